Source: an optimization exercise on an open RTL-to-GDS flow (aim: small area, a short achievable clock period and few clock cycles). Production flows keep margins and buffers that such runs may drop. RTL that was checked went through simulation tests only; none was proved equivalent to the original. Runs are listed by start time; runs that overlapped did not see each other's results, and the first one shown may already differ from the original design. The series may have gaps, and a smaller design here may also do less where the tests do not look. For runs 2 to 4, 6, 8 to 11, 14 and 16, only the layout was checked, not whether the RTL still works. The flow treats the clock pin as an ideal source, which a real chip does not have. Power figures rest on the tool's default switching activity, not on a simulated workload.

==> flow/design.v <==
package w21_col_mac_seq_pkg;
    localparam int N_IN   = 300;
    localparam int ADDR_W = 9;
    localparam int D_W    = 21;
    localparam int FRAC   = 10;
    localparam int ACC_W  = 51;
    localparam int PROD_W = 2 * D_W;
    typedef enum logic [1:0] {
        IDLE  = 2'd0,
        RUN   = 2'd1,
        DRAIN = 2'd2,
        DONE  = 2'd3
    } state_t;
    localparam logic signed [D_W-1:0] SAT_MAX = {1'b0, {(D_W-1){1'b1}}};
    localparam logic signed [D_W-1:0] SAT_MIN = {1'b1, {(D_W-1){1'b0}}};
endpackage
import w21_col_mac_seq_pkg::*;
module mac_sat_21 (
    input  logic                  clk,
    input  logic                  rst,
    input  logic                  sample,
    input  logic                  clear,
    input  logic                  load,
    input  logic signed [D_W-1:0] w_in,
    input  logic signed [D_W-1:0] x_in,
    output logic                  pending,
    output logic signed [D_W-1:0] result
);
    logic signed [PROD_W-1:0] prod_p0;
    logic                     vld_p0;
    logic signed [ACC_W-1:0]  acc_p1;
    logic signed [ACC_W-1:0]  prod_ext;
    function automatic logic signed [D_W-1:0] rescale_sat(input logic signed [ACC_W-1:0] acc);
        logic signed [ACC_W-1:0] tmp;
        logic signed [ACC_W-1:0] hi;
        logic signed [ACC_W-1:0] lo;
        tmp = acc >>> FRAC;
        hi  = {{(ACC_W-D_W){SAT_MAX[D_W-1]}}, SAT_MAX};
        lo  = {{(ACC_W-D_W){SAT_MIN[D_W-1]}}, SAT_MIN};
        if (tmp > hi)
            rescale_sat = SAT_MAX;
        else if (tmp < lo)
            rescale_sat = SAT_MIN;
        else
            rescale_sat = tmp[D_W-1:0];
    endfunction
    assign prod_ext = {{(ACC_W-PROD_W){prod_p0[PROD_W-1]}}, prod_p0};
    assign pending  = vld_p0;
    always_ff @(posedge clk or posedge rst) begin
        if (rst) begin
            prod_p0 <= '0;
            vld_p0  <= 1'b0;
            acc_p1  <= '0;
            result  <= '0;
        end else begin
            vld_p0 <= sample;
            if (sample)
                prod_p0 <= w_in * x_in;
            if (clear)
                acc_p1 <= '0;
            else if (vld_p0)
                acc_p1 <= acc_p1 + prod_ext;
            if (load)
                result <= rescale_sat(acc_p1);
        end
    end
endmodule
import w21_col_mac_seq_pkg::*;
module w21_col_mac_seq (
    input  logic                    clk,
    input  logic                    rst,
    input  logic                    start,
    output logic [ADDR_W-1:0]       adrs_clm,
    input  logic signed [D_W-1:0]   w_in,
    input  logic signed [D_W-1:0]   x_in,
    output logic                    busy,
    output logic                    done,
    output logic signed [D_W-1:0]   result
);
    localparam logic [ADDR_W-1:0] LAST_ADDR = ADDR_W'(N_IN - 1);
    w21_col_mac_seq_pkg::state_t state;
    w21_col_mac_seq_pkg::state_t state_nx;
    logic [ADDR_W-1:0] addr;
    logic              accept;
    logic              pending;
    assign accept = start && (state == IDLE || state == DONE);
    always_ff @(posedge clk or posedge rst) begin
        if (rst)
            state <= IDLE;
        else
            state <= state_nx;
    end
    always_ff @(posedge clk or posedge rst) begin
        if (rst)
            addr <= '0;
        else if (accept)
            addr <= '0;
        else if (state == RUN)
            addr <= (addr == LAST_ADDR) ? '0 : addr + 1'b1;
    end
    always_comb begin
        state_nx = state;
        case (state)
            IDLE:    if (start) state_nx = RUN;
            RUN:     if (addr == LAST_ADDR) state_nx = DRAIN;
            DRAIN:   if (!pending) state_nx = DONE;
            DONE:    state_nx = start ? RUN : IDLE;
            default: state_nx = IDLE;
        endcase
    end
    always_comb begin
        busy     = (state == RUN) || (state == DRAIN);
        done     = (state == DONE);
        adrs_clm = (state == RUN) ? addr : '0;
    end
    mac_sat_21 u_mac (
        .clk     (clk),
        .rst     (rst),
        .sample  (state == RUN),
        .clear   (accept),
        .load    ((state == DRAIN) && !pending),
        .w_in    (w_in),
        .x_in    (x_in),
        .pending (pending),
        .result  (result)
    );
endmodule
==> flow/run.sh <==
#!/bin/bash
# synth_recipe.tcl (not shown) runs the flow's synth.tcl, then flattens the netlist and writes it again
# the make line also repeats each setting of config.mk as NAME=value (left out here)
make -C /OpenROAD-flow-scripts/flow DESIGN_CONFIG=/design/flow/config.mk WORK_HOME=/design/flow/orfs CLKGATE_MAP_FILE= SYNTH_SCRIPT=/design/flow/synth_recipe.tcl finish
==> flow/config.mk <==
export PLATFORM = sky130hd
export DESIGN_NAME = w21_col_mac_seq
export DESIGN_NICKNAME = w21_col_mac_seq
export VERILOG_FILES = /design/flow/design.v
export SDC_FILE = /design/flow/constraint.sdc
export NUM_CORES = 4
export LEC_CHECK = 0
export CAP_MARGIN = 20
export CORE_MARGIN = 2
export CORE_UTILIZATION = 40
export SLEW_MARGIN = 20
==> flow/constraint.sdc <==
create_clock -name core_clock -period 9.0 [get_ports {clk}]
set_input_delay 1.8000 -clock core_clock [delete_from_list [all_inputs] [get_ports {clk}]]
set_output_delay 1.8000 -clock core_clock [all_outputs]
set_load 0.01 [all_outputs]
==> results of run 1 <==
[through the flow]
stage	area, um2	std cells	util (%)	hold WS (ps)	setup slack [ps]
6_report	27400	3586	45.4	518	444
5_1_grt	27400	3586	45.4	541	25.2
4_1_cts	27400	3586	45.4	524	487
3_5_place_dp	26800	3554	44.4	509	13.7
3_3_place_gp	26800	3554	44.4	503	56.5
2_1_floorplan	24500	2702	-	458	754
[worst paths after layout]
check                      cells after the start                 to  slack, ps
max                                           24  u_mac.prod_p0[38]        440
min                                            1  u_mac.prod_p0[35]        520
max reg2reg                                   13   u_mac.acc_p1[50]       5510
min reg2reg                                    1  u_mac.prod_p0[35]        520
max in group asynchronous                      3       u_mac.vld_p0       5800
min in group asynchronous                      2   u_mac.acc_p1[26]       1890
[synth_stat cells, drive strengths merged (17+ instances only)]
cell type  instances
dfrtp            126
o21ai             67
a21o              49
inv              558
clkbuf           112
mux2              26
fa               460
xor2              17
nand3             28
a21oi            104
nor2b             21
nor3              19
nor2             137
mux2i             29
and2             210
nand2            305
xnor2             57
ha               167
[logic make-up after synthesis]
| family | Yosys count | synth area share [%] |
|---|---|---|
| AND/OR/NAND/NOR | 799 | 16.0 |
| AO/OA/AOI/OAI | 341 | 9.56 |
| flip-flops | 126 | 12.9 |
| XOR/XNOR | 74 | 2.64 |
| multiplexers | 55 | 2.38 |
| buffers and inverters | 680 | 10.4 |
| adder cells (fa/ha/maj) | 627 | 46.1 |
[layer usage]
metal | part of all wire, % | GRT usage [%]
met1 | 47 | 28.2
met2 | 46 | 32.0
met3 | 5.2 | 2.75
met4 | 1.6 | 4.20
met5 | 0 | 0
[cell type report]
type / instances / area (um2)
clock buffer: 18 / 439
clock inverter: 14 / 155
fill: 5778 / 33000
inverter: 560 / 2100
multi-input combinational: 1896 / 18800
sequential: 126 / 3150
tap: 782 / 978
timing repair buffer: 190 / 1780
[worst max-delay path, stage by stage]
cell	delay (ps)
clkdlybuf4s50_1	570
buf_4	290
and2_1	180
fa_1	540
inv_1	60
fa_1	490
fa_1	520
inv_1	50
fa_1	460
fa_1	510
fa_1	550
inv_1	50
fa_1	530
inv_1	50
ha_1	360
a211o_1	290
a21oi_1	110
o21ai_0	100
a31oi_1	170
o21ai_1	130
a31o_2	310
a211oi_1	300
nor3_1	90
or3b_1	350
[registers in the layout, summed over array words and instances (netlist names)]
| signal | flops |
|---|---|
| u_mac.acc_p1 | 51 |
| addr | 9 |
| u_mac.vld_p0 | 1 |
| u_mac.prod_p0 | 42 |
| u_mac.result | 21 |
| state | 2 |
==> key figures, run 1 <==
Placement
  • GPL Wtd Cong: 0.914
  • HPWL Detailed: 50400 um
  • # port buffers: 76

Floorplan
  • Die Y: 252 um
  • # IOs: 77
  • Chip Width: 252 um
  • Die area: 63300 um2
  • Area of the core: 60500 um2
  • Row count: 90
  • Initial core utilization: 40.5%

Worst setup path
  • CP startpoint kind: input pin
  • Arr. time, crit path: 8850 ps
  • Critical Path End Type: flip-flop
  • RR Startpoint: u_mac.acc_p1[0]
  • WP data required: 9300 ps
  • CP startpoint: w_in[10]
  • WS Path Type: in2reg
  • Largest fanout on the critical path: 17

Drt
  • 1st-pass router iterations: 5
  • DRC Markers: 0
  • Vias/cell: 5.06
  • Routed wire length per instance: 16.6 um
  • First-iteration detailed-routing DRC count: 867
  • Final ANT Viol Nets: 0
  • Vias: 18162
  • WL final: 59700 um

Yosys
  • Syn Inst Count: 2702
  • Sequential area share after synthesis: 12.9%
  • EDFF count, synth: 0
  • Net Count, Synth: 3374
  • Ys flop type: dfrtp_1
  • Synthesized cell area: 24500 um2
  • Synthesized flop and latch total: 126
  • Yosys top cell area share: 37.6%
  • Async SR Flop Fraction: 100%
  • Distinct cells, synth: 88
  • Syn avg cell area: 9.07 um2
  • Ranking of synthesized cells by area: fa_1 38%, dfrtp_1 13%, inv_1 8.5%
  • Synth area leader: fa_1
  • Yosys warns: 2

Timing
  • Final setup vio count: 0
  • RSZ-0062 raised after global routing: false
  • Tmin final: 8560 ps
  • Hold violation total from the final report: 0
  • F_max: 117 MHz
  • Worst Max-Slew Pin Slew: 811 ps
  • Clock skew: 12.8 ps
  • Max Slew Vio Count: 0
  • Slew headroom: 46.0%
  • Fin crit share: 95.1%
  • Sum Neg Setup Slack: 0 ps

GRT
  • Initial antenna violation count: 0
  • Vias in the first global route: 19474
  • Gr usage total: 19.7%
  • First-pass GRT wire length: 101000 um
  • GRT overflow: 0
  • Pin count of the biggest net entering global routing: 65

CTS
  • Clk slew on worst S/H paths: 60 ps
  • CTS tree: done
  • Clk Latency, worst-skew pair: 430 ps
  • Setup bufs post-CTS: 0
  • Inserted Clock Buffers: 17
  • Hold Buf Count CTS: 0
  • CTS H-Tree Depth: 4
  • Root buf cell: clkbuf_16
  • CTS Sinks: 126
  • Max clock buf depth: 2
  • CTS-repair resized insts: 0

Finish
  • Commonest non-fill, non-tap cell in the layout: inv_1
  • Final #Nets: 3463
  • Area grow syn2layout: 11.9%
  • # diodes: 0
  • Most frequent cells in the layout: 557 x inv_1, 460 x fa_1, 305 x nand2_1, 208 x and2_1, 166 x ha_1
  • Ratio of cells with drive above 1 in the final layout: 7.31%

Status
  • Run status: complete, no violations

Run
  • Number of max-cap violations: 0

Worst hold path
  • Worst hold path class: reg2reg
  • Hold Crit Start: u_mac.prod_p0[35]
Testbench counts, summed over its fixed seeds: cycles 14,552.
Power of run 1 is left out: the tool's default activity adds up to more than one toggle a clock period on the data nets, which glitch-free logic cannot reach.
==> inputs of run 2 (changes only) <==
==> flow/design.v (replaced) <==
package w21_col_mac_seq_pkg;
    localparam int N_IN   = 300;
    localparam int ADDR_W = 9;
    localparam int D_W    = 21;
    localparam int FRAC   = 10;
    localparam int ACC_W  = 50;               
    localparam int NDIG   = (D_W + 1) / 2;    
    localparam logic signed [D_W-1:0] SAT_MAX = {1'b0, {(D_W-1){1'b1}}};
    localparam logic signed [D_W-1:0] SAT_MIN = {1'b1, {(D_W-1){1'b0}}};
endpackage
import w21_col_mac_seq_pkg::*;
module mac_sat_21 (
    input  logic                  clk,
    input  logic                  first,      
    input  logic signed [D_W-1:0] w_in,
    input  logic signed [D_W-1:0] x_in,
    output logic signed [D_W-1:0] result      
);
    logic signed [D_W-1:0] w_q;
    logic [NDIG-1:0] one_q, two_q, neg_q;
    logic [NDIG-1:0] one_d, two_d, neg_d;
    logic [ACC_W-1:0] acc_a, acc_b;
    logic [ACC_W-1:0] nxt_a, nxt_b;
    logic [ACC_W-1:0] sum;
    logic [D_W:0]     x_ext;
    logic s1;
    logic c2;
    logic s3;
    logic c4;
    logic s5;
    logic c6;
    logic s7;
    logic c8;
    logic s9;
    logic c10;
    logic s11;
    logic c12;
    logic s13;
    logic c14;
    logic s15;
    logic c16;
    logic s17;
    logic c18;
    logic s19;
    logic c20;
    logic s21;
    logic c22;
    logic s23;
    logic c24;
    logic s25;
    logic c26;
    logic s27;
    logic c28;
    logic s29;
    logic c30;
    logic s31;
    logic c32;
    logic s33;
    logic c34;
    logic s35;
    logic c36;
    logic s37;
    logic c38;
    logic s39;
    logic c40;
    logic s41;
    logic c42;
    logic s43;
    logic c44;
    logic s45;
    logic c46;
    logic s47;
    logic c48;
    logic s49;
    logic c50;
    logic s51;
    logic c52;
    logic s53;
    logic c54;
    logic s55;
    logic c56;
    logic s57;
    logic c58;
    logic s59;
    logic c60;
    logic s61;
    logic c62;
    logic s63;
    logic c64;
    logic s65;
    logic c66;
    logic s67;
    logic c68;
    logic s69;
    logic c70;
    logic s71;
    logic c72;
    logic s73;
    logic c74;
    logic s75;
    logic c76;
    logic s77;
    logic c78;
    logic s79;
    logic c80;
    logic s81;
    logic c82;
    logic s83;
    logic c84;
    logic s85;
    logic c86;
    logic s87;
    logic c88;
    logic s89;
    logic c90;
    logic s91;
    logic c92;
    logic s93;
    logic c94;
    logic s95;
    logic c96;
    logic s97;
    logic c98;
    logic s99;
    logic c100;
    logic s101;
    logic c102;
    logic s103;
    logic c104;
    logic s105;
    logic c106;
    logic s107;
    logic c108;
    logic s109;
    logic c110;
    logic s111;
    logic c112;
    logic s113;
    logic c114;
    logic s115;
    logic c116;
    logic s117;
    logic c118;
    logic s119;
    logic c120;
    logic s121;
    logic c122;
    logic s123;
    logic c124;
    logic s125;
    logic c126;
    logic s127;
    logic c128;
    logic s129;
    logic c130;
    logic s131;
    logic c132;
    logic s133;
    logic c134;
    logic s135;
    logic c136;
    logic s137;
    logic c138;
    logic s139;
    logic c140;
    logic s141;
    logic c142;
    logic s143;
    logic c144;
    logic s145;
    logic c146;
    logic s147;
    logic c148;
    logic s149;
    logic c150;
    logic s151;
    logic c152;
    logic s153;
    logic c154;
    logic s155;
    logic c156;
    logic s157;
    logic c158;
    logic s159;
    logic c160;
    logic s161;
    logic c162;
    logic s163;
    logic c164;
    logic s165;
    logic c166;
    logic s167;
    logic c168;
    logic s169;
    logic c170;
    logic s171;
    logic c172;
    logic s173;
    logic c174;
    logic s175;
    logic c176;
    logic s177;
    logic c178;
    logic s179;
    logic c180;
    logic s181;
    logic c182;
    logic s183;
    logic c184;
    logic s185;
    logic c186;
    logic s187;
    logic c188;
    logic s189;
    logic c190;
    logic s191;
    logic c192;
    logic s193;
    logic c194;
    logic s195;
    logic c196;
    logic s197;
    logic c198;
    logic s199;
    logic c200;
    logic s201;
    logic c202;
    logic s203;
    logic c204;
    logic s205;
    logic c206;
    logic s207;
    logic c208;
    logic s209;
    logic c210;
    logic s211;
    logic c212;
    logic s213;
    logic c214;
    logic s215;
    logic c216;
    logic s217;
    logic c218;
    logic s219;
    logic c220;
    logic s221;
    logic c222;
    logic s223;
    logic c224;
    logic s225;
    logic c226;
    logic s227;
    logic c228;
    logic s229;
    logic c230;
    logic s231;
    logic c232;
    logic s233;
    logic c234;
    logic s235;
    logic c236;
    logic s237;
    logic c238;
    logic s239;
    logic c240;
    logic s241;
    logic c242;
    logic s243;
    logic c244;
    logic s245;
    logic c246;
    logic s247;
    logic c248;
    logic s249;
    logic c250;
    logic s251;
    logic c252;
    logic s253;
    logic c254;
    logic s255;
    logic c256;
    logic s257;
    logic c258;
    logic s259;
    logic c260;
    logic s261;
    logic c262;
    logic s263;
    logic c264;
    logic s265;
    logic c266;
    logic s267;
    logic c268;
    logic s269;
    logic c270;
    logic s271;
    logic c272;
    logic s273;
    logic c274;
    logic s275;
    logic c276;
    logic s277;
    logic c278;
    logic s279;
    logic c280;
    logic s281;
    logic c282;
    logic s283;
    logic c284;
    logic s285;
    logic c286;
    logic s287;
    logic c288;
    logic s289;
    logic c290;
    logic s291;
    logic c292;
    logic s293;
    logic c294;
    logic s295;
    logic c296;
    logic s297;
    logic c298;
    logic s299;
    logic c300;
    logic s301;
    logic c302;
    logic s303;
    logic c304;
    logic s305;
    logic c306;
    logic s307;
    logic c308;
    logic s309;
    logic c310;
    logic s311;
    logic c312;
    logic s313;
    logic c314;
    logic s315;
    logic c316;
    logic s317;
    logic c318;
    logic s319;
    logic c320;
    logic s321;
    logic c322;
    logic s323;
    logic c324;
    logic s325;
    logic c326;
    logic s327;
    logic c328;
    logic s329;
    logic c330;
    logic s331;
    logic c332;
    logic s333;
    logic c334;
    logic s335;
    logic c336;
    logic s337;
    logic c338;
    logic s339;
    logic c340;
    logic s341;
    logic c342;
    logic s343;
    logic c344;
    logic s345;
    logic c346;
    logic s347;
    logic c348;
    logic s349;
    logic c350;
    logic s351;
    logic c352;
    logic s353;
    logic c354;
    logic s355;
    logic c356;
    logic s357;
    logic c358;
    logic s359;
    logic c360;
    logic s361;
    logic c362;
    logic s363;
    logic c364;
    logic s365;
    logic c366;
    logic s367;
    logic c368;
    logic s369;
    logic c370;
    logic s371;
    logic c372;
    logic s373;
    logic c374;
    logic s375;
    logic c376;
    logic s377;
    logic c378;
    logic s379;
    logic c380;
    logic s381;
    logic c382;
    logic s383;
    logic c384;
    logic s385;
    logic c386;
    logic s387;
    logic c388;
    logic s389;
    logic c390;
    logic s391;
    logic c392;
    logic s393;
    logic c394;
    logic s395;
    logic c396;
    logic s397;
    logic c398;
    logic s399;
    logic c400;
    logic s401;
    logic c402;
    logic s403;
    logic c404;
    logic s405;
    logic c406;
    logic s407;
    logic c408;
    logic s409;
    logic c410;
    logic s411;
    logic c412;
    logic s413;
    logic c414;
    logic s415;
    logic c416;
    logic s417;
    logic c418;
    logic s419;
    logic c420;
    logic s421;
    logic c422;
    logic s423;
    logic c424;
    logic s425;
    logic c426;
    logic s427;
    logic c428;
    logic s429;
    logic c430;
    logic s431;
    logic c432;
    logic s433;
    logic c434;
    logic s435;
    logic c436;
    logic s437;
    logic c438;
    logic s439;
    logic c440;
    logic s441;
    logic c442;
    logic s443;
    logic c444;
    logic s445;
    logic c446;
    logic s447;
    logic c448;
    logic s449;
    logic c450;
    logic s451;
    logic c452;
    logic s453;
    logic c454;
    logic s455;
    logic c456;
    logic s457;
    logic c458;
    logic s459;
    logic c460;
    logic s461;
    logic c462;
    logic s463;
    logic c464;
    logic s465;
    logic c466;
    logic s467;
    logic c468;
    logic s469;
    logic c470;
    logic s471;
    logic c472;
    logic s473;
    logic c474;
    logic s475;
    logic c476;
    logic s477;
    logic c478;
    logic s479;
    logic c480;
    logic s481;
    logic c482;
    logic s483;
    logic c484;
    logic s485;
    logic c486;
    logic s487;
    logic c488;
    logic s489;
    logic c490;
    logic s491;
    logic c492;
    logic s493;
    logic c494;
    logic s495;
    logic c496;
    logic s497;
    logic c498;
    logic s499;
    logic c500;
    logic s501;
    logic c502;
    logic s503;
    logic c504;
    logic s505;
    logic c506;
    logic s507;
    logic c508;
    logic s509;
    logic c510;
    logic s511;
    logic c512;
    logic s513;
    logic c514;
    logic s515;
    logic c516;
    logic s517;
    logic c518;
    logic s519;
    logic c520;
    logic s521;
    logic c522;
    logic s523;
    logic c524;
    logic s525;
    logic c526;
    logic s527;
    logic c528;
    logic s529;
    logic c530;
    logic s531;
    logic c532;
    logic s533;
    logic c534;
    logic s535;
    logic c536;
    logic s537;
    logic c538;
    logic s539;
    logic c540;
    assign x_ext = {x_in[D_W-1], x_in};
    always_comb begin
        for (int k = 0; k < NDIG; k++) begin
            logic b0, b1, b2;
            b2 = x_ext[2*k+1];
            b1 = x_ext[2*k];
            b0 = (k == 0) ? 1'b0 : x_ext[2*k-1];
            one_d[k] = b1 ^ b0;
            two_d[k] = (b2 & ~b1 & ~b0) | (~b2 & b1 & b0);
            neg_d[k] = b2;
        end
    end
    csa_fa u_s1 (.a(neg_q[0]), .b((acc_a[0] & ~first)), .c((((one_q[0] & w_q[0]) | (two_q[0] & 1'b0)) ^ neg_q[0])), .s(s1), .co(c2));
    csa_fa u_s3 (.a((acc_a[1] & ~first)), .b((acc_b[1] & ~first)), .c((((one_q[0] & w_q[1]) | (two_q[0] & w_q[0])) ^ neg_q[0])), .s(s3), .co(c4));
    csa_fa u_s5 (.a(neg_q[1]), .b((acc_a[2] & ~first)), .c((acc_b[2] & ~first)), .s(s5), .co(c6));
    csa_fa u_s7 (.a((((one_q[0] & w_q[2]) | (two_q[0] & w_q[1])) ^ neg_q[0])), .b((((one_q[1] & w_q[0]) | (two_q[1] & 1'b0)) ^ neg_q[1])), .c(s5), .s(s7), .co(c8));
    csa_fa u_s9 (.a((acc_a[3] & ~first)), .b((acc_b[3] & ~first)), .c(c6), .s(s9), .co(c10));
    csa_fa u_s11 (.a((((one_q[0] & w_q[3]) | (two_q[0] & w_q[2])) ^ neg_q[0])), .b((((one_q[1] & w_q[1]) | (two_q[1] & w_q[0])) ^ neg_q[1])), .c(c8), .s(s11), .co(c12));
    csa_fa u_s13 (.a(neg_q[2]), .b((acc_a[4] & ~first)), .c((acc_b[4] & ~first)), .s(s13), .co(c14));
    csa_fa u_s15 (.a((((one_q[0] & w_q[4]) | (two_q[0] & w_q[3])) ^ neg_q[0])), .b((((one_q[1] & w_q[2]) | (two_q[1] & w_q[1])) ^ neg_q[1])), .c((((one_q[2] & w_q[0]) | (two_q[2] & 1'b0)) ^ neg_q[2])), .s(s15), .co(c16));
    csa_fa u_s17 (.a(s13), .b(c10), .c(s15), .s(s17), .co(c18));
    csa_fa u_s19 (.a((acc_a[5] & ~first)), .b((acc_b[5] & ~first)), .c(c14), .s(s19), .co(c20));
    csa_fa u_s21 (.a((((one_q[0] & w_q[5]) | (two_q[0] & w_q[4])) ^ neg_q[0])), .b((((one_q[1] & w_q[3]) | (two_q[1] & w_q[2])) ^ neg_q[1])), .c((((one_q[2] & w_q[1]) | (two_q[2] & w_q[0])) ^ neg_q[2])), .s(s21), .co(c22));
    csa_fa u_s23 (.a(c16), .b(s19), .c(s21), .s(s23), .co(c24));
    csa_fa u_s25 (.a(neg_q[3]), .b((acc_a[6] & ~first)), .c((acc_b[6] & ~first)), .s(s25), .co(c26));
    csa_fa u_s27 (.a((((one_q[0] & w_q[6]) | (two_q[0] & w_q[5])) ^ neg_q[0])), .b((((one_q[1] & w_q[4]) | (two_q[1] & w_q[3])) ^ neg_q[1])), .c((((one_q[2] & w_q[2]) | (two_q[2] & w_q[1])) ^ neg_q[2])), .s(s27), .co(c28));
    csa_fa u_s29 (.a((((one_q[3] & w_q[0]) | (two_q[3] & 1'b0)) ^ neg_q[3])), .b(s25), .c(c20), .s(s29), .co(c30));
    csa_fa u_s31 (.a(c22), .b(s27), .c(s29), .s(s31), .co(c32));
    csa_fa u_s33 (.a((acc_a[7] & ~first)), .b((acc_b[7] & ~first)), .c(c26), .s(s33), .co(c34));
    csa_fa u_s35 (.a((((one_q[0] & w_q[7]) | (two_q[0] & w_q[6])) ^ neg_q[0])), .b((((one_q[1] & w_q[5]) | (two_q[1] & w_q[4])) ^ neg_q[1])), .c((((one_q[2] & w_q[3]) | (two_q[2] & w_q[2])) ^ neg_q[2])), .s(s35), .co(c36));
    csa_fa u_s37 (.a((((one_q[3] & w_q[1]) | (two_q[3] & w_q[0])) ^ neg_q[3])), .b(c28), .c(c30), .s(s37), .co(c38));
    csa_fa u_s39 (.a(s33), .b(s35), .c(c32), .s(s39), .co(c40));
    csa_fa u_s41 (.a(neg_q[4]), .b((acc_a[8] & ~first)), .c((acc_b[8] & ~first)), .s(s41), .co(c42));
    csa_fa u_s43 (.a((((one_q[0] & w_q[8]) | (two_q[0] & w_q[7])) ^ neg_q[0])), .b((((one_q[1] & w_q[6]) | (two_q[1] & w_q[5])) ^ neg_q[1])), .c((((one_q[2] & w_q[4]) | (two_q[2] & w_q[3])) ^ neg_q[2])), .s(s43), .co(c44));
    csa_fa u_s45 (.a((((one_q[3] & w_q[2]) | (two_q[3] & w_q[1])) ^ neg_q[3])), .b((((one_q[4] & w_q[0]) | (two_q[4] & 1'b0)) ^ neg_q[4])), .c(s41), .s(s45), .co(c46));
    csa_fa u_s47 (.a(c34), .b(c36), .c(s43), .s(s47), .co(c48));
    csa_fa u_s49 (.a(s45), .b(c38), .c(s47), .s(s49), .co(c50));
    csa_fa u_s51 (.a((acc_a[9] & ~first)), .b((acc_b[9] & ~first)), .c(c42), .s(s51), .co(c52));
    csa_fa u_s53 (.a((((one_q[0] & w_q[9]) | (two_q[0] & w_q[8])) ^ neg_q[0])), .b((((one_q[1] & w_q[7]) | (two_q[1] & w_q[6])) ^ neg_q[1])), .c((((one_q[2] & w_q[5]) | (two_q[2] & w_q[4])) ^ neg_q[2])), .s(s53), .co(c54));
    csa_fa u_s55 (.a((((one_q[3] & w_q[3]) | (two_q[3] & w_q[2])) ^ neg_q[3])), .b((((one_q[4] & w_q[1]) | (two_q[4] & w_q[0])) ^ neg_q[4])), .c(c44), .s(s55), .co(c56));
    csa_fa u_s57 (.a(c46), .b(s51), .c(s53), .s(s57), .co(c58));
    csa_fa u_s59 (.a(c48), .b(s55), .c(s57), .s(s59), .co(c60));
    csa_fa u_s61 (.a(neg_q[5]), .b((acc_a[10] & ~first)), .c((acc_b[10] & ~first)), .s(s61), .co(c62));
    csa_fa u_s63 (.a((((one_q[0] & w_q[10]) | (two_q[0] & w_q[9])) ^ neg_q[0])), .b((((one_q[1] & w_q[8]) | (two_q[1] & w_q[7])) ^ neg_q[1])), .c((((one_q[2] & w_q[6]) | (two_q[2] & w_q[5])) ^ neg_q[2])), .s(s63), .co(c64));
    csa_fa u_s65 (.a((((one_q[3] & w_q[4]) | (two_q[3] & w_q[3])) ^ neg_q[3])), .b((((one_q[4] & w_q[2]) | (two_q[4] & w_q[1])) ^ neg_q[4])), .c((((one_q[5] & w_q[0]) | (two_q[5] & 1'b0)) ^ neg_q[5])), .s(s65), .co(c66));
    csa_fa u_s67 (.a(s61), .b(c52), .c(c54), .s(s67), .co(c68));
    csa_fa u_s69 (.a(s63), .b(s65), .c(c56), .s(s69), .co(c70));
    csa_fa u_s71 (.a(c58), .b(s67), .c(s69), .s(s71), .co(c72));
    csa_fa u_s73 (.a((acc_a[11] & ~first)), .b((acc_b[11] & ~first)), .c(c62), .s(s73), .co(c74));
    csa_fa u_s75 (.a((((one_q[0] & w_q[11]) | (two_q[0] & w_q[10])) ^ neg_q[0])), .b((((one_q[1] & w_q[9]) | (two_q[1] & w_q[8])) ^ neg_q[1])), .c((((one_q[2] & w_q[7]) | (two_q[2] & w_q[6])) ^ neg_q[2])), .s(s75), .co(c76));
    csa_fa u_s77 (.a((((one_q[3] & w_q[5]) | (two_q[3] & w_q[4])) ^ neg_q[3])), .b((((one_q[4] & w_q[3]) | (two_q[4] & w_q[2])) ^ neg_q[4])), .c((((one_q[5] & w_q[1]) | (two_q[5] & w_q[0])) ^ neg_q[5])), .s(s77), .co(c78));
    csa_fa u_s79 (.a(c64), .b(c66), .c(s73), .s(s79), .co(c80));
    csa_fa u_s81 (.a(s75), .b(s77), .c(c68), .s(s81), .co(c82));
    csa_fa u_s83 (.a(c70), .b(s79), .c(s81), .s(s83), .co(c84));
    csa_fa u_s85 (.a(neg_q[6]), .b((acc_a[12] & ~first)), .c((acc_b[12] & ~first)), .s(s85), .co(c86));
    csa_fa u_s87 (.a((((one_q[0] & w_q[12]) | (two_q[0] & w_q[11])) ^ neg_q[0])), .b((((one_q[1] & w_q[10]) | (two_q[1] & w_q[9])) ^ neg_q[1])), .c((((one_q[2] & w_q[8]) | (two_q[2] & w_q[7])) ^ neg_q[2])), .s(s87), .co(c88));
    csa_fa u_s89 (.a((((one_q[3] & w_q[6]) | (two_q[3] & w_q[5])) ^ neg_q[3])), .b((((one_q[4] & w_q[4]) | (two_q[4] & w_q[3])) ^ neg_q[4])), .c((((one_q[5] & w_q[2]) | (two_q[5] & w_q[1])) ^ neg_q[5])), .s(s89), .co(c90));
    csa_fa u_s91 (.a((((one_q[6] & w_q[0]) | (two_q[6] & 1'b0)) ^ neg_q[6])), .b(s85), .c(c74), .s(s91), .co(c92));
    csa_fa u_s93 (.a(c76), .b(c78), .c(s87), .s(s93), .co(c94));
    csa_fa u_s95 (.a(s89), .b(s91), .c(c80), .s(s95), .co(c96));
    csa_fa u_s97 (.a(c82), .b(s93), .c(s95), .s(s97), .co(c98));
    csa_fa u_s99 (.a((acc_a[13] & ~first)), .b((acc_b[13] & ~first)), .c(c86), .s(s99), .co(c100));
    csa_fa u_s101 (.a((((one_q[0] & w_q[13]) | (two_q[0] & w_q[12])) ^ neg_q[0])), .b((((one_q[1] & w_q[11]) | (two_q[1] & w_q[10])) ^ neg_q[1])), .c((((one_q[2] & w_q[9]) | (two_q[2] & w_q[8])) ^ neg_q[2])), .s(s101), .co(c102));
    csa_fa u_s103 (.a((((one_q[3] & w_q[7]) | (two_q[3] & w_q[6])) ^ neg_q[3])), .b((((one_q[4] & w_q[5]) | (two_q[4] & w_q[4])) ^ neg_q[4])), .c((((one_q[5] & w_q[3]) | (two_q[5] & w_q[2])) ^ neg_q[5])), .s(s103), .co(c104));
    csa_fa u_s105 (.a((((one_q[6] & w_q[1]) | (two_q[6] & w_q[0])) ^ neg_q[6])), .b(c88), .c(c90), .s(s105), .co(c106));
    csa_fa u_s107 (.a(c92), .b(s99), .c(s101), .s(s107), .co(c108));
    csa_fa u_s109 (.a(s103), .b(c94), .c(s105), .s(s109), .co(c110));
    csa_fa u_s111 (.a(s107), .b(c96), .c(s109), .s(s111), .co(c112));
    csa_fa u_s113 (.a(neg_q[7]), .b((acc_a[14] & ~first)), .c((acc_b[14] & ~first)), .s(s113), .co(c114));
    csa_fa u_s115 (.a((((one_q[0] & w_q[14]) | (two_q[0] & w_q[13])) ^ neg_q[0])), .b((((one_q[1] & w_q[12]) | (two_q[1] & w_q[11])) ^ neg_q[1])), .c((((one_q[2] & w_q[10]) | (two_q[2] & w_q[9])) ^ neg_q[2])), .s(s115), .co(c116));
    csa_fa u_s117 (.a((((one_q[3] & w_q[8]) | (two_q[3] & w_q[7])) ^ neg_q[3])), .b((((one_q[4] & w_q[6]) | (two_q[4] & w_q[5])) ^ neg_q[4])), .c((((one_q[5] & w_q[4]) | (two_q[5] & w_q[3])) ^ neg_q[5])), .s(s117), .co(c118));
    csa_fa u_s119 (.a((((one_q[6] & w_q[2]) | (two_q[6] & w_q[1])) ^ neg_q[6])), .b((((one_q[7] & w_q[0]) | (two_q[7] & 1'b0)) ^ neg_q[7])), .c(s113), .s(s119), .co(c120));
    csa_fa u_s121 (.a(c100), .b(c102), .c(c104), .s(s121), .co(c122));
    csa_fa u_s123 (.a(s115), .b(s117), .c(s119), .s(s123), .co(c124));
    csa_fa u_s125 (.a(c106), .b(c108), .c(s121), .s(s125), .co(c126));
    csa_fa u_s127 (.a(s123), .b(c110), .c(s125), .s(s127), .co(c128));
    csa_fa u_s129 (.a((acc_a[15] & ~first)), .b((acc_b[15] & ~first)), .c(c114), .s(s129), .co(c130));
    csa_fa u_s131 (.a((((one_q[0] & w_q[15]) | (two_q[0] & w_q[14])) ^ neg_q[0])), .b((((one_q[1] & w_q[13]) | (two_q[1] & w_q[12])) ^ neg_q[1])), .c((((one_q[2] & w_q[11]) | (two_q[2] & w_q[10])) ^ neg_q[2])), .s(s131), .co(c132));
    csa_fa u_s133 (.a((((one_q[3] & w_q[9]) | (two_q[3] & w_q[8])) ^ neg_q[3])), .b((((one_q[4] & w_q[7]) | (two_q[4] & w_q[6])) ^ neg_q[4])), .c((((one_q[5] & w_q[5]) | (two_q[5] & w_q[4])) ^ neg_q[5])), .s(s133), .co(c134));
    csa_fa u_s135 (.a((((one_q[6] & w_q[3]) | (two_q[6] & w_q[2])) ^ neg_q[6])), .b((((one_q[7] & w_q[1]) | (two_q[7] & w_q[0])) ^ neg_q[7])), .c(c116), .s(s135), .co(c136));
    csa_fa u_s137 (.a(c118), .b(c120), .c(s129), .s(s137), .co(c138));
    csa_fa u_s139 (.a(s131), .b(s133), .c(c122), .s(s139), .co(c140));
    csa_fa u_s141 (.a(s135), .b(c124), .c(s137), .s(s141), .co(c142));
    csa_fa u_s143 (.a(c126), .b(s139), .c(s141), .s(s143), .co(c144));
    csa_fa u_s145 (.a(neg_q[8]), .b((acc_a[16] & ~first)), .c((acc_b[16] & ~first)), .s(s145), .co(c146));
    csa_fa u_s147 (.a((((one_q[0] & w_q[16]) | (two_q[0] & w_q[15])) ^ neg_q[0])), .b((((one_q[1] & w_q[14]) | (two_q[1] & w_q[13])) ^ neg_q[1])), .c((((one_q[2] & w_q[12]) | (two_q[2] & w_q[11])) ^ neg_q[2])), .s(s147), .co(c148));
    csa_fa u_s149 (.a((((one_q[3] & w_q[10]) | (two_q[3] & w_q[9])) ^ neg_q[3])), .b((((one_q[4] & w_q[8]) | (two_q[4] & w_q[7])) ^ neg_q[4])), .c((((one_q[5] & w_q[6]) | (two_q[5] & w_q[5])) ^ neg_q[5])), .s(s149), .co(c150));
    csa_fa u_s151 (.a((((one_q[6] & w_q[4]) | (two_q[6] & w_q[3])) ^ neg_q[6])), .b((((one_q[7] & w_q[2]) | (two_q[7] & w_q[1])) ^ neg_q[7])), .c((((one_q[8] & w_q[0]) | (two_q[8] & 1'b0)) ^ neg_q[8])), .s(s151), .co(c152));
    csa_fa u_s153 (.a(s145), .b(c130), .c(c132), .s(s153), .co(c154));
    csa_fa u_s155 (.a(c134), .b(s147), .c(s149), .s(s155), .co(c156));
    csa_fa u_s157 (.a(s151), .b(c136), .c(c138), .s(s157), .co(c158));
    csa_fa u_s159 (.a(s153), .b(c140), .c(s155), .s(s159), .co(c160));
    csa_fa u_s161 (.a(c142), .b(s157), .c(s159), .s(s161), .co(c162));
    csa_fa u_s163 (.a((acc_a[17] & ~first)), .b((acc_b[17] & ~first)), .c(c146), .s(s163), .co(c164));
    csa_fa u_s165 (.a((((one_q[0] & w_q[17]) | (two_q[0] & w_q[16])) ^ neg_q[0])), .b((((one_q[1] & w_q[15]) | (two_q[1] & w_q[14])) ^ neg_q[1])), .c((((one_q[2] & w_q[13]) | (two_q[2] & w_q[12])) ^ neg_q[2])), .s(s165), .co(c166));
    csa_fa u_s167 (.a((((one_q[3] & w_q[11]) | (two_q[3] & w_q[10])) ^ neg_q[3])), .b((((one_q[4] & w_q[9]) | (two_q[4] & w_q[8])) ^ neg_q[4])), .c((((one_q[5] & w_q[7]) | (two_q[5] & w_q[6])) ^ neg_q[5])), .s(s167), .co(c168));
    csa_fa u_s169 (.a((((one_q[6] & w_q[5]) | (two_q[6] & w_q[4])) ^ neg_q[6])), .b((((one_q[7] & w_q[3]) | (two_q[7] & w_q[2])) ^ neg_q[7])), .c((((one_q[8] & w_q[1]) | (two_q[8] & w_q[0])) ^ neg_q[8])), .s(s169), .co(c170));
    csa_fa u_s171 (.a(c148), .b(c150), .c(c152), .s(s171), .co(c172));
    csa_fa u_s173 (.a(s163), .b(s165), .c(s167), .s(s173), .co(c174));
    csa_fa u_s175 (.a(s169), .b(c154), .c(s171), .s(s175), .co(c176));
    csa_fa u_s177 (.a(c156), .b(c158), .c(s173), .s(s177), .co(c178));
    csa_fa u_s179 (.a(c160), .b(s175), .c(s177), .s(s179), .co(c180));
    csa_fa u_s181 (.a(neg_q[9]), .b((acc_a[18] & ~first)), .c((acc_b[18] & ~first)), .s(s181), .co(c182));
    csa_fa u_s183 (.a((((one_q[0] & w_q[18]) | (two_q[0] & w_q[17])) ^ neg_q[0])), .b((((one_q[1] & w_q[16]) | (two_q[1] & w_q[15])) ^ neg_q[1])), .c((((one_q[2] & w_q[14]) | (two_q[2] & w_q[13])) ^ neg_q[2])), .s(s183), .co(c184));
    csa_fa u_s185 (.a((((one_q[3] & w_q[12]) | (two_q[3] & w_q[11])) ^ neg_q[3])), .b((((one_q[4] & w_q[10]) | (two_q[4] & w_q[9])) ^ neg_q[4])), .c((((one_q[5] & w_q[8]) | (two_q[5] & w_q[7])) ^ neg_q[5])), .s(s185), .co(c186));
    csa_fa u_s187 (.a((((one_q[6] & w_q[6]) | (two_q[6] & w_q[5])) ^ neg_q[6])), .b((((one_q[7] & w_q[4]) | (two_q[7] & w_q[3])) ^ neg_q[7])), .c((((one_q[8] & w_q[2]) | (two_q[8] & w_q[1])) ^ neg_q[8])), .s(s187), .co(c188));
    csa_fa u_s189 (.a((((one_q[9] & w_q[0]) | (two_q[9] & 1'b0)) ^ neg_q[9])), .b(s181), .c(c164), .s(s189), .co(c190));
    csa_fa u_s191 (.a(c166), .b(c168), .c(c170), .s(s191), .co(c192));
    csa_fa u_s193 (.a(s183), .b(s185), .c(s187), .s(s193), .co(c194));
    csa_fa u_s195 (.a(s189), .b(c172), .c(s191), .s(s195), .co(c196));
    csa_fa u_s197 (.a(c174), .b(s193), .c(c176), .s(s197), .co(c198));
    csa_fa u_s199 (.a(c178), .b(s195), .c(s197), .s(s199), .co(c200));
    csa_fa u_s201 (.a((acc_a[19] & ~first)), .b((acc_b[19] & ~first)), .c(c182), .s(s201), .co(c202));
    csa_fa u_s203 (.a((((one_q[0] & w_q[19]) | (two_q[0] & w_q[18])) ^ neg_q[0])), .b((((one_q[1] & w_q[17]) | (two_q[1] & w_q[16])) ^ neg_q[1])), .c((((one_q[2] & w_q[15]) | (two_q[2] & w_q[14])) ^ neg_q[2])), .s(s203), .co(c204));
    csa_fa u_s205 (.a((((one_q[3] & w_q[13]) | (two_q[3] & w_q[12])) ^ neg_q[3])), .b((((one_q[4] & w_q[11]) | (two_q[4] & w_q[10])) ^ neg_q[4])), .c((((one_q[5] & w_q[9]) | (two_q[5] & w_q[8])) ^ neg_q[5])), .s(s205), .co(c206));
    csa_fa u_s207 (.a((((one_q[6] & w_q[7]) | (two_q[6] & w_q[6])) ^ neg_q[6])), .b((((one_q[7] & w_q[5]) | (two_q[7] & w_q[4])) ^ neg_q[7])), .c((((one_q[8] & w_q[3]) | (two_q[8] & w_q[2])) ^ neg_q[8])), .s(s207), .co(c208));
    csa_fa u_s209 (.a((((one_q[9] & w_q[1]) | (two_q[9] & w_q[0])) ^ neg_q[9])), .b(c184), .c(c186), .s(s209), .co(c210));
    csa_fa u_s211 (.a(c188), .b(c190), .c(s201), .s(s211), .co(c212));
    csa_fa u_s213 (.a(s203), .b(s205), .c(s207), .s(s213), .co(c214));
    csa_fa u_s215 (.a(c192), .b(s209), .c(c194), .s(s215), .co(c216));
    csa_fa u_s217 (.a(s211), .b(s213), .c(c196), .s(s217), .co(c218));
    csa_fa u_s219 (.a(c198), .b(s215), .c(s217), .s(s219), .co(c220));
    csa_fa u_s221 (.a(neg_q[10]), .b((acc_a[20] & ~first)), .c((acc_b[20] & ~first)), .s(s221), .co(c222));
    csa_fa u_s223 (.a((((one_q[0] & w_q[20]) | (two_q[0] & w_q[19])) ^ neg_q[0])), .b((((one_q[1] & w_q[18]) | (two_q[1] & w_q[17])) ^ neg_q[1])), .c((((one_q[2] & w_q[16]) | (two_q[2] & w_q[15])) ^ neg_q[2])), .s(s223), .co(c224));
    csa_fa u_s225 (.a((((one_q[3] & w_q[14]) | (two_q[3] & w_q[13])) ^ neg_q[3])), .b((((one_q[4] & w_q[12]) | (two_q[4] & w_q[11])) ^ neg_q[4])), .c((((one_q[5] & w_q[10]) | (two_q[5] & w_q[9])) ^ neg_q[5])), .s(s225), .co(c226));
    csa_fa u_s227 (.a((((one_q[6] & w_q[8]) | (two_q[6] & w_q[7])) ^ neg_q[6])), .b((((one_q[7] & w_q[6]) | (two_q[7] & w_q[5])) ^ neg_q[7])), .c((((one_q[8] & w_q[4]) | (two_q[8] & w_q[3])) ^ neg_q[8])), .s(s227), .co(c228));
    csa_fa u_s229 (.a((((one_q[9] & w_q[2]) | (two_q[9] & w_q[1])) ^ neg_q[9])), .b((((one_q[10] & w_q[0]) | (two_q[10] & 1'b0)) ^ neg_q[10])), .c(s221), .s(s229), .co(c230));
    csa_fa u_s231 (.a(c202), .b(c204), .c(c206), .s(s231), .co(c232));
    csa_fa u_s233 (.a(c208), .b(s223), .c(s225), .s(s233), .co(c234));
    csa_fa u_s235 (.a(s227), .b(s229), .c(c210), .s(s235), .co(c236));
    csa_fa u_s237 (.a(c212), .b(s231), .c(c214), .s(s237), .co(c238));
    csa_fa u_s239 (.a(s233), .b(c216), .c(s235), .s(s239), .co(c240));
    csa_fa u_s241 (.a(s237), .b(c218), .c(s239), .s(s241), .co(c242));
    csa_fa u_s243 (.a((acc_a[21] & ~first)), .b((acc_b[21] & ~first)), .c(c222), .s(s243), .co(c244));
    csa_fa u_s245 (.a(~(((one_q[0] & w_q[20]) | (two_q[0] & w_q[20])) ^ neg_q[0])), .b((((one_q[1] & w_q[19]) | (two_q[1] & w_q[18])) ^ neg_q[1])), .c((((one_q[2] & w_q[17]) | (two_q[2] & w_q[16])) ^ neg_q[2])), .s(s245), .co(c246));
    csa_fa u_s247 (.a((((one_q[3] & w_q[15]) | (two_q[3] & w_q[14])) ^ neg_q[3])), .b((((one_q[4] & w_q[13]) | (two_q[4] & w_q[12])) ^ neg_q[4])), .c((((one_q[5] & w_q[11]) | (two_q[5] & w_q[10])) ^ neg_q[5])), .s(s247), .co(c248));
    csa_fa u_s249 (.a((((one_q[6] & w_q[9]) | (two_q[6] & w_q[8])) ^ neg_q[6])), .b((((one_q[7] & w_q[7]) | (two_q[7] & w_q[6])) ^ neg_q[7])), .c((((one_q[8] & w_q[5]) | (two_q[8] & w_q[4])) ^ neg_q[8])), .s(s249), .co(c250));
    csa_fa u_s251 (.a((((one_q[9] & w_q[3]) | (two_q[9] & w_q[2])) ^ neg_q[9])), .b((((one_q[10] & w_q[1]) | (two_q[10] & w_q[0])) ^ neg_q[10])), .c(c224), .s(s251), .co(c252));
    csa_fa u_s253 (.a(c226), .b(c228), .c(c230), .s(s253), .co(c254));
    csa_fa u_s255 (.a(s243), .b(s245), .c(s247), .s(s255), .co(c256));
    csa_fa u_s257 (.a(s249), .b(c232), .c(s251), .s(s257), .co(c258));
    csa_fa u_s259 (.a(s253), .b(c234), .c(c236), .s(s259), .co(c260));
    csa_fa u_s261 (.a(s255), .b(c238), .c(s257), .s(s261), .co(c262));
    csa_fa u_s263 (.a(s259), .b(c240), .c(s261), .s(s263), .co(c264));
    csa_fa u_s265 (.a((acc_a[22] & ~first)), .b((acc_b[22] & ~first)), .c((((one_q[1] & w_q[20]) | (two_q[1] & w_q[19])) ^ neg_q[1])), .s(s265), .co(c266));
    csa_fa u_s267 (.a((((one_q[2] & w_q[18]) | (two_q[2] & w_q[17])) ^ neg_q[2])), .b((((one_q[3] & w_q[16]) | (two_q[3] & w_q[15])) ^ neg_q[3])), .c((((one_q[4] & w_q[14]) | (two_q[4] & w_q[13])) ^ neg_q[4])), .s(s267), .co(c268));
    csa_fa u_s269 (.a((((one_q[5] & w_q[12]) | (two_q[5] & w_q[11])) ^ neg_q[5])), .b((((one_q[6] & w_q[10]) | (two_q[6] & w_q[9])) ^ neg_q[6])), .c((((one_q[7] & w_q[8]) | (two_q[7] & w_q[7])) ^ neg_q[7])), .s(s269), .co(c270));
    csa_fa u_s271 (.a((((one_q[8] & w_q[6]) | (two_q[8] & w_q[5])) ^ neg_q[8])), .b((((one_q[9] & w_q[4]) | (two_q[9] & w_q[3])) ^ neg_q[9])), .c((((one_q[10] & w_q[2]) | (two_q[10] & w_q[1])) ^ neg_q[10])), .s(s271), .co(c272));
    csa_fa u_s273 (.a(c244), .b(c246), .c(c248), .s(s273), .co(c274));
    csa_fa u_s275 (.a(c250), .b(s265), .c(s267), .s(s275), .co(c276));
    csa_fa u_s277 (.a(s269), .b(s271), .c(c252), .s(s277), .co(c278));
    csa_fa u_s279 (.a(c254), .b(s273), .c(c256), .s(s279), .co(c280));
    csa_fa u_s281 (.a(s275), .b(s277), .c(c258), .s(s281), .co(c282));
    csa_fa u_s283 (.a(c260), .b(s279), .c(c262), .s(s283), .co(c284));
    csa_ha u_s285 (.a(s281), .b(c264), .s(s285), .co(c286));
    csa_fa u_s287 (.a((acc_a[23] | first)), .b((acc_b[23] & ~first)), .c(~(((one_q[1] & w_q[20]) | (two_q[1] & w_q[20])) ^ neg_q[1])), .s(s287), .co(c288));
    csa_fa u_s289 (.a((((one_q[2] & w_q[19]) | (two_q[2] & w_q[18])) ^ neg_q[2])), .b((((one_q[3] & w_q[17]) | (two_q[3] & w_q[16])) ^ neg_q[3])), .c((((one_q[4] & w_q[15]) | (two_q[4] & w_q[14])) ^ neg_q[4])), .s(s289), .co(c290));
    csa_fa u_s291 (.a((((one_q[5] & w_q[13]) | (two_q[5] & w_q[12])) ^ neg_q[5])), .b((((one_q[6] & w_q[11]) | (two_q[6] & w_q[10])) ^ neg_q[6])), .c((((one_q[7] & w_q[9]) | (two_q[7] & w_q[8])) ^ neg_q[7])), .s(s291), .co(c292));
    csa_fa u_s293 (.a((((one_q[8] & w_q[7]) | (two_q[8] & w_q[6])) ^ neg_q[8])), .b((((one_q[9] & w_q[5]) | (two_q[9] & w_q[4])) ^ neg_q[9])), .c((((one_q[10] & w_q[3]) | (two_q[10] & w_q[2])) ^ neg_q[10])), .s(s293), .co(c294));
    csa_fa u_s295 (.a(c266), .b(c268), .c(c270), .s(s295), .co(c296));
    csa_fa u_s297 (.a(c272), .b(s287), .c(s289), .s(s297), .co(c298));
    csa_fa u_s299 (.a(s291), .b(s293), .c(c274), .s(s299), .co(c300));
    csa_fa u_s301 (.a(s295), .b(c276), .c(c278), .s(s301), .co(c302));
    csa_fa u_s303 (.a(s297), .b(c280), .c(s299), .s(s303), .co(c304));
    csa_fa u_s305 (.a(s301), .b(c282), .c(s303), .s(s305), .co(c306));
    csa_ha u_s307 (.a(c284), .b(s305), .s(s307), .co(c308));
    csa_fa u_s309 (.a((acc_a[24] & ~first)), .b((acc_b[24] & ~first)), .c((((one_q[2] & w_q[20]) | (two_q[2] & w_q[19])) ^ neg_q[2])), .s(s309), .co(c310));
    csa_fa u_s311 (.a((((one_q[3] & w_q[18]) | (two_q[3] & w_q[17])) ^ neg_q[3])), .b((((one_q[4] & w_q[16]) | (two_q[4] & w_q[15])) ^ neg_q[4])), .c((((one_q[5] & w_q[14]) | (two_q[5] & w_q[13])) ^ neg_q[5])), .s(s311), .co(c312));
    csa_fa u_s313 (.a((((one_q[6] & w_q[12]) | (two_q[6] & w_q[11])) ^ neg_q[6])), .b((((one_q[7] & w_q[10]) | (two_q[7] & w_q[9])) ^ neg_q[7])), .c((((one_q[8] & w_q[8]) | (two_q[8] & w_q[7])) ^ neg_q[8])), .s(s313), .co(c314));
    csa_fa u_s315 (.a((((one_q[9] & w_q[6]) | (two_q[9] & w_q[5])) ^ neg_q[9])), .b((((one_q[10] & w_q[4]) | (two_q[10] & w_q[3])) ^ neg_q[10])), .c(c288), .s(s315), .co(c316));
    csa_fa u_s317 (.a(c290), .b(c292), .c(c294), .s(s317), .co(c318));
    csa_fa u_s319 (.a(s309), .b(s311), .c(s313), .s(s319), .co(c320));
    csa_fa u_s321 (.a(s315), .b(c296), .c(s317), .s(s321), .co(c322));
    csa_fa u_s323 (.a(c298), .b(c300), .c(s319), .s(s323), .co(c324));
    csa_fa u_s325 (.a(c302), .b(s321), .c(s323), .s(s325), .co(c326));
    csa_fa u_s327 (.a(c304), .b(c306), .c(s325), .s(s327), .co(c328));
    csa_fa u_s329 (.a((acc_a[25] & ~first)), .b((acc_b[25] & ~first)), .c(~(((one_q[2] & w_q[20]) | (two_q[2] & w_q[20])) ^ neg_q[2])), .s(s329), .co(c330));
    csa_fa u_s331 (.a((((one_q[3] & w_q[19]) | (two_q[3] & w_q[18])) ^ neg_q[3])), .b((((one_q[4] & w_q[17]) | (two_q[4] & w_q[16])) ^ neg_q[4])), .c((((one_q[5] & w_q[15]) | (two_q[5] & w_q[14])) ^ neg_q[5])), .s(s331), .co(c332));
    csa_fa u_s333 (.a((((one_q[6] & w_q[13]) | (two_q[6] & w_q[12])) ^ neg_q[6])), .b((((one_q[7] & w_q[11]) | (two_q[7] & w_q[10])) ^ neg_q[7])), .c((((one_q[8] & w_q[9]) | (two_q[8] & w_q[8])) ^ neg_q[8])), .s(s333), .co(c334));
    csa_fa u_s335 (.a((((one_q[9] & w_q[7]) | (two_q[9] & w_q[6])) ^ neg_q[9])), .b((((one_q[10] & w_q[5]) | (two_q[10] & w_q[4])) ^ neg_q[10])), .c(c310), .s(s335), .co(c336));
    csa_fa u_s337 (.a(c312), .b(c314), .c(c316), .s(s337), .co(c338));
    csa_fa u_s339 (.a(s329), .b(s331), .c(s333), .s(s339), .co(c340));
    csa_fa u_s341 (.a(s335), .b(c318), .c(c320), .s(s341), .co(c342));
    csa_fa u_s343 (.a(s337), .b(s339), .c(c322), .s(s343), .co(c344));
    csa_fa u_s345 (.a(c324), .b(s341), .c(s343), .s(s345), .co(c346));
    csa_ha u_s347 (.a(c326), .b(s345), .s(s347), .co(c348));
    csa_fa u_s349 (.a((acc_a[26] | first)), .b((acc_b[26] & ~first)), .c((((one_q[3] & w_q[20]) | (two_q[3] & w_q[19])) ^ neg_q[3])), .s(s349), .co(c350));
    csa_fa u_s351 (.a((((one_q[4] & w_q[18]) | (two_q[4] & w_q[17])) ^ neg_q[4])), .b((((one_q[5] & w_q[16]) | (two_q[5] & w_q[15])) ^ neg_q[5])), .c((((one_q[6] & w_q[14]) | (two_q[6] & w_q[13])) ^ neg_q[6])), .s(s351), .co(c352));
    csa_fa u_s353 (.a((((one_q[7] & w_q[12]) | (two_q[7] & w_q[11])) ^ neg_q[7])), .b((((one_q[8] & w_q[10]) | (two_q[8] & w_q[9])) ^ neg_q[8])), .c((((one_q[9] & w_q[8]) | (two_q[9] & w_q[7])) ^ neg_q[9])), .s(s353), .co(c354));
    csa_fa u_s355 (.a((((one_q[10] & w_q[6]) | (two_q[10] & w_q[5])) ^ neg_q[10])), .b(c330), .c(c332), .s(s355), .co(c356));
    csa_fa u_s357 (.a(c334), .b(c336), .c(s349), .s(s357), .co(c358));
    csa_fa u_s359 (.a(s351), .b(s353), .c(c338), .s(s359), .co(c360));
    csa_fa u_s361 (.a(s355), .b(c340), .c(s357), .s(s361), .co(c362));
    csa_fa u_s363 (.a(c342), .b(s359), .c(c344), .s(s363), .co(c364));
    csa_fa u_s365 (.a(s361), .b(c346), .c(s363), .s(s365), .co(c366));
    csa_fa u_s367 (.a((acc_a[27] | first)), .b((acc_b[27] & ~first)), .c(~(((one_q[3] & w_q[20]) | (two_q[3] & w_q[20])) ^ neg_q[3])), .s(s367), .co(c368));
    csa_fa u_s369 (.a((((one_q[4] & w_q[19]) | (two_q[4] & w_q[18])) ^ neg_q[4])), .b((((one_q[5] & w_q[17]) | (two_q[5] & w_q[16])) ^ neg_q[5])), .c((((one_q[6] & w_q[15]) | (two_q[6] & w_q[14])) ^ neg_q[6])), .s(s369), .co(c370));
    csa_fa u_s371 (.a((((one_q[7] & w_q[13]) | (two_q[7] & w_q[12])) ^ neg_q[7])), .b((((one_q[8] & w_q[11]) | (two_q[8] & w_q[10])) ^ neg_q[8])), .c((((one_q[9] & w_q[9]) | (two_q[9] & w_q[8])) ^ neg_q[9])), .s(s371), .co(c372));
    csa_fa u_s373 (.a((((one_q[10] & w_q[7]) | (two_q[10] & w_q[6])) ^ neg_q[10])), .b(c350), .c(c352), .s(s373), .co(c374));
    csa_fa u_s375 (.a(c354), .b(s367), .c(s369), .s(s375), .co(c376));
    csa_fa u_s377 (.a(s371), .b(c356), .c(c358), .s(s377), .co(c378));
    csa_fa u_s379 (.a(s373), .b(c360), .c(s375), .s(s379), .co(c380));
    csa_fa u_s381 (.a(c362), .b(s377), .c(s379), .s(s381), .co(c382));
    csa_ha u_s383 (.a(c364), .b(s381), .s(s383), .co(c384));
    csa_fa u_s385 (.a((acc_a[28] & ~first)), .b((acc_b[28] & ~first)), .c((((one_q[4] & w_q[20]) | (two_q[4] & w_q[19])) ^ neg_q[4])), .s(s385), .co(c386));
    csa_fa u_s387 (.a((((one_q[5] & w_q[18]) | (two_q[5] & w_q[17])) ^ neg_q[5])), .b((((one_q[6] & w_q[16]) | (two_q[6] & w_q[15])) ^ neg_q[6])), .c((((one_q[7] & w_q[14]) | (two_q[7] & w_q[13])) ^ neg_q[7])), .s(s387), .co(c388));
    csa_fa u_s389 (.a((((one_q[8] & w_q[12]) | (two_q[8] & w_q[11])) ^ neg_q[8])), .b((((one_q[9] & w_q[10]) | (two_q[9] & w_q[9])) ^ neg_q[9])), .c((((one_q[10] & w_q[8]) | (two_q[10] & w_q[7])) ^ neg_q[10])), .s(s389), .co(c390));
    csa_fa u_s391 (.a(c368), .b(c370), .c(c372), .s(s391), .co(c392));
    csa_fa u_s393 (.a(s385), .b(s387), .c(s389), .s(s393), .co(c394));
    csa_fa u_s395 (.a(c374), .b(s391), .c(c376), .s(s395), .co(c396));
    csa_fa u_s397 (.a(s393), .b(c378), .c(c380), .s(s397), .co(c398));
    csa_fa u_s399 (.a(s395), .b(c382), .c(s397), .s(s399), .co(c400));
    csa_fa u_s401 (.a((acc_a[29] & ~first)), .b((acc_b[29] & ~first)), .c(~(((one_q[4] & w_q[20]) | (two_q[4] & w_q[20])) ^ neg_q[4])), .s(s401), .co(c402));
    csa_fa u_s403 (.a((((one_q[5] & w_q[19]) | (two_q[5] & w_q[18])) ^ neg_q[5])), .b((((one_q[6] & w_q[17]) | (two_q[6] & w_q[16])) ^ neg_q[6])), .c((((one_q[7] & w_q[15]) | (two_q[7] & w_q[14])) ^ neg_q[7])), .s(s403), .co(c404));
    csa_fa u_s405 (.a((((one_q[8] & w_q[13]) | (two_q[8] & w_q[12])) ^ neg_q[8])), .b((((one_q[9] & w_q[11]) | (two_q[9] & w_q[10])) ^ neg_q[9])), .c((((one_q[10] & w_q[9]) | (two_q[10] & w_q[8])) ^ neg_q[10])), .s(s405), .co(c406));
    csa_fa u_s407 (.a(c386), .b(c388), .c(c390), .s(s407), .co(c408));
    csa_fa u_s409 (.a(s401), .b(s403), .c(s405), .s(s409), .co(c410));
    csa_fa u_s411 (.a(c392), .b(s407), .c(c394), .s(s411), .co(c412));
    csa_fa u_s413 (.a(s409), .b(c396), .c(s411), .s(s413), .co(c414));
    csa_ha u_s415 (.a(c398), .b(s413), .s(s415), .co(c416));
    csa_fa u_s417 (.a((acc_a[30] & ~first)), .b((acc_b[30] & ~first)), .c((((one_q[5] & w_q[20]) | (two_q[5] & w_q[19])) ^ neg_q[5])), .s(s417), .co(c418));
    csa_fa u_s419 (.a((((one_q[6] & w_q[18]) | (two_q[6] & w_q[17])) ^ neg_q[6])), .b((((one_q[7] & w_q[16]) | (two_q[7] & w_q[15])) ^ neg_q[7])), .c((((one_q[8] & w_q[14]) | (two_q[8] & w_q[13])) ^ neg_q[8])), .s(s419), .co(c420));
    csa_fa u_s421 (.a((((one_q[9] & w_q[12]) | (two_q[9] & w_q[11])) ^ neg_q[9])), .b((((one_q[10] & w_q[10]) | (two_q[10] & w_q[9])) ^ neg_q[10])), .c(c402), .s(s421), .co(c422));
    csa_fa u_s423 (.a(c404), .b(c406), .c(s417), .s(s423), .co(c424));
    csa_fa u_s425 (.a(s419), .b(s421), .c(c408), .s(s425), .co(c426));
    csa_fa u_s427 (.a(c410), .b(s423), .c(c412), .s(s427), .co(c428));
    csa_fa u_s429 (.a(s425), .b(c414), .c(s427), .s(s429), .co(c430));
    csa_fa u_s431 (.a((acc_a[31] & ~first)), .b((acc_b[31] & ~first)), .c(~(((one_q[5] & w_q[20]) | (two_q[5] & w_q[20])) ^ neg_q[5])), .s(s431), .co(c432));
    csa_fa u_s433 (.a((((one_q[6] & w_q[19]) | (two_q[6] & w_q[18])) ^ neg_q[6])), .b((((one_q[7] & w_q[17]) | (two_q[7] & w_q[16])) ^ neg_q[7])), .c((((one_q[8] & w_q[15]) | (two_q[8] & w_q[14])) ^ neg_q[8])), .s(s433), .co(c434));
    csa_fa u_s435 (.a((((one_q[9] & w_q[13]) | (two_q[9] & w_q[12])) ^ neg_q[9])), .b((((one_q[10] & w_q[11]) | (two_q[10] & w_q[10])) ^ neg_q[10])), .c(c418), .s(s435), .co(c436));
    csa_fa u_s437 (.a(c420), .b(c422), .c(s431), .s(s437), .co(c438));
    csa_fa u_s439 (.a(s433), .b(s435), .c(c424), .s(s439), .co(c440));
    csa_fa u_s441 (.a(s437), .b(c426), .c(s439), .s(s441), .co(c442));
    csa_ha u_s443 (.a(c428), .b(s441), .s(s443), .co(c444));
    csa_fa u_s445 (.a((acc_a[32] & ~first)), .b((acc_b[32] & ~first)), .c((((one_q[6] & w_q[20]) | (two_q[6] & w_q[19])) ^ neg_q[6])), .s(s445), .co(c446));
    csa_fa u_s447 (.a((((one_q[7] & w_q[18]) | (two_q[7] & w_q[17])) ^ neg_q[7])), .b((((one_q[8] & w_q[16]) | (two_q[8] & w_q[15])) ^ neg_q[8])), .c((((one_q[9] & w_q[14]) | (two_q[9] & w_q[13])) ^ neg_q[9])), .s(s447), .co(c448));
    csa_fa u_s449 (.a((((one_q[10] & w_q[12]) | (two_q[10] & w_q[11])) ^ neg_q[10])), .b(c432), .c(c434), .s(s449), .co(c450));
    csa_fa u_s451 (.a(c436), .b(s445), .c(s447), .s(s451), .co(c452));
    csa_fa u_s453 (.a(c438), .b(s449), .c(s451), .s(s453), .co(c454));
    csa_fa u_s455 (.a(c440), .b(s453), .c(c442), .s(s455), .co(c456));
    csa_fa u_s457 (.a((acc_a[33] & ~first)), .b((acc_b[33] & ~first)), .c(~(((one_q[6] & w_q[20]) | (two_q[6] & w_q[20])) ^ neg_q[6])), .s(s457), .co(c458));
    csa_fa u_s459 (.a((((one_q[7] & w_q[19]) | (two_q[7] & w_q[18])) ^ neg_q[7])), .b((((one_q[8] & w_q[17]) | (two_q[8] & w_q[16])) ^ neg_q[8])), .c((((one_q[9] & w_q[15]) | (two_q[9] & w_q[14])) ^ neg_q[9])), .s(s459), .co(c460));
    csa_fa u_s461 (.a((((one_q[10] & w_q[13]) | (two_q[10] & w_q[12])) ^ neg_q[10])), .b(c446), .c(c448), .s(s461), .co(c462));
    csa_fa u_s463 (.a(s457), .b(s459), .c(c450), .s(s463), .co(c464));
    csa_fa u_s465 (.a(s461), .b(c452), .c(s463), .s(s465), .co(c466));
    csa_ha u_s467 (.a(c454), .b(s465), .s(s467), .co(c468));
    csa_fa u_s469 (.a((acc_a[34] & ~first)), .b((acc_b[34] & ~first)), .c((((one_q[7] & w_q[20]) | (two_q[7] & w_q[19])) ^ neg_q[7])), .s(s469), .co(c470));
    csa_fa u_s471 (.a((((one_q[8] & w_q[18]) | (two_q[8] & w_q[17])) ^ neg_q[8])), .b((((one_q[9] & w_q[16]) | (two_q[9] & w_q[15])) ^ neg_q[9])), .c((((one_q[10] & w_q[14]) | (two_q[10] & w_q[13])) ^ neg_q[10])), .s(s471), .co(c472));
    csa_fa u_s473 (.a(c458), .b(c460), .c(s469), .s(s473), .co(c474));
    csa_fa u_s475 (.a(s471), .b(c462), .c(c464), .s(s475), .co(c476));
    csa_fa u_s477 (.a(s473), .b(c466), .c(s475), .s(s477), .co(c478));
    csa_fa u_s479 (.a((acc_a[35] & ~first)), .b((acc_b[35] & ~first)), .c(~(((one_q[7] & w_q[20]) | (two_q[7] & w_q[20])) ^ neg_q[7])), .s(s479), .co(c480));
    csa_fa u_s481 (.a((((one_q[8] & w_q[19]) | (two_q[8] & w_q[18])) ^ neg_q[8])), .b((((one_q[9] & w_q[17]) | (two_q[9] & w_q[16])) ^ neg_q[9])), .c((((one_q[10] & w_q[15]) | (two_q[10] & w_q[14])) ^ neg_q[10])), .s(s481), .co(c482));
    csa_fa u_s483 (.a(c470), .b(c472), .c(s479), .s(s483), .co(c484));
    csa_fa u_s485 (.a(s481), .b(c474), .c(s483), .s(s485), .co(c486));
    csa_ha u_s487 (.a(c476), .b(s485), .s(s487), .co(c488));
    csa_fa u_s489 (.a((acc_a[36] & ~first)), .b((acc_b[36] & ~first)), .c((((one_q[8] & w_q[20]) | (two_q[8] & w_q[19])) ^ neg_q[8])), .s(s489), .co(c490));
    csa_fa u_s491 (.a((((one_q[9] & w_q[18]) | (two_q[9] & w_q[17])) ^ neg_q[9])), .b((((one_q[10] & w_q[16]) | (two_q[10] & w_q[15])) ^ neg_q[10])), .c(c480), .s(s491), .co(c492));
    csa_fa u_s493 (.a(c482), .b(s489), .c(s491), .s(s493), .co(c494));
    csa_fa u_s495 (.a(c484), .b(c486), .c(s493), .s(s495), .co(c496));
    csa_fa u_s497 (.a((acc_a[37] & ~first)), .b((acc_b[37] & ~first)), .c(~(((one_q[8] & w_q[20]) | (two_q[8] & w_q[20])) ^ neg_q[8])), .s(s497), .co(c498));
    csa_fa u_s499 (.a((((one_q[9] & w_q[19]) | (two_q[9] & w_q[18])) ^ neg_q[9])), .b((((one_q[10] & w_q[17]) | (two_q[10] & w_q[16])) ^ neg_q[10])), .c(c490), .s(s499), .co(c500));
    csa_fa u_s501 (.a(c492), .b(s497), .c(s499), .s(s501), .co(c502));
    csa_ha u_s503 (.a(c494), .b(s501), .s(s503), .co(c504));
    csa_fa u_s505 (.a((acc_a[38] & ~first)), .b((acc_b[38] & ~first)), .c((((one_q[9] & w_q[20]) | (two_q[9] & w_q[19])) ^ neg_q[9])), .s(s505), .co(c506));
    csa_fa u_s507 (.a((((one_q[10] & w_q[18]) | (two_q[10] & w_q[17])) ^ neg_q[10])), .b(c498), .c(c500), .s(s507), .co(c508));
    csa_fa u_s509 (.a(s505), .b(c502), .c(s507), .s(s509), .co(c510));
    csa_fa u_s511 (.a((acc_a[39] & ~first)), .b((acc_b[39] & ~first)), .c(~(((one_q[9] & w_q[20]) | (two_q[9] & w_q[20])) ^ neg_q[9])), .s(s511), .co(c512));
    csa_fa u_s513 (.a((((one_q[10] & w_q[19]) | (two_q[10] & w_q[18])) ^ neg_q[10])), .b(c506), .c(s511), .s(s513), .co(c514));
    csa_ha u_s515 (.a(c508), .b(s513), .s(s515), .co(c516));
    csa_fa u_s517 (.a((acc_a[40] & ~first)), .b((acc_b[40] & ~first)), .c((((one_q[10] & w_q[20]) | (two_q[10] & w_q[19])) ^ neg_q[10])), .s(s517), .co(c518));
    csa_fa u_s519 (.a(c512), .b(s517), .c(c514), .s(s519), .co(c520));
    csa_fa u_s521 (.a((acc_a[41] & ~first)), .b((acc_b[41] & ~first)), .c(~(((one_q[10] & w_q[20]) | (two_q[10] & w_q[20])) ^ neg_q[10])), .s(s521), .co(c522));
    csa_ha u_s523 (.a(c518), .b(s521), .s(s523), .co(c524));
    csa_fa u_s525 (.a((acc_a[42] & ~first)), .b((acc_b[42] & ~first)), .c(c522), .s(s525), .co(c526));
    csa_ha u_s527 (.a((acc_a[43] & ~first)), .b((acc_b[43] & ~first)), .s(s527), .co(c528));
    csa_ha u_s529 (.a((acc_a[44] & ~first)), .b((acc_b[44] & ~first)), .s(s529), .co(c530));
    csa_ha u_s531 (.a((acc_a[45] | first)), .b((acc_b[45] & ~first)), .s(s531), .co(c532));
    csa_ha u_s533 (.a((acc_a[46] | first)), .b((acc_b[46] & ~first)), .s(s533), .co(c534));
    csa_ha u_s535 (.a((acc_a[47] | first)), .b((acc_b[47] & ~first)), .s(s535), .co(c536));
    csa_ha u_s537 (.a((acc_a[48] & ~first)), .b((acc_b[48] & ~first)), .s(s537), .co(c538));
    csa_ha u_s539 (.a((acc_a[49] & ~first)), .b((acc_b[49] & ~first)), .s(s539), .co(c540));
    assign nxt_a[0] = s1;
    assign nxt_b[0] = 1'b0;
    assign nxt_a[1] = c2;
    assign nxt_b[1] = s3;
    assign nxt_a[2] = c4;
    assign nxt_b[2] = s7;
    assign nxt_a[3] = s9;
    assign nxt_b[3] = s11;
    assign nxt_a[4] = c12;
    assign nxt_b[4] = s17;
    assign nxt_a[5] = c18;
    assign nxt_b[5] = s23;
    assign nxt_a[6] = c24;
    assign nxt_b[6] = s31;
    assign nxt_a[7] = s37;
    assign nxt_b[7] = s39;
    assign nxt_a[8] = c40;
    assign nxt_b[8] = s49;
    assign nxt_a[9] = c50;
    assign nxt_b[9] = s59;
    assign nxt_a[10] = c60;
    assign nxt_b[10] = s71;
    assign nxt_a[11] = c72;
    assign nxt_b[11] = s83;
    assign nxt_a[12] = c84;
    assign nxt_b[12] = s97;
    assign nxt_a[13] = c98;
    assign nxt_b[13] = s111;
    assign nxt_a[14] = c112;
    assign nxt_b[14] = s127;
    assign nxt_a[15] = c128;
    assign nxt_b[15] = s143;
    assign nxt_a[16] = c144;
    assign nxt_b[16] = s161;
    assign nxt_a[17] = c162;
    assign nxt_b[17] = s179;
    assign nxt_a[18] = c180;
    assign nxt_b[18] = s199;
    assign nxt_a[19] = c200;
    assign nxt_b[19] = s219;
    assign nxt_a[20] = c220;
    assign nxt_b[20] = s241;
    assign nxt_a[21] = c242;
    assign nxt_b[21] = s263;
    assign nxt_a[22] = s283;
    assign nxt_b[22] = s285;
    assign nxt_a[23] = c286;
    assign nxt_b[23] = s307;
    assign nxt_a[24] = c308;
    assign nxt_b[24] = s327;
    assign nxt_a[25] = c328;
    assign nxt_b[25] = s347;
    assign nxt_a[26] = c348;
    assign nxt_b[26] = s365;
    assign nxt_a[27] = c366;
    assign nxt_b[27] = s383;
    assign nxt_a[28] = c384;
    assign nxt_b[28] = s399;
    assign nxt_a[29] = c400;
    assign nxt_b[29] = s415;
    assign nxt_a[30] = c416;
    assign nxt_b[30] = s429;
    assign nxt_a[31] = c430;
    assign nxt_b[31] = s443;
    assign nxt_a[32] = c444;
    assign nxt_b[32] = s455;
    assign nxt_a[33] = c456;
    assign nxt_b[33] = s467;
    assign nxt_a[34] = c468;
    assign nxt_b[34] = s477;
    assign nxt_a[35] = c478;
    assign nxt_b[35] = s487;
    assign nxt_a[36] = s495;
    assign nxt_b[36] = c488;
    assign nxt_a[37] = s503;
    assign nxt_b[37] = c496;
    assign nxt_a[38] = c504;
    assign nxt_b[38] = s509;
    assign nxt_a[39] = c510;
    assign nxt_b[39] = s515;
    assign nxt_a[40] = c516;
    assign nxt_b[40] = s519;
    assign nxt_a[41] = s523;
    assign nxt_b[41] = c520;
    assign nxt_a[42] = c524;
    assign nxt_b[42] = s525;
    assign nxt_a[43] = s527;
    assign nxt_b[43] = c526;
    assign nxt_a[44] = c528;
    assign nxt_b[44] = s529;
    assign nxt_a[45] = c530;
    assign nxt_b[45] = s531;
    assign nxt_a[46] = c532;
    assign nxt_b[46] = s533;
    assign nxt_a[47] = c534;
    assign nxt_b[47] = s535;
    assign nxt_a[48] = c536;
    assign nxt_b[48] = s537;
    assign nxt_a[49] = c538;
    assign nxt_b[49] = s539;
    assign sum = acc_a + acc_b;
    always_ff @(posedge clk) begin
        w_q   <= w_in;
        one_q <= one_d;
        two_q <= two_d;
        neg_q <= neg_d;
        acc_a <= nxt_a;
        acc_b <= nxt_b;
        if (sum[ACC_W-1] && !(&sum[ACC_W-2:FRAC+D_W-1]))
            result <= SAT_MIN;
        else if (!sum[ACC_W-1] && (|sum[ACC_W-2:FRAC+D_W-1]))
            result <= SAT_MAX;
        else
            result <= sum[FRAC+D_W-1:FRAC];
    end
endmodule
module csa_fa (
    input  logic a,
    input  logic b,
    input  logic c,
    output logic s,
    output logic co
);
    assign s  = a ^ b ^ c;
    assign co = (a & b) | (a & c) | (b & c);
endmodule
module csa_ha (
    input  logic a,
    input  logic b,
    output logic s,
    output logic co
);
    assign s  = a ^ b;
    assign co = a & b;
endmodule
import w21_col_mac_seq_pkg::*;
module w21_col_mac_seq (
    input  logic                    clk,
    input  logic                    rst,
    input  logic                    start,
    output logic [ADDR_W-1:0]       adrs_clm,
    input  logic signed [D_W-1:0]   w_in,
    input  logic signed [D_W-1:0]   x_in,
    output logic                    busy,
    output logic                    done,
    output logic signed [D_W-1:0]   result
);
    localparam logic [ADDR_W-1:0] LAST_ADDR = ADDR_W'(N_IN - 1);
    logic [ADDR_W-1:0] addr;
    logic              run;       
    logic              first;     
    logic              last;      
    logic              fin;       
    logic              accept;
    assign accept   = start && !busy;
    assign busy     = run || last || fin;
    assign adrs_clm = addr;
    always_ff @(posedge clk or posedge rst) begin
        if (rst) begin
            addr  <= '0;
            run   <= 1'b0;
            first <= 1'b0;
            last  <= 1'b0;
            fin   <= 1'b0;
            done  <= 1'b0;
        end else begin
            first <= accept;
            last  <= run && (addr == LAST_ADDR);
            fin   <= last;
            done  <= fin;
            if (accept) begin
                run  <= 1'b1;
                addr <= ADDR_W'(1);
            end else if (run) begin
                if (addr == LAST_ADDR) begin
                    run  <= 1'b0;
                    addr <= '0;
                end else begin
                    addr <= addr + 1'b1;
                end
            end
        end
    end
    mac_sat_21 u_mac (
        .clk    (clk),
        .first  (first),
        .w_in   (w_in),
        .x_in   (x_in),
        .result (result)
    );
endmodule
--- a/flow/config.mk
+++ b/flow/config.mk
@@ -6,6 +6,8 @@
 export NUM_CORES = 4
 export LEC_CHECK = 0
+export ABC_CLOCK_PERIOD_IN_PS = 3000
 export CAP_MARGIN = 20
 export CORE_MARGIN = 2
 export CORE_UTILIZATION = 40
 export SLEW_MARGIN = 20
+export SYNTH_HIERARCHICAL = 1
==> key figures, run 2 <==
CTS
  • Max clock buf depth: 2 (unchanged)
  • CTS H-Tree Depth: 4 (unchanged)
  • Setup bufs post-CTS: 0 (unchanged)
  • CTS-repair resized insts: 0 (unchanged)
  • CTS Sinks: 187 (+48%)
  • Hold Buf Count CTS: 0 (unchanged)
  • Clk Latency, worst-skew pair: 490 ps (+60 ps)
  • Inserted Clock Buffers: 17 (unchanged)
  • Root buf cell: clkbuf_16
  • Clk slew on worst S/H paths: 80 ps (+20 ps)
  • CTS tree: done

GRT
  • GRT met2 Usage: 31.7% (-0.25 points)
  • Vias in the first global route: 14000 (-28%)
  • Routing usage on met1: 31.0% (+2.8 points)
  • Pin count of the biggest net entering global routing: 57 (-12%)
  • GRT overflow: 0 (unchanged)
  • GR peak layer: met2
  • Initial antenna violation count: 0 (unchanged)
  • Gr usage total: 21.9% (+2.2 points)
  • Routing usage on met3: 6.86% (+4.1 points)
  • First-pass GRT wire length: 79600 um (-21%)

Floorplan
  • Chip Width: 217 um (-14%)
  • Area of the core: 45100 um2 (-25%)
  • Die Y: 217 um (-14%)
  • Die area: 47100 um2 (-26%)
  • Initial core utilization: 40.2% (-0.31 points)
  • Row count: 78 (-13%)
  • # IOs: 77 (unchanged)

Yosys
  • Most frequent cell after synthesis: fa_1
  • Synth area leader: fa_1
  • Syn Inst Count: 1753 (-35%)
  • Synthesized cell area: 18100 um2 (-26%)
  • Net Count, Synth: 2116 (-37%)
  • Post-synth top cells: 252 x fa_1, 246 x xnor2_1, 202 x a22oi_1
  • Yosys warns: 8 (+6)
  • EDFF count, synth: 0 (unchanged)
  • Syn avg cell area: 10.3 um2 (+14%)
  • Yosys top cell area share: 27.8% (-9.8 points)
  • Sequential area share after synthesis: 21.0% (+8.2 points)
  • Synthesized flop and latch total: 187 (+48%)
  • Ys flop type: dfxtp_1
  • Distinct cells, synth: 89 (+1.1%)
  • Ranking of synthesized cells by area: fa_1 28%, dfxtp_1 19%, xnor2_1 12%
  • Async SR Flop Fraction: 7.49% (-93 points)

Finish
  • Top reg by flops: u_mac.acc_a
  • Most frequent cells in the layout: 252 x fa_1, 246 x xnor2_1, 202 x a22oi_1, 171 x dfxtp_1, 105 x nand2_1
  • Post-Layout Cell Count: 2340 (-35%)
  • # diodes: 0 (unchanged)
  • Design area: 19800 um2 (-28%)
  • Ratio of cells with drive above 1 in the final layout: 7.13% (-0.18 points)
  • Largest register FFs: 50 (-2.0%)
  • Multi-input gate area: 13700 um2 (-27%)
  • Commonest non-fill, non-tap cell in the layout: fa_1
  • Final #Nets: 2090 (-40%)
  • Biggest regs: u_mac.acc_a (50), u_mac.acc_b (49)
  • Area grow syn2layout: 9.21%
  • Fillers: 4338 (-25%)
  • Register area: 3820 um2 (+21%)

Drt
  • Routed wire length per instance: 21.3 um (+28%)
  • 1st-pass router iterations: 6 (+1)
  • Final ANT Viol Nets: 0 (unchanged)
  • WL final: 49800 um (-17%)
  • DRC Markers: 0 (unchanged)
  • Vias/cell: 5.75 (+13%)
  • Vias: 13444 (-26%)
  • First-iteration detailed-routing DRC count: 1196 (+38%)

Timing
  • Max Slew Vio Count: 0 (unchanged)
  • Slew headroom: 24.7% (-21 points)
  • Fin crit share: 55.6% (-39 points)
  • Tmin final: 5000 ps (-3550 ps)
  • Final setup vio count: 0 (unchanged)
  • Hold violation total from the final report: 0 (unchanged)
  • RSZ-0062 raised after global routing: false
  • Clock skew: 16.0 ps (+3.25 ps)
  • F_max: 200 MHz (+71%)
  • Sum Neg Setup Slack: 0 ps (unchanged)
  • Worst Max-Slew Pin Slew: 1130 ps (+317 ps)

Status
  • Run status: complete, no violations

Worst setup path
  • R2R depth: 10 (-3)
  • Max incr delay on CP: 840 ps (+270 ps)
  • CP startpoint kind: flip-flop
  • Largest fanout on the critical path: 56 (+39)
  • Worst path top cell family by delay: adder cells
  • Critical path depth in cells: 10 (-58%)
  • Buffers and inverters on the worst path: 1 (-5)
  • Most common cell on crit path: fa_1
  • WP data required: 9370 ps (+70 ps)
  • Critical-path top delay cell: dfrtp_2
  • CP cell instances: buf_4, nor2b_1, fa_1, fa_1, fa_1, fa_1, fa_1, fa_1, fa_1, ha_1
  • Critical Path End Type: flip-flop
  • Arr. time, crit path: 5380 ps (-3470 ps)
  • WS Path Type: reg2reg

Placement
  • Area after DPL: 19200 um2 (-28%)
  • HPWL Detailed: 36500 um (-27%)
  • Dpl cells: 2308 (-35%)
  • # port buffers: 76 (unchanged)
  • GPL Wtd Cong: 0.894 (-2.2%)

Worst hold path
  • Worst Hold Depth: 0 (-1)
  • Worst hold path class: reg2reg

Run
  • Number of max-cap violations: 0 (unchanged)
==> run 2: cell types whose count changed after synthesis, moves of 38 or more <==
cell / previous run / this run
nand2_1: 305 / 105
a22oi_1: 1 / 202
fa_1: 460 / 252
nor2b_1: 19 / 101
inv_1: 558 / 10
dfxtp_1: 0 / 173
nor2_1: 136 / 39
a21o_1: 49 / 11
a21oi_1: 104 / 61
dfrtp_1: 126 / 14
ha_1: 167 / 66
xnor2_1: 57 / 246
and2_1: 208 / 7
==> run 2: Yosys stat by module, one instance, submodules excluded <==
module	cells	cell area [um2]	flip-flops and latches
csa_fa	1	20.0	0
csa_ha	1	12.5	0
mac_sat_21	1419	12200	173
w21_col_mac_seq	64	712	14
==> run 2: kinds of logic after synthesis <==
group | synth area share, %
AO/OA/AOI/OAI | 17.4
AND/OR/NAND/NOR | 11.5
adder cells (fa/ha/maj) | 32.4
XOR/XNOR | 13.6
flip-flops | 21.0
buffers and inverters | 3.68
multiplexers | 0.455
==> run 2: per-layer routing <==
| metal | vias up | routed length (um) | share of wire [%] |
|---|---|---|---|
| met5 | - | 0 | 0 |
| met4 | 0 | 880 | 1.8 |
| met3 | 63 | 4910 | 9.8 |
| met2 | 653 | 21100 | 42 |
| met1 | 6682 | 23000 | 46 |
| li1 | 6046 | - | - |
==> run 2: metrics by stage <==
stage | hold slack [ps] | worst slack, ps | util (%)
floorplan | 420 | 4780 | -
global placement | 426 | 4030 | 42.7
detailed placement | 451 | 3990 | 42.7
CTS | 468 | 3960 | 43.9
global route | 469 | 3740 | 43.9
finish | 458 | 4000 | 43.9
==> run 2: path summary, 6_finish.rpt <==
kind                              endpoint  slack (ps)   from
max                        u_mac.acc_b[22]        4000  first
max in group asynchronous            first        6930    rst
min                                    fin         460   last
max reg2reg                u_mac.acc_b[22]        4000  first
min in group asynchronous             last        1660    rst
min reg2reg                            fin         460   last
==> run 2: layout make-up <==
class | count | area share (%)
inverter | 10 | 0.190
timing repair buffer | 106 | 4.98
sequential | 187 | 19.3
clock buffer | 20 | 2.26
clock inverter | 12 | 0.550
multi-input combinational | 1405 | 69.0
tap | 600 | 3.79
Power of run 2 is not shown: the default activity estimate is doubtful for this run.
==> inputs of run 3 (changes only) <==
--- a/flow/config.mk
+++ b/flow/config.mk
@@ -10,4 +10,5 @@
 export CORE_MARGIN = 2
 export CORE_UTILIZATION = 40
+export SETUP_SLACK_MARGIN = 5
 export SLEW_MARGIN = 20
 export SYNTH_HIERARCHICAL = 1
==> key figures, run 3 <==
GRT
  • Gr usage total: 22.5% (+0.61 points)
  • GRT overflow: 0 (unchanged)
  • Initial antenna violation count: 0 (unchanged)
  • Vias in the first global route: 14034 (+0.24%)
  • Pin count of the biggest net entering global routing: 31 (-46%)
  • First-pass GRT wire length: 81400 um (+2.3%)

Finish
  • Largest register FFs: 50 (unchanged)
  • # diodes: 0 (unchanged)
  • Register area: 3860 um2 (+1.1%)
  • Biggest regs: u_mac.acc_a (50), u_mac.acc_b (49)
  • Most frequent cells in the layout: 246 x xnor2_1, 241 x fa_1, 202 x a22oi_1, 152 x dfxtp_1, 104 x nand2_1
  • Ratio of cells with drive above 1 in the final layout: 9.97% (+2.8 points)
  • Final #Nets: 2106 (+0.77%)
  • Design area: 20100 um2 (+1.7%)
  • Top reg by flops: u_mac.acc_a
  • Fillers: 4214 (-2.9%)
  • Multi-input gate area: 13700 um2 (+0.54%)
  • Area grow syn2layout: 11.1%
  • Commonest non-fill, non-tap cell in the layout: xnor2_1

Worst setup path
  • Largest fanout on the critical path: 21 (-63%)
  • Arr. time, crit path: 4330 ps (-1050 ps)
  • Worst path top cell family by delay: adder cells
  • CP startpoint kind: flip-flop
  • Max incr delay on CP: 720 ps (-120 ps)
  • Most common cell on crit path: fa_1
  • WP data required: 9380 ps (about the same)
  • Critical Path End Type: flip-flop
  • Critical-path top delay cell: dfxtp_2
  • Buffers and inverters on the worst path: 0 (-1)
  • WS Path Type: reg2reg
  • CP cell instances: a22oi_1, xnor2_1, fa_1, fa_1, fa_1, fa_1, fa_1, fa_1

Drt
  • Final ANT Viol Nets: 0 (unchanged)
  • First-iteration detailed-routing DRC count: 1379 (+15%)
  • Vias: 13601 (+1.2%)
  • Top sig layer: met4
  • DRC Markers: 0 (unchanged)
  • WL final: 51400 um (+3.1%)
  • Vias/cell: 5.78 (+0.52%)
  • DR WL met2: 22200 um (+5.5%)
  • Wire length on met1: 23500 um (+2.5%)
  • WL met3: 4680 um (-4.5%)
  • 1st-pass router iterations: 6 (unchanged)
  • Routed wire length per instance: 21.8 um (+2.4%)

CTS
  • CTS tree: done
  • CTS Sinks: 187 (unchanged)
  • Hold Buf Count CTS: 0 (unchanged)
  • Clk slew on worst S/H paths: 70 ps (about the same)
  • Max clock buf depth: 2 (unchanged)
  • CTS H-Tree Depth: 4 (unchanged)
  • Clk Latency, worst-skew pair: 500 ps (about the same)
  • Inserted Clock Buffers: 17 (unchanged)
  • Root buf cell: clkbuf_16

Yosys
  • Post-synth top cells: 252 x fa_1, 246 x xnor2_1, 202 x a22oi_1
  • Async SR Flop Fraction: 7.49% (unchanged)
  • Synthesized cell area: 18100 um2 (unchanged)
  • Syn Inst Count: 1753 (unchanged)
  • Synth area leader: fa_1
  • Ranking of synthesized cells by area: fa_1 28%, dfxtp_1 19%, xnor2_1 12%
  • Sequential area share after synthesis: 21.0% (unchanged)
  • Synthesized flop and latch total: 187 (unchanged)
  • Most frequent cell after synthesis: fa_1
  • Ys flop type: dfxtp_1
  • Net Count, Synth: 2116 (unchanged)
  • Yosys top cell area share: 27.8% (unchanged)
  • Yosys warns: 8 (unchanged)
  • Distinct cells, synth: 89 (unchanged)
  • Syn avg cell area: 10.3 um2 (unchanged)
  • EDFF count, synth: 0 (unchanged)

Timing
  • F_max: 253 MHz (+27%)
  • Final setup vio count: 0 (unchanged)
  • Worst Max-Slew Pin Slew: 702 ps (-426 ps)
  • Clock skew: 15.3 ps (-0.758 ps)
  • RSZ-0062 raised after global routing: false
  • Slew headroom: 53.2% (+28 points)
  • Fin crit share: 43.9% (-12 points)
  • Max Slew Vio Count: 0 (unchanged)
  • Sum Neg Setup Slack: 0 ps (unchanged)
  • Tmin final: 3950 ps (-1050 ps)
  • Hold violation total from the final report: 0 (unchanged)

Floorplan
  • Die area: 47100 um2 (unchanged)
  • Row count: 78 (unchanged)
  • # IOs: 77 (unchanged)
  • Chip Width: 217 um (unchanged)
  • Area of the core: 45100 um2 (unchanged)
  • Initial core utilization: 40.2% (unchanged)
  • Die Y: 217 um (unchanged)

Placement
  • HPWL Detailed: 36800 um (+0.81%)
  • GPL Wtd Cong: 0.872 (-2.5%)
  • Area after DPL: 19300 um2 (+0.21%)
  • # port buffers: 76 (unchanged)

Worst hold path
  • Worst hold path class: reg2reg

Status
  • Run status: complete, no violations

Run
  • Number of max-cap violations: 0 (unchanged)
-- run 3: routing by layer --
metal / vias up / global-route usage (%)
met3: 79 / 5.74
met5: - / 0
li1: 6083 / -
met4: 0 / 7.08
met2: 633 / 33.1
met1: 6806 / 32.4
-- run 3: cells by family after synthesis --
family	after synthesis	synth area share, %
flip-flops	187	21.0
AND/OR/NAND/NOR	371	11.5
XOR/XNOR	280	13.6
AO/OA/AOI/OAI	429	17.4
multiplexers	7	0.455
buffers and inverters	161	3.68
adder cells (fa/ha/maj)	318	32.4
-- run 3: what timing repair did --
action                                 CTS  global route
setup buffers                            6             4
resized for setup                       30            23
pin swaps                                1             5
gates cloned                             1             1
endpoints found under the hold margin    0             0
setup endpoints to repair               46            28
-- run 3: cell type report --
type	instances	area share (%)
repair inverters	1	0.0373
well taps	600	3.73
flip-flops and latches	187	19.2
clock inverters	10	0.633
inverters	10	0.205
multi-input cells	1405	68.2
repair buffers	121	5.73
clock buffers	21	2.34
-- run 3: worst paths after layout --
check | cells past startpoint | slack, ps | start | endpoint
min reg2reg | 0 | 460 | last | fin
max | 8 | 5050 | u_mac.w_q[10] | u_mac.acc_b[26]
max reg2reg | 8 | 5050 | u_mac.w_q[10] | u_mac.acc_b[26]
max in group asynchronous | 2 | 6770 | rst | first
min | 0 | 460 | last | fin
min in group asynchronous | 2 | 1710 | rst | addr[2]
-- run 3: Yosys stat by module (local to each module, per instance) --
module / cells / flops+latches / area, um2 / copies in the design
csa_fa: 1 / 0 / 20.0 / 252
csa_ha: 1 / 0 / 12.5 / 18
mac_sat_21: 1419 / 173 / 12200 / 1
w21_col_mac_seq: 64 / 14 / 712 / 1
-- run 3: worst reg2reg max path, stage by stage (launching register included) --
cell,delay (ps)
dfxtp_2,720
a22oi_1,220
xnor2_1,180
fa_1,440
fa_1,530
fa_1,410
fa_1,400
fa_1,510
fa_1,400
-- run 3: metrics by stage --
| step | hold slack (ps) | util [%] | setup WS, ps | cells |
|---|---|---|---|---|
| 3_3_place_gp | 432 | 42.8 | 4180 | 2312 |
| 5_1_grt | 481 | 44.7 | 5000 | 2355 |
| 2_1_floorplan | 420 | - | 5010 | 1753 |
| 3_5_place_dp | 443 | 42.8 | 4150 | 2312 |
| 6_report | 457 | 44.7 | 5050 | 2355 |
| 4_1_cts | 460 | 44.4 | 4950 | 2350 |
Power of run 3 is not shown: the default activity estimate is doubtful for this run.
==> inputs of run 4 (changes only) <==
--- a/flow/design.v
+++ b/flow/design.v
@@ -17,9 +17,14 @@
     output logic signed [D_W-1:0] result      
 );
+    localparam int TREE_W = 42;
+    localparam logic [ACC_W-TREE_W-1:0] K_UP = 8'd56;
     logic signed [D_W-1:0] w_q;
     logic [NDIG-1:0] one_q, two_q, neg_q;
     logic [NDIG-1:0] one_d, two_d, neg_d;
-    logic [ACC_W-1:0] acc_a, acc_b;
-    logic [ACC_W-1:0] nxt_a, nxt_b;
+    logic [ACC_W-1:0] acc_a;
+    logic [TREE_W-1:0] acc_b;
+    logic [ACC_W-1:0] nxt_a;
+    logic [TREE_W-1:0] nxt_b;
+    logic [ACC_W-TREE_W-1:0] up_in;
     logic [ACC_W-1:0] sum;
     logic [D_W:0]     x_ext;
@@ -548,20 +553,4 @@
     logic s523;
     logic c524;
-    logic s525;
-    logic c526;
-    logic s527;
-    logic c528;
-    logic s529;
-    logic c530;
-    logic s531;
-    logic c532;
-    logic s533;
-    logic c534;
-    logic s535;
-    logic c536;
-    logic s537;
-    logic c538;
-    logic s539;
-    logic c540;
     assign x_ext = {x_in[D_W-1], x_in};
     always_comb begin
@@ -579,71 +568,71 @@
     csa_fa u_s3 (.a((acc_a[1] & ~first)), .b((acc_b[1] & ~first)), .c((((one_q[0] & w_q[1]) | (two_q[0] & w_q[0])) ^ neg_q[0])), .s(s3), .co(c4));
     csa_fa u_s5 (.a(neg_q[1]), .b((acc_a[2] & ~first)), .c((acc_b[2] & ~first)), .s(s5), .co(c6));
-    csa_fa u_s7 (.a((((one_q[0] & w_q[2]) | (two_q[0] & w_q[1])) ^ neg_q[0])), .b((((one_q[1] & w_q[0]) | (two_q[1] & 1'b0)) ^ neg_q[1])), .c(s5), .s(s7), .co(c8));
-    csa_fa u_s9 (.a((acc_a[3] & ~first)), .b((acc_b[3] & ~first)), .c(c6), .s(s9), .co(c10));
-    csa_fa u_s11 (.a((((one_q[0] & w_q[3]) | (two_q[0] & w_q[2])) ^ neg_q[0])), .b((((one_q[1] & w_q[1]) | (two_q[1] & w_q[0])) ^ neg_q[1])), .c(c8), .s(s11), .co(c12));
+    csa_fa u_s7 (.a((((one_q[0] & w_q[2]) | (two_q[0] & w_q[1])) ^ neg_q[0])), .b((((one_q[1] & w_q[0]) | (two_q[1] & 1'b0)) ^ neg_q[1])), .c(c4), .s(s7), .co(c8));
+    csa_fa u_s9 (.a((acc_a[3] & ~first)), .b((acc_b[3] & ~first)), .c((((one_q[0] & w_q[3]) | (two_q[0] & w_q[2])) ^ neg_q[0])), .s(s9), .co(c10));
+    csa_fa u_s11 (.a((((one_q[1] & w_q[1]) | (two_q[1] & w_q[0])) ^ neg_q[1])), .b(c6), .c(s9), .s(s11), .co(c12));
     csa_fa u_s13 (.a(neg_q[2]), .b((acc_a[4] & ~first)), .c((acc_b[4] & ~first)), .s(s13), .co(c14));
     csa_fa u_s15 (.a((((one_q[0] & w_q[4]) | (two_q[0] & w_q[3])) ^ neg_q[0])), .b((((one_q[1] & w_q[2]) | (two_q[1] & w_q[1])) ^ neg_q[1])), .c((((one_q[2] & w_q[0]) | (two_q[2] & 1'b0)) ^ neg_q[2])), .s(s15), .co(c16));
-    csa_fa u_s17 (.a(s13), .b(c10), .c(s15), .s(s17), .co(c18));
-    csa_fa u_s19 (.a((acc_a[5] & ~first)), .b((acc_b[5] & ~first)), .c(c14), .s(s19), .co(c20));
-    csa_fa u_s21 (.a((((one_q[0] & w_q[5]) | (two_q[0] & w_q[4])) ^ neg_q[0])), .b((((one_q[1] & w_q[3]) | (two_q[1] & w_q[2])) ^ neg_q[1])), .c((((one_q[2] & w_q[1]) | (two_q[2] & w_q[0])) ^ neg_q[2])), .s(s21), .co(c22));
+    csa_fa u_s17 (.a(c10), .b(s13), .c(s15), .s(s17), .co(c18));
+    csa_fa u_s19 (.a((acc_a[5] & ~first)), .b((acc_b[5] & ~first)), .c((((one_q[0] & w_q[5]) | (two_q[0] & w_q[4])) ^ neg_q[0])), .s(s19), .co(c20));
+    csa_fa u_s21 (.a((((one_q[1] & w_q[3]) | (two_q[1] & w_q[2])) ^ neg_q[1])), .b((((one_q[2] & w_q[1]) | (two_q[2] & w_q[0])) ^ neg_q[2])), .c(c14), .s(s21), .co(c22));
     csa_fa u_s23 (.a(c16), .b(s19), .c(s21), .s(s23), .co(c24));
     csa_fa u_s25 (.a(neg_q[3]), .b((acc_a[6] & ~first)), .c((acc_b[6] & ~first)), .s(s25), .co(c26));
     csa_fa u_s27 (.a((((one_q[0] & w_q[6]) | (two_q[0] & w_q[5])) ^ neg_q[0])), .b((((one_q[1] & w_q[4]) | (two_q[1] & w_q[3])) ^ neg_q[1])), .c((((one_q[2] & w_q[2]) | (two_q[2] & w_q[1])) ^ neg_q[2])), .s(s27), .co(c28));
-    csa_fa u_s29 (.a((((one_q[3] & w_q[0]) | (two_q[3] & 1'b0)) ^ neg_q[3])), .b(s25), .c(c20), .s(s29), .co(c30));
-    csa_fa u_s31 (.a(c22), .b(s27), .c(s29), .s(s31), .co(c32));
-    csa_fa u_s33 (.a((acc_a[7] & ~first)), .b((acc_b[7] & ~first)), .c(c26), .s(s33), .co(c34));
-    csa_fa u_s35 (.a((((one_q[0] & w_q[7]) | (two_q[0] & w_q[6])) ^ neg_q[0])), .b((((one_q[1] & w_q[5]) | (two_q[1] & w_q[4])) ^ neg_q[1])), .c((((one_q[2] & w_q[3]) | (two_q[2] & w_q[2])) ^ neg_q[2])), .s(s35), .co(c36));
-    csa_fa u_s37 (.a((((one_q[3] & w_q[1]) | (two_q[3] & w_q[0])) ^ neg_q[3])), .b(c28), .c(c30), .s(s37), .co(c38));
-    csa_fa u_s39 (.a(s33), .b(s35), .c(c32), .s(s39), .co(c40));
+    csa_fa u_s29 (.a((((one_q[3] & w_q[0]) | (two_q[3] & 1'b0)) ^ neg_q[3])), .b(c20), .c(s25), .s(s29), .co(c30));
+    csa_fa u_s31 (.a(s27), .b(c22), .c(s29), .s(s31), .co(c32));
+    csa_fa u_s33 (.a((acc_a[7] & ~first)), .b((acc_b[7] & ~first)), .c((((one_q[0] & w_q[7]) | (two_q[0] & w_q[6])) ^ neg_q[0])), .s(s33), .co(c34));
+    csa_fa u_s35 (.a((((one_q[1] & w_q[5]) | (two_q[1] & w_q[4])) ^ neg_q[1])), .b((((one_q[2] & w_q[3]) | (two_q[2] & w_q[2])) ^ neg_q[2])), .c((((one_q[3] & w_q[1]) | (two_q[3] & w_q[0])) ^ neg_q[3])), .s(s35), .co(c36));
+    csa_fa u_s37 (.a(c26), .b(c28), .c(s33), .s(s37), .co(c38));
+    csa_fa u_s39 (.a(s35), .b(c30), .c(s37), .s(s39), .co(c40));
     csa_fa u_s41 (.a(neg_q[4]), .b((acc_a[8] & ~first)), .c((acc_b[8] & ~first)), .s(s41), .co(c42));
     csa_fa u_s43 (.a((((one_q[0] & w_q[8]) | (two_q[0] & w_q[7])) ^ neg_q[0])), .b((((one_q[1] & w_q[6]) | (two_q[1] & w_q[5])) ^ neg_q[1])), .c((((one_q[2] & w_q[4]) | (two_q[2] & w_q[3])) ^ neg_q[2])), .s(s43), .co(c44));
-    csa_fa u_s45 (.a((((one_q[3] & w_q[2]) | (two_q[3] & w_q[1])) ^ neg_q[3])), .b((((one_q[4] & w_q[0]) | (two_q[4] & 1'b0)) ^ neg_q[4])), .c(s41), .s(s45), .co(c46));
-    csa_fa u_s47 (.a(c34), .b(c36), .c(s43), .s(s47), .co(c48));
-    csa_fa u_s49 (.a(s45), .b(c38), .c(s47), .s(s49), .co(c50));
-    csa_fa u_s51 (.a((acc_a[9] & ~first)), .b((acc_b[9] & ~first)), .c(c42), .s(s51), .co(c52));
-    csa_fa u_s53 (.a((((one_q[0] & w_q[9]) | (two_q[0] & w_q[8])) ^ neg_q[0])), .b((((one_q[1] & w_q[7]) | (two_q[1] & w_q[6])) ^ neg_q[1])), .c((((one_q[2] & w_q[5]) | (two_q[2] & w_q[4])) ^ neg_q[2])), .s(s53), .co(c54));
-    csa_fa u_s55 (.a((((one_q[3] & w_q[3]) | (two_q[3] & w_q[2])) ^ neg_q[3])), .b((((one_q[4] & w_q[1]) | (two_q[4] & w_q[0])) ^ neg_q[4])), .c(c44), .s(s55), .co(c56));
-    csa_fa u_s57 (.a(c46), .b(s51), .c(s53), .s(s57), .co(c58));
-    csa_fa u_s59 (.a(c48), .b(s55), .c(s57), .s(s59), .co(c60));
+    csa_fa u_s45 (.a((((one_q[3] & w_q[2]) | (two_q[3] & w_q[1])) ^ neg_q[3])), .b((((one_q[4] & w_q[0]) | (two_q[4] & 1'b0)) ^ neg_q[4])), .c(c34), .s(s45), .co(c46));
+    csa_fa u_s47 (.a(c36), .b(s41), .c(s43), .s(s47), .co(c48));
+    csa_fa u_s49 (.a(c38), .b(s45), .c(s47), .s(s49), .co(c50));
+    csa_fa u_s51 (.a((acc_a[9] & ~first)), .b((acc_b[9] & ~first)), .c((((one_q[0] & w_q[9]) | (two_q[0] & w_q[8])) ^ neg_q[0])), .s(s51), .co(c52));
+    csa_fa u_s53 (.a((((one_q[1] & w_q[7]) | (two_q[1] & w_q[6])) ^ neg_q[1])), .b((((one_q[2] & w_q[5]) | (two_q[2] & w_q[4])) ^ neg_q[2])), .c((((one_q[3] & w_q[3]) | (two_q[3] & w_q[2])) ^ neg_q[3])), .s(s53), .co(c54));
+    csa_fa u_s55 (.a((((one_q[4] & w_q[1]) | (two_q[4] & w_q[0])) ^ neg_q[4])), .b(c42), .c(c44), .s(s55), .co(c56));
+    csa_fa u_s57 (.a(s51), .b(s53), .c(c46), .s(s57), .co(c58));
+    csa_fa u_s59 (.a(s55), .b(c48), .c(s57), .s(s59), .co(c60));
     csa_fa u_s61 (.a(neg_q[5]), .b((acc_a[10] & ~first)), .c((acc_b[10] & ~first)), .s(s61), .co(c62));
     csa_fa u_s63 (.a((((one_q[0] & w_q[10]) | (two_q[0] & w_q[9])) ^ neg_q[0])), .b((((one_q[1] & w_q[8]) | (two_q[1] & w_q[7])) ^ neg_q[1])), .c((((one_q[2] & w_q[6]) | (two_q[2] & w_q[5])) ^ neg_q[2])), .s(s63), .co(c64));
     csa_fa u_s65 (.a((((one_q[3] & w_q[4]) | (two_q[3] & w_q[3])) ^ neg_q[3])), .b((((one_q[4] & w_q[2]) | (two_q[4] & w_q[1])) ^ neg_q[4])), .c((((one_q[5] & w_q[0]) | (two_q[5] & 1'b0)) ^ neg_q[5])), .s(s65), .co(c66));
-    csa_fa u_s67 (.a(s61), .b(c52), .c(c54), .s(s67), .co(c68));
+    csa_fa u_s67 (.a(c52), .b(c54), .c(s61), .s(s67), .co(c68));
     csa_fa u_s69 (.a(s63), .b(s65), .c(c56), .s(s69), .co(c70));
     csa_fa u_s71 (.a(c58), .b(s67), .c(s69), .s(s71), .co(c72));
-    csa_fa u_s73 (.a((acc_a[11] & ~first)), .b((acc_b[11] & ~first)), .c(c62), .s(s73), .co(c74));
-    csa_fa u_s75 (.a((((one_q[0] & w_q[11]) | (two_q[0] & w_q[10])) ^ neg_q[0])), .b((((one_q[1] & w_q[9]) | (two_q[1] & w_q[8])) ^ neg_q[1])), .c((((one_q[2] & w_q[7]) | (two_q[2] & w_q[6])) ^ neg_q[2])), .s(s75), .co(c76));
-    csa_fa u_s77 (.a((((one_q[3] & w_q[5]) | (two_q[3] & w_q[4])) ^ neg_q[3])), .b((((one_q[4] & w_q[3]) | (two_q[4] & w_q[2])) ^ neg_q[4])), .c((((one_q[5] & w_q[1]) | (two_q[5] & w_q[0])) ^ neg_q[5])), .s(s77), .co(c78));
+    csa_fa u_s73 (.a((acc_a[11] & ~first)), .b((acc_b[11] & ~first)), .c((((one_q[0] & w_q[11]) | (two_q[0] & w_q[10])) ^ neg_q[0])), .s(s73), .co(c74));
+    csa_fa u_s75 (.a((((one_q[1] & w_q[9]) | (two_q[1] & w_q[8])) ^ neg_q[1])), .b((((one_q[2] & w_q[7]) | (two_q[2] & w_q[6])) ^ neg_q[2])), .c((((one_q[3] & w_q[5]) | (two_q[3] & w_q[4])) ^ neg_q[3])), .s(s75), .co(c76));
+    csa_fa u_s77 (.a((((one_q[4] & w_q[3]) | (two_q[4] & w_q[2])) ^ neg_q[4])), .b((((one_q[5] & w_q[1]) | (two_q[5] & w_q[0])) ^ neg_q[5])), .c(c62), .s(s77), .co(c78));
     csa_fa u_s79 (.a(c64), .b(c66), .c(s73), .s(s79), .co(c80));
-    csa_fa u_s81 (.a(s75), .b(s77), .c(c68), .s(s81), .co(c82));
+    csa_fa u_s81 (.a(s75), .b(c68), .c(s77), .s(s81), .co(c82));
     csa_fa u_s83 (.a(c70), .b(s79), .c(s81), .s(s83), .co(c84));
     csa_fa u_s85 (.a(neg_q[6]), .b((acc_a[12] & ~first)), .c((acc_b[12] & ~first)), .s(s85), .co(c86));
     csa_fa u_s87 (.a((((one_q[0] & w_q[12]) | (two_q[0] & w_q[11])) ^ neg_q[0])), .b((((one_q[1] & w_q[10]) | (two_q[1] & w_q[9])) ^ neg_q[1])), .c((((one_q[2] & w_q[8]) | (two_q[2] & w_q[7])) ^ neg_q[2])), .s(s87), .co(c88));
     csa_fa u_s89 (.a((((one_q[3] & w_q[6]) | (two_q[3] & w_q[5])) ^ neg_q[3])), .b((((one_q[4] & w_q[4]) | (two_q[4] & w_q[3])) ^ neg_q[4])), .c((((one_q[5] & w_q[2]) | (two_q[5] & w_q[1])) ^ neg_q[5])), .s(s89), .co(c90));
-    csa_fa u_s91 (.a((((one_q[6] & w_q[0]) | (two_q[6] & 1'b0)) ^ neg_q[6])), .b(s85), .c(c74), .s(s91), .co(c92));
-    csa_fa u_s93 (.a(c76), .b(c78), .c(s87), .s(s93), .co(c94));
-    csa_fa u_s95 (.a(s89), .b(s91), .c(c80), .s(s95), .co(c96));
-    csa_fa u_s97 (.a(c82), .b(s93), .c(s95), .s(s97), .co(c98));
-    csa_fa u_s99 (.a((acc_a[13] & ~first)), .b((acc_b[13] & ~first)), .c(c86), .s(s99), .co(c100));
-    csa_fa u_s101 (.a((((one_q[0] & w_q[13]) | (two_q[0] & w_q[12])) ^ neg_q[0])), .b((((one_q[1] & w_q[11]) | (two_q[1] & w_q[10])) ^ neg_q[1])), .c((((one_q[2] & w_q[9]) | (two_q[2] & w_q[8])) ^ neg_q[2])), .s(s101), .co(c102));
-    csa_fa u_s103 (.a((((one_q[3] & w_q[7]) | (two_q[3] & w_q[6])) ^ neg_q[3])), .b((((one_q[4] & w_q[5]) | (two_q[4] & w_q[4])) ^ neg_q[4])), .c((((one_q[5] & w_q[3]) | (two_q[5] & w_q[2])) ^ neg_q[5])), .s(s103), .co(c104));
-    csa_fa u_s105 (.a((((one_q[6] & w_q[1]) | (two_q[6] & w_q[0])) ^ neg_q[6])), .b(c88), .c(c90), .s(s105), .co(c106));
-    csa_fa u_s107 (.a(c92), .b(s99), .c(s101), .s(s107), .co(c108));
-    csa_fa u_s109 (.a(s103), .b(c94), .c(s105), .s(s109), .co(c110));
+    csa_fa u_s91 (.a((((one_q[6] & w_q[0]) | (two_q[6] & 1'b0)) ^ neg_q[6])), .b(c74), .c(c76), .s(s91), .co(c92));
+    csa_fa u_s93 (.a(s85), .b(s87), .c(s89), .s(s93), .co(c94));
+    csa_fa u_s95 (.a(c78), .b(c80), .c(s91), .s(s95), .co(c96));
+    csa_fa u_s97 (.a(s93), .b(c82), .c(s95), .s(s97), .co(c98));
+    csa_fa u_s99 (.a((acc_a[13] & ~first)), .b((acc_b[13] & ~first)), .c((((one_q[0] & w_q[13]) | (two_q[0] & w_q[12])) ^ neg_q[0])), .s(s99), .co(c100));
+    csa_fa u_s101 (.a((((one_q[1] & w_q[11]) | (two_q[1] & w_q[10])) ^ neg_q[1])), .b((((one_q[2] & w_q[9]) | (two_q[2] & w_q[8])) ^ neg_q[2])), .c((((one_q[3] & w_q[7]) | (two_q[3] & w_q[6])) ^ neg_q[3])), .s(s101), .co(c102));
+    csa_fa u_s103 (.a((((one_q[4] & w_q[5]) | (two_q[4] & w_q[4])) ^ neg_q[4])), .b((((one_q[5] & w_q[3]) | (two_q[5] & w_q[2])) ^ neg_q[5])), .c((((one_q[6] & w_q[1]) | (two_q[6] & w_q[0])) ^ neg_q[6])), .s(s103), .co(c104));
+    csa_fa u_s105 (.a(c86), .b(c88), .c(c90), .s(s105), .co(c106));
+    csa_fa u_s107 (.a(s99), .b(s101), .c(s103), .s(s107), .co(c108));
+    csa_fa u_s109 (.a(c92), .b(s105), .c(c94), .s(s109), .co(c110));
     csa_fa u_s111 (.a(s107), .b(c96), .c(s109), .s(s111), .co(c112));
     csa_fa u_s113 (.a(neg_q[7]), .b((acc_a[14] & ~first)), .c((acc_b[14] & ~first)), .s(s113), .co(c114));
     csa_fa u_s115 (.a((((one_q[0] & w_q[14]) | (two_q[0] & w_q[13])) ^ neg_q[0])), .b((((one_q[1] & w_q[12]) | (two_q[1] & w_q[11])) ^ neg_q[1])), .c((((one_q[2] & w_q[10]) | (two_q[2] & w_q[9])) ^ neg_q[2])), .s(s115), .co(c116));
     csa_fa u_s117 (.a((((one_q[3] & w_q[8]) | (two_q[3] & w_q[7])) ^ neg_q[3])), .b((((one_q[4] & w_q[6]) | (two_q[4] & w_q[5])) ^ neg_q[4])), .c((((one_q[5] & w_q[4]) | (two_q[5] & w_q[3])) ^ neg_q[5])), .s(s117), .co(c118));
-    csa_fa u_s119 (.a((((one_q[6] & w_q[2]) | (two_q[6] & w_q[1])) ^ neg_q[6])), .b((((one_q[7] & w_q[0]) | (two_q[7] & 1'b0)) ^ neg_q[7])), .c(s113), .s(s119), .co(c120));
-    csa_fa u_s121 (.a(c100), .b(c102), .c(c104), .s(s121), .co(c122));
-    csa_fa u_s123 (.a(s115), .b(s117), .c(s119), .s(s123), .co(c124));
-    csa_fa u_s125 (.a(c106), .b(c108), .c(s121), .s(s125), .co(c126));
-    csa_fa u_s127 (.a(s123), .b(c110), .c(s125), .s(s127), .co(c128));
-    csa_fa u_s129 (.a((acc_a[15] & ~first)), .b((acc_b[15] & ~first)), .c(c114), .s(s129), .co(c130));
-    csa_fa u_s131 (.a((((one_q[0] & w_q[15]) | (two_q[0] & w_q[14])) ^ neg_q[0])), .b((((one_q[1] & w_q[13]) | (two_q[1] & w_q[12])) ^ neg_q[1])), .c((((one_q[2] & w_q[11]) | (two_q[2] & w_q[10])) ^ neg_q[2])), .s(s131), .co(c132));
-    csa_fa u_s133 (.a((((one_q[3] & w_q[9]) | (two_q[3] & w_q[8])) ^ neg_q[3])), .b((((one_q[4] & w_q[7]) | (two_q[4] & w_q[6])) ^ neg_q[4])), .c((((one_q[5] & w_q[5]) | (two_q[5] & w_q[4])) ^ neg_q[5])), .s(s133), .co(c134));
-    csa_fa u_s135 (.a((((one_q[6] & w_q[3]) | (two_q[6] & w_q[2])) ^ neg_q[6])), .b((((one_q[7] & w_q[1]) | (two_q[7] & w_q[0])) ^ neg_q[7])), .c(c116), .s(s135), .co(c136));
-    csa_fa u_s137 (.a(c118), .b(c120), .c(s129), .s(s137), .co(c138));
-    csa_fa u_s139 (.a(s131), .b(s133), .c(c122), .s(s139), .co(c140));
+    csa_fa u_s119 (.a((((one_q[6] & w_q[2]) | (two_q[6] & w_q[1])) ^ neg_q[6])), .b((((one_q[7] & w_q[0]) | (two_q[7] & 1'b0)) ^ neg_q[7])), .c(c100), .s(s119), .co(c120));
+    csa_fa u_s121 (.a(c102), .b(c104), .c(s113), .s(s121), .co(c122));
+    csa_fa u_s123 (.a(s115), .b(s117), .c(c106), .s(s123), .co(c124));
+    csa_fa u_s125 (.a(s119), .b(c108), .c(s121), .s(s125), .co(c126));
+    csa_fa u_s127 (.a(c110), .b(s123), .c(s125), .s(s127), .co(c128));
+    csa_fa u_s129 (.a((acc_a[15] & ~first)), .b((acc_b[15] & ~first)), .c((((one_q[0] & w_q[15]) | (two_q[0] & w_q[14])) ^ neg_q[0])), .s(s129), .co(c130));
+    csa_fa u_s131 (.a((((one_q[1] & w_q[13]) | (two_q[1] & w_q[12])) ^ neg_q[1])), .b((((one_q[2] & w_q[11]) | (two_q[2] & w_q[10])) ^ neg_q[2])), .c((((one_q[3] & w_q[9]) | (two_q[3] & w_q[8])) ^ neg_q[3])), .s(s131), .co(c132));
+    csa_fa u_s133 (.a((((one_q[4] & w_q[7]) | (two_q[4] & w_q[6])) ^ neg_q[4])), .b((((one_q[5] & w_q[5]) | (two_q[5] & w_q[4])) ^ neg_q[5])), .c((((one_q[6] & w_q[3]) | (two_q[6] & w_q[2])) ^ neg_q[6])), .s(s133), .co(c134));
+    csa_fa u_s135 (.a((((one_q[7] & w_q[1]) | (two_q[7] & w_q[0])) ^ neg_q[7])), .b(c114), .c(c116), .s(s135), .co(c136));
+    csa_fa u_s137 (.a(c118), .b(s129), .c(s131), .s(s137), .co(c138));
+    csa_fa u_s139 (.a(s133), .b(c120), .c(c122), .s(s139), .co(c140));
     csa_fa u_s141 (.a(s135), .b(c124), .c(s137), .s(s141), .co(c142));
     csa_fa u_s143 (.a(c126), .b(s139), .c(s141), .s(s143), .co(c144));
@@ -652,17 +641,17 @@
     csa_fa u_s149 (.a((((one_q[3] & w_q[10]) | (two_q[3] & w_q[9])) ^ neg_q[3])), .b((((one_q[4] & w_q[8]) | (two_q[4] & w_q[7])) ^ neg_q[4])), .c((((one_q[5] & w_q[6]) | (two_q[5] & w_q[5])) ^ neg_q[5])), .s(s149), .co(c150));
     csa_fa u_s151 (.a((((one_q[6] & w_q[4]) | (two_q[6] & w_q[3])) ^ neg_q[6])), .b((((one_q[7] & w_q[2]) | (two_q[7] & w_q[1])) ^ neg_q[7])), .c((((one_q[8] & w_q[0]) | (two_q[8] & 1'b0)) ^ neg_q[8])), .s(s151), .co(c152));
-    csa_fa u_s153 (.a(s145), .b(c130), .c(c132), .s(s153), .co(c154));
-    csa_fa u_s155 (.a(c134), .b(s147), .c(s149), .s(s155), .co(c156));
-    csa_fa u_s157 (.a(s151), .b(c136), .c(c138), .s(s157), .co(c158));
-    csa_fa u_s159 (.a(s153), .b(c140), .c(s155), .s(s159), .co(c160));
+    csa_fa u_s153 (.a(c130), .b(c132), .c(c134), .s(s153), .co(c154));
+    csa_fa u_s155 (.a(s145), .b(s147), .c(s149), .s(s155), .co(c156));
+    csa_fa u_s157 (.a(s151), .b(c136), .c(s153), .s(s157), .co(c158));
+    csa_fa u_s159 (.a(c138), .b(c140), .c(s155), .s(s159), .co(c160));
     csa_fa u_s161 (.a(c142), .b(s157), .c(s159), .s(s161), .co(c162));
-    csa_fa u_s163 (.a((acc_a[17] & ~first)), .b((acc_b[17] & ~first)), .c(c146), .s(s163), .co(c164));
-    csa_fa u_s165 (.a((((one_q[0] & w_q[17]) | (two_q[0] & w_q[16])) ^ neg_q[0])), .b((((one_q[1] & w_q[15]) | (two_q[1] & w_q[14])) ^ neg_q[1])), .c((((one_q[2] & w_q[13]) | (two_q[2] & w_q[12])) ^ neg_q[2])), .s(s165), .co(c166));
-    csa_fa u_s167 (.a((((one_q[3] & w_q[11]) | (two_q[3] & w_q[10])) ^ neg_q[3])), .b((((one_q[4] & w_q[9]) | (two_q[4] & w_q[8])) ^ neg_q[4])), .c((((one_q[5] & w_q[7]) | (two_q[5] & w_q[6])) ^ neg_q[5])), .s(s167), .co(c168));
-    csa_fa u_s169 (.a((((one_q[6] & w_q[5]) | (two_q[6] & w_q[4])) ^ neg_q[6])), .b((((one_q[7] & w_q[3]) | (two_q[7] & w_q[2])) ^ neg_q[7])), .c((((one_q[8] & w_q[1]) | (two_q[8] & w_q[0])) ^ neg_q[8])), .s(s169), .co(c170));
+    csa_fa u_s163 (.a((acc_a[17] & ~first)), .b((acc_b[17] & ~first)), .c((((one_q[0] & w_q[17]) | (two_q[0] & w_q[16])) ^ neg_q[0])), .s(s163), .co(c164));
+    csa_fa u_s165 (.a((((one_q[1] & w_q[15]) | (two_q[1] & w_q[14])) ^ neg_q[1])), .b((((one_q[2] & w_q[13]) | (two_q[2] & w_q[12])) ^ neg_q[2])), .c((((one_q[3] & w_q[11]) | (two_q[3] & w_q[10])) ^ neg_q[3])), .s(s165), .co(c166));
+    csa_fa u_s167 (.a((((one_q[4] & w_q[9]) | (two_q[4] & w_q[8])) ^ neg_q[4])), .b((((one_q[5] & w_q[7]) | (two_q[5] & w_q[6])) ^ neg_q[5])), .c((((one_q[6] & w_q[5]) | (two_q[6] & w_q[4])) ^ neg_q[6])), .s(s167), .co(c168));
+    csa_fa u_s169 (.a((((one_q[7] & w_q[3]) | (two_q[7] & w_q[2])) ^ neg_q[7])), .b((((one_q[8] & w_q[1]) | (two_q[8] & w_q[0])) ^ neg_q[8])), .c(c146), .s(s169), .co(c170));
     csa_fa u_s171 (.a(c148), .b(c150), .c(c152), .s(s171), .co(c172));
     csa_fa u_s173 (.a(s163), .b(s165), .c(s167), .s(s173), .co(c174));
-    csa_fa u_s175 (.a(s169), .b(c154), .c(s171), .s(s175), .co(c176));
-    csa_fa u_s177 (.a(c156), .b(c158), .c(s173), .s(s177), .co(c178));
+    csa_fa u_s175 (.a(c154), .b(s169), .c(s171), .s(s175), .co(c176));
+    csa_fa u_s177 (.a(c156), .b(s173), .c(c158), .s(s177), .co(c178));
     csa_fa u_s179 (.a(c160), .b(s175), .c(s177), .s(s179), .co(c180));
     csa_fa u_s181 (.a(neg_q[9]), .b((acc_a[18] & ~first)), .c((acc_b[18] & ~first)), .s(s181), .co(c182));
@@ -670,41 +659,41 @@
     csa_fa u_s185 (.a((((one_q[3] & w_q[12]) | (two_q[3] & w_q[11])) ^ neg_q[3])), .b((((one_q[4] & w_q[10]) | (two_q[4] & w_q[9])) ^ neg_q[4])), .c((((one_q[5] & w_q[8]) | (two_q[5] & w_q[7])) ^ neg_q[5])), .s(s185), .co(c186));
     csa_fa u_s187 (.a((((one_q[6] & w_q[6]) | (two_q[6] & w_q[5])) ^ neg_q[6])), .b((((one_q[7] & w_q[4]) | (two_q[7] & w_q[3])) ^ neg_q[7])), .c((((one_q[8] & w_q[2]) | (two_q[8] & w_q[1])) ^ neg_q[8])), .s(s187), .co(c188));
-    csa_fa u_s189 (.a((((one_q[9] & w_q[0]) | (two_q[9] & 1'b0)) ^ neg_q[9])), .b(s181), .c(c164), .s(s189), .co(c190));
-    csa_fa u_s191 (.a(c166), .b(c168), .c(c170), .s(s191), .co(c192));
-    csa_fa u_s193 (.a(s183), .b(s185), .c(s187), .s(s193), .co(c194));
-    csa_fa u_s195 (.a(s189), .b(c172), .c(s191), .s(s195), .co(c196));
-    csa_fa u_s197 (.a(c174), .b(s193), .c(c176), .s(s197), .co(c198));
-    csa_fa u_s199 (.a(c178), .b(s195), .c(s197), .s(s199), .co(c200));
-    csa_fa u_s201 (.a((acc_a[19] & ~first)), .b((acc_b[19] & ~first)), .c(c182), .s(s201), .co(c202));
-    csa_fa u_s203 (.a((((one_q[0] & w_q[19]) | (two_q[0] & w_q[18])) ^ neg_q[0])), .b((((one_q[1] & w_q[17]) | (two_q[1] & w_q[16])) ^ neg_q[1])), .c((((one_q[2] & w_q[15]) | (two_q[2] & w_q[14])) ^ neg_q[2])), .s(s203), .co(c204));
-    csa_fa u_s205 (.a((((one_q[3] & w_q[13]) | (two_q[3] & w_q[12])) ^ neg_q[3])), .b((((one_q[4] & w_q[11]) | (two_q[4] & w_q[10])) ^ neg_q[4])), .c((((one_q[5] & w_q[9]) | (two_q[5] & w_q[8])) ^ neg_q[5])), .s(s205), .co(c206));
-    csa_fa u_s207 (.a((((one_q[6] & w_q[7]) | (two_q[6] & w_q[6])) ^ neg_q[6])), .b((((one_q[7] & w_q[5]) | (two_q[7] & w_q[4])) ^ neg_q[7])), .c((((one_q[8] & w_q[3]) | (two_q[8] & w_q[2])) ^ neg_q[8])), .s(s207), .co(c208));
-    csa_fa u_s209 (.a((((one_q[9] & w_q[1]) | (two_q[9] & w_q[0])) ^ neg_q[9])), .b(c184), .c(c186), .s(s209), .co(c210));
-    csa_fa u_s211 (.a(c188), .b(c190), .c(s201), .s(s211), .co(c212));
-    csa_fa u_s213 (.a(s203), .b(s205), .c(s207), .s(s213), .co(c214));
-    csa_fa u_s215 (.a(c192), .b(s209), .c(c194), .s(s215), .co(c216));
-    csa_fa u_s217 (.a(s211), .b(s213), .c(c196), .s(s217), .co(c218));
-    csa_fa u_s219 (.a(c198), .b(s215), .c(s217), .s(s219), .co(c220));
+    csa_fa u_s189 (.a((((one_q[9] & w_q[0]) | (two_q[9] & 1'b0)) ^ neg_q[9])), .b(c164), .c(c166), .s(s189), .co(c190));
+    csa_fa u_s191 (.a(c168), .b(s181), .c(s183), .s(s191), .co(c192));
+    csa_fa u_s193 (.a(s185), .b(s187), .c(c170), .s(s193), .co(c194));
+    csa_fa u_s195 (.a(c172), .b(s189), .c(c174), .s(s195), .co(c196));
+    csa_fa u_s197 (.a(s191), .b(s193), .c(c176), .s(s197), .co(c198));
+    csa_fa u_s199 (.a(s195), .b(c178), .c(s197), .s(s199), .co(c200));
+    csa_fa u_s201 (.a((acc_a[19] & ~first)), .b((acc_b[19] & ~first)), .c((((one_q[0] & w_q[19]) | (two_q[0] & w_q[18])) ^ neg_q[0])), .s(s201), .co(c202));
+    csa_fa u_s203 (.a((((one_q[1] & w_q[17]) | (two_q[1] & w_q[16])) ^ neg_q[1])), .b((((one_q[2] & w_q[15]) | (two_q[2] & w_q[14])) ^ neg_q[2])), .c((((one_q[3] & w_q[13]) | (two_q[3] & w_q[12])) ^ neg_q[3])), .s(s203), .co(c204));
+    csa_fa u_s205 (.a((((one_q[4] & w_q[11]) | (two_q[4] & w_q[10])) ^ neg_q[4])), .b((((one_q[5] & w_q[9]) | (two_q[5] & w_q[8])) ^ neg_q[5])), .c((((one_q[6] & w_q[7]) | (two_q[6] & w_q[6])) ^ neg_q[6])), .s(s205), .co(c206));
+    csa_fa u_s207 (.a((((one_q[7] & w_q[5]) | (two_q[7] & w_q[4])) ^ neg_q[7])), .b((((one_q[8] & w_q[3]) | (two_q[8] & w_q[2])) ^ neg_q[8])), .c((((one_q[9] & w_q[1]) | (two_q[9] & w_q[0])) ^ neg_q[9])), .s(s207), .co(c208));
+    csa_fa u_s209 (.a(c182), .b(c184), .c(c186), .s(s209), .co(c210));
+    csa_fa u_s211 (.a(c188), .b(s201), .c(s203), .s(s211), .co(c212));
+    csa_fa u_s213 (.a(s205), .b(s207), .c(c190), .s(s213), .co(c214));
+    csa_fa u_s215 (.a(s209), .b(c192), .c(c194), .s(s215), .co(c216));
+    csa_fa u_s217 (.a(s211), .b(c196), .c(s213), .s(s217), .co(c218));
+    csa_fa u_s219 (.a(s215), .b(c198), .c(s217), .s(s219), .co(c220));
     csa_fa u_s221 (.a(neg_q[10]), .b((acc_a[20] & ~first)), .c((acc_b[20] & ~first)), .s(s221), .co(c222));
     csa_fa u_s223 (.a((((one_q[0] & w_q[20]) | (two_q[0] & w_q[19])) ^ neg_q[0])), .b((((one_q[1] & w_q[18]) | (two_q[1] & w_q[17])) ^ neg_q[1])), .c((((one_q[2] & w_q[16]) | (two_q[2] & w_q[15])) ^ neg_q[2])), .s(s223), .co(c224));
     csa_fa u_s225 (.a((((one_q[3] & w_q[14]) | (two_q[3] & w_q[13])) ^ neg_q[3])), .b((((one_q[4] & w_q[12]) | (two_q[4] & w_q[11])) ^ neg_q[4])), .c((((one_q[5] & w_q[10]) | (two_q[5] & w_q[9])) ^ neg_q[5])), .s(s225), .co(c226));
     csa_fa u_s227 (.a((((one_q[6] & w_q[8]) | (two_q[6] & w_q[7])) ^ neg_q[6])), .b((((one_q[7] & w_q[6]) | (two_q[7] & w_q[5])) ^ neg_q[7])), .c((((one_q[8] & w_q[4]) | (two_q[8] & w_q[3])) ^ neg_q[8])), .s(s227), .co(c228));
-    csa_fa u_s229 (.a((((one_q[9] & w_q[2]) | (two_q[9] & w_q[1])) ^ neg_q[9])), .b((((one_q[10] & w_q[0]) | (two_q[10] & 1'b0)) ^ neg_q[10])), .c(s221), .s(s229), .co(c230));
-    csa_fa u_s231 (.a(c202), .b(c204), .c(c206), .s(s231), .co(c232));
-    csa_fa u_s233 (.a(c208), .b(s223), .c(s225), .s(s233), .co(c234));
-    csa_fa u_s235 (.a(s227), .b(s229), .c(c210), .s(s235), .co(c236));
-    csa_fa u_s237 (.a(c212), .b(s231), .c(c214), .s(s237), .co(c238));
+    csa_fa u_s229 (.a((((one_q[9] & w_q[2]) | (two_q[9] & w_q[1])) ^ neg_q[9])), .b((((one_q[10] & w_q[0]) | (two_q[10] & 1'b0)) ^ neg_q[10])), .c(c202), .s(s229), .co(c230));
+    csa_fa u_s231 (.a(c204), .b(c206), .c(c208), .s(s231), .co(c232));
+    csa_fa u_s233 (.a(s221), .b(s223), .c(s225), .s(s233), .co(c234));
+    csa_fa u_s235 (.a(s227), .b(c210), .c(s229), .s(s235), .co(c236));
+    csa_fa u_s237 (.a(s231), .b(c212), .c(c214), .s(s237), .co(c238));
     csa_fa u_s239 (.a(s233), .b(c216), .c(s235), .s(s239), .co(c240));
     csa_fa u_s241 (.a(s237), .b(c218), .c(s239), .s(s241), .co(c242));
-    csa_fa u_s243 (.a((acc_a[21] & ~first)), .b((acc_b[21] & ~first)), .c(c222), .s(s243), .co(c244));
-    csa_fa u_s245 (.a(~(((one_q[0] & w_q[20]) | (two_q[0] & w_q[20])) ^ neg_q[0])), .b((((one_q[1] & w_q[19]) | (two_q[1] & w_q[18])) ^ neg_q[1])), .c((((one_q[2] & w_q[17]) | (two_q[2] & w_q[16])) ^ neg_q[2])), .s(s245), .co(c246));
-    csa_fa u_s247 (.a((((one_q[3] & w_q[15]) | (two_q[3] & w_q[14])) ^ neg_q[3])), .b((((one_q[4] & w_q[13]) | (two_q[4] & w_q[12])) ^ neg_q[4])), .c((((one_q[5] & w_q[11]) | (two_q[5] & w_q[10])) ^ neg_q[5])), .s(s247), .co(c248));
-    csa_fa u_s249 (.a((((one_q[6] & w_q[9]) | (two_q[6] & w_q[8])) ^ neg_q[6])), .b((((one_q[7] & w_q[7]) | (two_q[7] & w_q[6])) ^ neg_q[7])), .c((((one_q[8] & w_q[5]) | (two_q[8] & w_q[4])) ^ neg_q[8])), .s(s249), .co(c250));
-    csa_fa u_s251 (.a((((one_q[9] & w_q[3]) | (two_q[9] & w_q[2])) ^ neg_q[9])), .b((((one_q[10] & w_q[1]) | (two_q[10] & w_q[0])) ^ neg_q[10])), .c(c224), .s(s251), .co(c252));
-    csa_fa u_s253 (.a(c226), .b(c228), .c(c230), .s(s253), .co(c254));
-    csa_fa u_s255 (.a(s243), .b(s245), .c(s247), .s(s255), .co(c256));
-    csa_fa u_s257 (.a(s249), .b(c232), .c(s251), .s(s257), .co(c258));
-    csa_fa u_s259 (.a(s253), .b(c234), .c(c236), .s(s259), .co(c260));
-    csa_fa u_s261 (.a(s255), .b(c238), .c(s257), .s(s261), .co(c262));
+    csa_fa u_s243 (.a((acc_a[21] & ~first)), .b((acc_b[21] & ~first)), .c(~(((one_q[0] & w_q[20]) | (two_q[0] & w_q[20])) ^ neg_q[0])), .s(s243), .co(c244));
+    csa_fa u_s245 (.a((((one_q[1] & w_q[19]) | (two_q[1] & w_q[18])) ^ neg_q[1])), .b((((one_q[2] & w_q[17]) | (two_q[2] & w_q[16])) ^ neg_q[2])), .c((((one_q[3] & w_q[15]) | (two_q[3] & w_q[14])) ^ neg_q[3])), .s(s245), .co(c246));
+    csa_fa u_s247 (.a((((one_q[4] & w_q[13]) | (two_q[4] & w_q[12])) ^ neg_q[4])), .b((((one_q[5] & w_q[11]) | (two_q[5] & w_q[10])) ^ neg_q[5])), .c((((one_q[6] & w_q[9]) | (two_q[6] & w_q[8])) ^ neg_q[6])), .s(s247), .co(c248));
+    csa_fa u_s249 (.a((((one_q[7] & w_q[7]) | (two_q[7] & w_q[6])) ^ neg_q[7])), .b((((one_q[8] & w_q[5]) | (two_q[8] & w_q[4])) ^ neg_q[8])), .c((((one_q[9] & w_q[3]) | (two_q[9] & w_q[2])) ^ neg_q[9])), .s(s249), .co(c250));
+    csa_fa u_s251 (.a((((one_q[10] & w_q[1]) | (two_q[10] & w_q[0])) ^ neg_q[10])), .b(c222), .c(c224), .s(s251), .co(c252));
+    csa_fa u_s253 (.a(c226), .b(c228), .c(s243), .s(s253), .co(c254));
+    csa_fa u_s255 (.a(s245), .b(s247), .c(s249), .s(s255), .co(c256));
+    csa_fa u_s257 (.a(c230), .b(c232), .c(s251), .s(s257), .co(c258));
+    csa_fa u_s259 (.a(c234), .b(s253), .c(s255), .s(s259), .co(c260));
+    csa_fa u_s261 (.a(c236), .b(c238), .c(s257), .s(s261), .co(c262));
     csa_fa u_s263 (.a(s259), .b(c240), .c(s261), .s(s263), .co(c264));
     csa_fa u_s265 (.a((acc_a[22] & ~first)), .b((acc_b[22] & ~first)), .c((((one_q[1] & w_q[20]) | (two_q[1] & w_q[19])) ^ neg_q[1])), .s(s265), .co(c266));
@@ -716,5 +705,5 @@
     csa_fa u_s277 (.a(s269), .b(s271), .c(c252), .s(s277), .co(c278));
     csa_fa u_s279 (.a(c254), .b(s273), .c(c256), .s(s279), .co(c280));
-    csa_fa u_s281 (.a(s275), .b(s277), .c(c258), .s(s281), .co(c282));
+    csa_fa u_s281 (.a(s275), .b(c258), .c(s277), .s(s281), .co(c282));
     csa_fa u_s283 (.a(c260), .b(s279), .c(c262), .s(s283), .co(c284));
     csa_ha u_s285 (.a(s281), .b(c264), .s(s285), .co(c286));
@@ -736,5 +725,5 @@
     csa_fa u_s317 (.a(c290), .b(c292), .c(c294), .s(s317), .co(c318));
     csa_fa u_s319 (.a(s309), .b(s311), .c(s313), .s(s319), .co(c320));
-    csa_fa u_s321 (.a(s315), .b(c296), .c(s317), .s(s321), .co(c322));
+    csa_fa u_s321 (.a(c296), .b(s315), .c(s317), .s(s321), .co(c322));
     csa_fa u_s323 (.a(c298), .b(c300), .c(s319), .s(s323), .co(c324));
     csa_fa u_s325 (.a(c302), .b(s321), .c(s323), .s(s325), .co(c326));
@@ -744,16 +733,16 @@
     csa_fa u_s333 (.a((((one_q[6] & w_q[13]) | (two_q[6] & w_q[12])) ^ neg_q[6])), .b((((one_q[7] & w_q[11]) | (two_q[7] & w_q[10])) ^ neg_q[7])), .c((((one_q[8] & w_q[9]) | (two_q[8] & w_q[8])) ^ neg_q[8])), .s(s333), .co(c334));
     csa_fa u_s335 (.a((((one_q[9] & w_q[7]) | (two_q[9] & w_q[6])) ^ neg_q[9])), .b((((one_q[10] & w_q[5]) | (two_q[10] & w_q[4])) ^ neg_q[10])), .c(c310), .s(s335), .co(c336));
-    csa_fa u_s337 (.a(c312), .b(c314), .c(c316), .s(s337), .co(c338));
-    csa_fa u_s339 (.a(s329), .b(s331), .c(s333), .s(s339), .co(c340));
-    csa_fa u_s341 (.a(s335), .b(c318), .c(c320), .s(s341), .co(c342));
+    csa_fa u_s337 (.a(c312), .b(c314), .c(s329), .s(s337), .co(c338));
+    csa_fa u_s339 (.a(s331), .b(s333), .c(c316), .s(s339), .co(c340));
+    csa_fa u_s341 (.a(c318), .b(s335), .c(c320), .s(s341), .co(c342));
     csa_fa u_s343 (.a(s337), .b(s339), .c(c322), .s(s343), .co(c344));
-    csa_fa u_s345 (.a(c324), .b(s341), .c(s343), .s(s345), .co(c346));
-    csa_ha u_s347 (.a(c326), .b(s345), .s(s347), .co(c348));
+    csa_fa u_s345 (.a(c324), .b(s341), .c(c326), .s(s345), .co(c346));
+    csa_ha u_s347 (.a(s343), .b(s345), .s(s347), .co(c348));
     csa_fa u_s349 (.a((acc_a[26] | first)), .b((acc_b[26] & ~first)), .c((((one_q[3] & w_q[20]) | (two_q[3] & w_q[19])) ^ neg_q[3])), .s(s349), .co(c350));
     csa_fa u_s351 (.a((((one_q[4] & w_q[18]) | (two_q[4] & w_q[17])) ^ neg_q[4])), .b((((one_q[5] & w_q[16]) | (two_q[5] & w_q[15])) ^ neg_q[5])), .c((((one_q[6] & w_q[14]) | (two_q[6] & w_q[13])) ^ neg_q[6])), .s(s351), .co(c352));
     csa_fa u_s353 (.a((((one_q[7] & w_q[12]) | (two_q[7] & w_q[11])) ^ neg_q[7])), .b((((one_q[8] & w_q[10]) | (two_q[8] & w_q[9])) ^ neg_q[8])), .c((((one_q[9] & w_q[8]) | (two_q[9] & w_q[7])) ^ neg_q[9])), .s(s353), .co(c354));
     csa_fa u_s355 (.a((((one_q[10] & w_q[6]) | (two_q[10] & w_q[5])) ^ neg_q[10])), .b(c330), .c(c332), .s(s355), .co(c356));
-    csa_fa u_s357 (.a(c334), .b(c336), .c(s349), .s(s357), .co(c358));
-    csa_fa u_s359 (.a(s351), .b(s353), .c(c338), .s(s359), .co(c360));
+    csa_fa u_s357 (.a(c334), .b(s349), .c(s351), .s(s357), .co(c358));
+    csa_fa u_s359 (.a(s353), .b(c336), .c(c338), .s(s359), .co(c360));
     csa_fa u_s361 (.a(s355), .b(c340), .c(s357), .s(s361), .co(c362));
     csa_fa u_s363 (.a(c342), .b(s359), .c(c344), .s(s363), .co(c364));
@@ -764,6 +753,6 @@
     csa_fa u_s373 (.a((((one_q[10] & w_q[7]) | (two_q[10] & w_q[6])) ^ neg_q[10])), .b(c350), .c(c352), .s(s373), .co(c374));
     csa_fa u_s375 (.a(c354), .b(s367), .c(s369), .s(s375), .co(c376));
-    csa_fa u_s377 (.a(s371), .b(c356), .c(c358), .s(s377), .co(c378));
-    csa_fa u_s379 (.a(s373), .b(c360), .c(s375), .s(s379), .co(c380));
+    csa_fa u_s377 (.a(s371), .b(c356), .c(s373), .s(s377), .co(c378));
+    csa_fa u_s379 (.a(c358), .b(c360), .c(s375), .s(s379), .co(c380));
     csa_fa u_s381 (.a(c362), .b(s377), .c(s379), .s(s381), .co(c382));
     csa_ha u_s383 (.a(c364), .b(s381), .s(s383), .co(c384));
@@ -788,5 +777,5 @@
     csa_fa u_s421 (.a((((one_q[9] & w_q[12]) | (two_q[9] & w_q[11])) ^ neg_q[9])), .b((((one_q[10] & w_q[10]) | (two_q[10] & w_q[9])) ^ neg_q[10])), .c(c402), .s(s421), .co(c422));
     csa_fa u_s423 (.a(c404), .b(c406), .c(s417), .s(s423), .co(c424));
-    csa_fa u_s425 (.a(s419), .b(s421), .c(c408), .s(s425), .co(c426));
+    csa_fa u_s425 (.a(s419), .b(c408), .c(s421), .s(s425), .co(c426));
     csa_fa u_s427 (.a(c410), .b(s423), .c(c412), .s(s427), .co(c428));
     csa_fa u_s429 (.a(s425), .b(c414), .c(s427), .s(s429), .co(c430));
@@ -794,6 +783,6 @@
     csa_fa u_s433 (.a((((one_q[6] & w_q[19]) | (two_q[6] & w_q[18])) ^ neg_q[6])), .b((((one_q[7] & w_q[17]) | (two_q[7] & w_q[16])) ^ neg_q[7])), .c((((one_q[8] & w_q[15]) | (two_q[8] & w_q[14])) ^ neg_q[8])), .s(s433), .co(c434));
     csa_fa u_s435 (.a((((one_q[9] & w_q[13]) | (two_q[9] & w_q[12])) ^ neg_q[9])), .b((((one_q[10] & w_q[11]) | (two_q[10] & w_q[10])) ^ neg_q[10])), .c(c418), .s(s435), .co(c436));
-    csa_fa u_s437 (.a(c420), .b(c422), .c(s431), .s(s437), .co(c438));
-    csa_fa u_s439 (.a(s433), .b(s435), .c(c424), .s(s439), .co(c440));
+    csa_fa u_s437 (.a(c420), .b(s431), .c(s433), .s(s437), .co(c438));
+    csa_fa u_s439 (.a(c422), .b(c424), .c(s435), .s(s439), .co(c440));
     csa_fa u_s441 (.a(s437), .b(c426), .c(s439), .s(s441), .co(c442));
     csa_ha u_s443 (.a(c428), .b(s441), .s(s443), .co(c444));
@@ -801,7 +790,7 @@
     csa_fa u_s447 (.a((((one_q[7] & w_q[18]) | (two_q[7] & w_q[17])) ^ neg_q[7])), .b((((one_q[8] & w_q[16]) | (two_q[8] & w_q[15])) ^ neg_q[8])), .c((((one_q[9] & w_q[14]) | (two_q[9] & w_q[13])) ^ neg_q[9])), .s(s447), .co(c448));
     csa_fa u_s449 (.a((((one_q[10] & w_q[12]) | (two_q[10] & w_q[11])) ^ neg_q[10])), .b(c432), .c(c434), .s(s449), .co(c450));
-    csa_fa u_s451 (.a(c436), .b(s445), .c(s447), .s(s451), .co(c452));
-    csa_fa u_s453 (.a(c438), .b(s449), .c(s451), .s(s453), .co(c454));
-    csa_fa u_s455 (.a(c440), .b(s453), .c(c442), .s(s455), .co(c456));
+    csa_fa u_s451 (.a(s445), .b(s447), .c(c436), .s(s451), .co(c452));
+    csa_fa u_s453 (.a(s449), .b(c438), .c(s451), .s(s453), .co(c454));
+    csa_fa u_s455 (.a(c440), .b(c442), .c(s453), .s(s455), .co(c456));
     csa_fa u_s457 (.a((acc_a[33] & ~first)), .b((acc_b[33] & ~first)), .c(~(((one_q[6] & w_q[20]) | (two_q[6] & w_q[20])) ^ neg_q[6])), .s(s457), .co(c458));
     csa_fa u_s459 (.a((((one_q[7] & w_q[19]) | (two_q[7] & w_q[18])) ^ neg_q[7])), .b((((one_q[8] & w_q[17]) | (two_q[8] & w_q[16])) ^ neg_q[8])), .c((((one_q[9] & w_q[15]) | (two_q[9] & w_q[14])) ^ neg_q[9])), .s(s459), .co(c460));
@@ -814,5 +803,5 @@
     csa_fa u_s473 (.a(c458), .b(c460), .c(s469), .s(s473), .co(c474));
     csa_fa u_s475 (.a(s471), .b(c462), .c(c464), .s(s475), .co(c476));
-    csa_fa u_s477 (.a(s473), .b(c466), .c(s475), .s(s477), .co(c478));
+    csa_fa u_s477 (.a(s473), .b(s475), .c(c466), .s(s477), .co(c478));
     csa_fa u_s479 (.a((acc_a[35] & ~first)), .b((acc_b[35] & ~first)), .c(~(((one_q[7] & w_q[20]) | (two_q[7] & w_q[20])) ^ neg_q[7])), .s(s479), .co(c480));
     csa_fa u_s481 (.a((((one_q[8] & w_q[19]) | (two_q[8] & w_q[18])) ^ neg_q[8])), .b((((one_q[9] & w_q[17]) | (two_q[9] & w_q[16])) ^ neg_q[9])), .c((((one_q[10] & w_q[15]) | (two_q[10] & w_q[14])) ^ neg_q[10])), .s(s481), .co(c482));
@@ -822,13 +811,13 @@
     csa_fa u_s489 (.a((acc_a[36] & ~first)), .b((acc_b[36] & ~first)), .c((((one_q[8] & w_q[20]) | (two_q[8] & w_q[19])) ^ neg_q[8])), .s(s489), .co(c490));
     csa_fa u_s491 (.a((((one_q[9] & w_q[18]) | (two_q[9] & w_q[17])) ^ neg_q[9])), .b((((one_q[10] & w_q[16]) | (two_q[10] & w_q[15])) ^ neg_q[10])), .c(c480), .s(s491), .co(c492));
-    csa_fa u_s493 (.a(c482), .b(s489), .c(s491), .s(s493), .co(c494));
-    csa_fa u_s495 (.a(c484), .b(c486), .c(s493), .s(s495), .co(c496));
+    csa_fa u_s493 (.a(c482), .b(s489), .c(c484), .s(s493), .co(c494));
+    csa_fa u_s495 (.a(s491), .b(c486), .c(s493), .s(s495), .co(c496));
     csa_fa u_s497 (.a((acc_a[37] & ~first)), .b((acc_b[37] & ~first)), .c(~(((one_q[8] & w_q[20]) | (two_q[8] & w_q[20])) ^ neg_q[8])), .s(s497), .co(c498));
     csa_fa u_s499 (.a((((one_q[9] & w_q[19]) | (two_q[9] & w_q[18])) ^ neg_q[9])), .b((((one_q[10] & w_q[17]) | (two_q[10] & w_q[16])) ^ neg_q[10])), .c(c490), .s(s499), .co(c500));
-    csa_fa u_s501 (.a(c492), .b(s497), .c(s499), .s(s501), .co(c502));
+    csa_fa u_s501 (.a(s497), .b(c492), .c(s499), .s(s501), .co(c502));
     csa_ha u_s503 (.a(c494), .b(s501), .s(s503), .co(c504));
     csa_fa u_s505 (.a((acc_a[38] & ~first)), .b((acc_b[38] & ~first)), .c((((one_q[9] & w_q[20]) | (two_q[9] & w_q[19])) ^ neg_q[9])), .s(s505), .co(c506));
-    csa_fa u_s507 (.a((((one_q[10] & w_q[18]) | (two_q[10] & w_q[17])) ^ neg_q[10])), .b(c498), .c(c500), .s(s507), .co(c508));
-    csa_fa u_s509 (.a(s505), .b(c502), .c(s507), .s(s509), .co(c510));
+    csa_fa u_s507 (.a((((one_q[10] & w_q[18]) | (two_q[10] & w_q[17])) ^ neg_q[10])), .b(c498), .c(s505), .s(s507), .co(c508));
+    csa_fa u_s509 (.a(c500), .b(s507), .c(c502), .s(s509), .co(c510));
     csa_fa u_s511 (.a((acc_a[39] & ~first)), .b((acc_b[39] & ~first)), .c(~(((one_q[9] & w_q[20]) | (two_q[9] & w_q[20])) ^ neg_q[9])), .s(s511), .co(c512));
     csa_fa u_s513 (.a((((one_q[10] & w_q[19]) | (two_q[10] & w_q[18])) ^ neg_q[10])), .b(c506), .c(s511), .s(s513), .co(c514));
@@ -838,19 +827,11 @@
     csa_fa u_s521 (.a((acc_a[41] & ~first)), .b((acc_b[41] & ~first)), .c(~(((one_q[10] & w_q[20]) | (two_q[10] & w_q[20])) ^ neg_q[10])), .s(s521), .co(c522));
     csa_ha u_s523 (.a(c518), .b(s521), .s(s523), .co(c524));
-    csa_fa u_s525 (.a((acc_a[42] & ~first)), .b((acc_b[42] & ~first)), .c(c522), .s(s525), .co(c526));
-    csa_ha u_s527 (.a((acc_a[43] & ~first)), .b((acc_b[43] & ~first)), .s(s527), .co(c528));
-    csa_ha u_s529 (.a((acc_a[44] & ~first)), .b((acc_b[44] & ~first)), .s(s529), .co(c530));
-    csa_ha u_s531 (.a((acc_a[45] | first)), .b((acc_b[45] & ~first)), .s(s531), .co(c532));
-    csa_ha u_s533 (.a((acc_a[46] | first)), .b((acc_b[46] & ~first)), .s(s533), .co(c534));
-    csa_ha u_s535 (.a((acc_a[47] | first)), .b((acc_b[47] & ~first)), .s(s535), .co(c536));
-    csa_ha u_s537 (.a((acc_a[48] & ~first)), .b((acc_b[48] & ~first)), .s(s537), .co(c538));
-    csa_ha u_s539 (.a((acc_a[49] & ~first)), .b((acc_b[49] & ~first)), .s(s539), .co(c540));
     assign nxt_a[0] = s1;
     assign nxt_b[0] = 1'b0;
     assign nxt_a[1] = c2;
     assign nxt_b[1] = s3;
-    assign nxt_a[2] = c4;
+    assign nxt_a[2] = s5;
     assign nxt_b[2] = s7;
-    assign nxt_a[3] = s9;
+    assign nxt_a[3] = c8;
     assign nxt_b[3] = s11;
     assign nxt_a[4] = c12;
@@ -860,5 +841,5 @@
     assign nxt_a[6] = c24;
     assign nxt_b[6] = s31;
-    assign nxt_a[7] = s37;
+    assign nxt_a[7] = c32;
     assign nxt_b[7] = s39;
     assign nxt_a[8] = c40;
@@ -900,6 +881,6 @@
     assign nxt_a[26] = c348;
     assign nxt_b[26] = s365;
-    assign nxt_a[27] = c366;
-    assign nxt_b[27] = s383;
+    assign nxt_a[27] = s383;
+    assign nxt_b[27] = c366;
     assign nxt_a[28] = c384;
     assign nxt_b[28] = s399;
@@ -916,35 +897,21 @@
     assign nxt_a[34] = c468;
     assign nxt_b[34] = s477;
-    assign nxt_a[35] = c478;
-    assign nxt_b[35] = s487;
-    assign nxt_a[36] = s495;
-    assign nxt_b[36] = c488;
-    assign nxt_a[37] = s503;
-    assign nxt_b[37] = c496;
+    assign nxt_a[35] = s487;
+    assign nxt_b[35] = c478;
+    assign nxt_a[36] = c488;
+    assign nxt_b[36] = s495;
+    assign nxt_a[37] = c496;
+    assign nxt_b[37] = s503;
     assign nxt_a[38] = c504;
     assign nxt_b[38] = s509;
-    assign nxt_a[39] = c510;
-    assign nxt_b[39] = s515;
+    assign nxt_a[39] = s515;
+    assign nxt_b[39] = c510;
     assign nxt_a[40] = c516;
     assign nxt_b[40] = s519;
     assign nxt_a[41] = s523;
     assign nxt_b[41] = c520;
-    assign nxt_a[42] = c524;
-    assign nxt_b[42] = s525;
-    assign nxt_a[43] = s527;
-    assign nxt_b[43] = c526;
-    assign nxt_a[44] = c528;
-    assign nxt_b[44] = s529;
-    assign nxt_a[45] = c530;
-    assign nxt_b[45] = s531;
-    assign nxt_a[46] = c532;
-    assign nxt_b[46] = s533;
-    assign nxt_a[47] = c534;
-    assign nxt_b[47] = s535;
-    assign nxt_a[48] = c536;
-    assign nxt_b[48] = s537;
-    assign nxt_a[49] = c538;
-    assign nxt_b[49] = s539;
-    assign sum = acc_a + acc_b;
+    assign up_in = first ? K_UP : acc_a[ACC_W-1:TREE_W];
+    assign nxt_a[ACC_W-1:TREE_W] = up_in + 8'(c522) + 8'(c524);
+    assign sum = acc_a + {{(ACC_W-TREE_W){1'b0}}, acc_b};
     always_ff @(posedge clk) begin
         w_q   <= w_in;
==> key figures, run 4 <==
Status
  • Run status: complete, no violations

Floorplan
  • Chip Width: 215 um (-0.67%)
  • Die area: 46400 um2 (-1.3%)
  • Area of the core: 44200 um2 (-1.9%)
  • # IOs: 77 (unchanged)
  • Die Y: 215 um (-0.67%)
  • Initial core utilization: 40.5% (+0.23 points)
  • Row count: 77 (-1.3%)

Yosys
  • Distinct cells, synth: 70 (-21%)
  • Syn Inst Count: 1800 (+2.7%)
  • Yosys warns: 8 (unchanged)
  • Post-synth top cells: 252 x fa_1, 248 x xnor2_1, 202 x a22oi_1
  • Async SR Flop Fraction: 7.82% (+0.33 points)
  • Sequential area share after synthesis: 20.4% (-0.61 points)
  • Syn avg cell area: 9.94 um2 (-3.9%)
  • Synthesized cell area: 17900 um2 (-1.4%)
  • Yosys top cell area share: 28.2% (+0.38 points)
  • Ranking of synthesized cells by area: fa_1 28%, dfxtp_1 18%, xnor2_1 12%
  • Synthesized flop and latch total: 179 (-4.3%)
  • Ys flop type: dfxtp_1
  • Synth area leader: fa_1
  • Most frequent cell after synthesis: fa_1
  • Net Count, Synth: 2150 (+1.6%)
  • EDFF count, synth: 0 (unchanged)

Timing
  • Worst Max-Slew Pin Slew: 667 ps (-34.2 ps)
  • Clock skew: 13.9 ps (-1.40 ps)
  • F_max: 258 MHz (+1.8%)
  • Hold violation total from the final report: 0 (unchanged)
  • Final setup vio count: 0 (unchanged)
  • Fin crit share: 43.1% (-0.77 points)
  • Sum Neg Setup Slack: 0 ps (unchanged)
  • PnR worst setup slack: 5120 ps (+69.0 ps)
  • Tmin final: 3880 ps (-69.0 ps)
  • Max Slew Vio Count: 0 (unchanged)
  • Slew headroom: 55.0% (+1.9 points)
  • RSZ-0062 raised after global routing: true

Drt
  • Vias: 13961 (+2.6%)
  • Final ANT Viol Nets: 0 (unchanged)
  • First-iteration detailed-routing DRC count: 1454 (+5.4%)
  • 1st-pass router iterations: 6 (unchanged)
  • Vias/cell: 5.89 (+1.9%)
  • DRC Markers: 0 (unchanged)
  • WL final: 53200 um (+3.6%)
  • Routed wire length per instance: 22.4 um (+2.9%)

Worst setup path
  • R2R depth: 10 (+2)
  • Critical Path End Type: flip-flop
  • CP startpoint kind: flip-flop
  • WP data required: 9360 ps (-20 ps)
  • WS Path Type: reg2reg
  • CP startpoint: u_mac.w_q[10]
  • Largest fanout on the critical path: 21 (unchanged)
  • CP Capture Point: u_mac.acc_b[26]
  • Arr. time, crit path: 4240 ps (-90 ps)
  • RR Endpoint: u_mac.acc_b[26]
  • FF-to-FF setup slack: 5120 ps (+70 ps)
  • RR Startpoint: u_mac.w_q[10]

GRT
  • First-pass GRT wire length: 83600 um (+2.7%)
  • Vias in the first global route: 14519 (+3.5%)
  • Initial antenna violation count: 0 (unchanged)
  • Gr usage total: 23.1% (+0.63 points)
  • Pin count of the biggest net entering global routing: 40 (+29%)
  • GRT overflow: 0 (unchanged)

CTS
  • Clk slew on worst S/H paths: 70 ps (about the same)
  • CTS tree: done
  • Max clock buf depth: 2 (unchanged)
  • CTS H-Tree Depth: 4 (unchanged)
  • Inserted Clock Buffers: 17 (unchanged)
  • CTS Sinks: 179 (-4.3%)
  • Root buf cell: clkbuf_16
  • Clk Latency, worst-skew pair: 480 ps (-20 ps)

Finish
  • Final #Nets: 2120 (+0.66%)
  • Fillers: 4208 (-0.14%)
  • Largest register FFs: 50 (unchanged)
  • Top reg by flops: u_mac.acc_a
  • # diodes: 0 (unchanged)
  • Biggest regs: u_mac.acc_a (50), u_mac.acc_b (41)
  • Ratio of cells with drive above 1 in the final layout: 8.03% (-1.9 points)
  • Most frequent cells in the layout: 248 x xnor2_1, 248 x fa_1, 201 x a22oi_1, 133 x dfxtp_1, 94 x nand2_1
  • Multi-input gate area: 13500 um2 (-1.5%)
  • Area grow syn2layout: 11.4%
  • Register area: 3770 um2 (-2.2%)

Worst hold path
  • Worst hold path class: reg2reg

Placement
  • HPWL Detailed: 37600 um (+2.0%)
  • Place WS: 4420 ps (+274 ps)
  • GPL Wtd Cong: 0.899 (+3.2%)
  • # port buffers: 76 (unchanged)

Run
  • Number of max-cap violations: 0 (unchanged)
## run 4: changes by cell type after synthesis, moves of 9 or more
cell      delta
nand3_1     +29
clkbuf_1    +23
nand2b_1    +22
o211ai_1    +22
nor4_1      +20
nor2b_1     -14
ha_1        -13
nand2_1     -11
o32ai_2     -10
a21oi_1      -9
nor2_1       +9
o221ai_2     -9
## run 4: layout make-up
type	instances	share of cell area (%)
multi-input cells	1434	67.9
flip-flops and latches	179	18.9
repair buffers	120	6.02
well taps	592	3.72
clock buffers	20	2.29
clock inverters	9	0.785
inverters	18	0.339
## run 4: worst min path at each step
stage / slack, ps / start / endpoint / cells after the start
floorplan: 420 / fin / done / 0
global placement: 440 / fin / done / 0
detailed placement: 440 / fin / done / 0
CTS: 460 / fin / done / 0
global route: 470 / last / fin / 0
finish: 460 / last / fin / 0
## run 4: per-stage QoR
step | cell area (um2) | hold slack, ps | util (%) | instances
2_1_floorplan | 17900 | 420 | - | 1800
3_3_place_gp | 18900 | 444 | 42.8 | 2326
3_5_place_dp | 18900 | 440 | 42.8 | 2326
4_1_cts | 19700 | 455 | 44.7 | 2359
5_1_grt | 19900 | 473 | 45.0 | 2372
6_report | 19900 | 455 | 45.0 | 2372
## run 4: per-layer routing
layer	wire length [um]	part of all wire (%)	track usage, %	vias to the layer above
li1	-	-	-	6151
met2	23500	44	34.9	751
met4	1230	2.3	7.36	0
met1	23500	44	32.4	6950
met3	4930	9.3	6.02	109
met5	0	0	0	-
## run 4: what timing repair did
item | in CTS | in global routing
setup endpoints to repair | 56 | 28
resized for setup | 70 | 20
hold buffers | 0 | 0
pin swaps | 1 | 2
setup buffers | 3 | 13
gates cloned | 1 | 0
## run 4: worst max-delay path, cell delays in order (launching register included)
cell,delay [ps]
dfxtp_1,350
buf_8,220
a22oi_1,140
xnor2_1,180
fa_1,430
fa_2,360
fa_2,380
fa_1,480
fa_1,400
fa_2,360
fa_1,450
## run 4: logic make-up (layout without fill, tap and decap cells)
logic type               after synthesis  after routing  synth area share (%)
XOR/XNOR                             284            284                  13.9
AO/OA/AOI/OAI                        428            428                  16.8
AND/OR/NAND/NOR                      412            413                  12.5
flip-flops                           179            179                  20.4
buffers and inverters                188            167                  4.28
adder cells (fa/ha/maj)              305            305                  31.9
multiplexers                           4              4                 0.231
## run 4: Yosys stat by module, one instance, submodules excluded
module	cells inside	cell area, um2	flip-flops and latches	copies in the design
w21_col_mac_seq	64	712	14	1
csa_fa	1	20.0	0	251
mac_sat_21	1474	12000	165	1
csa_ha	1	12.5	0	11
Power of run 4 is not shown: the default activity estimate is doubtful for this run.
==> inputs of run 5 (changes only) <==
--- a/flow/design.v
+++ b/flow/design.v
@@ -27,5 +27,5 @@
     logic [TREE_W-1:0] nxt_b;
     logic [ACC_W-TREE_W-1:0] up_in;
-    logic [ACC_W-1:0] sum;
+    logic signed [D_W-1:0] res_d;
     logic [D_W:0]     x_ext;
     logic s1;
@@ -913,5 +913,5 @@
     assign up_in = first ? K_UP : acc_a[ACC_W-1:TREE_W];
     assign nxt_a[ACC_W-1:TREE_W] = up_in + 8'(c522) + 8'(c524);
-    assign sum = acc_a + {{(ACC_W-TREE_W){1'b0}}, acc_b};
+    rescale_sat u_rs (.a(acc_a), .b(acc_b), .res(res_d));
     always_ff @(posedge clk) begin
         w_q   <= w_in;
@@ -921,10 +921,5 @@
         acc_a <= nxt_a;
         acc_b <= nxt_b;
-        if (sum[ACC_W-1] && !(&sum[ACC_W-2:FRAC+D_W-1]))
-            result <= SAT_MIN;
-        else if (!sum[ACC_W-1] && (|sum[ACC_W-2:FRAC+D_W-1]))
-            result <= SAT_MAX;
-        else
-            result <= sum[FRAC+D_W-1:FRAC];
+        result <= res_d;
     end
 endmodule
@@ -948,4 +943,496 @@
     assign co = a & b;
 endmodule
+module rescale_sat (
+    input  logic [ACC_W-1:0]      a,
+    input  logic [41:0]          b,
+    output logic signed [D_W-1:0] res
+);
+    logic g1;
+    logic p2;
+    logic t3;
+    logic g4;
+    logic p5;
+    logic t6;
+    logic g7;
+    logic p8;
+    logic t9;
+    logic g10;
+    logic p11;
+    logic t12;
+    logic g13;
+    logic p14;
+    logic t15;
+    logic g16;
+    logic p17;
+    logic t18;
+    logic g19;
+    logic p20;
+    logic t21;
+    logic g22;
+    logic p23;
+    logic t24;
+    logic g25;
+    logic p26;
+    logic t27;
+    logic g28;
+    logic p29;
+    logic t30;
+    logic g31;
+    logic p32;
+    logic t33;
+    logic g34;
+    logic p35;
+    logic t36;
+    logic g37;
+    logic p38;
+    logic t39;
+    logic g40;
+    logic p41;
+    logic t42;
+    logic g43;
+    logic p44;
+    logic t45;
+    logic g46;
+    logic p47;
+    logic t48;
+    logic g49;
+    logic p50;
+    logic t51;
+    logic g52;
+    logic p53;
+    logic t54;
+    logic g55;
+    logic p56;
+    logic t57;
+    logic g58;
+    logic p59;
+    logic t60;
+    logic g61;
+    logic p62;
+    logic t63;
+    logic g64;
+    logic p65;
+    logic t66;
+    logic g67;
+    logic p68;
+    logic t69;
+    logic g70;
+    logic p71;
+    logic t72;
+    logic g73;
+    logic p74;
+    logic t75;
+    logic g76;
+    logic p77;
+    logic t78;
+    logic g79;
+    logic p80;
+    logic t81;
+    logic g82;
+    logic p83;
+    logic t84;
+    logic g85;
+    logic p86;
+    logic t87;
+    logic g88;
+    logic p89;
+    logic t90;
+    logic g91;
+    logic p92;
+    logic t93;
+    logic g94;
+    logic p95;
+    logic t96;
+    logic g97;
+    logic p98;
+    logic t99;
+    logic g100;
+    logic p101;
+    logic t102;
+    logic g103;
+    logic p104;
+    logic t105;
+    logic g106;
+    logic p107;
+    logic t108;
+    logic g109;
+    logic p110;
+    logic t111;
+    logic g112;
+    logic p113;
+    logic t114;
+    logic g115;
+    logic p116;
+    logic t117;
+    logic g118;
+    logic p119;
+    logic t120;
+    logic g121;
+    logic p122;
+    logic t123;
+    logic G124;
+    logic P125;
+    logic G126;
+    logic P127;
+    logic G128;
+    logic P129;
+    logic G130;
+    logic P131;
+    logic G132;
+    logic P133;
+    logic G134;
+    logic P135;
+    logic G136;
+    logic P137;
+    logic G138;
+    logic P139;
+    logic G140;
+    logic P141;
+    logic G142;
+    logic P143;
+    logic G144;
+    logic P145;
+    logic G146;
+    logic P147;
+    logic G148;
+    logic P149;
+    logic G150;
+    logic P151;
+    logic G152;
+    logic G153;
+    logic P154;
+    logic G155;
+    logic P156;
+    logic G157;
+    logic P158;
+    logic G159;
+    logic P160;
+    logic G161;
+    logic P162;
+    logic G163;
+    logic P164;
+    logic G165;
+    logic G166;
+    logic P167;
+    logic G168;
+    logic P169;
+    logic G170;
+    logic G171;
+    logic G172;
+    logic G173;
+    logic G174;
+    logic G175;
+    logic G176;
+    logic G177;
+    logic G178;
+    logic G179;
+    logic G180;
+    logic G181;
+    logic G182;
+    logic G183;
+    logic G184;
+    logic G185;
+    logic G186;
+    logic G187;
+    logic G188;
+    logic G189;
+    logic G190;
+    logic G191;
+    logic G192;
+    logic G193;
+    logic G194;
+    logic G195;
+    logic s196;
+    logic s197;
+    logic s198;
+    logic s199;
+    logic s200;
+    logic s201;
+    logic s202;
+    logic s203;
+    logic s204;
+    logic s205;
+    logic s206;
+    logic s207;
+    logic s208;
+    logic s209;
+    logic s210;
+    logic s211;
+    logic s212;
+    logic s213;
+    logic s214;
+    logic s215;
+    logic s216;
+    logic G217;
+    logic P218;
+    logic G219;
+    logic P220;
+    logic G221;
+    logic P222;
+    logic G223;
+    logic P224;
+    logic G225;
+    logic P226;
+    logic G227;
+    logic P228;
+    logic G229;
+    logic P230;
+    logic G231;
+    logic P232;
+    logic G233;
+    logic P234;
+    logic G235;
+    logic P236;
+    logic G237;
+    logic P238;
+    logic cg239;
+    logic sign240;
+    logic zero241;
+    logic ones242;
+    assign g1 = a[1] & b[1];
+    assign p2 = a[1] ^ b[1];
+    assign t3 = a[1] | b[1];
+    assign g4 = a[2] & b[2];
+    assign p5 = a[2] ^ b[2];
+    assign t6 = a[2] | b[2];
+    assign g7 = a[3] & b[3];
+    assign p8 = a[3] ^ b[3];
+    assign t9 = a[3] | b[3];
+    assign g10 = a[4] & b[4];
+    assign p11 = a[4] ^ b[4];
+    assign t12 = a[4] | b[4];
+    assign g13 = a[5] & b[5];
+    assign p14 = a[5] ^ b[5];
+    assign t15 = a[5] | b[5];
+    assign g16 = a[6] & b[6];
+    assign p17 = a[6] ^ b[6];
+    assign t18 = a[6] | b[6];
+    assign g19 = a[7] & b[7];
+    assign p20 = a[7] ^ b[7];
+    assign t21 = a[7] | b[7];
+    assign g22 = a[8] & b[8];
+    assign p23 = a[8] ^ b[8];
+    assign t24 = a[8] | b[8];
+    assign g25 = a[9] & b[9];
+    assign p26 = a[9] ^ b[9];
+    assign t27 = a[9] | b[9];
+    assign g28 = a[10] & b[10];
+    assign p29 = a[10] ^ b[10];
+    assign t30 = a[10] | b[10];
+    assign g31 = a[11] & b[11];
+    assign p32 = a[11] ^ b[11];
+    assign t33 = a[11] | b[11];
+    assign g34 = a[12] & b[12];
+    assign p35 = a[12] ^ b[12];
+    assign t36 = a[12] | b[12];
+    assign g37 = a[13] & b[13];
+    assign p38 = a[13] ^ b[13];
+    assign t39 = a[13] | b[13];
+    assign g40 = a[14] & b[14];
+    assign p41 = a[14] ^ b[14];
+    assign t42 = a[14] | b[14];
+    assign g43 = a[15] & b[15];
+    assign p44 = a[15] ^ b[15];
+    assign t45 = a[15] | b[15];
+    assign g46 = a[16] & b[16];
+    assign p47 = a[16] ^ b[16];
+    assign t48 = a[16] | b[16];
+    assign g49 = a[17] & b[17];
+    assign p50 = a[17] ^ b[17];
+    assign t51 = a[17] | b[17];
+    assign g52 = a[18] & b[18];
+    assign p53 = a[18] ^ b[18];
+    assign t54 = a[18] | b[18];
+    assign g55 = a[19] & b[19];
+    assign p56 = a[19] ^ b[19];
+    assign t57 = a[19] | b[19];
+    assign g58 = a[20] & b[20];
+    assign p59 = a[20] ^ b[20];
+    assign t60 = a[20] | b[20];
+    assign g61 = a[21] & b[21];
+    assign p62 = a[21] ^ b[21];
+    assign t63 = a[21] | b[21];
+    assign g64 = a[22] & b[22];
+    assign p65 = a[22] ^ b[22];
+    assign t66 = a[22] | b[22];
+    assign g67 = a[23] & b[23];
+    assign p68 = a[23] ^ b[23];
+    assign t69 = a[23] | b[23];
+    assign g70 = a[24] & b[24];
+    assign p71 = a[24] ^ b[24];
+    assign t72 = a[24] | b[24];
+    assign g73 = a[25] & b[25];
+    assign p74 = a[25] ^ b[25];
+    assign t75 = a[25] | b[25];
+    assign g76 = a[26] & b[26];
+    assign p77 = a[26] ^ b[26];
+    assign t78 = a[26] | b[26];
+    assign g79 = a[27] & b[27];
+    assign p80 = a[27] ^ b[27];
+    assign t81 = a[27] | b[27];
+    assign g82 = a[28] & b[28];
+    assign p83 = a[28] ^ b[28];
+    assign t84 = a[28] | b[28];
+    assign g85 = a[29] & b[29];
+    assign p86 = a[29] ^ b[29];
+    assign t87 = a[29] | b[29];
+    assign g88 = a[30] & b[30];
+    assign p89 = a[30] ^ b[30];
+    assign t90 = a[30] | b[30];
+    assign g91 = a[31] & b[31];
+    assign p92 = a[31] ^ b[31];
+    assign t93 = a[31] | b[31];
+    assign g94 = a[32] & b[32];
+    assign p95 = a[32] ^ b[32];
+    assign t96 = a[32] | b[32];
+    assign g97 = a[33] & b[33];
+    assign p98 = a[33] ^ b[33];
+    assign t99 = a[33] | b[33];
+    assign g100 = a[34] & b[34];
+    assign p101 = a[34] ^ b[34];
+    assign t102 = a[34] | b[34];
+    assign g103 = a[35] & b[35];
+    assign p104 = a[35] ^ b[35];
+    assign t105 = a[35] | b[35];
+    assign g106 = a[36] & b[36];
+    assign p107 = a[36] ^ b[36];
+    assign t108 = a[36] | b[36];
+    assign g109 = a[37] & b[37];
+    assign p110 = a[37] ^ b[37];
+    assign t111 = a[37] | b[37];
+    assign g112 = a[38] & b[38];
+    assign p113 = a[38] ^ b[38];
+    assign t114 = a[38] | b[38];
+    assign g115 = a[39] & b[39];
+    assign p116 = a[39] ^ b[39];
+    assign t117 = a[39] | b[39];
+    assign g118 = a[40] & b[40];
+    assign p119 = a[40] ^ b[40];
+    assign t120 = a[40] | b[40];
+    assign g121 = a[41] & b[41];
+    assign p122 = a[41] ^ b[41];
+    assign t123 = a[41] | b[41];
+    assign G124 = g7 | (p8 & g4);
+    assign P125 = p8 & p5;
+    assign G126 = g13 | (p14 & g10);
+    assign P127 = p14 & p11;
+    assign G128 = g19 | (p20 & g16);
+    assign P129 = p20 & p17;
+    assign G130 = g25 | (p26 & g22);
+    assign P131 = p26 & p23;
+    assign G132 = g31 | (p32 & g28);
+    assign P133 = p32 & p29;
+    assign G134 = g37 | (p38 & g34);
+    assign P135 = p38 & p35;
+    assign G136 = g43 | (p44 & g40);
+    assign P137 = p44 & p41;
+    assign G138 = g49 | (p50 & g46);
+    assign P139 = p50 & p47;
+    assign G140 = g55 | (p56 & g52);
+    assign P141 = p56 & p53;
+    assign G142 = g61 | (p62 & g58);
+    assign P143 = p62 & p59;
+    assign G144 = g67 | (p68 & g64);
+    assign P145 = p68 & p65;
+    assign G146 = g73 | (p74 & g70);
+    assign P147 = p74 & p71;
+    assign G148 = g79 | (p80 & g76);
+    assign P149 = p80 & p77;
+    assign G150 = g85 | (p86 & g82);
+    assign P151 = p86 & p83;
+    assign G152 = G124 | (P125 & g1);
+    assign G153 = G128 | (P129 & G126);
+    assign P154 = P129 & P127;
+    assign G155 = G132 | (P133 & G130);
+    assign P156 = P133 & P131;
+    assign G157 = G136 | (P137 & G134);
+    assign P158 = P137 & P135;
+    assign G159 = G140 | (P141 & G138);
+    assign P160 = P141 & P139;
+    assign G161 = G144 | (P145 & G142);
+    assign P162 = P145 & P143;
+    assign G163 = G148 | (P149 & G146);
+    assign P164 = P149 & P147;
+    assign G165 = G153 | (P154 & G152);
+    assign G166 = G157 | (P158 & G155);
+    assign P167 = P158 & P156;
+    assign G168 = G161 | (P162 & G159);
+    assign P169 = P162 & P160;
+    assign G170 = G166 | (P167 & G165);
+    assign G171 = G168 | (P169 & G170);
+    assign G172 = G155 | (P156 & G165);
+    assign G173 = G159 | (P160 & G170);
+    assign G174 = G163 | (P164 & G171);
+    assign G175 = G126 | (P127 & G152);
+    assign G176 = G130 | (P131 & G165);
+    assign G177 = G134 | (P135 & G172);
+    assign G178 = G138 | (P139 & G170);
+    assign G179 = G142 | (P143 & G173);
+    assign G180 = G146 | (P147 & G171);
+    assign G181 = G150 | (P151 & G174);
+    assign G182 = g4 | (p5 & g1);
+    assign G183 = g10 | (p11 & G152);
+    assign G184 = g16 | (p17 & G175);
+    assign G185 = g22 | (p23 & G165);
+    assign G186 = g28 | (p29 & G176);
+    assign G187 = g34 | (p35 & G172);
+    assign G188 = g40 | (p41 & G177);
+    assign G189 = g46 | (p47 & G170);
+    assign G190 = g52 | (p53 & G178);
+    assign G191 = g58 | (p59 & G173);
+    assign G192 = g64 | (p65 & G179);
+    assign G193 = g70 | (p71 & G171);
+    assign G194 = g76 | (p77 & G180);
+    assign G195 = g82 | (p83 & G174);
+    assign s196 = p29 ^ G176;
+    assign s197 = p32 ^ G186;
+    assign s198 = p35 ^ G172;
+    assign s199 = p38 ^ G187;
+    assign s200 = p41 ^ G177;
+    assign s201 = p44 ^ G188;
+    assign s202 = p47 ^ G170;
+    assign s203 = p50 ^ G189;
+    assign s204 = p53 ^ G178;
+    assign s205 = p56 ^ G190;
+    assign s206 = p59 ^ G173;
+    assign s207 = p62 ^ G191;
+    assign s208 = p65 ^ G179;
+    assign s209 = p68 ^ G192;
+    assign s210 = p71 ^ G171;
+    assign s211 = p74 ^ G193;
+    assign s212 = p77 ^ G180;
+    assign s213 = p80 ^ G194;
+    assign s214 = p83 ^ G174;
+    assign s215 = p86 ^ G195;
+    assign s216 = p89 ^ G181;
+    assign G217 = g91 | (p92 & g88);
+    assign P218 = p92 & p89;
+    assign G219 = g97 | (p98 & g94);
+    assign P220 = p98 & p95;
+    assign G221 = g103 | (p104 & g100);
+    assign P222 = p104 & p101;
+    assign G223 = g109 | (p110 & g106);
+    assign P224 = p110 & p107;
+    assign G225 = g115 | (p116 & g112);
+    assign P226 = p116 & p113;
+    assign G227 = g121 | (p122 & g118);
+    assign P228 = p122 & p119;
+    assign G229 = G219 | (P220 & G217);
+    assign P230 = P220 & P218;
+    assign G231 = G223 | (P224 & G221);
+    assign P232 = P224 & P222;
+    assign G233 = G227 | (P228 & G225);
+    assign P234 = P228 & P226;
+    assign G235 = G231 | (P232 & G229);
+    assign P236 = P232 & P230;
+    assign G237 = G233 | (P234 & G235);
+    assign P238 = P234 & P236;
+    assign cg239 = G237 | (P238 & G181);
+    assign sign240 = a[49] ^ (cg239 & a[42] & a[43] & a[44] & a[45] & a[46] & a[47] & a[48]);
+    assign zero241 = ~(p89 ^ G181) & ~(p92 ^ t90) & ~(p95 ^ t93) & ~(p98 ^ t96) & ~(p101 ^ t99) & ~(p104 ^ t102) & ~(p107 ^ t105) & ~(p110 ^ t108) & ~(p113 ^ t111) & ~(p116 ^ t114) & ~(p119 ^ t117) & ~(p122 ^ t120) & ~(a[42] ^ t123) & ~(a[43] ^ a[42]) & ~(a[44] ^ a[43]) & ~(a[45] ^ a[44]) & ~(a[46] ^ a[45]) & ~(a[47] ^ a[46]) & ~(a[48] ^ a[47]) & ~(a[49] ^ a[48]);
+    assign ones242 = (p89 ^ G181) & (p92 ^ g88) & (p95 ^ g91) & (p98 ^ g94) & (p101 ^ g97) & (p104 ^ g100) & (p107 ^ g103) & (p110 ^ g106) & (p113 ^ g109) & (p116 ^ g112) & (p119 ^ g115) & (p122 ^ g118) & (a[42] ^ g121) & (a[43] ^ 1'b0) & (a[44] ^ 1'b0) & (a[45] ^ 1'b0) & (a[46] ^ 1'b0) & (a[47] ^ 1'b0) & (a[48] ^ 1'b0) & (a[49] ^ 1'b0);
+    assign res = (zero241 | ones242) ? {s216, s215, s214, s213, s212, s211, s210, s209, s208, s207, s206, s205, s204, s203, s202, s201, s200, s199, s198, s197, s196} :
+                 sign240 ? SAT_MIN : SAT_MAX;
+endmodule
 import w21_col_mac_seq_pkg::*;
 module w21_col_mac_seq (
--- a/flow/config.mk
+++ b/flow/config.mk
@@ -9,5 +9,6 @@
 export CAP_MARGIN = 20
 export CORE_MARGIN = 2
-export CORE_UTILIZATION = 40
+export CORE_UTILIZATION = 60
+export CTS_BUF_LIST = sky130_fd_sc_hd__clkbuf_4 sky130_fd_sc_hd__clkbuf_8
 export SETUP_SLACK_MARGIN = 5
 export SLEW_MARGIN = 20
==> key figures, run 5 <==
Timing
  • Slew headroom: 39.4% (-16 points)
  • Sum Neg Setup Slack: 0 ps (unchanged)
  • Final setup vio count: 0 (unchanged)
  • Fin crit share: 43.5% (+0.40 points)
  • Tmin final: 3920 ps (+36.4 ps)
  • Max Slew Vio Count: 0 (unchanged)
  • Hold violation total from the final report: 0 (unchanged)
  • Clock skew: 20.3 ps (+6.41 ps)
  • RSZ-0062 raised after global routing: false
  • F_max: 255 MHz (-0.93%)
  • Worst Max-Slew Pin Slew: 909 ps (+242 ps)
  • PnR worst setup slack: 5080 ps (-36.4 ps)

Drt
  • Vias/cell: 6.00 (+1.9%)
  • WL final: 42900 um (-19%)
  • Routed wire length per instance: 22.3 um (-0.77%)
  • Final ANT Viol Nets: 0 (unchanged)
  • First-iteration detailed-routing DRC count: 1105 (-24%)
  • DRC Markers: 0 (unchanged)
  • Vias: 11556 (-17%)
  • 1st-pass router iterations: 8 (+2)

Worst setup path
  • Largest fanout on the critical path: 21 (unchanged)
  • WS Path Type: reg2reg
  • CP startpoint kind: flip-flop
  • Arr. time, crit path: 4300 ps (+60 ps)
  • Critical Path End Type: flip-flop
  • WP data required: 9390 ps (+30 ps)

GRT
  • First-pass GRT wire length: 67900 um (-19%)
  • Vias in the first global route: 11774 (-19%)
  • GRT overflow: 0 (unchanged)
  • Initial antenna violation count: 0 (unchanged)
  • Gr usage total: 30.7% (+7.6 points)
  • Pin count of the biggest net entering global routing: 29 (-28%)

Finish
  • Layout Utilization: 67.0% (+22 points)
  • Design area: 18500 um2 (-7.1%)
  • Commonest non-fill, non-tap cell in the layout: fa_1
  • Largest register FFs: 50 (unchanged)
  • Most frequent cells in the layout: 264 x fa_1, 245 x xnor2_1, 197 x a22oi_1, 134 x dfxtp_1, 86 x nor2b_1
  • Top reg by flops: u_mac.acc_a
  • Area grow syn2layout: 10.3%
  • # diodes: 0 (unchanged)
  • Fillers: 2231 (-47%)
  • Final #Nets: 1914 (-9.7%)
  • Biggest regs: u_mac.acc_a (50), u_mac.acc_b (41)
  • Ratio of cells with drive above 1 in the final layout: 8.91% (+0.88 points)

CTS
  • CTS tree: done
  • CTS H-Tree Depth: 4 (unchanged)
  • Inserted Clock Buffers: 17 (unchanged)
  • Clk slew on worst S/H paths: 110 ps (+40 ps)
  • Root buf cell: clkbuf_8
  • CTS Sinks: 179 (unchanged)
  • Clk Latency, worst-skew pair: 510 ps (+30 ps)
  • Max clock buf depth: 2 (unchanged)

Floorplan
  • Area of the core: 27600 um2 (-38%)
  • Die Y: 171 um (-21%)
  • Row count: 61 (-21%)
  • Die area: 29300 um2 (-37%)
  • Initial core utilization: 60.7% (+20 points)
  • Chip Width: 171 um (-21%)
  • # IOs: 77 (unchanged)

Placement
  • Area after DPL: 17600 um2 (-6.9%)
  • # port buffers: 76 (unchanged)
  • GPL Wtd Cong: 0.880 (-2.2%)
  • HPWL Detailed: 30500 um (-19%)
  • Place WS: 4130 ps (-291 ps)

Yosys
  • Syn avg cell area: 11.0 um2 (+11%)
  • Net Count, Synth: 1903 (-11%)
  • Synthesized cell area: 16800 um2 (-6.2%)
  • Syn Inst Count: 1525 (-15%)
  • Yosys warns: 8 (unchanged)

Worst hold path
  • Worst hold path class: reg2reg

Status
  • Run status: complete, no violations

Run
  • Number of max-cap violations: 0 (unchanged)
[run 5: worst paths after layout]
check | startpoint | end | slack (ps) | cells after the start
hold reg to reg | last | fin | 460 | 0
setup reg to reg | u_mac.w_q[10] | u_mac.acc_b[26] | 5080 | 9
max in group asynchronous | rst | first | 6990 | 2
hold / removal | last | fin | 460 | 0
min in group asynchronous | rst | addr[8] | 1610 | 2
setup / recovery | u_mac.w_q[10] | u_mac.acc_b[26] | 5080 | 9
[run 5: per-stage QoR]
stage	std cells	hold WS, ps
2_1_floorplan	1525	420
3_3_place_gp	1871	434
3_5_place_dp	1871	441
4_1_cts	1920	466
5_1_grt	1927	482
6_report	1927	459
[run 5: cell type report]
type / count / area [um2] / area share (%)
clock buffer: 18 / 248 / 1.34
clock inverter: 14 / 163 / 0.879
inverter: 52 / 195 / 1.06
multi-input combinational: 1161 / 12400 / 66.8
sequential: 179 / 3770 / 20.4
tap: 378 / 473 / 2.56
timing repair buffer: 125 / 1290 / 6.98
[run 5: layer usage]
layer,routed length [um],GRT usage (%),part of all wire [%],vias to the layer above
met4,621,7.48,1.4,0
met3,3750,8.42,8.7,42
met1,20100,47.4,47,5813
met2,18400,42.7,43,552
li1,-,-,-,5149
met5,0,0,0,-
[run 5: repair_timing]
item | in CTS | in global routing
gates cloned | 1 | 2
endpoints found under the setup margin | 34 | 4
setup buffers | 16 | 5
resized for setup | 69 | 23
hold buffers | 0 | 0
[run 5: critical path, stage by stage (launching register included)]
cell and delay (ps):
dfxtp_4 520, a22oi_1 150, xnor2_1 170, fa_2 400, fa_1 400, fa_2 360, fa_1 490, fa_1 420
fa_1 410, fa_1 460
Testbench counts for the RTL of run 5, summed over its fixed seeds: cycles 14,504.
Power of run 5 is not shown: the default activity estimate is doubtful for this run.
==> inputs of run 6 (changes only) <==
--- a/flow/design.v
+++ b/flow/design.v
@@ -13,4 +13,5 @@
     input  logic                  clk,
     input  logic                  first,      
+    input  logic                  fin,        
     input  logic signed [D_W-1:0] w_in,
     input  logic signed [D_W-1:0] x_in,
@@ -773,5 +774,5 @@
     csa_fa u_s413 (.a(s409), .b(c396), .c(s411), .s(s413), .co(c414));
     csa_ha u_s415 (.a(c398), .b(s413), .s(s415), .co(c416));
-    csa_fa u_s417 (.a((acc_a[30] & ~first)), .b((acc_b[30] & ~first)), .c((((one_q[5] & w_q[20]) | (two_q[5] & w_q[19])) ^ neg_q[5])), .s(s417), .co(c418));
+    csa_fa u_s417 (.a((acc_a[30] | first)), .b((acc_b[30] & ~first)), .c((((one_q[5] & w_q[20]) | (two_q[5] & w_q[19])) ^ neg_q[5])), .s(s417), .co(c418));
     csa_fa u_s419 (.a((((one_q[6] & w_q[18]) | (two_q[6] & w_q[17])) ^ neg_q[6])), .b((((one_q[7] & w_q[16]) | (two_q[7] & w_q[15])) ^ neg_q[7])), .c((((one_q[8] & w_q[14]) | (two_q[8] & w_q[13])) ^ neg_q[8])), .s(s419), .co(c420));
     csa_fa u_s421 (.a((((one_q[9] & w_q[12]) | (two_q[9] & w_q[11])) ^ neg_q[9])), .b((((one_q[10] & w_q[10]) | (two_q[10] & w_q[9])) ^ neg_q[10])), .c(c402), .s(s421), .co(c422));
@@ -914,6 +915,7 @@
     assign nxt_a[ACC_W-1:TREE_W] = up_in + 8'(c522) + 8'(c524);
     rescale_sat u_rs (.a(acc_a), .b(acc_b), .res(res_d));
+    assign result = w_q;
     always_ff @(posedge clk) begin
-        w_q   <= w_in;
+        w_q   <= fin ? res_d : w_in;
         one_q <= one_d;
         two_q <= two_d;
@@ -921,5 +923,4 @@
         acc_a <= nxt_a;
         acc_b <= nxt_b;
-        result <= res_d;
     end
 endmodule
@@ -1143,5 +1144,5 @@
     logic G194;
     logic G195;
-    logic s196;
+    logic G196;
     logic s197;
     logic s198;
@@ -1164,30 +1165,28 @@
     logic s215;
     logic s216;
-    logic G217;
-    logic P218;
-    logic G219;
-    logic P220;
-    logic G221;
-    logic P222;
-    logic G223;
-    logic P224;
-    logic G225;
-    logic P226;
-    logic G227;
-    logic P228;
-    logic G229;
-    logic P230;
-    logic G231;
-    logic P232;
-    logic G233;
-    logic P234;
-    logic G235;
-    logic P236;
-    logic G237;
-    logic P238;
-    logic cg239;
-    logic sign240;
-    logic zero241;
-    logic ones242;
+    logic s217;
+    logic G218;
+    logic P219;
+    logic G220;
+    logic P221;
+    logic G222;
+    logic P223;
+    logic G224;
+    logic P225;
+    logic G226;
+    logic P227;
+    logic G228;
+    logic P229;
+    logic G230;
+    logic P231;
+    logic G232;
+    logic P233;
+    logic G234;
+    logic P235;
+    logic G236;
+    logic P237;
+    logic cg238;
+    logic sign239;
+    logic zero240;
     assign g1 = a[1] & b[1];
     assign p2 = a[1] ^ b[1];
@@ -1385,53 +1384,51 @@
     assign G194 = g76 | (p77 & G180);
     assign G195 = g82 | (p83 & G174);
-    assign s196 = p29 ^ G176;
-    assign s197 = p32 ^ G186;
-    assign s198 = p35 ^ G172;
-    assign s199 = p38 ^ G187;
-    assign s200 = p41 ^ G177;
-    assign s201 = p44 ^ G188;
-    assign s202 = p47 ^ G170;
-    assign s203 = p50 ^ G189;
-    assign s204 = p53 ^ G178;
-    assign s205 = p56 ^ G190;
-    assign s206 = p59 ^ G173;
-    assign s207 = p62 ^ G191;
-    assign s208 = p65 ^ G179;
-    assign s209 = p68 ^ G192;
-    assign s210 = p71 ^ G171;
-    assign s211 = p74 ^ G193;
-    assign s212 = p77 ^ G180;
-    assign s213 = p80 ^ G194;
-    assign s214 = p83 ^ G174;
-    assign s215 = p86 ^ G195;
-    assign s216 = p89 ^ G181;
-    assign G217 = g91 | (p92 & g88);
-    assign P218 = p92 & p89;
-    assign G219 = g97 | (p98 & g94);
-    assign P220 = p98 & p95;
-    assign G221 = g103 | (p104 & g100);
-    assign P222 = p104 & p101;
-    assign G223 = g109 | (p110 & g106);
-    assign P224 = p110 & p107;
-    assign G225 = g115 | (p116 & g112);
-    assign P226 = p116 & p113;
-    assign G227 = g121 | (p122 & g118);
-    assign P228 = p122 & p119;
-    assign G229 = G219 | (P220 & G217);
-    assign P230 = P220 & P218;
-    assign G231 = G223 | (P224 & G221);
-    assign P232 = P224 & P222;
-    assign G233 = G227 | (P228 & G225);
-    assign P234 = P228 & P226;
-    assign G235 = G231 | (P232 & G229);
-    assign P236 = P232 & P230;
-    assign G237 = G233 | (P234 & G235);
-    assign P238 = P234 & P236;
-    assign cg239 = G237 | (P238 & G181);
-    assign sign240 = a[49] ^ (cg239 & a[42] & a[43] & a[44] & a[45] & a[46] & a[47] & a[48]);
-    assign zero241 = ~(p89 ^ G181) & ~(p92 ^ t90) & ~(p95 ^ t93) & ~(p98 ^ t96) & ~(p101 ^ t99) & ~(p104 ^ t102) & ~(p107 ^ t105) & ~(p110 ^ t108) & ~(p113 ^ t111) & ~(p116 ^ t114) & ~(p119 ^ t117) & ~(p122 ^ t120) & ~(a[42] ^ t123) & ~(a[43] ^ a[42]) & ~(a[44] ^ a[43]) & ~(a[45] ^ a[44]) & ~(a[46] ^ a[45]) & ~(a[47] ^ a[46]) & ~(a[48] ^ a[47]) & ~(a[49] ^ a[48]);
-    assign ones242 = (p89 ^ G181) & (p92 ^ g88) & (p95 ^ g91) & (p98 ^ g94) & (p101 ^ g97) & (p104 ^ g100) & (p107 ^ g103) & (p110 ^ g106) & (p113 ^ g109) & (p116 ^ g112) & (p119 ^ g115) & (p122 ^ g118) & (a[42] ^ g121) & (a[43] ^ 1'b0) & (a[44] ^ 1'b0) & (a[45] ^ 1'b0) & (a[46] ^ 1'b0) & (a[47] ^ 1'b0) & (a[48] ^ 1'b0) & (a[49] ^ 1'b0);
-    assign res = (zero241 | ones242) ? {s216, s215, s214, s213, s212, s211, s210, s209, s208, s207, s206, s205, s204, s203, s202, s201, s200, s199, s198, s197, s196} :
-                 sign240 ? SAT_MIN : SAT_MAX;
+    assign G196 = g88 | (p89 & G181);
+    assign s197 = p29 ^ G176;
+    assign s198 = p32 ^ G186;
+    assign s199 = p35 ^ G172;
+    assign s200 = p38 ^ G187;
+    assign s201 = p41 ^ G177;
+    assign s202 = p44 ^ G188;
+    assign s203 = p47 ^ G170;
+    assign s204 = p50 ^ G189;
+    assign s205 = p53 ^ G178;
+    assign s206 = p56 ^ G190;
+    assign s207 = p59 ^ G173;
+    assign s208 = p62 ^ G191;
+    assign s209 = p65 ^ G179;
+    assign s210 = p68 ^ G192;
+    assign s211 = p71 ^ G171;
+    assign s212 = p74 ^ G193;
+    assign s213 = p77 ^ G180;
+    assign s214 = p80 ^ G194;
+    assign s215 = p83 ^ G174;
+    assign s216 = p86 ^ G195;
+    assign s217 = ~(p89 ^ G181);
+    assign G218 = g94 | (p95 & g91);
+    assign P219 = p95 & p92;
+    assign G220 = g100 | (p101 & g97);
+    assign P221 = p101 & p98;
+    assign G222 = g106 | (p107 & g103);
+    assign P223 = p107 & p104;
+    assign G224 = g112 | (p113 & g109);
+    assign P225 = p113 & p110;
+    assign G226 = g118 | (p119 & g115);
+    assign P227 = p119 & p116;
+    assign G228 = G220 | (P221 & G218);
+    assign P229 = P221 & P219;
+    assign G230 = G224 | (P225 & G222);
+    assign P231 = P225 & P223;
+    assign G232 = g121 | (p122 & G226);
+    assign P233 = p122 & P227;
+    assign G234 = G230 | (P231 & G228);
+    assign P235 = P231 & P229;
+    assign G236 = G232 | (P233 & G234);
+    assign P237 = P233 & P235;
+    assign cg238 = G236 | (P237 & G196);
+    assign sign239 = a[49] ^ (cg238 & a[42] & a[43] & a[44] & a[45] & a[46] & a[47] & a[48]);
+    assign zero240 = ~(p92 ^ G196) & ~(p95 ^ t93) & ~(p98 ^ t96) & ~(p101 ^ t99) & ~(p104 ^ t102) & ~(p107 ^ t105) & ~(p110 ^ t108) & ~(p113 ^ t111) & ~(p116 ^ t114) & ~(p119 ^ t117) & ~(p122 ^ t120) & ~(a[42] ^ t123) & ~(a[43] ^ a[42]) & ~(a[44] ^ a[43]) & ~(a[45] ^ a[44]) & ~(a[46] ^ a[45]) & ~(a[47] ^ a[46]) & ~(a[48] ^ a[47]) & ~(a[49] ^ a[48]);
+    assign res = zero240 ? {s217, s216, s215, s214, s213, s212, s211, s210, s209, s208, s207, s206, s205, s204, s203, s202, s201, s200, s199, s198, s197} :
+                 sign239 ? SAT_MIN : SAT_MAX;
 endmodule
 import w21_col_mac_seq_pkg::*;
@@ -1486,4 +1483,5 @@
         .clk    (clk),
         .first  (first),
+        .fin    (fin),
         .w_in   (w_in),
         .x_in   (x_in),
--- a/flow/config.mk
+++ b/flow/config.mk
@@ -9,6 +9,5 @@
 export CAP_MARGIN = 20
 export CORE_MARGIN = 2
-export CORE_UTILIZATION = 60
-export CTS_BUF_LIST = sky130_fd_sc_hd__clkbuf_4 sky130_fd_sc_hd__clkbuf_8
+export CORE_UTILIZATION = 40
 export SETUP_SLACK_MARGIN = 5
 export SLEW_MARGIN = 20
==> key figures, run 6 <==
Worst setup path
  • Buffers and inverters on the worst path: 0 (unchanged)
  • CP startpoint kind: flip-flop
  • Most common cell on crit path: o21a_1
  • Critical Path End Type: flip-flop
  • Arr. time, crit path: 4600 ps (+300 ps)
  • WS Path Type: reg2reg
  • WP data required: 9350 ps (-40 ps)
  • Critical-path top delay cell: a2111oi_4
  • Largest fanout on the critical path: 8 (-62%)
  • Max incr delay on CP: 450 ps (-70 ps)
  • CP cell instances: ha_4, nand4_1, a211oi_2, o21bai_4, a2111oi_4, o21a_1, nor4_2, o21a_1, fa_2, nor2b_2, o21ai_1, or4_4, or3_4, nand3_4, o21ai_2, mux2_4
  • Worst path top cell family by delay: compound AO/OA/AOI/OAI gates

GRT
  • Gr usage total: 24.7% (-6.1 points)
  • Initial antenna violation count: 0 (unchanged)
  • Pin count of the biggest net entering global routing: 62 (+110%)
  • GRT overflow: 0 (unchanged)
  • Vias in the first global route: 12998 (+10%)
  • First-pass GRT wire length: 77200 um (+14%)

Floorplan
  • Area of the core: 39900 um2 (+44%)
  • Die area: 42200 um2 (+44%)
  • Chip Width: 205 um (+20%)
  • Row count: 73 (+20%)
  • # IOs: 77 (unchanged)
  • Die Y: 205 um (+20%)
  • Initial core utilization: 40.6% (-20 points)

Drt
  • Final ANT Viol Nets: 0 (unchanged)
  • DRC Markers: 0 (unchanged)
  • 1st-pass router iterations: 6 (-2)
  • Routed wire length per instance: 24.5 um (+10%)
  • Vias/cell: 5.75 (-4.1%)
  • Vias: 11887 (+2.9%)
  • WL final: 50600 um (+18%)
  • First-iteration detailed-routing DRC count: 1157 (+4.7%)

Timing
  • Sum Neg Setup Slack: 0 ps (unchanged)
  • Tmin final: 4250 ps (+333 ps)
  • Fin crit share: 47.2% (+3.7 points)
  • Hold violation total from the final report: 0 (unchanged)
  • Clock skew: 17.4 ps (-2.91 ps)
  • RSZ-0062 raised after global routing: true
  • Max Slew Vio Count: 0 (unchanged)
  • F_max: 235 MHz (-7.8%)
  • Worst Max-Slew Pin Slew: 618 ps (-291 ps)
  • Slew headroom: 58.6% (+19 points)
  • Final setup vio count: 0 (unchanged)

Placement
  • # port buffers: 76 (unchanged)
  • GPL Wtd Cong: 0.829 (-5.8%)
  • Dpl cells: 2020 (+8.0%)
  • Area after DPL: 17500 um2 (-0.87%)
  • HPWL Detailed: 33600 um (+10%)

CTS
  • Inserted Clock Buffers: 17 (unchanged)
  • CTS tree: done
  • Max clock buf depth: 2 (unchanged)
  • CTS H-Tree Depth: 4 (unchanged)
  • Root buf cell: clkbuf_16
  • Clk slew on worst S/H paths: 70 ps (-40 ps)
  • CTS Sinks: 158 (-12%)
  • Hold Buf Count CTS: 0 (unchanged)
  • Clk Latency, worst-skew pair: 470 ps (-40 ps)

Finish
  • Register area: 3270 um2 (-13%)
  • Multi-input gate area: 12500 um2 (+1.4%)
  • Fillers: 3686 (+65%)
  • Final #Nets: 1899 (-0.78%)
  • # diodes: 0 (unchanged)
  • Ratio of cells with drive above 1 in the final layout: 11.9% (+3.0 points)
  • Design area: 18800 um2 (+1.6%)
  • Biggest regs: u_mac.acc_a (50), u_mac.acc_b (41), u_mac.w_q (21)
  • Commonest non-fill, non-tap cell in the layout: fa_1
  • Post-Layout Cell Count: 2066 (+7.2%)
  • Top reg by flops: u_mac.acc_a
  • Most frequent cells in the layout: 260 x fa_1, 238 x xnor2_1, 197 x a22oi_1, 130 x dfxtp_1, 85 x nor2b_1
  • Largest register FFs: 50 (unchanged)
  • Area grow syn2layout: 15.9%

Yosys
  • Yosys warns: 8 (unchanged)
  • Net Count, Synth: 1873 (-1.6%)
  • Syn Inst Count: 1502 (-1.5%)
  • Syn avg cell area: 10.8 um2 (-1.8%)
  • Synthesized cell area: 16200 um2 (-3.3%)

Power
  • VDD IR-drop max: 0.192 mV
  • Pwr Total: 7550 uW
  • Pwr Density: 402 nW/um2
  • P_leak: 0.00717 uW

Run
  • Number of max-cap violations: 0 (unchanged)

Status
  • Run status: complete, no violations

Worst hold path
  • Worst hold path class: reg2reg
==> run 6: changes by cell type in the layout (fill, tap and decap cells not counted), moves of 7 or more <==
cell       delta
buf_4         -7
clkbuf_16    +18
buf_12        +7
inv_1         -7
dfxtp_4      -21
xnor2_1       -7
mux2i_1      -20
o21ai_0       -9
clkbuf_8     -19
o21ai_1      +14
mux2_4       +21
buf_6        +17
==> run 6: routing by layer <==
layer	wire (um)	vias to the layer above	GRT usage, %
met5	0	-	0
met4	2480	0	12.4
met3	3320	137	4.70
met2	24800	559	40.4
met1	20100	6087	31.2
li1	-	5104	-
==> run 6: final timing paths <==
path	from	to	slack, ps	cells after the start
setup / recovery	u_mac.acc_a[8]	u_mac.w_q[5]	4750	16
hold / removal	last	fin	450	0
setup reg to reg	u_mac.acc_a[8]	u_mac.w_q[5]	4750	16
hold reg to reg	last	fin	450	0
max in group asynchronous	rst	first	6900	2
min in group asynchronous	rst	fin	1680	2
==> run 6: layout make-up <==
cell class              count  share of cell area (%)
inverters                  45                   0.899
clock inverters            13                    1.03
multi-input cells        1166                    66.7
well taps                 525                    3.49
flip-flops and latches    158                    17.4
repair buffers            140                    8.04
clock buffers              19                    2.42
==> run 6: power breakdown <==
group | total [uW] | switching, uW | leakage, uW | internal (uW)
clock | 810 | 345 | 0.000317 | 466
combinational | 5410 | 2870 | 0.00546 | 2540
sequential | 1330 | 228 | 0.00139 | 1100
total | 7550 | 3440 | 0.00717 | 4110
==> run 6: timing repair <==
item | 4_1_cts | 5_1_grt
gates cloned | 1 | 2
pin swaps | 25 | 7
setup endpoints to repair | 48 | 29
setup buffers | 8 | 3
gates resized for setup | 104 | 38
==> run 6: per-stage QoR <==
stage          util [%]  setup WS, ps  hold slack (ps)
2_1_floorplan         -          5010              422
3_3_place_gp       43.7          4140              431
3_5_place_dp       43.7          4070              437
4_1_cts            46.5          4660              455
5_1_grt            47.1          4600              471
6_report           47.1          4750              453
==> inputs of run 7 (changes only) <==
==> flow/design.v: back to that of run 5 <==
==> key figures, run 7 <==
Status
  • Run status: complete, no violations

Worst setup path
  • Critical Path End Type: flip-flop
  • RR Endpoint: u_mac.acc_b[22]
  • WP data required: 9330 ps (-20 ps)
  • CP startpoint kind: flip-flop
  • FF-to-FF setup slack: 5100 ps (+340 ps)
  • Arr. time, crit path: 4240 ps (-360 ps)
  • RR Startpoint: u_mac.w_q[16]
  • WS Path Type: reg2reg
  • R2R depth: 10 (-6)
  • CP startpoint: u_mac.w_q[16]
  • Largest fanout on the critical path: 20 (+12)

CTS
  • Inserted Clock Buffers: 17 (unchanged)
  • Clk Latency, worst-skew pair: 450 ps (-20 ps)
  • CTS tree: done
  • Clk slew on worst S/H paths: 70 ps (about the same)
  • Root buf cell: clkbuf_16
  • Hold Buf Count CTS: 0 (unchanged)
  • CTS H-Tree Depth: 4 (unchanged)
  • Max clock buf depth: 2 (unchanged)
  • CTS Sinks: 179 (+13%)

Drt
  • First-iteration detailed-routing DRC count: 807 (-30%)
  • Final ANT Viol Nets: 0 (unchanged)
  • Vias/cell: 5.43 (-5.6%)
  • DRC Markers: 0 (unchanged)
  • WL final: 43600 um (-14%)
  • Vias: 11312 (-4.8%)
  • 1st-pass router iterations: 5 (-1)
  • Routed wire length per instance: 20.9 um (-15%)

Timing
  • Fin crit share: 43.4% (-3.8 points)
  • Final setup vio count: 0 (unchanged)
  • Sum Neg Setup Slack: 0 ps (unchanged)
  • Worst Max-Slew Pin Slew: 1030 ps (+410 ps)
  • Slew headroom: 31.4% (-27 points)
  • Hold WS: 451 ps (-1.61 ps)
  • RSZ-0062 raised after global routing: true
  • PnR worst setup slack: 5100 ps (+344 ps)
  • F_max: 256 MHz (+8.8%)
  • Clock skew: 11.0 ps (-6.32 ps)
  • Tmin final: 3900 ps (-344 ps)
  • Hold violation total from the final report: 0 (unchanged)
  • Max Slew Vio Count: 0 (unchanged)

Finish
  • Design area: 18800 um2 (about the same)
  • Top reg by flops: u_mac.acc_a
  • Ratio of cells with drive above 1 in the final layout: 8.03% (-3.8 points)
  • Register area: 3720 um2 (+14%)
  • Final #Nets: 1909 (+0.53%)
  • Biggest regs: u_mac.acc_a (50), u_mac.acc_b (41)
  • Largest register FFs: 50 (unchanged)
  • Fillers: 3925 (+6.5%)
  • Multi-input gate area: 12400 um2 (-1.2%)
  • # diodes: 0 (unchanged)
  • Commonest non-fill, non-tap cell in the layout: fa_1
  • Most frequent cells in the layout: 265 x fa_1, 243 x xnor2_1, 197 x a22oi_1, 143 x dfxtp_1, 86 x nor2b_1
  • Area grow syn2layout: 12.0%

Floorplan
  • Chip Width: 209 um (+1.7%)
  • Row count: 75 (+2.7%)
  • Initial core utilization: 40.3% (-0.38 points)
  • Die Y: 209 um (+1.7%)
  • Die area: 43600 um2 (+3.3%)
  • # IOs: 77 (unchanged)
  • Area of the core: 41700 um2 (+4.4%)

GRT
  • Vias in the first global route: 12130 (-6.7%)
  • Pin count of the biggest net entering global routing: 54 (-13%)
  • Initial antenna violation count: 0 (unchanged)
  • GRT overflow: 0 (unchanged)
  • Gr usage total: 20.5% (-4.2 points)
  • First-pass GRT wire length: 69000 um (-11%)

Placement
  • GPL Wtd Cong: 0.845 (+2.0%)
  • HPWL Detailed: 32700 um (-2.6%)
  • Place WS: 4470 ps (+397 ps)
  • # port buffers: 76 (unchanged)
  • Area after DPL: 17900 um2 (+2.6%)

Power
  • Clock power share: 9.7% (-1.0 points)
  • P_leak: 0.00712 uW (-0.72%)
  • Pint: 4080 uW (-0.60%)
  • Comb pwr share: 69.9% (-1.7 points)
  • Pwr Density: 393 nW/um2 (-2.2%)
  • VDD IR-drop max: 0.220 mV (+15%)
  • Switching share of total power: 44.7% (-0.92 points)
  • Register share of total power: 20.4% (+2.8 points)
  • Sw power: 3290 uW (-4.2%)

Worst hold path
  • Hold Path End: fin
  • Worst hold path class: reg2reg
  • Hold Crit Start: last
  • Worst Hold Depth: 0 (unchanged)

Run
  • Number of max-cap violations: 0 (unchanged)

Yosys
  • Net Count, Synth: 1903 (+1.6%)
  • Synthesized cell area: 16800 um2 (+3.4%)
  • Syn Inst Count: 1525 (+1.5%)
  • Yosys warns: 8 (unchanged)
  • Syn avg cell area: 11.0 um2 (+1.9%)
==> run 7: cell types whose count changed in the layout (fill, tap and decap cells not counted), moves of 8 or more <==
cell	delta
buf_6	-11
o21ai_1	-15
mux2i_1	+20
dfxtp_1	+13
dfxtp_4	+9
o21ai_0	+10
buf_12	-8
mux2_4	-21
==> run 7: timing repair <==
| item | CTS | global route |
|---|---|---|
| endpoints found under the setup margin | 18 | 7 |
| cloned | 0 | 3 |
| gates resized for setup | 63 | 11 |
| setup buffers | 2 | 4 |
| pin swaps | 0 | 1 |
==> run 7: layer usage <==
layer	GRT usage [%]	part of all wire (%)
met5	0	0
met4	7.09	3.1
met3	3.56	4.8
met2	34.4	49
met1	26.7	43
==> run 7: how the worst max path moves through the flow <==
stage | end | slack (ps)
after global routing | u_mac.acc_b[22] | 4970
after detailed placement | u_mac.acc_b[26] | 4470
after CTS | u_mac.acc_b[26] | 5010
after global placement | u_mac.acc_b[26] | 4530
final | u_mac.acc_b[22] | 5100
after floorplan | u_mac.acc_b[26] | 5020
==> run 7: worst max-delay path, cell delays in order, from the launching register on <==
cell	delay [ps]
dfxtp_2	340
buf_12	150
a22oi_1	290
xnor2_1	190
fa_1	410
fa_1	430
fa_1	410
fa_1	400
fa_1	490
fa_1	380
ha_1	280
==> run 7: cell type report <==
type,instances,share of cell area [%]
inverters,52,1.04
clock inverters,12,0.519
repair buffers,120,6.69
multi-input cells,1161,65.9
clock buffers,20,2.43
flip-flops and latches,179,19.8
well taps,539,3.59
==> run 7: per-stage QoR <==
stage          utilization [%]  cells  total power, uW
3_3_place_gp              42.9   2042             6590
5_1_grt                   45.1   2083             8360
2_1_floorplan                -   1525             5260
3_5_place_dp              43.0   2042             6770
6_report                  45.1   2083             7380
4_1_cts                   44.7   2076             7550
==> run 7: power groups by stage <==
| stage | Sequential, uW | Combinational, uW | Clock, uW |
|---|---|---|---|
| floorplan | 1440 | 3820 | 0 |
| global placement | 1520 | 5070 | 0 |
| detailed placement | 1520 | 5250 | 0 |
| CTS | 1510 | 5300 | 745 |
| global route | 1550 | 6040 | 774 |
| finish | 1500 | 5160 | 717 |
Testbench counts for the RTL of run 7, summed over its fixed seeds: cycles 14,504.
==> inputs of run 8 (changes only) <==
==> flow/design.v (replaced) <==
package w21_col_mac_seq_pkg;
    localparam int N_IN   = 300;
    localparam int ADDR_W = 9;
    localparam int D_W    = 21;
    localparam int FRAC   = 10;
    localparam int ACC_W  = 50;               
    localparam int NDIG   = (D_W + 1) / 2;    
    localparam logic signed [D_W-1:0] SAT_MAX = {1'b0, {(D_W-1){1'b1}}};
    localparam logic signed [D_W-1:0] SAT_MIN = {1'b1, {(D_W-1){1'b0}}};
endpackage
import w21_col_mac_seq_pkg::*;
module mac_sat_21 (
    input  logic                  clk,
    input  logic                  first,      
    input  logic signed [D_W-1:0] w_in,
    input  logic signed [D_W-1:0] x_in,
    output logic signed [D_W-1:0] result      
);
    localparam int TREE_W = 42;
    localparam logic [ACC_W-TREE_W-1:0] K_UP = 8'd56;
    logic signed [D_W-1:0] w_q;
    logic [NDIG-1:0] one_q, two_q, neg_q;
    logic [NDIG-1:0] one_d, two_d, neg_d;
    logic [ACC_W-1:0] acc_a;
    logic [TREE_W-1:0] acc_b;
    logic [ACC_W-1:0] nxt_a;
    logic [TREE_W-1:0] nxt_b;
    logic [ACC_W-TREE_W-1:0] up_in;
    logic signed [D_W-1:0] res_d;
    logic [D_W:0]     x_ext;
    logic s1;
    logic c2;
    logic s3;
    logic c4;
    logic s5;
    logic c6;
    logic s7;
    logic c8;
    logic s9;
    logic c10;
    logic s11;
    logic c12;
    logic s13;
    logic c14;
    logic s15;
    logic c16;
    logic s17;
    logic c18;
    logic s19;
    logic c20;
    logic s21;
    logic c22;
    logic s23;
    logic c24;
    logic s25;
    logic c26;
    logic s27;
    logic c28;
    logic s29;
    logic c30;
    logic s31;
    logic c32;
    logic s33;
    logic c34;
    logic s35;
    logic c36;
    logic s37;
    logic c38;
    logic s39;
    logic c40;
    logic s41;
    logic c42;
    logic s43;
    logic c44;
    logic s45;
    logic c46;
    logic s47;
    logic c48;
    logic s49;
    logic c50;
    logic s51;
    logic c52;
    logic s53;
    logic c54;
    logic s55;
    logic c56;
    logic s57;
    logic c58;
    logic s59;
    logic c60;
    logic s61;
    logic c62;
    logic s63;
    logic c64;
    logic s65;
    logic c66;
    logic s67;
    logic c68;
    logic s69;
    logic c70;
    logic s71;
    logic c72;
    logic s73;
    logic c74;
    logic s75;
    logic c76;
    logic s77;
    logic c78;
    logic s79;
    logic c80;
    logic s81;
    logic c82;
    logic s83;
    logic c84;
    logic s85;
    logic c86;
    logic s87;
    logic c88;
    logic s89;
    logic c90;
    logic s91;
    logic c92;
    logic s93;
    logic c94;
    logic s95;
    logic c96;
    logic s97;
    logic c98;
    logic s99;
    logic c100;
    logic s101;
    logic c102;
    logic s103;
    logic c104;
    logic s105;
    logic c106;
    logic s107;
    logic c108;
    logic s109;
    logic c110;
    logic s111;
    logic c112;
    logic s113;
    logic c114;
    logic s115;
    logic c116;
    logic s117;
    logic c118;
    logic s119;
    logic c120;
    logic s121;
    logic c122;
    logic s123;
    logic c124;
    logic s125;
    logic c126;
    logic s127;
    logic c128;
    logic s129;
    logic c130;
    logic s131;
    logic c132;
    logic s133;
    logic c134;
    logic s135;
    logic c136;
    logic s137;
    logic c138;
    logic s139;
    logic c140;
    logic s141;
    logic c142;
    logic s143;
    logic c144;
    logic s145;
    logic c146;
    logic s147;
    logic c148;
    logic s149;
    logic c150;
    logic s151;
    logic c152;
    logic s153;
    logic c154;
    logic s155;
    logic c156;
    logic s157;
    logic c158;
    logic s159;
    logic c160;
    logic s161;
    logic c162;
    logic s163;
    logic c164;
    logic s165;
    logic c166;
    logic s167;
    logic c168;
    logic s169;
    logic c170;
    logic s171;
    logic c172;
    logic s173;
    logic c174;
    logic s175;
    logic c176;
    logic s177;
    logic c178;
    logic s179;
    logic c180;
    logic s181;
    logic c182;
    logic s183;
    logic c184;
    logic s185;
    logic c186;
    logic s187;
    logic c188;
    logic s189;
    logic c190;
    logic s191;
    logic c192;
    logic s193;
    logic c194;
    logic s195;
    logic c196;
    logic s197;
    logic c198;
    logic s199;
    logic c200;
    logic s201;
    logic c202;
    logic s203;
    logic c204;
    logic s205;
    logic c206;
    logic s207;
    logic c208;
    logic s209;
    logic c210;
    logic s211;
    logic c212;
    logic s213;
    logic c214;
    logic s215;
    logic c216;
    logic s217;
    logic c218;
    logic s219;
    logic c220;
    logic s221;
    logic c222;
    logic s223;
    logic c224;
    logic s225;
    logic c226;
    logic s227;
    logic c228;
    logic s229;
    logic c230;
    logic s231;
    logic c232;
    logic s233;
    logic c234;
    logic s235;
    logic c236;
    logic s237;
    logic c238;
    logic s239;
    logic c240;
    logic s241;
    logic c242;
    logic s243;
    logic c244;
    logic s245;
    logic c246;
    logic s247;
    logic c248;
    logic s249;
    logic c250;
    logic s251;
    logic c252;
    logic s253;
    logic c254;
    logic s255;
    logic c256;
    logic s257;
    logic c258;
    logic s259;
    logic c260;
    logic s261;
    logic c262;
    logic s263;
    logic c264;
    logic s265;
    logic c266;
    logic s267;
    logic c268;
    logic s269;
    logic c270;
    logic s271;
    logic c272;
    logic s273;
    logic c274;
    logic s275;
    logic c276;
    logic s277;
    logic c278;
    logic s279;
    logic c280;
    logic s281;
    logic c282;
    logic s283;
    logic c284;
    logic s285;
    logic c286;
    logic s287;
    logic c288;
    logic s289;
    logic c290;
    logic s291;
    logic c292;
    logic s293;
    logic c294;
    logic s295;
    logic c296;
    logic s297;
    logic c298;
    logic s299;
    logic c300;
    logic s301;
    logic c302;
    logic s303;
    logic c304;
    logic s305;
    logic c306;
    logic s307;
    logic c308;
    logic s309;
    logic c310;
    logic s311;
    logic c312;
    logic s313;
    logic c314;
    logic s315;
    logic c316;
    logic s317;
    logic c318;
    logic s319;
    logic c320;
    logic s321;
    logic c322;
    logic s323;
    logic c324;
    logic s325;
    logic c326;
    logic s327;
    logic c328;
    logic s329;
    logic c330;
    logic s331;
    logic c332;
    logic s333;
    logic c334;
    logic s335;
    logic c336;
    logic s337;
    logic c338;
    logic s339;
    logic c340;
    logic s341;
    logic c342;
    logic s343;
    logic c344;
    logic s345;
    logic c346;
    logic s347;
    logic c348;
    logic s349;
    logic c350;
    logic s351;
    logic c352;
    logic s353;
    logic c354;
    logic s355;
    logic c356;
    logic s357;
    logic c358;
    logic s359;
    logic c360;
    logic s361;
    logic c362;
    logic s363;
    logic c364;
    logic s365;
    logic c366;
    logic s367;
    logic c368;
    logic s369;
    logic c370;
    logic s371;
    logic c372;
    logic s373;
    logic c374;
    logic s375;
    logic c376;
    logic s377;
    logic c378;
    logic s379;
    logic c380;
    logic s381;
    logic c382;
    logic s383;
    logic c384;
    logic s385;
    logic c386;
    logic s387;
    logic c388;
    logic s389;
    logic c390;
    logic s391;
    logic c392;
    logic s393;
    logic c394;
    logic s395;
    logic c396;
    logic s397;
    logic c398;
    logic s399;
    logic c400;
    logic s401;
    logic c402;
    logic s403;
    logic c404;
    logic s405;
    logic c406;
    logic s407;
    logic c408;
    logic s409;
    logic c410;
    logic s411;
    logic c412;
    logic s413;
    logic c414;
    logic s415;
    logic c416;
    logic s417;
    logic c418;
    logic s419;
    logic c420;
    logic s421;
    logic c422;
    logic s423;
    logic c424;
    logic s425;
    logic c426;
    logic s427;
    logic c428;
    logic s429;
    logic c430;
    logic s431;
    logic c432;
    logic s433;
    logic c434;
    logic s435;
    logic c436;
    logic s437;
    logic c438;
    logic s439;
    logic c440;
    logic s441;
    logic c442;
    logic s443;
    logic c444;
    logic s445;
    logic c446;
    logic s447;
    logic c448;
    logic s449;
    logic c450;
    logic s451;
    logic c452;
    logic s453;
    logic c454;
    logic s455;
    logic c456;
    logic s457;
    logic c458;
    logic s459;
    logic c460;
    logic s461;
    logic c462;
    logic s463;
    logic c464;
    logic s465;
    logic c466;
    logic s467;
    logic c468;
    logic s469;
    logic c470;
    logic s471;
    logic c472;
    logic s473;
    logic c474;
    logic s475;
    logic c476;
    logic s477;
    logic c478;
    logic s479;
    logic c480;
    logic s481;
    logic c482;
    logic s483;
    logic c484;
    logic s485;
    logic c486;
    logic s487;
    logic c488;
    logic s489;
    logic c490;
    logic s491;
    logic c492;
    logic s493;
    logic c494;
    logic s495;
    logic c496;
    logic s497;
    logic c498;
    logic s499;
    logic c500;
    logic s501;
    logic c502;
    logic s503;
    logic c504;
    logic s505;
    logic c506;
    logic s507;
    logic c508;
    logic s509;
    logic c510;
    logic s511;
    logic c512;
    logic s513;
    logic c514;
    logic s515;
    logic c516;
    logic s517;
    logic c518;
    logic s519;
    logic c520;
    logic s521;
    logic c522;
    logic s523;
    logic c524;
    assign x_ext = {x_in[D_W-1], x_in};
    always_comb begin
        for (int k = 0; k < NDIG; k++) begin
            logic b0, b1, b2;
            b2 = x_ext[2*k+1];
            b1 = x_ext[2*k];
            b0 = (k == 0) ? 1'b0 : x_ext[2*k-1];
            one_d[k] = b1 ^ b0;
            two_d[k] = (b2 & ~b1 & ~b0) | (~b2 & b1 & b0);
            neg_d[k] = b2;
        end
    end
    csa_fa u_s1 (.a(neg_q[0]), .b((acc_a[0] & ~first)), .c((((one_q[0] & w_q[0]) | (two_q[0] & 1'b0)) ^ neg_q[0])), .s(s1), .co(c2));
    csa_fa u_s3 (.a((acc_b[1] & ~first)), .b((((one_q[0] & w_q[1]) | (two_q[0] & w_q[0])) ^ neg_q[0])), .c(c2), .s(s3), .co(c4));
    csa_fa u_s5 (.a((acc_a[2] & ~first)), .b((acc_b[2] & ~first)), .c((((one_q[0] & w_q[2]) | (two_q[0] & w_q[1])) ^ neg_q[0])), .s(s5), .co(c6));
    csa_fa u_s7 (.a(neg_q[1]), .b((((one_q[1] & w_q[0]) | (two_q[1] & 1'b0)) ^ neg_q[1])), .c(s5), .s(s7), .co(c8));
    csa_fa u_s9 (.a((acc_a[3] & ~first)), .b((acc_b[3] & ~first)), .c((((one_q[0] & w_q[3]) | (two_q[0] & w_q[2])) ^ neg_q[0])), .s(s9), .co(c10));
    csa_fa u_s11 (.a((((one_q[1] & w_q[1]) | (two_q[1] & w_q[0])) ^ neg_q[1])), .b(c6), .c(s9), .s(s11), .co(c12));
    csa_fa u_s13 (.a((acc_a[4] & ~first)), .b((acc_b[4] & ~first)), .c((((one_q[0] & w_q[4]) | (two_q[0] & w_q[3])) ^ neg_q[0])), .s(s13), .co(c14));
    csa_fa u_s15 (.a((((one_q[1] & w_q[2]) | (two_q[1] & w_q[1])) ^ neg_q[1])), .b((((one_q[2] & w_q[0]) | (two_q[2] & 1'b0)) ^ neg_q[2])), .c(c10), .s(s15), .co(c16));
    csa_fa u_s17 (.a(neg_q[2]), .b(s13), .c(c12), .s(s17), .co(c18));
    csa_fa u_s19 (.a((acc_a[5] & ~first)), .b((acc_b[5] & ~first)), .c((((one_q[0] & w_q[5]) | (two_q[0] & w_q[4])) ^ neg_q[0])), .s(s19), .co(c20));
    csa_fa u_s21 (.a((((one_q[1] & w_q[3]) | (two_q[1] & w_q[2])) ^ neg_q[1])), .b((((one_q[2] & w_q[1]) | (two_q[2] & w_q[0])) ^ neg_q[2])), .c(c14), .s(s21), .co(c22));
    csa_fa u_s23 (.a(c16), .b(s21), .c(c18), .s(s23), .co(c24));
    csa_fa u_s25 (.a(neg_q[3]), .b((acc_a[6] & ~first)), .c((acc_b[6] & ~first)), .s(s25), .co(c26));
    csa_fa u_s27 (.a((((one_q[0] & w_q[6]) | (two_q[0] & w_q[5])) ^ neg_q[0])), .b((((one_q[1] & w_q[4]) | (two_q[1] & w_q[3])) ^ neg_q[1])), .c((((one_q[2] & w_q[2]) | (two_q[2] & w_q[1])) ^ neg_q[2])), .s(s27), .co(c28));
    csa_fa u_s29 (.a(s25), .b(c20), .c(s27), .s(s29), .co(c30));
    csa_fa u_s31 (.a(c22), .b(s29), .c(c24), .s(s31), .co(c32));
    csa_fa u_s33 (.a((acc_a[7] & ~first)), .b((acc_b[7] & ~first)), .c((((one_q[0] & w_q[7]) | (two_q[0] & w_q[6])) ^ neg_q[0])), .s(s33), .co(c34));
    csa_fa u_s35 (.a((((one_q[1] & w_q[5]) | (two_q[1] & w_q[4])) ^ neg_q[1])), .b((((one_q[2] & w_q[3]) | (two_q[2] & w_q[2])) ^ neg_q[2])), .c((((one_q[3] & w_q[1]) | (two_q[3] & w_q[0])) ^ neg_q[3])), .s(s35), .co(c36));
    csa_fa u_s37 (.a(c26), .b(c28), .c(s33), .s(s37), .co(c38));
    csa_fa u_s39 (.a(s35), .b(c30), .c(s37), .s(s39), .co(c40));
    csa_fa u_s41 (.a(neg_q[4]), .b((acc_a[8] & ~first)), .c((acc_b[8] & ~first)), .s(s41), .co(c42));
    csa_fa u_s43 (.a((((one_q[0] & w_q[8]) | (two_q[0] & w_q[7])) ^ neg_q[0])), .b((((one_q[1] & w_q[6]) | (two_q[1] & w_q[5])) ^ neg_q[1])), .c((((one_q[2] & w_q[4]) | (two_q[2] & w_q[3])) ^ neg_q[2])), .s(s43), .co(c44));
    csa_fa u_s45 (.a((((one_q[4] & w_q[0]) | (two_q[4] & 1'b0)) ^ neg_q[4])), .b(s41), .c(c34), .s(s45), .co(c46));
    csa_fa u_s47 (.a(c36), .b(s43), .c(c38), .s(s47), .co(c48));
    csa_fa u_s49 (.a((((one_q[3] & w_q[2]) | (two_q[3] & w_q[1])) ^ neg_q[3])), .b(s45), .c(s47), .s(s49), .co(c50));
    csa_fa u_s51 (.a((acc_a[9] & ~first)), .b((acc_b[9] & ~first)), .c((((one_q[0] & w_q[9]) | (two_q[0] & w_q[8])) ^ neg_q[0])), .s(s51), .co(c52));
    csa_fa u_s53 (.a((((one_q[2] & w_q[5]) | (two_q[2] & w_q[4])) ^ neg_q[2])), .b((((one_q[3] & w_q[3]) | (two_q[3] & w_q[2])) ^ neg_q[3])), .c((((one_q[4] & w_q[1]) | (two_q[4] & w_q[0])) ^ neg_q[4])), .s(s53), .co(c54));
    csa_fa u_s55 (.a((((one_q[1] & w_q[7]) | (two_q[1] & w_q[6])) ^ neg_q[1])), .b(c42), .c(c44), .s(s55), .co(c56));
    csa_fa u_s57 (.a(s53), .b(c46), .c(s55), .s(s57), .co(c58));
    csa_fa u_s59 (.a(s51), .b(c48), .c(s57), .s(s59), .co(c60));
    csa_fa u_s61 (.a(neg_q[5]), .b((acc_a[10] & ~first)), .c((acc_b[10] & ~first)), .s(s61), .co(c62));
    csa_fa u_s63 (.a((((one_q[0] & w_q[10]) | (two_q[0] & w_q[9])) ^ neg_q[0])), .b((((one_q[1] & w_q[8]) | (two_q[1] & w_q[7])) ^ neg_q[1])), .c((((one_q[2] & w_q[6]) | (two_q[2] & w_q[5])) ^ neg_q[2])), .s(s63), .co(c64));
    csa_fa u_s65 (.a((((one_q[4] & w_q[2]) | (two_q[4] & w_q[1])) ^ neg_q[4])), .b((((one_q[5] & w_q[0]) | (two_q[5] & 1'b0)) ^ neg_q[5])), .c(s61), .s(s65), .co(c66));
    csa_fa u_s67 (.a(c52), .b(c54), .c(s63), .s(s67), .co(c68));
    csa_fa u_s69 (.a(c56), .b(s65), .c(s67), .s(s69), .co(c70));
    csa_fa u_s71 (.a((((one_q[3] & w_q[4]) | (two_q[3] & w_q[3])) ^ neg_q[3])), .b(c58), .c(s69), .s(s71), .co(c72));
    csa_fa u_s73 (.a((acc_a[11] & ~first)), .b((acc_b[11] & ~first)), .c((((one_q[0] & w_q[11]) | (two_q[0] & w_q[10])) ^ neg_q[0])), .s(s73), .co(c74));
    csa_fa u_s75 (.a((((one_q[2] & w_q[7]) | (two_q[2] & w_q[6])) ^ neg_q[2])), .b((((one_q[3] & w_q[5]) | (two_q[3] & w_q[4])) ^ neg_q[3])), .c((((one_q[4] & w_q[3]) | (two_q[4] & w_q[2])) ^ neg_q[4])), .s(s75), .co(c76));
    csa_fa u_s77 (.a((((one_q[5] & w_q[1]) | (two_q[5] & w_q[0])) ^ neg_q[5])), .b(c62), .c(c64), .s(s77), .co(c78));
    csa_fa u_s79 (.a((((one_q[1] & w_q[9]) | (two_q[1] & w_q[8])) ^ neg_q[1])), .b(s73), .c(s75), .s(s79), .co(c80));
    csa_fa u_s81 (.a(c66), .b(c68), .c(s77), .s(s81), .co(c82));
    csa_fa u_s83 (.a(s79), .b(s81), .c(c70), .s(s83), .co(c84));
    csa_fa u_s85 (.a(neg_q[6]), .b((acc_a[12] & ~first)), .c((acc_b[12] & ~first)), .s(s85), .co(c86));
    csa_fa u_s87 (.a((((one_q[0] & w_q[12]) | (two_q[0] & w_q[11])) ^ neg_q[0])), .b((((one_q[1] & w_q[10]) | (two_q[1] & w_q[9])) ^ neg_q[1])), .c((((one_q[2] & w_q[8]) | (two_q[2] & w_q[7])) ^ neg_q[2])), .s(s87), .co(c88));
    csa_fa u_s89 (.a((((one_q[3] & w_q[6]) | (two_q[3] & w_q[5])) ^ neg_q[3])), .b((((one_q[4] & w_q[4]) | (two_q[4] & w_q[3])) ^ neg_q[4])), .c((((one_q[5] & w_q[2]) | (two_q[5] & w_q[1])) ^ neg_q[5])), .s(s89), .co(c90));
    csa_fa u_s91 (.a((((one_q[6] & w_q[0]) | (two_q[6] & 1'b0)) ^ neg_q[6])), .b(s85), .c(c74), .s(s91), .co(c92));
    csa_fa u_s93 (.a(c76), .b(s87), .c(s89), .s(s93), .co(c94));
    csa_fa u_s95 (.a(c78), .b(c80), .c(s91), .s(s95), .co(c96));
    csa_fa u_s97 (.a(s93), .b(c82), .c(s95), .s(s97), .co(c98));
    csa_fa u_s99 (.a((acc_b[13] & ~first)), .b((((one_q[0] & w_q[13]) | (two_q[0] & w_q[12])) ^ neg_q[0])), .c((((one_q[1] & w_q[11]) | (two_q[1] & w_q[10])) ^ neg_q[1])), .s(s99), .co(c100));
    csa_fa u_s101 (.a((acc_a[13] & ~first)), .b((((one_q[2] & w_q[9]) | (two_q[2] & w_q[8])) ^ neg_q[2])), .c((((one_q[3] & w_q[7]) | (two_q[3] & w_q[6])) ^ neg_q[3])), .s(s101), .co(c102));
    csa_fa u_s103 (.a((((one_q[4] & w_q[5]) | (two_q[4] & w_q[4])) ^ neg_q[4])), .b((((one_q[5] & w_q[3]) | (two_q[5] & w_q[2])) ^ neg_q[5])), .c((((one_q[6] & w_q[1]) | (two_q[6] & w_q[0])) ^ neg_q[6])), .s(s103), .co(c104));
    csa_fa u_s105 (.a(c86), .b(c88), .c(c90), .s(s105), .co(c106));
    csa_fa u_s107 (.a(s101), .b(s103), .c(c92), .s(s107), .co(c108));
    csa_fa u_s109 (.a(s99), .b(c94), .c(s105), .s(s109), .co(c110));
    csa_fa u_s111 (.a(c96), .b(s107), .c(s109), .s(s111), .co(c112));
    csa_fa u_s113 (.a((acc_a[14] & ~first)), .b((acc_b[14] & ~first)), .c((((one_q[0] & w_q[14]) | (two_q[0] & w_q[13])) ^ neg_q[0])), .s(s113), .co(c114));
    csa_fa u_s115 (.a(neg_q[7]), .b((((one_q[1] & w_q[12]) | (two_q[1] & w_q[11])) ^ neg_q[1])), .c((((one_q[2] & w_q[10]) | (two_q[2] & w_q[9])) ^ neg_q[2])), .s(s115), .co(c116));
    csa_fa u_s117 (.a((((one_q[3] & w_q[8]) | (two_q[3] & w_q[7])) ^ neg_q[3])), .b((((one_q[4] & w_q[6]) | (two_q[4] & w_q[5])) ^ neg_q[4])), .c((((one_q[5] & w_q[4]) | (two_q[5] & w_q[3])) ^ neg_q[5])), .s(s117), .co(c118));
    csa_fa u_s119 (.a((((one_q[6] & w_q[2]) | (two_q[6] & w_q[1])) ^ neg_q[6])), .b((((one_q[7] & w_q[0]) | (two_q[7] & 1'b0)) ^ neg_q[7])), .c(c100), .s(s119), .co(c120));
    csa_fa u_s121 (.a(c102), .b(c104), .c(s113), .s(s121), .co(c122));
    csa_fa u_s123 (.a(s117), .b(c106), .c(s119), .s(s123), .co(c124));
    csa_fa u_s125 (.a(s115), .b(s121), .c(c108), .s(s125), .co(c126));
    csa_fa u_s127 (.a(c110), .b(s123), .c(s125), .s(s127), .co(c128));
    csa_fa u_s129 (.a((acc_a[15] & ~first)), .b((acc_b[15] & ~first)), .c((((one_q[0] & w_q[15]) | (two_q[0] & w_q[14])) ^ neg_q[0])), .s(s129), .co(c130));
    csa_fa u_s131 (.a((((one_q[1] & w_q[13]) | (two_q[1] & w_q[12])) ^ neg_q[1])), .b((((one_q[2] & w_q[11]) | (two_q[2] & w_q[10])) ^ neg_q[2])), .c((((one_q[3] & w_q[9]) | (two_q[3] & w_q[8])) ^ neg_q[3])), .s(s131), .co(c132));
    csa_fa u_s133 (.a((((one_q[4] & w_q[7]) | (two_q[4] & w_q[6])) ^ neg_q[4])), .b((((one_q[5] & w_q[5]) | (two_q[5] & w_q[4])) ^ neg_q[5])), .c((((one_q[6] & w_q[3]) | (two_q[6] & w_q[2])) ^ neg_q[6])), .s(s133), .co(c134));
    csa_fa u_s135 (.a(c114), .b(c116), .c(c118), .s(s135), .co(c136));
    csa_fa u_s137 (.a(s129), .b(s131), .c(s133), .s(s137), .co(c138));
    csa_fa u_s139 (.a((((one_q[7] & w_q[1]) | (two_q[7] & w_q[0])) ^ neg_q[7])), .b(c120), .c(c122), .s(s139), .co(c140));
    csa_fa u_s141 (.a(s135), .b(s137), .c(c124), .s(s141), .co(c142));
    csa_fa u_s143 (.a(s139), .b(c126), .c(s141), .s(s143), .co(c144));
    csa_fa u_s145 (.a(neg_q[8]), .b((acc_a[16] & ~first)), .c((acc_b[16] & ~first)), .s(s145), .co(c146));
    csa_fa u_s147 (.a((((one_q[0] & w_q[16]) | (two_q[0] & w_q[15])) ^ neg_q[0])), .b((((one_q[1] & w_q[14]) | (two_q[1] & w_q[13])) ^ neg_q[1])), .c((((one_q[2] & w_q[12]) | (two_q[2] & w_q[11])) ^ neg_q[2])), .s(s147), .co(c148));
    csa_fa u_s149 (.a((((one_q[4] & w_q[8]) | (two_q[4] & w_q[7])) ^ neg_q[4])), .b((((one_q[5] & w_q[6]) | (two_q[5] & w_q[5])) ^ neg_q[5])), .c((((one_q[6] & w_q[4]) | (two_q[6] & w_q[3])) ^ neg_q[6])), .s(s149), .co(c150));
    csa_fa u_s151 (.a((((one_q[7] & w_q[2]) | (two_q[7] & w_q[1])) ^ neg_q[7])), .b((((one_q[8] & w_q[0]) | (two_q[8] & 1'b0)) ^ neg_q[8])), .c(s145), .s(s151), .co(c152));
    csa_fa u_s153 (.a(c130), .b(c132), .c(c134), .s(s153), .co(c154));
    csa_fa u_s155 (.a((((one_q[3] & w_q[10]) | (two_q[3] & w_q[9])) ^ neg_q[3])), .b(s147), .c(s149), .s(s155), .co(c156));
    csa_fa u_s157 (.a(c136), .b(s151), .c(c138), .s(s157), .co(c158));
    csa_fa u_s159 (.a(s155), .b(c140), .c(s157), .s(s159), .co(c160));
    csa_fa u_s161 (.a(s153), .b(c142), .c(s159), .s(s161), .co(c162));
    csa_fa u_s163 (.a((acc_a[17] & ~first)), .b((acc_b[17] & ~first)), .c((((one_q[0] & w_q[17]) | (two_q[0] & w_q[16])) ^ neg_q[0])), .s(s163), .co(c164));
    csa_fa u_s165 (.a((((one_q[2] & w_q[13]) | (two_q[2] & w_q[12])) ^ neg_q[2])), .b((((one_q[3] & w_q[11]) | (two_q[3] & w_q[10])) ^ neg_q[3])), .c((((one_q[4] & w_q[9]) | (two_q[4] & w_q[8])) ^ neg_q[4])), .s(s165), .co(c166));
    csa_fa u_s167 (.a((((one_q[1] & w_q[15]) | (two_q[1] & w_q[14])) ^ neg_q[1])), .b((((one_q[5] & w_q[7]) | (two_q[5] & w_q[6])) ^ neg_q[5])), .c((((one_q[6] & w_q[5]) | (two_q[6] & w_q[4])) ^ neg_q[6])), .s(s167), .co(c168));
    csa_fa u_s169 (.a((((one_q[7] & w_q[3]) | (two_q[7] & w_q[2])) ^ neg_q[7])), .b((((one_q[8] & w_q[1]) | (two_q[8] & w_q[0])) ^ neg_q[8])), .c(c146), .s(s169), .co(c170));
    csa_fa u_s171 (.a(c148), .b(c150), .c(s163), .s(s171), .co(c172));
    csa_fa u_s173 (.a(s165), .b(s167), .c(c152), .s(s173), .co(c174));
    csa_fa u_s175 (.a(s169), .b(c154), .c(c156), .s(s175), .co(c176));
    csa_fa u_s177 (.a(s171), .b(s173), .c(c158), .s(s177), .co(c178));
    csa_fa u_s179 (.a(s175), .b(c160), .c(s177), .s(s179), .co(c180));
    csa_fa u_s181 (.a((acc_a[18] & ~first)), .b((acc_b[18] & ~first)), .c((((one_q[0] & w_q[18]) | (two_q[0] & w_q[17])) ^ neg_q[0])), .s(s181), .co(c182));
    csa_fa u_s183 (.a(neg_q[9]), .b((((one_q[1] & w_q[16]) | (two_q[1] & w_q[15])) ^ neg_q[1])), .c((((one_q[2] & w_q[14]) | (two_q[2] & w_q[13])) ^ neg_q[2])), .s(s183), .co(c184));
    csa_fa u_s185 (.a((((one_q[3] & w_q[12]) | (two_q[3] & w_q[11])) ^ neg_q[3])), .b((((one_q[4] & w_q[10]) | (two_q[4] & w_q[9])) ^ neg_q[4])), .c((((one_q[5] & w_q[8]) | (two_q[5] & w_q[7])) ^ neg_q[5])), .s(s185), .co(c186));
    csa_fa u_s187 (.a((((one_q[6] & w_q[6]) | (two_q[6] & w_q[5])) ^ neg_q[6])), .b((((one_q[7] & w_q[4]) | (two_q[7] & w_q[3])) ^ neg_q[7])), .c((((one_q[8] & w_q[2]) | (two_q[8] & w_q[1])) ^ neg_q[8])), .s(s187), .co(c188));
    csa_fa u_s189 (.a(c164), .b(c166), .c(c168), .s(s189), .co(c190));
    csa_fa u_s191 (.a((((one_q[9] & w_q[0]) | (two_q[9] & 1'b0)) ^ neg_q[9])), .b(s181), .c(s183), .s(s191), .co(c192));
    csa_fa u_s193 (.a(s185), .b(s187), .c(c170), .s(s193), .co(c194));
    csa_fa u_s195 (.a(c172), .b(s189), .c(s191), .s(s195), .co(c196));
    csa_fa u_s197 (.a(c174), .b(s193), .c(c176), .s(s197), .co(c198));
    csa_fa u_s199 (.a(s195), .b(c178), .c(s197), .s(s199), .co(c200));
    csa_fa u_s201 (.a((acc_a[19] & ~first)), .b((acc_b[19] & ~first)), .c((((one_q[0] & w_q[19]) | (two_q[0] & w_q[18])) ^ neg_q[0])), .s(s201), .co(c202));
    csa_fa u_s203 (.a((((one_q[1] & w_q[17]) | (two_q[1] & w_q[16])) ^ neg_q[1])), .b((((one_q[2] & w_q[15]) | (two_q[2] & w_q[14])) ^ neg_q[2])), .c((((one_q[3] & w_q[13]) | (two_q[3] & w_q[12])) ^ neg_q[3])), .s(s203), .co(c204));
    csa_fa u_s205 (.a((((one_q[4] & w_q[11]) | (two_q[4] & w_q[10])) ^ neg_q[4])), .b((((one_q[5] & w_q[9]) | (two_q[5] & w_q[8])) ^ neg_q[5])), .c((((one_q[6] & w_q[7]) | (two_q[6] & w_q[6])) ^ neg_q[6])), .s(s205), .co(c206));
    csa_fa u_s207 (.a((((one_q[8] & w_q[3]) | (two_q[8] & w_q[2])) ^ neg_q[8])), .b((((one_q[9] & w_q[1]) | (two_q[9] & w_q[0])) ^ neg_q[9])), .c(c182), .s(s207), .co(c208));
    csa_fa u_s209 (.a((((one_q[7] & w_q[5]) | (two_q[7] & w_q[4])) ^ neg_q[7])), .b(c184), .c(c186), .s(s209), .co(c210));
    csa_fa u_s211 (.a(s201), .b(s203), .c(s205), .s(s211), .co(c212));
    csa_fa u_s213 (.a(c188), .b(c190), .c(c192), .s(s213), .co(c214));
    csa_fa u_s215 (.a(s207), .b(s209), .c(s211), .s(s215), .co(c216));
    csa_fa u_s217 (.a(c194), .b(s213), .c(c196), .s(s217), .co(c218));
    csa_fa u_s219 (.a(s215), .b(c198), .c(s217), .s(s219), .co(c220));
    csa_fa u_s221 (.a(neg_q[10]), .b((acc_a[20] & ~first)), .c((acc_b[20] & ~first)), .s(s221), .co(c222));
    csa_fa u_s223 (.a((((one_q[1] & w_q[18]) | (two_q[1] & w_q[17])) ^ neg_q[1])), .b((((one_q[2] & w_q[16]) | (two_q[2] & w_q[15])) ^ neg_q[2])), .c((((one_q[3] & w_q[14]) | (two_q[3] & w_q[13])) ^ neg_q[3])), .s(s223), .co(c224));
    csa_fa u_s225 (.a((((one_q[4] & w_q[12]) | (two_q[4] & w_q[11])) ^ neg_q[4])), .b((((one_q[5] & w_q[10]) | (two_q[5] & w_q[9])) ^ neg_q[5])), .c((((one_q[6] & w_q[8]) | (two_q[6] & w_q[7])) ^ neg_q[6])), .s(s225), .co(c226));
    csa_fa u_s227 (.a((((one_q[0] & w_q[20]) | (two_q[0] & w_q[19])) ^ neg_q[0])), .b((((one_q[7] & w_q[6]) | (two_q[7] & w_q[5])) ^ neg_q[7])), .c((((one_q[8] & w_q[4]) | (two_q[8] & w_q[3])) ^ neg_q[8])), .s(s227), .co(c228));
    csa_fa u_s229 (.a((((one_q[9] & w_q[2]) | (two_q[9] & w_q[1])) ^ neg_q[9])), .b((((one_q[10] & w_q[0]) | (two_q[10] & 1'b0)) ^ neg_q[10])), .c(s221), .s(s229), .co(c230));
    csa_fa u_s231 (.a(c204), .b(c206), .c(s223), .s(s231), .co(c232));
    csa_fa u_s233 (.a(c202), .b(s225), .c(s227), .s(s233), .co(c234));
    csa_fa u_s235 (.a(c208), .b(c210), .c(s229), .s(s235), .co(c236));
    csa_fa u_s237 (.a(c212), .b(s231), .c(s233), .s(s237), .co(c238));
    csa_fa u_s239 (.a(c214), .b(s235), .c(c216), .s(s239), .co(c240));
    csa_fa u_s241 (.a(s237), .b(c218), .c(s239), .s(s241), .co(c242));
    csa_fa u_s243 (.a((acc_a[21] & ~first)), .b((acc_b[21] & ~first)), .c(~(((one_q[0] & w_q[20]) | (two_q[0] & w_q[20])) ^ neg_q[0])), .s(s243), .co(c244));
    csa_fa u_s245 (.a((((one_q[1] & w_q[19]) | (two_q[1] & w_q[18])) ^ neg_q[1])), .b((((one_q[2] & w_q[17]) | (two_q[2] & w_q[16])) ^ neg_q[2])), .c((((one_q[3] & w_q[15]) | (two_q[3] & w_q[14])) ^ neg_q[3])), .s(s245), .co(c246));
    csa_fa u_s247 (.a((((one_q[4] & w_q[13]) | (two_q[4] & w_q[12])) ^ neg_q[4])), .b((((one_q[5] & w_q[11]) | (two_q[5] & w_q[10])) ^ neg_q[5])), .c((((one_q[6] & w_q[9]) | (two_q[6] & w_q[8])) ^ neg_q[6])), .s(s247), .co(c248));
    csa_fa u_s249 (.a((((one_q[7] & w_q[7]) | (two_q[7] & w_q[6])) ^ neg_q[7])), .b((((one_q[8] & w_q[5]) | (two_q[8] & w_q[4])) ^ neg_q[8])), .c((((one_q[9] & w_q[3]) | (two_q[9] & w_q[2])) ^ neg_q[9])), .s(s249), .co(c250));
    csa_fa u_s251 (.a((((one_q[10] & w_q[1]) | (two_q[10] & w_q[0])) ^ neg_q[10])), .b(c222), .c(c224), .s(s251), .co(c252));
    csa_fa u_s253 (.a(c226), .b(c228), .c(s243), .s(s253), .co(c254));
    csa_fa u_s255 (.a(s245), .b(s247), .c(s249), .s(s255), .co(c256));
    csa_fa u_s257 (.a(c232), .b(c234), .c(s251), .s(s257), .co(c258));
    csa_fa u_s259 (.a(c230), .b(s253), .c(s255), .s(s259), .co(c260));
    csa_fa u_s261 (.a(c236), .b(s257), .c(c238), .s(s261), .co(c262));
    csa_fa u_s263 (.a(s259), .b(c240), .c(s261), .s(s263), .co(c264));
    csa_fa u_s265 (.a((acc_a[22] & ~first)), .b((acc_b[22] & ~first)), .c((((one_q[1] & w_q[20]) | (two_q[1] & w_q[19])) ^ neg_q[1])), .s(s265), .co(c266));
    csa_fa u_s267 (.a((((one_q[2] & w_q[18]) | (two_q[2] & w_q[17])) ^ neg_q[2])), .b((((one_q[3] & w_q[16]) | (two_q[3] & w_q[15])) ^ neg_q[3])), .c((((one_q[4] & w_q[14]) | (two_q[4] & w_q[13])) ^ neg_q[4])), .s(s267), .co(c268));
    csa_fa u_s269 (.a((((one_q[5] & w_q[12]) | (two_q[5] & w_q[11])) ^ neg_q[5])), .b((((one_q[6] & w_q[10]) | (two_q[6] & w_q[9])) ^ neg_q[6])), .c((((one_q[7] & w_q[8]) | (two_q[7] & w_q[7])) ^ neg_q[7])), .s(s269), .co(c270));
    csa_ha u_s271 (.a((((one_q[8] & w_q[6]) | (two_q[8] & w_q[5])) ^ neg_q[8])), .b((((one_q[9] & w_q[4]) | (two_q[9] & w_q[3])) ^ neg_q[9])), .s(s271), .co(c272));
    csa_fa u_s273 (.a((((one_q[10] & w_q[2]) | (two_q[10] & w_q[1])) ^ neg_q[10])), .b(s271), .c(c244), .s(s273), .co(c274));
    csa_fa u_s275 (.a(c246), .b(c248), .c(c250), .s(s275), .co(c276));
    csa_fa u_s277 (.a(s265), .b(s267), .c(s269), .s(s277), .co(c278));
    csa_fa u_s279 (.a(c252), .b(c254), .c(c256), .s(s279), .co(c280));
    csa_fa u_s281 (.a(s273), .b(s275), .c(s277), .s(s281), .co(c282));
    csa_fa u_s283 (.a(c258), .b(s279), .c(c260), .s(s283), .co(c284));
    csa_fa u_s285 (.a(s281), .b(c262), .c(s283), .s(s285), .co(c286));
    csa_fa u_s287 (.a((acc_b[23] & ~first)), .b(~(((one_q[1] & w_q[20]) | (two_q[1] & w_q[20])) ^ neg_q[1])), .c((((one_q[2] & w_q[19]) | (two_q[2] & w_q[18])) ^ neg_q[2])), .s(s287), .co(c288));
    csa_fa u_s289 (.a((((one_q[3] & w_q[17]) | (two_q[3] & w_q[16])) ^ neg_q[3])), .b((((one_q[4] & w_q[15]) | (two_q[4] & w_q[14])) ^ neg_q[4])), .c((((one_q[5] & w_q[13]) | (two_q[5] & w_q[12])) ^ neg_q[5])), .s(s289), .co(c290));
    csa_fa u_s291 (.a((((one_q[6] & w_q[11]) | (two_q[6] & w_q[10])) ^ neg_q[6])), .b((((one_q[7] & w_q[9]) | (two_q[7] & w_q[8])) ^ neg_q[7])), .c((((one_q[8] & w_q[7]) | (two_q[8] & w_q[6])) ^ neg_q[8])), .s(s291), .co(c292));
    csa_ha u_s293 (.a((acc_a[23] | first)), .b((((one_q[9] & w_q[5]) | (two_q[9] & w_q[4])) ^ neg_q[9])), .s(s293), .co(c294));
    csa_fa u_s295 (.a((((one_q[10] & w_q[3]) | (two_q[10] & w_q[2])) ^ neg_q[10])), .b(c272), .c(s293), .s(s295), .co(c296));
    csa_fa u_s297 (.a(c266), .b(c268), .c(c270), .s(s297), .co(c298));
    csa_fa u_s299 (.a(s287), .b(s289), .c(s291), .s(s299), .co(c300));
    csa_fa u_s301 (.a(c274), .b(c276), .c(c278), .s(s301), .co(c302));
    csa_fa u_s303 (.a(s295), .b(s297), .c(s299), .s(s303), .co(c304));
    csa_fa u_s305 (.a(c280), .b(s301), .c(c282), .s(s305), .co(c306));
    csa_fa u_s307 (.a(s303), .b(c284), .c(s305), .s(s307), .co(c308));
    csa_fa u_s309 (.a((acc_b[24] & ~first)), .b((((one_q[2] & w_q[20]) | (two_q[2] & w_q[19])) ^ neg_q[2])), .c((((one_q[3] & w_q[18]) | (two_q[3] & w_q[17])) ^ neg_q[3])), .s(s309), .co(c310));
    csa_fa u_s311 (.a((((one_q[4] & w_q[16]) | (two_q[4] & w_q[15])) ^ neg_q[4])), .b((((one_q[5] & w_q[14]) | (two_q[5] & w_q[13])) ^ neg_q[5])), .c((((one_q[6] & w_q[12]) | (two_q[6] & w_q[11])) ^ neg_q[6])), .s(s311), .co(c312));
    csa_fa u_s313 (.a((acc_a[24] & ~first)), .b((((one_q[7] & w_q[10]) | (two_q[7] & w_q[9])) ^ neg_q[7])), .c((((one_q[8] & w_q[8]) | (two_q[8] & w_q[7])) ^ neg_q[8])), .s(s313), .co(c314));
    csa_fa u_s315 (.a((((one_q[10] & w_q[4]) | (two_q[10] & w_q[3])) ^ neg_q[10])), .b(c294), .c(c288), .s(s315), .co(c316));
    csa_fa u_s317 (.a(c290), .b(c292), .c(s309), .s(s317), .co(c318));
    csa_fa u_s319 (.a((((one_q[9] & w_q[6]) | (two_q[9] & w_q[5])) ^ neg_q[9])), .b(s311), .c(s313), .s(s319), .co(c320));
    csa_fa u_s321 (.a(c296), .b(c298), .c(c300), .s(s321), .co(c322));
    csa_fa u_s323 (.a(s315), .b(s317), .c(s319), .s(s323), .co(c324));
    csa_fa u_s325 (.a(c302), .b(s321), .c(c304), .s(s325), .co(c326));
    csa_fa u_s327 (.a(s323), .b(c306), .c(s325), .s(s327), .co(c328));
    csa_fa u_s329 (.a((acc_a[25] & ~first)), .b((acc_b[25] & ~first)), .c(~(((one_q[2] & w_q[20]) | (two_q[2] & w_q[20])) ^ neg_q[2])), .s(s329), .co(c330));
    csa_fa u_s331 (.a((((one_q[4] & w_q[17]) | (two_q[4] & w_q[16])) ^ neg_q[4])), .b((((one_q[5] & w_q[15]) | (two_q[5] & w_q[14])) ^ neg_q[5])), .c((((one_q[6] & w_q[13]) | (two_q[6] & w_q[12])) ^ neg_q[6])), .s(s331), .co(c332));
    csa_fa u_s333 (.a((((one_q[3] & w_q[19]) | (two_q[3] & w_q[18])) ^ neg_q[3])), .b((((one_q[7] & w_q[11]) | (two_q[7] & w_q[10])) ^ neg_q[7])), .c((((one_q[8] & w_q[9]) | (two_q[8] & w_q[8])) ^ neg_q[8])), .s(s333), .co(c334));
    csa_fa u_s335 (.a((((one_q[9] & w_q[7]) | (two_q[9] & w_q[6])) ^ neg_q[9])), .b((((one_q[10] & w_q[5]) | (two_q[10] & w_q[4])) ^ neg_q[10])), .c(c310), .s(s335), .co(c336));
    csa_ha u_s337 (.a(c312), .b(c314), .s(s337), .co(c338));
    csa_fa u_s339 (.a(s329), .b(s331), .c(s333), .s(s339), .co(c340));
    csa_fa u_s341 (.a(s337), .b(c316), .c(c318), .s(s341), .co(c342));
    csa_fa u_s343 (.a(c320), .b(s335), .c(s339), .s(s343), .co(c344));
    csa_fa u_s345 (.a(c322), .b(s341), .c(c324), .s(s345), .co(c346));
    csa_fa u_s347 (.a(s343), .b(c326), .c(s345), .s(s347), .co(c348));
    csa_fa u_s349 (.a((acc_a[26] | first)), .b((acc_b[26] & ~first)), .c((((one_q[3] & w_q[20]) | (two_q[3] & w_q[19])) ^ neg_q[3])), .s(s349), .co(c350));
    csa_fa u_s351 (.a((((one_q[5] & w_q[16]) | (two_q[5] & w_q[15])) ^ neg_q[5])), .b((((one_q[6] & w_q[14]) | (two_q[6] & w_q[13])) ^ neg_q[6])), .c((((one_q[7] & w_q[12]) | (two_q[7] & w_q[11])) ^ neg_q[7])), .s(s351), .co(c352));
    csa_fa u_s353 (.a((((one_q[8] & w_q[10]) | (two_q[8] & w_q[9])) ^ neg_q[8])), .b((((one_q[9] & w_q[8]) | (two_q[9] & w_q[7])) ^ neg_q[9])), .c((((one_q[10] & w_q[6]) | (two_q[10] & w_q[5])) ^ neg_q[10])), .s(s353), .co(c354));
    csa_fa u_s355 (.a(c330), .b(c332), .c(c334), .s(s355), .co(c356));
    csa_fa u_s357 (.a(s349), .b(s351), .c(s353), .s(s357), .co(c358));
    csa_fa u_s359 (.a((((one_q[4] & w_q[18]) | (two_q[4] & w_q[17])) ^ neg_q[4])), .b(c338), .c(c336), .s(s359), .co(c360));
    csa_fa u_s361 (.a(c340), .b(s355), .c(s357), .s(s361), .co(c362));
    csa_fa u_s363 (.a(c342), .b(s359), .c(c344), .s(s363), .co(c364));
    csa_fa u_s365 (.a(s361), .b(c346), .c(s363), .s(s365), .co(c366));
    csa_fa u_s367 (.a((acc_a[27] | first)), .b((acc_b[27] & ~first)), .c(~(((one_q[3] & w_q[20]) | (two_q[3] & w_q[20])) ^ neg_q[3])), .s(s367), .co(c368));
    csa_fa u_s369 (.a((((one_q[5] & w_q[17]) | (two_q[5] & w_q[16])) ^ neg_q[5])), .b((((one_q[6] & w_q[15]) | (two_q[6] & w_q[14])) ^ neg_q[6])), .c((((one_q[7] & w_q[13]) | (two_q[7] & w_q[12])) ^ neg_q[7])), .s(s369), .co(c370));
    csa_fa u_s371 (.a((((one_q[8] & w_q[11]) | (two_q[8] & w_q[10])) ^ neg_q[8])), .b((((one_q[9] & w_q[9]) | (two_q[9] & w_q[8])) ^ neg_q[9])), .c((((one_q[10] & w_q[7]) | (two_q[10] & w_q[6])) ^ neg_q[10])), .s(s371), .co(c372));
    csa_ha u_s373 (.a((((one_q[4] & w_q[19]) | (two_q[4] & w_q[18])) ^ neg_q[4])), .b(c350), .s(s373), .co(c374));
    csa_fa u_s375 (.a(c354), .b(s367), .c(s369), .s(s375), .co(c376));
    csa_fa u_s377 (.a(s371), .b(s373), .c(c356), .s(s377), .co(c378));
    csa_fa u_s379 (.a(c352), .b(c358), .c(s375), .s(s379), .co(c380));
    csa_fa u_s381 (.a(c360), .b(s377), .c(c362), .s(s381), .co(c382));
    csa_fa u_s383 (.a(s379), .b(c364), .c(s381), .s(s383), .co(c384));
    csa_fa u_s385 (.a((acc_a[28] & ~first)), .b((acc_b[28] & ~first)), .c((((one_q[4] & w_q[20]) | (two_q[4] & w_q[19])) ^ neg_q[4])), .s(s385), .co(c386));
    csa_fa u_s387 (.a((((one_q[6] & w_q[16]) | (two_q[6] & w_q[15])) ^ neg_q[6])), .b((((one_q[7] & w_q[14]) | (two_q[7] & w_q[13])) ^ neg_q[7])), .c((((one_q[8] & w_q[12]) | (two_q[8] & w_q[11])) ^ neg_q[8])), .s(s387), .co(c388));
    csa_fa u_s389 (.a((((one_q[9] & w_q[10]) | (two_q[9] & w_q[9])) ^ neg_q[9])), .b((((one_q[10] & w_q[8]) | (two_q[10] & w_q[7])) ^ neg_q[10])), .c(c368), .s(s389), .co(c390));
    csa_fa u_s391 (.a((((one_q[5] & w_q[18]) | (two_q[5] & w_q[17])) ^ neg_q[5])), .b(c370), .c(c372), .s(s391), .co(c392));
    csa_fa u_s393 (.a(s385), .b(s387), .c(c374), .s(s393), .co(c394));
    csa_fa u_s395 (.a(c376), .b(s389), .c(s391), .s(s395), .co(c396));
    csa_fa u_s397 (.a(s393), .b(c378), .c(s395), .s(s397), .co(c398));
    csa_fa u_s399 (.a(c380), .b(c382), .c(s397), .s(s399), .co(c400));
    csa_fa u_s401 (.a((acc_a[29] & ~first)), .b((acc_b[29] & ~first)), .c(~(((one_q[4] & w_q[20]) | (two_q[4] & w_q[20])) ^ neg_q[4])), .s(s401), .co(c402));
    csa_fa u_s403 (.a((((one_q[5] & w_q[19]) | (two_q[5] & w_q[18])) ^ neg_q[5])), .b((((one_q[6] & w_q[17]) | (two_q[6] & w_q[16])) ^ neg_q[6])), .c((((one_q[7] & w_q[15]) | (two_q[7] & w_q[14])) ^ neg_q[7])), .s(s403), .co(c404));
    csa_fa u_s405 (.a((((one_q[8] & w_q[13]) | (two_q[8] & w_q[12])) ^ neg_q[8])), .b((((one_q[9] & w_q[11]) | (two_q[9] & w_q[10])) ^ neg_q[9])), .c((((one_q[10] & w_q[9]) | (two_q[10] & w_q[8])) ^ neg_q[10])), .s(s405), .co(c406));
    csa_fa u_s407 (.a(c386), .b(c388), .c(s401), .s(s407), .co(c408));
    csa_fa u_s409 (.a(s403), .b(s405), .c(c390), .s(s409), .co(c410));
    csa_ha u_s411 (.a(c392), .b(s407), .s(s411), .co(c412));
    csa_fa u_s413 (.a(s411), .b(c396), .c(s409), .s(s413), .co(c414));
    csa_fa u_s415 (.a(c394), .b(c398), .c(s413), .s(s415), .co(c416));
    csa_fa u_s417 (.a((acc_a[30] | first)), .b((acc_b[30] & ~first)), .c((((one_q[5] & w_q[20]) | (two_q[5] & w_q[19])) ^ neg_q[5])), .s(s417), .co(c418));
    csa_fa u_s419 (.a((((one_q[7] & w_q[16]) | (two_q[7] & w_q[15])) ^ neg_q[7])), .b((((one_q[8] & w_q[14]) | (two_q[8] & w_q[13])) ^ neg_q[8])), .c((((one_q[9] & w_q[12]) | (two_q[9] & w_q[11])) ^ neg_q[9])), .s(s419), .co(c420));
    csa_fa u_s421 (.a((((one_q[6] & w_q[18]) | (two_q[6] & w_q[17])) ^ neg_q[6])), .b((((one_q[10] & w_q[10]) | (two_q[10] & w_q[9])) ^ neg_q[10])), .c(c402), .s(s421), .co(c422));
    csa_fa u_s423 (.a(c406), .b(s417), .c(s419), .s(s423), .co(c424));
    csa_fa u_s425 (.a(c408), .b(s421), .c(s423), .s(s425), .co(c426));
    csa_fa u_s427 (.a(c404), .b(c412), .c(c410), .s(s427), .co(c428));
    csa_fa u_s429 (.a(s425), .b(c414), .c(s427), .s(s429), .co(c430));
    csa_fa u_s431 (.a((acc_b[31] & ~first)), .b(~(((one_q[5] & w_q[20]) | (two_q[5] & w_q[20])) ^ neg_q[5])), .c((((one_q[6] & w_q[19]) | (two_q[6] & w_q[18])) ^ neg_q[6])), .s(s431), .co(c432));
    csa_fa u_s433 (.a((((one_q[7] & w_q[17]) | (two_q[7] & w_q[16])) ^ neg_q[7])), .b((((one_q[8] & w_q[15]) | (two_q[8] & w_q[14])) ^ neg_q[8])), .c((((one_q[9] & w_q[13]) | (two_q[9] & w_q[12])) ^ neg_q[9])), .s(s433), .co(c434));
    csa_fa u_s435 (.a((acc_a[31] & ~first)), .b((((one_q[10] & w_q[11]) | (two_q[10] & w_q[10])) ^ neg_q[10])), .c(c418), .s(s435), .co(c436));
    csa_fa u_s437 (.a(c420), .b(s431), .c(s433), .s(s437), .co(c438));
    csa_fa u_s439 (.a(c422), .b(c424), .c(s435), .s(s439), .co(c440));
    csa_fa u_s441 (.a(s437), .b(s439), .c(c426), .s(s441), .co(c442));
    csa_ha u_s443 (.a(c428), .b(s441), .s(s443), .co(c444));
    csa_fa u_s445 (.a((acc_b[32] & ~first)), .b((((one_q[6] & w_q[20]) | (two_q[6] & w_q[19])) ^ neg_q[6])), .c((((one_q[7] & w_q[18]) | (two_q[7] & w_q[17])) ^ neg_q[7])), .s(s445), .co(c446));
    csa_fa u_s447 (.a((((one_q[8] & w_q[16]) | (two_q[8] & w_q[15])) ^ neg_q[8])), .b((((one_q[9] & w_q[14]) | (two_q[9] & w_q[13])) ^ neg_q[9])), .c((((one_q[10] & w_q[12]) | (two_q[10] & w_q[11])) ^ neg_q[10])), .s(s447), .co(c448));
    csa_fa u_s449 (.a((acc_a[32] & ~first)), .b(c432), .c(c434), .s(s449), .co(c450));
    csa_fa u_s451 (.a(s445), .b(s447), .c(c436), .s(s451), .co(c452));
    csa_fa u_s453 (.a(c438), .b(s449), .c(c440), .s(s453), .co(c454));
    csa_fa u_s455 (.a(s451), .b(s453), .c(c442), .s(s455), .co(c456));
    csa_ha u_s457 (.a((acc_a[33] & ~first)), .b((acc_b[33] & ~first)), .s(s457), .co(c458));
    csa_fa u_s459 (.a(~(((one_q[6] & w_q[20]) | (two_q[6] & w_q[20])) ^ neg_q[6])), .b((((one_q[7] & w_q[19]) | (two_q[7] & w_q[18])) ^ neg_q[7])), .c((((one_q[8] & w_q[17]) | (two_q[8] & w_q[16])) ^ neg_q[8])), .s(s459), .co(c460));
    csa_fa u_s461 (.a((((one_q[9] & w_q[15]) | (two_q[9] & w_q[14])) ^ neg_q[9])), .b((((one_q[10] & w_q[13]) | (two_q[10] & w_q[12])) ^ neg_q[10])), .c(s457), .s(s461), .co(c462));
    csa_fa u_s463 (.a(c446), .b(c448), .c(s459), .s(s463), .co(c464));
    csa_fa u_s465 (.a(s461), .b(c450), .c(s463), .s(s465), .co(c466));
    csa_fa u_s467 (.a(c452), .b(s465), .c(c454), .s(s467), .co(c468));
    csa_fa u_s469 (.a((acc_b[34] & ~first)), .b((((one_q[7] & w_q[20]) | (two_q[7] & w_q[19])) ^ neg_q[7])), .c((((one_q[8] & w_q[18]) | (two_q[8] & w_q[17])) ^ neg_q[8])), .s(s469), .co(c470));
    csa_fa u_s471 (.a((acc_a[34] & ~first)), .b((((one_q[9] & w_q[16]) | (two_q[9] & w_q[15])) ^ neg_q[9])), .c((((one_q[10] & w_q[14]) | (two_q[10] & w_q[13])) ^ neg_q[10])), .s(s471), .co(c472));
    csa_fa u_s473 (.a(c458), .b(c460), .c(s469), .s(s473), .co(c474));
    csa_fa u_s475 (.a(c462), .b(c464), .c(s473), .s(s475), .co(c476));
    csa_fa u_s477 (.a(s471), .b(c466), .c(s475), .s(s477), .co(c478));
    csa_fa u_s479 (.a((acc_a[35] & ~first)), .b((acc_b[35] & ~first)), .c(~(((one_q[7] & w_q[20]) | (two_q[7] & w_q[20])) ^ neg_q[7])), .s(s479), .co(c480));
    csa_fa u_s481 (.a((((one_q[8] & w_q[19]) | (two_q[8] & w_q[18])) ^ neg_q[8])), .b((((one_q[9] & w_q[17]) | (two_q[9] & w_q[16])) ^ neg_q[9])), .c((((one_q[10] & w_q[15]) | (two_q[10] & w_q[14])) ^ neg_q[10])), .s(s481), .co(c482));
    csa_fa u_s483 (.a(c470), .b(c472), .c(s479), .s(s483), .co(c484));
    csa_fa u_s485 (.a(s481), .b(c474), .c(s483), .s(s485), .co(c486));
    csa_ha u_s487 (.a(c476), .b(s485), .s(s487), .co(c488));
    csa_fa u_s489 (.a((acc_b[36] & ~first)), .b((((one_q[8] & w_q[20]) | (two_q[8] & w_q[19])) ^ neg_q[8])), .c((((one_q[9] & w_q[18]) | (two_q[9] & w_q[17])) ^ neg_q[9])), .s(s489), .co(c490));
    csa_fa u_s491 (.a((acc_a[36] & ~first)), .b((((one_q[10] & w_q[16]) | (two_q[10] & w_q[15])) ^ neg_q[10])), .c(c480), .s(s491), .co(c492));
    csa_fa u_s493 (.a(s489), .b(c484), .c(s491), .s(s493), .co(c494));
    csa_fa u_s495 (.a(c482), .b(s493), .c(c486), .s(s495), .co(c496));
    csa_fa u_s497 (.a((acc_b[37] & ~first)), .b(~(((one_q[8] & w_q[20]) | (two_q[8] & w_q[20])) ^ neg_q[8])), .c((((one_q[9] & w_q[19]) | (two_q[9] & w_q[18])) ^ neg_q[9])), .s(s497), .co(c498));
    csa_fa u_s499 (.a((((one_q[10] & w_q[17]) | (two_q[10] & w_q[16])) ^ neg_q[10])), .b(c490), .c(s497), .s(s499), .co(c500));
    csa_ha u_s501 (.a((acc_a[37] & ~first)), .b(c492), .s(s501), .co(c502));
    csa_fa u_s503 (.a(s499), .b(s501), .c(c494), .s(s503), .co(c504));
    csa_fa u_s505 (.a((acc_a[38] & ~first)), .b((acc_b[38] & ~first)), .c((((one_q[9] & w_q[20]) | (two_q[9] & w_q[19])) ^ neg_q[9])), .s(s505), .co(c506));
    csa_fa u_s507 (.a((((one_q[10] & w_q[18]) | (two_q[10] & w_q[17])) ^ neg_q[10])), .b(c498), .c(s505), .s(s507), .co(c508));
    csa_fa u_s509 (.a(c500), .b(s507), .c(c502), .s(s509), .co(c510));
    csa_ha u_s511 (.a((acc_a[39] & ~first)), .b((acc_b[39] & ~first)), .s(s511), .co(c512));
    csa_fa u_s513 (.a(~(((one_q[9] & w_q[20]) | (two_q[9] & w_q[20])) ^ neg_q[9])), .b((((one_q[10] & w_q[19]) | (two_q[10] & w_q[18])) ^ neg_q[10])), .c(s511), .s(s513), .co(c514));
    csa_fa u_s515 (.a(c506), .b(s513), .c(c508), .s(s515), .co(c516));
    csa_fa u_s517 (.a((acc_a[40] & ~first)), .b((acc_b[40] & ~first)), .c((((one_q[10] & w_q[20]) | (two_q[10] & w_q[19])) ^ neg_q[10])), .s(s517), .co(c518));
    csa_fa u_s519 (.a(c512), .b(s517), .c(c514), .s(s519), .co(c520));
    csa_fa u_s521 (.a((acc_b[41] & ~first)), .b(~(((one_q[10] & w_q[20]) | (two_q[10] & w_q[20])) ^ neg_q[10])), .c(c518), .s(s521), .co(c522));
    csa_ha u_s523 (.a((acc_a[41] & ~first)), .b(s521), .s(s523), .co(c524));
    assign nxt_a[0] = s1;
    assign nxt_b[0] = 1'b0;
    assign nxt_a[1] = (acc_a[1] & ~first);
    assign nxt_b[1] = s3;
    assign nxt_a[2] = c4;
    assign nxt_b[2] = s7;
    assign nxt_a[3] = c8;
    assign nxt_b[3] = s11;
    assign nxt_a[4] = s15;
    assign nxt_b[4] = s17;
    assign nxt_a[5] = s19;
    assign nxt_b[5] = s23;
    assign nxt_a[6] = (((one_q[3] & w_q[0]) | (two_q[3] & 1'b0)) ^ neg_q[3]);
    assign nxt_b[6] = s31;
    assign nxt_a[7] = s39;
    assign nxt_b[7] = c32;
    assign nxt_a[8] = c40;
    assign nxt_b[8] = s49;
    assign nxt_a[9] = c50;
    assign nxt_b[9] = s59;
    assign nxt_a[10] = c60;
    assign nxt_b[10] = s71;
    assign nxt_a[11] = c72;
    assign nxt_b[11] = s83;
    assign nxt_a[12] = c84;
    assign nxt_b[12] = s97;
    assign nxt_a[13] = c98;
    assign nxt_b[13] = s111;
    assign nxt_a[14] = c112;
    assign nxt_b[14] = s127;
    assign nxt_a[15] = c128;
    assign nxt_b[15] = s143;
    assign nxt_a[16] = c144;
    assign nxt_b[16] = s161;
    assign nxt_a[17] = c162;
    assign nxt_b[17] = s179;
    assign nxt_a[18] = c180;
    assign nxt_b[18] = s199;
    assign nxt_a[19] = c200;
    assign nxt_b[19] = s219;
    assign nxt_a[20] = c220;
    assign nxt_b[20] = s241;
    assign nxt_a[21] = c242;
    assign nxt_b[21] = s263;
    assign nxt_a[22] = c264;
    assign nxt_b[22] = s285;
    assign nxt_a[23] = c286;
    assign nxt_b[23] = s307;
    assign nxt_a[24] = c308;
    assign nxt_b[24] = s327;
    assign nxt_a[25] = c328;
    assign nxt_b[25] = s347;
    assign nxt_a[26] = c348;
    assign nxt_b[26] = s365;
    assign nxt_a[27] = c366;
    assign nxt_b[27] = s383;
    assign nxt_a[28] = c384;
    assign nxt_b[28] = s399;
    assign nxt_a[29] = c400;
    assign nxt_b[29] = s415;
    assign nxt_a[30] = c416;
    assign nxt_b[30] = s429;
    assign nxt_a[31] = c430;
    assign nxt_b[31] = s443;
    assign nxt_a[32] = c444;
    assign nxt_b[32] = s455;
    assign nxt_a[33] = s467;
    assign nxt_b[33] = c456;
    assign nxt_a[34] = s477;
    assign nxt_b[34] = c468;
    assign nxt_a[35] = s487;
    assign nxt_b[35] = c478;
    assign nxt_a[36] = c488;
    assign nxt_b[36] = s495;
    assign nxt_a[37] = s503;
    assign nxt_b[37] = c496;
    assign nxt_a[38] = s509;
    assign nxt_b[38] = c504;
    assign nxt_a[39] = s515;
    assign nxt_b[39] = c510;
    assign nxt_a[40] = s519;
    assign nxt_b[40] = c516;
    assign nxt_a[41] = c520;
    assign nxt_b[41] = s523;
    assign up_in = first ? K_UP : acc_a[ACC_W-1:TREE_W];
    assign nxt_a[ACC_W-1:TREE_W] = up_in + 8'(c522) + 8'(c524);
    rescale_sat u_rs (.a(acc_a), .b(acc_b), .res(res_d));
    always_ff @(posedge clk) begin
        w_q   <= w_in;
        one_q <= one_d;
        two_q <= two_d;
        neg_q <= neg_d;
        acc_a <= nxt_a;
        acc_b <= nxt_b;
        result <= res_d;
    end
endmodule
module csa_fa (
    input  logic a,
    input  logic b,
    input  logic c,
    output logic s,
    output logic co
);
    assign s  = a ^ b ^ c;
    assign co = (a & b) | (a & c) | (b & c);
endmodule
module csa_ha (
    input  logic a,
    input  logic b,
    output logic s,
    output logic co
);
    assign s  = a ^ b;
    assign co = a & b;
endmodule
module rescale_sat (
    input  logic [ACC_W-1:0]      a,
    input  logic [41:0]          b,
    output logic signed [D_W-1:0] res
);
    logic g1;
    logic p2;
    logic t3;
    logic g4;
    logic p5;
    logic t6;
    logic g7;
    logic p8;
    logic t9;
    logic g10;
    logic p11;
    logic t12;
    logic g13;
    logic p14;
    logic t15;
    logic g16;
    logic p17;
    logic t18;
    logic g19;
    logic p20;
    logic t21;
    logic g22;
    logic p23;
    logic t24;
    logic g25;
    logic p26;
    logic t27;
    logic g28;
    logic p29;
    logic t30;
    logic g31;
    logic p32;
    logic t33;
    logic g34;
    logic p35;
    logic t36;
    logic g37;
    logic p38;
    logic t39;
    logic g40;
    logic p41;
    logic t42;
    logic g43;
    logic p44;
    logic t45;
    logic g46;
    logic p47;
    logic t48;
    logic g49;
    logic p50;
    logic t51;
    logic g52;
    logic p53;
    logic t54;
    logic g55;
    logic p56;
    logic t57;
    logic g58;
    logic p59;
    logic t60;
    logic g61;
    logic p62;
    logic t63;
    logic g64;
    logic p65;
    logic t66;
    logic g67;
    logic p68;
    logic t69;
    logic g70;
    logic p71;
    logic t72;
    logic g73;
    logic p74;
    logic t75;
    logic g76;
    logic p77;
    logic t78;
    logic g79;
    logic p80;
    logic t81;
    logic g82;
    logic p83;
    logic t84;
    logic g85;
    logic p86;
    logic t87;
    logic g88;
    logic p89;
    logic t90;
    logic g91;
    logic p92;
    logic t93;
    logic g94;
    logic p95;
    logic t96;
    logic g97;
    logic p98;
    logic t99;
    logic g100;
    logic p101;
    logic t102;
    logic g103;
    logic p104;
    logic t105;
    logic g106;
    logic p107;
    logic t108;
    logic g109;
    logic p110;
    logic t111;
    logic g112;
    logic p113;
    logic t114;
    logic g115;
    logic p116;
    logic t117;
    logic g118;
    logic p119;
    logic t120;
    logic g121;
    logic p122;
    logic t123;
    logic G124;
    logic P125;
    logic G126;
    logic P127;
    logic G128;
    logic P129;
    logic G130;
    logic P131;
    logic G132;
    logic P133;
    logic G134;
    logic P135;
    logic G136;
    logic P137;
    logic G138;
    logic P139;
    logic G140;
    logic P141;
    logic G142;
    logic P143;
    logic G144;
    logic P145;
    logic G146;
    logic P147;
    logic G148;
    logic P149;
    logic G150;
    logic P151;
    logic G152;
    logic G153;
    logic P154;
    logic G155;
    logic P156;
    logic G157;
    logic P158;
    logic G159;
    logic P160;
    logic G161;
    logic P162;
    logic G163;
    logic P164;
    logic G165;
    logic G166;
    logic P167;
    logic G168;
    logic P169;
    logic G170;
    logic G171;
    logic G172;
    logic G173;
    logic G174;
    logic G175;
    logic G176;
    logic G177;
    logic G178;
    logic G179;
    logic G180;
    logic G181;
    logic G182;
    logic G183;
    logic G184;
    logic G185;
    logic G186;
    logic G187;
    logic G188;
    logic G189;
    logic G190;
    logic G191;
    logic G192;
    logic G193;
    logic G194;
    logic G195;
    logic G196;
    logic s197;
    logic s198;
    logic s199;
    logic s200;
    logic s201;
    logic s202;
    logic s203;
    logic s204;
    logic s205;
    logic s206;
    logic s207;
    logic s208;
    logic s209;
    logic s210;
    logic s211;
    logic s212;
    logic s213;
    logic s214;
    logic s215;
    logic s216;
    logic s217;
    logic G218;
    logic P219;
    logic G220;
    logic P221;
    logic G222;
    logic P223;
    logic G224;
    logic P225;
    logic G226;
    logic P227;
    logic G228;
    logic P229;
    logic G230;
    logic P231;
    logic G232;
    logic P233;
    logic G234;
    logic P235;
    logic G236;
    logic P237;
    logic cg238;
    logic sign239;
    logic zero240;
    assign g1 = a[1] & b[1];
    assign p2 = a[1] ^ b[1];
    assign t3 = a[1] | b[1];
    assign g4 = a[2] & b[2];
    assign p5 = a[2] ^ b[2];
    assign t6 = a[2] | b[2];
    assign g7 = a[3] & b[3];
    assign p8 = a[3] ^ b[3];
    assign t9 = a[3] | b[3];
    assign g10 = a[4] & b[4];
    assign p11 = a[4] ^ b[4];
    assign t12 = a[4] | b[4];
    assign g13 = a[5] & b[5];
    assign p14 = a[5] ^ b[5];
    assign t15 = a[5] | b[5];
    assign g16 = a[6] & b[6];
    assign p17 = a[6] ^ b[6];
    assign t18 = a[6] | b[6];
    assign g19 = a[7] & b[7];
    assign p20 = a[7] ^ b[7];
    assign t21 = a[7] | b[7];
    assign g22 = a[8] & b[8];
    assign p23 = a[8] ^ b[8];
    assign t24 = a[8] | b[8];
    assign g25 = a[9] & b[9];
    assign p26 = a[9] ^ b[9];
    assign t27 = a[9] | b[9];
    assign g28 = a[10] & b[10];
    assign p29 = a[10] ^ b[10];
    assign t30 = a[10] | b[10];
    assign g31 = a[11] & b[11];
    assign p32 = a[11] ^ b[11];
    assign t33 = a[11] | b[11];
    assign g34 = a[12] & b[12];
    assign p35 = a[12] ^ b[12];
    assign t36 = a[12] | b[12];
    assign g37 = a[13] & b[13];
    assign p38 = a[13] ^ b[13];
    assign t39 = a[13] | b[13];
    assign g40 = a[14] & b[14];
    assign p41 = a[14] ^ b[14];
    assign t42 = a[14] | b[14];
    assign g43 = a[15] & b[15];
    assign p44 = a[15] ^ b[15];
    assign t45 = a[15] | b[15];
    assign g46 = a[16] & b[16];
    assign p47 = a[16] ^ b[16];
    assign t48 = a[16] | b[16];
    assign g49 = a[17] & b[17];
    assign p50 = a[17] ^ b[17];
    assign t51 = a[17] | b[17];
    assign g52 = a[18] & b[18];
    assign p53 = a[18] ^ b[18];
    assign t54 = a[18] | b[18];
    assign g55 = a[19] & b[19];
    assign p56 = a[19] ^ b[19];
    assign t57 = a[19] | b[19];
    assign g58 = a[20] & b[20];
    assign p59 = a[20] ^ b[20];
    assign t60 = a[20] | b[20];
    assign g61 = a[21] & b[21];
    assign p62 = a[21] ^ b[21];
    assign t63 = a[21] | b[21];
    assign g64 = a[22] & b[22];
    assign p65 = a[22] ^ b[22];
    assign t66 = a[22] | b[22];
    assign g67 = a[23] & b[23];
    assign p68 = a[23] ^ b[23];
    assign t69 = a[23] | b[23];
    assign g70 = a[24] & b[24];
    assign p71 = a[24] ^ b[24];
    assign t72 = a[24] | b[24];
    assign g73 = a[25] & b[25];
    assign p74 = a[25] ^ b[25];
    assign t75 = a[25] | b[25];
    assign g76 = a[26] & b[26];
    assign p77 = a[26] ^ b[26];
    assign t78 = a[26] | b[26];
    assign g79 = a[27] & b[27];
    assign p80 = a[27] ^ b[27];
    assign t81 = a[27] | b[27];
    assign g82 = a[28] & b[28];
    assign p83 = a[28] ^ b[28];
    assign t84 = a[28] | b[28];
    assign g85 = a[29] & b[29];
    assign p86 = a[29] ^ b[29];
    assign t87 = a[29] | b[29];
    assign g88 = a[30] & b[30];
    assign p89 = a[30] ^ b[30];
    assign t90 = a[30] | b[30];
    assign g91 = a[31] & b[31];
    assign p92 = a[31] ^ b[31];
    assign t93 = a[31] | b[31];
    assign g94 = a[32] & b[32];
    assign p95 = a[32] ^ b[32];
    assign t96 = a[32] | b[32];
    assign g97 = a[33] & b[33];
    assign p98 = a[33] ^ b[33];
    assign t99 = a[33] | b[33];
    assign g100 = a[34] & b[34];
    assign p101 = a[34] ^ b[34];
    assign t102 = a[34] | b[34];
    assign g103 = a[35] & b[35];
    assign p104 = a[35] ^ b[35];
    assign t105 = a[35] | b[35];
    assign g106 = a[36] & b[36];
    assign p107 = a[36] ^ b[36];
    assign t108 = a[36] | b[36];
    assign g109 = a[37] & b[37];
    assign p110 = a[37] ^ b[37];
    assign t111 = a[37] | b[37];
    assign g112 = a[38] & b[38];
    assign p113 = a[38] ^ b[38];
    assign t114 = a[38] | b[38];
    assign g115 = a[39] & b[39];
    assign p116 = a[39] ^ b[39];
    assign t117 = a[39] | b[39];
    assign g118 = a[40] & b[40];
    assign p119 = a[40] ^ b[40];
    assign t120 = a[40] | b[40];
    assign g121 = a[41] & b[41];
    assign p122 = a[41] ^ b[41];
    assign t123 = a[41] | b[41];
    assign G124 = g7 | (p8 & g4);
    assign P125 = p8 & p5;
    assign G126 = g13 | (p14 & g10);
    assign P127 = p14 & p11;
    assign G128 = g19 | (p20 & g16);
    assign P129 = p20 & p17;
    assign G130 = g25 | (p26 & g22);
    assign P131 = p26 & p23;
    assign G132 = g31 | (p32 & g28);
    assign P133 = p32 & p29;
    assign G134 = g37 | (p38 & g34);
    assign P135 = p38 & p35;
    assign G136 = g43 | (p44 & g40);
    assign P137 = p44 & p41;
    assign G138 = g49 | (p50 & g46);
    assign P139 = p50 & p47;
    assign G140 = g55 | (p56 & g52);
    assign P141 = p56 & p53;
    assign G142 = g61 | (p62 & g58);
    assign P143 = p62 & p59;
    assign G144 = g67 | (p68 & g64);
    assign P145 = p68 & p65;
    assign G146 = g73 | (p74 & g70);
    assign P147 = p74 & p71;
    assign G148 = g79 | (p80 & g76);
    assign P149 = p80 & p77;
    assign G150 = g85 | (p86 & g82);
    assign P151 = p86 & p83;
    assign G152 = G124 | (P125 & g1);
    assign G153 = G128 | (P129 & G126);
    assign P154 = P129 & P127;
    assign G155 = G132 | (P133 & G130);
    assign P156 = P133 & P131;
    assign G157 = G136 | (P137 & G134);
    assign P158 = P137 & P135;
    assign G159 = G140 | (P141 & G138);
    assign P160 = P141 & P139;
    assign G161 = G144 | (P145 & G142);
    assign P162 = P145 & P143;
    assign G163 = G148 | (P149 & G146);
    assign P164 = P149 & P147;
    assign G165 = G153 | (P154 & G152);
    assign G166 = G157 | (P158 & G155);
    assign P167 = P158 & P156;
    assign G168 = G161 | (P162 & G159);
    assign P169 = P162 & P160;
    assign G170 = G166 | (P167 & G165);
    assign G171 = G168 | (P169 & G170);
    assign G172 = G155 | (P156 & G165);
    assign G173 = G159 | (P160 & G170);
    assign G174 = G163 | (P164 & G171);
    assign G175 = G126 | (P127 & G152);
    assign G176 = G130 | (P131 & G165);
    assign G177 = G134 | (P135 & G172);
    assign G178 = G138 | (P139 & G170);
    assign G179 = G142 | (P143 & G173);
    assign G180 = G146 | (P147 & G171);
    assign G181 = G150 | (P151 & G174);
    assign G182 = g4 | (p5 & g1);
    assign G183 = g10 | (p11 & G152);
    assign G184 = g16 | (p17 & G175);
    assign G185 = g22 | (p23 & G165);
    assign G186 = g28 | (p29 & G176);
    assign G187 = g34 | (p35 & G172);
    assign G188 = g40 | (p41 & G177);
    assign G189 = g46 | (p47 & G170);
    assign G190 = g52 | (p53 & G178);
    assign G191 = g58 | (p59 & G173);
    assign G192 = g64 | (p65 & G179);
    assign G193 = g70 | (p71 & G171);
    assign G194 = g76 | (p77 & G180);
    assign G195 = g82 | (p83 & G174);
    assign G196 = g88 | (p89 & G181);
    assign s197 = p29 ^ G176;
    assign s198 = p32 ^ G186;
    assign s199 = p35 ^ G172;
    assign s200 = p38 ^ G187;
    assign s201 = p41 ^ G177;
    assign s202 = p44 ^ G188;
    assign s203 = p47 ^ G170;
    assign s204 = p50 ^ G189;
    assign s205 = p53 ^ G178;
    assign s206 = p56 ^ G190;
    assign s207 = p59 ^ G173;
    assign s208 = p62 ^ G191;
    assign s209 = p65 ^ G179;
    assign s210 = p68 ^ G192;
    assign s211 = p71 ^ G171;
    assign s212 = p74 ^ G193;
    assign s213 = p77 ^ G180;
    assign s214 = p80 ^ G194;
    assign s215 = p83 ^ G174;
    assign s216 = p86 ^ G195;
    assign s217 = ~(p89 ^ G181);
    assign G218 = g94 | (p95 & g91);
    assign P219 = p95 & p92;
    assign G220 = g100 | (p101 & g97);
    assign P221 = p101 & p98;
    assign G222 = g106 | (p107 & g103);
    assign P223 = p107 & p104;
    assign G224 = g112 | (p113 & g109);
    assign P225 = p113 & p110;
    assign G226 = g118 | (p119 & g115);
    assign P227 = p119 & p116;
    assign G228 = G220 | (P221 & G218);
    assign P229 = P221 & P219;
    assign G230 = G224 | (P225 & G222);
    assign P231 = P225 & P223;
    assign G232 = g121 | (p122 & G226);
    assign P233 = p122 & P227;
    assign G234 = G230 | (P231 & G228);
    assign P235 = P231 & P229;
    assign G236 = G232 | (P233 & G234);
    assign P237 = P233 & P235;
    assign cg238 = G236 | (P237 & G196);
    assign sign239 = a[49] ^ (cg238 & a[42] & a[43] & a[44] & a[45] & a[46] & a[47] & a[48]);
    assign zero240 = ~(p92 ^ G196) & ~(p95 ^ t93) & ~(p98 ^ t96) & ~(p101 ^ t99) & ~(p104 ^ t102) & ~(p107 ^ t105) & ~(p110 ^ t108) & ~(p113 ^ t111) & ~(p116 ^ t114) & ~(p119 ^ t117) & ~(p122 ^ t120) & ~(a[42] ^ t123) & ~(a[43] ^ a[42]) & ~(a[44] ^ a[43]) & ~(a[45] ^ a[44]) & ~(a[46] ^ a[45]) & ~(a[47] ^ a[46]) & ~(a[48] ^ a[47]) & ~(a[49] ^ a[48]);
    assign res = zero240 ? {s217, s216, s215, s214, s213, s212, s211, s210, s209, s208, s207, s206, s205, s204, s203, s202, s201, s200, s199, s198, s197} :
                 sign239 ? SAT_MIN : SAT_MAX;
endmodule
import w21_col_mac_seq_pkg::*;
module w21_col_mac_seq (
    input  logic                    clk,
    input  logic                    rst,
    input  logic                    start,
    output logic [ADDR_W-1:0]       adrs_clm,
    input  logic signed [D_W-1:0]   w_in,
    input  logic signed [D_W-1:0]   x_in,
    output logic                    busy,
    output logic                    done,
    output logic signed [D_W-1:0]   result
);
    localparam logic [ADDR_W-1:0] LAST_ADDR = ADDR_W'(N_IN - 1);
    logic [ADDR_W-1:0] addr;
    logic              run;       
    logic              first;     
    logic              last;      
    logic              fin;       
    logic              accept;
    assign accept   = start && !busy;
    assign busy     = run || last || fin;
    assign adrs_clm = addr;
    always_ff @(posedge clk or posedge rst) begin
        if (rst) begin
            addr  <= '0;
            run   <= 1'b0;
            first <= 1'b0;
            last  <= 1'b0;
            fin   <= 1'b0;
            done  <= 1'b0;
        end else begin
            first <= accept;
            last  <= run && (addr == LAST_ADDR);
            fin   <= last;
            done  <= fin;
            if (accept) begin
                run  <= 1'b1;
                addr <= ADDR_W'(1);
            end else if (run) begin
                if (addr == LAST_ADDR) begin
                    run  <= 1'b0;
                    addr <= '0;
                end else begin
                    addr <= addr + 1'b1;
                end
            end
        end
    end
    mac_sat_21 u_mac (
        .clk    (clk),
        .first  (first),
        .w_in   (w_in),
        .x_in   (x_in),
        .result (result)
    );
endmodule
==> key figures, run 8 <==
Status
  • Run status: complete, no violations

Drt
  • Vias/cell: 5.62 (+3.4%)
  • 1st-pass router iterations: 5 (unchanged)
  • First-iteration detailed-routing DRC count: 1122 (+39%)
  • Routed wire length per instance: 23.0 um (+9.7%)
  • DRC Markers: 0 (unchanged)
  • WL final: 47000 um (+7.8%)
  • Vias: 11500 (+1.7%)
  • Final ANT Viol Nets: 0 (unchanged)

Worst hold path
  • Hold Crit Start: last
  • Hold Path End: fin
  • Worst Hold Depth: 0 (unchanged)
  • Worst hold path class: reg2reg

Finish
  • Final #Nets: 1873 (-1.9%)
  • Top reg by flops: u_mac.acc_a
  • Fillers: 3738 (-4.8%)
  • Ratio of cells with drive above 1 in the final layout: 9.90% (+1.9 points)
  • # diodes: 0 (unchanged)
  • Area grow syn2layout: 12.3%
  • Commonest non-fill, non-tap cell in the layout: fa_1
  • Largest register FFs: 50 (unchanged)
  • Biggest regs: u_mac.acc_a (50), u_mac.acc_b (41)
  • Most frequent cells in the layout: 262 x fa_1, 239 x xnor2_1, 200 x a22oi_1, 133 x dfxtp_1, 85 x nor2b_1

Floorplan
  • Area of the core: 40600 um2 (-2.4%)
  • Die area: 42600 um2 (-2.3%)
  • Die Y: 206 um (-1.2%)
  • Row count: 74 (-1.3%)
  • Initial core utilization: 40.3% (about the same)
  • Chip Width: 206 um (-1.2%)
  • # IOs: 77 (unchanged)

Worst setup path
  • WS Path Type: reg2reg
  • RR Startpoint: u_mac.acc_b[9]
  • Most common cell on crit path: o21a_1
  • Arr. time, crit path: 4280 ps (+40 ps)
  • RR Endpoint: u_mac.result[20]
  • CP startpoint kind: flip-flop
  • FF-to-FF setup slack: 5130 ps (+30 ps)
  • Critical Path End Type: flip-flop
  • WP data required: 9410 ps (+80 ps)
  • Max incr delay on CP: 500 ps (about the same)
  • CP cell instances: ha_4, nand4_1, a211oi_2, o21bai_2, a2111oi_4, o21a_1, nor4_2, o21a_1, fa_2, nor2b_2, o21ai_1, or4_4, or3_4, nand3_4, o21a_1
  • Largest fanout on the critical path: 8 (-60%)
  • Critical-path top delay cell: or3_4
  • R2R depth: 15 (+5)

CTS
  • CTS tree: done
  • CTS Sinks: 179 (unchanged)
  • Inserted Clock Buffers: 17 (unchanged)
  • Clk Latency, worst-skew pair: 470 ps (+20 ps)
  • CTS H-Tree Depth: 4 (unchanged)
  • Max clock buf depth: 2 (unchanged)
  • Root buf cell: clkbuf_16
  • Clk slew on worst S/H paths: 70 ps (about the same)

Timing
  • F_max: 258 MHz (+0.80%)
  • Fin crit share: 43.0% (-0.34 points)
  • Worst Max-Slew Pin Slew: 670 ps (-359 ps)
  • Slew headroom: 55.4% (+24 points)
  • Final setup vio count: 0 (unchanged)
  • RSZ-0062 raised after global routing: true
  • Clock skew: 10.4 ps (-0.612 ps)
  • Max Slew Vio Count: 0 (unchanged)
  • Hold violation total from the final report: 0 (unchanged)
  • Tmin final: 3870 ps (-30.8 ps)
  • Sum Neg Setup Slack: 0 ps (unchanged)

Yosys
  • Yosys warns: 8 (unchanged)
  • Syn Inst Count: 1500 (-1.6%)
  • Syn avg cell area: 10.9 um2 (-0.74%)
  • Synthesized cell area: 16400 um2 (-2.4%)
  • Net Count, Synth: 1871 (-1.7%)

GRT
  • Initial antenna violation count: 0 (unchanged)
  • Vias in the first global route: 11899 (-1.9%)
  • GRT overflow: 0 (unchanged)
  • First-pass GRT wire length: 72400 um (+4.8%)
  • Gr usage total: 22.9% (+2.5 points)
  • Pin count of the biggest net entering global routing: 55 (+1.9%)

Placement
  • HPWL Detailed: 32200 um (-1.7%)
  • GPL Wtd Cong: 0.857 (+1.3%)
  • # port buffers: 76 (unchanged)

Run
  • Number of max-cap violations: 0 (unchanged)
==> run 8: metal layers <==
| metal | vias to the layer above | GRT usage [%] | wire (um) |
|---|---|---|---|
| li1 | 5033 | - | - |
| met1 | 5835 | 33.1 | 21500 |
| met2 | 570 | 33.5 | 20500 |
| met3 | 62 | 6.75 | 4380 |
| met4 | 0 | 5.94 | 631 |
| met5 | - | 0 | 0 |
==> run 8: layout make-up <==
type | instances | area (um2) | area share [%]
repair buffers | 114 | 1090 | 5.91
flip-flops and latches | 179 | 3690 | 20.1
clock inverters | 12 | 120 | 0.653
multi-input cells | 1145 | 12200 | 66.4
inverters | 45 | 169 | 0.919
well taps | 532 | 666 | 3.62
clock buffers | 20 | 447 | 2.43
==> run 8: per-stage QoR <==
step / instances / worst slack (ps) / hold slack, ps / utilization (%) / instance area [um2]
2_1_floorplan: 1500 / 5010 / 420 / - / 16400
3_3_place_gp: 2005 / 3910 / 432 / 43.0 / 17500
3_5_place_dp: 2005 / 3790 / 440 / 43.0 / 17500
4_1_cts: 2042 / 4950 / 457 / 44.8 / 18200
5_1_grt: 2047 / 4940 / 474 / 45.2 / 18400
6_report: 2047 / 5130 / 453 / 45.2 / 18400
==> run 8: worst max-delay path by stage <==
stage / startpoint / slack [ps] / endpoint / cells after the start
4_1_cts: u_mac.acc_a[8] / 4950 / u_mac.result[7] / 16
3_3_place_gp: u_mac.acc_a[9] / 3910 / u_mac.result[11] / 15
6_report: u_mac.acc_b[9] / 5130 / u_mac.result[20] / 15
3_5_place_dp: u_mac.acc_b[9] / 3790 / u_mac.result[7] / 15
5_1_grt: u_mac.acc_b[9] / 4940 / u_mac.result[20] / 15
2_1_floorplan: u_mac.acc_a[9] / 5010 / u_mac.result[12] / 16
==> run 8: what timing repair did <==
action | in CTS | in global routing
setup buffers | 3 | 5
gates cloned | 2 | 0
hold buffers | 0 | 0
setup endpoints to repair | 29 | 51
pin swaps | 5 | 12
resized for setup | 31 | 41
==> run 8: worst max-delay path, delay by kind of cell, from the launching register on <==
| family | cells | cell delay, ps |
|---|---|---|
| adders and majority gates | 2 | 600 |
| AOI/OAI and AO/OA | 7 | 1430 |
| and+or+nand+nor | 6 | 1430 |
| DFF | 1 | 340 |
Power of run 8 is not shown: the default activity estimate is doubtful for this run.
==> inputs of run 9 (changes only) <==
==> flow/flow/run.sh (new file) <==
#!/bin/bash
set -euo pipefail
MARGIN=$(cat flow/margin.txt)
bash standard.sh "SETUP_SLACK_MARGIN=${MARGIN}" \
  "BUFFER_PORTS_ARGS=-buffer_cell sky130_fd_sc_hd__buf_1" finish > flow_make.log 2>&1
test -s out/final.def
==> flow/flow/margin.txt (new file) <==
5.5
==> flow/standard.sh (new file) <==
#!/bin/bash
# synth_recipe.tcl (not shown) runs the flow's synth.tcl, then flattens the netlist and writes it again
# the make line also repeats each setting of config.mk as NAME=value (left out here)
make -C /OpenROAD-flow-scripts/flow DESIGN_CONFIG=/design/flow/config.mk WORK_HOME=/design/flow/orfs CLKGATE_MAP_FILE= SYNTH_SCRIPT=/design/flow/synth_recipe.tcl "${@:-finish}"
--- a/flow/config.mk
+++ b/flow/config.mk
@@ -10,5 +10,4 @@
 export CORE_MARGIN = 2
 export CORE_UTILIZATION = 40
-export SETUP_SLACK_MARGIN = 5
 export SLEW_MARGIN = 20
 export SYNTH_HIERARCHICAL = 1
removed: flow/run.sh
==> key figures, run 9 <==
Floorplan
  • Die area: 42600 um2 (unchanged)
  • Chip Width: 206 um (unchanged)
  • Die Y: 206 um (unchanged)
  • Initial core utilization: 40.3% (unchanged)
  • Area of the core: 40600 um2 (unchanged)
  • # IOs: 77 (unchanged)
  • Row count: 74 (unchanged)

Finish
  • Commonest non-fill, non-tap cell in the layout: fa_1
  • Final #Nets: 1914 (+2.2%)
  • Biggest regs: u_mac.acc_a (50), u_mac.acc_b (41)
  • Most frequent cells in the layout: 254 x fa_1, 236 x xnor2_1, 193 x a22oi_1, 123 x dfxtp_1, 82 x nor2b_1
  • Ratio of cells with drive above 1 in the final layout: 14.8% (+4.9 points)
  • Largest register FFs: 50 (unchanged)
  • Top reg by flops: u_mac.acc_a
  • # diodes: 0 (unchanged)
  • Layout Utilization: 46.1% (+0.83 points)
  • Area grow syn2layout: 14.3%
  • Register area: 3790 um2 (+2.5%)
  • Multi-input gate area: 12300 um2 (+1.1%)
  • Fillers: 3720 (-0.48%)

CTS
  • Root buf cell: clkbuf_16
  • Clk slew on worst S/H paths: 80 ps (about the same)
  • Clk Latency, worst-skew pair: 460 ps (about the same)
  • CTS tree: done
  • CTS Sinks: 179 (unchanged)
  • Hold Buf Count CTS: 0 (unchanged)
  • Max clock buf depth: 2 (unchanged)
  • CTS H-Tree Depth: 4 (unchanged)
  • Inserted Clock Buffers: 17 (unchanged)

Worst setup path
  • RR Startpoint: u_mac.acc_a[6]
  • Max incr delay on CP: 390 ps (-110 ps)
  • WP data required: 9340 ps (-70 ps)
  • CP startpoint: u_mac.acc_a[6]
  • Critical Path End Type: flip-flop
  • R2R depth: 18 (+3)
  • Most common cell on crit path: o21a_1
  • WS Path Type: reg2reg
  • Arr. time, crit path: 4180 ps (-100 ps)
  • Largest fanout on the critical path: 8 (unchanged)
  • Critical-path top delay cell: a2111oi_4
  • CP Capture Point: u_mac.result[20]
  • RR Endpoint: u_mac.result[20]
  • CP cell instances: ha_1, nand4_1, a211oi_2, o21bai_2, a2111oi_4, o21a_1, nor4_2, o21a_1, fa_2, nor2b_4, buf_6, o21a_1, o21ai_2, a211oi_2, buf_4, or3b_4, nand3_4, o21a_1
  • FF-to-FF setup slack: 5160 ps (+40 ps)
  • CP startpoint kind: flip-flop

Timing
  • Hold violation total from the final report: 0 (unchanged)
  • RSZ-0062 raised after global routing: true
  • Max Slew Vio Count: 0 (unchanged)
  • F_max: 261 MHz (+0.98%)
  • Clock skew: 14.7 ps (+4.25 ps)
  • Sum Neg Setup Slack: 0 ps (unchanged)
  • Slew headroom: 59.7% (+4.4 points)
  • Tmin final: 3840 ps (-37.6 ps)
  • Worst Max-Slew Pin Slew: 601 ps (-69.1 ps)
  • Final setup vio count: 0 (unchanged)
  • Fin crit share: 42.6% (-0.42 points)

GRT
  • GRT met2 Usage: 33.5% (about the same)
  • Initial antenna violation count: 0 (unchanged)
  • GRT overflow: 0 (unchanged)
  • Gr usage total: 23.0% (+0.098 points)
  • First-pass GRT wire length: 73200 um (+1.1%)
  • GR peak layer: met2
  • Routing usage on met3: 7.22% (+0.47 points)
  • Vias in the first global route: 11976 (+0.65%)
  • Routing usage on met1: 33.0% (-0.12 points)
  • Pin count of the biggest net entering global routing: 53 (-3.6%)

Power
  • Pint: 4190 uW
  • Clock power share: 10.2%
  • Sw power: 3530 uW
  • VDD IR-drop max: 0.166 mV
  • Register share of total power: 19.9%
  • Pwr Density: 412 nW/um2
  • Switching share of total power: 45.7%
  • P_leak: 0.00708 uW
  • Comb pwr share: 69.9%

Drt
  • DRC Markers: 0 (unchanged)
  • 1st-pass router iterations: 6 (+1)
  • Vias/cell: 5.69 (+1.2%)
  • Final ANT Viol Nets: 0 (unchanged)
  • Routed wire length per instance: 24.2 um (+5.4%)
  • First-iteration detailed-routing DRC count: 1028 (-8.4%)
  • WL final: 50600 um (+7.5%)
  • Vias: 11872 (+3.2%)

Placement
  • GPL Wtd Cong: 0.877 (+2.4%)
  • # port buffers: 76 (unchanged)
  • HPWL Detailed: 32200 um (+0.20%)

Status
  • Run status: complete, no violations

Yosys
  • Synthesized cell area: 16400 um2 (unchanged)
  • Net Count, Synth: 1871 (unchanged)
  • Syn avg cell area: 10.9 um2 (unchanged)
  • Syn Inst Count: 1500 (unchanged)
  • Yosys warns: 8 (unchanged)

Run
  • Number of max-cap violations: 0 (unchanged)

Worst hold path
  • Worst hold path class: reg2reg
-- run 9: power groups by stage --
stage | combinational [uW] | clock (uW) | sequential [uW]
finish | 5390 | 787 | 1540
global route | 6180 | 835 | 1580
CTS | 5300 | 804 | 1560
detailed placement | 5170 | 0 | 1560
global placement | 4960 | 0 | 1550
floorplan | 3790 | 0 | 1430
-- run 9: what timing repair did --
item | CTS | global route
gates resized for setup | 105 | 63
pin swaps | 18 | 18
endpoints found under the setup margin | 78 | 47
gates cloned | 1 | 2
setup buffers | 10 | 43
-- run 9: worst min-delay path by stage --
| stage | slack [ps] | to | start | cells past startpoint |
|---|---|---|---|---|
| 6_report | 450 | done | fin | 0 |
| 5_1_grt | 480 | done | fin | 0 |
| 4_1_cts | 460 | done | fin | 0 |
| 3_5_place_dp | 440 | fin | last | 0 |
| 3_3_place_gp | 440 | done | fin | 0 |
| 2_1_floorplan | 420 | done | fin | 0 |
-- run 9: final cells by class --
cell class | count | area share (%)
clock buffers | 17 | 2.27
clock inverters | 15 | 1.01
inverters | 45 | 0.902
multi-input cells | 1145 | 65.9
flip-flops and latches | 179 | 20.2
well taps | 532 | 3.55
repair buffers | 155 | 6.13
-- run 9: worst max-delay path: cells and delay by family, from the launching register on --
family | cells | cell delay [ps]
AO/OA/AOI/OAI | 9 | 1770
AND/OR/NAND/NOR | 5 | 700
adder cells (fa/ha/maj) | 2 | 640
flip-flops | 1 | 320
buffers and inverters | 2 | 280
-- run 9: metal layers --
metal	part of all wire, %	wire length, um	up-vias
met5	0	0	-
li1	-	-	5115
met3	10	5140	94
met2	43	21900	595
met1	44	22100	6068
met4	2.8	1440	0
-- run 9: through the flow --
| stage | instance area (um2) | std cells | hold slack, ps | setup slack (ps) | total power (uW) |
|---|---|---|---|---|---|
| global route | 18700 | 2088 | 480 | 4910 | 8600 |
| finish | 18700 | 2088 | 453 | 5160 | 7710 |
| global placement | 17000 | 2000 | 435 | 4520 | 6510 |
| floorplan | 16400 | 1500 | 420 | 5390 | 5210 |
| CTS | 18000 | 2043 | 460 | 5090 | 7660 |
| detailed placement | 17000 | 2000 | 442 | 4430 | 6740 |
==> inputs of run 10 (changes only) <==
==> flow/flow/margin.txt (replaced) <==
6.0
==> key figures, run 10 <==
Status
  • Run status: complete, no violations

Drt
  • Vias/cell: 5.73 (+0.77%)
  • 1st-pass router iterations: 5 (-1)
  • Final ANT Viol Nets: 0 (unchanged)
  • Routed wire length per instance: 25.7 um (+6.3%)
  • DRC Markers: 0 (unchanged)
  • WL final: 56100 um (+11%)
  • Vias: 12479 (+5.1%)
  • First-iteration detailed-routing DRC count: 1190 (+16%)

CTS
  • Hold Buf Count CTS: 0 (unchanged)
  • CTS H-Tree Depth: 4 (unchanged)
  • Clk Latency, worst-skew pair: 480 ps (+20 ps)
  • Root buf cell: clkbuf_16
  • Clk slew on worst S/H paths: 80 ps (about the same)
  • Max clock buf depth: 2 (unchanged)
  • CTS tree: done
  • Inserted Clock Buffers: 17 (unchanged)
  • CTS Sinks: 179 (unchanged)

Worst hold path
  • Hold Crit Start: fin
  • Worst hold path class: reg2reg
  • Worst Hold Depth: 0 (unchanged)

Finish
  • Top reg by flops: u_mac.acc_a
  • Design area: 21800 um2 (+16%)
  • Ratio of cells with drive above 1 in the final layout: 37.7% (+23 points)
  • Largest register FFs: 50 (unchanged)
  • Fillers: 3376 (-9.2%)
  • # diodes: 0 (unchanged)
  • Biggest regs: u_mac.acc_a (50), u_mac.acc_b (41)
  • Commonest non-fill, non-tap cell in the layout: xnor2_1
  • Area grow syn2layout: 32.9%
  • Most frequent cells in the layout: 207 x xnor2_1, 149 x fa_2, 130 x dfxtp_1, 114 x a22oi_1, 114 x fa_1
  • Final #Nets: 2004 (+4.7%)
  • Layout Utilization: 53.6% (+7.5 points)

Yosys
  • Syn Inst Count: 1500 (unchanged)
  • Net Count, Synth: 1871 (unchanged)
  • Synthesized cell area: 16400 um2 (unchanged)
  • Syn avg cell area: 10.9 um2 (unchanged)
  • Yosys warns: 8 (unchanged)

Worst setup path
  • RR Startpoint: u_mac.acc_b[11]
  • CP startpoint: u_mac.acc_b[11]
  • WP data required: 9350 ps (about the same)
  • Arr. time, crit path: 4260 ps (+80 ps)
  • R2R depth: 16 (-2)
  • FF-to-FF setup slack: 5090 ps (-80 ps)
  • Critical Path End Type: flip-flop
  • WS Path Type: reg2reg
  • Largest fanout on the critical path: 8 (unchanged)
  • CP startpoint kind: flip-flop

Timing
  • Hold violation total from the final report: 0 (unchanged)
  • Clock skew: 16.1 ps (+1.46 ps)
  • Worst Max-Slew Pin Slew: 648 ps (+46.9 ps)
  • RSZ-0062 raised after global routing: true
  • Tmin final: 3910 ps (+78.6 ps)
  • Final setup vio count: 0 (unchanged)
  • Slew headroom: 56.8% (-2.9 points)
  • F_max: 255 MHz (-2.0%)
  • Fin crit share: 43.5% (+0.87 points)
  • Sum Neg Setup Slack: 0 ps (unchanged)
  • Max Slew Vio Count: 0 (unchanged)

Power
  • P_leak: 0.00818 uW (+15%)
  • Switching share of total power: 44.8% (-0.88 points)
  • Comb pwr share: 73.3% (+3.4 points)
  • Clock power share: 8.7% (-1.5 points)
  • Pwr Density: 389 nW/um2 (-5.6%)
  • Register share of total power: 18.0% (-1.9 points)
  • Pint: 4670 uW (+12%)
  • VDD IR-drop max: 0.221 mV (+34%)
  • Sw power: 3790 uW (+7.6%)

GRT
  • Vias in the first global route: 12988 (+8.5%)
  • GRT overflow: 0 (unchanged)
  • Gr usage total: 27.0% (+4.0 points)
  • First-pass GRT wire length: 83100 um (+14%)
  • Pin count of the biggest net entering global routing: 24 (-55%)
  • Initial antenna violation count: 0 (unchanged)

Placement
  • Area after DPL: 17700 um2 (+4.0%)
  • HPWL Detailed: 32800 um (+1.9%)
  • GPL Wtd Cong: 0.845 (-3.6%)
  • # port buffers: 76 (unchanged)

Floorplan
  • Area of the core: 40600 um2 (unchanged)
  • Chip Width: 206 um (unchanged)
  • Initial core utilization: 40.3% (unchanged)
  • # IOs: 77 (unchanged)
  • Row count: 74 (unchanged)
  • Die Y: 206 um (unchanged)
  • Die area: 42600 um2 (unchanged)

Run
  • Number of max-cap violations: 0 (unchanged)
-- run 10: metal layers --
| layer | share of wire [%] | up-vias | GRT usage (%) |
|---|---|---|---|
| met2 | 45 | 774 | 41.1 |
| met4 | 3.7 | 2 | 11.6 |
| li1 | - | 5318 | - |
| met3 | 11 | 137 | 8.78 |
| met5 | 0.087 | - | 0.952 |
| met1 | 40 | 6248 | 35.3 |
-- run 10: cell type report --
| cell class | count | area, um2 | share of cell area, % |
|---|---|---|---|
| multi-input combinational | 1145 | 13600 | 62.6 |
| sequential | 179 | 3770 | 17.3 |
| timing repair buffer | 245 | 2970 | 13.7 |
| tap | 532 | 666 | 3.06 |
| clock buffer | 17 | 425 | 1.95 |
| inverter | 45 | 169 | 0.776 |
| clock inverter | 15 | 143 | 0.655 |
-- run 10: through the flow --
| step | worst slack (ps) | std cells | hold WS (ps) | power, uW |
|---|---|---|---|---|
| 5_1_grt | 4920 | 2178 | 431 | 9340 |
| 6_report | 5090 | 2178 | 420 | 8470 |
| 2_1_floorplan | 5390 | 1500 | 420 | 5480 |
| 3_5_place_dp | 4440 | 2017 | 440 | 7010 |
| 3_3_place_gp | 4520 | 2017 | 434 | 6820 |
| 4_1_cts | 5040 | 2147 | 466 | 8310 |
-- run 10: timing repair --
action,in CTS,in global routing
setup endpoints to repair,100,91
resized for setup,384,89
cloned,24,4
setup buffers,74,27
pin swaps,146,94
-- run 10: power by group through the flow --
stage                     Clock [uW]  Combinational (uW)  Sequential, uW
after global placement             0                5290            1530
after detailed placement           0                5470            1530
after global routing             791                6990            1560
after CTS                        761                6030            1510
after floorplan                    0                4050            1430
final                            740                6200            1520
-- run 10: path summary, 6_finish.rpt --
check,to
setup reg to reg,u_mac.result[1]
min in group asynchronous,addr[7]
max in group asynchronous,first
hold / removal,done
setup / recovery,u_mac.result[1]
hold reg to reg,done
-- run 10: worst max-delay path, cell delays in order, from the launching register on --
cell	delay [ps]
dfxtp_1	330
ha_1	360
nand3_1	110
nor2_1	140
a211oi_2	60
buf_4	150
a2111oi_4	450
o21a_1	230
nor4_4	50
o21a_1	190
fa_2	340
nor2b_2	130
o21ai_1	70
or4_4	430
or3_4	470
nand3_4	160
o21ai_1	100
==> inputs of run 11 (changes only) <==
--- a/flow/design.v
+++ b/flow/design.v
@@ -1074,5 +1074,5 @@
     logic P125;
     logic G126;
-    logic P127;
+    logic G127;
     logic G128;
     logic P129;
@@ -1084,7 +1084,7 @@
     logic P135;
     logic G136;
-    logic P137;
+    logic G137;
     logic G138;
-    logic P139;
+    logic G139;
     logic G140;
     logic P141;
@@ -1100,69 +1100,69 @@
     logic P151;
     logic G152;
-    logic G153;
-    logic P154;
-    logic G155;
-    logic P156;
-    logic G157;
-    logic P158;
-    logic G159;
-    logic P160;
-    logic G161;
-    logic P162;
-    logic G163;
-    logic P164;
+    logic P153;
+    logic G154;
+    logic P155;
+    logic G156;
+    logic P157;
+    logic G158;
+    logic P159;
+    logic G160;
+    logic P161;
+    logic G162;
+    logic P163;
+    logic G164;
     logic G165;
     logic G166;
-    logic P167;
+    logic G167;
     logic G168;
-    logic P169;
+    logic G169;
     logic G170;
     logic G171;
     logic G172;
-    logic G173;
+    logic P173;
     logic G174;
-    logic G175;
+    logic P175;
     logic G176;
-    logic G177;
+    logic P177;
     logic G178;
-    logic G179;
+    logic P179;
     logic G180;
-    logic G181;
+    logic P181;
     logic G182;
-    logic G183;
+    logic P183;
     logic G184;
-    logic G185;
+    logic P185;
     logic G186;
-    logic G187;
+    logic P187;
     logic G188;
-    logic G189;
+    logic P189;
     logic G190;
-    logic G191;
+    logic P191;
     logic G192;
-    logic G193;
+    logic P193;
     logic G194;
-    logic G195;
+    logic P195;
     logic G196;
-    logic s197;
-    logic s198;
-    logic s199;
-    logic s200;
-    logic s201;
-    logic s202;
-    logic s203;
-    logic s204;
-    logic s205;
-    logic s206;
-    logic s207;
-    logic s208;
-    logic s209;
-    logic s210;
-    logic s211;
-    logic s212;
-    logic s213;
-    logic s214;
-    logic s215;
-    logic s216;
-    logic s217;
+    logic P197;
+    logic G198;
+    logic P199;
+    logic G200;
+    logic P201;
+    logic G202;
+    logic P203;
+    logic G204;
+    logic P205;
+    logic G206;
+    logic P207;
+    logic G208;
+    logic P209;
+    logic G210;
+    logic P211;
+    logic G212;
+    logic P213;
+    logic G214;
+    logic P215;
+    logic G216;
+    logic P217;
     logic G218;
     logic P219;
@@ -1176,16 +1176,62 @@
     logic P227;
     logic G228;
-    logic P229;
+    logic G229;
     logic G230;
-    logic P231;
+    logic G231;
     logic G232;
-    logic P233;
+    logic G233;
     logic G234;
-    logic P235;
+    logic G235;
     logic G236;
-    logic P237;
-    logic cg238;
-    logic sign239;
-    logic zero240;
+    logic G237;
+    logic G238;
+    logic G239;
+    logic G240;
+    logic G241;
+    logic G242;
+    logic s243;
+    logic s244;
+    logic s245;
+    logic s246;
+    logic s247;
+    logic s248;
+    logic s249;
+    logic s250;
+    logic s251;
+    logic s252;
+    logic s253;
+    logic s254;
+    logic s255;
+    logic s256;
+    logic s257;
+    logic s258;
+    logic s259;
+    logic s260;
+    logic s261;
+    logic s262;
+    logic s263;
+    logic G264;
+    logic P265;
+    logic G266;
+    logic P267;
+    logic G268;
+    logic P269;
+    logic G270;
+    logic P271;
+    logic G272;
+    logic P273;
+    logic G274;
+    logic P275;
+    logic G276;
+    logic P277;
+    logic G278;
+    logic P279;
+    logic G280;
+    logic P281;
+    logic G282;
+    logic P283;
+    logic cg284;
+    logic sign285;
+    logic zero286;
     assign g1 = a[1] & b[1];
     assign p2 = a[1] ^ b[1];
@@ -1311,123 +1357,169 @@
     assign p122 = a[41] ^ b[41];
     assign t123 = a[41] | b[41];
-    assign G124 = g7 | (p8 & g4);
-    assign P125 = p8 & p5;
-    assign G126 = g13 | (p14 & g10);
-    assign P127 = p14 & p11;
-    assign G128 = g19 | (p20 & g16);
-    assign P129 = p20 & p17;
-    assign G130 = g25 | (p26 & g22);
-    assign P131 = p26 & p23;
-    assign G132 = g31 | (p32 & g28);
-    assign P133 = p32 & p29;
-    assign G134 = g37 | (p38 & g34);
-    assign P135 = p38 & p35;
-    assign G136 = g43 | (p44 & g40);
-    assign P137 = p44 & p41;
-    assign G138 = g49 | (p50 & g46);
-    assign P139 = p50 & p47;
-    assign G140 = g55 | (p56 & g52);
-    assign P141 = p56 & p53;
-    assign G142 = g61 | (p62 & g58);
-    assign P143 = p62 & p59;
-    assign G144 = g67 | (p68 & g64);
-    assign P145 = p68 & p65;
-    assign G146 = g73 | (p74 & g70);
-    assign P147 = p74 & p71;
-    assign G148 = g79 | (p80 & g76);
-    assign P149 = p80 & p77;
-    assign G150 = g85 | (p86 & g82);
-    assign P151 = p86 & p83;
-    assign G152 = G124 | (P125 & g1);
-    assign G153 = G128 | (P129 & G126);
-    assign P154 = P129 & P127;
-    assign G155 = G132 | (P133 & G130);
-    assign P156 = P133 & P131;
-    assign G157 = G136 | (P137 & G134);
-    assign P158 = P137 & P135;
-    assign G159 = G140 | (P141 & G138);
-    assign P160 = P141 & P139;
-    assign G161 = G144 | (P145 & G142);
-    assign P162 = P145 & P143;
-    assign G163 = G148 | (P149 & G146);
-    assign P164 = P149 & P147;
-    assign G165 = G153 | (P154 & G152);
-    assign G166 = G157 | (P158 & G155);
-    assign P167 = P158 & P156;
-    assign G168 = G161 | (P162 & G159);
-    assign P169 = P162 & P160;
-    assign G170 = G166 | (P167 & G165);
-    assign G171 = G168 | (P169 & G170);
-    assign G172 = G155 | (P156 & G165);
-    assign G173 = G159 | (P160 & G170);
-    assign G174 = G163 | (P164 & G171);
-    assign G175 = G126 | (P127 & G152);
-    assign G176 = G130 | (P131 & G165);
-    assign G177 = G134 | (P135 & G172);
-    assign G178 = G138 | (P139 & G170);
-    assign G179 = G142 | (P143 & G173);
-    assign G180 = G146 | (P147 & G171);
-    assign G181 = G150 | (P151 & G174);
-    assign G182 = g4 | (p5 & g1);
-    assign G183 = g10 | (p11 & G152);
-    assign G184 = g16 | (p17 & G175);
-    assign G185 = g22 | (p23 & G165);
-    assign G186 = g28 | (p29 & G176);
-    assign G187 = g34 | (p35 & G172);
-    assign G188 = g40 | (p41 & G177);
-    assign G189 = g46 | (p47 & G170);
-    assign G190 = g52 | (p53 & G178);
-    assign G191 = g58 | (p59 & G173);
-    assign G192 = g64 | (p65 & G179);
-    assign G193 = g70 | (p71 & G171);
-    assign G194 = g76 | (p77 & G180);
-    assign G195 = g82 | (p83 & G174);
-    assign G196 = g88 | (p89 & G181);
-    assign s197 = p29 ^ G176;
-    assign s198 = p32 ^ G186;
-    assign s199 = p35 ^ G172;
-    assign s200 = p38 ^ G187;
-    assign s201 = p41 ^ G177;
-    assign s202 = p44 ^ G188;
-    assign s203 = p47 ^ G170;
-    assign s204 = p50 ^ G189;
-    assign s205 = p53 ^ G178;
-    assign s206 = p56 ^ G190;
-    assign s207 = p59 ^ G173;
-    assign s208 = p62 ^ G191;
-    assign s209 = p65 ^ G179;
-    assign s210 = p68 ^ G192;
-    assign s211 = p71 ^ G171;
-    assign s212 = p74 ^ G193;
-    assign s213 = p77 ^ G180;
-    assign s214 = p80 ^ G194;
-    assign s215 = p83 ^ G174;
-    assign s216 = p86 ^ G195;
-    assign s217 = ~(p89 ^ G181);
-    assign G218 = g94 | (p95 & g91);
-    assign P219 = p95 & p92;
-    assign G220 = g100 | (p101 & g97);
-    assign P221 = p101 & p98;
-    assign G222 = g106 | (p107 & g103);
-    assign P223 = p107 & p104;
-    assign G224 = g112 | (p113 & g109);
-    assign P225 = p113 & p110;
-    assign G226 = g118 | (p119 & g115);
-    assign P227 = p119 & p116;
-    assign G228 = G220 | (P221 & G218);
-    assign P229 = P221 & P219;
-    assign G230 = G224 | (P225 & G222);
-    assign P231 = P225 & P223;
-    assign G232 = g121 | (p122 & G226);
-    assign P233 = p122 & P227;
-    assign G234 = G230 | (P231 & G228);
-    assign P235 = P231 & P229;
-    assign G236 = G232 | (P233 & G234);
-    assign P237 = P233 & P235;
-    assign cg238 = G236 | (P237 & G196);
-    assign sign239 = a[49] ^ (cg238 & a[42] & a[43] & a[44] & a[45] & a[46] & a[47] & a[48]);
-    assign zero240 = ~(p92 ^ G196) & ~(p95 ^ t93) & ~(p98 ^ t96) & ~(p101 ^ t99) & ~(p104 ^ t102) & ~(p107 ^ t105) & ~(p110 ^ t108) & ~(p113 ^ t111) & ~(p116 ^ t114) & ~(p119 ^ t117) & ~(p122 ^ t120) & ~(a[42] ^ t123) & ~(a[43] ^ a[42]) & ~(a[44] ^ a[43]) & ~(a[45] ^ a[44]) & ~(a[46] ^ a[45]) & ~(a[47] ^ a[46]) & ~(a[48] ^ a[47]) & ~(a[49] ^ a[48]);
-    assign res = zero240 ? {s217, s216, s215, s214, s213, s212, s211, s210, s209, s208, s207, s206, s205, s204, s203, s202, s201, s200, s199, s198, s197} :
-                 sign239 ? SAT_MIN : SAT_MAX;
+    assign G124 = g7 | (t9 & g4);
+    assign P125 = t9 & t6;
+    assign G126 = g4 | (t6 & g1);
+    assign G127 = G124 | (P125 & g1);
+    assign G128 = g13 | (t15 & g10);
+    assign P129 = t15 & t12;
+    assign G130 = g19 | (t21 & g16);
+    assign P131 = t21 & t18;
+    assign G132 = g16 | (t18 & G128);
+    assign P133 = t18 & P129;
+    assign G134 = G130 | (P131 & G128);
+    assign P135 = P131 & P129;
+    assign G136 = g10 | (t12 & G127);
+    assign G137 = G128 | (P129 & G127);
+    assign G138 = G132 | (P133 & G127);
+    assign G139 = G134 | (P135 & G127);
+    assign G140 = g25 | (t27 & g22);
+    assign P141 = t27 & t24;
+    assign G142 = g31 | (t33 & g28);
+    assign P143 = t33 & t30;
+    assign G144 = g28 | (t30 & G140);
+    assign P145 = t30 & P141;
+    assign G146 = G142 | (P143 & G140);
+    assign P147 = P143 & P141;
+    assign G148 = g37 | (t39 & g34);
+    assign P149 = t39 & t36;
+    assign G150 = g43 | (t45 & g40);
+    assign P151 = t45 & t42;
+    assign G152 = g40 | (t42 & G148);
+    assign P153 = t42 & P149;
+    assign G154 = G150 | (P151 & G148);
+    assign P155 = P151 & P149;
+    assign G156 = g34 | (t36 & G146);
+    assign P157 = t36 & P147;
+    assign G158 = G148 | (P149 & G146);
+    assign P159 = P149 & P147;
+    assign G160 = G152 | (P153 & G146);
+    assign P161 = P153 & P147;
+    assign G162 = G154 | (P155 & G146);
+    assign P163 = P155 & P147;
+    assign G164 = g22 | (t24 & G139);
+    assign G165 = G140 | (P141 & G139);
+    assign G166 = G144 | (P145 & G139);
+    assign G167 = G146 | (P147 & G139);
+    assign G168 = G156 | (P157 & G139);
+    assign G169 = G158 | (P159 & G139);
+    assign G170 = G160 | (P161 & G139);
+    assign G171 = G162 | (P163 & G139);
+    assign G172 = g49 | (t51 & g46);
+    assign P173 = t51 & t48;
+    assign G174 = g55 | (t57 & g52);
+    assign P175 = t57 & t54;
+    assign G176 = g52 | (t54 & G172);
+    assign P177 = t54 & P173;
+    assign G178 = G174 | (P175 & G172);
+    assign P179 = P175 & P173;
+    assign G180 = g61 | (t63 & g58);
+    assign P181 = t63 & t60;
+    assign G182 = g67 | (t69 & g64);
+    assign P183 = t69 & t66;
+    assign G184 = g64 | (t66 & G180);
+    assign P185 = t66 & P181;
+    assign G186 = G182 | (P183 & G180);
+    assign P187 = P183 & P181;
+    assign G188 = g58 | (t60 & G178);
+    assign P189 = t60 & P179;
+    assign G190 = G180 | (P181 & G178);
+    assign P191 = P181 & P179;
+    assign G192 = G184 | (P185 & G178);
+    assign P193 = P185 & P179;
+    assign G194 = G186 | (P187 & G178);
+    assign P195 = P187 & P179;
+    assign G196 = g73 | (t75 & g70);
+    assign P197 = t75 & t72;
+    assign G198 = g79 | (t81 & g76);
+    assign P199 = t81 & t78;
+    assign G200 = g76 | (t78 & G196);
+    assign P201 = t78 & P197;
+    assign G202 = G198 | (P199 & G196);
+    assign P203 = P199 & P197;
+    assign G204 = g85 | (t87 & g82);
+    assign P205 = t87 & t84;
+    assign G206 = g88 | (t90 & G204);
+    assign P207 = t90 & P205;
+    assign G208 = g82 | (t84 & G202);
+    assign P209 = t84 & P203;
+    assign G210 = G204 | (P205 & G202);
+    assign P211 = P205 & P203;
+    assign G212 = G206 | (P207 & G202);
+    assign P213 = P207 & P203;
+    assign G214 = g70 | (t72 & G194);
+    assign P215 = t72 & P195;
+    assign G216 = G196 | (P197 & G194);
+    assign P217 = P197 & P195;
+    assign G218 = G200 | (P201 & G194);
+    assign P219 = P201 & P195;
+    assign G220 = G202 | (P203 & G194);
+    assign P221 = P203 & P195;
+    assign G222 = G208 | (P209 & G194);
+    assign P223 = P209 & P195;
+    assign G224 = G210 | (P211 & G194);
+    assign P225 = P211 & P195;
+    assign G226 = G212 | (P213 & G194);
+    assign P227 = P213 & P195;
+    assign G228 = g46 | (t48 & G171);
+    assign G229 = G172 | (P173 & G171);
+    assign G230 = G176 | (P177 & G171);
+    assign G231 = G178 | (P179 & G171);
+    assign G232 = G188 | (P189 & G171);
+    assign G233 = G190 | (P191 & G171);
+    assign G234 = G192 | (P193 & G171);
+    assign G235 = G194 | (P195 & G171);
+    assign G236 = G214 | (P215 & G171);
+    assign G237 = G216 | (P217 & G171);
+    assign G238 = G218 | (P219 & G171);
+    assign G239 = G220 | (P221 & G171);
+    assign G240 = G222 | (P223 & G171);
+    assign G241 = G224 | (P225 & G171);
+    assign G242 = G226 | (P227 & G171);
+    assign s243 = p29 ^ G165;
+    assign s244 = p32 ^ G166;
+    assign s245 = p35 ^ G167;
+    assign s246 = p38 ^ G168;
+    assign s247 = p41 ^ G169;
+    assign s248 = p44 ^ G170;
+    assign s249 = p47 ^ G171;
+    assign s250 = p50 ^ G228;
+    assign s251 = p53 ^ G229;
+    assign s252 = p56 ^ G230;
+    assign s253 = p59 ^ G231;
+    assign s254 = p62 ^ G232;
+    assign s255 = p65 ^ G233;
+    assign s256 = p68 ^ G234;
+    assign s257 = p71 ^ G235;
+    assign s258 = p74 ^ G236;
+    assign s259 = p77 ^ G237;
+    assign s260 = p80 ^ G238;
+    assign s261 = p83 ^ G239;
+    assign s262 = p86 ^ G240;
+    assign s263 = ~(p89 ^ G241);
+    assign G264 = g94 | (t96 & g91);
+    assign P265 = t96 & t93;
+    assign G266 = g100 | (t102 & g97);
+    assign P267 = t102 & t99;
+    assign G268 = g106 | (t108 & g103);
+    assign P269 = t108 & t105;
+    assign G270 = g112 | (t114 & g109);
+    assign P271 = t114 & t111;
+    assign G272 = g118 | (t120 & g115);
+    assign P273 = t120 & t117;
+    assign G274 = G266 | (P267 & G264);
+    assign P275 = P267 & P265;
+    assign G276 = G270 | (P271 & G268);
+    assign P277 = P271 & P269;
+    assign G278 = g121 | (t123 & G272);
+    assign P279 = t123 & P273;
+    assign G280 = G276 | (P277 & G274);
+    assign P281 = P277 & P275;
+    assign G282 = G278 | (P279 & G280);
+    assign P283 = P279 & P281;
+    assign cg284 = G282 | (P283 & G242);
+    assign sign285 = a[49] ^ (cg284 & a[42] & a[43] & a[44] & a[45] & a[46] & a[47] & a[48]);
+    assign zero286 = ~(p92 ^ G242) & ~(p95 ^ t93) & ~(p98 ^ t96) & ~(p101 ^ t99) & ~(p104 ^ t102) & ~(p107 ^ t105) & ~(p110 ^ t108) & ~(p113 ^ t111) & ~(p116 ^ t114) & ~(p119 ^ t117) & ~(p122 ^ t120) & ~(a[42] ^ t123) & ~(a[43] ^ a[42]) & ~(a[44] ^ a[43]) & ~(a[45] ^ a[44]) & ~(a[46] ^ a[45]) & ~(a[47] ^ a[46]) & ~(a[48] ^ a[47]) & ~(a[49] ^ a[48]);
+    assign res = zero286 ? {s263, s262, s261, s260, s259, s258, s257, s256, s255, s254, s253, s252, s251, s250, s249, s248, s247, s246, s245, s244, s243} :
+                 sign285 ? SAT_MIN : SAT_MAX;
 endmodule
 import w21_col_mac_seq_pkg::*;
==> flow/run.sh (new file) <==
#!/bin/bash
# synth_recipe.tcl (not shown) runs the flow's synth.tcl, then flattens the netlist and writes it again
# the make line also repeats each setting of config.mk as NAME=value (left out here)
make -C /OpenROAD-flow-scripts/flow DESIGN_CONFIG=/design/flow/config.mk WORK_HOME=/design/flow/orfs CLKGATE_MAP_FILE= SYNTH_SCRIPT=/design/flow/synth_recipe.tcl finish
--- a/flow/config.mk
+++ b/flow/config.mk
@@ -10,4 +10,5 @@
 export CORE_MARGIN = 2
 export CORE_UTILIZATION = 40
+export SETUP_SLACK_MARGIN = 5
 export SLEW_MARGIN = 20
 export SYNTH_HIERARCHICAL = 1
removed: flow/flow/run.sh
removed: flow/flow/margin.txt
removed: flow/standard.sh
==> key figures, run 11 <==
Drt
  • WL final: 43900 um (-22%)
  • Final ANT Viol Nets: 0 (unchanged)
  • DRC Markers: 0 (unchanged)
  • 1st-pass router iterations: 6 (+1)
  • Routed wire length per instance: 20.6 um (-20%)
  • Vias/cell: 5.42 (-5.4%)
  • First-iteration detailed-routing DRC count: 905 (-24%)
  • Vias: 11527 (-7.6%)

Timing
  • Clock skew: 17.5 ps (+1.32 ps)
  • Sum Neg Setup Slack: 0 ps (unchanged)
  • Worst Max-Slew Pin Slew: 1050 ps (+404 ps)
  • Hold violation total from the final report: 0 (unchanged)
  • RSZ-0062 raised after global routing: false
  • Max Slew Vio Count: 0 (unchanged)
  • Fin crit share: 42.6% (-0.87 points)
  • Final setup vio count: 0 (unchanged)
  • Slew headroom: 29.8% (-27 points)
  • F_max: 261 MHz (+2.0%)
  • Tmin final: 3840 ps (-78.4 ps)

GRT
  • Initial antenna violation count: 0 (unchanged)
  • Vias in the first global route: 12436 (-4.3%)
  • First-pass GRT wire length: 70600 um (-15%)
  • GRT overflow: 0 (unchanged)
  • Gr usage total: 20.9% (-6.1 points)
  • Pin count of the biggest net entering global routing: 92 (+280%)

Finish
  • Final #Nets: 1950 (-2.7%)
  • Commonest non-fill, non-tap cell in the layout: fa_1
  • Biggest regs: u_mac.acc_a (50), u_mac.acc_b (41)
  • Largest register FFs: 50 (unchanged)
  • # diodes: 0 (unchanged)
  • Top reg by flops: u_mac.acc_a
  • Register area: 3690 um2 (-2.0%)
  • Multi-input gate area: 12400 um2 (-9.1%)
  • Most frequent cells in the layout: 253 x fa_1, 249 x xnor2_1, 201 x a22oi_1, 133 x dfxtp_1, 88 x inv_1
  • Ratio of cells with drive above 1 in the final layout: 6.86% (-31 points)
  • Fillers: 3923 (+16%)
  • Area grow syn2layout: 9.91%
  • Post-Layout Cell Count: 2127 (-2.3%)

Worst setup path
  • Critical Path End Type: flip-flop
  • CP startpoint kind: flip-flop
  • WS Path Type: reg2reg
  • WP data required: 9350 ps (about the same)
  • Max incr delay on CP: 1010 ps (+540 ps)
  • Arr. time, crit path: 4180 ps (-80 ps)
  • Worst path top cell family by delay: adder cells
  • Critical-path top delay cell: dfxtp_1
  • CP cell instances: a22oi_1, xnor2_1, fa_1, fa_1, fa_1, fa_1, fa_1
  • Buffers and inverters on the worst path: 0 (-1)
  • Most common cell on crit path: fa_1
  • Largest fanout on the critical path: 21 (+13)

CTS
  • Clk Latency, worst-skew pair: 470 ps (about the same)
  • Clk slew on worst S/H paths: 80 ps (about the same)
  • CTS H-Tree Depth: 4 (unchanged)
  • CTS Sinks: 179 (unchanged)
  • Hold Buf Count CTS: 0 (unchanged)
  • Root buf cell: clkbuf_16
  • CTS tree: done
  • Setup bufs post-CTS: 0 (-100%)
  • Inserted Clock Buffers: 17 (unchanged)
  • Max clock buf depth: 2 (unchanged)
  • CTS-repair resized insts: 5 (-99%)

Floorplan
  • Area of the core: 41900 um2 (+3.0%)
  • Die Y: 210 um (+1.7%)
  • Die area: 44000 um2 (+3.3%)
  • # IOs: 77 (unchanged)
  • Chip Width: 210 um (+1.7%)
  • Initial core utilization: 40.5% (+0.17 points)
  • Row count: 75 (+1.4%)

Power
  • P_leak: 0.00714 uW (-13%)
  • VDD IR-drop max: 0.162 mV (-27%)
  • Pwr Density: 400 nW/um2 (+2.8%)

Placement
  • GPL Wtd Cong: 0.851 (+0.64%)
  • # port buffers: 76 (unchanged)
  • Dpl cells: 2095 (+3.9%)
  • HPWL Detailed: 32000 um (-2.4%)

Yosys
  • Syn Inst Count: 1592 (+6.1%)
  • Synthesized cell area: 16900 um2 (+3.4%)
  • Yosys warns: 8 (unchanged)
  • Syn avg cell area: 10.6 um2 (-2.6%)
  • Net Count, Synth: 1967 (+5.1%)

Status
  • Run status: complete, no violations

Worst hold path
  • Worst hold path class: reg2reg

Run
  • Number of max-cap violations: 0 (unchanged)
==> run 11: worst paths after layout <==
path	start	end	slack [ps]	cells after the start
setup / recovery	u_mac.w_q[1]	u_mac.acc_b[16]	5160	7
hold / removal	last	fin	450	0
setup reg to reg	u_mac.w_q[1]	u_mac.acc_b[16]	5160	7
hold reg to reg	last	fin	450	0
max in group asynchronous	rst	first	6960	2
min in group asynchronous	rst	addr[6]	1660	2
==> run 11: per-layer routing <==
metal	routed length (um)	up-vias	GRT usage (%)
li1	-	5271	-
met1	19600	5786	28.9
met2	20300	401	32.7
met3	2880	69	3.89
met4	1120	0	7.75
met5	0	-	0
==> run 11: where the power goes <==
part           switching, uW  leakage, uW  internal (uW)
combinational           2700      0.00527           2460
sequential               300      0.00157           1210
clock                    383     0.000295            381
==> run 11: layout make-up <==
class,instances,share of cell area [%]
clock buffers,18,2.36
clock inverters,14,0.854
inverters,90,1.81
multi-input cells,1190,66.5
flip-flops and latches,179,19.8
well taps,539,3.62
repair buffers,97,4.95
==> run 11: stage by stage <==
| step | cell area (um2) | hold WS, ps | setup WS, ps | total power, uW | utilization, % |
|---|---|---|---|---|---|
| floorplan | 16900 | 420 | 5630 | 5350 | - |
| global placement | 18000 | 424 | 4890 | 6590 | 42.9 |
| detailed placement | 18000 | 437 | 4930 | 6790 | 42.9 |
| CTS | 18600 | 455 | 5000 | 7610 | 44.4 |
| global route | 18600 | 467 | 5000 | 8440 | 44.5 |
| finish | 18600 | 450 | 5160 | 7440 | 44.5 |
==> inputs of run 12 (changes only) <==
--- a/flow/design.v
+++ b/flow/design.v
@@ -1357,38 +1357,38 @@
     assign p122 = a[41] ^ b[41];
     assign t123 = a[41] | b[41];
-    assign G124 = g7 | (t9 & g4);
-    assign P125 = t9 & t6;
-    assign G126 = g4 | (t6 & g1);
+    assign G124 = g7 | (p8 & g4);
+    assign P125 = p8 & p5;
+    assign G126 = g4 | (p5 & g1);
     assign G127 = G124 | (P125 & g1);
-    assign G128 = g13 | (t15 & g10);
-    assign P129 = t15 & t12;
-    assign G130 = g19 | (t21 & g16);
-    assign P131 = t21 & t18;
-    assign G132 = g16 | (t18 & G128);
-    assign P133 = t18 & P129;
+    assign G128 = g13 | (p14 & g10);
+    assign P129 = p14 & p11;
+    assign G130 = g19 | (p20 & g16);
+    assign P131 = p20 & p17;
+    assign G132 = g16 | (p17 & G128);
+    assign P133 = p17 & P129;
     assign G134 = G130 | (P131 & G128);
     assign P135 = P131 & P129;
-    assign G136 = g10 | (t12 & G127);
+    assign G136 = g10 | (p11 & G127);
     assign G137 = G128 | (P129 & G127);
     assign G138 = G132 | (P133 & G127);
     assign G139 = G134 | (P135 & G127);
-    assign G140 = g25 | (t27 & g22);
-    assign P141 = t27 & t24;
-    assign G142 = g31 | (t33 & g28);
-    assign P143 = t33 & t30;
-    assign G144 = g28 | (t30 & G140);
-    assign P145 = t30 & P141;
+    assign G140 = g25 | (p26 & g22);
+    assign P141 = p26 & p23;
+    assign G142 = g31 | (p32 & g28);
+    assign P143 = p32 & p29;
+    assign G144 = g28 | (p29 & G140);
+    assign P145 = p29 & P141;
     assign G146 = G142 | (P143 & G140);
     assign P147 = P143 & P141;
-    assign G148 = g37 | (t39 & g34);
-    assign P149 = t39 & t36;
-    assign G150 = g43 | (t45 & g40);
-    assign P151 = t45 & t42;
-    assign G152 = g40 | (t42 & G148);
-    assign P153 = t42 & P149;
+    assign G148 = g37 | (p38 & g34);
+    assign P149 = p38 & p35;
+    assign G150 = g43 | (p44 & g40);
+    assign P151 = p44 & p41;
+    assign G152 = g40 | (p41 & G148);
+    assign P153 = p41 & P149;
     assign G154 = G150 | (P151 & G148);
     assign P155 = P151 & P149;
-    assign G156 = g34 | (t36 & G146);
-    assign P157 = t36 & P147;
+    assign G156 = g34 | (p35 & G146);
+    assign P157 = p35 & P147;
     assign G158 = G148 | (P149 & G146);
     assign P159 = P149 & P147;
@@ -1397,5 +1397,5 @@
     assign G162 = G154 | (P155 & G146);
     assign P163 = P155 & P147;
-    assign G164 = g22 | (t24 & G139);
+    assign G164 = g22 | (p23 & G139);
     assign G165 = G140 | (P141 & G139);
     assign G166 = G144 | (P145 & G139);
@@ -1405,22 +1405,22 @@
     assign G170 = G160 | (P161 & G139);
     assign G171 = G162 | (P163 & G139);
-    assign G172 = g49 | (t51 & g46);
-    assign P173 = t51 & t48;
-    assign G174 = g55 | (t57 & g52);
-    assign P175 = t57 & t54;
-    assign G176 = g52 | (t54 & G172);
-    assign P177 = t54 & P173;
+    assign G172 = g49 | (p50 & g46);
+    assign P173 = p50 & p47;
+    assign G174 = g55 | (p56 & g52);
+    assign P175 = p56 & p53;
+    assign G176 = g52 | (p53 & G172);
+    assign P177 = p53 & P173;
     assign G178 = G174 | (P175 & G172);
     assign P179 = P175 & P173;
-    assign G180 = g61 | (t63 & g58);
-    assign P181 = t63 & t60;
-    assign G182 = g67 | (t69 & g64);
-    assign P183 = t69 & t66;
-    assign G184 = g64 | (t66 & G180);
-    assign P185 = t66 & P181;
+    assign G180 = g61 | (p62 & g58);
+    assign P181 = p62 & p59;
+    assign G182 = g67 | (p68 & g64);
+    assign P183 = p68 & p65;
+    assign G184 = g64 | (p65 & G180);
+    assign P185 = p65 & P181;
     assign G186 = G182 | (P183 & G180);
     assign P187 = P183 & P181;
-    assign G188 = g58 | (t60 & G178);
-    assign P189 = t60 & P179;
+    assign G188 = g58 | (p59 & G178);
+    assign P189 = p59 & P179;
     assign G190 = G180 | (P181 & G178);
     assign P191 = P181 & P179;
@@ -1429,24 +1429,24 @@
     assign G194 = G186 | (P187 & G178);
     assign P195 = P187 & P179;
-    assign G196 = g73 | (t75 & g70);
-    assign P197 = t75 & t72;
-    assign G198 = g79 | (t81 & g76);
-    assign P199 = t81 & t78;
-    assign G200 = g76 | (t78 & G196);
-    assign P201 = t78 & P197;
+    assign G196 = g73 | (p74 & g70);
+    assign P197 = p74 & p71;
+    assign G198 = g79 | (p80 & g76);
+    assign P199 = p80 & p77;
+    assign G200 = g76 | (p77 & G196);
+    assign P201 = p77 & P197;
     assign G202 = G198 | (P199 & G196);
     assign P203 = P199 & P197;
-    assign G204 = g85 | (t87 & g82);
-    assign P205 = t87 & t84;
-    assign G206 = g88 | (t90 & G204);
-    assign P207 = t90 & P205;
-    assign G208 = g82 | (t84 & G202);
-    assign P209 = t84 & P203;
+    assign G204 = g85 | (p86 & g82);
+    assign P205 = p86 & p83;
+    assign G206 = g88 | (p89 & G204);
+    assign P207 = p89 & P205;
+    assign G208 = g82 | (p83 & G202);
+    assign P209 = p83 & P203;
     assign G210 = G204 | (P205 & G202);
     assign P211 = P205 & P203;
     assign G212 = G206 | (P207 & G202);
     assign P213 = P207 & P203;
-    assign G214 = g70 | (t72 & G194);
-    assign P215 = t72 & P195;
+    assign G214 = g70 | (p71 & G194);
+    assign P215 = p71 & P195;
     assign G216 = G196 | (P197 & G194);
     assign P217 = P197 & P195;
@@ -1461,5 +1461,5 @@
     assign G226 = G212 | (P213 & G194);
     assign P227 = P213 & P195;
-    assign G228 = g46 | (t48 & G171);
+    assign G228 = g46 | (p47 & G171);
     assign G229 = G172 | (P173 & G171);
     assign G230 = G176 | (P177 & G171);
@@ -1497,20 +1497,20 @@
     assign s262 = p86 ^ G240;
     assign s263 = ~(p89 ^ G241);
-    assign G264 = g94 | (t96 & g91);
-    assign P265 = t96 & t93;
-    assign G266 = g100 | (t102 & g97);
-    assign P267 = t102 & t99;
-    assign G268 = g106 | (t108 & g103);
-    assign P269 = t108 & t105;
-    assign G270 = g112 | (t114 & g109);
-    assign P271 = t114 & t111;
-    assign G272 = g118 | (t120 & g115);
-    assign P273 = t120 & t117;
+    assign G264 = g94 | (p95 & g91);
+    assign P265 = p95 & p92;
+    assign G266 = g100 | (p101 & g97);
+    assign P267 = p101 & p98;
+    assign G268 = g106 | (p107 & g103);
+    assign P269 = p107 & p104;
+    assign G270 = g112 | (p113 & g109);
+    assign P271 = p113 & p110;
+    assign G272 = g118 | (p119 & g115);
+    assign P273 = p119 & p116;
     assign G274 = G266 | (P267 & G264);
     assign P275 = P267 & P265;
     assign G276 = G270 | (P271 & G268);
     assign P277 = P271 & P269;
-    assign G278 = g121 | (t123 & G272);
-    assign P279 = t123 & P273;
+    assign G278 = g121 | (p122 & G272);
+    assign P279 = p122 & P273;
     assign G280 = G276 | (P277 & G274);
     assign P281 = P277 & P275;
==> key figures, run 12 <==
GRT
  • Initial antenna violation count: 0 (unchanged)
  • Gr usage total: 20.9% (+0.030 points)
  • Pin count of the biggest net entering global routing: 59 (-36%)
  • First-pass GRT wire length: 68100 um (-3.6%)
  • GRT overflow: 0 (unchanged)
  • Vias in the first global route: 12030 (-3.3%)

CTS
  • Setup bufs post-CTS: 0 (unchanged)
  • Clk Latency, worst-skew pair: 480 ps (about the same)
  • Clk slew on worst S/H paths: 80 ps (about the same)
  • Max clock buf depth: 2 (unchanged)
  • Inserted Clock Buffers: 17 (unchanged)
  • CTS H-Tree Depth: 4 (unchanged)
  • CTS Sinks: 179 (unchanged)
  • Root buf cell: clkbuf_16
  • CTS tree: done

Worst hold path
  • Hold Crit Start: fin
  • Worst Hold Depth: 0 (unchanged)
  • Worst hold path class: reg2reg
  • Hold Path End: done

Timing
  • Final setup vio count: 0 (unchanged)
  • RSZ-0062 raised after global routing: true
  • Hold violation total from the final report: 0 (unchanged)
  • Sum Neg Setup Slack: 0 ps (unchanged)
  • Tmin final: 3900 ps (+67.2 ps)
  • Max Slew Vio Count: 0 (unchanged)
  • PnR worst setup slack: 5100 ps (-67.2 ps)
  • Clock skew: 15.8 ps (-1.68 ps)
  • Fin crit share: 43.4% (+0.75 points)
  • Hold WS: 451 ps (+0.984 ps)
  • F_max: 256 MHz (-1.7%)
  • Slew headroom: 31.1% (+1.3 points)
  • Worst Max-Slew Pin Slew: 1030 ps (-19.2 ps)

Finish
  • Largest register FFs: 50 (unchanged)
  • # diodes: 0 (unchanged)
  • Final #Nets: 1844 (-5.4%)
  • Biggest regs: u_mac.acc_a (50), u_mac.acc_b (41)
  • Top reg by flops: u_mac.acc_a
  • Ratio of cells with drive above 1 in the final layout: 7.36% (+0.49 points)
  • Most frequent cells in the layout: 253 x fa_1, 250 x xnor2_1, 200 x a22oi_1, 133 x dfxtp_1, 84 x nor2b_1
  • Area grow syn2layout: 10.1%
  • Commonest non-fill, non-tap cell in the layout: fa_1

Floorplan
  • Initial core utilization: 40.4% (-0.11 points)
  • Chip Width: 207 um (-1.6%)
  • Area of the core: 40600 um2 (-2.9%)
  • # IOs: 77 (unchanged)
  • Die Y: 207 um (-1.6%)
  • Die area: 42600 um2 (-3.1%)
  • Row count: 74 (-1.3%)

Run
  • Number of max-cap violations: 0 (unchanged)

Drt
  • Vias: 11228 (-2.6%)
  • First-iteration detailed-routing DRC count: 816 (-9.8%)
  • 1st-pass router iterations: 5 (-1)
  • DRC Markers: 0 (unchanged)
  • Final ANT Viol Nets: 0 (unchanged)
  • Vias/cell: 5.54 (+2.2%)
  • WL final: 42500 um (-3.1%)
  • Routed wire length per instance: 21.0 um (+1.7%)

Placement
  • HPWL Detailed: 30800 um (-3.9%)
  • # port buffers: 76 (unchanged)
  • Place WS: 4820 ps (-111 ps)
  • GPL Wtd Cong: 0.806 (-5.2%)

Power
  • Switching share of total power: 45.2% (-0.28 points)
  • Pint: 3990 uW (-1.5%)
  • Comb pwr share: 68.3% (-1.1 points)
  • Pwr Density: 403 nW/um2 (+0.95%)
  • P_leak: 0.00683 uW (-4.2%)
  • Sw power: 3290 uW (-2.7%)
  • Register share of total power: 20.8% (+0.5 points)
  • VDD IR-drop max: 0.181 mV (+12%)
  • Clock power share: 10.9% (+0.6 points)

Worst setup path
  • Largest fanout on the critical path: 22 (+4.8%)
  • Arr. time, crit path: 4250 ps (+70 ps)
  • WS Path Type: reg2reg
  • RR Startpoint: u_mac.one_q[2]
  • CP startpoint kind: flip-flop
  • R2R depth: 7 (unchanged)
  • WP data required: 9350 ps (about the same)
  • Critical-path top delay cell: dfxtp_1
  • Critical Path End Type: flip-flop
  • Critical path depth in cells: 7 (unchanged)
  • FF-to-FF setup slack: 5100 ps (-70 ps)
  • Most common cell on crit path: fa_1
  • RR Endpoint: u_mac.acc_b[22]
  • Max incr delay on CP: 960 ps (-50 ps)
  • CP cell instances: a22oi_1, xnor2_1, fa_1, fa_1, fa_1, fa_1, fa_1
  • Worst path top cell family by delay: adder cells
  • Buffers and inverters on the worst path: 0 (unchanged)

Yosys
  • Syn Inst Count: 1505 (-5.5%)
  • Net Count, Synth: 1867 (-5.1%)
  • Yosys warns: 8 (unchanged)
  • Synthesized cell area: 16400 um2 (-3.2%)
  • Syn avg cell area: 10.9 um2 (+2.4%)

Status
  • Run status: complete, no violations
==> run 12: area by class of cell <==
type / instances / area (um2)
fillers: 3803 / 22600
multi-input cells: 1152 / 12000
flip-flops and latches: 179 / 3700
repair buffers: 91 / 877
well taps: 532 / 666
clock buffers: 17 / 425
clock inverters: 15 / 204
inverters: 41 / 154
==> run 12: worst max-delay path by stage <==
stage,from,end,slack (ps)
detailed placement,first,u_mac.acc_b[24],4820
global route,u_mac.one_q[2],u_mac.acc_b[21],4980
finish,u_mac.one_q[2],u_mac.acc_b[22],5100
global placement,first,u_mac.acc_b[24],4900
CTS,u_mac.w_q[6],u_mac.acc_b[24],5000
floorplan,u_mac.neg_q[1],u_mac.acc_b[21],5630
==> run 12: what timing repair did <==
action                     4_1_cts  5_1_grt
gates resized for setup          2       33
pin swaps                        0        0
hold buffers                     0        0
setup endpoints to repair       25       35
==> run 12: stage by stage <==
| step | instances | utilization [%] | instance area (um2) | total power (uW) |
|---|---|---|---|---|
| 5_1_grt | 2027 | 44.4 | 18100 | 8210 |
| 4_1_cts | 2027 | 44.3 | 18000 | 7440 |
| 6_report | 2027 | 44.4 | 18100 | 7290 |
| 2_1_floorplan | 1505 | - | 16400 | 5280 |
| 3_5_place_dp | 1995 | 42.8 | 17400 | 6590 |
| 3_3_place_gp | 1995 | 42.8 | 17400 | 6420 |
==> run 12: per-layer routing <==
| metal | vias up | share of wire (%) | GRT usage, % |
|---|---|---|---|
| met5 | - | 0 | 0 |
| met4 | 0 | 2.7 | 7.65 |
| met3 | 62 | 5.8 | 3.77 |
| met2 | 400 | 48 | 34.0 |
| met1 | 5732 | 44 | 28.0 |
| li1 | 5034 | - | - |
==> run 12: worst reg2reg max path, delay by kind of cell, from the launching register on <==
kind	cells	cell delay, ps
compound gates	1	210
fa+ha+maj	5	2360
xor+xnor	1	250
flops	1	960
==> run 12: power by group through the flow <==
stage | registers (uW) | clock network (uW) | logic (uW)
3_5_place_dp | 1520 | 0 | 5070
5_1_grt | 1550 | 851 | 5810
4_1_cts | 1510 | 821 | 5110
2_1_floorplan | 1360 | 0 | 3920
3_3_place_gp | 1530 | 0 | 4890
6_report | 1510 | 793 | 4980
Testbench counts for the RTL of run 12, summed over its fixed seeds: cycles 14,504.
==> inputs of run 13 (changes only) <==
==> flow/flow/run.sh (new file) <==
#!/bin/bash
set -euo pipefail
MARGIN=$(cat flow/margin.txt)
bash standard.sh "SETUP_SLACK_MARGIN=${MARGIN}" \
  "BUFFER_PORTS_ARGS=-buffer_cell sky130_fd_sc_hd__buf_1" finish > flow_make.log 2>&1
test -s out/final.def
==> flow/flow/margin.txt (new file) <==
5.7
==> flow/standard.sh (new file) <==
#!/bin/bash
# synth_recipe.tcl (not shown) runs the flow's synth.tcl, then flattens the netlist and writes it again
# the make line also repeats each setting of config.mk as NAME=value (left out here)
make -C /OpenROAD-flow-scripts/flow DESIGN_CONFIG=/design/flow/config.mk WORK_HOME=/design/flow/orfs CLKGATE_MAP_FILE= SYNTH_SCRIPT=/design/flow/synth_recipe.tcl "${@:-finish}"
--- a/flow/config.mk
+++ b/flow/config.mk
@@ -10,5 +10,4 @@
 export CORE_MARGIN = 2
 export CORE_UTILIZATION = 40
-export SETUP_SLACK_MARGIN = 5
 export SLEW_MARGIN = 20
 export SYNTH_HIERARCHICAL = 1
removed: flow/run.sh
==> key figures, run 13 <==
GRT
  • Vias in the first global route: 12194 (+1.4%)
  • Initial antenna violation count: 0 (unchanged)
  • GRT overflow: 0 (unchanged)
  • Pin count of the biggest net entering global routing: 29 (-51%)
  • First-pass GRT wire length: 72500 um (+6.4%)
  • Gr usage total: 22.8% (+1.9 points)

Drt
  • Routed wire length per instance: 23.5 um (+12%)
  • Vias/cell: 5.73 (+3.4%)
  • 1st-pass router iterations: 6 (+1)
  • Wire length on met1: 20100 um (+8.1%)
  • Final ANT Viol Nets: 0 (unchanged)
  • WL met3: 4540 um (+83%)
  • First-iteration detailed-routing DRC count: 1219 (+49%)
  • DR WL met2: 23200 um (+14%)
  • Vias: 12164 (+8.3%)
  • Top sig layer: met4
  • WL final: 49900 um (+17%)
  • DRC Markers: 0 (unchanged)

Worst setup path
  • WP data required: 9340 ps (about the same)
  • CP cell instances: buf_8, a22oi_1, xnor2_1, fa_1, fa_1, fa_2, fa_2, fa_1
  • Worst path top cell family by delay: adder cells
  • WS Path Type: reg2reg
  • Buffers and inverters on the worst path: 1 (+1)
  • Critical-path top delay cell: fa_1
  • Critical Path End Type: flip-flop
  • Most common cell on crit path: fa_1
  • Arr. time, crit path: 3820 ps (-430 ps)
  • CP startpoint kind: flip-flop
  • Max incr delay on CP: 570 ps (-390 ps)
  • FF-to-FF setup slack: 5530 ps (+430 ps)
  • Largest fanout on the critical path: 6 (-73%)

Placement
  • # port buffers: 76 (unchanged)
  • Place WS: 4830 ps (+5.62 ps)
  • HPWL Detailed: 30700 um (-0.27%)
  • Area after DPL: 16900 um2 (-2.6%)
  • GPL Wtd Cong: 0.848 (+5.2%)

Timing
  • PnR worst setup slack: 5530 ps (+431 ps)
  • Worst Max-Slew Pin Slew: 578 ps (-455 ps)
  • Sum Neg Setup Slack: 0 ps (unchanged)
  • RSZ-0062 raised after global routing: true
  • Clock skew: 15.5 ps (-0.303 ps)
  • Max Slew Vio Count: 0 (unchanged)
  • Final setup vio count: 0 (unchanged)
  • Hold violation total from the final report: 0 (unchanged)
  • Fin crit share: 38.6% (-4.8 points)
  • F_max: 288 MHz (+12%)
  • Slew headroom: 61.3% (+30 points)
  • Tmin final: 3470 ps (-431 ps)

CTS
  • Clk slew on worst S/H paths: 80 ps (about the same)
  • CTS Sinks: 179 (unchanged)
  • Root buf cell: clkbuf_16
  • Hold Buf Count CTS: 0 (unchanged)
  • CTS tree: done
  • Inserted Clock Buffers: 17 (unchanged)
  • Max clock buf depth: 2 (unchanged)
  • CTS H-Tree Depth: 4 (unchanged)
  • Clk Latency, worst-skew pair: 460 ps (-20 ps)

Floorplan
  • Row count: 74 (unchanged)
  • Initial core utilization: 40.4% (unchanged)
  • Die area: 42600 um2 (unchanged)
  • Chip Width: 207 um (unchanged)
  • Die Y: 207 um (unchanged)
  • # IOs: 77 (unchanged)
  • Area of the core: 40600 um2 (unchanged)

Finish
  • Design area: 19400 um2 (+7.6%)
  • Final #Nets: 1940 (+5.2%)
  • Commonest non-fill, non-tap cell in the layout: xnor2_1
  • Biggest regs: u_mac.acc_a (50), u_mac.acc_b (41)
  • Layout Utilization: 47.8% (+3.4 points)
  • Area grow syn2layout: 18.5%
  • Ratio of cells with drive above 1 in the final layout: 22.5% (+15 points)
  • Top reg by flops: u_mac.acc_a
  • Largest register FFs: 50 (unchanged)
  • # diodes: 0 (unchanged)
  • Most frequent cells in the layout: 237 x xnor2_1, 186 x fa_1, 168 x a22oi_1, 128 x dfxtp_1, 76 x buf_1

Status
  • Run status: complete, no violations

Power
  • Pwr Density: 397 nW/um2 (-1.6%)
  • P_leak: 0.00735 uW (+7.5%)
  • VDD IR-drop max: 0.204 mV (+12%)
  • Pwr Total: 7710 uW (+5.8%)

Worst hold path
  • Worst hold path class: reg2reg

Yosys
  • Synthesized cell area: 16400 um2 (unchanged)
  • Syn avg cell area: 10.9 um2 (unchanged)
  • Yosys warns: 8 (unchanged)
  • Net Count, Synth: 1867 (unchanged)
  • Syn Inst Count: 1505 (unchanged)

Run
  • Number of max-cap violations: 0 (unchanged)
[run 13: changes by cell type in the layout (fill, tap and decap cells not counted), moves of 33 or more]
cell	delta
buf_1	+76
buf_4	+33
buf_6	+37
clkdlybuf4s50_1	-76
dfxtp_4	+37
fa_1	-67
fa_2	+67
[run 13: repair_timing]
action / in CTS / in global routing
setup endpoints to repair: 92 / 45
pin swaps: 37 / 46
gates cloned: 2 / 4
setup buffers: 51 / 37
resized for setup: 184 / 114
[run 13: worst paths after layout]
check,cells after the start,from,to
worst min-delay path,0,fin,done
worst min register to register,0,fin,done
min in group asynchronous,2,rst,done
max in group asynchronous,2,rst,first
worst max register to register,8,u_mac.w_q[15],u_mac.acc_b[28]
worst max-delay path,8,u_mac.w_q[15],u_mac.acc_b[28]
[run 13: metal layers]
metal,vias to the layer above,track usage (%)
li1,5230,-
met1,6219,30.1
met2,560,36.1
met3,155,5.98
met4,0,8.44
met5,-,0
[run 13: power breakdown]
part | total [uW] | leakage (uW) | switching [uW] | internal, uW
clock | 786 | 0.000292 | 386 | 400
combinational | 5450 | 0.00548 | 2810 | 2650
sequential | 1470 | 0.00158 | 262 | 1210
total | 7710 | 0.00735 | 3450 | 4260
[run 13: layout make-up]
cell class / count / area, um2
sequential: 179 / 3800
multi-input combinational: 1153 / 12700
clock inverter: 15 / 183
timing repair buffer: 186 / 1550
tap: 532 / 666
inverter: 41 / 154
fill: 3608 / 21200
clock buffer: 17 / 425
[run 13: per-stage QoR]
step / instances / hold slack, ps
after floorplan: 1505 / 420
after global placement: 1997 / 430
after detailed placement: 1997 / 437
after CTS: 2082 / 451
after global routing: 2123 / 466
final: 2123 / 444
==> inputs of run 14 (changes only) <==
--- a/flow/design.v
+++ b/flow/design.v
@@ -13,4 +13,5 @@
     input  logic                  clk,
     input  logic                  first,      
+    input  logic                  fin,        
     input  logic signed [D_W-1:0] w_in,
     input  logic signed [D_W-1:0] x_in,
@@ -914,6 +915,7 @@
     assign nxt_a[ACC_W-1:TREE_W] = up_in + 8'(c522) + 8'(c524);
     rescale_sat u_rs (.a(acc_a), .b(acc_b), .res(res_d));
+    assign result = w_q;
     always_ff @(posedge clk) begin
-        w_q   <= w_in;
+        w_q   <= fin ? res_d : w_in;
         one_q <= one_d;
         two_q <= two_d;
@@ -921,5 +923,4 @@
         acc_a <= nxt_a;
         acc_b <= nxt_b;
-        result <= res_d;
     end
 endmodule
@@ -1574,4 +1575,5 @@
         .clk    (clk),
         .first  (first),
+        .fin    (fin),
         .w_in   (w_in),
         .x_in   (x_in),
==> flow/flow/margin.txt (replaced) <==
5.6
--- a/flow/config.mk
+++ b/flow/config.mk
@@ -10,4 +10,5 @@
 export CORE_MARGIN = 2
 export CORE_UTILIZATION = 40
+export CTS_BUF_LIST = sky130_fd_sc_hd__clkbuf_8
 export SLEW_MARGIN = 20
 export SYNTH_HIERARCHICAL = 1
==> key figures, run 14 <==
Floorplan
  • Die area: 42200 um2 (-0.94%)
  • Die Y: 206 um (-0.47%)
  • Initial core utilization: 40.7% (+0.35 points)
  • Row count: 73 (-1.4%)
  • # IOs: 77 (unchanged)
  • Area of the core: 39900 um2 (-1.8%)
  • Chip Width: 206 um (-0.47%)

GRT
  • First-pass GRT wire length: 78900 um (+8.9%)
  • Initial antenna violation count: 3 (+3)
  • GRT overflow: 0 (unchanged)
  • Gr usage total: 25.2% (+2.3 points)
  • Vias in the first global route: 12926 (+6.0%)
  • Pin count of the biggest net entering global routing: 36 (+24%)

Worst setup path
  • RR Endpoint: u_mac.acc_b[24]
  • FF-to-FF setup slack: 5520 ps (about the same)
  • Critical-path top delay cell: fa_2
  • CP startpoint kind: flip-flop
  • Largest fanout on the critical path: 5 (-1)
  • Arr. time, crit path: 3890 ps (+70 ps)
  • CP cell instances: buf_12, buf_12, clkbuf_16, or2_4, ha_4, fa_2, fa_2, fa_2, fa_2
  • Worst path top cell family by delay: adder cells
  • CP startpoint: first
  • Buffers and inverters on the worst path: 3 (+2)
  • R2R depth: 9 (+1)
  • Most common cell on crit path: fa_2
  • Critical Path End Type: flip-flop
  • RR Startpoint: first
  • Max incr delay on CP: 580 ps (about the same)
  • WS Path Type: reg2reg
  • WP data required: 9410 ps (+70 ps)

Drt
  • Vias: 12534 (+3.0%)
  • Top sig layer: met5
  • DRC Markers: 0 (unchanged)
  • First-iteration detailed-routing DRC count: 1595 (+31%)
  • Wire length on met1: 22600 um (+13%)
  • DR WL met2: 24700 um (+6.7%)
  • 1st-pass router iterations: 8 (+2)
  • WL final: 56500 um (+13%)
  • Vias/cell: 5.90 (+3.0%)
  • Routed wire length per instance: 26.6 um (+13%)
  • WL met3: 6530 um (+44%)
  • Final ANT Viol Nets: 0 (unchanged)

Worst hold path
  • Hold Crit Start: u_mac.acc_a[1]
  • Worst hold path class: reg2reg
  • Worst Hold Depth: 1 (+1)
  • Hold Path End: u_mac.acc_a[1]

Finish
  • Fillers: 3586 (-0.61%)
  • Area grow syn2layout: 17.7%
  • Register area: 3350 um2 (-12%)
  • Largest register FFs: 50 (unchanged)
  • Top reg by flops: u_mac.acc_a
  • Ratio of cells with drive above 1 in the final layout: 21.3% (-1.2 points)
  • Final #Nets: 1945 (+0.26%)
  • Design area: 19100 um2 (-1.6%)
  • Commonest non-fill, non-tap cell in the layout: xnor2_1
  • Biggest regs: u_mac.acc_a (50), u_mac.acc_b (41), u_mac.w_q (21)
  • Most frequent cells in the layout: 247 x xnor2_1, 196 x fa_1, 190 x a22oi_1, 112 x dfxtp_1, 76 x buf_1
  • Multi-input gate area: 12700 um2 (+0.45%)

Power
  • Pint: 4060 uW (-4.7%)
  • Clock power share: 6.8% (-3.4 points)
  • VDD IR-drop max: 0.199 mV (-2.1%)
  • Sw power: 3550 uW (+2.8%)
  • Switching share of total power: 46.7% (+1.9 points)
  • Pwr Density: 398 nW/um2 (+0.19%)
  • P_leak: 0.00724 uW (-1.4%)
  • Pwr Total: 7610 uW (-1.4%)
  • Comb pwr share: 75.7% (+5.0 points)
  • Register share of total power: 17.4% (-1.7 points)

Timing
  • RSZ-0062 raised after global routing: true
  • Clock skew: 24.5 ps (+9.01 ps)
  • Sum Neg Setup Slack: 0 ps (unchanged)
  • Worst Max-Slew Pin Slew: 626 ps (+48.3 ps)
  • PnR worst setup slack: 5520 ps (-7.53 ps)
  • Slew headroom: 57.9% (-3.3 points)
  • Final setup vio count: 0 (unchanged)
  • Hold violation total from the final report: 0 (unchanged)
  • Max Slew Vio Count: 0 (unchanged)
  • Tmin final: 3480 ps (+7.53 ps)
  • Hold WS: 479 ps (+35.1 ps)
  • F_max: 287 MHz (-0.22%)
  • Fin crit share: 38.7% (+0.084 points)

Placement
  • HPWL Detailed: 32000 um (+4.2%)
  • # port buffers: 76 (unchanged)
  • Area after DPL: 16800 um2 (-0.53%)
  • Place WS: 4860 ps (+31.8 ps)
  • GPL Wtd Cong: 0.858 (+1.1%)

CTS
  • Clk slew on worst S/H paths: 110 ps (+30 ps)
  • CTS H-Tree Depth: 4 (unchanged)
  • CTS tree: done
  • Clk Latency, worst-skew pair: 520 ps (+60 ps)
  • Inserted Clock Buffers: 17 (unchanged)
  • Max clock buf depth: 2 (unchanged)
  • Root buf cell: clkbuf_8
  • Hold Buf Count CTS: 0 (unchanged)
  • CTS Sinks: 158 (-12%)

Status
  • Run status: complete, no violations

Yosys
  • Net Count, Synth: 1869 (+0.11%)
  • Yosys warns: 8 (unchanged)
  • Synthesized cell area: 16200 um2 (-0.96%)
  • Syn avg cell area: 10.8 um2 (-1.1%)
  • Syn Inst Count: 1507 (+0.13%)

Run
  • Number of max-cap violations: 0 (unchanged)
## run 14: stage by stage
stage | cells | util [%]
2_1_floorplan | 1507 | -
3_3_place_gp | 2003 | 42.2
3_5_place_dp | 2003 | 42.2
4_1_cts | 2067 | 44.9
5_1_grt | 2121 | 47.9
6_report | 2123 | 47.9
## run 14: cell type report
| cell class | instances | share of cell area [%] |
|---|---|---|
| flip-flops and latches | 158 | 17.5 |
| well taps | 525 | 3.43 |
| repair buffers | 190 | 9.90 |
| inverters | 41 | 0.805 |
| clock inverters | 14 | 0.576 |
| multi-input cells | 1175 | 66.4 |
| diodes | 2 | 0.0262 |
| clock buffers | 18 | 1.30 |
## run 14: power groups by stage
stage | combinational [uW] | sequential (uW) | clock [uW]
finish | 5760 | 1330 | 521
global route | 6550 | 1350 | 567
CTS | 5410 | 1330 | 534
detailed placement | 5230 | 1360 | 0
global placement | 5150 | 1350 | 0
floorplan | 3930 | 1250 | 0
## run 14: worst max-delay path by stage
| stage | end | slack (ps) | depth (start not counted) |
|---|---|---|---|
| global placement | u_mac.acc_b[24] | 4750 | 7 |
| detailed placement | u_mac.acc_b[24] | 4860 | 7 |
| global route | u_mac.acc_b[32] | 5470 | 8 |
| finish | u_mac.acc_b[24] | 5520 | 9 |
| floorplan | u_mac.acc_b[21] | 5590 | 8 |
| CTS | u_mac.acc_b[24] | 5510 | 7 |
## run 14: routing by layer
metal  vias to the layer above  GRT usage, %
met5                         -             0
met4                         2          8.43
met3                       186          7.11
met2                       816          39.0
met1                      6264          33.9
li1                       5266             -
## run 14: repair_timing
| action | CTS | global route |
|---|---|---|
| setup buffers | 30 | 40 |
| endpoints found under the setup margin | 90 | 48 |
| resized for setup | 117 | 125 |
| pin swaps | 7 | 41 |
| cloned | 2 | 14 |
==> inputs of run 15 (changes only) <==
--- a/flow/design.v
+++ b/flow/design.v
@@ -13,5 +13,4 @@
     input  logic                  clk,
     input  logic                  first,      
-    input  logic                  fin,        
     input  logic signed [D_W-1:0] w_in,
     input  logic signed [D_W-1:0] x_in,
@@ -915,7 +914,6 @@
     assign nxt_a[ACC_W-1:TREE_W] = up_in + 8'(c522) + 8'(c524);
     rescale_sat u_rs (.a(acc_a), .b(acc_b), .res(res_d));
-    assign result = w_q;
     always_ff @(posedge clk) begin
-        w_q   <= fin ? res_d : w_in;
+        w_q   <= w_in;
         one_q <= one_d;
         two_q <= two_d;
@@ -923,4 +921,5 @@
         acc_a <= nxt_a;
         acc_b <= nxt_b;
+        result <= res_d;
     end
 endmodule
@@ -1575,5 +1574,4 @@
         .clk    (clk),
         .first  (first),
-        .fin    (fin),
         .w_in   (w_in),
         .x_in   (x_in),
==> flow/flow/margin.txt (replaced) <==
5.4
--- a/flow/config.mk
+++ b/flow/config.mk
@@ -10,5 +10,4 @@
 export CORE_MARGIN = 2
 export CORE_UTILIZATION = 40
-export CTS_BUF_LIST = sky130_fd_sc_hd__clkbuf_8
 export SLEW_MARGIN = 20
 export SYNTH_HIERARCHICAL = 1
==> key figures, run 15 <==
Run
  • Number of max-cap violations: 0 (unchanged)

Drt
  • DRC Markers: 0 (unchanged)
  • Routed wire length per instance: 21.3 um (-20%)
  • Vias/cell: 5.55 (-6.1%)
  • Final ANT Viol Nets: 0 (unchanged)
  • 1st-pass router iterations: 6 (-2)
  • Vias: 11280 (-10%)
  • First-iteration detailed-routing DRC count: 921 (-42%)
  • WL final: 43300 um (-23%)

Timing
  • F_max: 285 MHz (-0.98%)
  • Max Slew Vio Count: 0 (unchanged)
  • Sum Neg Setup Slack: 0 ps (unchanged)
  • Fin crit share: 39.0% (+0.38 points)
  • Worst Max-Slew Pin Slew: 574 ps (-52.4 ps)
  • Final setup vio count: 0 (unchanged)
  • PnR worst setup slack: 5490 ps (-34.5 ps)
  • Clock skew: 12.7 ps (-11.8 ps)
  • Slew headroom: 61.5% (+3.6 points)
  • RSZ-0062 raised after global routing: false
  • Tmin final: 3510 ps (+34.5 ps)
  • Hold violation total from the final report: 0 (unchanged)

Worst setup path
  • Critical Path End Type: flip-flop
  • Most common cell on crit path: fa_1
  • Max incr delay on CP: 540 ps (-40 ps)
  • WS Path Type: reg2reg
  • Largest fanout on the critical path: 22 (+17)
  • WP data required: 9330 ps (-80 ps)
  • RR Startpoint: u_mac.one_q[0]
  • CP startpoint kind: flip-flop
  • Critical-path top delay cell: fa_1
  • R2R depth: 8 (-1)
  • FF-to-FF setup slack: 5490 ps (-30 ps)
  • CP cell instances: buf_4, a22oi_1, xnor2_2, fa_1, fa_1, fa_1, fa_1, fa_1
  • RR Endpoint: u_mac.acc_b[19]
  • Arr. time, crit path: 3840 ps (-50 ps)

Finish
  • Post-Layout Cell Count: 2034 (-4.2%)
  • Commonest non-fill, non-tap cell in the layout: fa_1
  • Layout Utilization: 43.6% (-4.4 points)
  • Most frequent cells in the layout: 252 x fa_1, 249 x xnor2_1, 200 x a22oi_1, 129 x dfxtp_1, 84 x nor2b_1
  • Final #Nets: 1851 (-4.8%)
  • Ratio of cells with drive above 1 in the final layout: 8.19% (-13 points)
  • Fillers: 3806 (+6.1%)
  • Area grow syn2layout: 7.93%
  • # diodes: 0 (-2)
  • Multi-input gate area: 12100 um2 (-5.1%)
  • Top reg by flops: u_mac.acc_a
  • Largest register FFs: 50 (unchanged)
  • Register area: 3790 um2 (+13%)
  • Biggest regs: u_mac.acc_a (50), u_mac.acc_b (41)

CTS
  • CTS tree: done
  • Clk slew on worst S/H paths: 70 ps (-40 ps)
  • Hold Buf Count CTS: 0 (unchanged)
  • CTS Sinks: 179 (+13%)
  • Max clock buf depth: 2 (unchanged)
  • Root buf cell: clkbuf_16
  • Inserted Clock Buffers: 17 (unchanged)
  • Clk Latency, worst-skew pair: 460 ps (-60 ps)
  • CTS H-Tree Depth: 4 (unchanged)

Power
  • Register share of total power: 20.8% (+3.4 points)
  • Switching share of total power: 45.4% (-1.3 points)
  • P_leak: 0.00666 uW (-8.1%)
  • Clock power share: 10.2% (+3.4 points)
  • Pint: 3960 uW (-2.4%)
  • Comb pwr share: 69.0% (-6.7 points)
  • Sw power: 3290 uW (-7.4%)
  • VDD IR-drop max: 0.209 mV (+5.0%)
  • Pwr Density: 409 nW/um2 (+2.9%)

Floorplan
  • Row count: 74 (+1.4%)
  • Die area: 42600 um2 (+0.95%)
  • Initial core utilization: 40.4% (-0.35 points)
  • Chip Width: 207 um (+0.47%)
  • Die Y: 207 um (+0.47%)
  • Area of the core: 40600 um2 (+1.8%)
  • # IOs: 77 (unchanged)

Placement
  • Dpl cells: 1998 (-0.25%)
  • GPL Wtd Cong: 0.836 (-2.6%)
  • Place WS: 4830 ps (-27.9 ps)
  • HPWL Detailed: 31000 um (-3.1%)
  • # port buffers: 76 (unchanged)

Yosys
  • Syn Inst Count: 1505 (-0.13%)
  • Net Count, Synth: 1867 (-0.11%)
  • Syn avg cell area: 10.9 um2 (+1.1%)
  • Synthesized cell area: 16400 um2 (+0.97%)
  • Yosys warns: 8 (unchanged)

GRT
  • First-pass GRT wire length: 68500 um (-13%)
  • Vias in the first global route: 11959 (-7.5%)
  • Initial antenna violation count: 0 (-3)
  • Pin count of the biggest net entering global routing: 49 (+36%)
  • GRT overflow: 0 (unchanged)
  • Gr usage total: 21.2% (-4.0 points)

Worst hold path
  • Hold Crit Start: fin
  • Hold Path End: done
  • Worst hold path class: reg2reg
  • Worst Hold Depth: 0 (-1)

Status
  • Run status: complete, no violations
[run 15: cell types whose count changed in the layout (fill, tap and decap cells not counted), sizes merged, moves of 2 or more]
cell	delta
diode	-2
mux2	-21
buf	-80
clkbuf	-13
dfxtp	+21
clkinvlp	-2
inv	+2
[run 15: worst max-delay path, delay by kind of cell, from the launching register on]
| kind | cells | cell delay [ps] |
|---|---|---|
| AO/OA/AOI/OAI | 1 | 180 |
| adder cells (fa/ha/maj) | 5 | 2340 |
| flip-flops | 1 | 310 |
| buffers and inverters | 1 | 280 |
| XOR/XNOR | 1 | 270 |
[run 15: repair_timing]
item                       4_1_cts  5_1_grt
setup buffers                    4        0
gates cloned                     0        0
gates resized for setup         48       31
setup endpoints to repair       69       42
[run 15: cell type report]
cell class / count / share of cell area (%)
clock buffers: 17 / 2.40
clock inverters: 15 / 0.777
inverters: 41 / 0.869
multi-input cells: 1152 / 68.1
flip-flops and latches: 179 / 21.4
well taps: 532 / 3.76
repair buffers: 98 / 2.68
[run 15: per-stage QoR]
stage          instance area, um2  total power [uW]  hold WS (ps)
3_5_place_dp                16900              6610           437
6_report                    17700              7250           453
5_1_grt                     17700              8160           469
4_1_cts                     17600              7390           454
3_3_place_gp                16900              6380           430
2_1_floorplan               16400              5280           420
[run 15: routing by layer]
metal	global-route usage (%)	wire length [um]	share of wire, %	vias to the layer above
li1	-	-	-	5043
met1	28.7	18900	44	5733
met2	34.2	20600	48	436
met3	4.04	2720	6.3	68
met4	7.12	1100	2.5	0
met5	0	0	0	-
[run 15: worst max-delay path by stage]
stage                    from               to  slack [ps]  cells after the start
2_1_floorplan  u_mac.neg_q[1]  u_mac.acc_b[21]        5630                      8
3_3_place_gp            first  u_mac.acc_b[27]        4890                      7
3_5_place_dp            first  u_mac.acc_b[28]        4830                      7
4_1_cts        u_mac.one_q[8]  u_mac.acc_b[28]        5370                      7
5_1_grt        u_mac.one_q[0]  u_mac.acc_b[21]        5400                      8
6_report       u_mac.one_q[0]  u_mac.acc_b[19]        5490                      8
[run 15: power groups by stage]
| stage | Sequential, uW | Combinational (uW) | Clock [uW] |
|---|---|---|---|
| 6_report | 1510 | 5000 | 738 |
| 5_1_grt | 1540 | 5830 | 797 |
| 4_1_cts | 1510 | 5120 | 763 |
| 3_5_place_dp | 1520 | 5090 | 0 |
| 3_3_place_gp | 1520 | 4860 | 0 |
| 2_1_floorplan | 1360 | 3920 | 0 |
Testbench counts for the RTL of run 15, summed over its fixed seeds: cycles 14,504.
==> inputs of run 16 (changes only) <==
--- a/flow/design.v
+++ b/flow/design.v
@@ -13,4 +13,5 @@
     input  logic                  clk,
     input  logic                  first,      
+    input  logic                  fin,        
     input  logic signed [D_W-1:0] w_in,
     input  logic signed [D_W-1:0] x_in,
@@ -914,6 +915,7 @@
     assign nxt_a[ACC_W-1:TREE_W] = up_in + 8'(c522) + 8'(c524);
     rescale_sat u_rs (.a(acc_a), .b(acc_b), .res(res_d));
+    assign result = w_q;
     always_ff @(posedge clk) begin
-        w_q   <= w_in;
+        w_q   <= fin ? res_d : w_in;
         one_q <= one_d;
         two_q <= two_d;
@@ -921,5 +923,4 @@
         acc_a <= nxt_a;
         acc_b <= nxt_b;
-        result <= res_d;
     end
 endmodule
@@ -1574,4 +1575,5 @@
         .clk    (clk),
         .first  (first),
+        .fin    (fin),
         .w_in   (w_in),
         .x_in   (x_in),
==> key figures, run 16 <==
Drt
  • Final ANT Viol Nets: 0 (unchanged)
  • Vias: 11912 (+5.6%)
  • First-iteration detailed-routing DRC count: 1022 (+11%)
  • 1st-pass router iterations: 6 (unchanged)
  • WL final: 48700 um (+12%)
  • Vias/cell: 5.82 (+4.9%)
  • Routed wire length per instance: 23.8 um (+12%)
  • DRC Markers: 0 (unchanged)

GRT
  • Gr usage total: 23.7% (+2.5 points)
  • Initial antenna violation count: 4 (+4)
  • GRT overflow: 0 (unchanged)
  • First-pass GRT wire length: 75100 um (+9.7%)
  • Pin count of the biggest net entering global routing: 41 (-16%)
  • Vias in the first global route: 12592 (+5.3%)

CTS
  • Clk slew on worst S/H paths: 70 ps (about the same)
  • Hold Buf Count CTS: 0 (unchanged)
  • CTS H-Tree Depth: 4 (unchanged)
  • Clk Latency, worst-skew pair: 460 ps (about the same)
  • Root buf cell: clkbuf_16
  • Inserted Clock Buffers: 17 (unchanged)
  • CTS Sinks: 158 (-12%)
  • CTS tree: done
  • Max clock buf depth: 2 (unchanged)

Timing
  • Hold violation total from the final report: 0 (unchanged)
  • Worst Max-Slew Pin Slew: 702 ps (+128 ps)
  • Fin crit share: 39.4% (+0.31 points)
  • RSZ-0062 raised after global routing: true
  • Final setup vio count: 0 (unchanged)
  • F_max: 282 MHz (-0.78%)
  • Tmin final: 3540 ps (+27.7 ps)
  • Slew headroom: 52.8% (-8.8 points)
  • Hold WS: 464 ps (+11.8 ps)
  • Clock skew: 12.4 ps (-0.275 ps)
  • Sum Neg Setup Slack: 0 ps (unchanged)
  • Max Slew Vio Count: 0 (unchanged)

Finish
  • Most frequent cells in the layout: 250 x xnor2_1, 249 x fa_1, 200 x a22oi_1, 120 x dfxtp_1
  • Area grow syn2layout: 9.34%
  • Largest register FFs: 50 (unchanged)
  • Commonest non-fill, non-tap cell in the layout: xnor2_1
  • Biggest regs: u_mac.acc_a (50), u_mac.acc_b (41), u_mac.w_q (21)
  • Ratio of cells with drive above 1 in the final layout: 10.5% (+2.3 points)
  • Fillers: 3734 (-1.9%)
  • Layout Utilization: 44.5% (+0.95 points)
  • Final #Nets: 1868 (+0.92%)
  • Top reg by flops: u_mac.acc_a

Worst setup path
  • WS Path Type: reg2reg
  • FF-to-FF setup slack: 5460 ps (-30 ps)
  • CP startpoint kind: flip-flop
  • CP Capture Point: u_mac.acc_b[24]
  • RR Startpoint: u_mac.w_q[14]
  • Arr. time, crit path: 3880 ps (+40 ps)
  • RR Endpoint: u_mac.acc_b[24]
  • R2R depth: 7 (-1)
  • CP startpoint: u_mac.w_q[14]
  • WP data required: 9340 ps (about the same)
  • Critical Path End Type: flip-flop
  • Largest fanout on the critical path: 22 (unchanged)

Power
  • Switching share of total power: 46.4% (+1.1 points)
  • Pwr Total: 7410 uW (+2.3%)
  • P_leak: 0.00668 uW (+0.41%)
  • Clock power share: 9.9% (-0.3 points)
  • Pint: 3970 uW (+0.31%)
  • Register share of total power: 18.2% (-2.6 points)
  • VDD IR-drop max: 0.193 mV (-7.6%)
  • Comb pwr share: 71.9% (+2.9 points)
  • Pwr Density: 417 nW/um2 (+2.0%)
  • Sw power: 3440 uW (+4.7%)

Placement
  • GPL Wtd Cong: 0.866 (+3.6%)
  • # port buffers: 76 (unchanged)
  • HPWL Detailed: 32000 um (+3.2%)

Floorplan
  • Initial core utilization: 40.7% (+0.35 points)
  • Area of the core: 39900 um2 (-1.8%)
  • Row count: 73 (-1.4%)
  • Die Y: 206 um (-0.47%)
  • Die area: 42200 um2 (-0.94%)
  • # IOs: 77 (unchanged)
  • Chip Width: 206 um (-0.47%)

Yosys
  • Syn Inst Count: 1507 (+0.13%)
  • Synthesized cell area: 16200 um2 (-0.96%)
  • Yosys warns: 8 (unchanged)
  • Net Count, Synth: 1869 (+0.11%)
  • Syn avg cell area: 10.8 um2 (-1.1%)

Worst hold path
  • Worst hold path class: reg2reg

Status
  • Run status: complete, no violations

Run
  • Number of max-cap violations: 0 (unchanged)
-- run 16: cell count changes in the layout (fill, tap and decap cells not counted), moves of 7 or more --
cell,before,now
buf_6,1,11
dfxtp_1,129,120
dfxtp_4,35,24
mux2_2,1,22
nor2b_1,84,76
nor2b_2,1,9
o21ai_0,29,36
o21ai_1,18,11
-- run 16: power groups by stage --
stage | logic, uW | registers [uW] | clock network, uW
CTS | 5360 | 1340 | 752
finish | 5330 | 1350 | 733
global route | 6120 | 1370 | 780
floorplan | 3930 | 1250 | 0
global placement | 5170 | 1350 | 0
detailed placement | 5280 | 1350 | 0
-- run 16: layout make-up --
cell class / count / area [um2] / area share, %
Multi-Input combinational cell: 1173 / 12300 / 69.3
Sequential cell: 158 / 3320 / 18.7
Timing Repair Buffer: 115 / 729 / 4.11
Tap cell: 525 / 657 / 3.70
Clock buffer: 19 / 453 / 2.55
Inverter: 41 / 154 / 0.866
Clock inverter: 13 / 124 / 0.697
Antenna cell: 3 / 7.51 / 0.0423
-- run 16: per-layer routing --
layer	vias up	global-route usage [%]	routed length (um)
li1	5093	-	-
met1	6098	32.3	20300
met2	613	37.5	22600
met3	104	6.10	4570
met4	4	6.53	1220
met5	-	0	21
-- run 16: worst min-delay path by stage --
stage / from / end / cells past startpoint
after floorplan: last / fin / 0
after global placement: last / fin / 0
after detailed placement: last / fin / 0
after CTS: u_mac.acc_a[1] / u_mac.acc_a[1] / 1
after global routing: last / fin / 0
final: last / fin / 0
-- run 16: worst max-delay path: stages (launching register included) --
cell	delay, ps
dfxtp_4	600
a22oi_1	170
xnor2_1	230
fa_1	490
fa_1	470
fa_1	420
fa_1	540
fa_1	480
-- run 16: timing repair --
| action | CTS | global route |
|---|---|---|
| gates resized for setup | 49 | 31 |
| setup buffers | 0 | 4 |
| gates cloned | 1 | 1 |
| pin swaps | 0 | 4 |
| setup endpoints to repair | 70 | 27 |
-- run 16: metrics by stage --
stage                     cells  area, um2  worst slack, ps
after detailed placement   2006      16900             4840
after global routing       2045      17800             5380
after floorplan            1507      16200             5570
after CTS                  2039      17600             5410
final                      2047      17800             5460
after global placement     2006      16800             4760
==> inputs of run 17 (changes only) <==
--- a/flow/design.v
+++ b/flow/design.v
@@ -13,5 +13,4 @@
     input  logic                  clk,
     input  logic                  first,      
-    input  logic                  fin,        
     input  logic signed [D_W-1:0] w_in,
     input  logic signed [D_W-1:0] x_in,
@@ -915,7 +914,6 @@
     assign nxt_a[ACC_W-1:TREE_W] = up_in + 8'(c522) + 8'(c524);
     rescale_sat u_rs (.a(acc_a), .b(acc_b), .res(res_d));
-    assign result = w_q;
     always_ff @(posedge clk) begin
-        w_q   <= fin ? res_d : w_in;
+        w_q   <= w_in;
         one_q <= one_d;
         two_q <= two_d;
@@ -923,4 +921,5 @@
         acc_a <= nxt_a;
         acc_b <= nxt_b;
+        result <= res_d;
     end
 endmodule
@@ -1575,5 +1574,4 @@
         .clk    (clk),
         .first  (first),
-        .fin    (fin),
         .w_in   (w_in),
         .x_in   (x_in),
--- a/flow/config.mk
+++ b/flow/config.mk
@@ -9,5 +9,5 @@
 export CAP_MARGIN = 20
 export CORE_MARGIN = 2
-export CORE_UTILIZATION = 40
+export CORE_UTILIZATION = 55
 export SLEW_MARGIN = 20
 export SYNTH_HIERARCHICAL = 1
==> key figures, run 17 <==
Yosys
  • Yosys warns: 8 (unchanged)
  • Synthesized cell area: 16400 um2 (+0.97%)
  • Syn Inst Count: 1505 (-0.13%)
  • Net Count, Synth: 1867 (-0.11%)
  • Syn avg cell area: 10.9 um2 (+1.1%)

Floorplan
  • Initial core utilization: 55.6% (+15 points)
  • Area of the core: 29500 um2 (-26%)
  • Die area: 31200 um2 (-26%)
  • Chip Width: 177 um (-14%)
  • # IOs: 77 (unchanged)
  • Row count: 63 (-14%)
  • Die Y: 177 um (-14%)

Drt
  • Vias: 11362 (-4.6%)
  • Vias/cell: 6.00 (+3.0%)
  • Final ANT Viol Nets: 0 (unchanged)
  • WL final: 43900 um (-9.9%)
  • First-iteration detailed-routing DRC count: 883 (-14%)
  • Routed wire length per instance: 23.2 um (-2.7%)
  • DRC Markers: 0 (unchanged)
  • 1st-pass router iterations: 6 (unchanged)

CTS
  • Max clock buf depth: 2 (unchanged)
  • Hold Buf Count CTS: 0 (unchanged)
  • Clk slew on worst S/H paths: 70 ps (about the same)
  • Root buf cell: clkbuf_16
  • Inserted Clock Buffers: 17 (unchanged)
  • CTS tree: done
  • CTS Sinks: 179 (+13%)
  • CTS H-Tree Depth: 4 (unchanged)
  • Clk Latency, worst-skew pair: 460 ps (about the same)

Worst setup path
  • Critical Path End Type: flip-flop
  • CP startpoint kind: flip-flop
  • WS Path Type: reg2reg
  • Arr. time, crit path: 3850 ps (-30 ps)
  • Largest fanout on the critical path: 21 (-4.5%)
  • WP data required: 9330 ps (about the same)

Timing
  • Hold WS: 452 ps (-12.3 ps)
  • F_max: 284 MHz (+0.67%)
  • Final setup vio count: 0 (unchanged)
  • Clock skew: 12.6 ps (+0.200 ps)
  • Fin crit share: 39.1% (-0.26 points)
  • RSZ-0062 raised after global routing: false
  • Max Slew Vio Count: 0 (unchanged)
  • Hold violation total from the final report: 0 (unchanged)
  • Sum Neg Setup Slack: 0 ps (unchanged)
  • Tmin final: 3520 ps (-23.5 ps)
  • Worst Max-Slew Pin Slew: 582 ps (-120 ps)
  • Slew headroom: 61.0% (+8.2 points)

Finish
  • Largest register FFs: 50 (unchanged)
  • Area grow syn2layout: 7.32%
  • Most frequent cells in the layout: 253 x fa_1, 250 x xnor2_1, 200 x a22oi_1, 132 x dfxtp_1, 84 x nor2b_1
  • Ratio of cells with drive above 1 in the final layout: 8.04% (-2.5 points)
  • Biggest regs: u_mac.acc_a (50), u_mac.acc_b (41)
  • Commonest non-fill, non-tap cell in the layout: fa_1
  • Final #Nets: 1854 (-0.75%)
  • Fillers: 2486 (-33%)
  • # diodes: 0 (-3)
  • Top reg by flops: u_mac.acc_a

Power
  • VDD IR-drop max: 0.288 mV (+49%)
  • P_leak: 0.00670 uW (+0.20%)
  • Pwr Density: 418 nW/um2 (+0.20%)

Placement
  • GPL Wtd Cong: 0.829 (-4.2%)
  • # port buffers: 76 (unchanged)
  • HPWL Detailed: 30300 um (-5.5%)

GRT
  • Vias in the first global route: 12064 (-4.2%)
  • GRT overflow: 0 (unchanged)
  • Initial antenna violation count: 0 (-4)
  • Pin count of the biggest net entering global routing: 53 (+29%)
  • First-pass GRT wire length: 70000 um (-6.8%)
  • Gr usage total: 29.7% (+6.0 points)

Status
  • Run status: complete, no violations

Worst hold path
  • Worst hold path class: reg2reg

Run
  • Number of max-cap violations: 0 (unchanged)
-- run 17: layer usage --
layer  wire [um]  vias up  track usage [%]  share of wire, %
li1            -     5051                -                 -
met1       18700     5779             41.0                43
met2       21500      476             48.1                49
met3        3060       56             5.86               7.0
met4         729        0             8.16               1.7
met5           0        -                0                 0
-- run 17: path summary, 6_finish.rpt --
path                                 from               to  slack (ps)  depth (start not counted)
max in group asynchronous             rst            first        7270                          2
min in group asynchronous             rst          addr[8]        1340                          2
min reg2reg                           fin             done         450                          0
max                        u_mac.two_q[4]  u_mac.acc_b[25]        5480                          7
max reg2reg                u_mac.two_q[4]  u_mac.acc_b[25]        5480                          7
min                                   fin             done         450                          0
-- run 17: final cells by class --
cell class	instances	area, um2	share of cell area (%)
multi-input combinational	1152	12000	68.4
sequential	179	3780	21.5
timing repair buffer	101	524	2.98
tap	390	488	2.77
clock buffer	17	425	2.42
clock inverter	15	184	1.04
inverter	41	154	0.874
-- run 17: critical path: stages (launching register included) --
cell,delay [ps]
dfxtp_4,580
a22oi_1,170
xnor2_1,170
fa_1,660
fa_1,470
fa_1,410
fa_1,510
fa_1,400
-- run 17: power breakdown --
part           total, uW  leakage, uW  switching, uW  internal, uW
Clock                778     0.000302            377           401
Sequential          1510      0.00158            302          1210
Combinational       5070      0.00482           2660          2410
-- run 17: timing repair --
item / 4_1_cts / 5_1_grt
endpoints found under the setup margin: 74 / 44
gates cloned: 0 / 0
resized for setup: 45 / 31
setup buffers: 4 / 0
-- run 17: stage by stage --
step | total power, uW | cells | setup slack [ps] | instance area [um2] | utilization (%)
global placement | 6440 | 1859 | 4860 | 16800 | 56.9
detailed placement | 6640 | 1859 | 4800 | 16800 | 56.9
CTS | 7460 | 1895 | 5400 | 17500 | 59.4
global route | 8260 | 1895 | 5400 | 17600 | 59.7
floorplan | 5280 | 1505 | 5630 | 16400 | -
finish | 7360 | 1895 | 5480 | 17600 | 59.7
Testbench counts for the RTL of run 17, summed over its fixed seeds: cycles 14,504.
==> inputs of run 18 (changes only) <==
==> flow/flow/margin.txt (replaced) <==
5.5
--- a/flow/config.mk
+++ b/flow/config.mk
@@ -9,5 +9,5 @@
 export CAP_MARGIN = 20
 export CORE_MARGIN = 2
-export CORE_UTILIZATION = 55
+export CORE_UTILIZATION = 40
 export SLEW_MARGIN = 20
 export SYNTH_HIERARCHICAL = 1
==> key figures, run 18 <==
Status
  • Run status: complete, no violations

Finish
  • Top reg by flops: u_mac.acc_a
  • # diodes: 0 (unchanged)
  • Layout Utilization: 44.6% (-15 points)
  • Largest register FFs: 50 (unchanged)
  • Most frequent cells in the layout: 252 x fa_1, 247 x xnor2_1, 199 x a22oi_1, 129 x dfxtp_1
  • Final #Nets: 1881 (+1.5%)
  • Area grow syn2layout: 10.5%
  • Fillers: 3762 (+51%)
  • Ratio of cells with drive above 1 in the final layout: 10.7% (+2.7 points)
  • Commonest non-fill, non-tap cell in the layout: fa_1
  • Biggest regs: u_mac.acc_a (50), u_mac.acc_b (41)
  • Post-Layout Cell Count: 2064 (+8.9%)

GRT
  • Vias in the first global route: 12029 (-0.29%)
  • GRT overflow: 0 (unchanged)
  • Pin count of the biggest net entering global routing: 49 (-7.5%)
  • Initial antenna violation count: 0 (unchanged)
  • First-pass GRT wire length: 68500 um (-2.2%)
  • Gr usage total: 21.3% (-8.4 points)

Placement
  • GPL Wtd Cong: 0.836 (+0.76%)
  • Place WS: 4830 ps (+29.7 ps)
  • HPWL Detailed: 31000 um (+2.5%)
  • # port buffers: 76 (unchanged)
  • Dpl cells: 1998 (+7.5%)

Timing
  • RSZ-0062 raised after global routing: true
  • Slew headroom: 61.4% (+0.43 points)
  • F_max: 287 MHz (+1.1%)
  • Clock skew: 14.1 ps (+1.47 ps)
  • Final setup vio count: 0 (unchanged)
  • PnR worst setup slack: 5520 ps (+39.1 ps)
  • Tmin final: 3480 ps (-39.1 ps)
  • Sum Neg Setup Slack: 0 ps (unchanged)
  • Hold violation total from the final report: 0 (unchanged)
  • Worst Max-Slew Pin Slew: 576 ps (-6.36 ps)
  • Max Slew Vio Count: 0 (unchanged)
  • Fin crit share: 38.7% (-0.43 points)

Floorplan
  • Chip Width: 207 um (+17%)
  • # IOs: 77 (unchanged)
  • Die Y: 207 um (+17%)
  • Area of the core: 40600 um2 (+38%)
  • Die area: 42600 um2 (+37%)
  • Row count: 74 (+17%)
  • Initial core utilization: 40.4% (-15 points)

Worst setup path
  • Critical Path End Type: flip-flop
  • Critical-path top delay cell: fa_1
  • CP startpoint kind: flip-flop
  • Buffers and inverters on the worst path: 1 (+1)
  • R2R depth: 8 (+1)
  • WS Path Type: reg2reg
  • Max incr delay on CP: 540 ps (-120 ps)
  • Arr. time, crit path: 3810 ps (-40 ps)
  • CP startpoint: u_mac.w_q[14]
  • WP data required: 9330 ps (about the same)
  • FF-to-FF setup slack: 5520 ps (+40 ps)
  • Most common cell on crit path: fa_1
  • CP cell instances: buf_6, a22oi_1, xnor2_1, fa_1, fa_1, fa_1, fa_1, fa_1
  • Worst path top cell family by delay: adder cells
  • Largest fanout on the critical path: 12 (-43%)
  • RR Endpoint: u_mac.acc_b[19]
  • RR Startpoint: u_mac.w_q[14]

CTS
  • CTS H-Tree Depth: 4 (unchanged)
  • CTS tree: done
  • Max clock buf depth: 2 (unchanged)
  • Clk slew on worst S/H paths: 70 ps (about the same)
  • Inserted Clock Buffers: 17 (unchanged)
  • Root buf cell: clkbuf_16
  • Hold Buf Count CTS: 0 (unchanged)
  • CTS Sinks: 179 (unchanged)
  • Clk Latency, worst-skew pair: 460 ps (about the same)

Drt
  • 1st-pass router iterations: 8 (+2)
  • DRC Markers: 0 (unchanged)
  • WL final: 46300 um (+5.5%)
  • Routed wire length per instance: 22.4 um (-3.1%)
  • Vias: 11596 (+2.1%)
  • Final ANT Viol Nets: 0 (unchanged)
  • First-iteration detailed-routing DRC count: 1104 (+25%)
  • Vias/cell: 5.62 (-6.3%)

Worst hold path
  • Hold Crit Start: fin
  • Worst hold path class: reg2reg
  • Hold Path End: done
  • Worst Hold Depth: 0 (unchanged)

Yosys
  • Syn Inst Count: 1505 (unchanged)
  • Net Count, Synth: 1867 (unchanged)
  • Syn avg cell area: 10.9 um2 (unchanged)
  • Synthesized cell area: 16400 um2 (unchanged)
  • Yosys warns: 8 (unchanged)

Power
  • VDD IR-drop max: 0.206 mV (-29%)
  • P_leak: 0.00687 uW (+2.7%)
  • Pwr Density: 402 nW/um2 (-3.7%)
  • Pwr Total: 7290 uW (-0.93%)

Run
  • Number of max-cap violations: 0 (unchanged)
[run 18: area by class of cell]
cell class / instances / area (um2) / share of cell area, %
well taps: 532 / 666 / 3.67
clock inverters: 15 / 138 / 0.760
multi-input cells: 1152 / 12100 / 66.8
clock buffers: 17 / 425 / 2.35
repair buffers: 128 / 847 / 4.67
flip-flops and latches: 179 / 3790 / 20.9
inverters: 41 / 154 / 0.849
[run 18: worst max path at each step]
stage,to,cells past startpoint
5_1_grt,u_mac.acc_b[19],7
3_5_place_dp,u_mac.acc_b[28],7
4_1_cts,u_mac.acc_b[28],7
3_3_place_gp,u_mac.acc_b[27],7
2_1_floorplan,u_mac.acc_b[21],8
6_report,u_mac.acc_b[19],8
[run 18: metal layers]
metal | up-vias | global-route usage [%] | part of all wire (%)
li1 | 5104 | - | -
met4 | 0 | 7.47 | 3.2
met3 | 104 | 4.43 | 8.6
met1 | 5823 | 28.5 | 41
met2 | 565 | 34.1 | 47
met5 | - | 0 | 0
[run 18: power breakdown]
part,internal [uW],switching (uW),total (uW)
combinational,2410,2660,5070
clock,367,371,737
sequential,1210,274,1480
[run 18: per-stage QoR]
step | hold slack, ps | cell area [um2]
finish | 453 | 18100
global route | 469 | 18100
CTS | 454 | 17700
detailed placement | 437 | 16900
global placement | 430 | 16900
floorplan | 420 | 16400
[run 18: worst register-to-register path, cell delays in order, from the launching register on]
cell	delay, ps
dfxtp_4	490
buf_6	220
a22oi_1	110
xnor2_1	240
fa_1	480
fa_1	400
fa_1	480
fa_1	540
fa_1	400
[run 18: timing repair]
item                       in CTS  in global routing
cloned                          0                  1
setup endpoints to repair      78                 44
setup buffers                   5                 28
pin swaps                       1                  5
gates resized for setup        77                 30
hold endpoints to repair        0                  0
==> inputs of run 19 (changes only) <==
==> flow/flow/run.sh (replaced) <==
#!/bin/bash
# Layout flow: the standard ORFS layout (standard.sh, standard synthesis unchanged) with
#  - the port buffers made with the smallest plain buffer,
#  - after clock-tree synthesis, useful skew for the register-to-register paths through
#    the multiplier tree (flow/early_clock.tcl): the registers that launch the partial
#    products clocked from buffers of their own on the clock port, and the accumulator
#    and result registers from a buffer below their clock-tree leaf.
# Every make step writes its own log under orfs/logs/; make's output goes to flow_make*.log,
# the skew step's to early_clock.log, all in this folder.
set -euo pipefail
MARGIN=$(cat flow/margin.txt)
KNOBS=("SETUP_SLACK_MARGIN=${MARGIN}" "BUFFER_PORTS_ARGS=-buffer_cell sky130_fd_sc_hd__buf_1")
bash standard.sh "${KNOBS[@]}" cts > flow_make_cts.log 2>&1
RES=orfs/results/${FLOW_PLATFORM}/w21_col_mac_seq/base
CTS_ODB=$PWD/$RES/4_cts.odb \
LIB_FILE=${FLOW_HOME}/platforms/${FLOW_PLATFORM}/lib/sky130_fd_sc_hd__tt_025C_1v80.lib \
EARLY_BUFS=$(cat flow/early_bufs.txt) EARLY_CELL=sky130_fd_sc_hd__clkbuf_16 \
LATE_CELL=$(cat flow/late_cell.txt) \
  openroad -no_init -exit flow/early_clock.tcl > early_clock.log 2>&1
touch $RES/4_cts.sdc
bash standard.sh "${KNOBS[@]}" finish > flow_make.log 2>&1
test -s out/final.def
==> flow/flow/early_bufs.txt (new file) <==
3
==> flow/flow/early_clock.tcl (new file) <==
# Useful skew for the register-to-register paths of the MAC, applied after clock-tree
# synthesis:
#  - late: the accumulator and result registers, which capture the products, get a buffer
#    of their own (LATE_CELL) below their clock-tree leaf, one level later.
# The accumulator's own loop is unchanged; paths from the inputs into the early registers
# and from the result registers to the outputs lose time, none gains.
set odb $::env(CTS_ODB)
read_db $odb
read_liberty $::env(LIB_FILE)
set block [ord::get_db_block]
set clknet [[$block findBTerm clk] getNet]

proc regs {pat} {
  set out {}
  foreach inst [[ord::get_db_block] getInsts] {
    if {[regexp $pat [$inst getName]]} { lappend out $inst }
  }
  return $out
}

proc centre {insts} {
  set sx 0; set sy 0
  foreach inst $insts {
    lassign [$inst getLocation] x y
    set sx [expr {$sx + $x}]; set sy [expr {$sy + $y}]
  }
  set n [llength $insts]
  return [list [expr {$sx / $n}] [expr {$sy / $n}]]
}

# a buffer of master on net from, driving the clock pins of insts
set nb 0
proc rehang {from master insts name} {
  set block [ord::get_db_block]
  set buf [odb::dbInst_create $block $master $name]
  set net [odb::dbNet_create $block net_$name]
  $net setSigType CLOCK
  [$buf findITerm A] connect $from
  [$buf findITerm X] connect $net
  foreach inst $insts {
    set it [$inst findITerm CLK]
    $it disconnect
    $it connect $net
  }
  lassign [centre $insts] x y
  $buf setLocation $x $y
  $buf setPlacementStatus PLACED
  puts "$name drives [llength $insts] registers"
}

# simple k-means on register positions
proc kmeans {insts k} {
  set n [llength $insts]
  set cs {}
  set sorted [lsort -command {apply {{a b} {
    expr {[lindex [$a getLocation] 0] - [lindex [$b getLocation] 0]}}}} $insts]
  for {set g 0} {$g < $k} {incr g} {
    lappend cs [centre [lrange $sorted [expr {$g * $n / $k}] [expr {($g + 1) * $n / $k - 1}]]]
  }
  for {set it 0} {$it < 20} {incr it} {
    set groups {}
    for {set g 0} {$g < $k} {incr g} { lappend groups {} }
    foreach inst $insts {
      lassign [$inst getLocation] x y
      set best 0; set bd 1e30
      for {set g 0} {$g < $k} {incr g} {
        lassign [lindex $cs $g] cx cy
        set d [expr {($x - $cx) ** 2 + ($y - $cy) ** 2}]
        if {$d < $bd} { set bd $d; set best $g }
      }
      lset groups $best [concat [lindex $groups $best] [list $inst]]
    }
    set cs {}
    foreach grp $groups {
      if {[llength $grp]} { lappend cs [centre $grp] } else { lappend cs {0 0} }
    }
  }
  return $groups
}

set early [regs {^(u_mac\.(w_q|one_q|two_q|neg_q)\\\[[0-9]+\\\]|first)\$}]
set late [regs {^u_mac\.(acc_a|acc_b|result)\\\[[0-9]+\\\]\$}]
puts "early registers: [llength $early], late registers: [llength $late]"

if {$::env(EARLY_BUFS) > 0} {
  set master [[ord::get_db] findMaster $::env(EARLY_CELL)]
  set g 0
  foreach grp [kmeans $early $::env(EARLY_BUFS)] {
    if {[llength $grp]} { rehang $clknet $master $grp clkbuf_early_$g }
    incr g
  }
}

if {$::env(LATE_CELL) ne "none"} {
  set master [[ord::get_db] findMaster $::env(LATE_CELL)]
  # group the late registers by the clock net they hang on now
  array set bynet {}
  foreach inst $late {
    set net [[$inst findITerm CLK] getNet]
    lappend bynet([$net getName]) $inst
  }
  set g 0
  foreach name [lsort [array names bynet]] {
    rehang [$block findNet $name] $master $bynet($name) clkbuf_late_$g
    incr g
  }
}

# drop clock-tree buffers left without loads
set removed 1
while {$removed} {
  set removed 0
  foreach inst [$block getInsts] {
    if {![string match *clkbuf* [[$inst getMaster] getName]]} continue
    set xo [$inst findITerm X]
    if {$xo eq "NULL" || $xo eq ""} continue
    set net [$xo getNet]
    if {$net eq "NULL" || $net eq ""} continue
    if {[llength [$net getITerms]] == 1 && [llength [$net getBTerms]] == 0} {
      puts "removing [$inst getName]"
      odb::dbInst_destroy $inst
      odb::dbNet_destroy $net
      set removed 1
      break
    }
  }
}
global_connect
detailed_placement
check_placement -verbose
write_db $odb
==> flow/flow/late_cell.txt (new file) <==
sky130_fd_sc_hd__clkbuf_8
==> flow/flow/margin.txt (replaced) <==
5.6
==> key figures, run 19 <==
Power
  • Pint: 4170 uW (+4.6%)
  • Comb pwr share: 67.4% (-2.2 points)
  • Register share of total power: 19.9% (-0.4 points)
  • VDD IR-drop max: 0.210 mV (+1.8%)
  • Clock power share: 12.8% (+2.7 points)
  • Switching share of total power: 44.6% (-0.79 points)
  • P_leak: 0.00696 uW (+1.2%)
  • Sw power: 3350 uW (+1.3%)
  • Pwr Density: 411 nW/um2 (+2.0%)

Timing
  • RSZ-0062 raised after global routing: false
  • Worst Max-Slew Pin Slew: 576 ps (+0.637 ps)
  • Fin crit share: 36.3% (-2.3 points)
  • Hold violation total from the final report: 0 (unchanged)
  • Max Slew Vio Count: 0 (unchanged)
  • Final setup vio count: 0 (unchanged)
  • Clock skew: 451 ps (+437 ps)
  • F_max: 306 MHz (+6.4%)
  • Slew headroom: 61.3% (about the same)
  • Tmin final: 3270 ps (-209 ps)
  • Sum Neg Setup Slack: 0 ps (unchanged)

GRT
  • First-pass GRT wire length: 72000 um (+5.1%)
  • Gr usage total: 22.6% (+1.3 points)
  • Initial antenna violation count: 0 (unchanged)
  • Pin count of the biggest net entering global routing: 25 (-49%)
  • GRT overflow: 0 (unchanged)
  • Vias in the first global route: 12420 (+3.3%)

Finish
  • Final #Nets: 1890 (+0.48%)
  • Ratio of cells with drive above 1 in the final layout: 11.2% (+0.46 points)
  • Commonest non-fill, non-tap cell in the layout: xnor2_1
  • Top reg by flops: u_mac.acc_a
  • Most frequent cells in the layout: 250 x xnor2_1, 249 x fa_1, 200 x a22oi_1, 128 x dfxtp_1, 77 x nor2b_1
  • # diodes: 0 (unchanged)
  • Design area: 18300 um2 (+1.1%)
  • Fillers: 3774 (+0.32%)
  • Area grow syn2layout: 11.6%
  • Biggest regs: u_mac.acc_a (50), u_mac.acc_b (41)
  • Largest register FFs: 50 (unchanged)

Drt
  • First-iteration detailed-routing DRC count: 979 (-11%)
  • Vias/cell: 5.56 (-1.1%)
  • Final ANT Viol Nets: 0 (unchanged)
  • Routed wire length per instance: 22.2 um (-1.2%)
  • DRC Markers: 0 (unchanged)
  • Vias: 11520 (-0.66%)
  • WL final: 46000 um (-0.72%)
  • 1st-pass router iterations: 8 (unchanged)

CTS
  • Root buf cell: clkbuf_16
  • Max clock buf depth: 2 (unchanged)
  • CTS tree: done
  • Inserted Clock Buffers: 17 (unchanged)
  • CTS H-Tree Depth: 4 (unchanged)
  • CTS Sinks: 179 (unchanged)
  • Clk slew on worst S/H paths: 90 ps (+20 ps)
  • Clk Latency, worst-skew pair: 590 ps (+130 ps)

Yosys
  • Yosys warns: 8 (unchanged)
  • Synthesized cell area: 16400 um2 (unchanged)
  • Syn avg cell area: 10.9 um2 (unchanged)
  • Syn Inst Count: 1505 (unchanged)
  • Net Count, Synth: 1867 (unchanged)

Floorplan
  • Die Y: 207 um (unchanged)
  • Initial core utilization: 40.4% (unchanged)
  • Area of the core: 40600 um2 (unchanged)
  • Die area: 42600 um2 (unchanged)
  • Chip Width: 207 um (unchanged)
  • Row count: 74 (unchanged)
  • # IOs: 77 (unchanged)

Worst setup path
  • Critical-path top delay cell: dfrtp_1
  • RR Startpoint: u_mac.acc_a[3]
  • Largest fanout on the critical path: 10 (-2)
  • CP startpoint kind: flip-flop
  • CP cell instances: or3_1, buf_1
  • WP data required: 7200 ps (-2130 ps)
  • R2R depth: 10 (+2)
  • FF-to-FF setup slack: 5890 ps (+370 ps)
  • Max incr delay on CP: 490 ps (-50 ps)
  • Critical Path End Type: output pin
  • RR Endpoint: u_mac.result[6]
  • WS Path Type: reg2out
  • Arr. time, crit path: 1470 ps (-2340 ps)

Worst hold path
  • Hold Path End: u_mac.acc_a[6]
  • Worst Hold Depth: 2 (+2)
  • Worst hold path class: reg2reg
  • Hold Crit Start: u_mac.one_q[3]

Run
  • Number of max-cap violations: 0 (unchanged)

Status
  • Run status: complete, no violations

Placement
  • GPL Wtd Cong: 0.836 (unchanged)
  • # port buffers: 76 (unchanged)
  • Area after DPL: 16900 um2 (unchanged)
  • HPWL Detailed: 31000 um (unchanged)
[run 19: cell count changes in the layout (fill, tap and decap cells not counted), moves of 2 or more]
cell,change
buf_12,+2
buf_6,-8
bufbuf_16,+3
clkbuf_8,+12
fa_1,-3
fa_2,+3
xnor2_1,+3
xnor2_2,-3
[run 19: layout make-up]
type | count | area [um2] | area share, %
multi-input combinational | 1152 | 12100 | 66.0
sequential | 179 | 3800 | 20.7
timing repair buffer | 121 | 807 | 4.41
tap | 532 | 666 | 3.64
clock buffer | 16 | 400 | 2.19
buffer | 17 | 268 | 1.46
inverter | 41 | 154 | 0.840
clock inverter | 15 | 138 | 0.752
[run 19: power by group through the flow]
| stage | Clock [uW] | Sequential (uW) | Combinational [uW] |
|---|---|---|---|
| finish | 960 | 1490 | 5070 |
| global route | 1030 | 1520 | 5890 |
| CTS | 762 | 1490 | 5180 |
| detailed placement | 0 | 1520 | 5090 |
| global placement | 0 | 1520 | 4860 |
| floorplan | 0 | 1360 | 3920 |
[run 19: worst max-delay path: cells and delay by family, from the launching register on]
family	cells	cell delay, ps
buffers and inverters	1	130
and+or+nand+nor	1	390
DFF	1	490
[run 19: per-layer routing]
metal  GRT usage [%]  part of all wire (%)  vias up
li1                -                     -     5128
met1            29.8                    42     5809
met2            35.6                    47      495
met3            5.90                   8.1       88
met4            8.90                   2.9        0
met5               0                     0        -
[run 19: what timing repair did]
item                       CTS  global route
setup endpoints to repair   87             7
hold buffers                 0             0
pin swaps                    6             1
gates resized for setup    110             1
setup buffers               24             0
gates cloned                 3             0
[run 19: worst max path at each step]
stage	start	to	slack, ps
2_1_floorplan	u_mac.neg_q[1]	u_mac.acc_b[21]	5630
3_3_place_gp	first	u_mac.acc_b[27]	4890
3_5_place_dp	first	u_mac.acc_b[28]	4830
4_1_cts	u_mac.one_q[0]	u_mac.acc_b[19]	5570
5_1_grt	run	busy	5650
6_report	run	busy	5730
[run 19: metrics by stage]
stage	hold slack, ps	utilization [%]	std cells	setup WS, ps	total power (uW)
finish	256	45.1	2073	5730	7520
global route	265	45.1	2073	5650	8450
CTS	454	44.4	2057	5570	7430
detailed placement	437	41.7	1998	4830	6610
global placement	430	41.7	1998	4890	6380
floorplan	420	-	1505	5630	5280
==> inputs of run 20 (changes only) <==
==> flow/flow/late_cell.txt (replaced) <==
none
==> flow/flow/margin.txt (replaced) <==
5.5
==> key figures, run 20 <==
Timing
  • Worst Max-Slew Pin Slew: 587 ps (+10.3 ps)
  • Slew headroom: 60.9% (-0.46 points)
  • Fin crit share: 36.3% (about the same)
  • RSZ-0062 raised after global routing: false
  • Hold violation total from the final report: 0 (unchanged)
  • Sum Neg Setup Slack: 0 ps (unchanged)
  • PnR worst setup slack: 5730 ps (+0.660 ps)
  • F_max: 306 MHz (about the same)
  • Final setup vio count: 0 (unchanged)
  • Tmin final: 3270 ps (-0.660 ps)
  • Clock skew: 316 ps (-135 ps)
  • Max Slew Vio Count: 0 (unchanged)

Finish
  • Biggest regs: u_mac.acc_a (50), u_mac.acc_b (41)
  • Area grow syn2layout: 8.25%
  • Ratio of cells with drive above 1 in the final layout: 8.31% (-2.9 points)
  • Largest register FFs: 50 (unchanged)
  • Most frequent cells in the layout: 252 x fa_1, 250 x xnor2_1, 200 x a22oi_1, 129 x dfxtp_1, 84 x nor2b_1
  • # diodes: 0 (unchanged)
  • Fillers: 3798 (+0.64%)
  • Top reg by flops: u_mac.acc_a
  • Commonest non-fill, non-tap cell in the layout: fa_1
  • Final #Nets: 1854 (-1.9%)

CTS
  • CTS tree: done
  • CTS H-Tree Depth: 4 (unchanged)
  • Root buf cell: clkbuf_16
  • Hold Buf Count CTS: 0 (unchanged)
  • Max clock buf depth: 2 (unchanged)
  • Inserted Clock Buffers: 17 (unchanged)
  • Clk Latency, worst-skew pair: 450 ps (-140 ps)
  • Clk slew on worst S/H paths: 90 ps (about the same)
  • CTS Sinks: 179 (unchanged)

Drt
  • Routed wire length per instance: 21.5 um (-3.0%)
  • DRC Markers: 0 (unchanged)
  • First-iteration detailed-routing DRC count: 974 (-0.51%)
  • Vias: 11245 (-2.4%)
  • WL final: 43900 um (-4.6%)
  • 1st-pass router iterations: 6 (-2)
  • Vias/cell: 5.52 (-0.66%)
  • Final ANT Viol Nets: 0 (unchanged)

Run
  • Number of max-cap violations: 0 (unchanged)

Yosys
  • Yosys warns: 8 (unchanged)
  • Synthesized cell area: 16400 um2 (unchanged)
  • Syn Inst Count: 1505 (unchanged)
  • Syn avg cell area: 10.9 um2 (unchanged)
  • Net Count, Synth: 1867 (unchanged)

Worst hold path
  • Hold Crit Start: u_mac.one_q[3]
  • Worst hold path class: reg2reg

Placement
  • Place WS: 4830 ps (unchanged)
  • # port buffers: 76 (unchanged)
  • HPWL Detailed: 31000 um (unchanged)
  • GPL Wtd Cong: 0.836 (unchanged)

Floorplan
  • Die Y: 207 um (unchanged)
  • Chip Width: 207 um (unchanged)
  • # IOs: 77 (unchanged)
  • Row count: 74 (unchanged)
  • Area of the core: 40600 um2 (unchanged)
  • Initial core utilization: 40.4% (unchanged)
  • Die area: 42600 um2 (unchanged)

GRT
  • GRT overflow: 0 (unchanged)
  • Gr usage total: 21.6% (-1.1 points)
  • Pin count of the biggest net entering global routing: 49 (+96%)
  • First-pass GRT wire length: 68900 um (-4.4%)
  • Initial antenna violation count: 0 (unchanged)
  • Vias in the first global route: 12041 (-3.1%)

Worst setup path
  • RR Startpoint: u_mac.one_q[9]
  • Arr. time, crit path: 1470 ps (about the same)
  • FF-to-FF setup slack: 5740 ps (-150 ps)
  • WS Path Type: reg2out
  • Largest fanout on the critical path: 10 (unchanged)
  • CP startpoint: run
  • WP data required: 7200 ps (about the same)
  • CP startpoint kind: flip-flop
  • Critical Path End Type: output pin

Power
  • Pwr Density: 411 nW/um2 (about the same)
  • VDD IR-drop max: 0.206 mV (-1.7%)
  • Switching share of total power: 45.2% (+0.57 points)
  • Register share of total power: 20.6% (+0.7 points)
  • Pint: 4000 uW (-4.0%)
  • P_leak: 0.00668 uW (-4.0%)
  • Sw power: 3290 uW (-1.8%)
  • Pwr Total: 7290 uW (-3.0%)
  • Clock power share: 10.7% (-2.1 points)
  • Comb pwr share: 68.6% (+1.2 points)

Status
  • Run status: complete, no violations
==> run 20: worst max-delay path, cell delays in order (launching register included) <==
cell	delay [ps]
dfrtp_1	490
or3_1	390
buf_1	130
==> run 20: layout make-up <==
type | count | area, um2 | area share (%)
multi-input combinational | 1152 | 12100 | 67.9
sequential | 179 | 3790 | 21.3
tap | 532 | 666 | 3.75
timing repair buffer | 99 | 485 | 2.73
clock buffer | 16 | 400 | 2.25
inverter | 41 | 154 | 0.867
clock inverter | 15 | 138 | 0.775
buffer | 3 | 75.1 | 0.423
==> run 20: per-layer routing <==
metal	routed length (um)	up-vias	GRT usage (%)
met5	0	-	0
met4	1140	0	7.91
met3	3170	72	4.86
met2	20900	462	34.5
met1	18700	5665	28.6
li1	-	5046	-
==> run 20: what timing repair did <==
item	4_1_cts	5_1_grt
setup buffers	5	0
resized for setup	77	1
setup endpoints to repair	78	20
cloned	0	0
pin swaps	1	0
==> run 20: worst paths after layout <==
path	endpoint	cells past startpoint
max in group asynchronous	first	2
min in group asynchronous	addr[8]	2
worst min-delay path	u_mac.acc_a[6]	2
worst min register to register	u_mac.acc_a[6]	2
worst max-delay path	busy	2
worst max register to register	u_mac.acc_b[28]	7
==> run 20: metrics by stage <==
step / instance area, um2 / utilization (%) / hold WS, ps / std cells
2_1_floorplan: 16400 / - / 420 / 1505
3_3_place_gp: 16900 / 41.7 / 430 / 1998
3_5_place_dp: 16900 / 41.7 / 437 / 1998
4_1_cts: 17700 / 43.5 / 454 / 2035
5_1_grt: 17800 / 43.7 / 399 / 2037
6_report: 17800 / 43.7 / 379 / 2037
==> run 20: power groups by stage <==
stage | logic [uW] | clock network [uW] | registers (uW)
floorplan | 3920 | 0 | 1360
global placement | 4860 | 0 | 1520
detailed placement | 5090 | 0 | 1520
CTS | 5130 | 762 | 1500
global route | 5830 | 844 | 1540
finish | 5000 | 783 | 1510
==> inputs of run 21 (changes only) <==
==> flow/flow/margin.txt (replaced) <==
5.7
==> key figures, run 21 <==
Worst setup path
  • Largest fanout on the critical path: 10 (unchanged)
  • RR Endpoint: u_mac.acc_b[28]
  • RR Startpoint: first
  • WS Path Type: reg2out
  • CP cell instances: or3_1, buf_1
  • WP data required: 7200 ps (about the same)
  • Max incr delay on CP: 480 ps (about the same)
  • Critical Path End Type: output pin
  • Arr. time, crit path: 1430 ps (-40 ps)
  • R2R depth: 7 (unchanged)
  • FF-to-FF setup slack: 5810 ps (+70 ps)
  • Critical-path top delay cell: dfrtp_2
  • CP startpoint kind: flip-flop

GRT
  • Vias in the first global route: 12200 (+1.3%)
  • Pin count of the biggest net entering global routing: 29 (-41%)
  • First-pass GRT wire length: 72700 um (+5.5%)
  • Initial antenna violation count: 0 (unchanged)
  • Gr usage total: 23.0% (+1.4 points)
  • GRT overflow: 0 (unchanged)

Finish
  • Ratio of cells with drive above 1 in the final layout: 15.3% (+7.0 points)
  • Biggest regs: u_mac.acc_a (50), u_mac.acc_b (41)
  • # diodes: 0 (unchanged)
  • Area grow syn2layout: 13.5%
  • Most frequent cells in the layout: 247 x xnor2_1, 216 x fa_1, 195 x a22oi_1, 128 x dfxtp_1, 76 x buf_1
  • Commonest non-fill, non-tap cell in the layout: xnor2_1
  • Top reg by flops: u_mac.acc_a
  • Final #Nets: 1901 (+2.5%)
  • Layout Utilization: 45.8% (+2.1 points)
  • Largest register FFs: 50 (unchanged)

Timing
  • Clock skew: 329 ps (+13.5 ps)
  • Final setup vio count: 0 (unchanged)
  • Max Slew Vio Count: 0 (unchanged)
  • Tmin final: 3230 ps (-43.8 ps)
  • Fin crit share: 35.8% (-0.49 points)
  • Worst Max-Slew Pin Slew: 579 ps (-8.13 ps)
  • PnR worst setup slack: 5770 ps (+43.8 ps)
  • F_max: 310 MHz (+1.4%)
  • RSZ-0062 raised after global routing: true
  • Hold violation total from the final report: 0 (unchanged)
  • Sum Neg Setup Slack: 0 ps (unchanged)
  • Slew headroom: 61.2% (+0.32 points)

CTS
  • Root buf cell: clkbuf_16
  • Clk Latency, worst-skew pair: 460 ps (about the same)
  • Max clock buf depth: 2 (unchanged)
  • Inserted Clock Buffers: 17 (unchanged)
  • CTS tree: done
  • Hold Buf Count CTS: 0 (unchanged)
  • Clk slew on worst S/H paths: 90 ps (about the same)
  • CTS H-Tree Depth: 4 (unchanged)
  • CTS Sinks: 179 (unchanged)

Placement
  • Place WS: 4830 ps (-3.97 ps)
  • GPL Wtd Cong: 0.848 (+1.5%)
  • # port buffers: 76 (unchanged)
  • HPWL Detailed: 30700 um (-1.0%)

Power
  • Pwr Density: 402 nW/um2 (-2.1%)
  • P_leak: 0.00703 uW (+5.2%)
  • VDD IR-drop max: 0.193 mV (-6.3%)

Status
  • Run status: complete, no violations

Floorplan
  • Die area: 42600 um2 (unchanged)
  • Row count: 74 (unchanged)
  • Area of the core: 40600 um2 (unchanged)
  • # IOs: 77 (unchanged)
  • Initial core utilization: 40.4% (unchanged)
  • Die Y: 207 um (unchanged)
  • Chip Width: 207 um (unchanged)

Worst hold path
  • Hold Path End: u_mac.acc_a[6]
  • Worst Hold Depth: 3 (+1)
  • Worst hold path class: reg2reg
  • Hold Crit Start: u_mac.one_q[3]

Drt
  • Final ANT Viol Nets: 0 (unchanged)
  • 1st-pass router iterations: 6 (unchanged)
  • Routed wire length per instance: 22.6 um (+4.9%)
  • Vias: 11824 (+5.1%)
  • Vias/cell: 5.67 (+2.8%)
  • WL final: 47100 um (+7.3%)
  • First-iteration detailed-routing DRC count: 1081 (+11%)
  • DRC Markers: 0 (unchanged)

Yosys
  • Yosys warns: 8 (unchanged)
  • Syn avg cell area: 10.9 um2 (unchanged)
  • Net Count, Synth: 1867 (unchanged)
  • Synthesized cell area: 16400 um2 (unchanged)
  • Syn Inst Count: 1505 (unchanged)

Run
  • Number of max-cap violations: 0 (unchanged)
run 21: area by class of cell:
type / instances / area, um2
sequential: 179 / 3800
timing repair buffer: 146 / 1070
clock buffer: 16 / 400
multi-input combinational: 1152 / 12300
buffer: 3 / 75.1
tap: 532 / 666
inverter: 41 / 154
fill: 3675 / 22000
clock inverter: 15 / 183
run 21: worst max path at each step:
stage / start / endpoint / depth (start not counted) / slack (ps)
floorplan: u_mac.w_q[12] / u_mac.acc_b[21] / 8 / 5680
global placement: first / u_mac.acc_b[24] / 7 / 4900
detailed placement: first / u_mac.acc_b[25] / 7 / 4830
CTS: first / u_mac.acc_b[28] / 7 / 5530
global route: u_mac.acc_b[9] / u_mac.result[20] / 10 / 5700
finish: run / busy / 2 / 5770
run 21: routing by layer:
layer | up-vias | wire length, um | global-route usage, % | part of all wire (%)
li1 | 5152 | - | - | -
met1 | 5993 | 19300 | 30.3 | 41
met2 | 551 | 22000 | 36.3 | 47
met3 | 128 | 4130 | 6.32 | 8.8
met4 | 0 | 1660 | 8.24 | 3.5
met5 | - | 0 | 0 | 0
run 21: timing repair:
item                                    4_1_cts  5_1_grt
gates resized for setup                     184        0
endpoints found under the setup margin       92        2
cloned                                        2        0
setup buffers                                51        0
pin swaps                                    37        1
run 21: metrics by stage:
step / area, um2 / std cells / total power [uW] / hold slack [ps]
after floorplan: 16500 / 1505 / 5290 / 420
after global placement: 16900 / 1997 / 6390 / 430
after detailed placement: 16900 / 1997 / 6590 / 437
after CTS: 18600 / 2082 / 7600 / 451
after global routing: 18600 / 2084 / 8440 / 445
final: 18600 / 2084 / 7480 / 426
run 21: where the power goes:
part           internal, uW  switching (uW)  total, uW  leakage (uW)
clock network           439             383        822      0.000317
logic                  2500            2690       5180       0.00513
registers              1210             269       1480       0.00158
run 21: critical path, delay by kind of cell, from the launching register on:
family | cells | cell delay [ps]
and+or+nand+nor | 1 | 360
DFF | 1 | 480
buffers and inverters | 1 | 130
==> inputs of run 22 (changes only) <==
==> flow/flow/margin.txt (replaced) <==
5.5
--- a/flow/config.mk
+++ b/flow/config.mk
@@ -9,5 +9,5 @@
 export CAP_MARGIN = 20
 export CORE_MARGIN = 2
-export CORE_UTILIZATION = 40
+export CORE_UTILIZATION = 55
 export SLEW_MARGIN = 20
 export SYNTH_HIERARCHICAL = 1
==> key figures, run 22 <==
Floorplan
  • # IOs: 77 (unchanged)
  • Die area: 31200 um2 (-27%)
  • Chip Width: 177 um (-14%)
  • Die Y: 177 um (-14%)
  • Initial core utilization: 55.6% (+15 points)
  • Row count: 63 (-15%)
  • Area of the core: 29500 um2 (-27%)

Yosys
  • Synthesized cell area: 16400 um2 (unchanged)
  • Syn Inst Count: 1505 (unchanged)
  • Yosys warns: 8 (unchanged)
  • Net Count, Synth: 1867 (unchanged)
  • Syn avg cell area: 10.9 um2 (unchanged)

Finish
  • Most frequent cells in the layout: 253 x fa_1, 250 x xnor2_1, 200 x a22oi_1, 132 x dfxtp_1, 84 x nor2b_1
  • Biggest regs: u_mac.acc_a (50), u_mac.acc_b (41)
  • Area grow syn2layout: 7.96%
  • Top reg by flops: u_mac.acc_a
  • Commonest non-fill, non-tap cell in the layout: fa_1
  • # diodes: 0 (unchanged)
  • Final #Nets: 1859 (-2.2%)
  • Layout Utilization: 60.1% (+14 points)
  • Largest register FFs: 50 (unchanged)
  • Ratio of cells with drive above 1 in the final layout: 8.34% (-7.0 points)

Power
  • VDD IR-drop max: 0.264 mV (+36%)
  • Comb pwr share: 68.3% (-1.0 points)
  • Pwr Density: 419 nW/um2 (+4.3%)
  • Clock power share: 11.4% (+0.4 points)
  • Register share of total power: 20.4% (+0.7 points)
  • Pint: 4080 uW (-1.6%)
  • Switching share of total power: 45.1% (+0.46 points)
  • Sw power: 3350 uW (+0.27%)
  • P_leak: 0.00675 uW (-3.9%)

Run
  • Number of max-cap violations: 0 (unchanged)

Drt
  • Vias: 11432 (-3.3%)
  • First-iteration detailed-routing DRC count: 915 (-15%)
  • Final ANT Viol Nets: 0 (unchanged)
  • Vias/cell: 6.02 (+6.0%)
  • WL final: 44300 um (-5.9%)
  • 1st-pass router iterations: 6 (unchanged)
  • DRC Markers: 0 (unchanged)
  • Routed wire length per instance: 23.3 um (+3.2%)

Status
  • Run status: complete, no violations

GRT
  • GRT overflow: 0 (unchanged)
  • First-pass GRT wire length: 70400 um (-3.1%)
  • Vias in the first global route: 12127 (-0.60%)
  • Gr usage total: 30.1% (+7.1 points)
  • Pin count of the biggest net entering global routing: 32 (+10%)
  • Initial antenna violation count: 0 (unchanged)

CTS
  • CTS H-Tree Depth: 4 (unchanged)
  • Inserted Clock Buffers: 17 (unchanged)
  • Clk Latency, worst-skew pair: 460 ps (about the same)
  • Max clock buf depth: 2 (unchanged)
  • Hold Buf Count CTS: 0 (unchanged)
  • Clk slew on worst S/H paths: 80 ps (about the same)
  • Root buf cell: clkbuf_16
  • CTS tree: done
  • CTS Sinks: 179 (unchanged)

Timing
  • RSZ-0062 raised after global routing: false
  • Sum Neg Setup Slack: 0 ps (unchanged)
  • Clock skew: 353 ps (+23.5 ps)
  • F_max: 300 MHz (-3.1%)
  • Final setup vio count: 0 (unchanged)
  • Hold WS: 403 ps (-23.2 ps)
  • Tmin final: 3330 ps (+105 ps)
  • Worst Max-Slew Pin Slew: 580 ps (+1.11 ps)
  • Hold violation total from the final report: 0 (unchanged)
  • Slew headroom: 61.1% (-0.074 points)
  • Fin crit share: 37.0% (+1.2 points)
  • Max Slew Vio Count: 0 (unchanged)
  • PnR worst setup slack: 5670 ps (-105 ps)

Placement
  • Place WS: 4800 ps (-25.8 ps)
  • # port buffers: 76 (unchanged)
  • HPWL Detailed: 30300 um (-1.4%)
  • GPL Wtd Cong: 0.829 (-2.2%)

Worst setup path
  • Max incr delay on CP: 430 ps (-50 ps)
  • Largest fanout on the critical path: 20 (+10)
  • CP cell instances: ha_1, nand4_2, o22ai_1, nor2_2, o31ai_4, nand3_2, a21o_1, a211oi_2, nand3_4, o21a_1
  • CP startpoint kind: flip-flop
  • CP startpoint: u_mac.acc_a[9]
  • Buffers and inverters on the worst path: 0 (-1)
  • WP data required: 9360 ps (+2160 ps)
  • Arr. time, crit path: 3690 ps (+2260 ps)
  • Worst path top cell family by delay: compound AO/OA/AOI/OAI gates
  • Critical Path End Type: flip-flop
  • RR Startpoint: u_mac.acc_a[9]
  • Critical-path top delay cell: o31ai_4
  • WS Path Type: reg2reg

Worst hold path
  • Hold Crit Start: u_mac.one_q[3]
  • Worst hold path class: reg2reg
[run 22: layout make-up]
cell class / instances / area (um2)
clock inverter: 15 / 184
sequential: 179 / 3780
tap: 390 / 488
timing repair buffer: 103 / 557
inverter: 41 / 154
multi-input combinational: 1152 / 12000
fill: 2479 / 11800
buffer: 3 / 75.1
clock buffer: 17 / 425
[run 22: power groups by stage]
stage | clock (uW) | combinational [uW] | sequential (uW)
6_report | 844 | 5070 | 1510
5_1_grt | 896 | 5890 | 1540
4_1_cts | 798 | 5150 | 1510
3_5_place_dp | 0 | 5120 | 1520
3_3_place_gp | 0 | 4910 | 1530
2_1_floorplan | 0 | 3920 | 1360
[run 22: path summary, 6_finish.rpt]
kind / slack, ps / end / cells past startpoint
setup / recovery: 5670 / u_mac.result[20] / 10
hold / removal: 400 / u_mac.acc_a[6] / 2
setup reg to reg: 5670 / u_mac.result[20] / 10
hold reg to reg: 400 / u_mac.acc_a[6] / 2
max in group asynchronous: 6960 / first / 2
min in group asynchronous: 1340 / done / 2
[run 22: tightest hold or removal path: cells and delay by family, from the launching register on]
| kind | cells | cell delay (ps) |
|---|---|---|
| xor gates and xnor gates | 1 | 70 |
| DFF | 1 | 450 |
| and+or+nand+nor | 1 | 120 |
[run 22: routing by layer]
layer | track usage [%] | share of wire (%)
met1 | 41.0 | 42
met2 | 47.9 | 48
met3 | 6.62 | 7.3
met4 | 10.0 | 2.4
met5 | 0 | 0
[run 22: stage by stage]
stage	cells	area (um2)	total power [uW]
after detailed placement	1859	16800	6640
final	1900	17700	7430
after CTS	1897	17600	7460
after floorplan	1505	16400	5280
after global routing	1900	17700	8330
after global placement	1859	16800	6440
[run 22: timing repair]
action                     in CTS  in global routing
setup buffers                   5                  0
setup endpoints to repair      79                  0
gates resized for setup        72                  0
==> inputs of run 23 (changes only) <==
--- a/flow/config.mk
+++ b/flow/config.mk
@@ -9,5 +9,7 @@
 export CAP_MARGIN = 20
 export CORE_MARGIN = 2
-export CORE_UTILIZATION = 55
+export CORE_UTILIZATION = 40
+export CTS_CLUSTER_DIAMETER = 100
+export CTS_CLUSTER_SIZE = 30
 export SLEW_MARGIN = 20
 export SYNTH_HIERARCHICAL = 1
==> key figures, run 23 <==
Finish
  • Most frequent cells in the layout: 252 x fa_1, 250 x xnor2_1, 200 x a22oi_1, 129 x dfxtp_1, 84 x nor2b_1
  • Largest register FFs: 50 (unchanged)
  • Final #Nets: 1854 (-0.27%)
  • Fillers: 3798 (+53%)
  • Area grow syn2layout: 8.25%
  • Commonest non-fill, non-tap cell in the layout: fa_1
  • Ratio of cells with drive above 1 in the final layout: 8.31% (-0.039 points)
  • Multi-input gate area: 12100 um2 (about the same)
  • Register area: 3790 um2 (+0.23%)
  • # diodes: 0 (unchanged)
  • Top reg by flops: u_mac.acc_a
  • Biggest regs: u_mac.acc_a (50), u_mac.acc_b (41)

Power
  • Register share of total power: 20.6% (+0.2 points)
  • Pwr Density: 411 nW/um2 (-2.1%)
  • VDD IR-drop max: 0.206 mV (-22%)
  • Pint: 4000 uW (-2.0%)
  • P_leak: 0.00668 uW (-1.1%)
  • Clock power share: 10.7% (-0.7 points)
  • Comb pwr share: 68.6% (+0.3 points)
  • Sw power: 3290 uW (-1.7%)
  • Switching share of total power: 45.2% (+0.067 points)
  • Pwr Total: 7290 uW (-1.8%)

GRT
  • Vias in the first global route: 12041 (-0.71%)
  • GRT overflow: 0 (unchanged)
  • Gr usage total: 21.6% (-8.5 points)
  • Initial antenna violation count: 0 (unchanged)
  • First-pass GRT wire length: 68900 um (-2.2%)
  • Pin count of the biggest net entering global routing: 49 (+53%)

Floorplan
  • # IOs: 77 (unchanged)
  • Area of the core: 40600 um2 (+38%)
  • Chip Width: 207 um (+17%)
  • Die area: 42600 um2 (+37%)
  • Row count: 74 (+17%)
  • Die Y: 207 um (+17%)
  • Initial core utilization: 40.4% (-15 points)

Worst setup path
  • Arr. time, crit path: 1470 ps (-2220 ps)
  • CP cell instances: or3_1, buf_1
  • RR Startpoint: u_mac.one_q[9]
  • Largest fanout on the critical path: 10 (-50%)
  • CP startpoint: run
  • Critical-path top delay cell: dfrtp_1
  • CP startpoint kind: flip-flop
  • Critical Path End Type: output pin
  • WP data required: 7200 ps (-2160 ps)
  • Max incr delay on CP: 490 ps (+60 ps)
  • WS Path Type: reg2out

CTS
  • CTS H-Tree Depth: 4 (unchanged)
  • Max clock buf depth: 2 (unchanged)
  • Clk Latency, worst-skew pair: 450 ps (about the same)
  • CTS Sinks: 179 (unchanged)
  • Inserted Clock Buffers: 17 (unchanged)
  • Clk slew on worst S/H paths: 90 ps (about the same)
  • CTS tree: done
  • Root buf cell: clkbuf_16

Yosys
  • Syn avg cell area: 10.9 um2 (unchanged)
  • Yosys warns: 8 (unchanged)
  • Synthesized cell area: 16400 um2 (unchanged)
  • Syn Inst Count: 1505 (unchanged)
  • Net Count, Synth: 1867 (unchanged)

Worst hold path
  • Hold Crit Start: u_mac.one_q[3]
  • Worst hold path class: reg2reg

Placement
  • GPL Wtd Cong: 0.836 (+0.76%)
  • # port buffers: 76 (unchanged)
  • HPWL Detailed: 31000 um (+2.5%)

Drt
  • First-iteration detailed-routing DRC count: 974 (+6.4%)
  • Vias/cell: 5.52 (-8.3%)
  • WL final: 43900 um (-1.0%)
  • Final ANT Viol Nets: 0 (unchanged)
  • 1st-pass router iterations: 6 (unchanged)
  • DRC Markers: 0 (unchanged)
  • Vias: 11245 (-1.6%)
  • Routed wire length per instance: 21.5 um (-7.7%)

Timing
  • Sum Neg Setup Slack: 0 ps (unchanged)
  • Hold violation total from the final report: 0 (unchanged)
  • Max Slew Vio Count: 0 (unchanged)
  • Final setup vio count: 0 (unchanged)
  • F_max: 306 MHz (+1.9%)
  • Worst Max-Slew Pin Slew: 587 ps (+7.03 ps)
  • Fin crit share: 36.3% (-0.67 points)
  • RSZ-0062 raised after global routing: false
  • Slew headroom: 60.9% (-0.24 points)
  • Clock skew: 316 ps (-37.0 ps)
  • Tmin final: 3270 ps (-60.7 ps)

Status
  • Run status: complete, no violations

Run
  • Number of max-cap violations: 0 (unchanged)
run 23: power by group through the flow:
stage	combinational, uW	clock (uW)	sequential (uW)
finish	5000	783	1510
global route	5830	844	1540
CTS	5130	762	1500
detailed placement	5090	0	1520
global placement	4860	0	1520
floorplan	3920	0	1360
run 23: stage by stage:
step / hold WS, ps / utilization [%] / cells / worst slack [ps] / instance area (um2)
3_5_place_dp: 437 / 41.7 / 1998 / 4830 / 16900
4_1_cts: 454 / 43.5 / 2035 / 5460 / 17700
5_1_grt: 399 / 43.7 / 2037 / 5520 / 17800
6_report: 379 / 43.7 / 2037 / 5730 / 17800
3_3_place_gp: 430 / 41.7 / 1998 / 4890 / 16900
2_1_floorplan: 420 / - / 1505 / 5630 / 16400
run 23: layout make-up:
cell class,count,area share [%]
inverters,41,0.867
well taps,532,3.75
flip-flops and latches,179,21.3
clock buffers,16,2.25
repair buffers,99,2.73
multi-input cells,1152,67.9
plain buffers,3,0.423
clock inverters,15,0.775
run 23: metal layers:
| metal | GRT usage [%] | share of wire [%] | wire [um] |
|---|---|---|---|
| met1 | 28.6 | 43 | 18700 |
| met2 | 34.5 | 48 | 20900 |
| met3 | 4.86 | 7.2 | 3170 |
| met4 | 7.91 | 2.6 | 1140 |
| met5 | 0 | 0 | 0 |
run 23: path summary, 6_finish.rpt:
check,endpoint,slack (ps),cells after the start
setup / recovery,busy,5730,2
hold / removal,u_mac.acc_a[6],380,2
setup reg to reg,u_mac.acc_b[28],5740,7
hold reg to reg,u_mac.acc_a[6],380,2
max in group asynchronous,first,6900,2
min in group asynchronous,addr[8],1370,2
run 23: critical path: cells and delay by family (launching register included):
kind,cells,cell delay [ps]
AND/OR/NAND/NOR,1,390
buffers and inverters,1,130
flip-flops,1,490
run 23: repair_timing:
action,4_1_cts,5_1_grt
pin swaps,1,0
endpoints found under the hold margin,0,0
setup buffers,5,0
setup endpoints to repair,78,20
gates resized for setup,77,1
hold buffers,0,0
==> inputs of run 24 (changes only) <==
==> flow/flow/margin.txt (replaced) <==
5.4
--- a/flow/config.mk
+++ b/flow/config.mk
@@ -10,6 +10,4 @@
 export CORE_MARGIN = 2
 export CORE_UTILIZATION = 40
-export CTS_CLUSTER_DIAMETER = 100
-export CTS_CLUSTER_SIZE = 30
 export SLEW_MARGIN = 20
 export SYNTH_HIERARCHICAL = 1
==> key figures, run 24 <==
Status
  • Run status: complete, no violations

Finish
  • Post-Layout Cell Count: 2036 (-0.049%)
  • Biggest regs: u_mac.acc_a (50), u_mac.acc_b (41)
  • Largest register FFs: 50 (unchanged)
  • Commonest non-fill, non-tap cell in the layout: fa_1
  • # diodes: 0 (unchanged)
  • Most frequent cells in the layout: 253 x fa_1, 250 x xnor2_1, 200 x a22oi_1, 129 x dfxtp_1, 84 x nor2b_1
  • Top reg by flops: u_mac.acc_a
  • Area grow syn2layout: 7.73%
  • Ratio of cells with drive above 1 in the final layout: 8.18% (-0.13 points)
  • Final #Nets: 1853 (-0.054%)

Drt
  • Vias: 11286 (+0.36%)
  • Vias/cell: 5.54 (+0.41%)
  • Final ANT Viol Nets: 0 (unchanged)
  • 1st-pass router iterations: 6 (unchanged)
  • First-iteration detailed-routing DRC count: 978 (+0.41%)
  • WL final: 43600 um (-0.55%)
  • Routed wire length per instance: 21.4 um (-0.50%)
  • DRC Markers: 0 (unchanged)

Timing
  • F_max: 295 MHz (-3.4%)
  • Max Slew Vio Count: 0 (unchanged)
  • Slew headroom: 56.0% (-4.9 points)
  • Hold violation total from the final report: 0 (unchanged)
  • RSZ-0062 raised after global routing: false
  • Sum Neg Setup Slack: 0 ps (unchanged)
  • Worst Max-Slew Pin Slew: 660 ps (+73.2 ps)
  • Tmin final: 3390 ps (+116 ps)
  • Final setup vio count: 0 (unchanged)
  • Clock skew: 319 ps (+2.94 ps)
  • Fin crit share: 37.6% (+1.3 points)

Worst setup path
  • RR Endpoint: u_mac.acc_b[16]
  • Arr. time, crit path: 3730 ps (+2260 ps)
  • CP Capture Point: u_mac.acc_b[16]
  • RR Startpoint: u_mac.w_q[14]
  • Largest fanout on the critical path: 21 (+11)
  • CP startpoint kind: flip-flop
  • R2R depth: 7 (unchanged)
  • WS Path Type: reg2reg
  • Critical Path End Type: flip-flop
  • WP data required: 9340 ps (+2140 ps)
  • CP startpoint: u_mac.w_q[14]
  • FF-to-FF setup slack: 5610 ps (-130 ps)

Floorplan
  • Area of the core: 40600 um2 (unchanged)
  • Initial core utilization: 40.4% (unchanged)
  • Row count: 74 (unchanged)
  • # IOs: 77 (unchanged)
  • Die Y: 207 um (unchanged)
  • Chip Width: 207 um (unchanged)
  • Die area: 42600 um2 (unchanged)

Yosys
  • Syn avg cell area: 10.9 um2 (unchanged)
  • Yosys warns: 8 (unchanged)
  • Syn Inst Count: 1505 (unchanged)
  • Synthesized cell area: 16400 um2 (unchanged)
  • Net Count, Synth: 1867 (unchanged)

Power
  • Pwr Total: 7290 uW (about the same)
  • Pwr Density: 413 nW/um2 (+0.53%)
  • P_leak: 0.00667 uW (-0.22%)
  • VDD IR-drop max: 0.209 mV (+1.5%)

Worst hold path
  • Worst hold path class: reg2reg

GRT
  • Initial antenna violation count: 0 (unchanged)
  • Vias in the first global route: 11989 (-0.43%)
  • GRT overflow: 0 (unchanged)
  • First-pass GRT wire length: 68800 um (about the same)
  • Pin count of the biggest net entering global routing: 49 (unchanged)
  • Gr usage total: 21.5% (-0.087 points)

CTS
  • CTS Sinks: 179 (unchanged)
  • Clk slew on worst S/H paths: 90 ps (about the same)
  • Clk Latency, worst-skew pair: 450 ps (about the same)
  • Root buf cell: clkbuf_16
  • CTS tree: done
  • Max clock buf depth: 2 (unchanged)
  • Inserted Clock Buffers: 17 (unchanged)
  • CTS H-Tree Depth: 4 (unchanged)

Run
  • Number of max-cap violations: 0 (unchanged)

Placement
  • Dpl cells: 1998 (unchanged)
  • HPWL Detailed: 31000 um (unchanged)
  • GPL Wtd Cong: 0.836 (unchanged)
  • # port buffers: 76 (unchanged)
run 24: worst min-delay path by stage:
stage / endpoint / slack (ps) / startpoint / cells past startpoint
final: u_mac.acc_a[6] / 420 / u_mac.one_q[3] / 2
after CTS: done / 450 / fin / 0
after floorplan: done / 420 / fin / 0
after detailed placement: done / 440 / fin / 0
after global placement: done / 430 / fin / 0
after global routing: u_mac.acc_a[6] / 440 / u_mac.one_q[3] / 2
run 24: what timing repair did:
action | CTS | global route
gates resized for setup | 48 | 1
setup buffers | 4 | 0
setup endpoints to repair | 69 | 11
pin swaps | 0 | 0
endpoints found under the hold margin | 0 | 0
cloned | 0 | 0
hold buffers | 0 | 0
run 24: metal layers:
metal / track usage, % / wire (um) / vias up / share of wire, %
met5: 0 / 0 / - / 0
met4: 7.22 / 1040 / 0 / 2.4
met1: 28.7 / 18800 / 5722 / 43
li1: - / - / 5044 / -
met2: 34.6 / 20800 / 451 / 48
met3: 4.59 / 2940 / 69 / 6.7
run 24: power by group:
group	internal (uW)	total, uW	switching [uW]
combinational	2380	5000	2620
sequential	1210	1510	296
clock	406	784	377
total	4000	7290	3290
run 24: critical path, stage by stage (launching register included):
cell	delay, ps
dfxtp_2	710
a22oi_1	200
xnor2_1	330
fa_1	500
fa_1	450
fa_1	460
fa_1	510
fa_1	400
run 24: cell type report:
type	count	area, um2
buffer	3	75.1
clock buffer	16	400
clock inverter	15	138
fill	3817	23000
inverter	41	154
multi-input combinational	1152	12000
sequential	179	3720
tap	532	666
timing repair buffer	98	469
run 24: metrics by stage:
stage,worst slack (ps),hold slack (ps),util [%],cell area (um2)
after floorplan,5630,420,-,16400
after global placement,4890,430,41.7,16900
after detailed placement,4830,437,41.7,16900
after CTS,5370,454,43.3,17600
after global routing,5540,444,43.5,17700
final,5610,425,43.5,17700
==> inputs of run 25 (changes only) <==
==> flow/flow/margin.txt (replaced) <==
5.6
==> key figures, run 25 <==
Worst setup path
  • Critical-path top delay cell: dfrtp_1
  • Critical path depth in cells: 2 (-5)
  • Max incr delay on CP: 490 ps (-220 ps)
  • Worst path top cell family by delay: flip-flops
  • Buffers and inverters on the worst path: 1 (+1)
  • Arr. time, crit path: 1470 ps (-2260 ps)
  • CP cell instances: or3_1, buf_1
  • CP startpoint kind: flip-flop
  • Largest fanout on the critical path: 10 (-52%)
  • R2R depth: 7 (unchanged)
  • Critical Path End Type: output pin
  • WS Path Type: reg2out
  • WP data required: 7200 ps (-2140 ps)

Floorplan
  • Die area: 42600 um2 (unchanged)
  • Die Y: 207 um (unchanged)
  • Area of the core: 40600 um2 (unchanged)
  • Initial core utilization: 40.4% (unchanged)
  • # IOs: 77 (unchanged)
  • Row count: 74 (unchanged)
  • Chip Width: 207 um (unchanged)

CTS
  • CTS Sinks: 179 (unchanged)
  • Root buf cell: clkbuf_16
  • Clk slew on worst S/H paths: 90 ps (about the same)
  • Inserted Clock Buffers: 17 (unchanged)
  • Max clock buf depth: 2 (unchanged)
  • CTS tree: done
  • Hold Buf Count CTS: 0 (unchanged)
  • Clk Latency, worst-skew pair: 460 ps (about the same)
  • CTS H-Tree Depth: 4 (unchanged)

Finish
  • Ratio of cells with drive above 1 in the final layout: 10.3% (+2.2 points)
  • Commonest non-fill, non-tap cell in the layout: xnor2_1
  • Area grow syn2layout: 10.5%
  • Design area: 18100 um2 (+2.5%)
  • Fillers: 3788 (-0.76%)
  • Biggest regs: u_mac.acc_a (50), u_mac.acc_b (41)
  • Final #Nets: 1876 (+1.2%)
  • Largest register FFs: 50 (unchanged)
  • Top reg by flops: u_mac.acc_a
  • # diodes: 0 (unchanged)
  • Most frequent cells in the layout: 250 x xnor2_1, 249 x fa_1, 200 x a22oi_1, 128 x dfxtp_1, 77 x nor2b_1

Power
  • P_leak: 0.00686 uW (+2.9%)
  • Pwr Total: 7350 uW (+0.79%)
  • VDD IR-drop max: 0.210 mV (+0.20%)
  • Pwr Density: 406 nW/um2 (-1.7%)

Drt
  • Vias/cell: 5.57 (+0.49%)
  • 1st-pass router iterations: 6 (unchanged)
  • Vias: 11469 (+1.6%)
  • Routed wire length per instance: 22.2 um (+3.7%)
  • DRC Markers: 0 (unchanged)
  • Final ANT Viol Nets: 0 (unchanged)
  • WL final: 45700 um (+4.8%)
  • First-iteration detailed-routing DRC count: 1042 (+6.5%)

Placement
  • Place WS: 4830 ps (unchanged)
  • Area after DPL: 16900 um2 (unchanged)
  • HPWL Detailed: 31000 um (unchanged)
  • GPL Wtd Cong: 0.836 (unchanged)
  • # port buffers: 76 (unchanged)

Yosys
  • Net Count, Synth: 1867 (unchanged)
  • Yosys warns: 8 (unchanged)
  • Synthesized cell area: 16400 um2 (unchanged)
  • Syn Inst Count: 1505 (unchanged)
  • Syn avg cell area: 10.9 um2 (unchanged)

Worst hold path
  • Worst Hold Depth: 2 (unchanged)
  • Worst hold path class: reg2reg

Timing
  • Max Slew Vio Count: 0 (unchanged)
  • Slew headroom: 61.0% (+5.0 points)
  • Final setup vio count: 0 (unchanged)
  • RSZ-0062 raised after global routing: false
  • Clock skew: 317 ps (-1.68 ps)
  • F_max: 306 MHz (+3.4%)
  • Tmin final: 3270 ps (-112 ps)
  • Fin crit share: 36.4% (-1.2 points)
  • Sum Neg Setup Slack: 0 ps (unchanged)
  • Worst Max-Slew Pin Slew: 581 ps (-78.7 ps)
  • PnR worst setup slack: 5730 ps (+112 ps)
  • Hold violation total from the final report: 0 (unchanged)

GRT
  • Gr usage total: 22.5% (+1.0 points)
  • Initial antenna violation count: 0 (unchanged)
  • GRT overflow: 0 (unchanged)
  • First-pass GRT wire length: 71600 um (+4.0%)
  • Vias in the first global route: 12238 (+2.1%)
  • Pin count of the biggest net entering global routing: 25 (-49%)

Run
  • Number of max-cap violations: 0 (unchanged)

Status
  • Run status: complete, no violations
## run 25: stage by stage
stage	util (%)	hold WS, ps	cells
floorplan	-	420	1505
finish	44.6	382	2059
CTS	44.4	454	2057
global placement	41.7	430	1998
global route	44.6	398	2059
detailed placement	41.7	437	1998
## run 25: power by group
group	switching [uW]	internal, uW
Sequential	284	1210
Combinational	2650	2420
Clock	379	406
Total	3320	4030
## run 25: path summary, 6_finish.rpt
kind / startpoint / to / slack, ps
worst max register to register: u_mac.w_q[14] / u_mac.acc_b[24] / 5850
worst max-delay path: run / busy / 5730
worst min register to register: u_mac.one_q[3] / u_mac.acc_a[6] / 380
max in group asynchronous: rst / first / 6900
min in group asynchronous: rst / addr[8] / 1370
worst min-delay path: u_mac.one_q[3] / u_mac.acc_a[6] / 380
## run 25: worst register-to-register path, stage by stage (launching register included)
cell	delay, ps
dfxtp_4	550
a22oi_1	170
xnor2_1	260
fa_1	510
fa_1	430
fa_1	470
fa_1	540
fa_1	400
## run 25: timing repair
action | CTS | global route
endpoints found under the setup margin | 87 | 10
setup buffers | 24 | 0
cloned | 3 | 0
pin swaps | 6 | 1
resized for setup | 110 | 1
## run 25: final cells by class
class | count | area [um2] | area share [%]
plain buffers | 3 | 75.1 | 0.414
clock buffers | 16 | 400 | 2.21
clock inverters | 15 | 138 | 0.760
inverters | 41 | 154 | 0.849
multi-input cells | 1152 | 12100 | 66.7
flip-flops and latches | 179 | 3800 | 21.0
well taps | 532 | 666 | 3.67
repair buffers | 121 | 807 | 4.45
## run 25: per-layer routing
layer  vias up  wire [um]  track usage, %
li1       5093          -               -
met1      5818      19200            29.8
met2       483      21700            35.9
met3        75       3640            5.55
met4         0       1220            7.91
met5         -          0               0
==> inputs of run 26 (changes only) <==
==> flow/flow/margin.txt (replaced) <==
5.5
--- a/flow/config.mk
+++ b/flow/config.mk
@@ -9,5 +9,5 @@
 export CAP_MARGIN = 20
 export CORE_MARGIN = 2
-export CORE_UTILIZATION = 40
+export CORE_UTILIZATION = 45
 export SLEW_MARGIN = 20
 export SYNTH_HIERARCHICAL = 1
==> key figures, run 26 <==
Timing
  • Slew headroom: 60.3% (-0.76 points)
  • Final setup vio count: 0 (unchanged)
  • Worst Max-Slew Pin Slew: 592 ps (+11.3 ps)
  • Fin crit share: 36.6% (+0.24 points)
  • Tmin final: 3290 ps (+21.7 ps)
  • RSZ-0062 raised after global routing: false
  • F_max: 304 MHz (-0.66%)
  • Hold violation total from the final report: 0 (unchanged)
  • Max Slew Vio Count: 0 (unchanged)
  • Clock skew: 330 ps (+12.3 ps)
  • Sum Neg Setup Slack: 0 ps (unchanged)

GRT
  • Initial antenna violation count: 1 (+1)
  • Gr usage total: 23.6% (+1.2 points)
  • Vias in the first global route: 11961 (-2.3%)
  • GRT overflow: 0 (unchanged)
  • Pin count of the biggest net entering global routing: 30 (+20%)
  • First-pass GRT wire length: 68800 um (-3.9%)

Power
  • VDD IR-drop max: 0.196 mV (-6.7%)
  • Pwr Density: 414 nW/um2 (+1.9%)
  • P_leak: 0.00673 uW (-1.9%)
  • Pwr Total: 7350 uW (about the same)

Finish
  • Final #Nets: 1855 (-1.1%)
  • # diodes: 0 (unchanged)
  • Layout Utilization: 49.8% (+5.2 points)
  • Most frequent cells in the layout: 252 x fa_1, 250 x xnor2_1, 200 x a22oi_1, 128 x dfxtp_1, 84 x nor2b_1
  • Ratio of cells with drive above 1 in the final layout: 8.43% (-1.9 points)
  • Area grow syn2layout: 8.42%
  • Design area: 17800 um2 (-1.8%)
  • Commonest non-fill, non-tap cell in the layout: fa_1
  • Largest register FFs: 50 (unchanged)
  • Biggest regs: u_mac.acc_a (50), u_mac.acc_b (41)
  • Register area: 3790 um2 (-0.26%)
  • Multi-input gate area: 12100 um2 (-0.27%)
  • Top reg by flops: u_mac.acc_a
  • Post-Layout Cell Count: 1967 (-4.5%)
  • Fillers: 3306 (-13%)

Worst setup path
  • Largest fanout on the critical path: 10 (unchanged)
  • FF-to-FF setup slack: 5730 ps (-120 ps)
  • WP data required: 7200 ps (about the same)
  • Critical Path End Type: output pin
  • CP startpoint kind: flip-flop
  • Arr. time, crit path: 1490 ps (+20 ps)
  • RR Startpoint: u_mac.w_q[17]
  • CP startpoint: run
  • WS Path Type: reg2out

Floorplan
  • Area of the core: 35700 um2 (-12%)
  • Row count: 69 (-6.8%)
  • Die Y: 195 um (-5.6%)
  • Chip Width: 195 um (-5.6%)
  • Initial core utilization: 45.9% (+5.5 points)
  • # IOs: 77 (unchanged)
  • Die area: 38000 um2 (-11%)

Placement
  • # port buffers: 76 (unchanged)
  • GPL Wtd Cong: 0.831 (-0.50%)
  • Area after DPL: 16800 um2 (-0.52%)
  • HPWL Detailed: 30600 um (-1.2%)
  • Dpl cells: 1927 (-3.6%)

CTS
  • Root buf cell: clkbuf_16
  • Hold Buf Count CTS: 0 (unchanged)
  • CTS H-Tree Depth: 4 (unchanged)
  • Clk slew on worst S/H paths: 100 ps (about the same)
  • Max clock buf depth: 2 (unchanged)
  • Inserted Clock Buffers: 17 (unchanged)
  • CTS tree: done
  • Clk Latency, worst-skew pair: 460 ps (about the same)
  • CTS Sinks: 179 (unchanged)

Drt
  • WL final: 43000 um (-6.0%)
  • First-iteration detailed-routing DRC count: 998 (-4.2%)
  • Final ANT Viol Nets: 0 (unchanged)
  • 1st-pass router iterations: 6 (unchanged)
  • Vias: 11235 (-2.0%)
  • DRC Markers: 0 (unchanged)
  • Vias/cell: 5.71 (+2.5%)
  • Routed wire length per instance: 21.9 um (-1.6%)

Worst hold path
  • Worst hold path class: reg2reg
  • Hold Crit Start: u_mac.one_q[3]

Yosys
  • Syn Inst Count: 1505 (unchanged)
  • Synthesized cell area: 16400 um2 (unchanged)
  • Syn avg cell area: 10.9 um2 (unchanged)
  • Yosys warns: 8 (unchanged)
  • Net Count, Synth: 1867 (unchanged)

Status
  • Run status: complete, no violations

Run
  • Number of max-cap violations: 0 (unchanged)
==> run 26: changes by cell type in the layout (fill, tap and decap cells not counted), sizes merged <==
| cell | delta |
|---|---|
| buf | -21 |
| bufbuf | -1 |
| clkbuf | +1 |
==> run 26: path summary, 6_finish.rpt <==
kind / endpoint / cells past startpoint
setup reg to reg: u_mac.acc_b[19] / 7
hold / removal: u_mac.acc_a[6] / 2
max in group asynchronous: first / 2
setup / recovery: busy / 2
hold reg to reg: u_mac.acc_a[6] / 2
min in group asynchronous: addr[7] / 2
==> run 26: what timing repair did <==
action                     4_1_cts  5_1_grt
gates resized for setup         79        1
setup buffers                    3        0
setup endpoints to repair       77        8
cloned                           2        0
==> run 26: power breakdown <==
| group | internal (uW) | leakage [uW] | switching, uW |
|---|---|---|---|
| Combinational | 2380 | 0.00482 | 2630 |
| Sequential | 1210 | 0.00158 | 296 |
| Clock | 437 | 0.000330 | 409 |
==> run 26: worst max-delay path: stages, from the launching register on <==
cell and delay (ps):
dfrtp_1 500, or3_1 380, buf_1 150
==> run 26: layout make-up <==
type | count | share of cell area, %
Timing Repair Buffer | 99 | 3.03
Sequential cell | 179 | 21.3
Buffer | 3 | 0.422
Inverter | 41 | 0.865
Clock inverter | 15 | 0.999
Clock buffer | 17 | 2.39
Multi-Input combinational cell | 1152 | 67.8
Tap cell | 461 | 3.24
==> run 26: through the flow <==
step                      hold WS (ps)  setup WS (ps)
after floorplan                    420           5630
after global placement             432           4880
after detailed placement           437           4830
after CTS                          457           5500
after global routing               424           5590
final                              404           5710
==> run 26: metal layers <==
layer	part of all wire (%)	vias to the layer above	routed length, um	GRT usage (%)
met4	2.0	2	878	7.01
met5	0.037	-	16	0
li1	-	5046	-	-
met1	44	5702	18800	32.8
met3	6.6	54	2850	5.01
met2	48	431	20500	37.4
==> inputs of run 27 (changes only) <==
--- a/flow/config.mk
+++ b/flow/config.mk
@@ -7,7 +7,7 @@
 export LEC_CHECK = 0
 export ABC_CLOCK_PERIOD_IN_PS = 3000
-export CAP_MARGIN = 20
+export CAP_MARGIN = 5
 export CORE_MARGIN = 2
-export CORE_UTILIZATION = 45
-export SLEW_MARGIN = 20
+export CORE_UTILIZATION = 40
+export SLEW_MARGIN = 5
 export SYNTH_HIERARCHICAL = 1
==> key figures, run 27 <==
Finish
  • Post-Layout Cell Count: 2037 (+3.6%)
  • Area grow syn2layout: 8.25%
  • Biggest regs: u_mac.acc_a (50), u_mac.acc_b (41)
  • Final #Nets: 1854 (-0.054%)
  • Commonest non-fill, non-tap cell in the layout: fa_1
  • # diodes: 0 (unchanged)
  • Most frequent cells in the layout: 252 x fa_1, 250 x xnor2_1, 200 x a22oi_1, 129 x dfxtp_1, 84 x nor2b_1
  • Top reg by flops: u_mac.acc_a
  • Largest register FFs: 50 (unchanged)
  • Design area: 17800 um2 (-0.16%)
  • Ratio of cells with drive above 1 in the final layout: 8.31% (-0.13 points)

Worst setup path
  • Max incr delay on CP: 490 ps (about the same)
  • Critical Path End Type: output pin
  • WP data required: 7200 ps (about the same)
  • Largest fanout on the critical path: 10 (unchanged)
  • CP cell instances: or3_1, buf_1
  • Buffers and inverters on the worst path: 1 (unchanged)
  • WS Path Type: reg2out
  • Worst path top cell family by delay: flip-flops
  • Critical-path top delay cell: dfrtp_1
  • CP startpoint kind: flip-flop
  • Arr. time, crit path: 1470 ps (-20 ps)

CTS
  • Inserted Clock Buffers: 17 (unchanged)
  • CTS Sinks: 179 (unchanged)
  • Clk slew on worst S/H paths: 90 ps (about the same)
  • CTS H-Tree Depth: 4 (unchanged)
  • Hold Buf Count CTS: 0 (unchanged)
  • Clk Latency, worst-skew pair: 450 ps (about the same)
  • Max clock buf depth: 2 (unchanged)
  • Root buf cell: clkbuf_16
  • CTS tree: done

Timing
  • Final setup vio count: 0 (unchanged)
  • Worst Max-Slew Pin Slew: 587 ps (-5.73 ps)
  • Sum Neg Setup Slack: 0 ps (unchanged)
  • F_max: 306 MHz (+0.76%)
  • Hold violation total from the final report: 0 (unchanged)
  • Max Slew Vio Count: 0 (unchanged)
  • Tmin final: 3270 ps (-24.9 ps)
  • Slew headroom: 60.9% (+0.61 points)
  • Clock skew: 316 ps (-13.6 ps)
  • PnR worst setup slack: 5730 ps (+24.9 ps)
  • RSZ-0062 raised after global routing: false
  • Fin crit share: 36.3% (-0.28 points)

Drt
  • Routed wire length per instance: 21.5 um (-1.5%)
  • DRC Markers: 0 (unchanged)
  • First-iteration detailed-routing DRC count: 974 (-2.4%)
  • Final ANT Viol Nets: 0 (unchanged)
  • 1st-pass router iterations: 6 (unchanged)
  • WL final: 43900 um (+2.1%)
  • Vias/cell: 5.52 (-3.4%)
  • Vias: 11245 (+0.089%)

GRT
  • First-pass GRT wire length: 68900 um (+0.14%)
  • GRT overflow: 0 (unchanged)
  • Pin count of the biggest net entering global routing: 49 (+63%)
  • Vias in the first global route: 12041 (+0.67%)
  • Gr usage total: 21.6% (-2.1 points)
  • Initial antenna violation count: 0 (-1)

Yosys
  • Net Count, Synth: 1867 (unchanged)
  • Yosys warns: 8 (unchanged)
  • Syn Inst Count: 1505 (unchanged)
  • Syn avg cell area: 10.9 um2 (unchanged)
  • Synthesized cell area: 16400 um2 (unchanged)

Floorplan
  • Die Y: 207 um (+5.9%)
  • Chip Width: 207 um (+5.9%)
  • Die area: 42600 um2 (+12%)
  • Area of the core: 40600 um2 (+14%)
  • # IOs: 77 (unchanged)
  • Row count: 74 (+7.2%)
  • Initial core utilization: 40.4% (-5.5 points)

Placement
  • Dpl cells: 1998 (+3.7%)
  • Area after DPL: 16900 um2 (+0.53%)
  • HPWL Detailed: 31000 um (+1.2%)
  • # port buffers: 76 (unchanged)
  • GPL Wtd Cong: 0.836 (+0.51%)
  • Place WS: 4830 ps (-1.83 ps)

Power
  • Pint: 4000 uW (-0.67%)
  • P_leak: 0.00668 uW (-0.74%)
  • Comb pwr share: 68.6% (+0.6 points)
  • Pwr Density: 411 nW/um2 (-0.72%)
  • Register share of total power: 20.6% (about the same)
  • VDD IR-drop max: 0.206 mV (+5.4%)
  • Switching share of total power: 45.2% (-0.12 points)
  • Pwr Total: 7290 uW (-0.88%)
  • Sw power: 3290 uW (-1.1%)
  • Clock power share: 10.7% (-0.8 points)

Worst hold path
  • Worst hold path class: reg2reg

Status
  • Run status: complete, no violations

Run
  • Number of max-cap violations: 0 (unchanged)
run 27: final timing paths:
kind                                     start               to  slack (ps)  depth (start not counted)
worst max register to register  u_mac.one_q[9]  u_mac.acc_b[28]        5740                          7
worst min register to register  u_mac.one_q[3]   u_mac.acc_a[6]         380                          2
worst min-delay path            u_mac.one_q[3]   u_mac.acc_a[6]         380                          2
min in group asynchronous                  rst          addr[8]        1370                          2
worst max-delay path                       run             busy        5730                          2
max in group asynchronous                  rst            first        6900                          2
run 27: repair_timing:
action | CTS | global route
setup buffers | 5 | 0
endpoints found under the setup margin | 78 | 20
resized for setup | 77 | 1
gates cloned | 0 | 0
pin swaps | 1 | 0
run 27: power groups by stage:
stage                     Clock, uW  Sequential, uW  Combinational [uW]
after floorplan                   0            1360                3920
after global placement            0            1520                4860
after detailed placement          0            1520                5090
after CTS                       762            1500                5130
after global routing            844            1540                5830
final                           783            1510                5000
run 27: through the flow:
stage / hold WS, ps / util [%]
final: 379 / 43.7
after global placement: 430 / 41.7
after detailed placement: 437 / 41.7
after global routing: 399 / 43.7
after CTS: 454 / 43.5
after floorplan: 420 / -
run 27: per-layer routing:
| layer | part of all wire, % | global-route usage (%) |
|---|---|---|
| met3 | 7.2 | 4.86 |
| met1 | 43 | 28.6 |
| met2 | 48 | 34.5 |
| met4 | 2.6 | 7.91 |
| met5 | 0 | 0 |
run 27: final cells by class:
class | count | area, um2
clock inverter | 15 | 138
fill | 3798 | 22900
inverter | 41 | 154
multi-input combinational | 1152 | 12100
tap | 532 | 666
sequential | 179 | 3790
timing repair buffer | 99 | 485
clock buffer | 16 | 400
buffer | 3 | 75.1
run 27: worst reg2reg max path, delay by kind of cell, from the launching register on:
family | cells | cell delay (ps)
adders and majority gates | 5 | 2370
DFF | 1 | 710
AOI/OAI and AO/OA | 1 | 180
xor gates and xnor gates | 1 | 180

port drivers added, routing unchanged:
The flow's constraints put no driver on any port. The routed layouts listed below were extracted and timed again, unchanged, in two steps. Step 1 (the two cells are an assumption about what drives the block):
set clk [get_ports {clk}]
set_driving_cell -lib_cell sky130_fd_sc_hd__clkbuf_16 $clk
set_driving_cell -lib_cell sky130_fd_sc_hd__buf_2 [delete_from_list [all_inputs] $clk]
Step 2, shift: input delay + t, output delay - t, t = (earliest + latest rising clock arrival at the registers) / 2. This alone moves slack from input paths to output paths. Three values: ideal ports, drivers, drivers and shift; two values: the first two.
| run | t (ns) | slack for setup (ns) | clock arrival spread, ns | slew at the worst register clock pin (ns) | worst slew at a driven data input, ns |
|---|---|---|---|---|---|
| run 1 | 0.470 | 0.444 / 0.443 / -0.027 | 0.013 / 0.013 | 0.06 / 0.06 | 0.06 |
| run 2 | 0.538 | 3.998 / 3.998 / 3.998 | 0.019 / 0.019 | 0.08 / 0.08 | 0.05 |
| run 3 | 0.542 | 5.052 / 5.052 / 5.052 | 0.016 / 0.017 | 0.08 / 0.08 | 0.04 |
| run 4 | 0.533 | 5.121 / 5.121 / 5.121 | 0.014 / 0.014 | 0.07 / 0.07 | 0.05 |
| run 5 | 0.557 | 5.085 / 5.085 / 5.085 | 0.021 / 0.020 | 0.11 / 0.11 | 0.04 |
| run 6 | 0.514 | 4.752 / 4.752 / 4.752 | 0.018 / 0.017 | 0.08 / 0.08 | 0.06 |
| run 7 | 0.502 | 5.096 / 5.096 / 5.096 | 0.012 / 0.011 | 0.07 / 0.07 | 0.05 |
| run 8 | 0.516 | 5.127 / 5.127 / 5.127 | 0.010 / 0.010 | 0.07 / 0.07 | 0.05 |
| run 9 | 0.506 | 5.164 / 5.164 / 5.164 | 0.015 / 0.015 | 0.08 / 0.08 | 0.06 |
| run 10 | 0.526 | 5.086 / 5.086 / 5.086 | 0.017 / 0.016 | 0.08 / 0.08 | 0.07 |
| run 11 | 0.519 | 5.164 / 5.164 / 5.164 | 0.017 / 0.018 | 0.08 / 0.08 | 0.05 |
| run 12 | 0.522 | 5.097 / 5.097 / 5.097 | 0.016 / 0.016 | 0.09 / 0.09 | 0.04 |
| run 13 | 0.514 | 5.528 / 5.528 / 5.528 | 0.016 / 0.016 | 0.08 / 0.08 | 0.04 |
| run 14 | 0.559 | 5.521 / 5.521 / 5.521 | 0.024 / 0.024 | 0.11 / 0.11 | 0.07 |
| run 15 | 0.510 | 5.486 / 5.486 / 5.486 | 0.013 / 0.013 | 0.08 / 0.08 | 0.06 |
| run 16 | 0.504 | 5.458 / 5.458 / 5.458 | 0.012 / 0.012 | 0.08 / 0.08 | 0.08 |
| run 17 | 0.506 | 5.482 / 5.482 / 5.482 | 0.013 / 0.013 | 0.08 / 0.08 | 0.05 |
| run 18 | 0.510 | 5.521 / 5.521 / 5.521 | 0.014 / 0.014 | 0.08 / 0.08 | 0.06 |
| run 19 | 0.465 | 5.730 / 5.628 / 5.891 | 0.452 / 0.451 | 0.09 / 0.09 | 0.06 |
| run 20 | 0.392 | 5.730 / 5.633 / 5.739 | 0.316 / 0.316 | 0.09 / 0.09 | 0.06 |
| run 21 | 0.388 | 5.774 / 5.679 / 5.807 | 0.330 / 0.330 | 0.09 / 0.09 | 0.04 |
| run 22 | 0.386 | 5.670 / 5.633 / 5.670 | 0.353 / 0.353 | 0.12 / 0.12 | 0.05 |
| run 23 | 0.392 | 5.730 / 5.633 / 5.739 | 0.316 / 0.316 | 0.09 / 0.09 | 0.06 |
| run 24 | 0.395 | 5.615 / 5.615 / 5.615 | 0.319 / 0.319 | 0.09 / 0.09 | 0.06 |
| run 25 | 0.397 | 5.727 / 5.627 / 5.848 | 0.317 / 0.318 | 0.09 / 0.09 | 0.06 |
| run 26 | 0.394 | 5.705 / 5.609 / 5.727 | 0.331 / 0.330 | 0.10 / 0.10 | 0.07 |
| run 27 | 0.392 | 5.730 / 5.633 / 5.739 | 0.316 / 0.316 | 0.09 / 0.09 | 0.06 |
Clock arrivals are far apart in 9 of these runs, so t is only a midpoint there and step 2 fits no single register. Met with ideal ports but missed after step 2: setup timing in run 1. The setup slack of run 1, which loses most, moves by -0.001 ns with the drivers and by -0.471 ns with both steps.
